From an optimization exercise on the open Yosys and OpenROAD flow, aimed at a short achievable clock period and few clock cycles per item; shortcuts taken in it are not production practice. RTL that was checked went through simulation tests only; none was proved equivalent to the original. Order is by start time. A run may have started before the one above it ended, and the first run may already hold edits. Not every run is shown, and edits may drop behaviour that the tests do not exercise. The RTL of runs 27, 30 and 31 was laid out without a check of its function.

[config.mk]
export PLATFORM = sky130hd
export DESIGN_NAME = array_multiplier
export DESIGN_NICKNAME = array_multiplier
export VERILOG_FILES = /design/flow/design.v
export SDC_FILE = /design/flow/constraint.sdc
export NUM_CORES = 4
export LEC_CHECK = 0
export ABC_CLOCK_PERIOD_IN_PS = 2800
export CAP_MARGIN = 20
export CORE_MARGIN = 2
export CORE_UTILIZATION = 40
export SETUP_SLACK_MARGIN = 3.3
export SLEW_MARGIN = 20
[constraint.sdc]
create_clock -name core_clock -period 6.0 [get_ports {clk}]
set_input_delay 1.2000 -clock core_clock [delete_from_list [all_inputs] [get_ports {clk}]]
set_output_delay 1.2000 -clock core_clock [all_outputs]
set_load 0.01 [all_outputs]
[design.v]
`default_nettype none
package mult_sizes_pkg;
	localparam int OPERAND_WIDTH = 16;
	localparam int PRODUCT_WIDTH = 2 * OPERAND_WIDTH;
	localparam int ROW_COUNT = OPERAND_WIDTH - 1;
	typedef logic [OPERAND_WIDTH-1:0] operand_t;
	typedef logic [PRODUCT_WIDTH-1:0] product_t;
endpackage
`default_nettype wire
`default_nettype none
package adder_cell_pkg;
	function automatic logic [1:0] half_add(
		input logic a,
		input logic b
	);
		logic s;
		logic c;
		s = a ^ b;
		c = a & b;
		half_add = {c, s};
	endfunction
	function automatic logic [1:0] full_add(
		input logic a,
		input logic b,
		input logic cin
	);
		logic s;
		logic c;
		s = a ^ b ^ cin;
		c = (a & b) | (cin & (a ^ b));  
		full_add = {c, s};
	endfunction
endpackage
`default_nettype wire
`default_nettype none
module array_multiplier (
	input  logic                     clk,
	input  logic                     reset,
	input  logic                     in_valid,
	input  logic [15:0]              x,
	input  logic [15:0]              y,
	output logic                     product_valid,
	output logic [31:0]              product
);
	logic [1:0] valid_pipe;
	always_ff @(posedge clk) begin
		if (reset) begin
			valid_pipe <= '0;
		end else begin
			valid_pipe <= {valid_pipe[0:0], in_valid};
		end
	end
	assign product_valid = valid_pipe[1];
	logic w_n32;
	logic r1_n32;
	logic r2_n32;
	logic w_n33;
	logic w_n34;
	logic w_n35;
	logic w_n36;
	logic w_n37;
	logic w_n38;
	logic w_n39;
	logic w_n40;
	logic w_n41;
	logic w_n42;
	logic w_n43;
	logic w_n44;
	logic w_n45;
	logic w_n46;
	logic w_n47;
	logic w_n48;
	logic w_n49;
	logic w_n50;
	logic w_n51;
	logic w_n52;
	logic w_n53;
	logic w_n54;
	logic w_n55;
	logic w_n56;
	logic w_n57;
	logic w_n58;
	logic w_n59;
	logic w_n60;
	logic w_n61;
	logic w_n62;
	logic w_n63;
	logic w_n64;
	logic w_n65;
	logic w_n66;
	logic w_n67;
	logic w_n68;
	logic w_n69;
	logic w_n70;
	logic w_n71;
	logic w_n72;
	logic w_n73;
	logic w_n74;
	logic w_n75;
	logic w_n76;
	logic w_n77;
	logic w_n78;
	logic w_n79;
	logic w_n80;
	logic w_n81;
	logic w_n82;
	logic w_n83;
	logic w_n84;
	logic w_n85;
	logic w_n86;
	logic w_n87;
	logic w_n88;
	logic w_n89;
	logic w_n90;
	logic w_n91;
	logic w_n92;
	logic w_n93;
	logic w_n94;
	logic w_n95;
	logic w_n96;
	logic w_n97;
	logic w_n98;
	logic w_n99;
	logic w_n100;
	logic w_n101;
	logic w_n102;
	logic w_n103;
	logic w_n104;
	logic w_n105;
	logic w_n106;
	logic w_n107;
	logic w_n108;
	logic w_n109;
	logic w_n110;
	logic w_n111;
	logic w_n112;
	logic w_n113;
	logic w_n114;
	logic w_n115;
	logic w_n116;
	logic w_n117;
	logic w_n118;
	logic w_n119;
	logic w_n120;
	logic w_n121;
	logic w_n122;
	logic w_n123;
	logic w_n124;
	logic w_n125;
	logic w_n126;
	logic w_n127;
	logic w_n128;
	logic w_n129;
	logic w_n130;
	logic w_n131;
	logic w_n132;
	logic w_n133;
	logic w_n134;
	logic w_n135;
	logic w_n136;
	logic w_n137;
	logic w_n138;
	logic w_n139;
	logic w_n140;
	logic w_n141;
	logic w_n142;
	logic w_n143;
	logic w_n144;
	logic w_n145;
	logic w_n146;
	logic w_n147;
	logic w_n148;
	logic w_n149;
	logic w_n150;
	logic w_n151;
	logic w_n152;
	logic w_n153;
	logic w_n154;
	logic w_n155;
	logic w_n156;
	logic w_n157;
	logic w_n158;
	logic w_n159;
	logic w_n160;
	logic w_n161;
	logic w_n162;
	logic w_n163;
	logic w_n164;
	logic w_n165;
	logic w_n166;
	logic w_n167;
	logic w_n168;
	logic w_n169;
	logic w_n170;
	logic w_n171;
	logic w_n172;
	logic w_n173;
	logic w_n174;
	logic w_n175;
	logic w_n176;
	logic w_n177;
	logic w_n178;
	logic w_n179;
	logic w_n180;
	logic w_n181;
	logic w_n182;
	logic w_n183;
	logic w_n184;
	logic w_n185;
	logic w_n186;
	logic w_n187;
	logic w_n188;
	logic w_n189;
	logic w_n190;
	logic w_n191;
	logic w_n192;
	logic w_n193;
	logic w_n194;
	logic w_n195;
	logic w_n196;
	logic w_n197;
	logic w_n198;
	logic w_n199;
	logic w_n200;
	logic w_n201;
	logic w_n202;
	logic w_n203;
	logic w_n204;
	logic w_n205;
	logic w_n206;
	logic w_n207;
	logic w_n208;
	logic w_n209;
	logic w_n210;
	logic w_n211;
	logic w_n212;
	logic w_n213;
	logic w_n214;
	logic w_n215;
	logic w_n216;
	logic w_n217;
	logic w_n218;
	logic w_n219;
	logic w_n220;
	logic w_n221;
	logic w_n222;
	logic w_n223;
	logic w_n224;
	logic w_n225;
	logic w_n226;
	logic w_n227;
	logic w_n228;
	logic w_n229;
	logic w_n230;
	logic w_n231;
	logic w_n232;
	logic w_n233;
	logic w_n234;
	logic w_n235;
	logic w_n236;
	logic w_n237;
	logic w_n238;
	logic w_n239;
	logic w_n240;
	logic w_n241;
	logic w_n242;
	logic w_n243;
	logic w_n244;
	logic w_n245;
	logic w_n246;
	logic w_n247;
	logic w_n248;
	logic w_n249;
	logic w_n250;
	logic w_n251;
	logic w_n252;
	logic w_n253;
	logic w_n254;
	logic w_n255;
	logic w_n256;
	logic w_n257;
	logic w_n258;
	logic w_n259;
	logic w_n260;
	logic w_n261;
	logic w_n262;
	logic w_n263;
	logic w_n264;
	logic w_n265;
	logic w_n266;
	logic w_n267;
	logic w_n268;
	logic w_n269;
	logic w_n270;
	logic w_n271;
	logic w_n272;
	logic w_n273;
	logic w_n274;
	logic w_n275;
	logic w_n276;
	logic w_n277;
	logic w_n278;
	logic w_n279;
	logic w_n280;
	logic w_n281;
	logic w_n282;
	logic w_n283;
	logic w_n284;
	logic w_n285;
	logic w_n286;
	logic w_n287;
	logic w_n288;
	logic w_n289;
	logic w_n290;
	logic r1_n290;
	logic w_n291;
	logic w_n292;
	logic w_n293;
	logic w_n294;
	logic w_n295;
	logic w_n296;
	logic w_n297;
	logic w_n298;
	logic w_n299;
	logic w_n300;
	logic w_n301;
	logic w_n302;
	logic w_n303;
	logic w_n304;
	logic w_n305;
	logic w_n306;
	logic w_n307;
	logic w_n308;
	logic w_n309;
	logic w_n310;
	logic w_n311;
	logic w_n312;
	logic w_n313;
	logic w_n314;
	logic w_n315;
	logic w_n316;
	logic w_n317;
	logic w_n318;
	logic w_n319;
	logic w_n320;
	logic w_n321;
	logic w_n322;
	logic w_n323;
	logic w_n324;
	logic w_n325;
	logic w_n326;
	logic w_n327;
	logic w_n328;
	logic w_n329;
	logic w_n330;
	logic w_n331;
	logic w_n332;
	logic w_n333;
	logic w_n334;
	logic w_n335;
	logic w_n336;
	logic w_n337;
	logic w_n338;
	logic w_n339;
	logic w_n340;
	logic w_n341;
	logic w_n342;
	logic w_n343;
	logic w_n344;
	logic r1_n344;
	logic w_n345;
	logic w_n346;
	logic r1_n346;
	logic w_n347;
	logic r1_n347;
	logic w_n348;
	logic w_n349;
	logic w_n350;
	logic w_n351;
	logic w_n352;
	logic r1_n352;
	logic w_n353;
	logic w_n354;
	logic r1_n354;
	logic w_n355;
	logic r1_n355;
	logic w_n356;
	logic w_n357;
	logic w_n358;
	logic w_n359;
	logic w_n360;
	logic r1_n360;
	logic w_n361;
	logic r1_n361;
	logic w_n362;
	logic r1_n362;
	logic w_n363;
	logic r1_n363;
	logic w_n364;
	logic w_n365;
	logic w_n366;
	logic w_n367;
	logic w_n368;
	logic w_n369;
	logic r1_n369;
	logic w_n370;
	logic r1_n370;
	logic w_n371;
	logic r1_n371;
	logic w_n372;
	logic w_n373;
	logic w_n374;
	logic w_n375;
	logic w_n376;
	logic w_n377;
	logic w_n378;
	logic r1_n378;
	logic w_n379;
	logic r1_n379;
	logic w_n380;
	logic w_n381;
	logic w_n382;
	logic w_n383;
	logic w_n384;
	logic r1_n384;
	logic w_n385;
	logic w_n386;
	logic r1_n386;
	logic w_n387;
	logic w_n388;
	logic w_n389;
	logic w_n390;
	logic w_n391;
	logic w_n392;
	logic w_n393;
	logic w_n394;
	logic w_n395;
	logic w_n396;
	logic w_n397;
	logic w_n398;
	logic w_n399;
	logic w_n400;
	logic w_n401;
	logic w_n402;
	logic w_n403;
	logic w_n404;
	logic w_n405;
	logic w_n406;
	logic w_n407;
	logic w_n408;
	logic w_n409;
	logic w_n410;
	logic w_n411;
	logic w_n412;
	logic r1_n412;
	logic w_n413;
	logic w_n414;
	logic r1_n414;
	logic w_n415;
	logic w_n416;
	logic r1_n416;
	logic w_n417;
	logic r1_n417;
	logic w_n418;
	logic w_n419;
	logic w_n420;
	logic r1_n420;
	logic w_n421;
	logic w_n422;
	logic r1_n422;
	logic w_n423;
	logic r1_n423;
	logic w_n424;
	logic w_n425;
	logic w_n426;
	logic r1_n426;
	logic w_n427;
	logic w_n428;
	logic r1_n428;
	logic w_n429;
	logic r1_n429;
	logic w_n430;
	logic w_n431;
	logic r1_n431;
	logic w_n432;
	logic r1_n432;
	logic w_n433;
	logic r1_n433;
	logic w_n434;
	logic r1_n434;
	logic w_n435;
	logic r1_n435;
	logic w_n436;
	logic r1_n436;
	logic w_n437;
	logic r1_n437;
	logic w_n438;
	logic r1_n438;
	logic w_n439;
	logic r1_n439;
	logic w_n440;
	logic r1_n440;
	logic w_n441;
	logic r1_n441;
	logic w_n442;
	logic r1_n442;
	logic w_n443;
	logic r1_n443;
	logic w_n444;
	logic r1_n444;
	logic w_n445;
	logic r1_n445;
	logic w_n446;
	logic w_n447;
	logic r1_n447;
	logic w_n448;
	logic r1_n448;
	logic w_n449;
	logic r1_n449;
	logic w_n450;
	logic r1_n450;
	logic w_n451;
	logic r1_n451;
	logic w_n452;
	logic w_n453;
	logic w_n454;
	logic r1_n454;
	logic w_n455;
	logic r1_n455;
	logic w_n456;
	logic r1_n456;
	logic w_n457;
	logic r1_n457;
	logic w_n458;
	logic w_n459;
	logic w_n460;
	logic r1_n460;
	logic w_n461;
	logic r1_n461;
	logic w_n462;
	logic r1_n462;
	logic w_n463;
	logic r1_n463;
	logic w_n464;
	logic w_n465;
	logic w_n466;
	logic r1_n466;
	logic w_n467;
	logic r1_n467;
	logic w_n468;
	logic r1_n468;
	logic w_n469;
	logic r1_n469;
	logic w_n470;
	logic w_n471;
	logic w_n472;
	logic r1_n472;
	logic w_n473;
	logic r1_n473;
	logic w_n474;
	logic r1_n474;
	logic w_n475;
	logic r1_n475;
	logic w_n476;
	logic w_n477;
	logic w_n478;
	logic r1_n478;
	logic w_n479;
	logic r1_n479;
	logic w_n480;
	logic r1_n480;
	logic w_n481;
	logic r1_n481;
	logic w_n482;
	logic r1_n482;
	logic w_n483;
	logic r1_n483;
	logic w_n484;
	logic r1_n484;
	logic w_n485;
	logic w_n486;
	logic r1_n486;
	logic w_n487;
	logic r1_n487;
	logic w_n488;
	logic r1_n488;
	logic w_n489;
	logic r1_n489;
	logic w_n490;
	logic w_n491;
	logic w_n492;
	logic w_n493;
	logic w_n494;
	logic r1_n494;
	logic w_n495;
	logic r1_n495;
	logic w_n496;
	logic w_n497;
	logic w_n498;
	logic r1_n498;
	logic w_n499;
	logic w_n500;
	logic r1_n500;
	logic w_n501;
	logic r1_n501;
	logic w_n502;
	logic r1_n502;
	logic w_n503;
	logic w_n504;
	logic r1_n504;
	logic w_n505;
	logic w_n506;
	logic w_n507;
	logic w_n508;
	logic w_n509;
	logic w_n510;
	logic r1_n510;
	logic w_n511;
	logic w_n512;
	logic w_n513;
	logic w_n514;
	logic w_n515;
	logic w_n516;
	logic r1_n516;
	logic w_n517;
	logic w_n518;
	logic w_n519;
	logic r1_n519;
	logic w_n520;
	logic r1_n520;
	logic w_n521;
	logic r1_n521;
	logic w_n522;
	logic r1_n522;
	logic w_n523;
	logic r1_n523;
	logic w_n524;
	logic r1_n524;
	logic w_n525;
	logic r1_n525;
	logic w_n526;
	logic r1_n526;
	logic w_n527;
	logic r1_n527;
	logic w_n528;
	logic w_n529;
	logic r1_n529;
	logic w_n530;
	logic r1_n530;
	logic w_n531;
	logic r1_n531;
	logic w_n532;
	logic w_n533;
	logic w_n534;
	logic r1_n534;
	logic w_n535;
	logic r1_n535;
	logic w_n536;
	logic w_n537;
	logic w_n538;
	logic r1_n538;
	logic w_n539;
	logic r1_n539;
	logic w_n540;
	logic w_n541;
	logic w_n542;
	logic w_n543;
	logic w_n544;
	logic w_n545;
	logic w_n546;
	logic w_n547;
	logic w_n548;
	logic w_n549;
	logic w_n550;
	logic w_n551;
	logic w_n552;
	logic w_n553;
	logic w_n554;
	logic w_n555;
	logic w_n556;
	logic w_n557;
	logic w_n558;
	logic w_n559;
	logic w_n560;
	logic w_n561;
	logic w_n562;
	logic w_n563;
	logic w_n564;
	logic w_n565;
	logic w_n566;
	logic w_n567;
	logic w_n568;
	logic w_n569;
	logic w_n570;
	logic w_n571;
	logic w_n572;
	logic w_n573;
	logic w_n574;
	logic w_n575;
	logic w_n576;
	logic w_n577;
	logic w_n578;
	logic r1_n578;
	logic w_n579;
	logic r1_n579;
	logic w_n580;
	logic w_n581;
	logic w_n582;
	logic r1_n582;
	logic w_n583;
	logic r1_n583;
	logic w_n584;
	logic w_n585;
	logic w_n586;
	logic r1_n586;
	logic w_n587;
	logic r1_n587;
	logic w_n588;
	logic w_n589;
	logic w_n590;
	logic r1_n590;
	logic w_n591;
	logic r1_n591;
	logic w_n592;
	logic r1_n592;
	logic w_n593;
	logic r1_n593;
	logic w_n594;
	logic r1_n594;
	logic w_n595;
	logic w_n596;
	logic r1_n596;
	logic w_n597;
	logic r1_n597;
	logic w_n598;
	logic w_n599;
	logic r1_n599;
	logic w_n600;
	logic w_n601;
	logic w_n602;
	logic w_n603;
	logic r1_n603;
	logic w_n604;
	logic r1_n604;
	logic w_n605;
	logic r1_n605;
	logic w_n606;
	logic r1_n606;
	logic w_n607;
	logic r1_n607;
	logic w_n608;
	logic r1_n608;
	logic w_n609;
	logic r1_n609;
	logic w_n610;
	logic w_n611;
	logic w_n612;
	logic w_n613;
	logic w_n614;
	logic w_n615;
	logic w_n616;
	logic w_n617;
	logic w_n618;
	logic w_n619;
	logic w_n620;
	logic w_n621;
	logic w_n622;
	logic w_n623;
	logic w_n624;
	logic w_n625;
	logic w_n626;
	logic w_n627;
	logic w_n628;
	logic w_n629;
	logic w_n630;
	logic w_n631;
	logic w_n632;
	logic w_n633;
	logic w_n634;
	logic w_n635;
	logic w_n636;
	logic w_n637;
	logic w_n638;
	logic w_n639;
	logic w_n640;
	logic w_n641;
	logic w_n642;
	logic w_n643;
	logic w_n644;
	logic w_n645;
	logic w_n646;
	logic w_n647;
	logic w_n648;
	logic r1_n648;
	logic w_n649;
	logic r1_n649;
	logic w_n650;
	logic r1_n650;
	logic w_n651;
	logic w_n652;
	logic w_n653;
	logic w_n654;
	logic w_n655;
	logic r1_n655;
	logic w_n656;
	logic r1_n656;
	logic w_n657;
	logic r1_n657;
	logic w_n658;
	logic w_n659;
	logic r1_n659;
	logic w_n660;
	logic w_n661;
	logic w_n662;
	logic w_n663;
	logic w_n664;
	logic w_n665;
	logic w_n666;
	logic w_n667;
	logic w_n668;
	logic w_n669;
	logic w_n670;
	logic w_n671;
	logic w_n672;
	logic w_n673;
	logic w_n674;
	logic w_n675;
	logic w_n676;
	logic w_n677;
	logic w_n678;
	logic w_n679;
	logic w_n680;
	logic w_n681;
	logic w_n682;
	logic w_n683;
	logic w_n684;
	logic w_n685;
	logic w_n686;
	logic w_n687;
	logic w_n688;
	logic w_n689;
	logic w_n690;
	logic w_n691;
	logic w_n692;
	logic w_n693;
	logic w_n694;
	logic w_n695;
	logic w_n696;
	logic w_n697;
	logic w_n698;
	logic w_n699;
	logic w_n700;
	logic w_n701;
	logic w_n702;
	logic w_n703;
	logic w_n704;
	logic w_n705;
	logic w_n706;
	logic r1_n706;
	logic w_n707;
	logic w_n708;
	logic r1_n708;
	logic r2_n708;
	logic w_n709;
	logic r1_n709;
	logic r2_n709;
	logic w_n710;
	logic r1_n710;
	logic w_n711;
	logic w_n712;
	logic r1_n712;
	logic w_n713;
	logic r1_n713;
	logic w_n714;
	logic r1_n714;
	logic w_n715;
	logic w_n716;
	logic w_n717;
	logic w_n718;
	logic w_n719;
	logic w_n720;
	logic w_n721;
	logic w_n722;
	logic w_n723;
	logic w_n724;
	logic w_n725;
	logic w_n726;
	logic w_n727;
	logic w_n728;
	logic w_n729;
	logic w_n730;
	logic w_n731;
	logic r2_n731;
	logic w_n732;
	logic w_n733;
	logic r2_n733;
	logic w_n734;
	logic w_n735;
	logic r2_n735;
	logic w_n736;
	logic w_n737;
	logic r2_n737;
	logic w_n738;
	logic w_n739;
	logic r2_n739;
	logic w_n740;
	logic w_n741;
	logic r2_n741;
	logic w_n742;
	logic w_n743;
	logic r2_n743;
	logic w_n744;
	logic w_n745;
	logic r2_n745;
	logic w_n746;
	logic w_n747;
	logic r2_n747;
	logic w_n748;
	logic w_n749;
	logic r2_n749;
	logic w_n750;
	logic w_n751;
	logic r2_n751;
	logic w_n752;
	logic w_n753;
	logic r2_n753;
	logic w_n754;
	logic w_n755;
	logic r2_n755;
	logic w_n756;
	logic w_n757;
	logic r2_n757;
	logic w_n758;
	logic w_n759;
	logic r2_n759;
	logic w_n760;
	logic w_n761;
	logic r2_n761;
	logic w_n762;
	logic w_n763;
	logic r2_n763;
	logic w_n764;
	logic w_n765;
	logic r2_n765;
	logic w_n766;
	logic r1_n766;
	logic w_n767;
	logic r1_n767;
	logic r2_n767;
	logic w_n768;
	logic r1_n768;
	logic r2_n768;
	logic w_n769;
	logic r1_n769;
	logic w_n770;
	logic w_n771;
	logic r1_n771;
	logic w_n772;
	logic w_n773;
	logic w_n774;
	logic w_n775;
	logic w_n776;
	logic w_n777;
	logic w_n778;
	logic w_n779;
	logic w_n780;
	logic w_n781;
	logic w_n782;
	logic w_n783;
	logic w_n784;
	logic w_n785;
	logic w_n786;
	logic w_n787;
	logic w_n788;
	logic w_n789;
	logic w_n790;
	logic w_n791;
	logic w_n792;
	logic w_n793;
	logic w_n794;
	logic w_n795;
	logic w_n796;
	logic w_n797;
	logic w_n798;
	logic w_n799;
	logic w_n800;
	logic w_n801;
	logic w_n802;
	logic w_n803;
	logic w_n804;
	logic w_n805;
	logic w_n806;
	logic w_n807;
	logic w_n808;
	logic w_n809;
	logic w_n810;
	logic w_n811;
	logic w_n812;
	logic w_n813;
	logic w_n814;
	logic w_n815;
	logic w_n816;
	logic w_n817;
	logic w_n818;
	logic w_n819;
	logic w_n820;
	logic w_n821;
	logic w_n822;
	logic w_n823;
	logic w_n824;
	logic w_n825;
	logic w_n826;
	logic r2_n826;
	logic w_n827;
	logic r2_n827;
	logic w_n828;
	logic w_n829;
	logic w_n830;
	logic w_n831;
	logic w_n832;
	logic w_n833;
	logic w_n834;
	logic w_n835;
	logic w_n836;
	logic w_n837;
	logic w_n838;
	logic w_n839;
	logic w_n840;
	logic w_n841;
	logic r2_n841;
	logic w_n842;
	logic w_n843;
	logic r2_n843;
	logic w_n844;
	logic w_n845;
	logic r2_n845;
	logic w_n846;
	logic w_n847;
	logic r2_n847;
	logic w_n848;
	logic w_n849;
	logic r2_n849;
	logic w_n850;
	logic r2_n850;
	logic w_n851;
	logic r2_n851;
	logic w_n852;
	logic r2_n852;
	logic w_n853;
	logic r2_n853;
	logic w_n854;
	logic r2_n854;
	logic w_n855;
	logic r2_n855;
	logic w_n856;
	logic r2_n856;
	logic w_n857;
	logic r2_n857;
	logic w_n858;
	logic r2_n858;
	logic w_n859;
	logic r2_n859;
	logic w_n860;
	logic r2_n860;
	logic w_n861;
	logic r2_n861;
	logic w_n862;
	logic r2_n862;
	logic w_n863;
	logic r2_n863;
	logic w_n864;
	logic r2_n864;
	logic w_n865;
	logic r2_n865;
	logic w_n866;
	logic r2_n866;
	logic w_n867;
	logic r2_n867;
	logic w_n868;
	logic r2_n868;
	logic w_n869;
	logic r2_n869;
	logic w_n870;
	logic r2_n870;
	logic w_n871;
	logic r2_n871;
	logic w_n872;
	logic r2_n872;
	logic w_n873;
	logic r2_n873;
	logic w_n874;
	logic r2_n874;
	logic w_n875;
	logic r2_n875;
	logic w_n876;
	logic r2_n876;
	logic w_n877;
	logic w_n878;
	logic w_n879;
	logic w_n880;
	logic w_n881;
	logic r2_n881;
	logic w_n882;
	logic r2_n882;
	logic w_n883;
	logic r2_n883;
	logic w_n884;
	logic r2_n884;
	logic w_n885;
	logic r2_n885;
	logic w_n886;
	logic r2_n886;
	logic w_n887;
	logic r2_n887;
	logic w_n888;
	logic r2_n888;
	logic w_n889;
	logic r2_n889;
	logic w_n890;
	logic r2_n890;
	logic w_n891;
	logic r2_n891;
	logic w_n892;
	logic r2_n892;
	logic w_n893;
	logic r2_n893;
	logic w_n894;
	logic r2_n894;
	logic w_n895;
	logic r2_n895;
	logic w_n896;
	logic r2_n896;
	logic w_n897;
	logic r2_n897;
	logic w_n898;
	logic w_n899;
	logic r2_n899;
	logic w_n900;
	logic w_n901;
	logic r2_n901;
	logic w_n902;
	logic w_n903;
	logic r2_n903;
	logic w_n904;
	logic w_n905;
	logic r2_n905;
	logic w_n906;
	logic w_n907;
	logic r2_n907;
	logic w_n908;
	logic w_n909;
	logic r2_n909;
	logic w_n910;
	logic w_n911;
	logic r2_n911;
	logic w_n912;
	logic w_n913;
	logic r2_n913;
	logic w_n914;
	logic w_n915;
	logic r2_n915;
	logic w_n916;
	logic w_n917;
	logic r2_n917;
	logic w_n918;
	logic w_n919;
	logic r2_n919;
	logic w_n920;
	logic w_n921;
	logic r2_n921;
	logic w_n922;
	logic w_n923;
	logic r2_n923;
	logic w_n924;
	logic w_n925;
	logic r2_n925;
	logic w_n926;
	logic r2_n926;
	logic w_n927;
	logic r2_n927;
	logic w_n928;
	logic r2_n928;
	logic w_n929;
	logic r2_n929;
	logic w_n930;
	logic r2_n930;
	logic w_n931;
	logic r2_n931;
	logic w_n932;
	logic r2_n932;
	logic w_n933;
	logic r2_n933;
	logic w_n934;
	logic w_n935;
	logic w_n936;
	logic w_n937;
	logic w_n939;
	logic w_n940;
	logic w_n941;
	logic w_n942;
	logic w_n943;
	logic w_n944;
	logic w_n945;
	logic w_n946;
	logic w_n947;
	logic w_n948;
	logic w_n949;
	logic w_n950;
	logic w_n951;
	logic w_n952;
	logic w_n953;
	logic w_n954;
	logic w_n955;
	logic w_n956;
	logic w_n957;
	logic w_n958;
	logic w_n959;
	logic w_n960;
	logic w_n961;
	logic w_n962;
	logic w_n963;
	logic w_n964;
	logic w_n965;
	logic w_n966;
	logic w_n967;
	logic w_n968;
	logic w_n969;
	logic w_n970;
	logic w_n971;
	logic w_n972;
	logic w_n973;
	logic w_n974;
	logic w_n975;
	logic w_n976;
	logic w_n977;
	logic w_n978;
	logic w_n979;
	logic w_n980;
	logic w_n981;
	logic r1_n981;
	logic r2_n981;
	logic w_n982;
	logic r2_n982;
	logic w_n983;
	logic r2_n983;
	logic w_n984;
	logic r2_n984;
	logic w_n985;
	logic r2_n985;
	logic w_n986;
	logic r2_n986;
	logic w_n987;
	logic r2_n987;
	logic w_n988;
	logic r2_n988;
	logic w_n989;
	logic r2_n989;
	logic w_n990;
	logic r2_n990;
	logic w_n991;
	logic w_n992;
	logic w_n993;
	logic w_n994;
	logic w_n995;
	logic w_n996;
	logic w_n997;
	logic w_n998;
	logic w_n999;
	logic w_n1000;
	logic w_n1001;
	logic w_n1002;
	logic w_n1003;
	logic w_n1004;
	logic w_n1005;
	logic w_n1006;
	logic w_n1007;
	logic w_n1008;
	logic w_n1009;
	assign w_n32 = x[0] & y[0];
	assign w_n33 = x[0] & y[1];
	assign w_n34 = x[0] & y[2];
	assign w_n35 = x[0] & y[3];
	assign w_n36 = x[0] & y[4];
	assign w_n37 = x[0] & y[5];
	assign w_n38 = x[0] & y[6];
	assign w_n39 = x[0] & y[7];
	assign w_n40 = x[0] & y[8];
	assign w_n41 = x[0] & y[9];
	assign w_n42 = x[0] & y[10];
	assign w_n43 = x[0] & y[11];
	assign w_n44 = x[0] & y[12];
	assign w_n45 = x[0] & y[13];
	assign w_n46 = x[0] & y[14];
	assign w_n47 = x[0] & y[15];
	assign w_n48 = x[1] & y[0];
	assign w_n49 = x[1] & y[1];
	assign w_n50 = x[1] & y[2];
	assign w_n51 = x[1] & y[3];
	assign w_n52 = x[1] & y[4];
	assign w_n53 = x[1] & y[5];
	assign w_n54 = x[1] & y[6];
	assign w_n55 = x[1] & y[7];
	assign w_n56 = x[1] & y[8];
	assign w_n57 = x[1] & y[9];
	assign w_n58 = x[1] & y[10];
	assign w_n59 = x[1] & y[11];
	assign w_n60 = x[1] & y[12];
	assign w_n61 = x[1] & y[13];
	assign w_n62 = x[1] & y[14];
	assign w_n63 = x[1] & y[15];
	assign w_n64 = x[2] & y[0];
	assign w_n65 = x[2] & y[1];
	assign w_n66 = x[2] & y[2];
	assign w_n67 = x[2] & y[3];
	assign w_n68 = x[2] & y[4];
	assign w_n69 = x[2] & y[5];
	assign w_n70 = x[2] & y[6];
	assign w_n71 = x[2] & y[7];
	assign w_n72 = x[2] & y[8];
	assign w_n73 = x[2] & y[9];
	assign w_n74 = x[2] & y[10];
	assign w_n75 = x[2] & y[11];
	assign w_n76 = x[2] & y[12];
	assign w_n77 = x[2] & y[13];
	assign w_n78 = x[2] & y[14];
	assign w_n79 = x[2] & y[15];
	assign w_n80 = x[3] & y[0];
	assign w_n81 = x[3] & y[1];
	assign w_n82 = x[3] & y[2];
	assign w_n83 = x[3] & y[3];
	assign w_n84 = x[3] & y[4];
	assign w_n85 = x[3] & y[5];
	assign w_n86 = x[3] & y[6];
	assign w_n87 = x[3] & y[7];
	assign w_n88 = x[3] & y[8];
	assign w_n89 = x[3] & y[9];
	assign w_n90 = x[3] & y[10];
	assign w_n91 = x[3] & y[11];
	assign w_n92 = x[3] & y[12];
	assign w_n93 = x[3] & y[13];
	assign w_n94 = x[3] & y[14];
	assign w_n95 = x[3] & y[15];
	assign w_n96 = x[4] & y[0];
	assign w_n97 = x[4] & y[1];
	assign w_n98 = x[4] & y[2];
	assign w_n99 = x[4] & y[3];
	assign w_n100 = x[4] & y[4];
	assign w_n101 = x[4] & y[5];
	assign w_n102 = x[4] & y[6];
	assign w_n103 = x[4] & y[7];
	assign w_n104 = x[4] & y[8];
	assign w_n105 = x[4] & y[9];
	assign w_n106 = x[4] & y[10];
	assign w_n107 = x[4] & y[11];
	assign w_n108 = x[4] & y[12];
	assign w_n109 = x[4] & y[13];
	assign w_n110 = x[4] & y[14];
	assign w_n111 = x[4] & y[15];
	assign w_n112 = x[5] & y[0];
	assign w_n113 = x[5] & y[1];
	assign w_n114 = x[5] & y[2];
	assign w_n115 = x[5] & y[3];
	assign w_n116 = x[5] & y[4];
	assign w_n117 = x[5] & y[5];
	assign w_n118 = x[5] & y[6];
	assign w_n119 = x[5] & y[7];
	assign w_n120 = x[5] & y[8];
	assign w_n121 = x[5] & y[9];
	assign w_n122 = x[5] & y[10];
	assign w_n123 = x[5] & y[11];
	assign w_n124 = x[5] & y[12];
	assign w_n125 = x[5] & y[13];
	assign w_n126 = x[5] & y[14];
	assign w_n127 = x[5] & y[15];
	assign w_n128 = x[6] & y[0];
	assign w_n129 = x[6] & y[1];
	assign w_n130 = x[6] & y[2];
	assign w_n131 = x[6] & y[3];
	assign w_n132 = x[6] & y[4];
	assign w_n133 = x[6] & y[5];
	assign w_n134 = x[6] & y[6];
	assign w_n135 = x[6] & y[7];
	assign w_n136 = x[6] & y[8];
	assign w_n137 = x[6] & y[9];
	assign w_n138 = x[6] & y[10];
	assign w_n139 = x[6] & y[11];
	assign w_n140 = x[6] & y[12];
	assign w_n141 = x[6] & y[13];
	assign w_n142 = x[6] & y[14];
	assign w_n143 = x[6] & y[15];
	assign w_n144 = x[7] & y[0];
	assign w_n145 = x[7] & y[1];
	assign w_n146 = x[7] & y[2];
	assign w_n147 = x[7] & y[3];
	assign w_n148 = x[7] & y[4];
	assign w_n149 = x[7] & y[5];
	assign w_n150 = x[7] & y[6];
	assign w_n151 = x[7] & y[7];
	assign w_n152 = x[7] & y[8];
	assign w_n153 = x[7] & y[9];
	assign w_n154 = x[7] & y[10];
	assign w_n155 = x[7] & y[11];
	assign w_n156 = x[7] & y[12];
	assign w_n157 = x[7] & y[13];
	assign w_n158 = x[7] & y[14];
	assign w_n159 = x[7] & y[15];
	assign w_n160 = x[8] & y[0];
	assign w_n161 = x[8] & y[1];
	assign w_n162 = x[8] & y[2];
	assign w_n163 = x[8] & y[3];
	assign w_n164 = x[8] & y[4];
	assign w_n165 = x[8] & y[5];
	assign w_n166 = x[8] & y[6];
	assign w_n167 = x[8] & y[7];
	assign w_n168 = x[8] & y[8];
	assign w_n169 = x[8] & y[9];
	assign w_n170 = x[8] & y[10];
	assign w_n171 = x[8] & y[11];
	assign w_n172 = x[8] & y[12];
	assign w_n173 = x[8] & y[13];
	assign w_n174 = x[8] & y[14];
	assign w_n175 = x[8] & y[15];
	assign w_n176 = x[9] & y[0];
	assign w_n177 = x[9] & y[1];
	assign w_n178 = x[9] & y[2];
	assign w_n179 = x[9] & y[3];
	assign w_n180 = x[9] & y[4];
	assign w_n181 = x[9] & y[5];
	assign w_n182 = x[9] & y[6];
	assign w_n183 = x[9] & y[7];
	assign w_n184 = x[9] & y[8];
	assign w_n185 = x[9] & y[9];
	assign w_n186 = x[9] & y[10];
	assign w_n187 = x[9] & y[11];
	assign w_n188 = x[9] & y[12];
	assign w_n189 = x[9] & y[13];
	assign w_n190 = x[9] & y[14];
	assign w_n191 = x[9] & y[15];
	assign w_n192 = x[10] & y[0];
	assign w_n193 = x[10] & y[1];
	assign w_n194 = x[10] & y[2];
	assign w_n195 = x[10] & y[3];
	assign w_n196 = x[10] & y[4];
	assign w_n197 = x[10] & y[5];
	assign w_n198 = x[10] & y[6];
	assign w_n199 = x[10] & y[7];
	assign w_n200 = x[10] & y[8];
	assign w_n201 = x[10] & y[9];
	assign w_n202 = x[10] & y[10];
	assign w_n203 = x[10] & y[11];
	assign w_n204 = x[10] & y[12];
	assign w_n205 = x[10] & y[13];
	assign w_n206 = x[10] & y[14];
	assign w_n207 = x[10] & y[15];
	assign w_n208 = x[11] & y[0];
	assign w_n209 = x[11] & y[1];
	assign w_n210 = x[11] & y[2];
	assign w_n211 = x[11] & y[3];
	assign w_n212 = x[11] & y[4];
	assign w_n213 = x[11] & y[5];
	assign w_n214 = x[11] & y[6];
	assign w_n215 = x[11] & y[7];
	assign w_n216 = x[11] & y[8];
	assign w_n217 = x[11] & y[9];
	assign w_n218 = x[11] & y[10];
	assign w_n219 = x[11] & y[11];
	assign w_n220 = x[11] & y[12];
	assign w_n221 = x[11] & y[13];
	assign w_n222 = x[11] & y[14];
	assign w_n223 = x[11] & y[15];
	assign w_n224 = x[12] & y[0];
	assign w_n225 = x[12] & y[1];
	assign w_n226 = x[12] & y[2];
	assign w_n227 = x[12] & y[3];
	assign w_n228 = x[12] & y[4];
	assign w_n229 = x[12] & y[5];
	assign w_n230 = x[12] & y[6];
	assign w_n231 = x[12] & y[7];
	assign w_n232 = x[12] & y[8];
	assign w_n233 = x[12] & y[9];
	assign w_n234 = x[12] & y[10];
	assign w_n235 = x[12] & y[11];
	assign w_n236 = x[12] & y[12];
	assign w_n237 = x[12] & y[13];
	assign w_n238 = x[12] & y[14];
	assign w_n239 = x[12] & y[15];
	assign w_n240 = x[13] & y[0];
	assign w_n241 = x[13] & y[1];
	assign w_n242 = x[13] & y[2];
	assign w_n243 = x[13] & y[3];
	assign w_n244 = x[13] & y[4];
	assign w_n245 = x[13] & y[5];
	assign w_n246 = x[13] & y[6];
	assign w_n247 = x[13] & y[7];
	assign w_n248 = x[13] & y[8];
	assign w_n249 = x[13] & y[9];
	assign w_n250 = x[13] & y[10];
	assign w_n251 = x[13] & y[11];
	assign w_n252 = x[13] & y[12];
	assign w_n253 = x[13] & y[13];
	assign w_n254 = x[13] & y[14];
	assign w_n255 = x[13] & y[15];
	assign w_n256 = x[14] & y[0];
	assign w_n257 = x[14] & y[1];
	assign w_n258 = x[14] & y[2];
	assign w_n259 = x[14] & y[3];
	assign w_n260 = x[14] & y[4];
	assign w_n261 = x[14] & y[5];
	assign w_n262 = x[14] & y[6];
	assign w_n263 = x[14] & y[7];
	assign w_n264 = x[14] & y[8];
	assign w_n265 = x[14] & y[9];
	assign w_n266 = x[14] & y[10];
	assign w_n267 = x[14] & y[11];
	assign w_n268 = x[14] & y[12];
	assign w_n269 = x[14] & y[13];
	assign w_n270 = x[14] & y[14];
	assign w_n271 = x[14] & y[15];
	assign w_n272 = x[15] & y[0];
	assign w_n273 = x[15] & y[1];
	assign w_n274 = x[15] & y[2];
	assign w_n275 = x[15] & y[3];
	assign w_n276 = x[15] & y[4];
	assign w_n277 = x[15] & y[5];
	assign w_n278 = x[15] & y[6];
	assign w_n279 = x[15] & y[7];
	assign w_n280 = x[15] & y[8];
	assign w_n281 = x[15] & y[9];
	assign w_n282 = x[15] & y[10];
	assign w_n283 = x[15] & y[11];
	assign w_n284 = x[15] & y[12];
	assign w_n285 = x[15] & y[13];
	assign w_n286 = x[15] & y[14];
	assign w_n287 = x[15] & y[15];
	assign w_n288 = w_n45 ^ w_n60;
	assign w_n289 = w_n45 & w_n60;
	assign w_n290 = w_n46 ^ w_n61 ^ w_n76;
	assign w_n291 = (w_n46 & w_n61) | (w_n76 & (w_n46 ^ w_n61));
	assign w_n292 = w_n91 ^ w_n106;
	assign w_n293 = w_n91 & w_n106;
	assign w_n294 = w_n47 ^ w_n62 ^ w_n77;
	assign w_n295 = (w_n47 & w_n62) | (w_n77 & (w_n47 ^ w_n62));
	assign w_n296 = w_n92 ^ w_n107 ^ w_n122;
	assign w_n297 = (w_n92 & w_n107) | (w_n122 & (w_n92 ^ w_n107));
	assign w_n298 = w_n137 ^ w_n152;
	assign w_n299 = w_n137 & w_n152;
	assign w_n300 = w_n63 ^ w_n78 ^ w_n93;
	assign w_n301 = (w_n63 & w_n78) | (w_n93 & (w_n63 ^ w_n78));
	assign w_n302 = w_n108 ^ w_n123 ^ w_n138;
	assign w_n303 = (w_n108 & w_n123) | (w_n138 & (w_n108 ^ w_n123));
	assign w_n304 = w_n153 ^ w_n168;
	assign w_n305 = w_n153 & w_n168;
	assign w_n306 = w_n79 ^ w_n94 ^ w_n109;
	assign w_n307 = (w_n79 & w_n94) | (w_n109 & (w_n79 ^ w_n94));
	assign w_n308 = w_n124 ^ w_n139 ^ w_n154;
	assign w_n309 = (w_n124 & w_n139) | (w_n154 & (w_n124 ^ w_n139));
	assign w_n310 = w_n95 ^ w_n110 ^ w_n125;
	assign w_n311 = (w_n95 & w_n110) | (w_n125 & (w_n95 ^ w_n110));
	assign w_n312 = w_n41 ^ w_n56;
	assign w_n313 = w_n41 & w_n56;
	assign w_n314 = w_n42 ^ w_n57 ^ w_n72;
	assign w_n315 = (w_n42 & w_n57) | (w_n72 & (w_n42 ^ w_n57));
	assign w_n316 = w_n87 ^ w_n102;
	assign w_n317 = w_n87 & w_n102;
	assign w_n318 = w_n43 ^ w_n58 ^ w_n73;
	assign w_n319 = (w_n43 & w_n58) | (w_n73 & (w_n43 ^ w_n58));
	assign w_n320 = w_n88 ^ w_n103 ^ w_n118;
	assign w_n321 = (w_n88 & w_n103) | (w_n118 & (w_n88 ^ w_n103));
	assign w_n322 = w_n133 ^ w_n148;
	assign w_n323 = w_n133 & w_n148;
	assign w_n324 = w_n44 ^ w_n59 ^ w_n74;
	assign w_n325 = (w_n44 & w_n59) | (w_n74 & (w_n44 ^ w_n59));
	assign w_n326 = w_n89 ^ w_n104 ^ w_n119;
	assign w_n327 = (w_n89 & w_n104) | (w_n119 & (w_n89 ^ w_n104));
	assign w_n328 = w_n134 ^ w_n149 ^ w_n164;
	assign w_n329 = (w_n134 & w_n149) | (w_n164 & (w_n134 ^ w_n149));
	assign w_n330 = w_n179 ^ w_n194;
	assign w_n331 = w_n179 & w_n194;
	assign w_n332 = w_n75 ^ w_n90 ^ w_n105;
	assign w_n333 = (w_n75 & w_n90) | (w_n105 & (w_n75 ^ w_n90));
	assign w_n334 = w_n120 ^ w_n135 ^ w_n150;
	assign w_n335 = (w_n120 & w_n135) | (w_n150 & (w_n120 ^ w_n135));
	assign w_n336 = w_n165 ^ w_n180 ^ w_n195;
	assign w_n337 = (w_n165 & w_n180) | (w_n195 & (w_n165 ^ w_n180));
	assign w_n338 = w_n210 ^ w_n225 ^ w_n240;
	assign w_n339 = (w_n210 & w_n225) | (w_n240 & (w_n210 ^ w_n225));
	assign w_n340 = w_n121 ^ w_n136 ^ w_n151;
	assign w_n341 = (w_n121 & w_n136) | (w_n151 & (w_n121 ^ w_n136));
	assign w_n342 = w_n166 ^ w_n181 ^ w_n196;
	assign w_n343 = (w_n166 & w_n181) | (w_n196 & (w_n166 ^ w_n181));
	assign w_n344 = w_n211 ^ w_n226 ^ w_n241;
	assign w_n345 = (w_n211 & w_n226) | (w_n241 & (w_n211 ^ w_n226));
	assign w_n346 = w_n256 ^ w_n289 ^ w_n292;
	assign w_n347 = (w_n256 & w_n289) | (w_n292 & (w_n256 ^ w_n289));
	assign w_n348 = w_n167 ^ w_n182 ^ w_n197;
	assign w_n349 = (w_n167 & w_n182) | (w_n197 & (w_n167 ^ w_n182));
	assign w_n350 = w_n212 ^ w_n227 ^ w_n242;
	assign w_n351 = (w_n212 & w_n227) | (w_n242 & (w_n212 ^ w_n227));
	assign w_n352 = w_n257 ^ w_n272 ^ w_n293;
	assign w_n353 = (w_n257 & w_n272) | (w_n293 & (w_n257 ^ w_n272));
	assign w_n354 = w_n298 ^ w_n291 ^ w_n294;
	assign w_n355 = (w_n298 & w_n291) | (w_n294 & (w_n298 ^ w_n291));
	assign w_n356 = w_n183 ^ w_n198 ^ w_n213;
	assign w_n357 = (w_n183 & w_n198) | (w_n213 & (w_n183 ^ w_n198));
	assign w_n358 = w_n228 ^ w_n243 ^ w_n258;
	assign w_n359 = (w_n228 & w_n243) | (w_n258 & (w_n228 ^ w_n243));
	assign w_n360 = w_n273 ^ w_n299 ^ w_n304;
	assign w_n361 = (w_n273 & w_n299) | (w_n304 & (w_n273 ^ w_n299));
	assign w_n362 = w_n295 ^ w_n297 ^ w_n300;
	assign w_n363 = (w_n295 & w_n297) | (w_n300 & (w_n295 ^ w_n297));
	assign w_n364 = w_n169 ^ w_n184 ^ w_n199;
	assign w_n365 = (w_n169 & w_n184) | (w_n199 & (w_n169 ^ w_n184));
	assign w_n366 = w_n214 ^ w_n229 ^ w_n244;
	assign w_n367 = (w_n214 & w_n229) | (w_n244 & (w_n214 ^ w_n229));
	assign w_n368 = w_n259 ^ w_n274 ^ w_n305;
	assign w_n369 = (w_n259 & w_n274) | (w_n305 & (w_n259 ^ w_n274));
	assign w_n370 = w_n301 ^ w_n303 ^ w_n306;
	assign w_n371 = (w_n301 & w_n303) | (w_n306 & (w_n301 ^ w_n303));
	assign w_n372 = w_n140 ^ w_n155 ^ w_n170;
	assign w_n373 = (w_n140 & w_n155) | (w_n170 & (w_n140 ^ w_n155));
	assign w_n374 = w_n185 ^ w_n200 ^ w_n215;
	assign w_n375 = (w_n185 & w_n200) | (w_n215 & (w_n185 ^ w_n200));
	assign w_n376 = w_n230 ^ w_n245 ^ w_n260;
	assign w_n377 = (w_n230 & w_n245) | (w_n260 & (w_n230 ^ w_n245));
	assign w_n378 = w_n275 ^ w_n307 ^ w_n309;
	assign w_n379 = (w_n275 & w_n307) | (w_n309 & (w_n275 ^ w_n307));
	assign w_n380 = w_n111 ^ w_n126 ^ w_n141;
	assign w_n381 = (w_n111 & w_n126) | (w_n141 & (w_n111 ^ w_n126));
	assign w_n382 = w_n156 ^ w_n171 ^ w_n186;
	assign w_n383 = (w_n156 & w_n171) | (w_n186 & (w_n156 ^ w_n171));
	assign w_n384 = w_n201 ^ w_n216 ^ w_n231;
	assign w_n385 = (w_n201 & w_n216) | (w_n231 & (w_n201 ^ w_n216));
	assign w_n386 = w_n246 ^ w_n261 ^ w_n276;
	assign w_n387 = (w_n246 & w_n261) | (w_n276 & (w_n246 ^ w_n261));
	assign w_n388 = w_n127 ^ w_n142 ^ w_n157;
	assign w_n389 = (w_n127 & w_n142) | (w_n157 & (w_n127 ^ w_n142));
	assign w_n390 = w_n172 ^ w_n187 ^ w_n202;
	assign w_n391 = (w_n172 & w_n187) | (w_n202 & (w_n172 ^ w_n187));
	assign w_n392 = w_n217 ^ w_n232 ^ w_n247;
	assign w_n393 = (w_n217 & w_n232) | (w_n247 & (w_n217 ^ w_n232));
	assign w_n394 = w_n143 ^ w_n158 ^ w_n173;
	assign w_n395 = (w_n143 & w_n158) | (w_n173 & (w_n143 ^ w_n158));
	assign w_n396 = w_n188 ^ w_n203 ^ w_n218;
	assign w_n397 = (w_n188 & w_n203) | (w_n218 & (w_n188 ^ w_n203));
	assign w_n398 = w_n159 ^ w_n174 ^ w_n189;
	assign w_n399 = (w_n159 & w_n174) | (w_n189 & (w_n159 ^ w_n174));
	assign w_n400 = w_n38 ^ w_n53;
	assign w_n401 = w_n38 & w_n53;
	assign w_n402 = w_n39 ^ w_n54 ^ w_n69;
	assign w_n403 = (w_n39 & w_n54) | (w_n69 & (w_n39 ^ w_n54));
	assign w_n404 = w_n84 ^ w_n99;
	assign w_n405 = w_n84 & w_n99;
	assign w_n406 = w_n40 ^ w_n55 ^ w_n70;
	assign w_n407 = (w_n40 & w_n55) | (w_n70 & (w_n40 ^ w_n55));
	assign w_n408 = w_n85 ^ w_n100 ^ w_n115;
	assign w_n409 = (w_n85 & w_n100) | (w_n115 & (w_n85 ^ w_n100));
	assign w_n410 = w_n130 ^ w_n145;
	assign w_n411 = w_n130 & w_n145;
	assign w_n412 = w_n71 ^ w_n86 ^ w_n101;
	assign w_n413 = (w_n71 & w_n86) | (w_n101 & (w_n71 ^ w_n86));
	assign w_n414 = w_n116 ^ w_n131 ^ w_n146;
	assign w_n415 = (w_n116 & w_n131) | (w_n146 & (w_n116 ^ w_n131));
	assign w_n416 = w_n161 ^ w_n176 ^ w_n312;
	assign w_n417 = (w_n161 & w_n176) | (w_n312 & (w_n161 ^ w_n176));
	assign w_n418 = w_n117 ^ w_n132 ^ w_n147;
	assign w_n419 = (w_n117 & w_n132) | (w_n147 & (w_n117 ^ w_n132));
	assign w_n420 = w_n162 ^ w_n177 ^ w_n192;
	assign w_n421 = (w_n162 & w_n177) | (w_n192 & (w_n162 ^ w_n177));
	assign w_n422 = w_n313 ^ w_n316 ^ w_n314;
	assign w_n423 = (w_n313 & w_n316) | (w_n314 & (w_n313 ^ w_n316));
	assign w_n424 = w_n163 ^ w_n178 ^ w_n193;
	assign w_n425 = (w_n163 & w_n178) | (w_n193 & (w_n163 ^ w_n178));
	assign w_n426 = w_n208 ^ w_n317 ^ w_n322;
	assign w_n427 = (w_n208 & w_n317) | (w_n322 & (w_n208 ^ w_n317));
	assign w_n428 = w_n315 ^ w_n318 ^ w_n320;
	assign w_n429 = (w_n315 & w_n318) | (w_n320 & (w_n315 ^ w_n318));
	assign w_n430 = w_n209 ^ w_n224 ^ w_n323;
	assign w_n431 = (w_n209 & w_n224) | (w_n323 & (w_n209 ^ w_n224));
	assign w_n432 = w_n330 ^ w_n319 ^ w_n321;
	assign w_n433 = (w_n330 & w_n319) | (w_n321 & (w_n330 ^ w_n319));
	assign w_n434 = w_n324 ^ w_n326 ^ w_n328;
	assign w_n435 = (w_n324 & w_n326) | (w_n328 & (w_n324 ^ w_n326));
	assign w_n436 = w_n331 ^ w_n288 ^ w_n325;
	assign w_n437 = (w_n331 & w_n288) | (w_n325 & (w_n331 ^ w_n288));
	assign w_n438 = w_n327 ^ w_n329 ^ w_n332;
	assign w_n439 = (w_n327 & w_n329) | (w_n332 & (w_n327 ^ w_n329));
	assign w_n440 = w_n334 ^ w_n336 ^ w_n338;
	assign w_n441 = (w_n334 & w_n336) | (w_n338 & (w_n334 ^ w_n336));
	assign w_n442 = w_n333 ^ w_n335 ^ w_n337;
	assign w_n443 = (w_n333 & w_n335) | (w_n337 & (w_n333 ^ w_n335));
	assign w_n444 = w_n339 ^ w_n340 ^ w_n342;
	assign w_n445 = (w_n339 & w_n340) | (w_n342 & (w_n339 ^ w_n340));
	assign w_n446 = r1_n344 ^ r1_n290 ^ r1_n346;
	assign w_n447 = (w_n344 & w_n290) | (w_n346 & (w_n344 ^ w_n290));
	assign w_n448 = w_n341 ^ w_n343 ^ w_n345;
	assign w_n449 = (w_n341 & w_n343) | (w_n345 & (w_n341 ^ w_n343));
	assign w_n450 = w_n348 ^ w_n350 ^ w_n296;
	assign w_n451 = (w_n348 & w_n350) | (w_n296 & (w_n348 ^ w_n350));
	assign w_n452 = r1_n352 ^ r1_n347 ^ r1_n354;
	assign w_n453 = (r1_n352 & r1_n347) | (r1_n354 & (r1_n352 ^ r1_n347));
	assign w_n454 = w_n349 ^ w_n351 ^ w_n356;
	assign w_n455 = (w_n349 & w_n351) | (w_n356 & (w_n349 ^ w_n351));
	assign w_n456 = w_n358 ^ w_n302 ^ w_n353;
	assign w_n457 = (w_n358 & w_n302) | (w_n353 & (w_n358 ^ w_n302));
	assign w_n458 = r1_n360 ^ r1_n355 ^ r1_n362;
	assign w_n459 = (r1_n360 & r1_n355) | (r1_n362 & (r1_n360 ^ r1_n355));
	assign w_n460 = w_n357 ^ w_n359 ^ w_n364;
	assign w_n461 = (w_n357 & w_n359) | (w_n364 & (w_n357 ^ w_n359));
	assign w_n462 = w_n366 ^ w_n308 ^ w_n368;
	assign w_n463 = (w_n366 & w_n308) | (w_n368 & (w_n366 ^ w_n308));
	assign w_n464 = r1_n361 ^ r1_n363 ^ r1_n370;
	assign w_n465 = (r1_n361 & r1_n363) | (r1_n370 & (r1_n361 ^ r1_n363));
	assign w_n466 = w_n365 ^ w_n367 ^ w_n372;
	assign w_n467 = (w_n365 & w_n367) | (w_n372 & (w_n365 ^ w_n367));
	assign w_n468 = w_n374 ^ w_n376 ^ w_n310;
	assign w_n469 = (w_n374 & w_n376) | (w_n310 & (w_n374 ^ w_n376));
	assign w_n470 = r1_n369 ^ r1_n378 ^ r1_n371;
	assign w_n471 = (r1_n369 & r1_n378) | (r1_n371 & (r1_n369 ^ r1_n378));
	assign w_n472 = w_n311 ^ w_n373 ^ w_n375;
	assign w_n473 = (w_n311 & w_n373) | (w_n375 & (w_n311 ^ w_n373));
	assign w_n474 = w_n377 ^ w_n380 ^ w_n382;
	assign w_n475 = (w_n377 & w_n380) | (w_n382 & (w_n377 ^ w_n380));
	assign w_n476 = r1_n384 ^ r1_n386 ^ r1_n379;
	assign w_n477 = (r1_n384 & r1_n386) | (r1_n379 & (r1_n384 ^ r1_n386));
	assign w_n478 = w_n262 ^ w_n277 ^ w_n381;
	assign w_n479 = (w_n262 & w_n277) | (w_n381 & (w_n262 ^ w_n277));
	assign w_n480 = w_n383 ^ w_n385 ^ w_n387;
	assign w_n481 = (w_n383 & w_n385) | (w_n387 & (w_n383 ^ w_n385));
	assign w_n482 = w_n388 ^ w_n390 ^ w_n392;
	assign w_n483 = (w_n388 & w_n390) | (w_n392 & (w_n388 ^ w_n390));
	assign w_n484 = w_n233 ^ w_n248 ^ w_n263;
	assign w_n485 = (w_n233 & w_n248) | (w_n263 & (w_n233 ^ w_n248));
	assign w_n486 = w_n278 ^ w_n389 ^ w_n391;
	assign w_n487 = (w_n278 & w_n389) | (w_n391 & (w_n278 ^ w_n389));
	assign w_n488 = w_n393 ^ w_n394 ^ w_n396;
	assign w_n489 = (w_n393 & w_n394) | (w_n396 & (w_n393 ^ w_n394));
	assign w_n490 = w_n204 ^ w_n219 ^ w_n234;
	assign w_n491 = (w_n204 & w_n219) | (w_n234 & (w_n204 ^ w_n219));
	assign w_n492 = w_n249 ^ w_n264 ^ w_n279;
	assign w_n493 = (w_n249 & w_n264) | (w_n279 & (w_n249 ^ w_n264));
	assign w_n494 = w_n395 ^ w_n397 ^ w_n398;
	assign w_n495 = (w_n395 & w_n397) | (w_n398 & (w_n395 ^ w_n397));
	assign w_n496 = w_n175 ^ w_n190 ^ w_n205;
	assign w_n497 = (w_n175 & w_n190) | (w_n205 & (w_n175 ^ w_n190));
	assign w_n498 = w_n220 ^ w_n235 ^ w_n250;
	assign w_n499 = (w_n220 & w_n235) | (w_n250 & (w_n220 ^ w_n235));
	assign w_n500 = w_n265 ^ w_n280 ^ w_n399;
	assign w_n501 = (w_n265 & w_n280) | (w_n399 & (w_n265 ^ w_n280));
	assign w_n502 = w_n191 ^ w_n206 ^ w_n221;
	assign w_n503 = (w_n191 & w_n206) | (w_n221 & (w_n191 ^ w_n206));
	assign w_n504 = w_n236 ^ w_n251 ^ w_n266;
	assign w_n505 = (w_n236 & w_n251) | (w_n266 & (w_n236 ^ w_n251));
	assign w_n506 = w_n207 ^ w_n222 ^ w_n237;
	assign w_n507 = (w_n207 & w_n222) | (w_n237 & (w_n207 ^ w_n222));
	assign w_n508 = w_n36 ^ w_n51;
	assign w_n509 = w_n36 & w_n51;
	assign w_n510 = w_n37 ^ w_n52 ^ w_n67;
	assign w_n511 = (w_n37 & w_n52) | (w_n67 & (w_n37 ^ w_n52));
	assign w_n512 = w_n82 ^ w_n97;
	assign w_n513 = w_n82 & w_n97;
	assign w_n514 = w_n68 ^ w_n83 ^ w_n98;
	assign w_n515 = (w_n68 & w_n83) | (w_n98 & (w_n68 ^ w_n83));
	assign w_n516 = w_n113 ^ w_n128 ^ w_n400;
	assign w_n517 = (w_n113 & w_n128) | (w_n400 & (w_n113 ^ w_n128));
	assign w_n518 = w_n114 ^ w_n129 ^ w_n144;
	assign w_n519 = (w_n114 & w_n129) | (w_n144 & (w_n114 ^ w_n129));
	assign w_n520 = w_n401 ^ w_n404 ^ w_n402;
	assign w_n521 = (w_n401 & w_n404) | (w_n402 & (w_n401 ^ w_n404));
	assign w_n522 = w_n160 ^ w_n405 ^ w_n410;
	assign w_n523 = (w_n160 & w_n405) | (w_n410 & (w_n160 ^ w_n405));
	assign w_n524 = w_n403 ^ w_n406 ^ w_n408;
	assign w_n525 = (w_n403 & w_n406) | (w_n408 & (w_n403 ^ w_n406));
	assign w_n526 = w_n411 ^ w_n407 ^ w_n409;
	assign w_n527 = (w_n411 & w_n407) | (w_n409 & (w_n411 ^ w_n407));
	assign w_n528 = r1_n412 ^ r1_n414 ^ r1_n416;
	assign w_n529 = (w_n412 & w_n414) | (w_n416 & (w_n412 ^ w_n414));
	assign w_n530 = w_n413 ^ w_n415 ^ w_n418;
	assign w_n531 = (w_n413 & w_n415) | (w_n418 & (w_n413 ^ w_n415));
	assign w_n532 = r1_n420 ^ r1_n417 ^ r1_n422;
	assign w_n533 = (r1_n420 & r1_n417) | (r1_n422 & (r1_n420 ^ r1_n417));
	assign w_n534 = w_n419 ^ w_n421 ^ w_n424;
	assign w_n535 = (w_n419 & w_n421) | (w_n424 & (w_n419 ^ w_n421));
	assign w_n536 = r1_n426 ^ r1_n423 ^ r1_n428;
	assign w_n537 = (r1_n426 & r1_n423) | (r1_n428 & (r1_n426 ^ r1_n423));
	assign w_n538 = w_n425 ^ w_n430 ^ w_n427;
	assign w_n539 = (w_n425 & w_n430) | (w_n427 & (w_n425 ^ w_n430));
	assign w_n540 = r1_n432 ^ r1_n429 ^ r1_n434;
	assign w_n541 = (r1_n432 & r1_n429) | (r1_n434 & (r1_n432 ^ r1_n429));
	assign w_n542 = r1_n431 ^ r1_n433 ^ r1_n436;
	assign w_n543 = (r1_n431 & r1_n433) | (r1_n436 & (r1_n431 ^ r1_n433));
	assign w_n544 = r1_n435 ^ r1_n438 ^ r1_n440;
	assign w_n545 = (r1_n435 & r1_n438) | (r1_n440 & (r1_n435 ^ r1_n438));
	assign w_n546 = r1_n437 ^ r1_n442 ^ r1_n439;
	assign w_n547 = (r1_n437 & r1_n442) | (r1_n439 & (r1_n437 ^ r1_n442));
	assign w_n548 = r1_n441 ^ r1_n444 ^ w_n446;
	assign w_n549 = (r1_n441 & r1_n444) | (w_n446 & (r1_n441 ^ r1_n444));
	assign w_n550 = r1_n443 ^ r1_n448 ^ r1_n445;
	assign w_n551 = (r1_n443 & r1_n448) | (r1_n445 & (r1_n443 ^ r1_n448));
	assign w_n552 = r1_n450 ^ r1_n447 ^ w_n452;
	assign w_n553 = (r1_n450 & r1_n447) | (w_n452 & (r1_n450 ^ r1_n447));
	assign w_n554 = r1_n449 ^ r1_n451 ^ r1_n454;
	assign w_n555 = (r1_n449 & r1_n451) | (r1_n454 & (r1_n449 ^ r1_n451));
	assign w_n556 = r1_n456 ^ w_n453 ^ w_n458;
	assign w_n557 = (r1_n456 & w_n453) | (w_n458 & (r1_n456 ^ w_n453));
	assign w_n558 = r1_n455 ^ r1_n460 ^ r1_n457;
	assign w_n559 = (r1_n455 & r1_n460) | (r1_n457 & (r1_n455 ^ r1_n460));
	assign w_n560 = r1_n462 ^ w_n459 ^ w_n464;
	assign w_n561 = (r1_n462 & w_n459) | (w_n464 & (r1_n462 ^ w_n459));
	assign w_n562 = r1_n461 ^ r1_n466 ^ r1_n468;
	assign w_n563 = (r1_n461 & r1_n466) | (r1_n468 & (r1_n461 ^ r1_n466));
	assign w_n564 = r1_n463 ^ w_n465 ^ w_n470;
	assign w_n565 = (r1_n463 & w_n465) | (w_n470 & (r1_n463 ^ w_n465));
	assign w_n566 = r1_n472 ^ r1_n467 ^ r1_n469;
	assign w_n567 = (r1_n472 & r1_n467) | (r1_n469 & (r1_n472 ^ r1_n467));
	assign w_n568 = r1_n474 ^ w_n471 ^ w_n476;
	assign w_n569 = (r1_n474 & w_n471) | (w_n476 & (r1_n474 ^ w_n471));
	assign w_n570 = r1_n473 ^ r1_n478 ^ r1_n480;
	assign w_n571 = (r1_n473 & r1_n478) | (r1_n480 & (r1_n473 ^ r1_n478));
	assign w_n572 = r1_n475 ^ r1_n482 ^ w_n477;
	assign w_n573 = (r1_n475 & r1_n482) | (w_n477 & (r1_n475 ^ r1_n482));
	assign w_n574 = r1_n484 ^ r1_n479 ^ r1_n481;
	assign w_n575 = (r1_n484 & r1_n479) | (r1_n481 & (r1_n484 ^ r1_n479));
	assign w_n576 = r1_n486 ^ r1_n483 ^ r1_n488;
	assign w_n577 = (r1_n486 & r1_n483) | (r1_n488 & (r1_n486 ^ r1_n483));
	assign w_n578 = w_n485 ^ w_n490 ^ w_n492;
	assign w_n579 = (w_n485 & w_n490) | (w_n492 & (w_n485 ^ w_n490));
	assign w_n580 = r1_n487 ^ r1_n489 ^ r1_n494;
	assign w_n581 = (r1_n487 & r1_n489) | (r1_n494 & (r1_n487 ^ r1_n489));
	assign w_n582 = w_n491 ^ w_n493 ^ w_n496;
	assign w_n583 = (w_n491 & w_n493) | (w_n496 & (w_n491 ^ w_n493));
	assign w_n584 = r1_n498 ^ r1_n500 ^ r1_n495;
	assign w_n585 = (r1_n498 & r1_n500) | (r1_n495 & (r1_n498 ^ r1_n500));
	assign w_n586 = w_n281 ^ w_n497 ^ w_n499;
	assign w_n587 = (w_n281 & w_n497) | (w_n499 & (w_n281 ^ w_n497));
	assign w_n588 = r1_n502 ^ r1_n504 ^ r1_n501;
	assign w_n589 = (r1_n502 & r1_n504) | (r1_n501 & (r1_n502 ^ r1_n504));
	assign w_n590 = w_n252 ^ w_n267 ^ w_n282;
	assign w_n591 = (w_n252 & w_n267) | (w_n282 & (w_n252 ^ w_n267));
	assign w_n592 = w_n503 ^ w_n505 ^ w_n506;
	assign w_n593 = (w_n503 & w_n505) | (w_n506 & (w_n503 ^ w_n505));
	assign w_n594 = w_n223 ^ w_n238 ^ w_n253;
	assign w_n595 = (w_n223 & w_n238) | (w_n253 & (w_n223 ^ w_n238));
	assign w_n596 = w_n268 ^ w_n283 ^ w_n507;
	assign w_n597 = (w_n268 & w_n283) | (w_n507 & (w_n268 ^ w_n283));
	assign w_n598 = w_n239 ^ w_n254 ^ w_n269;
	assign w_n599 = (w_n239 & w_n254) | (w_n269 & (w_n239 ^ w_n254));
	assign w_n600 = w_n35 ^ w_n50;
	assign w_n601 = w_n35 & w_n50;
	assign w_n602 = w_n66 ^ w_n81 ^ w_n96;
	assign w_n603 = (w_n66 & w_n81) | (w_n96 & (w_n66 ^ w_n81));
	assign w_n604 = w_n112 ^ w_n509 ^ w_n512;
	assign w_n605 = (w_n112 & w_n509) | (w_n512 & (w_n112 ^ w_n509));
	assign w_n606 = w_n513 ^ w_n511 ^ w_n514;
	assign w_n607 = (w_n513 & w_n511) | (w_n514 & (w_n513 ^ w_n511));
	assign w_n608 = w_n515 ^ w_n518 ^ w_n517;
	assign w_n609 = (w_n515 & w_n518) | (w_n517 & (w_n515 ^ w_n518));
	assign w_n610 = r1_n519 ^ r1_n522 ^ r1_n521;
	assign w_n611 = (r1_n519 & r1_n522) | (r1_n521 & (r1_n519 ^ r1_n522));
	assign w_n612 = r1_n523 ^ r1_n526 ^ r1_n525;
	assign w_n613 = (r1_n523 & r1_n526) | (r1_n525 & (r1_n523 ^ r1_n526));
	assign w_n614 = r1_n527 ^ r1_n530 ^ r1_n529;
	assign w_n615 = (r1_n527 & r1_n530) | (r1_n529 & (r1_n527 ^ r1_n530));
	assign w_n616 = r1_n531 ^ r1_n534 ^ w_n533;
	assign w_n617 = (r1_n531 & r1_n534) | (w_n533 & (r1_n531 ^ r1_n534));
	assign w_n618 = r1_n535 ^ r1_n538 ^ w_n537;
	assign w_n619 = (r1_n535 & r1_n538) | (w_n537 & (r1_n535 ^ r1_n538));
	assign w_n620 = r1_n539 ^ w_n541 ^ w_n542;
	assign w_n621 = (r1_n539 & w_n541) | (w_n542 & (r1_n539 ^ w_n541));
	assign w_n622 = w_n543 ^ w_n545 ^ w_n546;
	assign w_n623 = (w_n543 & w_n545) | (w_n546 & (w_n543 ^ w_n545));
	assign w_n624 = w_n547 ^ w_n550 ^ w_n549;
	assign w_n625 = (w_n547 & w_n550) | (w_n549 & (w_n547 ^ w_n550));
	assign w_n626 = w_n551 ^ w_n554 ^ w_n553;
	assign w_n627 = (w_n551 & w_n554) | (w_n553 & (w_n551 ^ w_n554));
	assign w_n628 = w_n555 ^ w_n558 ^ w_n557;
	assign w_n629 = (w_n555 & w_n558) | (w_n557 & (w_n555 ^ w_n558));
	assign w_n630 = w_n559 ^ w_n562 ^ w_n561;
	assign w_n631 = (w_n559 & w_n562) | (w_n561 & (w_n559 ^ w_n562));
	assign w_n632 = w_n563 ^ w_n566 ^ w_n565;
	assign w_n633 = (w_n563 & w_n566) | (w_n565 & (w_n563 ^ w_n566));
	assign w_n634 = w_n567 ^ w_n570 ^ w_n572;
	assign w_n635 = (w_n567 & w_n570) | (w_n572 & (w_n567 ^ w_n570));
	assign w_n636 = w_n571 ^ w_n574 ^ w_n576;
	assign w_n637 = (w_n571 & w_n574) | (w_n576 & (w_n571 ^ w_n574));
	assign w_n638 = r1_n578 ^ w_n575 ^ w_n577;
	assign w_n639 = (r1_n578 & w_n575) | (w_n577 & (r1_n578 ^ w_n575));
	assign w_n640 = r1_n579 ^ r1_n582 ^ w_n581;
	assign w_n641 = (r1_n579 & r1_n582) | (w_n581 & (r1_n579 ^ r1_n582));
	assign w_n642 = r1_n586 ^ r1_n583 ^ w_n585;
	assign w_n643 = (r1_n586 & r1_n583) | (w_n585 & (r1_n586 ^ r1_n583));
	assign w_n644 = r1_n590 ^ r1_n587 ^ r1_n592;
	assign w_n645 = (r1_n590 & r1_n587) | (r1_n592 & (r1_n590 ^ r1_n587));
	assign w_n646 = r1_n591 ^ r1_n594 ^ r1_n596;
	assign w_n647 = (r1_n591 & r1_n594) | (r1_n596 & (r1_n591 ^ r1_n594));
	assign w_n648 = w_n284 ^ w_n595 ^ w_n598;
	assign w_n649 = (w_n284 & w_n595) | (w_n598 & (w_n284 ^ w_n595));
	assign w_n650 = w_n255 ^ w_n270 ^ w_n285;
	assign w_n651 = (w_n255 & w_n270) | (w_n285 & (w_n255 ^ w_n270));
	assign w_n652 = w_n34 ^ w_n49;
	assign w_n653 = w_n34 & w_n49;
	assign w_n654 = w_n65 ^ w_n80 ^ w_n600;
	assign w_n655 = (w_n65 & w_n80) | (w_n600 & (w_n65 ^ w_n80));
	assign w_n656 = w_n601 ^ w_n508 ^ w_n602;
	assign w_n657 = (w_n601 & w_n508) | (w_n602 & (w_n601 ^ w_n508));
	assign w_n658 = r1_n603 ^ r1_n510 ^ r1_n604;
	assign w_n659 = (w_n603 & w_n510) | (w_n604 & (w_n603 ^ w_n510));
	assign w_n660 = r1_n605 ^ r1_n516 ^ r1_n606;
	assign w_n661 = (r1_n605 & r1_n516) | (r1_n606 & (r1_n605 ^ r1_n516));
	assign w_n662 = r1_n607 ^ r1_n520 ^ r1_n608;
	assign w_n663 = (r1_n607 & r1_n520) | (r1_n608 & (r1_n607 ^ r1_n520));
	assign w_n664 = r1_n524 ^ r1_n609 ^ w_n610;
	assign w_n665 = (r1_n524 & r1_n609) | (w_n610 & (r1_n524 ^ r1_n609));
	assign w_n666 = w_n611 ^ w_n612 ^ w_n528;
	assign w_n667 = (w_n611 & w_n612) | (w_n528 & (w_n611 ^ w_n612));
	assign w_n668 = w_n613 ^ w_n614 ^ w_n532;
	assign w_n669 = (w_n613 & w_n614) | (w_n532 & (w_n613 ^ w_n614));
	assign w_n670 = w_n615 ^ w_n536 ^ w_n616;
	assign w_n671 = (w_n615 & w_n536) | (w_n616 & (w_n615 ^ w_n536));
	assign w_n672 = w_n540 ^ w_n617 ^ w_n618;
	assign w_n673 = (w_n540 & w_n617) | (w_n618 & (w_n540 ^ w_n617));
	assign w_n674 = w_n544 ^ w_n619 ^ w_n620;
	assign w_n675 = (w_n544 & w_n619) | (w_n620 & (w_n544 ^ w_n619));
	assign w_n676 = w_n621 ^ w_n622 ^ w_n548;
	assign w_n677 = (w_n621 & w_n622) | (w_n548 & (w_n621 ^ w_n622));
	assign w_n678 = w_n623 ^ w_n552 ^ w_n624;
	assign w_n679 = (w_n623 & w_n552) | (w_n624 & (w_n623 ^ w_n552));
	assign w_n680 = w_n556 ^ w_n625 ^ w_n626;
	assign w_n681 = (w_n556 & w_n625) | (w_n626 & (w_n556 ^ w_n625));
	assign w_n682 = w_n560 ^ w_n627 ^ w_n628;
	assign w_n683 = (w_n560 & w_n627) | (w_n628 & (w_n560 ^ w_n627));
	assign w_n684 = w_n564 ^ w_n629 ^ w_n630;
	assign w_n685 = (w_n564 & w_n629) | (w_n630 & (w_n564 ^ w_n629));
	assign w_n686 = w_n568 ^ w_n631 ^ w_n632;
	assign w_n687 = (w_n568 & w_n631) | (w_n632 & (w_n568 ^ w_n631));
	assign w_n688 = w_n569 ^ w_n633 ^ w_n634;
	assign w_n689 = (w_n569 & w_n633) | (w_n634 & (w_n569 ^ w_n633));
	assign w_n690 = w_n573 ^ w_n636 ^ w_n635;
	assign w_n691 = (w_n573 & w_n636) | (w_n635 & (w_n573 ^ w_n636));
	assign w_n692 = w_n580 ^ w_n638 ^ w_n637;
	assign w_n693 = (w_n580 & w_n638) | (w_n637 & (w_n580 ^ w_n638));
	assign w_n694 = w_n584 ^ w_n639 ^ w_n640;
	assign w_n695 = (w_n584 & w_n639) | (w_n640 & (w_n584 ^ w_n639));
	assign w_n696 = w_n588 ^ w_n641 ^ w_n642;
	assign w_n697 = (w_n588 & w_n641) | (w_n642 & (w_n588 ^ w_n641));
	assign w_n698 = w_n589 ^ w_n644 ^ w_n643;
	assign w_n699 = (w_n589 & w_n644) | (w_n643 & (w_n589 ^ w_n644));
	assign w_n700 = r1_n593 ^ w_n645 ^ w_n646;
	assign w_n701 = (r1_n593 & w_n645) | (w_n646 & (r1_n593 ^ w_n645));
	assign w_n702 = r1_n597 ^ r1_n648 ^ w_n647;
	assign w_n703 = (r1_n597 & r1_n648) | (w_n647 & (r1_n597 ^ r1_n648));
	assign w_n704 = r1_n599 ^ r1_n650 ^ r1_n649;
	assign w_n705 = (r1_n599 & r1_n650) | (r1_n649 & (r1_n599 ^ r1_n650));
	assign w_n706 = w_n271 ^ w_n286 ^ w_n651;
	assign w_n707 = (w_n271 & w_n286) | (w_n651 & (w_n271 ^ w_n286));
	assign w_n708 = w_n33 & w_n48;
	assign w_n709 = w_n33 ^ w_n48;
	assign w_n710 = w_n652 & w_n64;
	assign w_n711 = w_n652 ^ w_n64;
	assign w_n712 = w_n654 & w_n653;
	assign w_n713 = w_n654 ^ w_n653;
	assign w_n714 = w_n656 & w_n655;
	assign w_n715 = r1_n656 ^ r1_n655;
	assign w_n716 = w_n658 & r1_n657;
	assign w_n717 = w_n658 ^ r1_n657;
	assign w_n718 = w_n660 & r1_n659;
	assign w_n719 = w_n660 ^ r1_n659;
	assign w_n720 = w_n662 & w_n661;
	assign w_n721 = w_n662 ^ w_n661;
	assign w_n722 = w_n664 & w_n663;
	assign w_n723 = w_n664 ^ w_n663;
	assign w_n724 = w_n666 & w_n665;
	assign w_n725 = w_n666 ^ w_n665;
	assign w_n726 = w_n668 & w_n667;
	assign w_n727 = w_n668 ^ w_n667;
	assign w_n728 = w_n670 & w_n669;
	assign w_n729 = w_n670 ^ w_n669;
	assign w_n730 = w_n672 & w_n671;
	assign w_n731 = w_n672 ^ w_n671;
	assign w_n732 = w_n674 & w_n673;
	assign w_n733 = w_n674 ^ w_n673;
	assign w_n734 = w_n676 & w_n675;
	assign w_n735 = w_n676 ^ w_n675;
	assign w_n736 = w_n678 & w_n677;
	assign w_n737 = w_n678 ^ w_n677;
	assign w_n738 = w_n680 & w_n679;
	assign w_n739 = w_n680 ^ w_n679;
	assign w_n740 = w_n682 & w_n681;
	assign w_n741 = w_n682 ^ w_n681;
	assign w_n742 = w_n684 & w_n683;
	assign w_n743 = w_n684 ^ w_n683;
	assign w_n744 = w_n686 & w_n685;
	assign w_n745 = w_n686 ^ w_n685;
	assign w_n746 = w_n688 & w_n687;
	assign w_n747 = w_n688 ^ w_n687;
	assign w_n748 = w_n690 & w_n689;
	assign w_n749 = w_n690 ^ w_n689;
	assign w_n750 = w_n692 & w_n691;
	assign w_n751 = w_n692 ^ w_n691;
	assign w_n752 = w_n694 & w_n693;
	assign w_n753 = w_n694 ^ w_n693;
	assign w_n754 = w_n696 & w_n695;
	assign w_n755 = w_n696 ^ w_n695;
	assign w_n756 = w_n698 & w_n697;
	assign w_n757 = w_n698 ^ w_n697;
	assign w_n758 = w_n700 & w_n699;
	assign w_n759 = w_n700 ^ w_n699;
	assign w_n760 = w_n702 & w_n701;
	assign w_n761 = w_n702 ^ w_n701;
	assign w_n762 = w_n704 & w_n703;
	assign w_n763 = w_n704 ^ w_n703;
	assign w_n764 = r1_n706 & w_n705;
	assign w_n765 = r1_n706 ^ w_n705;
	assign w_n766 = w_n287 & w_n707;
	assign w_n767 = w_n287 ^ w_n707;
	assign w_n768 = w_n710 | (w_n711 & w_n708);
	assign w_n769 = w_n711 & w_n709;
	assign w_n770 = r1_n712 | (r1_n713 & r1_n710);
	assign w_n771 = w_n713 & w_n711;
	assign w_n772 = r1_n714 | (w_n715 & r1_n712);
	assign w_n773 = w_n715 & r1_n713;
	assign w_n774 = w_n716 | (w_n717 & r1_n714);
	assign w_n775 = w_n717 & w_n715;
	assign w_n776 = w_n718 | (w_n719 & w_n716);
	assign w_n777 = w_n719 & w_n717;
	assign w_n778 = w_n720 | (w_n721 & w_n718);
	assign w_n779 = w_n721 & w_n719;
	assign w_n780 = w_n722 | (w_n723 & w_n720);
	assign w_n781 = w_n723 & w_n721;
	assign w_n782 = w_n724 | (w_n725 & w_n722);
	assign w_n783 = w_n725 & w_n723;
	assign w_n784 = w_n726 | (w_n727 & w_n724);
	assign w_n785 = w_n727 & w_n725;
	assign w_n786 = w_n728 | (w_n729 & w_n726);
	assign w_n787 = w_n729 & w_n727;
	assign w_n788 = w_n730 | (w_n731 & w_n728);
	assign w_n789 = w_n731 & w_n729;
	assign w_n790 = w_n732 | (w_n733 & w_n730);
	assign w_n791 = w_n733 & w_n731;
	assign w_n792 = w_n734 | (w_n735 & w_n732);
	assign w_n793 = w_n735 & w_n733;
	assign w_n794 = w_n736 | (w_n737 & w_n734);
	assign w_n795 = w_n737 & w_n735;
	assign w_n796 = w_n738 | (w_n739 & w_n736);
	assign w_n797 = w_n739 & w_n737;
	assign w_n798 = w_n740 | (w_n741 & w_n738);
	assign w_n799 = w_n741 & w_n739;
	assign w_n800 = w_n742 | (w_n743 & w_n740);
	assign w_n801 = w_n743 & w_n741;
	assign w_n802 = w_n744 | (w_n745 & w_n742);
	assign w_n803 = w_n745 & w_n743;
	assign w_n804 = w_n746 | (w_n747 & w_n744);
	assign w_n805 = w_n747 & w_n745;
	assign w_n806 = w_n748 | (w_n749 & w_n746);
	assign w_n807 = w_n749 & w_n747;
	assign w_n808 = w_n750 | (w_n751 & w_n748);
	assign w_n809 = w_n751 & w_n749;
	assign w_n810 = w_n752 | (w_n753 & w_n750);
	assign w_n811 = w_n753 & w_n751;
	assign w_n812 = w_n754 | (w_n755 & w_n752);
	assign w_n813 = w_n755 & w_n753;
	assign w_n814 = w_n756 | (w_n757 & w_n754);
	assign w_n815 = w_n757 & w_n755;
	assign w_n816 = w_n758 | (w_n759 & w_n756);
	assign w_n817 = w_n759 & w_n757;
	assign w_n818 = w_n760 | (w_n761 & w_n758);
	assign w_n819 = w_n761 & w_n759;
	assign w_n820 = w_n762 | (w_n763 & w_n760);
	assign w_n821 = w_n763 & w_n761;
	assign w_n822 = w_n764 | (w_n765 & w_n762);
	assign w_n823 = w_n765 & w_n763;
	assign w_n824 = r1_n766 | (r1_n767 & w_n764);
	assign w_n825 = r1_n767 & w_n765;
	assign w_n826 = w_n770 | (r1_n771 & r1_n708);
	assign w_n827 = w_n772 | (w_n773 & r1_n768);
	assign w_n828 = w_n773 & r1_n769;
	assign w_n829 = w_n774 | (w_n775 & w_n770);
	assign w_n830 = w_n775 & r1_n771;
	assign w_n831 = w_n776 | (w_n777 & w_n772);
	assign w_n832 = w_n777 & w_n773;
	assign w_n833 = w_n778 | (w_n779 & w_n774);
	assign w_n834 = w_n779 & w_n775;
	assign w_n835 = w_n780 | (w_n781 & w_n776);
	assign w_n836 = w_n781 & w_n777;
	assign w_n837 = w_n782 | (w_n783 & w_n778);
	assign w_n838 = w_n783 & w_n779;
	assign w_n839 = w_n784 | (w_n785 & w_n780);
	assign w_n840 = w_n785 & w_n781;
	assign w_n841 = w_n786 | (w_n787 & w_n782);
	assign w_n842 = w_n787 & w_n783;
	assign w_n843 = w_n788 | (w_n789 & w_n784);
	assign w_n844 = w_n789 & w_n785;
	assign w_n845 = w_n790 | (w_n791 & w_n786);
	assign w_n846 = w_n791 & w_n787;
	assign w_n847 = w_n792 | (w_n793 & w_n788);
	assign w_n848 = w_n793 & w_n789;
	assign w_n849 = w_n794 | (w_n795 & w_n790);
	assign w_n850 = w_n795 & w_n791;
	assign w_n851 = w_n796 | (w_n797 & w_n792);
	assign w_n852 = w_n797 & w_n793;
	assign w_n853 = w_n798 | (w_n799 & w_n794);
	assign w_n854 = w_n799 & w_n795;
	assign w_n855 = w_n800 | (w_n801 & w_n796);
	assign w_n856 = w_n801 & w_n797;
	assign w_n857 = w_n802 | (w_n803 & w_n798);
	assign w_n858 = w_n803 & w_n799;
	assign w_n859 = w_n804 | (w_n805 & w_n800);
	assign w_n860 = w_n805 & w_n801;
	assign w_n861 = w_n806 | (w_n807 & w_n802);
	assign w_n862 = w_n807 & w_n803;
	assign w_n863 = w_n808 | (w_n809 & w_n804);
	assign w_n864 = w_n809 & w_n805;
	assign w_n865 = w_n810 | (w_n811 & w_n806);
	assign w_n866 = w_n811 & w_n807;
	assign w_n867 = w_n812 | (w_n813 & w_n808);
	assign w_n868 = w_n813 & w_n809;
	assign w_n869 = w_n814 | (w_n815 & w_n810);
	assign w_n870 = w_n815 & w_n811;
	assign w_n871 = w_n816 | (w_n817 & w_n812);
	assign w_n872 = w_n817 & w_n813;
	assign w_n873 = w_n818 | (w_n819 & w_n814);
	assign w_n874 = w_n819 & w_n815;
	assign w_n875 = w_n820 | (w_n821 & w_n816);
	assign w_n876 = w_n821 & w_n817;
	assign w_n877 = w_n822 | (w_n823 & w_n818);
	assign w_n878 = w_n823 & w_n819;
	assign w_n879 = w_n824 | (w_n825 & w_n820);
	assign w_n880 = w_n825 & w_n821;
	assign w_n881 = w_n829 | (w_n830 & r1_n708);
	assign w_n882 = w_n831 | (w_n832 & r1_n768);
	assign w_n883 = w_n833 | (w_n834 & w_n826);
	assign w_n884 = w_n835 | (w_n836 & w_n827);
	assign w_n885 = w_n836 & w_n828;
	assign w_n886 = w_n837 | (w_n838 & w_n829);
	assign w_n887 = w_n838 & w_n830;
	assign w_n888 = w_n839 | (w_n840 & w_n831);
	assign w_n889 = w_n840 & w_n832;
	assign w_n890 = w_n841 | (w_n842 & w_n833);
	assign w_n891 = w_n842 & w_n834;
	assign w_n892 = w_n843 | (w_n844 & w_n835);
	assign w_n893 = w_n844 & w_n836;
	assign w_n894 = w_n845 | (w_n846 & w_n837);
	assign w_n895 = w_n846 & w_n838;
	assign w_n896 = w_n847 | (w_n848 & w_n839);
	assign w_n897 = w_n848 & w_n840;
	assign w_n898 = r2_n849 | (r2_n850 & r2_n841);
	assign w_n899 = w_n850 & w_n842;
	assign w_n900 = r2_n851 | (r2_n852 & r2_n843);
	assign w_n901 = w_n852 & w_n844;
	assign w_n902 = r2_n853 | (r2_n854 & r2_n845);
	assign w_n903 = w_n854 & w_n846;
	assign w_n904 = r2_n855 | (r2_n856 & r2_n847);
	assign w_n905 = w_n856 & w_n848;
	assign w_n906 = r2_n857 | (r2_n858 & r2_n849);
	assign w_n907 = w_n858 & w_n850;
	assign w_n908 = r2_n859 | (r2_n860 & r2_n851);
	assign w_n909 = w_n860 & w_n852;
	assign w_n910 = r2_n861 | (r2_n862 & r2_n853);
	assign w_n911 = w_n862 & w_n854;
	assign w_n912 = r2_n863 | (r2_n864 & r2_n855);
	assign w_n913 = w_n864 & w_n856;
	assign w_n914 = r2_n865 | (r2_n866 & r2_n857);
	assign w_n915 = w_n866 & w_n858;
	assign w_n916 = r2_n867 | (r2_n868 & r2_n859);
	assign w_n917 = w_n868 & w_n860;
	assign w_n918 = r2_n869 | (r2_n870 & r2_n861);
	assign w_n919 = w_n870 & w_n862;
	assign w_n920 = r2_n871 | (r2_n872 & r2_n863);
	assign w_n921 = w_n872 & w_n864;
	assign w_n922 = r2_n873 | (r2_n874 & r2_n865);
	assign w_n923 = w_n874 & w_n866;
	assign w_n924 = r2_n875 | (r2_n876 & r2_n867);
	assign w_n925 = w_n876 & w_n868;
	assign w_n926 = w_n877 | (w_n878 & w_n869);
	assign w_n927 = w_n878 & w_n870;
	assign w_n928 = w_n879 | (w_n880 & w_n871);
	assign w_n929 = w_n880 & w_n872;
	assign w_n930 = w_n886 | (w_n887 & r1_n708);
	assign w_n931 = w_n888 | (w_n889 & r1_n768);
	assign w_n932 = w_n890 | (w_n891 & w_n826);
	assign w_n933 = w_n892 | (w_n893 & w_n827);
	assign w_n934 = r2_n894 | (r2_n895 & r2_n881);
	assign w_n935 = r2_n896 | (r2_n897 & r2_n882);
	assign w_n936 = w_n898 | (r2_n899 & r2_n883);
	assign w_n937 = w_n900 | (r2_n901 & r2_n884);
	assign w_n939 = w_n902 | (r2_n903 & r2_n886);
	assign w_n940 = r2_n903 & r2_n887;
	assign w_n941 = w_n904 | (r2_n905 & r2_n888);
	assign w_n942 = r2_n905 & r2_n889;
	assign w_n943 = w_n906 | (r2_n907 & r2_n890);
	assign w_n944 = r2_n907 & r2_n891;
	assign w_n945 = w_n908 | (r2_n909 & r2_n892);
	assign w_n946 = r2_n909 & r2_n893;
	assign w_n947 = w_n910 | (r2_n911 & r2_n894);
	assign w_n948 = r2_n911 & r2_n895;
	assign w_n949 = w_n912 | (r2_n913 & r2_n896);
	assign w_n950 = r2_n913 & r2_n897;
	assign w_n951 = w_n914 | (r2_n915 & w_n898);
	assign w_n952 = r2_n915 & r2_n899;
	assign w_n953 = w_n916 | (r2_n917 & w_n900);
	assign w_n954 = r2_n917 & r2_n901;
	assign w_n955 = w_n918 | (r2_n919 & w_n902);
	assign w_n956 = r2_n919 & r2_n903;
	assign w_n957 = w_n920 | (r2_n921 & w_n904);
	assign w_n958 = r2_n921 & r2_n905;
	assign w_n959 = w_n922 | (r2_n923 & w_n906);
	assign w_n960 = r2_n923 & r2_n907;
	assign w_n961 = w_n924 | (r2_n925 & w_n908);
	assign w_n962 = r2_n925 & r2_n909;
	assign w_n963 = r2_n926 | (r2_n927 & w_n910);
	assign w_n964 = r2_n927 & r2_n911;
	assign w_n965 = r2_n928 | (r2_n929 & w_n912);
	assign w_n966 = r2_n929 & r2_n913;
	assign w_n967 = w_n939 | (w_n940 & r2_n708);
	assign w_n968 = w_n941 | (w_n942 & r2_n768);
	assign w_n969 = w_n943 | (w_n944 & r2_n826);
	assign w_n970 = w_n945 | (w_n946 & r2_n827);
	assign w_n971 = w_n947 | (w_n948 & r2_n881);
	assign w_n972 = w_n949 | (w_n950 & r2_n882);
	assign w_n973 = w_n951 | (w_n952 & r2_n883);
	assign w_n974 = w_n953 | (w_n954 & r2_n884);
	assign w_n975 = w_n955 | (w_n956 & r2_n930);
	assign w_n976 = w_n957 | (w_n958 & r2_n931);
	assign w_n977 = w_n959 | (w_n960 & r2_n932);
	assign w_n978 = w_n961 | (w_n962 & r2_n933);
	assign w_n979 = w_n963 | (w_n964 & w_n934);
	assign w_n980 = w_n965 | (w_n966 & w_n935);
	assign w_n981 = w_n711 ^ w_n708;
	assign w_n982 = r1_n713 ^ r1_n768;
	assign w_n983 = w_n715 ^ w_n826;
	assign w_n984 = w_n717 ^ w_n827;
	assign w_n985 = w_n719 ^ w_n881;
	assign w_n986 = w_n721 ^ w_n882;
	assign w_n987 = w_n723 ^ w_n883;
	assign w_n988 = w_n725 ^ w_n884;
	assign w_n989 = w_n727 ^ w_n930;
	assign w_n990 = w_n729 ^ w_n931;
	assign w_n991 = r2_n731 ^ r2_n932;
	assign w_n992 = r2_n733 ^ r2_n933;
	assign w_n993 = r2_n735 ^ w_n934;
	assign w_n994 = r2_n737 ^ w_n935;
	assign w_n995 = r2_n739 ^ w_n936;
	assign w_n996 = r2_n741 ^ w_n937;
	assign w_n997 = r2_n743 ^ w_n967;
	assign w_n998 = r2_n745 ^ w_n968;
	assign w_n999 = r2_n747 ^ w_n969;
	assign w_n1000 = r2_n749 ^ w_n970;
	assign w_n1001 = r2_n751 ^ w_n971;
	assign w_n1002 = r2_n753 ^ w_n972;
	assign w_n1003 = r2_n755 ^ w_n973;
	assign w_n1004 = r2_n757 ^ w_n974;
	assign w_n1005 = r2_n759 ^ w_n975;
	assign w_n1006 = r2_n761 ^ w_n976;
	assign w_n1007 = r2_n763 ^ w_n977;
	assign w_n1008 = r2_n765 ^ w_n978;
	assign w_n1009 = r2_n767 ^ w_n979;
	always_ff @(posedge clk) begin
		r1_n32 <= w_n32;
		r2_n32 <= r1_n32;
		r1_n290 <= w_n290;
		r1_n344 <= w_n344;
		r1_n346 <= w_n346;
		r1_n347 <= w_n347;
		r1_n352 <= w_n352;
		r1_n354 <= w_n354;
		r1_n355 <= w_n355;
		r1_n360 <= w_n360;
		r1_n361 <= w_n361;
		r1_n362 <= w_n362;
		r1_n363 <= w_n363;
		r1_n369 <= w_n369;
		r1_n370 <= w_n370;
		r1_n371 <= w_n371;
		r1_n378 <= w_n378;
		r1_n379 <= w_n379;
		r1_n384 <= w_n384;
		r1_n386 <= w_n386;
		r1_n412 <= w_n412;
		r1_n414 <= w_n414;
		r1_n416 <= w_n416;
		r1_n417 <= w_n417;
		r1_n420 <= w_n420;
		r1_n422 <= w_n422;
		r1_n423 <= w_n423;
		r1_n426 <= w_n426;
		r1_n428 <= w_n428;
		r1_n429 <= w_n429;
		r1_n431 <= w_n431;
		r1_n432 <= w_n432;
		r1_n433 <= w_n433;
		r1_n434 <= w_n434;
		r1_n435 <= w_n435;
		r1_n436 <= w_n436;
		r1_n437 <= w_n437;
		r1_n438 <= w_n438;
		r1_n439 <= w_n439;
		r1_n440 <= w_n440;
		r1_n441 <= w_n441;
		r1_n442 <= w_n442;
		r1_n443 <= w_n443;
		r1_n444 <= w_n444;
		r1_n445 <= w_n445;
		r1_n447 <= w_n447;
		r1_n448 <= w_n448;
		r1_n449 <= w_n449;
		r1_n450 <= w_n450;
		r1_n451 <= w_n451;
		r1_n454 <= w_n454;
		r1_n455 <= w_n455;
		r1_n456 <= w_n456;
		r1_n457 <= w_n457;
		r1_n460 <= w_n460;
		r1_n461 <= w_n461;
		r1_n462 <= w_n462;
		r1_n463 <= w_n463;
		r1_n466 <= w_n466;
		r1_n467 <= w_n467;
		r1_n468 <= w_n468;
		r1_n469 <= w_n469;
		r1_n472 <= w_n472;
		r1_n473 <= w_n473;
		r1_n474 <= w_n474;
		r1_n475 <= w_n475;
		r1_n478 <= w_n478;
		r1_n479 <= w_n479;
		r1_n480 <= w_n480;
		r1_n481 <= w_n481;
		r1_n482 <= w_n482;
		r1_n483 <= w_n483;
		r1_n484 <= w_n484;
		r1_n486 <= w_n486;
		r1_n487 <= w_n487;
		r1_n488 <= w_n488;
		r1_n489 <= w_n489;
		r1_n494 <= w_n494;
		r1_n495 <= w_n495;
		r1_n498 <= w_n498;
		r1_n500 <= w_n500;
		r1_n501 <= w_n501;
		r1_n502 <= w_n502;
		r1_n504 <= w_n504;
		r1_n510 <= w_n510;
		r1_n516 <= w_n516;
		r1_n519 <= w_n519;
		r1_n520 <= w_n520;
		r1_n521 <= w_n521;
		r1_n522 <= w_n522;
		r1_n523 <= w_n523;
		r1_n524 <= w_n524;
		r1_n525 <= w_n525;
		r1_n526 <= w_n526;
		r1_n527 <= w_n527;
		r1_n529 <= w_n529;
		r1_n530 <= w_n530;
		r1_n531 <= w_n531;
		r1_n534 <= w_n534;
		r1_n535 <= w_n535;
		r1_n538 <= w_n538;
		r1_n539 <= w_n539;
		r1_n578 <= w_n578;
		r1_n579 <= w_n579;
		r1_n582 <= w_n582;
		r1_n583 <= w_n583;
		r1_n586 <= w_n586;
		r1_n587 <= w_n587;
		r1_n590 <= w_n590;
		r1_n591 <= w_n591;
		r1_n592 <= w_n592;
		r1_n593 <= w_n593;
		r1_n594 <= w_n594;
		r1_n596 <= w_n596;
		r1_n597 <= w_n597;
		r1_n599 <= w_n599;
		r1_n603 <= w_n603;
		r1_n604 <= w_n604;
		r1_n605 <= w_n605;
		r1_n606 <= w_n606;
		r1_n607 <= w_n607;
		r1_n608 <= w_n608;
		r1_n609 <= w_n609;
		r1_n648 <= w_n648;
		r1_n649 <= w_n649;
		r1_n650 <= w_n650;
		r1_n655 <= w_n655;
		r1_n656 <= w_n656;
		r1_n657 <= w_n657;
		r1_n659 <= w_n659;
		r1_n706 <= w_n706;
		r1_n708 <= w_n708;
		r2_n708 <= r1_n708;
		r1_n709 <= w_n709;
		r2_n709 <= r1_n709;
		r1_n710 <= w_n710;
		r1_n712 <= w_n712;
		r1_n713 <= w_n713;
		r1_n714 <= w_n714;
		r2_n731 <= w_n731;
		r2_n733 <= w_n733;
		r2_n735 <= w_n735;
		r2_n737 <= w_n737;
		r2_n739 <= w_n739;
		r2_n741 <= w_n741;
		r2_n743 <= w_n743;
		r2_n745 <= w_n745;
		r2_n747 <= w_n747;
		r2_n749 <= w_n749;
		r2_n751 <= w_n751;
		r2_n753 <= w_n753;
		r2_n755 <= w_n755;
		r2_n757 <= w_n757;
		r2_n759 <= w_n759;
		r2_n761 <= w_n761;
		r2_n763 <= w_n763;
		r2_n765 <= w_n765;
		r1_n766 <= w_n766;
		r1_n767 <= w_n767;
		r2_n767 <= r1_n767;
		r1_n768 <= w_n768;
		r2_n768 <= r1_n768;
		r1_n769 <= w_n769;
		r1_n771 <= w_n771;
		r2_n826 <= w_n826;
		r2_n827 <= w_n827;
		r2_n841 <= w_n841;
		r2_n843 <= w_n843;
		r2_n845 <= w_n845;
		r2_n847 <= w_n847;
		r2_n849 <= w_n849;
		r2_n850 <= w_n850;
		r2_n851 <= w_n851;
		r2_n852 <= w_n852;
		r2_n853 <= w_n853;
		r2_n854 <= w_n854;
		r2_n855 <= w_n855;
		r2_n856 <= w_n856;
		r2_n857 <= w_n857;
		r2_n858 <= w_n858;
		r2_n859 <= w_n859;
		r2_n860 <= w_n860;
		r2_n861 <= w_n861;
		r2_n862 <= w_n862;
		r2_n863 <= w_n863;
		r2_n864 <= w_n864;
		r2_n865 <= w_n865;
		r2_n866 <= w_n866;
		r2_n867 <= w_n867;
		r2_n868 <= w_n868;
		r2_n869 <= w_n869;
		r2_n870 <= w_n870;
		r2_n871 <= w_n871;
		r2_n872 <= w_n872;
		r2_n873 <= w_n873;
		r2_n874 <= w_n874;
		r2_n875 <= w_n875;
		r2_n876 <= w_n876;
		r2_n881 <= w_n881;
		r2_n882 <= w_n882;
		r2_n883 <= w_n883;
		r2_n884 <= w_n884;
		r2_n885 <= w_n885;
		r2_n886 <= w_n886;
		r2_n887 <= w_n887;
		r2_n888 <= w_n888;
		r2_n889 <= w_n889;
		r2_n890 <= w_n890;
		r2_n891 <= w_n891;
		r2_n892 <= w_n892;
		r2_n893 <= w_n893;
		r2_n894 <= w_n894;
		r2_n895 <= w_n895;
		r2_n896 <= w_n896;
		r2_n897 <= w_n897;
		r2_n899 <= w_n899;
		r2_n901 <= w_n901;
		r2_n903 <= w_n903;
		r2_n905 <= w_n905;
		r2_n907 <= w_n907;
		r2_n909 <= w_n909;
		r2_n911 <= w_n911;
		r2_n913 <= w_n913;
		r2_n915 <= w_n915;
		r2_n917 <= w_n917;
		r2_n919 <= w_n919;
		r2_n921 <= w_n921;
		r2_n923 <= w_n923;
		r2_n925 <= w_n925;
		r2_n926 <= w_n926;
		r2_n927 <= w_n927;
		r2_n928 <= w_n928;
		r2_n929 <= w_n929;
		r2_n930 <= w_n930;
		r2_n931 <= w_n931;
		r2_n932 <= w_n932;
		r2_n933 <= w_n933;
		r1_n981 <= w_n981;
		r2_n981 <= r1_n981;
		r2_n982 <= w_n982;
		r2_n983 <= w_n983;
		r2_n984 <= w_n984;
		r2_n985 <= w_n985;
		r2_n986 <= w_n986;
		r2_n987 <= w_n987;
		r2_n988 <= w_n988;
		r2_n989 <= w_n989;
		r2_n990 <= w_n990;
	end
	assign product[0] = r2_n32;
	assign product[1] = r2_n709;
	assign product[2] = r2_n981;
	assign product[3] = r2_n982;
	assign product[4] = r2_n983;
	assign product[5] = r2_n984;
	assign product[6] = r2_n985;
	assign product[7] = r2_n986;
	assign product[8] = r2_n987;
	assign product[9] = r2_n988;
	assign product[10] = r2_n989;
	assign product[11] = r2_n990;
	assign product[12] = w_n991;
	assign product[13] = w_n992;
	assign product[14] = w_n993;
	assign product[15] = w_n994;
	assign product[16] = w_n995;
	assign product[17] = w_n996;
	assign product[18] = w_n997;
	assign product[19] = w_n998;
	assign product[20] = w_n999;
	assign product[21] = w_n1000;
	assign product[22] = w_n1001;
	assign product[23] = w_n1002;
	assign product[24] = w_n1003;
	assign product[25] = w_n1004;
	assign product[26] = w_n1005;
	assign product[27] = w_n1006;
	assign product[28] = w_n1007;
	assign product[29] = w_n1008;
	assign product[30] = w_n1009;
	assign product[31] = w_n980;
endmodule
`default_nettype wire
[run.sh]
#!/bin/bash
# synth_recipe.tcl (not shown) runs the flow's synth.tcl, then flattens the netlist and writes it again
# the make line also repeats each setting of config.mk as NAME=value (left out here)
make -C /OpenROAD-flow-scripts/flow DESIGN_CONFIG=/design/flow/config.mk WORK_HOME=/design/flow/orfs CLKGATE_MAP_FILE= SYNTH_SCRIPT=/design/flow/synth_recipe.tcl finish
==> results of run 1 <==
timing repair:
item                       CTS  global route
setup endpoints to repair  181            94
setup buffers               25            18
pin swaps                   79            60
hold buffers                 0             0
resized for setup          289            87
worst max path at each step:
stage	slack (ps)	from	depth (start not counted)	endpoint
after floorplan	3160	r1_n422	11	r2_n894
after global placement	2330	x[7]	7	r1_n539
after detailed placement	2290	y[2]	6	r1_n771
after CTS	2920	r2_n843	4	product[25]
after global routing	2890	r2_n882	5	product[23]
final	2980	r1_n378	9	r2_n919
synth_stat cells (3+ instances only):
library cell / count
and2_1: 138
nor3_1: 6
inv_1: 245
fa_1: 193
clkbuf_1: 35
nand4_1: 14
xnor2_1: 15
xor2_1: 19
o21ai_0: 24
o21bai_1: 4
a21o_1: 20
nand2_1: 152
nand2b_1: 3
a221oi_1: 6
dfxtp_1: 248
a31oi_1: 4
and3_1: 6
nor2_1: 17
ha_1: 47
buf_4: 33
nor2b_1: 4
a221o_1: 3
a21oi_1: 36
logic make-up after synthesis:
logic type                 count (synthesis)
AOI/OAI and AO/OA                        104
xor gates and xnor gates                  35
adders and majority gates                240
buffers and inverters                    313
DFF                                      248
and+or+nand+nor                          343
per-stage QoR:
step	instances	setup WS (ps)	util	hold WS [ps]
detailed placement	1730	2290	0.434	315
global placement	1730	2330	0.434	310
finish	1822	2980	0.491	326
global route	1822	2890	0.491	334
CTS	1804	2920	0.479	329
floorplan	1283	3160	-	310
area by class of cell:
| cell class | count | area share |
|---|---|---|
| multi-input cells | 722 | 0.485 |
| flip-flops and latches | 248 | 0.306 |
| repair buffers | 110 | 0.0598 |
| inverters | 245 | 0.0562 |
| clock buffers | 39 | 0.0496 |
| well taps | 448 | 0.0343 |
| clock inverters | 10 | 0.00842 |
metal layers:
layer	wire [um]	vias to the layer above	GRT usage
li1	-	3945	-
met1	15000	4253	0.257
met2	15100	211	0.307
met3	1400	45	0.0235
met4	553	0	0.0455
met5	0	-	0
worst register-to-register path, stage by stage (launching register included):
cell and delay (ps):
dfxtp_2 320, fa_1 500, fa_2 390, inv_2 70, fa_1 440, fa_1 540
inv_2 50, ha_4 320, nand4_1 160, nor3_1 160
==> out/results.ini, run 1 <==
[setup_path]
critPathCaptureType = flip-flop
slowest_delay_ps = 540
r2r_slack_ps = 2980
crit_arrival_ps = 3480
cp_slowest_cell = fa_1
reg2reg_from = r1_n378
cp_common_cell = fa_1
cp.required_ps = 6450
cp-start-kind = flip-flop
path_cells = fa_1 > fa_2 > inv_2 > fa_1 > fa_1 > inv_2 > ha_4 > nand4_1 > nor3_1
crit_buf_inv = 2
cpLargestDelayFamily = adder cells
reg2reg_depth = 9
path_class = reg2reg
worstReg2RegEnd = r2_n919
cp_max_fo = 7

[synth]
synth-edff-count = 0
avgSynthCellArea_um2 = 10.5
synth_fp_nets = 1558
synth_seq_cells = 248
async_flop_share = 0
synth_area_um2 = 13400
synthFlopType = dfxtp_1
synth_comb_area_leader = adder cells
synth_adder_area_share = 0.332
syn_inst = 1283
synthTopCellsByArea = dfxtp_1 (37%), fa_1 (29%), inv_1 (6.9%), and2_1 (6.4%), ha_1 (4.4%)
synth_simple_gate_area_frac = 0.128
yosysTopAreaCell = dfxtp_1
yosysWarnings = 1
synthXorXnorAreaFrac = 0.0234
ys_types = 34
synthMuxAreaShare = 0
yosysTopAreaCellShare = 0.370
synth_compound_area_frac = 0.0491
yosysSeqAreaShare = 0.370

[worst_hold_path]
hold_depth = 0
min_from = r1_n981
hold_class = reg2reg
worstHoldEndpoint = r2_n981

[floorplan]
die_h_um = 187
row_count = 67
die_w_um = 187
num_io_pins = 68
design.core.area_um2 = 33300
die_area_um2 = 35000
start_util = 0.403

[route]
detail_route.wl_per_cell_um = 17.6
vias = 8454
drt-total-wl_mm = 32.0
ant_nets = 0
drt_iter0_drc = 357
avgViaCountPerCell = 4.64
drc = 0
firstDrtPassIters = 4

[cells_and_area]
final_common_cell = dfxtp_1
diodes = 0
largest_register_ffs = 2
fill_cells = 3007
layout_common_cells = dfxtp_1 (219), inv_1 (218), fa_1 (173)
finalInstanceArea_um2 = 16300
regMostFlops = valid_pipe
drive_above_1_share = 0.233
fin_nets = 1629
regArea_um2 = 5010
area_growth_syn_to_layout_pct = 21.9
multiInputGateArea_um2 = 7940

[grt]
grt_max_degree = 17
grt_overflow = 0
grt_pass1_vias = 9019
grt_antenna_before_repair = 0
grt_pass1_wl_mm = 50.3
grt_usage = 0.185

[clock_tree]
clk_path_buf_depth = 3
clkTransAtPathRegs_ps = 60
cts_tree = done
worstSkewPairLatency_ps = 530
cts_buffers = 27
cts-root-buf = clkbuf_16
cts_num_sinks = 248
cts_max_level = 1

[timing]
relSlewSlack = 0.651
finalMaxSlewViolations = 0
fin_crit_ps = 3020
setup_viol = 0
fin_tns_setup_ps = 0
finalCritPeriodShare = 0.504
clock.fmax_mhz = 331
hold_violations = 0
rsz0062_at_grt = true
tightestPinTransition_ps = 524
finClkSkew_ps = 8.67

[placement]
placed_area_um2 = 14400
gp_congestion = 0.813
numPortBuffers = 67
dp_hpwl_mm = 22.9

[status]
status = complete, no violations

[run]
maxCapViolations = 0

Testbench counts, summed over its fixed seeds: cycles 6,392, products 3,200.
Power of run 1 is not shown: the default activity estimate is doubtful for this run.
## Run 2: large edit since run 1, in outline
design.v: 2539 -> 3689 lines; modules unchanged: 0
  mg_a21o: new, 3 lines
  mg_and2: new, 3 lines
  mg_nand2: new, 3 lines
  mg_xor2: new, 3 lines
  array_multiplier: edited, 2503 -> 3641 lines, shown in part
==> module mg_a21o as of run 2 <==
module mg_a21o (input logic a, input logic b, input logic c, output logic y);
	assign y = a | (b & c);
endmodule
==> module mg_and2 as of run 2 <==
module mg_and2 (input logic a, input logic b, output logic y);
	assign y = a & b;
endmodule
==> module mg_nand2 as of run 2 <==
module mg_nand2 (input logic a, input logic b, output logic y);
	assign y = ~(a & b);
endmodule
==> module mg_xor2 as of run 2 <==
module mg_xor2 (input logic a, input logic b, output logic y);
	assign y = a ^ b;
endmodule
==> module array_multiplier, changes in run 2, first 37 of 4689 lines <==
@@ -1,11 +1,11 @@
 module array_multiplier (
-	input  logic                     clk,
-	input  logic                     reset,
-	input  logic                     in_valid,
-	input  logic [15:0]              x,
-	input  logic [15:0]              y,
-	output logic                     product_valid,
-	output logic [31:0]              product
+	input  logic        clk,
+	input  logic        reset,
+	input  logic        in_valid,
+	input  logic [15:0] x,
+	input  logic [15:0] y,
+	output logic        product_valid,
+	output logic [31:0] product
 );
 	logic [1:0] valid_pipe;
 	always_ff @(posedge clk) begin
@@ -277,7 +277,6 @@
 	logic w_n288;
 	logic w_n289;
 	logic w_n290;
-	logic r1_n290;
 	logic w_n291;
 	logic w_n292;
 	logic w_n293;
@@ -332,46 +331,33 @@
 	logic w_n342;
 	logic w_n343;
 	logic w_n344;
-	logic r1_n344;
 	logic w_n345;
 	logic w_n346;
-	logic r1_n346;
 	logic w_n347;
-	logic r1_n347;
--- a/config.mk
+++ b/config.mk
@@ -5,9 +5,9 @@
 export SDC_FILE = /design/flow/constraint.sdc
 export NUM_CORES = 4
 export LEC_CHECK = 0
-export ABC_CLOCK_PERIOD_IN_PS = 2800
 export CAP_MARGIN = 20
 export CORE_MARGIN = 2
 export CORE_UTILIZATION = 40
-export SETUP_SLACK_MARGIN = 3.3
+export SETUP_SLACK_MARGIN = 3.6
 export SLEW_MARGIN = 20
+export SYNTH_HIERARCHICAL = 1
==> run 2 against run 1 <==
Net effect:
- global-route usage up 1.2 points
- non-clock buffer count up 2
- utilization up 2.9 points
- fmax up 18%
- setup slack better by 450 ps
- clock skew up 1.5 ps
- critical path depth down 6
- first-iteration DRC count up 36%
- routed wire length up 18%
- final area up 14%
- largest cell class unchanged
==> out/results.ini, run 2 <==
[cells_and_area]
multiInputGateArea_um2 = 11300
final_common_cell = nand2_1
regMostFlops = valid_pipe
layout_common_cells = nand2_1 (572), xor2_1 (306), and2_1 (251)
regArea_um2 = 4700
finalInstanceArea_um2 = 18600
drive_above_1_share = 0.240
fin_nets = 1968
largest_register_ffs = 2
fill_cells = 3400
area_growth_syn_to_layout_pct = 27.9

[status]
status = complete, no violations

[placement]
gp_congestion = 0.816
numPortBuffers = 67
place_ws_ps = 1960
placed_area_um2 = 16100
dp_hpwl_mm = 26.9

[timing]
hold_violations = 0
finalMaxSlewViolations = 0
setup_viol = 0
worst_slack_ps = 3430
finalCritPeriodShare = 0.429
fin_crit_ps = 2570
relSlewSlack = 0.647
finClkSkew_ps = 10.1
clock.fmax_mhz = 389
tightestPinTransition_ps = 528
rsz0062_at_grt = true
fin_tns_setup_ps = 0
hold-worst-slack_ps = 326

[floorplan]
design.core.area_um2 = 35700
die_area_um2 = 37800
num_io_pins = 68
die_w_um = 195
die_h_um = 195
row_count = 69
start_util = 0.407

[synth]
synthTopCellsByArea = dfxtp_1 (32%), xor2_1 (28%), and2_1 (17%), nand2_1 (15%), a21o_1 (6.2%)
synth_most_common_cell = nand2_1
synth-edff-count = 0
synth_fp_nets = 1861
syn_inst = 1826
yosysSeqAreaShare = 0.321
synthFlopType = dfxtp_1
avgSynthCellArea_um2 = 7.95
yosysTopAreaCellShare = 0.321
async_flop_share = 0
synth_seq_cells = 233
ys_types = 7
yosysTopAreaCell = dfxtp_1
yosysWarnings = 7
synth_area_um2 = 14500
synth_common_cells = nand2_1 (585), xor2_1 (464), and2_1 (391)

[clock_tree]
clkTransAtPathRegs_ps = 60
cts_max_level = 1
cts-root-buf = clkbuf_16
worstSkewPairLatency_ps = 530
cts_buffers = 25
ctsHoldBuffers = 0
clk_path_buf_depth = 3
cts_num_sinks = 233
cts_tree = done

[grt]
grt_antenna_before_repair = 0
grt_overflow = 0
grt_pass1_vias = 11000
grt_pass1_wl_mm = 58.3
grt_max_degree = 17
grt_usage = 0.197

[route]
vias = 11300
drt-total-wl_mm = 37.7
detail_route.wl_per_cell_um = 15.7
ant_nets = 0
drc = 0
firstDrtPassIters = 5
avgViaCountPerCell = 4.68
drt_iter0_drc = 484

[setup_path]
cp_max_fo = 1
crit_arrival_ps = 1370
cp_slowest_cell = dfxtp_2
crit_buf_inv = 1
reg2reg_depth = 10
critPathCaptureType = primary output
cp-start-kind = flip-flop
crit_cells = 3
path_class = reg2out
cp.required_ps = 4800
path_cells = a21o_1 > xor2_1 > buf_2
slowest_delay_ps = 330
cpLargestDelayFamily = flip-flops

[run]
maxCapViolations = 0

[worst_hold_path]
hold_class = reg2reg
hold_depth = 0

-- run 2: cell types whose count changed after synthesis, moves of 36 or more --
cell	delta
a21oi_1	-36
inv_1	-245
a21o_1	+99
ha_1	-47
fa_1	-193
and2_1	+253
xor2_1	+445
nand2_1	+433
-- run 2: cells by family after synthesis --
family                    count (synthesis)  share of synthesized area
buffers and inverters                    32                     0.0165
DFF                                     233                      0.321
xor gates and xnor gates                464                      0.280
AOI/OAI and AO/OA                       119                     0.0615
and+or+nand+nor                         978                      0.321
-- run 2: final cells by class --
type,instances,area share
multi-input combinational,1561,0.610
sequential,233,0.253
timing repair buffer,112,0.0619
clock buffer,34,0.0387
tap,461,0.0311
clock inverter,9,0.00532
antenna,1,0.000135
-- run 2: timing repair --
| item | CTS | global route |
|---|---|---|
| endpoints found under the setup margin | 218 | 107 |
| pin swaps | 82 | 160 |
| cloned | 1 | 1 |
| setup buffers | 18 | 24 |
| resized for setup | 371 | 177 |
-- run 2: modules after synthesis (local to each module, per instance) --
module | cells | cell area (um^2)
array_multiplier | 267 | 4920
mg_xor2 | 1 | 8.76
mg_a21o | 1 | 7.51
mg_and2 | 1 | 6.26
mg_nand2 | 1 | 3.75
-- run 2: stage by stage --
stage,util,instances
6_report,0.521,2411
5_1_grt,0.521,2410
4_1_cts,0.488,2385
3_5_place_dp,0.452,2323
3_3_place_gp,0.452,2323
2_1_floorplan,-,1826
-- run 2: worst paths after layout --
kind | start | endpoint | slack, ps
worst max-delay path | r2_n1517 | product[28] | 3430
worst min-delay path | r1_n1567 | r2_n1567 | 330
worst max register to register | r1_n954 | r2_n1546 | 3460
worst min register to register | r1_n1567 | r2_n1567 | 330
-- run 2: per-layer routing --
| metal | share of wire | global-route usage | routed length [um] | vias up |
|---|---|---|---|---|
| met2 | 0.48 | 0.342 | 17900 | 212 |
| met3 | 0.039 | 0.0206 | 1470 | 70 |
| met5 | 0 | 0 | 0 | - |
| li1 | - | - | - | 5713 |
| met1 | 0.46 | 0.259 | 17200 | 5294 |
| met4 | 0.029 | 0.0550 | 1100 | 0 |
Testbench counts for the RTL of run 2, summed over its fixed seeds: cycles 6,392, products 3,200.
Power of run 2 is not shown: the default activity estimate is doubtful for this run.
## Run 3: large edit since run 2, in outline
design.v: 3689 -> 3567 lines; modules unchanged: 2
  mg_a21oi: new, 3 lines
  mg_inv: new, 3 lines
  mg_nor2: new, 3 lines
  mg_o21ai: new, 3 lines
  mg_or2: new, 3 lines
  mg_xnor2: new, 3 lines
  array_multiplier: edited, 3641 -> 3507 lines, shown in part
  removed: mg_a21o, mg_and2
==> module mg_a21oi as of run 3 <==
module mg_a21oi (input logic a, input logic b, input logic c, output logic y);
	assign y = ~((a & b) | c);
endmodule
==> module mg_inv as of run 3 <==
module mg_inv (input logic a, output logic y);
	assign y = ~a;
endmodule
==> module mg_nor2 as of run 3 <==
module mg_nor2 (input logic a, input logic b, output logic y);
	assign y = ~(a | b);
endmodule
==> module mg_o21ai as of run 3 <==
module mg_o21ai (input logic a, input logic b, input logic c, output logic y);
	assign y = ~((a | b) & c);
endmodule
==> module mg_or2 as of run 3 <==
module mg_or2 (input logic a, input logic b, output logic y);
	assign y = a | b;
endmodule
==> module mg_xnor2 as of run 3 <==
module mg_xnor2 (input logic a, input logic b, output logic y);
	assign y = ~(a ^ b);
endmodule
==> module array_multiplier as of run 3, first 41 of 3507 lines <==
module array_multiplier (
	input  logic        clk,
	input  logic        reset,
	input  logic        in_valid,
	input  logic [15:0] x,
	input  logic [15:0] y,
	output logic        product_valid,
	output logic [31:0] product
);
	logic [1:0] valid_pipe;
	always_ff @(posedge clk) begin
		if (reset) begin
			valid_pipe <= '0;
		end else begin
			valid_pipe <= {valid_pipe[0:0], in_valid};
		end
	end
	assign product_valid = valid_pipe[1];
	logic w_n32;
	logic w_n33;
	logic w_n34;
	logic w_n35;
	logic w_n36;
	logic w_n37;
	logic w_n38;
	logic w_n39;
	logic w_n40;
	logic w_n41;
	logic w_n42;
	logic w_n43;
	logic w_n44;
	logic w_n45;
	logic w_n46;
	logic w_n47;
	logic w_n48;
	logic w_n49;
	logic w_n50;
	logic w_n51;
	logic w_n52;
	logic w_n53;
	logic w_n54;
--- a/config.mk
+++ b/config.mk
@@ -8,6 +8,6 @@
 export CAP_MARGIN = 20
 export CORE_MARGIN = 2
 export CORE_UTILIZATION = 40
-export SETUP_SLACK_MARGIN = 3.6
+export SETUP_SLACK_MARGIN = 3.7
 export SLEW_MARGIN = 20
 export SYNTH_HIERARCHICAL = 1
==> run 3 against run 2 <==
Net effect:
- synthesized cell count down 3.7%
- non-clock buffer count is 261 higher
- sequential cell count shrank 77
- clock skew up 5.7 ps
- critical path type is now in2reg
- routed wire length up 29%
- utilization up 24 points
- global-route usage increased by 5.8 points
- setup slack got worse by 31 ps
==> out/results.ini, run 3 <==
[setup_path]
cp-start-kind = input pin
worstReg2RegEnd = r2_n1565
critPathCaptureType = flip-flop
path_class = in2reg
crit_arrival_ps = 2990
setup.worst_path.start = y[5]
cp.required_ps = 6390
crit_end = r1_n903
reg2reg_depth = 10
cp_max_fo = 7
r2r_slack_ps = 3460
reg2reg_from = r1_n938

[synth]
synthTopCellsByArea = xor2_1 (31%), nand2_1 (28%), dfxtp_1 (26%), a21oi_2 (5.0%), xnor2_1 (2.4%)
yosysTopAreaCell = xor2_1
synth-edff-count = 0
synth_most_common_cell = nand2_1
async_flop_share = 0
synth_area_um2 = 12000
yosysWarnings = 7
avgSynthCellArea_um2 = 6.84
yosysSeqAreaShare = 0.260
synthFlopType = dfxtp_1
syn_inst = 1759
synth_common_cells = nand2_1 (891), xor2_1 (431), dfxtp_1 (156)
synth_seq_cells = 156
ys_types = 11
synth_fp_nets = 1794
yosysTopAreaCellShare = 0.314

[grt]
grt_usage = 0.254
grt_max_degree = 17
grt_overflow = 0
grt_pass1_wl_mm = 61.1
grt_antenna_before_repair = 0
grt_pass1_vias = 11800

[timing]
relSlewSlack = 0.676
clock.fmax_mhz = 384
finalMaxSlewViolations = 0
hold_violations = 0
tightestPinTransition_ps = 484
setup_viol = 0
rsz0062_at_grt = true
finClkSkew_ps = 15.9
finalCritPeriodShare = 0.434
fin_crit_ps = 2600
fin_tns_setup_ps = 0

[clock_tree]
worstSkewPairLatency_ps = 440
cts_buffers = 17
cts_tree = done
clk_path_buf_depth = 2
cts_num_sinks = 156
clkTransAtPathRegs_ps = 70
ctsHoldBuffers = 0
cts_max_level = 4
cts-root-buf = clkbuf_16

[cells_and_area]
final_common_cell = nand2_1
fin_nets = 2154
regMostFlops = valid_pipe
layout_common_cells = nand2_1 (630), xor2_2 (223), buf_4 (203)
area_growth_syn_to_layout_pct = 86.6
diodes = 0
largest_register_ffs = 2
drive_above_1_share = 0.514

[worst_hold_path]
hold_class = reg2reg
hold_depth = 0
min_from = r1_n1575

[route]
firstDrtPassIters = 7
ant_nets = 0
avgViaCountPerCell = 5.19
drt-total-wl_mm = 48.7
detail_route.wl_per_cell_um = 19.3
drc = 0
vias = 13100
drt_iter0_drc = 905

[floorplan]
die_h_um = 177
design.core.area_um2 = 29600
row_count = 63
start_util = 0.406
num_io_pins = 68
die_w_um = 177
die_area_um2 = 31500

[placement]
numPortBuffers = 67
gp_congestion = 0.856
dp_hpwl_mm = 25.6

[run]
maxCapViolations = 0

[status]
status = complete, no violations

-- run 3: cell count changes in the layout (fill, tap and decap cells not counted), sizes merged, moves of 50 or more --
cell / change
and2: -391
nand2: +306
buf: +255
a21o: -119
dfxtp: -77
nor2: +70
a21oi: +69
o21ai: +50
-- run 3: what timing repair did --
action                     CTS  global route
pin swaps                  293           318
setup endpoints to repair  162           119
gates resized for setup    670           411
setup buffers              175            95
cloned                      10             3
-- run 3: through the flow --
step	cells	cell area [um^2]	util	hold WS, ps	setup WS (ps)
final	2522	22500	0.758	327	3400
after global routing	2522	22500	0.758	331	3310
after CTS	2424	19100	0.644	329	3540
after detailed placement	2207	14500	0.489	315	1880
after global placement	2207	14500	0.490	313	1830
after floorplan	1759	13500	-	310	3410
-- run 3: area by class of cell --
| cell class | instances | area (um^2) |
|---|---|---|
| Clock buffer | 18 | 439 |
| Clock inverter | 14 | 209 |
| Fill cell | 1773 | 7190 |
| Inverter | 10 | 37.5 |
| Multi-Input combinational cell | 1561 | 13700 |
| Sequential cell | 156 | 3170 |
| Tap cell | 390 | 488 |
| Timing Repair Buffer | 373 | 4430 |
-- run 3: worst max-delay path: stages --
cell and delay (ps):
buf_12 110, buf_16 150, buf_6 120, nand2_4 70, xor2_4 190, xor2_2 220, xor2_1 260, nand2_1 110
nand2_2 110, xor2_2 230, nand2_1 110, nand2_1 80
-- run 3: routing by layer --
metal	wire (um)	vias to the layer above	part of all wire	GRT usage
met1	18000	6384	0.37	0.317
met2	24800	558	0.51	0.448
met4	2860	0	0.059	0.0902
met5	0	-	0	0
met3	3090	198	0.063	0.0351
li1	-	5941	-	-
-- run 3: worst min path at each step --
stage / end / slack [ps]
after floorplan: r2_n1294 / 310
after global placement: r2_n1574 / 310
after detailed placement: r2_n1574 / 310
after CTS: r2_n1574 / 330
after global routing: r2_n1574 / 330
final: r2_n1575 / 330
-- run 3: per-module statistics from Yosys, one instance, submodules excluded --
module            cells inside  times used  cell area (um^2)  flops+latches
mg_xor2                      1         431              8.76              0
mg_a21oi                     1          69              8.76              0
mg_nor2                      1          70              3.75              0
mg_o21ai                     1          50              5.00              0
mg_xnor2                     1          33              8.76              0
array_multiplier           190           1              3380            156
mg_inv                       1          10              3.75              0
mg_nand2                     1         891              3.75              0
mg_or2                       1          15              6.26              0
-- run 3: cells by family after synthesis --
group,after synthesis,share of synthesized area
and+or+nand+nor,978,0.309
xor gates and xnor gates,464,0.338
AOI/OAI and AO/OA,119,0.0710
DFF,156,0.260
buffers and inverters,42,0.0231
Testbench counts for the RTL of run 3, summed over its fixed seeds: cycles 6,392, products 3,200.
Power of run 3 is not shown: the default activity estimate is doubtful for this run.
==> run 4: too many edits to list; what changed since run 3 <==
design.v: 3567 -> 3687 lines; modules unchanged: 8
  array_multiplier: edited, 3507 -> 3627 lines, shown in part
==> module array_multiplier, changes in run 4, first 108 of 1806 lines <==
@@ -435,6 +435,7 @@
 	logic w_n448;
 	logic w_n449;
 	logic w_n450;
+	logic r1_n450;
 	logic w_n451;
 	logic w_n452;
 	logic w_n453;
@@ -455,6 +456,7 @@
 	logic w_n468;
 	logic w_n469;
 	logic w_n470;
+	logic r1_n470;
 	logic w_n471;
 	logic w_n472;
 	logic w_n473;
@@ -475,6 +477,7 @@
 	logic w_n488;
 	logic w_n489;
 	logic w_n490;
+	logic r1_n490;
 	logic w_n491;
 	logic w_n492;
 	logic w_n493;
@@ -606,6 +609,7 @@
 	logic w_n619;
 	logic w_n620;
 	logic w_n621;
+	logic r1_n621;
 	logic w_n622;
 	logic w_n623;
 	logic w_n624;
@@ -621,9 +625,11 @@
 	logic w_n634;
 	logic w_n635;
 	logic w_n636;
+	logic r1_n636;
 	logic w_n637;
 	logic w_n638;
 	logic w_n639;
+	logic r1_n639;
 	logic w_n640;
 	logic w_n641;
 	logic w_n642;
@@ -640,6 +646,7 @@
 	logic w_n652;
 	logic w_n653;
 	logic w_n654;
+	logic r1_n654;
 	logic w_n655;
 	logic w_n656;
 	logic w_n657;
@@ -656,25 +663,30 @@
 	logic w_n667;
 	logic w_n668;
 	logic w_n669;
+	logic r1_n669;
 	logic w_n670;
 	logic w_n671;
+	logic r1_n671;
 	logic w_n672;
 	logic w_n673;
 	logic w_n674;
 	logic w_n675;
 	logic w_n676;
+	logic r1_n676;
 	logic w_n677;
 	logic w_n678;
 	logic w_n679;
 	logic w_n680;
+	logic r1_n680;
 	logic w_n681;
-	logic r1_n681;
 	logic w_n682;
+	logic r1_n682;
 	logic w_n683;
+	logic r1_n683;
 	logic w_n684;
-	logic r1_n684;
 	logic w_n685;
 	logic w_n686;
+	logic r1_n686;
 	logic w_n687;
 	logic w_n688;
 	logic w_n689;
@@ -685,14 +697,16 @@
 	logic w_n693;
 	logic w_n694;
 	logic w_n695;
+	logic r1_n695;
 	logic w_n696;
-	logic r1_n696;
 	logic w_n697;
+	logic r1_n697;
 	logic w_n698;
+	logic r1_n698;
 	logic w_n699;
-	logic r1_n699;
 	logic w_n700;
 	logic w_n701;
+	logic r1_n701;
 	logic w_n702;
 	logic w_n703;
 	logic w_n704;
@@ -703,24 +717,29 @@
 	logic w_n708;
 	logic w_n709;
 	logic w_n710;
==> run 4 against run 3 <==
Net effect:
- via count decreased by 12%
- clock skew decreased by 5.0 ps
- sequential cell count increased by 60
- area after synthesis increased by 10%
- setup slack improved by 83 ps
- first-iteration DRC count decreased by 45%
==> out/results.ini, run 4 <==
[timing]
relSlewSlack = 0.649
finalCritPeriodShare = 0.420
clock.fmax_mhz = 397
finClkSkew_ps = 10.8
fin_tns_setup_ps = 0
hold_violations = 0
setup_viol = 0
rsz0062_at_grt = true
tightestPinTransition_ps = 525
fin_crit_ps = 2520
finalMaxSlewViolations = 0

[setup_path]
crit_end = product[19]
path_class = reg2out
cp-start-kind = flip-flop
reg2reg_depth = 11
worstReg2RegEnd = r2_n1532
r2r_slack_ps = 3500
setup.worst_path.start = r2_n1468
reg2reg_from = r1_n721
crit_arrival_ps = 1320
cp_max_fo = 1
critPathCaptureType = primary output
cp.required_ps = 4800

[route]
detail_route.wl_per_cell_um = 14.8
drc = 0
drt-total-wl_mm = 35.7
ant_nets = 0
vias = 11500
avgViaCountPerCell = 4.74
firstDrtPassIters = 4
drt_iter0_drc = 501

[synth]
avgSynthCellArea_um2 = 7.28
yosysWarnings = 7
synth_common_cells = nand2_1 (891), xor2_1 (431), dfxtp_1 (216)
async_flop_share = 0
synth_seq_cells = 216
yosysSeqAreaShare = 0.327
yosysTopAreaCell = dfxtp_1
ys_types = 11
syn_inst = 1819
synthTopCellsByArea = dfxtp_1 (33%), xor2_1 (29%), nand2_1 (25%), a21oi_2 (4.6%), xnor2_1 (2.2%)
synth_area_um2 = 13200
synthFlopType = dfxtp_1
yosysTopAreaCellShare = 0.327
synth_most_common_cell = nand2_1
synth_fp_nets = 1854
synth-edff-count = 0

[grt]
grt_pass1_wl_mm = 54.4
grt_usage = 0.202
grt_antenna_before_repair = 0
grt_max_degree = 17
grt_overflow = 0
grt_pass1_vias = 10700

[clock_tree]
cts-root-buf = clkbuf_16
cts_num_sinks = 216
cts_tree = done
clk_path_buf_depth = 3
worstSkewPairLatency_ps = 510
cts_buffers = 24
ctsHoldBuffers = 0
cts_max_level = 1
clkTransAtPathRegs_ps = 60

[worst_hold_path]
min_from = r1_n1575
hold_class = reg2reg

[run]
maxCapViolations = 0

[cells_and_area]
largest_register_ffs = 2
layout_common_cells = nand2_1 (775), xor2_1 (318), dfxtp_1 (180)
area_growth_syn_to_layout_pct = 34.3
regMostFlops = valid_pipe
drive_above_1_share = 0.279
fin_nets = 1995
diodes = 0
final_common_cell = nand2_1

[floorplan]
die_area_um2 = 34600
num_io_pins = 68
start_util = 0.407
die_w_um = 186
die_h_um = 186
row_count = 66
design.core.area_um2 = 32500

[placement]
gp_congestion = 0.816
numPortBuffers = 67
dp_hpwl_mm = 25.4

[status]
status = complete, no violations

## run 4: cell types whose count changed in the layout (fill, tap and decap cells not counted), moves of 11 or more
| cell | before | now |
|---|---|---|
| xor2_4 | 53 | 20 |
| nand2_2 | 143 | 92 |
| o21ai_2 | 27 | 16 |
| xor2_2 | 223 | 93 |
| buf_16 | 29 | 0 |
| nand2_4 | 53 | 20 |
| buf_4 | 203 | 75 |
| nand2_8 | 65 | 4 |
| xor2_1 | 155 | 318 |
| nand2_1 | 630 | 775 |
| dfxtp_1 | 134 | 180 |
| buf_12 | 59 | 2 |
| dlygate4sd2_1 | 20 | 9 |
| dfxtp_2 | 14 | 28 |
## run 4: what timing repair did
item	CTS	global route
cloned	1	0
setup buffers	46	30
resized for setup	411	227
pin swaps	91	130
setup endpoints to repair	212	127
endpoints found under the hold margin	0	0
## run 4: logic make-up (layout without fill, tap and decap cells)
group                     count (synthesis)  count (layout)  synth area share
and+or+nand+nor                         978             978             0.281
xor gates and xnor gates                464             464             0.307
DFF                                     216             216             0.327
AOI/OAI and AO/OA                       119             119            0.0646
buffers and inverters                    42             200            0.0210
## run 4: final cells by class
cell class,instances,area (um^2)
fill,3020,14800
multi-input combinational,1561,10600
sequential,216,4390
timing repair buffer,147,1300
clock buffer,33,706
tap,442,553
clock inverter,10,209
inverter,10,37.5
## run 4: per-layer routing
layer,part of all wire,global-route usage,wire length (um),vias up
met1,0.46,0.274,16400,5355
met2,0.48,0.339,17100,243
met3,0.044,0.0235,1580,55
met4,0.020,0.0567,728,0
li1,-,-,-,5805
met5,0,0,0,-
## run 4: metrics by stage
stage	hold WS [ps]	std cells	cell area [um^2]	setup slack (ps)	util
after floorplan	310	1819	13600	3650	-
after global placement	314	2299	14600	2160	0.448
after detailed placement	312	2299	14600	2180	0.448
after CTS	326	2389	16400	3460	0.504
after global routing	332	2419	17800	3380	0.546
final	325	2419	17800	3480	0.546
## run 4: how the worst min path moves through the flow
stage | to | depth (start not counted)
2_1_floorplan | r2_n1294 | 0
3_3_place_gp | r2_n1575 | 0
3_5_place_dp | r2_n1575 | 0
4_1_cts | r2_n1575 | 0
5_1_grt | r2_n1575 | 0
6_report | r2_n1575 | 0
## run 4: worst max-delay path: stages, from the launching register on
cell,delay (ps)
dfxtp_2,320
a21oi_2,170
xnor2_2,150
buf_2,170
## run 4: modules after synthesis, one instance, submodules excluded
module / copies in the design / cell area [um^2] / cells / flops+latches
array_multiplier: 1 / 4580 / 250 / 216
mg_a21oi: 69 / 8.76 / 1 / 0
mg_inv: 10 / 3.75 / 1 / 0
mg_nand2: 891 / 3.75 / 1 / 0
mg_nor2: 70 / 3.75 / 1 / 0
mg_o21ai: 50 / 5.00 / 1 / 0
mg_or2: 15 / 6.26 / 1 / 0
mg_xnor2: 33 / 8.76 / 1 / 0
mg_xor2: 431 / 8.76 / 1 / 0
Testbench counts for the RTL of run 4, summed over its fixed seeds: cycles 6,392, products 3,200.
Power of run 4 is not shown: default switching activity piles up to over one toggle a cycle in this logic, so the estimate is an artifact.
==> run 5: changes to the inputs <==
--- a/config.mk
+++ b/config.mk
@@ -7,7 +7,8 @@
 export LEC_CHECK = 0
 export CAP_MARGIN = 20
 export CORE_MARGIN = 2
-export CORE_UTILIZATION = 40
+export CORE_UTILIZATION = 60
+export PLACE_DENSITY = 0.75
 export SETUP_SLACK_MARGIN = 3.7
 export SLEW_MARGIN = 20
 export SYNTH_HIERARCHICAL = 1
==> run 5 against run 4 <==
Net effect:
- still clean on timing, DRC and antenna
- count of clock-buffer cells in the layout shrank 1
- non-clock buffer count grew 5
- fmax shrank 7.9%
- global-route usage grew 8.7 points
- die area shrank 33%
- register-to-register slack lost 230 ps
- utilization grew 26 points
- highest routed layer unchanged
==> out/results.ini, run 5 <==
[status]
status = complete, no violations

[timing]
finalMaxSlewViolations = 0
finalCritPeriodShare = 0.456
rsz0062_at_grt = true
setup_viol = 0
finClkSkew_ps = 14.0
fin_crit_ps = 2730
clock.fmax_mhz = 366
hold_violations = 0
tightestPinTransition_ps = 591
relSlewSlack = 0.604
fin_tns_setup_ps = 0

[grt]
grt_use_met3 = 0.0407
grt_usage = 0.289
grt_antenna_before_repair = 0
grt_pass1_wl_mm = 54.6
grt_overflow = 0
top_usage_layer = met2
use_met2 = 0.515
grt_max_degree = 17
grtUsageMet1 = 0.354
grt_pass1_vias = 11400

[synth]
yosysTopAreaCellShare = 0.327
synth_most_common_cell = nand2_1
synth_common_cells = nand2_1 (891), xor2_1 (431), dfxtp_1 (216)
yosysWarnings = 7
synthTopCellsByArea = dfxtp_1 (33%), xor2_1 (29%), nand2_1 (25%), a21oi_2 (4.6%), xnor2_1 (2.2%)
synth_seq_cells = 216
async_flop_share = 0
yosysTopAreaCell = dfxtp_1
avgSynthCellArea_um2 = 7.28
synth-edff-count = 0
ys_types = 11
syn_inst = 1819
yosysSeqAreaShare = 0.327
synthFlopType = dfxtp_1
synth_fp_nets = 1854
synth_area_um2 = 13200

[floorplan]
start_util = 0.608
num_io_pins = 68
design.core.area_um2 = 21800
die_h_um = 153
die_area_um2 = 23300
die_w_um = 153
row_count = 54

[route]
avgViaCountPerCell = 5.55
firstDrtPassIters = 13
drt_iter0_drc = 983
drc = 0
drt-total-wl_mm = 40.9
detail_route.wl_per_cell_um = 18.1
vias = 12600
ant_nets = 0

[setup_path]
cp.required_ps = 6400
critPathCaptureType = flip-flop
cp_slowest_cell = xor2_1
cpLargestDelayFamily = XOR/XNOR gates
slowest_delay_ps = 340
reg2reg_depth = 11
worstReg2RegEnd = r2_n1534
path_class = reg2reg
crit_buf_inv = 1
cp_common_cell = xor2_2
crit_arrival_ps = 3140
reg2reg_from = r1_n698
cp_max_fo = 3
r2r_slack_ps = 3270
path_cells = nand2_1 > xor2_1 > xor2_2 > xor2_2 > xor2_2 > xor2_2 > buf_4 > a21oi_4 > o21ai_4 > a21oi_2 > o21ai_1
crit_cells = 11
cp-start-kind = flip-flop

[cells_and_area]
regMostFlops = valid_pipe
largest_register_ffs = 2
drive_above_1_share = 0.282
area_growth_syn_to_layout_pct = 32.6
fin_nets = 2000
final_common_cell = nand2_1
layout_common_cells = nand2_1 (784), xor2_1 (307), dfxtp_1 (185)
diodes = 0

[worst_hold_path]
hold_depth = 0
hold_class = reg2reg
worstHoldEndpoint = r2_n1294
min_from = r1_n1294

[clock_tree]
clkTransAtPathRegs_ps = 70
ctsHoldBuffers = 0
cts_max_level = 1
worstSkewPairLatency_ps = 520
cts_buffers = 24
cts-root-buf = clkbuf_16
cts_num_sinks = 216
clk_path_buf_depth = 3
cts_tree = done

[placement]
gp_congestion = 0.894
dp_hpwl_mm = 23.9
numPortBuffers = 67

[run]
maxCapViolations = 0

## run 5: cell counts after synthesis
Identical to the previous run, type by type.
## run 5: routing by layer
layer / share of wire / vias up
met5: 0 / -
met4: 0.046 / 0
met3: 0.083 / 180
met2: 0.50 / 645
met1: 0.37 / 5932
li1: - / 5800
## run 5: repair_timing
| item | 4_1_cts | 5_1_grt |
|---|---|---|
| setup buffers | 33 | 49 |
| setup endpoints to repair | 211 | 138 |
| resized for setup | 392 | 253 |
| endpoints found under the hold margin | 0 | 0 |
| pin swaps | 80 | 118 |
| cloned | 1 | 0 |
## run 5: worst max path at each step
stage,from,end,slack (ps)
2_1_floorplan,x[0],r1_n1519,3650
3_3_place_gp,x[0],r1_n1576,2150
3_5_place_dp,x[3],r1_n951,2170
4_1_cts,r1_n716,r2_n1548,3460
5_1_grt,r1_n698,r2_n1538,3140
6_report,r1_n698,r2_n1534,3270
## run 5: cell families after synthesis
family                    synth area share
DFF                                  0.327
xor gates and xnor gates             0.307
buffers and inverters               0.0210
and+or+nand+nor                      0.281
AOI/OAI and AO/OA                   0.0646
## run 5: area by class of cell
| type | instances | area, um^2 |
|---|---|---|
| multi-input cells | 1561 | 10600 |
| flip-flops and latches | 216 | 4380 |
| fillers | 1260 | 4210 |
| repair buffers | 152 | 1360 |
| clock buffers | 32 | 692 |
| well taps | 280 | 350 |
| clock inverters | 12 | 156 |
| inverters | 10 | 37.5 |
## run 5: per-stage QoR
| step | hold slack (ps) | util | setup slack (ps) | std cells | cell area (um^2) |
|---|---|---|---|---|---|
| 6_report | 329 | 0.806 | 3270 | 2263 | 17500 |
| 5_1_grt | 334 | 0.806 | 3140 | 2263 | 17500 |
| 4_1_cts | 328 | 0.730 | 3460 | 2214 | 15900 |
| 3_5_place_dp | 313 | 0.660 | 2170 | 2136 | 14400 |
| 3_3_place_gp | 310 | 0.660 | 2150 | 2136 | 14400 |
| 2_1_floorplan | 310 | - | 3650 | 1819 | 13600 |
## run 5: modules after synthesis (local to each module, per instance), a selection
| module | times used | flops+latches | cell area [um^2] | cells inside |
|---|---|---|---|---|
| array_multiplier | 1 | 216 | 4580 | 250 |
| mg_inv | 10 | 0 | 3.75 | 1 |
| mg_nand2 | 891 | 0 | 3.75 | 1 |
| mg_nor2 | 70 | 0 | 3.75 | 1 |
| mg_or2 | 15 | 0 | 6.26 | 1 |
| mg_xnor2 | 33 | 0 | 8.76 | 1 |
| mg_xor2 | 431 | 0 | 8.76 | 1 |
Power of run 5 is left out for the same reason.
==> run 6: changes to the inputs <==
--- a/design.v
+++ b/design.v
@@ -688,9 +688,9 @@
 	logic w_n637;
 	logic w_n638;
 	logic w_n639;
-	logic r1_n639;
 	logic w_n640;
 	logic w_n641;
+	logic r1_n641;
 	logic w_n642;
 	logic w_n643;
 	logic w_n644;
@@ -699,13 +699,13 @@
 	logic w_n647;
 	logic w_n648;
 	logic w_n649;
+	logic r1_n649;
 	logic w_n650;
 	logic w_n651;
 	logic r1_n651;
 	logic w_n652;
 	logic w_n653;
 	logic w_n654;
-	logic r1_n654;
 	logic w_n655;
 	logic w_n656;
 	logic w_n657;
@@ -716,6 +716,7 @@
 	logic w_n662;
 	logic w_n663;
 	logic w_n664;
+	logic r1_n664;
 	logic w_n665;
 	logic w_n666;
 	logic r1_n666;
@@ -725,7 +726,6 @@
 	logic r1_n669;
 	logic w_n670;
 	logic w_n671;
-	logic r1_n671;
 	logic w_n672;
 	logic w_n673;
 	logic w_n674;
@@ -735,6 +735,7 @@
 	logic w_n677;
 	logic w_n678;
 	logic w_n679;
+	logic r1_n679;
 	logic w_n680;
 	logic r1_n680;
 	logic w_n681;
@@ -745,7 +746,6 @@
 	logic w_n684;
 	logic w_n685;
 	logic w_n686;
-	logic r1_n686;
 	logic w_n687;
 	logic w_n688;
 	logic w_n689;
@@ -755,6 +755,7 @@
 	logic w_n692;
 	logic w_n693;
 	logic w_n694;
+	logic r1_n694;
 	logic w_n695;
 	logic r1_n695;
 	logic w_n696;
@@ -765,7 +766,6 @@
 	logic w_n699;
 	logic w_n700;
 	logic w_n701;
-	logic r1_n701;
 	logic w_n702;
 	logic w_n703;
 	logic w_n704;
@@ -775,6 +775,7 @@
 	logic w_n707;
 	logic w_n708;
 	logic w_n709;
+	logic r1_n709;
 	logic w_n710;
 	logic r1_n710;
 	logic w_n711;
@@ -785,7 +786,6 @@
 	logic w_n714;
 	logic w_n715;
 	logic w_n716;
-	logic r1_n716;
 	logic w_n717;
 	logic w_n718;
 	logic w_n719;
@@ -795,7 +795,6 @@
 	logic w_n722;
 	logic w_n723;
 	logic w_n724;
-	logic r1_n724;
 	logic w_n725;
 	logic w_n726;
 	logic r1_n726;
@@ -810,6 +809,7 @@
 	logic w_n734;
 	logic w_n735;
 	logic w_n736;
+	logic r1_n736;
 	logic w_n737;
 	logic w_n738;
 	logic w_n739;
@@ -834,6 +834,7 @@
 	logic w_n757;
 	logic w_n758;
 	logic w_n759;
+	logic r1_n759;
 	logic w_n760;
 	logic w_n761;
 	logic w_n762;
@@ -846,7 +847,6 @@
 	logic w_n769;
 	logic w_n770;
 	logic w_n771;
-	logic r1_n771;
 	logic w_n772;
 	logic w_n773;
 	logic w_n774;
@@ -919,9 +919,9 @@
 	logic w_n841;
 	logic w_n842;
 	logic w_n843;
+	logic r1_n843;
 	logic w_n844;
 	logic w_n845;
-	logic r1_n845;
 	logic w_n846;
 	logic w_n847;
 	logic w_n848;
@@ -931,9 +931,9 @@
 	logic w_n851;
 	logic w_n852;
 	logic w_n853;
+	logic r1_n853;
 	logic w_n854;
 	logic w_n855;
-	logic r1_n855;
 	logic w_n856;
 	logic w_n857;
 	logic w_n858;
@@ -943,9 +943,9 @@
 	logic w_n861;
 	logic w_n862;
 	logic w_n863;
+	logic r1_n863;
 	logic w_n864;
 	logic w_n865;
-	logic r1_n865;
 	logic w_n866;
 	logic w_n867;
 	logic w_n868;
@@ -968,6 +968,7 @@
 	logic w_n881;
 	logic r1_n881;
 	logic w_n882;
+	logic r1_n882;
 	logic w_n883;
 	logic w_n884;
 	logic w_n885;
@@ -982,6 +983,7 @@
 	logic w_n891;
 	logic r1_n891;
 	logic w_n892;
+	logic r1_n892;
 	logic w_n893;
 	logic w_n894;
 	logic r1_n894;
@@ -997,6 +999,7 @@
 	logic w_n901;
 	logic r1_n901;
 	logic w_n902;
+	logic r1_n902;
 	logic w_n903;
 	logic w_n904;
 	logic r1_n904;
@@ -1004,6 +1007,7 @@
 	logic w_n906;
 	logic r1_n906;
 	logic w_n907;
+	logic r1_n907;
 	logic w_n908;
 	logic w_n909;
 	logic r1_n909;
@@ -1011,6 +1015,7 @@
 	logic w_n911;
 	logic r1_n911;
 	logic w_n912;
+	logic r1_n912;
 	logic w_n913;
 	logic w_n914;
 	logic r1_n914;
@@ -1018,6 +1023,7 @@
 	logic w_n916;
 	logic r1_n916;
 	logic w_n917;
+	logic r1_n917;
 	logic w_n918;
 	logic w_n919;
 	logic w_n920;
@@ -1031,6 +1037,7 @@
 	logic w_n926;
 	logic r1_n926;
 	logic w_n927;
+	logic r1_n927;
 	logic w_n928;
 	logic w_n929;
 	logic w_n930;
@@ -1043,6 +1050,7 @@
 	logic w_n936;
 	logic r1_n936;
 	logic w_n937;
+	logic r1_n937;
 	logic w_n938;
 	logic w_n939;
 	logic w_n940;
@@ -1055,6 +1063,7 @@
 	logic w_n946;
 	logic r1_n946;
 	logic w_n947;
+	logic r1_n947;
 	logic w_n948;
 	logic w_n949;
 	logic w_n950;
@@ -1076,6 +1085,7 @@
 	logic w_n961;
 	logic r1_n961;
 	logic w_n962;
+	logic r1_n962;
 	logic w_n963;
 	logic w_n964;
 	logic w_n965;
@@ -1090,6 +1100,7 @@
 	logic w_n971;
 	logic r1_n971;
 	logic w_n972;
+	logic r1_n972;
 	logic w_n973;
 	logic w_n974;
 	logic w_n975;
@@ -1103,6 +1114,7 @@
 	logic w_n981;
 	logic r1_n981;
 	logic w_n982;
+	logic r1_n982;
 	logic w_n983;
 	logic w_n984;
 	logic w_n985;
@@ -1190,6 +1202,7 @@
 	logic w_n1058;
 	logic r1_n1058;
 	logic w_n1059;
+	logic r1_n1059;
 	logic w_n1060;
 	logic w_n1061;
 	logic r1_n1061;
@@ -1197,6 +1210,7 @@
 	logic w_n1063;
 	logic r1_n1063;
 	logic w_n1064;
+	logic r1_n1064;
 	logic w_n1065;
 	logic w_n1066;
 	logic r1_n1066;
@@ -1204,6 +1218,7 @@
 	logic w_n1068;
 	logic r1_n1068;
 	logic w_n1069;
+	logic r1_n1069;
 	logic w_n1070;
 	logic w_n1071;
 	logic r1_n1071;
@@ -1211,10 +1226,12 @@
 	logic w_n1073;
 	logic r1_n1073;
 	logic w_n1074;
+	logic r1_n1074;
 	logic w_n1075;
 	logic w_n1076;
 	logic w_n1077;
 	logic w_n1078;
+	logic r1_n1078;
 	logic w_n1079;
 	logic w_n1080;
 	logic w_n1081;
@@ -1269,6 +1286,7 @@
 	logic w_n1128;
 	logic r1_n1128;
 	logic w_n1129;
+	logic r1_n1129;
 	logic w_n1130;
 	logic w_n1131;
 	logic r1_n1131;
@@ -1276,6 +1294,7 @@
 	logic w_n1133;
 	logic r1_n1133;
 	logic w_n1134;
+	logic r1_n1134;
 	logic w_n1135;
 	logic w_n1136;
 	logic r1_n1136;
@@ -1290,9 +1309,9 @@
 	logic w_n1143;
 	logic w_n1144;
 	logic w_n1145;
+	logic r1_n1145;
 	logic w_n1146;
 	logic w_n1147;
-	logic r1_n1147;
 	logic w_n1148;
 	logic w_n1149;
 	logic w_n1150;
@@ -1340,6 +1359,7 @@
 	logic w_n1185;
 	logic r1_n1185;
 	logic w_n1186;
+	logic r1_n1186;
 	logic w_n1187;
 	logic w_n1188;
 	logic w_n1189;
@@ -1440,6 +1460,7 @@
 	logic w_n1280;
 	logic r1_n1280;
 	logic w_n1281;
+	logic r1_n1281;
 	logic w_n1282;
 	logic w_n1283;
 	logic w_n1284;
@@ -1467,12 +1488,12 @@
 	logic w_n1299;
 	logic r1_n1299;
 	logic w_n1300;
-	logic r1_n1300;
 	logic w_n1301;
 	logic r1_n1301;
 	logic w_n1302;
 	logic r1_n1302;
 	logic w_n1303;
+	logic r1_n1303;
 	logic w_n1304;
 	logic w_n1305;
 	logic w_n1306;
@@ -1553,6 +1574,7 @@
 	logic r1_n1358;
 	logic w_n1359;
 	logic w_n1360;
+	logic r1_n1360;
 	logic w_n1361;
 	logic w_n1362;
 	logic w_n1363;
@@ -1609,6 +1631,7 @@
 	logic r1_n1412;
 	logic r2_n1412;
 	logic w_n1413;
+	logic r1_n1413;
 	logic r2_n1413;
 	logic w_n1414;
 	logic r1_n1414;
@@ -1823,6 +1846,7 @@
 	logic r1_n1576;
 	logic r2_n1576;
 	logic w_n1577;
+	logic r1_n1577;
 	logic r2_n1577;
 	logic w_n1578;
 	logic r2_n1578;
@@ -2709,111 +2733,111 @@
 	mg_nand2 g_n876 (w_n599, w_n611, w_n876);
 	mg_nand2 g_n877 (w_n874, w_n604, w_n877);
 	mg_nand2 g_n878 (w_n876, w_n877, w_n878);
-	mg_xor2 g_n879 (w_n609, w_n616, w_n879);
+	mg_xor2 g_n879 (w_n616, w_n609, w_n879);
 	mg_xor2 g_n880 (r1_n879, r1_n621, w_n880);
-	mg_nand2 g_n881 (w_n609, w_n616, w_n881);
-	mg_nand2 g_n882 (r1_n879, r1_n621, w_n882);
-	mg_nand2 g_n883 (r1_n881, w_n882, w_n883);
+	mg_nand2 g_n881 (w_n616, w_n609, w_n881);
+	mg_nand2 g_n882 (w_n879, w_n621, w_n882);
+	mg_nand2 g_n883 (r1_n881, r1_n882, w_n883);
 	mg_xor2 g_n884 (w_n614, w_n626, w_n884);
 	mg_xor2 g_n885 (w_n884, w_n619, w_n885);
 	mg_nand2 g_n886 (w_n614, w_n626, w_n886);
 	mg_nand2 g_n887 (w_n884, w_n619, w_n887);
 	mg_nand2 g_n888 (w_n886, w_n887, w_n888);
-	mg_xor2 g_n889 (w_n624, w_n631, w_n889);
+	mg_xor2 g_n889 (w_n631, w_n624, w_n889);
 	mg_xor2 g_n890 (r1_n889, r1_n636, w_n890);
-	mg_nand2 g_n891 (w_n624, w_n631, w_n891);
-	mg_nand2 g_n892 (r1_n889, r1_n636, w_n892);
-	mg_nand2 g_n893 (r1_n891, w_n892, w_n893);
+	mg_nand2 g_n891 (w_n631, w_n624, w_n891);
+	mg_nand2 g_n892 (w_n889, w_n636, w_n892);
+	mg_nand2 g_n893 (r1_n891, r1_n892, w_n893);
 	mg_xor2 g_n894 (w_n629, w_n634, w_n894);
-	mg_xor2 g_n895 (r1_n894, r1_n639, w_n895);
+	mg_xor2 g_n895 (r1_n894, r1_n641, w_n895);
 	mg_nand2 g_n896 (w_n629, w_n634, w_n896);
-	mg_nand2 g_n897 (w_n894, w_n639, w_n897);
+	mg_nand2 g_n897 (w_n894, w_n641, w_n897);
 	mg_nand2 g_n898 (r1_n896, r1_n897, w_n898);
-	mg_xor2 g_n899 (w_n641, w_n646, w_n899);
+	mg_xor2 g_n899 (w_n639, w_n646, w_n899);
 	mg_xor2 g_n900 (r1_n899, r1_n651, w_n900);
-	mg_nand2 g_n901 (w_n641, w_n646, w_n901);
-	mg_nand2 g_n902 (r1_n899, r1_n651, w_n902);
-	mg_nand2 g_n903 (r1_n901, w_n902, w_n903);
-	mg_xor2 g_n904 (w_n644, w_n649, w_n904);
-	mg_xor2 g_n905 (r1_n904, r1_n654, w_n905);
-	mg_nand2 g_n906 (w_n644, w_n649, w_n906);
-	mg_nand2 g_n907 (r1_n904, r1_n654, w_n907);
-	mg_nand2 g_n908 (r1_n906, w_n907, w_n908);
-	mg_xor2 g_n909 (w_n656, w_n661, w_n909);
+	mg_nand2 g_n901 (w_n639, w_n646, w_n901);
+	mg_nand2 g_n902 (w_n899, w_n651, w_n902);
+	mg_nand2 g_n903 (r1_n901, r1_n902, w_n903);
+	mg_xor2 g_n904 (w_n644, w_n656, w_n904);
+	mg_xor2 g_n905 (r1_n904, r1_n649, w_n905);
+	mg_nand2 g_n906 (w_n644, w_n656, w_n906);
+	mg_nand2 g_n907 (w_n904, w_n649, w_n907);
+	mg_nand2 g_n908 (r1_n906, r1_n907, w_n908);
+	mg_xor2 g_n909 (w_n654, w_n661, w_n909);
 	mg_xor2 g_n910 (r1_n909, r1_n666, w_n910);
-	mg_nand2 g_n911 (w_n656, w_n661, w_n911);
-	mg_nand2 g_n912 (r1_n909, r1_n666, w_n912);
-	mg_nand2 g_n913 (r1_n911, w_n912, w_n913);
-	mg_xor2 g_n914 (w_n659, w_n664, w_n914);
-	mg_xor2 g_n915 (r1_n914, r1_n671, w_n915);
-	mg_nand2 g_n916 (w_n659, w_n664, w_n916);
-	mg_nand2 g_n917 (r1_n914, r1_n671, w_n917);
-	mg_nand2 g_n918 (r1_n916, w_n917, w_n918);
+	mg_nand2 g_n911 (w_n654, w_n661, w_n911);
+	mg_nand2 g_n912 (w_n909, w_n666, w_n912);
+	mg_nand2 g_n913 (r1_n911, r1_n912, w_n913);
+	mg_xor2 g_n914 (w_n659, w_n671, w_n914);
+	mg_xor2 g_n915 (r1_n914, r1_n664, w_n915);
+	mg_nand2 g_n916 (w_n659, w_n671, w_n916);
+	mg_nand2 g_n917 (w_n914, w_n664, w_n917);
+	mg_nand2 g_n918 (r1_n916, r1_n917, w_n918);
 	mg_xor2 g_n919 (r1_n676, r1_n669, w_n919);
 	mg_xor2 g_n920 (w_n919, w_n681, w_n920);
 	mg_nand2 g_n921 (w_n676, w_n669, w_n921);
 	mg_nand2 g_n922 (w_n919, w_n681, w_n922);
 	mg_nand2 g_n923 (r1_n921, w_n922, w_n923);
-	mg_xor2 g_n924 (w_n674, w_n679, w_n924);
-	mg_xor2 g_n925 (r1_n924, r1_n686, w_n925);
-	mg_nand2 g_n926 (w_n674, w_n679, w_n926);
-	mg_nand2 g_n927 (r1_n924, r1_n686, w_n927);
-	mg_nand2 g_n928 (r1_n926, w_n927, w_n928);
+	mg_xor2 g_n924 (w_n674, w_n686, w_n924);
+	mg_xor2 g_n925 (r1_n924, r1_n679, w_n925);
+	mg_nand2 g_n926 (w_n674, w_n686, w_n926);
+	mg_nand2 g_n927 (w_n924, w_n679, w_n927);
+	mg_nand2 g_n928 (r1_n926, r1_n927, w_n928);
 	mg_xor2 g_n929 (r1_n691, w_n684, w_n929);
 	mg_xor2 g_n930 (w_n929, w_n696, w_n930);
 	mg_nand2 g_n931 (r1_n691, w_n684, w_n931);
 	mg_nand2 g_n932 (w_n929, w_n696, w_n932);
 	mg_nand2 g_n933 (w_n931, w_n932, w_n933);
-	mg_xor2 g_n934 (w_n689, w_n694, w_n934);
-	mg_xor2 g_n935 (r1_n934, r1_n701, w_n935);
-	mg_nand2 g_n936 (w_n689, w_n694, w_n936);
-	mg_nand2 g_n937 (r1_n934, r1_n701, w_n937);
-	mg_nand2 g_n938 (r1_n936, w_n937, w_n938);
+	mg_xor2 g_n934 (w_n689, w_n701, w_n934);
+	mg_xor2 g_n935 (r1_n934, r1_n694, w_n935);
+	mg_nand2 g_n936 (w_n689, w_n701, w_n936);
+	mg_nand2 g_n937 (w_n934, w_n694, w_n937);
+	mg_nand2 g_n938 (r1_n936, r1_n937, w_n938);
 	mg_xor2 g_n939 (r1_n706, w_n699, w_n939);
 	mg_xor2 g_n940 (w_n939, w_n711, w_n940);
 	mg_nand2 g_n941 (r1_n706, w_n699, w_n941);
 	mg_nand2 g_n942 (w_n939, w_n711, w_n942);
 	mg_nand2 g_n943 (w_n941, w_n942, w_n943);
-	mg_xor2 g_n944 (w_n704, w_n709, w_n944);
-	mg_xor2 g_n945 (r1_n944, r1_n716, w_n945);
-	mg_nand2 g_n946 (w_n704, w_n709, w_n946);
-	mg_nand2 g_n947 (r1_n944, r1_n716, w_n947);
-	mg_nand2 g_n948 (r1_n946, w_n947, w_n948);
+	mg_xor2 g_n944 (w_n704, w_n716, w_n944);
+	mg_xor2 g_n945 (r1_n944, r1_n709, w_n945);
+	mg_nand2 g_n946 (w_n704, w_n716, w_n946);
+	mg_nand2 g_n947 (w_n944, w_n709, w_n947);
+	mg_nand2 g_n948 (r1_n946, r1_n947, w_n948);
 	mg_xor2 g_n949 (r1_n721, r1_n726, w_n949);
 	mg_xor2 g_n950 (w_n949, w_n714, w_n950);
 	mg_nand2 g_n951 (w_n721, w_n726, w_n951);
 	mg_nand2 g_n952 (w_n949, w_n714, w_n952);
 	mg_nand2 g_n953 (r1_n951, w_n952, w_n953);
 	mg_xor2 g_n954 (w_n731, w_n719, w_n954);
-	mg_xor2 g_n955 (r1_n954, r1_n724, w_n955);
+	mg_xor2 g_n955 (r1_n954, r1_n736, w_n955);
 	mg_nand2 g_n956 (w_n731, w_n719, w_n956);
-	mg_nand2 g_n957 (w_n954, w_n724, w_n957);
+	mg_nand2 g_n957 (w_n954, w_n736, w_n957);
 	mg_nand2 g_n958 (r1_n956, r1_n957, w_n958);
-	mg_xor2 g_n959 (w_n736, w_n741, w_n959);
+	mg_xor2 g_n959 (w_n724, w_n741, w_n959);
 	mg_xor2 g_n960 (r1_n959, r1_n729, w_n960);
-	mg_nand2 g_n961 (w_n736, w_n741, w_n961);
-	mg_nand2 g_n962 (r1_n959, r1_n729, w_n962);
-	mg_nand2 g_n963 (r1_n961, w_n962, w_n963);
+	mg_nand2 g_n961 (w_n724, w_n741, w_n961);
+	mg_nand2 g_n962 (w_n959, w_n729, w_n962);
+	mg_nand2 g_n963 (r1_n961, r1_n962, w_n963);
 	mg_xor2 g_n964 (w_n746, w_n734, w_n964);
 	mg_xor2 g_n965 (w_n964, w_n739, w_n965);
 	mg_nand2 g_n966 (w_n746, w_n734, w_n966);
 	mg_nand2 g_n967 (w_n964, w_n739, w_n967);
 	mg_nand2 g_n968 (w_n966, w_n967, w_n968);
-	mg_xor2 g_n969 (w_n744, w_n751, w_n969);
+	mg_xor2 g_n969 (w_n751, w_n744, w_n969);
 	mg_xor2 g_n970 (r1_n969, r1_n756, w_n970);
-	mg_nand2 g_n971 (w_n744, w_n751, w_n971);
-	mg_nand2 g_n972 (r1_n969, r1_n756, w_n972);
-	mg_nand2 g_n973 (r1_n971, w_n972, w_n973);
+	mg_nand2 g_n971 (w_n751, w_n744, w_n971);
+	mg_nand2 g_n972 (w_n969, w_n756, w_n972);
+	mg_nand2 g_n973 (r1_n971, r1_n972, w_n973);
 	mg_xor2 g_n974 (w_n749, w_n761, w_n974);
 	mg_xor2 g_n975 (w_n974, w_n766, w_n975);
 	mg_nand2 g_n976 (w_n749, w_n761, w_n976);
 	mg_nand2 g_n977 (w_n974, w_n766, w_n977);
 	mg_nand2 g_n978 (w_n976, w_n977, w_n978);
-	mg_xor2 g_n979 (w_n754, w_n759, w_n979);
-	mg_xor2 g_n980 (r1_n979, r1_n771, w_n980);
-	mg_nand2 g_n981 (w_n754, w_n759, w_n981);
-	mg_nand2 g_n982 (r1_n979, r1_n771, w_n982);
-	mg_nand2 g_n983 (r1_n981, w_n982, w_n983);
+	mg_xor2 g_n979 (w_n754, w_n771, w_n979);
+	mg_xor2 g_n980 (r1_n979, r1_n759, w_n980);
+	mg_nand2 g_n981 (w_n754, w_n771, w_n981);
+	mg_nand2 g_n982 (w_n979, w_n759, w_n982);
+	mg_nand2 g_n983 (r1_n981, r1_n982, w_n983);
 	mg_xor2 g_n984 (w_n764, w_n769, w_n984);
 	mg_xor2 g_n985 (w_n984, w_n776, w_n985);
 	mg_nand2 g_n986 (w_n764, w_n769, w_n986);
@@ -2886,31 +2910,31 @@
 	mg_nand2 g_n1053 (w_n828, w_n833, w_n1053);
 	mg_nand2 g_n1054 (w_n1051, w_n835, w_n1054);
 	mg_nand2 g_n1055 (w_n1053, w_n1054, w_n1055);
-	mg_xor2 g_n1056 (w_n838, w_n843, w_n1056);
-	mg_xor2 g_n1057 (r1_n1056, r1_n845, w_n1057);
-	mg_nand2 g_n1058 (w_n838, w_n843, w_n1058);
-	mg_nand2 g_n1059 (r1_n1056, r1_n845, w_n1059);
-	mg_nand2 g_n1060 (r1_n1058, w_n1059, w_n1060);
-	mg_xor2 g_n1061 (w_n848, w_n853, w_n1061);
-	mg_xor2 g_n1062 (r1_n1061, r1_n855, w_n1062);
-	mg_nand2 g_n1063 (w_n848, w_n853, w_n1063);
-	mg_nand2 g_n1064 (r1_n1061, r1_n855, w_n1064);
-	mg_nand2 g_n1065 (r1_n1063, w_n1064, w_n1065);
-	mg_xor2 g_n1066 (w_n858, w_n863, w_n1066);
-	mg_xor2 g_n1067 (r1_n1066, r1_n865, w_n1067);
-	mg_nand2 g_n1068 (w_n858, w_n863, w_n1068);
-	mg_nand2 g_n1069 (r1_n1066, r1_n865, w_n1069);
-	mg_nand2 g_n1070 (r1_n1068, w_n1069, w_n1070);
+	mg_xor2 g_n1056 (w_n838, w_n845, w_n1056);
+	mg_xor2 g_n1057 (r1_n1056, r1_n843, w_n1057);
+	mg_nand2 g_n1058 (w_n838, w_n845, w_n1058);
+	mg_nand2 g_n1059 (w_n1056, w_n843, w_n1059);
+	mg_nand2 g_n1060 (r1_n1058, r1_n1059, w_n1060);
+	mg_xor2 g_n1061 (w_n848, w_n855, w_n1061);
+	mg_xor2 g_n1062 (r1_n1061, r1_n853, w_n1062);
+	mg_nand2 g_n1063 (w_n848, w_n855, w_n1063);
+	mg_nand2 g_n1064 (w_n1061, w_n853, w_n1064);
+	mg_nand2 g_n1065 (r1_n1063, r1_n1064, w_n1065);
+	mg_xor2 g_n1066 (w_n858, w_n865, w_n1066);
+	mg_xor2 g_n1067 (r1_n1066, r1_n863, w_n1067);
+	mg_nand2 g_n1068 (w_n858, w_n865, w_n1068);
+	mg_nand2 g_n1069 (w_n1066, w_n863, w_n1069);
+	mg_nand2 g_n1070 (r1_n1068, r1_n1069, w_n1070);
 	mg_xor2 g_n1071 (w_n868, w_n875, w_n1071);
 	mg_xor2 g_n1072 (r1_n1071, r1_n873, w_n1072);
 	mg_nand2 g_n1073 (w_n868, w_n875, w_n1073);
-	mg_nand2 g_n1074 (r1_n1071, r1_n873, w_n1074);
-	mg_nand2 g_n1075 (r1_n1073, w_n1074, w_n1075);
+	mg_nand2 g_n1074 (w_n1071, w_n873, w_n1074);
+	mg_nand2 g_n1075 (r1_n1073, r1_n1074, w_n1075);
 	mg_xor2 g_n1076 (r1_n878, r1_n885, w_n1076);
 	mg_xor2 g_n1077 (w_n1076, w_n883, w_n1077);
-	mg_nand2 g_n1078 (r1_n878, r1_n885, w_n1078);
+	mg_nand2 g_n1078 (w_n878, w_n885, w_n1078);
 	mg_nand2 g_n1079 (w_n1076, w_n883, w_n1079);
-	mg_nand2 g_n1080 (w_n1078, w_n1079, w_n1080);
+	mg_nand2 g_n1080 (r1_n1078, w_n1079, w_n1080);
 	mg_xor2 g_n1081 (r1_n888, w_n893, w_n1081);
 	mg_xor2 g_n1082 (w_n1081, w_n895, w_n1082);
 	mg_nand2 g_n1083 (r1_n888, w_n893, w_n1083);
@@ -2956,20 +2980,20 @@
 	mg_nand2 g_n1123 (w_n975, w_n968, w_n1123);
 	mg_nand2 g_n1124 (w_n1121, w_n973, w_n1124);
 	mg_nand2 g_n1125 (r1_n1123, w_n1124, w_n1125);
-	mg_xor2 g_n1126 (w_n978, w_n985, w_n1126);
+	mg_xor2 g_n1126 (w_n985, w_n978, w_n1126);
 	mg_xor2 g_n1127 (r1_n1126, r1_n990, w_n1127);
-	mg_nand2 g_n1128 (w_n978, w_n985, w_n1128);
-	mg_nand2 g_n1129 (r1_n1126, r1_n990, w_n1129);
-	mg_nand2 g_n1130 (r1_n1128, w_n1129, w_n1130);
+	mg_nand2 g_n1128 (w_n985, w_n978, w_n1128);
+	mg_nand2 g_n1129 (w_n1126, w_n990, w_n1129);
+	mg_nand2 g_n1130 (r1_n1128, r1_n1129, w_n1130);
 	mg_xor2 g_n1131 (w_n988, w_n995, w_n1131);
 	mg_xor2 g_n1132 (r1_n1131, r1_n1000, w_n1132);
 	mg_nand2 g_n1133 (w_n988, w_n995, w_n1133);
-	mg_nand2 g_n1134 (r1_n1131, r1_n1000, w_n1134);
-	mg_nand2 g_n1135 (r1_n1133, w_n1134, w_n1135);
+	mg_nand2 g_n1134 (w_n1131, w_n1000, w_n1134);
+	mg_nand2 g_n1135 (r1_n1133, r1_n1134, w_n1135);
 	mg_xor2 g_n1136 (w_n1005, w_n998, w_n1136);
-	mg_xor2 g_n1137 (r1_n1136, r1_n1003, w_n1137);
+	mg_xor2 g_n1137 (r1_n1136, r1_n1010, w_n1137);
 	mg_nand2 g_n1138 (w_n1005, w_n998, w_n1138);
-	mg_nand2 g_n1139 (w_n1136, w_n1003, w_n1139);
+	mg_nand2 g_n1139 (w_n1136, w_n1010, w_n1139);
 	mg_nand2 g_n1140 (r1_n1138, r1_n1139, w_n1140);
 	mg_xor2 g_n1141 (w_n1008, w_n1015, w_n1141);
 	mg_xor2 g_n1142 (w_n1141, w_n1020, w_n1142);
@@ -3016,8 +3040,8 @@
 	mg_xor2 g_n1183 (w_n1050, w_n840, w_n1183);
 	mg_xor2 g_n1184 (r1_n1183, r1_n1052, w_n1184);
 	mg_nand2 g_n1185 (w_n1050, w_n840, w_n1185);
-	mg_nand2 g_n1186 (r1_n1183, r1_n1052, w_n1186);
-	mg_nand2 g_n1187 (r1_n1185, w_n1186, w_n1187);
+	mg_nand2 g_n1186 (w_n1183, w_n1052, w_n1186);
+	mg_nand2 g_n1187 (r1_n1185, r1_n1186, w_n1187);
 	mg_xor2 g_n1188 (r1_n850, r1_n1055, w_n1188);
 	mg_xor2 g_n1189 (w_n1188, w_n1057, w_n1189);
 	mg_nand2 g_n1190 (w_n850, w_n1055, w_n1190);
@@ -3058,9 +3082,9 @@
 	mg_nand2 g_n1225 (w_n920, w_n1090, w_n1225);
 	mg_nand2 g_n1226 (w_n1223, w_n1092, w_n1226);
 	mg_nand2 g_n1227 (w_n1225, w_n1226, w_n1227);
-	mg_xor2 g_n1228 (w_n930, w_n1095, w_n1228);
+	mg_xor2 g_n1228 (w_n1095, w_n930, w_n1228);
 	mg_xor2 g_n1229 (w_n1228, w_n1097, w_n1229);
-	mg_nand2 g_n1230 (w_n930, w_n1095, w_n1230);
+	mg_nand2 g_n1230 (w_n1095, w_n930, w_n1230);
 	mg_nand2 g_n1231 (w_n1228, w_n1097, w_n1231);
 	mg_nand2 g_n1232 (w_n1230, w_n1231, w_n1232);
 	mg_xor2 g_n1233 (w_n940, w_n1100, w_n1233);
@@ -3098,9 +3122,9 @@
 	mg_nand2 g_n1265 (r1_n993, w_n1130, w_n1265);
 	mg_nand2 g_n1266 (w_n1263, w_n1132, w_n1266);
 	mg_nand2 g_n1267 (w_n1265, w_n1266, w_n1267);
-	mg_xor2 g_n1268 (r1_n1010, w_n1135, w_n1268);
+	mg_xor2 g_n1268 (r1_n1003, w_n1135, w_n1268);
 	mg_xor2 g_n1269 (w_n1268, w_n1137, w_n1269);
-	mg_nand2 g_n1270 (r1_n1010, w_n1135, w_n1270);
+	mg_nand2 g_n1270 (r1_n1003, w_n1135, w_n1270);
 	mg_nand2 g_n1271 (w_n1268, w_n1137, w_n1271);
 	mg_nand2 g_n1272 (w_n1270, w_n1271, w_n1272);
 	mg_xor2 g_n1273 (w_n1013, w_n1142, w_n1273);
@@ -3108,11 +3132,11 @@
 	mg_nand2 g_n1275 (w_n1013, w_n1142, w_n1275);
 	mg_nand2 g_n1276 (r1_n1273, w_n1140, w_n1276);
 	mg_nand2 g_n1277 (r1_n1275, w_n1276, w_n1277);
-	mg_xor2 g_n1278 (w_n1023, w_n1145, w_n1278);
-	mg_xor2 g_n1279 (r1_n1278, r1_n1147, w_n1279);
-	mg_nand2 g_n1280 (w_n1023, w_n1145, w_n1280);
-	mg_nand2 g_n1281 (r1_n1278, r1_n1147, w_n1281);
-	mg_nand2 g_n1282 (r1_n1280, w_n1281, w_n1282);
+	mg_xor2 g_n1278 (w_n1023, w_n1147, w_n1278);
+	mg_xor2 g_n1279 (r1_n1278, r1_n1145, w_n1279);
+	mg_nand2 g_n1280 (w_n1023, w_n1147, w_n1280);
+	mg_nand2 g_n1281 (w_n1278, w_n1145, w_n1281);
+	mg_nand2 g_n1282 (r1_n1280, r1_n1281, w_n1282);
 	mg_xor2 g_n1283 (w_n1028, w_n1152, w_n1283);
 	mg_xor2 g_n1284 (w_n1283, w_n1150, w_n1284);
 	mg_nand2 g_n1285 (w_n1028, w_n1152, w_n1285);
@@ -3133,7 +3157,7 @@
 	mg_xor2 g_n1300 (w_n1164, w_n1162, w_n1300);
 	mg_nor2 g_n1301 (w_n1169, w_n1167, w_n1301);
 	mg_xor2 g_n1302 (w_n1169, w_n1167, w_n1302);
-	mg_nor2 g_n1303 (r1_n1174, r1_n1172, w_n1303);
+	mg_nor2 g_n1303 (w_n1174, w_n1172, w_n1303);
 	mg_xor2 g_n1304 (r1_n1174, r1_n1172, w_n1304);
 	mg_nor2 g_n1305 (w_n1179, r1_n1177, w_n1305);
 	mg_xor2 g_n1306 (w_n1179, r1_n1177, w_n1306);
@@ -3190,10 +3214,10 @@
 	mg_a21oi g_n1357 (w_n1300, w_n1297, w_n1299, w_n1357);
 	mg_nand2 g_n1358 (w_n1300, w_n1298, w_n1358);
 	mg_a21oi g_n1359 (r1_n1302, r1_n1299, r1_n1301, w_n1359);
-	mg_nand2 g_n1360 (r1_n1302, r1_n1300, w_n1360);
-	mg_a21oi g_n1361 (w_n1304, r1_n1301, w_n1303, w_n1361);
+	mg_nand2 g_n1360 (w_n1302, w_n1300, w_n1360);
+	mg_a21oi g_n1361 (w_n1304, r1_n1301, r1_n1303, w_n1361);
 	mg_nand2 g_n1362 (w_n1304, r1_n1302, w_n1362);
-	mg_a21oi g_n1363 (w_n1306, w_n1303, w_n1305, w_n1363);
+	mg_a21oi g_n1363 (w_n1306, r1_n1303, w_n1305, w_n1363);
 	mg_nand2 g_n1364 (w_n1306, w_n1304, w_n1364);
 	mg_a21oi g_n1365 (w_n1308, w_n1305, w_n1307, w_n1365);
 	mg_nand2 g_n1366 (w_n1308, w_n1306, w_n1366);
@@ -3243,14 +3267,14 @@
 	mg_nand2 g_n1410 (r1_n1352, w_n1350, w_n1410);
 	mg_inv g_n1411 (w_n1293, w_n1411);
 	mg_o21ai g_n1412 (w_n1356, w_n1411, w_n1355, w_n1412);
-	mg_o21ai g_n1413 (r1_n1358, r1_n1353, r1_n1357, w_n1413);
+	mg_o21ai g_n1413 (w_n1358, w_n1353, w_n1357, w_n1413);
 	mg_nor2 g_n1414 (w_n1358, w_n1354, w_n1414);
-	mg_o21ai g_n1415 (w_n1360, r1_n1355, w_n1359, w_n1415);
-	mg_nor2 g_n1416 (w_n1360, r1_n1356, w_n1416);
+	mg_o21ai g_n1415 (r1_n1360, r1_n1355, w_n1359, w_n1415);
+	mg_nor2 g_n1416 (r1_n1360, r1_n1356, w_n1416);
 	mg_o21ai g_n1417 (w_n1362, r1_n1357, w_n1361, w_n1417);
 	mg_nor2 g_n1418 (w_n1362, r1_n1358, w_n1418);
 	mg_o21ai g_n1419 (w_n1364, w_n1359, w_n1363, w_n1419);
-	mg_nor2 g_n1420 (w_n1364, w_n1360, w_n1420);
+	mg_nor2 g_n1420 (w_n1364, r1_n1360, w_n1420);
 	mg_o21ai g_n1421 (w_n1366, w_n1361, w_n1365, w_n1421);
 	mg_nor2 g_n1422 (w_n1366, w_n1362, w_n1422);
 	mg_o21ai g_n1423 (w_n1368, w_n1363, w_n1367, w_n1423);
@@ -3301,7 +3325,7 @@
 	mg_inv g_n1468 (w_n1353, w_n1468);
 	mg_a21oi g_n1469 (w_n1418, r1_n1468, w_n1417, w_n1469);
 	mg_a21oi g_n1470 (w_n1420, r1_n1412, w_n1419, w_n1470);
-	mg_a21oi g_n1471 (w_n1422, w_n1413, w_n1421, w_n1471);
+	mg_a21oi g_n1471 (w_n1422, r1_n1413, w_n1421, w_n1471);
 	mg_nand2 g_n1472 (w_n1422, r1_n1414, w_n1472);
 	mg_a21oi g_n1473 (w_n1424, w_n1415, w_n1423, w_n1473);
 	mg_nand2 g_n1474 (w_n1424, w_n1416, w_n1474);
@@ -3351,7 +3375,7 @@
 	mg_o21ai g_n1518 (w_n1476, r1_n1353, w_n1475, w_n1518);
 	mg_inv g_n1519 (w_n1412, w_n1519);
 	mg_o21ai g_n1520 (w_n1478, r1_n1519, w_n1477, w_n1520);
-	mg_inv g_n1521 (w_n1413, w_n1521);
+	mg_inv g_n1521 (r1_n1413, w_n1521);
 	mg_o21ai g_n1522 (w_n1480, w_n1521, w_n1479, w_n1522);
 	mg_o21ai g_n1523 (w_n1482, w_n1467, w_n1481, w_n1523);
 	mg_o21ai g_n1524 (w_n1484, w_n1469, w_n1483, w_n1524);
@@ -3406,8 +3430,8 @@
 	mg_inv g_n1574 (w_n32, w_n1574);
 	mg_xor2 g_n1575 (w_n1296, w_n1293, w_n1575);
 	mg_xnor2 g_n1576 (w_n1298, w_n1353, w_n1576);
-	mg_xor2 g_n1577 (r1_n1300, r1_n1412, w_n1577);
-	mg_xor2 g_n1578 (r1_n1302, w_n1413, w_n1578);
+	mg_xor2 g_n1577 (w_n1300, w_n1412, w_n1577);
+	mg_xor2 g_n1578 (r1_n1302, r1_n1413, w_n1578);
 	mg_xnor2 g_n1579 (w_n1304, w_n1467, w_n1579);
 	mg_xnor2 g_n1580 (w_n1306, w_n1469, w_n1580);
 	mg_xnor2 g_n1581 (w_n1308, w_n1470, w_n1581);
@@ -3440,78 +3464,90 @@
 		r1_n490 <= w_n490;
 		r1_n621 <= w_n621;
 		r1_n636 <= w_n636;
-		r1_n639 <= w_n639;
+		r1_n641 <= w_n641;
+		r1_n649 <= w_n649;
 		r1_n651 <= w_n651;
-		r1_n654 <= w_n654;
+		r1_n664 <= w_n664;
 		r1_n666 <= w_n666;
 		r1_n669 <= w_n669;
-		r1_n671 <= w_n671;
 		r1_n676 <= w_n676;
+		r1_n679 <= w_n679;
 		r1_n680 <= w_n680;
 		r1_n682 <= w_n682;
 		r1_n683 <= w_n683;
-		r1_n686 <= w_n686;
 		r1_n691 <= w_n691;
+		r1_n694 <= w_n694;
 		r1_n695 <= w_n695;
 		r1_n697 <= w_n697;
 		r1_n698 <= w_n698;
-		r1_n701 <= w_n701;
 		r1_n706 <= w_n706;
+		r1_n709 <= w_n709;
 		r1_n710 <= w_n710;
 		r1_n712 <= w_n712;
 		r1_n713 <= w_n713;
-		r1_n716 <= w_n716;
 		r1_n721 <= w_n721;
-		r1_n724 <= w_n724;
 		r1_n726 <= w_n726;
 		r1_n729 <= w_n729;
+		r1_n736 <= w_n736;
 		r1_n756 <= w_n756;
-		r1_n771 <= w_n771;
-		r1_n845 <= w_n845;
+		r1_n759 <= w_n759;
+		r1_n843 <= w_n843;
 		r1_n850 <= w_n850;
-		r1_n855 <= w_n855;
+		r1_n853 <= w_n853;
 		r1_n860 <= w_n860;
-		r1_n865 <= w_n865;
+		r1_n863 <= w_n863;
 		r1_n870 <= w_n870;
 		r1_n873 <= w_n873;
 		r1_n878 <= w_n878;
 		r1_n879 <= w_n879;
 		r1_n881 <= w_n881;
+		r1_n882 <= w_n882;
 		r1_n885 <= w_n885;
 		r1_n888 <= w_n888;
 		r1_n889 <= w_n889;
 		r1_n891 <= w_n891;
+		r1_n892 <= w_n892;
 		r1_n894 <= w_n894;
 		r1_n896 <= w_n896;
 		r1_n897 <= w_n897;
 		r1_n899 <= w_n899;
 		r1_n901 <= w_n901;
+		r1_n902 <= w_n902;
 		r1_n904 <= w_n904;
 		r1_n906 <= w_n906;
+		r1_n907 <= w_n907;
 		r1_n909 <= w_n909;
 		r1_n911 <= w_n911;
+		r1_n912 <= w_n912;
 		r1_n914 <= w_n914;
 		r1_n916 <= w_n916;
+		r1_n917 <= w_n917;
 		r1_n921 <= w_n921;
 		r1_n924 <= w_n924;
 		r1_n926 <= w_n926;
+		r1_n927 <= w_n927;
 		r1_n934 <= w_n934;
 		r1_n936 <= w_n936;
+		r1_n937 <= w_n937;
 		r1_n944 <= w_n944;
 		r1_n946 <= w_n946;
+		r1_n947 <= w_n947;
 		r1_n951 <= w_n951;
 		r1_n954 <= w_n954;
 		r1_n956 <= w_n956;
 		r1_n957 <= w_n957;
 		r1_n959 <= w_n959;
 		r1_n961 <= w_n961;
+		r1_n962 <= w_n962;
 		r1_n965 <= w_n965;
 		r1_n968 <= w_n968;
 		r1_n969 <= w_n969;
 		r1_n971 <= w_n971;
+		r1_n972 <= w_n972;
 		r1_n975 <= w_n975;
 		r1_n979 <= w_n979;
 		r1_n981 <= w_n981;
+		r1_n982 <= w_n982;
 		r1_n990 <= w_n990;
 		r1_n993 <= w_n993;
 		r1_n1000 <= w_n1000;
@@ -3522,21 +3558,28 @@
 		r1_n1055 <= w_n1055;
 		r1_n1056 <= w_n1056;
 		r1_n1058 <= w_n1058;
+		r1_n1059 <= w_n1059;
 		r1_n1061 <= w_n1061;
 		r1_n1063 <= w_n1063;
+		r1_n1064 <= w_n1064;
 		r1_n1066 <= w_n1066;
 		r1_n1068 <= w_n1068;
+		r1_n1069 <= w_n1069;
 		r1_n1071 <= w_n1071;
 		r1_n1073 <= w_n1073;
+		r1_n1074 <= w_n1074;
+		r1_n1078 <= w_n1078;
 		r1_n1123 <= w_n1123;
 		r1_n1126 <= w_n1126;
 		r1_n1128 <= w_n1128;
+		r1_n1129 <= w_n1129;
 		r1_n1131 <= w_n1131;
 		r1_n1133 <= w_n1133;
+		r1_n1134 <= w_n1134;
 		r1_n1136 <= w_n1136;
 		r1_n1138 <= w_n1138;
 		r1_n1139 <= w_n1139;
-		r1_n1147 <= w_n1147;
+		r1_n1145 <= w_n1145;
 		r1_n1172 <= w_n1172;
 		r1_n1174 <= w_n1174;
 		r1_n1177 <= w_n1177;
@@ -3545,11 +3588,13 @@
 		r1_n1181 <= w_n1181;
 		r1_n1183 <= w_n1183;
 		r1_n1185 <= w_n1185;
+		r1_n1186 <= w_n1186;
 		r1_n1190 <= w_n1190;
 		r1_n1273 <= w_n1273;
 		r1_n1275 <= w_n1275;
 		r1_n1278 <= w_n1278;
 		r1_n1280 <= w_n1280;
+		r1_n1281 <= w_n1281;
 		r1_n1284 <= w_n1284;
 		r1_n1287 <= w_n1287;
 		r1_n1289 <= w_n1289;
@@ -3558,9 +3603,9 @@
 		r1_n1294 <= w_n1294;
 		r2_n1294 <= r1_n1294;
 		r1_n1299 <= w_n1299;
-		r1_n1300 <= w_n1300;
 		r1_n1301 <= w_n1301;
 		r1_n1302 <= w_n1302;
+		r1_n1303 <= w_n1303;
 		r2_n1324 <= w_n1324;
 		r2_n1326 <= w_n1326;
 		r2_n1328 <= w_n1328;
@@ -3584,10 +3629,12 @@
 		r1_n1356 <= w_n1356;
 		r1_n1357 <= w_n1357;
 		r1_n1358 <= w_n1358;
+		r1_n1360 <= w_n1360;
 		r1_n1411 <= w_n1411;
 		r1_n1412 <= w_n1412;
 		r2_n1412 <= r1_n1412;
-		r2_n1413 <= w_n1413;
+		r1_n1413 <= w_n1413;
+		r2_n1413 <= r1_n1413;
 		r1_n1414 <= w_n1414;
 		r1_n1468 <= w_n1468;
 		r2_n1468 <= r1_n1468;
@@ -3638,7 +3685,8 @@
 		r2_n1575 <= r1_n1575;
 		r1_n1576 <= w_n1576;
 		r2_n1576 <= r1_n1576;
-		r2_n1577 <= w_n1577;
+		r1_n1577 <= w_n1577;
+		r2_n1577 <= r1_n1577;
 		r2_n1578 <= w_n1578;
 		r2_n1579 <= w_n1579;
 		r2_n1580 <= w_n1580;
--- a/config.mk
+++ b/config.mk
@@ -7,8 +7,7 @@
 export LEC_CHECK = 0
 export CAP_MARGIN = 20
 export CORE_MARGIN = 2
-export CORE_UTILIZATION = 60
-export PLACE_DENSITY = 0.75
+export CORE_UTILIZATION = 40
 export SETUP_SLACK_MARGIN = 3.7
 export SLEW_MARGIN = 20
 export SYNTH_HIERARCHICAL = 1
==> run 6 against run 5 <==
Net effect:
- critical path type is now reg2out
- global-route usage shrank 7.8 points
- setup slack gained 200 ps
- via count shrank 3.8%
- final area grew 22%
- worst hold slack lost 2.1 ps
- utilization shrank 17 points
- synthesized cell count grew 1.3%
- routed wire length grew 1.2%
- cell count grew 13%
- sequential cell count grew 24
==> out/results.ini, run 6 <==
[timing]
fin_crit_ps = 2530
fin_tns_setup_ps = 0
clock.fmax_mhz = 395
finalCritPeriodShare = 0.422
finalMaxSlewViolations = 0
rsz0062_at_grt = true
hold_violations = 0
tightestPinTransition_ps = 552
setup_viol = 0
finClkSkew_ps = 18.4
relSlewSlack = 0.631

[floorplan]
start_util = 0.408
row_count = 67
num_io_pins = 68
die_w_um = 189
design.core.area_um2 = 33600
die_area_um2 = 35800
die_h_um = 189

[synth]
yosysWarnings = 7
synth_area_um2 = 13700
synth_most_common_cell = nand2_1
yosysTopAreaCell = dfxtp_1
synthTopCellsByArea = dfxtp_1 (35%), xor2_1 (28%), nand2_1 (24%), a21oi_2 (4.4%), xnor2_1 (2.1%)
async_flop_share = 0
synth_common_cells = nand2_1 (891), xor2_1 (431), dfxtp_1 (240)
synth-edff-count = 0
yosysSeqAreaShare = 0.350
synthFlopType = dfxtp_1
synth_seq_cells = 240
ys_types = 11
syn_inst = 1843
avgSynthCellArea_um2 = 7.44
synth_fp_nets = 1878
yosysTopAreaCellShare = 0.350

[setup_path]
reg2reg_depth = 13
cp.required_ps = 4800
critPathCaptureType = primary output
slowest_delay_ps = 330
cp-start-kind = flip-flop
path_class = reg2out
cp_max_fo = 1
crit_arrival_ps = 1330
cp_slowest_cell = dfxtp_2
path_cells = a21oi_4 > xnor2_2 > buf_2

[grt]
grt_pass1_wl_mm = 59.5
grt_max_degree = 17
grt_usage = 0.211
grt_antenna_before_repair = 0
grt_overflow = 0
grt_pass1_vias = 11200

[clock_tree]
cts_num_sinks = 240
cts_buffers = 27
clkTransAtPathRegs_ps = 60
clk_path_buf_depth = 3
cts_tree = done
cts-root-buf = clkbuf_16
cts_max_level = 1
worstSkewPairLatency_ps = 540

[route]
ant_nets = 0
detail_route.wl_per_cell_um = 16.2
drt-total-wl_mm = 41.4
vias = 12100
drc = 0
drt_iter0_drc = 577
avgViaCountPerCell = 4.73
firstDrtPassIters = 5

[cells_and_area]
regMostFlops = valid_pipe
layout_common_cells = nand2_1 (719), xor2_1 (217), dfxtp_1 (217)
largest_register_ffs = 2
fin_cells = 2555
area_growth_syn_to_layout_pct = 55.5
final_common_cell = nand2_1
fin_nets = 2121
diodes = 0
drive_above_1_share = 0.392

[placement]
dp_hpwl_mm = 26.9
dp_cells = 2345
numPortBuffers = 67
gp_congestion = 0.838

[status]
status = complete, no violations

[worst_hold_path]
hold_class = reg2reg
hold_depth = 0

[run]
maxCapViolations = 0

[run 6: changes by cell type after synthesis]
cell and change:
dfxtp_1 +24
[run 6: metrics by stage]
stage          cell area [um^2]  setup WS [ps]  hold slack [ps]   util
3_3_place_gp              16000           1830              311  0.477
4_1_cts                   18600           3440              327  0.555
6_report                  21300           3470              327  0.634
5_1_grt                   21300           3290              337  0.634
2_1_floorplan             14900           3540              310      -
3_5_place_dp              16000           1880              313  0.477
[run 6: area by class of cell]
| class | count | area, um^2 |
|---|---|---|
| Inverter | 10 | 37.5 |
| Tap cell | 448 | 561 |
| Clock buffer | 35 | 726 |
| Fill cell | 2636 | 12300 |
| Clock inverter | 15 | 243 |
| Sequential cell | 240 | 4840 |
| Timing Repair Buffer | 246 | 2690 |
| Multi-Input combinational cell | 1561 | 12200 |
[run 6: path summary, 6_finish.rpt]
| check | from | slack, ps | endpoint |
|---|---|---|---|
| hold / removal | r1_n1576 | 330 | r2_n1576 |
| setup reg to reg | r1_n709 | 3490 | r2_n1540 |
| setup / recovery | r2_n1412 | 3470 | product[20] |
| hold reg to reg | r1_n1576 | 330 | r2_n1576 |
[run 6: kinds of logic (layout without fill, tap and decap cells)]
group / Yosys count / in the layout / synth area share
AOI/OAI and AO/OA: 119 / 119 / 0.0623
xor gates and xnor gates: 464 / 464 / 0.296
buffers and inverters: 42 / 306 / 0.0203
DFF: 240 / 240 / 0.350
and+or+nand+nor: 978 / 978 / 0.271
[run 6: per-module statistics from Yosys, one instance, submodules excluded, a selection]
module / area [um^2] / flops+latches
mg_or2: 6.26 / 0
mg_a21oi: 8.76 / 0
mg_o21ai: 5.00 / 0
array_multiplier: 5060 / 240
mg_xor2: 8.76 / 0
mg_inv: 3.75 / 0
[run 6: routing by layer]
| metal | up-vias | share of wire | track usage |
|---|---|---|---|
| li1 | 6023 | - | - |
| met2 | 301 | 0.49 | 0.355 |
| met1 | 5672 | 0.43 | 0.285 |
| met5 | - | 0 | 0 |
| met4 | 0 | 0.026 | 0.0523 |
| met3 | 82 | 0.051 | 0.0295 |
[run 6: what timing repair did]
item,4_1_cts,5_1_grt
cloned,5,1
setup endpoints to repair,236,139
pin swaps,121,196
hold buffers,0,0
gates resized for setup,477,348
setup buffers,70,84
[run 6: critical path, delay by kind of cell, from the launching register on]
family	cells	cell delay [ps]
compound gates	1	170
xor+xnor	1	140
buf+inv	1	160
flops	1	330
Testbench counts for the RTL of run 6, summed over its fixed seeds: cycles 6,392, products 3,200.
Power of run 6 is left out for the same reason.
==> run 7: changes to the inputs <==
--- a/config.mk
+++ b/config.mk
@@ -8,6 +8,6 @@
 export CAP_MARGIN = 20
 export CORE_MARGIN = 2
 export CORE_UTILIZATION = 40
-export SETUP_SLACK_MARGIN = 3.7
+export SETUP_SLACK_MARGIN = 3.5
 export SLEW_MARGIN = 20
 export SYNTH_HIERARCHICAL = 1
==> run 7 against run 6 <==
Net effect:
- largest cell class unchanged
- die area stayed put
- critical path type unchanged
- fmax fell by 0.23%
- clock skew decreased by 5.7 ps
==> out/results.ini, run 7 <==
[timing]
fin_crit_ps = 2540
hold_violations = 0
finalCritPeriodShare = 0.423
setup_viol = 0
fin_tns_setup_ps = 0
finClkSkew_ps = 12.7
rsz0062_at_grt = true
relSlewSlack = 0.657
finalMaxSlewViolations = 0
tightestPinTransition_ps = 512
clock.fmax_mhz = 394

[setup_path]
cp.required_ps = 4800
crit_arrival_ps = 1340
crit_buf_inv = 1
cp_slowest_cell = dfxtp_2
critPathCaptureType = primary output
cpLargestDelayFamily = flip-flops
path_class = reg2out
cp_max_fo = 1
cp-start-kind = flip-flop
path_cells = a21oi_4 > xnor2_2 > buf_2
slowest_delay_ps = 330

[clock_tree]
clk_path_buf_depth = 3
cts_max_level = 1
cts_buffers = 27
cts_tree = done
ctsHoldBuffers = 0
worstSkewPairLatency_ps = 530
clkTransAtPathRegs_ps = 60
cts_num_sinks = 240
cts-root-buf = clkbuf_16

[cells_and_area]
layout_common_cells = nand2_1 (864), xor2_1 (339), dfxtp_1 (228)
regMostFlops = valid_pipe
final_common_cell = nand2_1
area_growth_syn_to_layout_pct = 24.5
fill_cells = 3207
fin_nets = 1996
largest_register_ffs = 2
diodes = 0
drive_above_1_share = 0.193

[floorplan]
die_area_um2 = 35800
start_util = 0.408
design.core.area_um2 = 33600
row_count = 67
die_h_um = 189
die_w_um = 189
num_io_pins = 68

[status]
status = complete, no violations

[grt]
grt_pass1_wl_mm = 57.2
grt_usage = 0.204
grt_overflow = 0
grt_pass1_vias = 10600
grt_antenna_before_repair = 0
grt_max_degree = 17

[synth]
yosysWarnings = 7
synth-edff-count = 0
synth_most_common_cell = nand2_1
ys_types = 11
synth_common_cells = nand2_1 (891), xor2_1 (431), dfxtp_1 (240)
yosysSeqAreaShare = 0.350
synthFlopType = dfxtp_1
avgSynthCellArea_um2 = 7.44
yosysTopAreaCellShare = 0.350
yosysTopAreaCell = dfxtp_1
syn_inst = 1843
async_flop_share = 0
synthTopCellsByArea = dfxtp_1 (35%), xor2_1 (28%), nand2_1 (24%), a21oi_2 (4.4%), xnor2_1 (2.1%)
synth_fp_nets = 1878
synth_seq_cells = 240
synth_area_um2 = 13700

[placement]
dp_hpwl_mm = 27.0
gp_congestion = 0.891
numPortBuffers = 67

[route]
detail_route.wl_per_cell_um = 15.2
ant_nets = 0
vias = 11200
firstDrtPassIters = 5
avgViaCountPerCell = 4.63
drt_iter0_drc = 659
drc = 0
drt-total-wl_mm = 36.9

[run]
maxCapViolations = 0

[worst_hold_path]
hold_class = reg2reg

==> run 7: cell families after synthesis <==
kind of cell / count (synthesis) / share of synthesized area
XOR/XNOR: 464 / 0.296
AO/OA/AOI/OAI: 119 / 0.0623
buffers and inverters: 42 / 0.0203
AND/OR/NAND/NOR: 978 / 0.271
flip-flops: 240 / 0.350
==> run 7: metal layers <==
metal / up-vias / global-route usage / wire (um)
met5: - / 0 / 0
met4: 0 / 0.0505 / 770
li1: 5835 / - / -
met3: 51 / 0.0247 / 1680
met2: 203 / 0.338 / 16900
met1: 5136 / 0.283 / 17600
==> run 7: modules after synthesis, one instance, submodules excluded, excerpt <==
module | times used | cells
array_multiplier | 1 | 274
mg_a21oi | 69 | 1
mg_inv | 10 | 1
mg_nand2 | 891 | 1
mg_nor2 | 70 | 1
mg_or2 | 15 | 1
mg_xnor2 | 33 | 1
==> run 7: worst paths after layout <==
kind	start	endpoint	slack [ps]	cells after the start
min reg2reg	r1_n1574	r2_n1574	330	0
max reg2reg	r1_n944	r2_n1534	3520	10
min	r1_n1574	r2_n1574	330	0
max	r2_n1517	product[26]	3460	3
==> run 7: through the flow <==
stage | utilization | worst slack, ps | hold WS (ps) | cell area, um^2 | cells
final | 0.508 | 3460 | 335 | 17100 | 2426
after global placement | 0.438 | 2040 | 317 | 14700 | 2330
after global routing | 0.508 | 3370 | 339 | 17100 | 2426
after CTS | 0.479 | 3420 | 335 | 16100 | 2402
after floorplan | - | 3500 | 310 | 13700 | 1843
after detailed placement | 0.438 | 2030 | 321 | 14700 | 2330
==> run 7: timing repair <==
| action | CTS | global route |
|---|---|---|
| setup buffers | 25 | 24 |
| pin swaps | 58 | 89 |
| setup endpoints to repair | 224 | 117 |
| endpoints found under the hold margin | 0 | 0 |
| gates cloned | 1 | 0 |
| resized for setup | 325 | 161 |
==> run 7: layout make-up <==
type,count,area [um^2],share of cell area
Timing Repair Buffer,121,1030,0.0605
Inverter,10,37.5,0.00220
Clock inverter,11,154,0.00901
Clock buffer,35,756,0.0443
Sequential cell,240,4820,0.282
Tap cell,448,561,0.0328
Multi-Input combinational cell,1561,9710,0.569
Power of run 7 is left out for the same reason.
==> run 8: changes to the inputs <==
--- a/config.mk
+++ b/config.mk
@@ -7,7 +7,7 @@
 export LEC_CHECK = 0
 export CAP_MARGIN = 20
 export CORE_MARGIN = 2
-export CORE_UTILIZATION = 40
-export SETUP_SLACK_MARGIN = 3.5
+export CORE_UTILIZATION = 30
+export SETUP_SLACK_MARGIN = 3.7
 export SLEW_MARGIN = 20
 export SYNTH_HIERARCHICAL = 1
==> run 8 against run 7 <==
Net effect:
- sequential cell count unchanged
- via count up 8.1%
- first-iteration DRC count down 9.9%
- critical path depth unchanged
- still clean
- routed wire length up 14%
- global-route usage down 4.2 points
- utilization down 3.4 points
==> out/results.ini, run 8 <==
[route]
drt-total-wl_mm = 42.0
avgViaCountPerCell = 4.49
drt_iter0_drc = 594
detail_route.wl_per_cell_um = 15.5
drc = 0
firstDrtPassIters = 7
ant_nets = 0
vias = 12100

[grt]
grt_overflow = 0
top_usage_layer = met2
grtUsageMet1 = 0.214
grt_usage = 0.162
grt_pass1_vias = 11500
grt_pass1_wl_mm = 60.4
grt_antenna_before_repair = 0
grt_use_met3 = 0.0215
grt_max_degree = 17
use_met2 = 0.275

[synth]
yosysSeqAreaShare = 0.350
async_flop_share = 0
synth_common_cells = nand2_1 (891), xor2_1 (431), dfxtp_1 (240)
synth_most_common_cell = nand2_1
ys_types = 11
yosysTopAreaCell = dfxtp_1
synth-edff-count = 0
synth_seq_cells = 240
synthTopCellsByArea = dfxtp_1 (35%), xor2_1 (28%), nand2_1 (24%), a21oi_2 (4.4%), xnor2_1 (2.1%)
synth_area_um2 = 13700
synth_fp_nets = 1878
synthFlopType = dfxtp_1
yosysWarnings = 7
avgSynthCellArea_um2 = 7.44
yosysTopAreaCellShare = 0.350
syn_inst = 1843

[clock_tree]
cts_buffers = 28
clk_path_buf_depth = 3
cts_num_sinks = 240
cts_max_level = 1
ctsHoldBuffers = 0
cts_tree = done
worstSkewPairLatency_ps = 560
cts-root-buf = clkbuf_16
clkTransAtPathRegs_ps = 60

[timing]
finalMaxSlewViolations = 0
rsz0062_at_grt = true
setup_viol = 0
finalCritPeriodShare = 0.429
relSlewSlack = 0.682
finClkSkew_ps = 22.0
tightestPinTransition_ps = 476
fin_crit_ps = 2570
clock.fmax_mhz = 388
fin_tns_setup_ps = 0
hold_violations = 0

[cells_and_area]
drive_above_1_share = 0.389
layout_common_cells = nand2_1 (721), xor2_1 (220), dfxtp_1 (217)
fin_nets = 2118
final_common_cell = nand2_1
fill_cells = 4100
regMostFlops = valid_pipe
largest_register_ffs = 2
area_growth_syn_to_layout_pct = 56.6
finalInstanceArea_um2 = 21500
diodes = 0
finish.utilization = 0.474

[setup_path]
crit_arrival_ps = 1370
path_class = reg2out
critPathCaptureType = primary output
reg2reg_depth = 13
cp.required_ps = 4800
cp-start-kind = flip-flop
cp_max_fo = 1

[placement]
dp_hpwl_mm = 27.6
gp_congestion = 0.841
numPortBuffers = 67
placed_area_um2 = 16300

[run]
maxCapViolations = 0

[worst_hold_path]
hold_class = reg2reg
hold_depth = 0

[floorplan]
start_util = 0.303
design.core.area_um2 = 45300
die_h_um = 218
row_count = 78
die_area_um2 = 47400
die_w_um = 218
num_io_pins = 68

[status]
status = complete, no violations

==> run 8: cell count changes in the layout (fill, tap and decap cells not counted), sizes merged, moves of 2 or more <==
cell / change
buf: +142
clkinv: +2
clkinvlp: +3
bufinv: +2
clkbuf: -3
dlygate4sd2: -19
==> run 8: routing by layer <==
layer / share of wire / vias up
li1: - / 6005
met1: 0.43 / 5742
met2: 0.49 / 299
met3: 0.048 / 88
met4: 0.027 / 0
met5: 0 / -
==> run 8: worst paths after layout <==
check	startpoint	slack (ps)	to
worst max-delay path	r2_n1537	3430	product[22]
worst min-delay path	r1_n1574	330	r2_n1574
worst max register to register	r1_n709	3490	r2_n1534
worst min register to register	r1_n1574	330	r2_n1574
==> run 8: cells by family after synthesis <==
family,share of synthesized area
and+or+nand+nor,0.271
xor gates and xnor gates,0.296
DFF,0.350
AOI/OAI and AO/OA,0.0623
buffers and inverters,0.0203
==> run 8: stage by stage <==
step	setup slack [ps]	hold WS (ps)	instances
6_report	3430	325	2702
5_1_grt	3370	334	2702
4_1_cts	3380	325	2625
3_5_place_dp	1840	312	2501
3_3_place_gp	1890	313	2501
2_1_floorplan	3540	310	1843
==> run 8: layout make-up <==
class,instances,area (um^2),area share
repair buffers,242,2620,0.122
clock buffers,31,732,0.0341
multi-input cells,1561,12200,0.570
well taps,600,751,0.0349
flip-flops and latches,240,4840,0.225
clock inverters,18,255,0.0119
inverters,10,37.5,0.00175
==> run 8: worst max-delay path: stages (launching register included) <==
cell and delay (ps):
dfxtp_2 330, a21oi_4 160, xnor2_2 160, buf_2 180
==> run 8: timing repair <==
item	in CTS	in global routing
pin swaps	126	215
gates cloned	4	3
setup buffers	71	74
endpoints found under the setup margin	235	132
resized for setup	528	327
==> run 8: per-module statistics from Yosys, one instance, submodules excluded <==
module | cell area (um^2) | flops+latches | cells | times used
mg_xnor2 | 8.76 | 0 | 1 | 33
mg_o21ai | 5.00 | 0 | 1 | 50
mg_xor2 | 8.76 | 0 | 1 | 431
mg_nand2 | 3.75 | 0 | 1 | 891
mg_inv | 3.75 | 0 | 1 | 10
mg_or2 | 6.26 | 0 | 1 | 15
mg_nor2 | 3.75 | 0 | 1 | 70
mg_a21oi | 8.76 | 0 | 1 | 69
array_multiplier | 5060 | 240 | 274 | 1
Power of run 8 is left out for the same reason.
--- run 9: outline of the changes from run 8 ---
design.v: 3735 -> 3031 lines; modules unchanged: 8
  mg_a22oi: new, 3 lines
  mg_and2: new, 3 lines
  array_multiplier: edited, 3675 -> 2965 lines, shown in part
==> module mg_a22oi as of run 9 <==
module mg_a22oi (input logic a, input logic b, input logic c, input logic d, output logic y);
	assign y = ~((a & b) | (c & d));
endmodule
==> module mg_and2 as of run 9 <==
module mg_and2 (input logic a, input logic b, output logic y);
	assign y = a & b;
endmodule
==> module array_multiplier, changes in run 9, first 74 of 4833 lines <==
@@ -295,6 +295,7 @@
 	logic w_n308;
 	logic w_n309;
 	logic w_n310;
+	logic r1_n310;
 	logic w_n311;
 	logic w_n312;
 	logic w_n313;
@@ -339,14 +340,18 @@
 	logic w_n352;
 	logic w_n353;
 	logic w_n354;
+	logic r1_n354;
 	logic w_n355;
 	logic w_n356;
 	logic w_n357;
+	logic r1_n357;
 	logic w_n358;
 	logic w_n359;
 	logic w_n360;
+	logic r1_n360;
 	logic w_n361;
 	logic w_n362;
+	logic r1_n362;
 	logic w_n363;
 	logic w_n364;
 	logic w_n365;
@@ -355,22 +360,30 @@
 	logic w_n368;
 	logic w_n369;
 	logic w_n370;
+	logic r1_n370;
 	logic w_n371;
 	logic w_n372;
 	logic w_n373;
+	logic r1_n373;
 	logic w_n374;
+	logic r1_n374;
 	logic w_n375;
 	logic w_n376;
 	logic w_n377;
+	logic r1_n377;
 	logic w_n378;
 	logic w_n379;
 	logic w_n380;
+	logic r1_n380;
 	logic w_n381;
 	logic w_n382;
+	logic r1_n382;
 	logic w_n383;
 	logic w_n384;
 	logic w_n385;
+	logic r1_n385;
 	logic w_n386;
+	logic r1_n386;
 	logic w_n387;
 	logic w_n388;
 	logic w_n389;
@@ -379,14 +392,18 @@
 	logic w_n392;
 	logic w_n393;
 	logic w_n394;
+	logic r1_n394;
 	logic w_n395;
 	logic w_n396;
 	logic w_n397;
+	logic r1_n397;
 	logic w_n398;
 	logic w_n399;
+	logic r1_n399;
 	logic w_n400;
 	logic w_n401;
 	logic w_n402;
+	logic r1_n402;
--- a/config.mk
+++ b/config.mk
@@ -7,7 +7,7 @@
 export LEC_CHECK = 0
 export CAP_MARGIN = 20
 export CORE_MARGIN = 2
-export CORE_UTILIZATION = 30
-export SETUP_SLACK_MARGIN = 3.7
+export CORE_UTILIZATION = 40
+export SETUP_SLACK_MARGIN = 3.5
 export SLEW_MARGIN = 20
 export SYNTH_HIERARCHICAL = 1
==> run 9 against run 8 <==
Net effect:
- worst hold slack gained 1.4 ps
- non-clock buffer count fell by 9
- fmax up 2.2%
- global-route usage rose by 4.8 points
- final area fell by 16%
- highest routed layer unchanged
==> out/results.ini, run 9 <==
[placement]
dp_cells = 1938
numPortBuffers = 67
dp_hpwl_mm = 24.7
gp_congestion = 0.940

[setup_path]
cp-start-kind = flip-flop
crit_end = product[25]
cp_max_fo = 1
reg2reg_depth = 12
path_cells = a21oi_4 > xnor2_2 > buf_2
worstReg2RegEnd = r2_n1216
crit_buf_inv = 1
slowest_delay_ps = 320
cpLargestDelayFamily = flip-flops
r2r_slack_ps = 3590
reg2reg_from = r1_n397
crit_arrival_ps = 1320
critPathCaptureType = primary output
setup.worst_path.start = r2_n1209
crit_cells = 3
cp_slowest_cell = dfxtp_2
cp.required_ps = 4800
path_class = reg2out

[timing]
relSlewSlack = 0.656
finalMaxSlewViolations = 0
clock.fmax_mhz = 397
rsz0062_at_grt = true
setup_viol = 0
finClkSkew_ps = 22.0
fin_crit_ps = 2520
fin_tns_setup_ps = 0
finalCritPeriodShare = 0.420
hold_violations = 0
tightestPinTransition_ps = 514
hold-worst-slack_ps = 327

[cells_and_area]
regMostFlops = valid_pipe
drive_above_1_share = 0.390
largest_register_ffs = 2
area_growth_syn_to_layout_pct = 39.4
regArea_um2 = 4330
final_common_cell = nand2_1
fill_cells = 2655
fin_cells = 2123
fin_nets = 1739
finish.utilization = 0.569
diodes = 0
multiInputGateArea_um2 = 9910
layout_common_cells = nand2_1 (389), xor2_1 (280), dfxtp_1 (181)

[grt]
grt_max_degree = 36
grt_pass1_wl_mm = 54.8
grt_usage = 0.210
grt_antenna_before_repair = 0
grt_pass1_vias = 9916
grt_overflow = 0

[route]
drt-total-wl_mm = 36.8
drt_iter0_drc = 522
avgViaCountPerCell = 4.91
vias = 10400
firstDrtPassIters = 5
ant_nets = 0
detail_route.wl_per_cell_um = 17.3
drc = 0

[floorplan]
num_io_pins = 68
die_area_um2 = 33700
start_util = 0.408
die_h_um = 184
die_w_um = 184
design.core.area_um2 = 31600
row_count = 65

[synth]
synth_seq_cells = 214
synthFlopType = dfxtp_1
yosysSeqAreaShare = 0.332
yosysTopAreaCellShare = 0.332
synth-edff-count = 0
syn_inst = 1478
synth_area_um2 = 12900
avgSynthCellArea_um2 = 8.74
synth_most_common_cell = nand2_1
ys_types = 13
yosysWarnings = 7
async_flop_share = 0
synth_common_cells = nand2_1 (417), xor2_1 (408), dfxtp_1 (214)
yosysTopAreaCell = dfxtp_1
synthTopCellsByArea = dfxtp_1 (33%), xor2_1 (28%), nand2_1 (12%), a22oi_2 (12%), a21oi_2 (4.8%)
synth_fp_nets = 1513

[clock_tree]
cts_buffers = 23
clkTransAtPathRegs_ps = 60
cts-root-buf = clkbuf_16
clk_path_buf_depth = 3
cts_max_level = 1
ctsHoldBuffers = 0
cts_num_sinks = 214
cts_tree = done
worstSkewPairLatency_ps = 530

[status]
status = complete, no violations

[run]
maxCapViolations = 0

[worst_hold_path]
hold_class = reg2reg

[run 9: cell type report]
class | instances | share of cell area
multi-input cells | 1206 | 0.550
flip-flops and latches | 214 | 0.241
repair buffers | 233 | 0.129
clock buffers | 28 | 0.0347
well taps | 402 | 0.0279
clock inverters | 14 | 0.0119
inverters | 26 | 0.00542
[run 9: how the worst min path moves through the flow]
stage,slack [ps],endpoint,depth (start not counted),startpoint
after floorplan,310,r2_n1006,0,r1_n1006
after global placement,310,r2_n946,0,r1_n946
after detailed placement,310,r2_n1245,0,r1_n1245
after CTS,330,r2_n1245,0,r1_n1245
after global routing,340,r2_n1244,0,r1_n1244
final,330,r2_n1245,0,r1_n1245
[run 9: stage by stage]
| stage | setup WS [ps] | area [um^2] |
|---|---|---|
| after floorplan | 3250 | 13100 |
| after global placement | 1910 | 14200 |
| after detailed placement | 1870 | 14200 |
| after CTS | 3430 | 16500 |
| after global routing | 3430 | 18000 |
| final | 3480 | 18000 |
[run 9: cell families after synthesis]
logic type | synth area share
buffers and inverters | 0.0262
AO/OA/AOI/OAI | 0.184
XOR/XNOR | 0.305
flip-flops | 0.332
AND/OR/NAND/NOR | 0.153
[run 9: modules after synthesis (local to each module, per instance), a selection]
module	cells	copies in the design
array_multiplier	248	1
mg_a21oi	1	71
mg_and2	1	1
mg_inv	1	26
mg_nand2	1	417
mg_nor2	1	80
mg_o21ai	1	51
mg_or2	1	14
mg_xnor2	1	42
mg_xor2	1	408
[run 9: worst register-to-register path: cells and delay by family (launching register included)]
family / cells / cell delay, ps
AO/OA/AOI/OAI: 4 / 490
XOR/XNOR: 5 / 1080
buffers and inverters: 1 / 180
flip-flops: 1 / 400
AND/OR/NAND/NOR: 2 / 190
[run 9: routing by layer]
layer,GRT usage,vias up,part of all wire
li1,-,5147,-
met1,0.279,4918,0.44
met2,0.355,281,0.48
met3,0.0244,76,0.044
met4,0.0653,0,0.029
met5,0,-,0
[run 9: repair_timing]
item / 4_1_cts / 5_1_grt
resized for setup: 242 / 225
gates cloned: 7 / 1
endpoints found under the setup margin: 206 / 137
setup buffers: 84 / 51
pin swaps: 73 / 107
Testbench counts for the RTL of run 9, summed over its fixed seeds: cycles 6,392, products 3,200.
Power of run 9 is left out for the same reason.
--- run 10: outline of the changes from run 9 ---
design.v: 3031 -> 3715 lines; modules unchanged: 8
  array_multiplier: edited, 2965 -> 3655 lines, shown in part
  removed: mg_a22oi, mg_and2
==> module array_multiplier as of run 10, first 113 of 3655 lines <==
module array_multiplier (
	input  logic        clk,
	input  logic        reset,
	input  logic        in_valid,
	input  logic [15:0] x,
	input  logic [15:0] y,
	output logic        product_valid,
	output logic [31:0] product
);
	logic [1:0] valid_pipe;
	always_ff @(posedge clk) begin
		if (reset) begin
			valid_pipe <= '0;
		end else begin
			valid_pipe <= {valid_pipe[0:0], in_valid};
		end
	end
	assign product_valid = valid_pipe[1];
	logic w_n32;
	logic w_n33;
	logic w_n34;
	logic w_n35;
	logic w_n36;
	logic w_n37;
	logic w_n38;
	logic w_n39;
	logic w_n40;
	logic w_n41;
	logic w_n42;
	logic w_n43;
	logic w_n44;
	logic w_n45;
	logic w_n46;
	logic w_n47;
	logic w_n48;
	logic w_n49;
	logic w_n50;
	logic w_n51;
	logic w_n52;
	logic w_n53;
	logic w_n54;
	logic w_n55;
	logic w_n56;
	logic w_n57;
	logic w_n58;
	logic w_n59;
	logic w_n60;
	logic w_n61;
	logic w_n62;
	logic w_n63;
	logic w_n64;
	logic w_n65;
	logic w_n66;
	logic w_n67;
	logic w_n68;
	logic w_n69;
	logic w_n70;
	logic w_n71;
	logic w_n72;
	logic w_n73;
	logic w_n74;
	logic w_n75;
	logic w_n76;
	logic w_n77;
	logic w_n78;
	logic w_n79;
	logic w_n80;
	logic w_n81;
	logic w_n82;
	logic w_n83;
	logic w_n84;
	logic w_n85;
	logic w_n86;
	logic w_n87;
	logic w_n88;
	logic w_n89;
	logic w_n90;
	logic w_n91;
	logic w_n92;
	logic w_n93;
	logic w_n94;
	logic w_n95;
	logic w_n96;
	logic w_n97;
	logic w_n98;
	logic w_n99;
	logic w_n100;
	logic w_n101;
	logic w_n102;
	logic w_n103;
	logic w_n104;
	logic w_n105;
	logic w_n106;
	logic w_n107;
	logic w_n108;
	logic w_n109;
	logic w_n110;
	logic w_n111;
	logic w_n112;
	logic w_n113;
	logic w_n114;
	logic w_n115;
	logic w_n116;
	logic w_n117;
	logic w_n118;
	logic w_n119;
	logic w_n120;
	logic w_n121;
	logic w_n122;
	logic w_n123;
	logic w_n124;
	logic w_n125;
	logic w_n126;
==> run 10 against run 9 <==
Net effect:
- highest routed layer unchanged
- synthesized cell count up 24%
- non-clock buffer count down 131
- still clean
- critical endpoint is now product[26]
- count of clock-buffer cells in the layout up 9
==> out/results.ini, run 10 <==
[status]
status = complete, no violations

[cells_and_area]
fin_nets = 1966
final_common_cell = nand2_1
fill_cells = 3274
regMostFlops = valid_pipe
area_growth_syn_to_layout_pct = 21.9
finish.utilization = 0.494
layout_common_cells = nand2_1 (869), xor2_1 (366), dfxtp_1 (217)
drive_above_1_share = 0.170
largest_register_ffs = 2
diodes = 0

[setup_path]
critPathCaptureType = primary output
reg2reg_from = r1_n709
cp_max_fo = 1
cp-start-kind = flip-flop
cp.required_ps = 4800
crit_arrival_ps = 1350
path_class = reg2out
setup.worst_path.start = r2_n1545

[grt]
grt_pass1_wl_mm = 55.5
grt_antenna_before_repair = 0
grt_overflow = 0
grt_max_degree = 17
grt_usage = 0.199
grt_pass1_vias = 10500

[synth]
synth_common_cells = nand2_1 (891), xor2_1 (431), dfxtp_1 (230)
synth_adder_area_share = 0
syn_inst = 1833
synthXorXnorAreaFrac = 0.301
synth-edff-count = 0
yosysTopAreaCell = dfxtp_1
synth_compound_area_frac = 0.0632
synthMuxAreaShare = 0
synthFlopType = dfxtp_1
synth_seq_cells = 230
yosysTopAreaCellShare = 0.341
synth_comb_area_leader = XOR/XNOR gates
synth_simple_gate_area_frac = 0.275
yosysWarnings = 7
ys_types = 11
synthTopCellsByArea = dfxtp_1 (34%), xor2_1 (28%), nand2_1 (25%), a21oi_2 (4.5%), xnor2_1 (2.1%)
yosysSeqAreaShare = 0.341
synth_most_common_cell = nand2_1
synth_area_um2 = 13500
async_flop_share = 0
synth_fp_nets = 1868
avgSynthCellArea_um2 = 7.37

[clock_tree]
cts_tree = done
cts_max_level = 1
worstSkewPairLatency_ps = 540
cts_num_sinks = 230
ctsHoldBuffers = 0
clkTransAtPathRegs_ps = 60
clk_path_buf_depth = 3
cts-root-buf = clkbuf_16
cts_buffers = 26

[timing]
relSlewSlack = 0.668
fin_crit_ps = 2550
hold_violations = 0
tightestPinTransition_ps = 497
finalCritPeriodShare = 0.425
finClkSkew_ps = 9.74
fin_tns_setup_ps = 0
finalMaxSlewViolations = 0
rsz0062_at_grt = true
clock.fmax_mhz = 392
setup_viol = 0

[worst_hold_path]
hold_class = reg2reg
min_from = r1_n1294

[floorplan]
die_area_um2 = 35300
start_util = 0.405
die_h_um = 188
die_w_um = 188
design.core.area_um2 = 33400
num_io_pins = 68
row_count = 67

[route]
drt-total-wl_mm = 35.8
detail_route.wl_per_cell_um = 14.9
firstDrtPassIters = 5
drt_iter0_drc = 569
drc = 0
avgViaCountPerCell = 4.66
ant_nets = 0
vias = 11200

[run]
maxCapViolations = 0

[placement]
gp_congestion = 0.882
dp_hpwl_mm = 26.8
numPortBuffers = 67

run 10: cell types whose count changed after synthesis, sizes merged, moves of 10 or more:
cell / before / now
inv: 26 / 10
nor2: 80 / 70
nand2: 417 / 891
dfxtp: 214 / 230
a22oi: 120 / 0
xor2: 408 / 431
run 10: repair_timing:
action | in CTS | in global routing
hold endpoints to repair | 0 | 0
endpoints found under the setup margin | 214 | 109
pin swaps | 22 | 65
gates resized for setup | 290 | 147
cloned | 0 | 0
setup buffers | 10 | 21
run 10: modules after synthesis, one instance, submodules excluded:
| module | flip-flops and latches | cells inside | area (um^2) | times used |
|---|---|---|---|---|
| array_multiplier | 230 | 264 | 4860 | 1 |
| mg_a21oi | 0 | 1 | 8.76 | 69 |
| mg_inv | 0 | 1 | 3.75 | 10 |
| mg_nand2 | 0 | 1 | 3.75 | 891 |
| mg_nor2 | 0 | 1 | 3.75 | 70 |
| mg_o21ai | 0 | 1 | 5.00 | 50 |
| mg_or2 | 0 | 1 | 6.26 | 15 |
| mg_xnor2 | 0 | 1 | 8.76 | 33 |
| mg_xor2 | 0 | 1 | 8.76 | 431 |
run 10: kinds of logic (layout without fill, tap and decap cells):
kind of cell | count (synthesis) | count (layout)
and+or+nand+nor | 978 | 978
xor gates and xnor gates | 464 | 464
DFF | 230 | 230
AOI/OAI and AO/OA | 119 | 119
buffers and inverters | 42 | 160
run 10: routing by layer:
layer	global-route usage	up-vias	routed length [um]
met2	0.338	260	16700
met4	0.0642	0	1100
met5	0	-	0
met1	0.264	5043	16400
li1	-	5804	-
met3	0.0255	67	1660
run 10: critical path, cell delays in order, from the launching register on:
cell     delay (ps)
dfxtp_2         330
a21oi_4         210
xnor2_2         130
buf_2           150
run 10: per-stage QoR:
| stage | hold WS, ps | area (um^2) | instances | worst slack, ps |
|---|---|---|---|---|
| after detailed placement | 314 | 14600 | 2320 | 2040 |
| after global routing | 325 | 16500 | 2399 | 3410 |
| after CTS | 323 | 15600 | 2378 | 3410 |
| final | 322 | 16500 | 2399 | 3450 |
| after floorplan | 310 | 13600 | 1833 | 3410 |
| after global placement | 312 | 14600 | 2320 | 2120 |
run 10: final timing paths:
check | cells after the start | end | slack [ps]
setup / recovery | 3 | product[26] | 3450
hold / removal | 0 | r2_n1294 | 320
setup reg to reg | 11 | r2_n1550 | 3520
hold reg to reg | 0 | r2_n1294 | 320
run 10: final cells by class:
type | count | area, um^2 | area share
clock buffer | 37 | 782 | 0.0475
clock inverter | 11 | 181 | 0.0110
inverter | 10 | 37.5 | 0.00228
multi-input combinational | 1561 | 9460 | 0.574
sequential | 230 | 4620 | 0.281
tap | 448 | 561 | 0.0340
timing repair buffer | 102 | 828 | 0.0503
Testbench counts for the RTL of run 10, summed over its fixed seeds: cycles 6,392, products 3,200.
Power of run 10 is left out for the same reason.
==> run 11: changes to the inputs <==
--- a/design.v
+++ b/design.v
@@ -494,7 +494,6 @@
 	logic w_n448;
 	logic w_n449;
 	logic w_n450;
-	logic r1_n450;
 	logic w_n451;
 	logic w_n452;
 	logic w_n453;
@@ -515,7 +514,6 @@
 	logic w_n468;
 	logic w_n469;
 	logic w_n470;
-	logic r1_n470;
 	logic w_n471;
 	logic w_n472;
 	logic w_n473;
@@ -536,7 +534,6 @@
 	logic w_n488;
 	logic w_n489;
 	logic w_n490;
-	logic r1_n490;
 	logic w_n491;
 	logic w_n492;
 	logic w_n493;
@@ -690,7 +687,6 @@
 	logic w_n639;
 	logic w_n640;
 	logic w_n641;
-	logic r1_n641;
 	logic w_n642;
 	logic w_n643;
 	logic w_n644;
@@ -723,7 +719,6 @@
 	logic w_n667;
 	logic w_n668;
 	logic w_n669;
-	logic r1_n669;
 	logic w_n670;
 	logic w_n671;
 	logic w_n672;
@@ -731,14 +726,13 @@
 	logic w_n674;
 	logic w_n675;
 	logic w_n676;
-	logic r1_n676;
 	logic w_n677;
 	logic w_n678;
 	logic w_n679;
 	logic r1_n679;
 	logic w_n680;
-	logic r1_n680;
 	logic w_n681;
+	logic r1_n681;
 	logic w_n682;
 	logic w_n683;
 	logic w_n684;
@@ -756,8 +750,8 @@
 	logic w_n694;
 	logic r1_n694;
 	logic w_n695;
-	logic r1_n695;
 	logic w_n696;
+	logic r1_n696;
 	logic w_n697;
 	logic w_n698;
 	logic w_n699;
@@ -775,8 +769,8 @@
 	logic w_n709;
 	logic r1_n709;
 	logic w_n710;
-	logic r1_n710;
 	logic w_n711;
+	logic r1_n711;
 	logic w_n712;
 	logic w_n713;
 	logic w_n714;
@@ -788,13 +782,11 @@
 	logic w_n719;
 	logic w_n720;
 	logic w_n721;
-	logic r1_n721;
 	logic w_n722;
 	logic w_n723;
 	logic w_n724;
 	logic w_n725;
 	logic w_n726;
-	logic r1_n726;
 	logic w_n727;
 	logic w_n728;
 	logic w_n729;
@@ -806,7 +798,6 @@
 	logic w_n734;
 	logic w_n735;
 	logic w_n736;
-	logic r1_n736;
 	logic w_n737;
 	logic w_n738;
 	logic w_n739;
@@ -924,7 +915,6 @@
 	logic w_n848;
 	logic w_n849;
 	logic w_n850;
-	logic r1_n850;
 	logic w_n851;
 	logic w_n852;
 	logic w_n853;
@@ -963,10 +953,9 @@
 	logic r1_n879;
 	logic w_n880;
 	logic w_n881;
-	logic r1_n881;
 	logic w_n882;
-	logic r1_n882;
 	logic w_n883;
+	logic r1_n883;
 	logic w_n884;
 	logic w_n885;
 	logic r1_n885;
@@ -978,13 +967,12 @@
 	logic r1_n889;
 	logic w_n890;
 	logic w_n891;
-	logic r1_n891;
 	logic w_n892;
-	logic r1_n892;
 	logic w_n893;
+	logic r1_n893;
 	logic w_n894;
-	logic r1_n894;
 	logic w_n895;
+	logic r1_n895;
 	logic w_n896;
 	logic w_n897;
 	logic w_n898;
@@ -1001,10 +989,9 @@
 	logic r1_n904;
 	logic w_n905;
 	logic w_n906;
-	logic r1_n906;
 	logic w_n907;
-	logic r1_n907;
 	logic w_n908;
+	logic r1_n908;
 	logic w_n909;
 	logic r1_n909;
 	logic w_n910;
@@ -1017,11 +1004,11 @@
 	logic r1_n914;
 	logic w_n915;
 	logic w_n916;
-	logic r1_n916;
 	logic w_n917;
-	logic r1_n917;
 	logic w_n918;
+	logic r1_n918;
 	logic w_n919;
+	logic r1_n919;
 	logic w_n920;
 	logic w_n921;
 	logic r1_n921;
@@ -1031,10 +1018,9 @@
 	logic r1_n924;
 	logic w_n925;
 	logic w_n926;
-	logic r1_n926;
 	logic w_n927;
-	logic r1_n927;
 	logic w_n928;
+	logic r1_n928;
 	logic w_n929;
 	logic w_n930;
 	logic w_n931;
@@ -1044,10 +1030,9 @@
 	logic r1_n934;
 	logic w_n935;
 	logic w_n936;
-	logic r1_n936;
 	logic w_n937;
-	logic r1_n937;
 	logic w_n938;
+	logic r1_n938;
 	logic w_n939;
 	logic w_n940;
 	logic w_n941;
@@ -1057,19 +1042,19 @@
 	logic r1_n944;
 	logic w_n945;
 	logic w_n946;
-	logic r1_n946;
 	logic w_n947;
-	logic r1_n947;
 	logic w_n948;
+	logic r1_n948;
 	logic w_n949;
+	logic r1_n949;
 	logic w_n950;
 	logic w_n951;
 	logic r1_n951;
 	logic w_n952;
 	logic w_n953;
 	logic w_n954;
-	logic r1_n954;
 	logic w_n955;
+	logic r1_n955;
 	logic w_n956;
 	logic w_n957;
 	logic w_n958;
@@ -1092,10 +1077,9 @@
 	logic r1_n969;
 	logic w_n970;
 	logic w_n971;
-	logic r1_n971;
 	logic w_n972;
-	logic r1_n972;
 	logic w_n973;
+	logic r1_n973;
 	logic w_n974;
 	logic w_n975;
 	logic w_n976;
@@ -1105,10 +1089,9 @@
 	logic r1_n979;
 	logic w_n980;
 	logic w_n981;
-	logic r1_n981;
 	logic w_n982;
-	logic r1_n982;
 	logic w_n983;
+	logic r1_n983;
 	logic w_n984;
 	logic w_n985;
 	logic w_n986;
@@ -1140,7 +1123,6 @@
 	logic w_n1008;
 	logic w_n1009;
 	logic w_n1010;
-	logic r1_n1010;
 	logic w_n1011;
 	logic w_n1012;
 	logic w_n1013;
@@ -1178,7 +1160,6 @@
 	logic w_n1045;
 	logic w_n1046;
 	logic w_n1047;
-	logic r1_n1047;
 	logic w_n1048;
 	logic w_n1049;
 	logic w_n1050;
@@ -1188,31 +1169,27 @@
 	logic w_n1053;
 	logic w_n1054;
 	logic w_n1055;
-	logic r1_n1055;
 	logic w_n1056;
 	logic r1_n1056;
 	logic w_n1057;
 	logic w_n1058;
-	logic r1_n1058;
 	logic w_n1059;
-	logic r1_n1059;
 	logic w_n1060;
+	logic r1_n1060;
 	logic w_n1061;
 	logic r1_n1061;
 	logic w_n1062;
 	logic w_n1063;
-	logic r1_n1063;
 	logic w_n1064;
-	logic r1_n1064;
 	logic w_n1065;
+	logic r1_n1065;
 	logic w_n1066;
 	logic r1_n1066;
 	logic w_n1067;
 	logic w_n1068;
-	logic r1_n1068;
 	logic w_n1069;
-	logic r1_n1069;
 	logic w_n1070;
+	logic r1_n1070;
 	logic w_n1071;
 	logic r1_n1071;
 	logic w_n1072;
@@ -1278,21 +1255,19 @@
 	logic r1_n1126;
 	logic w_n1127;
 	logic w_n1128;
-	logic r1_n1128;
 	logic w_n1129;
-	logic r1_n1129;
 	logic w_n1130;
+	logic r1_n1130;
 	logic w_n1131;
 	logic r1_n1131;
 	logic w_n1132;
 	logic w_n1133;
-	logic r1_n1133;
 	logic w_n1134;
-	logic r1_n1134;
 	logic w_n1135;
+	logic r1_n1135;
 	logic w_n1136;
-	logic r1_n1136;
 	logic w_n1137;
+	logic r1_n1137;
 	logic w_n1138;
 	logic w_n1139;
 	logic w_n1140;
@@ -1339,8 +1314,8 @@
 	logic w_n1177;
 	logic r1_n1177;
 	logic w_n1178;
-	logic r1_n1178;
 	logic w_n1179;
+	logic r1_n1179;
 	logic w_n1180;
 	logic w_n1181;
 	logic w_n1182;
@@ -1354,6 +1329,7 @@
 	logic r1_n1186;
 	logic w_n1187;
 	logic w_n1188;
+	logic r1_n1188;
 	logic w_n1189;
 	logic w_n1190;
 	logic r1_n1190;
@@ -1450,10 +1426,9 @@
 	logic r1_n1278;
 	logic w_n1279;
 	logic w_n1280;
-	logic r1_n1280;
 	logic w_n1281;
-	logic r1_n1281;
 	logic w_n1282;
+	logic r1_n1282;
 	logic w_n1283;
 	logic w_n1284;
 	logic r1_n1284;
@@ -1475,7 +1450,6 @@
 	logic w_n1297;
 	logic w_n1298;
 	logic w_n1299;
-	logic r1_n1299;
 	logic w_n1300;
 	logic w_n1301;
 	logic r1_n1301;
@@ -1504,7 +1478,6 @@
 	logic w_n1322;
 	logic w_n1323;
 	logic w_n1324;
-	logic r2_n1324;
 	logic w_n1325;
 	logic w_n1326;
 	logic r2_n1326;
@@ -1547,7 +1520,6 @@
 	logic r1_n1350;
 	logic r2_n1350;
 	logic w_n1351;
-	logic r1_n1351;
 	logic w_n1352;
 	logic r1_n1352;
 	logic r2_n1352;
@@ -1563,6 +1535,7 @@
 	logic w_n1358;
 	logic r1_n1358;
 	logic w_n1359;
+	logic r1_n1359;
 	logic w_n1360;
 	logic r1_n1360;
 	logic w_n1361;
@@ -1614,6 +1587,7 @@
 	logic w_n1407;
 	logic w_n1408;
 	logic w_n1409;
+	logic r1_n1409;
 	logic w_n1410;
 	logic w_n1411;
 	logic r1_n1411;
@@ -1746,7 +1720,6 @@
 	logic w_n1524;
 	logic r2_n1524;
 	logic w_n1525;
-	logic r2_n1525;
 	logic w_n1526;
 	logic r2_n1526;
 	logic w_n1528;
@@ -1861,6 +1834,7 @@
 	logic w_n1588;
 	logic r2_n1588;
 	logic w_n1589;
+	logic r2_n1589;
 	logic w_n1590;
 	logic w_n1591;
 	logic w_n1592;
@@ -2525,7 +2499,7 @@
 	mg_nand2 g_n678 (w_n675, w_n315, w_n678);
 	mg_nand2 g_n679 (w_n677, w_n678, w_n679);
 	mg_xor2 g_n680 (w_n445, w_n433, w_n680);
-	mg_xor2 g_n681 (r1_n680, r1_n450, w_n681);
+	mg_xor2 g_n681 (w_n680, w_n450, w_n681);
 	mg_nand2 g_n682 (w_n445, w_n433, w_n682);
 	mg_nand2 g_n683 (w_n680, w_n450, w_n683);
 	mg_nand2 g_n684 (w_n682, w_n683, w_n684);
@@ -2540,7 +2514,7 @@
 	mg_nand2 g_n693 (w_n690, w_n327, w_n693);
 	mg_nand2 g_n694 (w_n692, w_n693, w_n694);
 	mg_xor2 g_n695 (w_n448, w_n453, w_n695);
-	mg_xor2 g_n696 (r1_n695, r1_n470, w_n696);
+	mg_xor2 g_n696 (w_n695, w_n470, w_n696);
 	mg_nand2 g_n697 (w_n448, w_n453, w_n697);
 	mg_nand2 g_n698 (w_n695, w_n470, w_n698);
 	mg_nand2 g_n699 (w_n697, w_n698, w_n699);
@@ -2555,7 +2529,7 @@
 	mg_nand2 g_n708 (w_n705, w_n485, w_n708);
 	mg_nand2 g_n709 (w_n707, w_n708, w_n709);
 	mg_xor2 g_n710 (w_n332, w_n473, w_n710);
-	mg_xor2 g_n711 (r1_n710, r1_n490, w_n711);
+	mg_xor2 g_n711 (w_n710, w_n490, w_n711);
 	mg_nand2 g_n712 (w_n332, w_n473, w_n712);
 	mg_nand2 g_n713 (w_n710, w_n490, w_n713);
 	mg_nand2 g_n714 (w_n712, w_n713, w_n714);
@@ -2727,7 +2701,7 @@
 	mg_xor2 g_n880 (r1_n879, r1_n621, w_n880);
 	mg_nand2 g_n881 (w_n616, w_n609, w_n881);
 	mg_nand2 g_n882 (w_n879, w_n621, w_n882);
-	mg_nand2 g_n883 (r1_n881, r1_n882, w_n883);
+	mg_nand2 g_n883 (w_n881, w_n882, w_n883);
 	mg_xor2 g_n884 (w_n614, w_n626, w_n884);
 	mg_xor2 g_n885 (w_n884, w_n619, w_n885);
 	mg_nand2 g_n886 (w_n614, w_n626, w_n886);
@@ -2737,9 +2711,9 @@
 	mg_xor2 g_n890 (r1_n889, r1_n636, w_n890);
 	mg_nand2 g_n891 (w_n631, w_n624, w_n891);
 	mg_nand2 g_n892 (w_n889, w_n636, w_n892);
-	mg_nand2 g_n893 (r1_n891, r1_n892, w_n893);
+	mg_nand2 g_n893 (w_n891, w_n892, w_n893);
 	mg_xor2 g_n894 (w_n629, w_n634, w_n894);
-	mg_xor2 g_n895 (r1_n894, r1_n641, w_n895);
+	mg_xor2 g_n895 (w_n894, w_n641, w_n895);
 	mg_nand2 g_n896 (w_n629, w_n634, w_n896);
 	mg_nand2 g_n897 (w_n894, w_n641, w_n897);
 	mg_nand2 g_n898 (w_n896, w_n897, w_n898);
@@ -2752,7 +2726,7 @@
 	mg_xor2 g_n905 (r1_n904, r1_n649, w_n905);
 	mg_nand2 g_n906 (w_n644, w_n656, w_n906);
 	mg_nand2 g_n907 (w_n904, w_n649, w_n907);
-	mg_nand2 g_n908 (r1_n906, r1_n907, w_n908);
+	mg_nand2 g_n908 (w_n906, w_n907, w_n908);
 	mg_xor2 g_n909 (w_n654, w_n661, w_n909);
 	mg_xor2 g_n910 (r1_n909, r1_n666, w_n910);
 	mg_nand2 g_n911 (w_n654, w_n661, w_n911);
@@ -2762,44 +2736,44 @@
 	mg_xor2 g_n915 (r1_n914, r1_n664, w_n915);
 	mg_nand2 g_n916 (w_n659, w_n671, w_n916);
 	mg_nand2 g_n917 (w_n914, w_n664, w_n917);
-	mg_nand2 g_n918 (r1_n916, r1_n917, w_n918);
-	mg_xor2 g_n919 (r1_n676, r1_n669, w_n919);
-	mg_xor2 g_n920 (w_n919, w_n681, w_n920);
+	mg_nand2 g_n918 (w_n916, w_n917, w_n918);
+	mg_xor2 g_n919 (w_n676, w_n669, w_n919);
+	mg_xor2 g_n920 (r1_n919, r1_n681, w_n920);
 	mg_nand2 g_n921 (w_n676, w_n669, w_n921);
-	mg_nand2 g_n922 (w_n919, w_n681, w_n922);
+	mg_nand2 g_n922 (r1_n919, r1_n681, w_n922);
 	mg_nand2 g_n923 (r1_n921, w_n922, w_n923);
 	mg_xor2 g_n924 (w_n674, w_n686, w_n924);
 	mg_xor2 g_n925 (r1_n924, r1_n679, w_n925);
 	mg_nand2 g_n926 (w_n674, w_n686, w_n926);
 	mg_nand2 g_n927 (w_n924, w_n679, w_n927);
-	mg_nand2 g_n928 (r1_n926, r1_n927, w_n928);
+	mg_nand2 g_n928 (w_n926, w_n927, w_n928);
 	mg_xor2 g_n929 (r1_n691, r1_n684, w_n929);
-	mg_xor2 g_n930 (w_n929, w_n696, w_n930);
+	mg_xor2 g_n930 (w_n929, r1_n696, w_n930);
 	mg_nand2 g_n931 (r1_n691, r1_n684, w_n931);
-	mg_nand2 g_n932 (w_n929, w_n696, w_n932);
+	mg_nand2 g_n932 (w_n929, r1_n696, w_n932);
 	mg_nand2 g_n933 (w_n931, w_n932, w_n933);
 	mg_xor2 g_n934 (w_n689, w_n701, w_n934);
 	mg_xor2 g_n935 (r1_n934, r1_n694, w_n935);
 	mg_nand2 g_n936 (w_n689, w_n701, w_n936);
 	mg_nand2 g_n937 (w_n934, w_n694, w_n937);
-	mg_nand2 g_n938 (r1_n936, r1_n937, w_n938);
+	mg_nand2 g_n938 (w_n936, w_n937, w_n938);
 	mg_xor2 g_n939 (r1_n706, r1_n699, w_n939);
-	mg_xor2 g_n940 (w_n939, w_n711, w_n940);
+	mg_xor2 g_n940 (w_n939, r1_n711, w_n940);
 	mg_nand2 g_n941 (r1_n706, r1_n699, w_n941);
-	mg_nand2 g_n942 (w_n939, w_n711, w_n942);
+	mg_nand2 g_n942 (w_n939, r1_n711, w_n942);
 	mg_nand2 g_n943 (w_n941, w_n942, w_n943);
 	mg_xor2 g_n944 (w_n704, w_n716, w_n944);
 	mg_xor2 g_n945 (r1_n944, r1_n709, w_n945);
 	mg_nand2 g_n946 (w_n704, w_n716, w_n946);
 	mg_nand2 g_n947 (w_n944, w_n709, w_n947);
-	mg_nand2 g_n948 (r1_n946, r1_n947, w_n948);
-	mg_xor2 g_n949 (r1_n721, r1_n726, w_n949);
-	mg_xor2 g_n950 (w_n949, r1_n714, w_n950);
+	mg_nand2 g_n948 (w_n946, w_n947, w_n948);
+	mg_xor2 g_n949 (w_n721, w_n726, w_n949);
+	mg_xor2 g_n950 (r1_n949, r1_n714, w_n950);
 	mg_nand2 g_n951 (w_n721, w_n726, w_n951);
-	mg_nand2 g_n952 (w_n949, r1_n714, w_n952);
+	mg_nand2 g_n952 (r1_n949, r1_n714, w_n952);
 	mg_nand2 g_n953 (r1_n951, w_n952, w_n953);
 	mg_xor2 g_n954 (w_n731, w_n719, w_n954);
-	mg_xor2 g_n955 (r1_n954, r1_n736, w_n955);
+	mg_xor2 g_n955 (w_n954, w_n736, w_n955);
 	mg_nand2 g_n956 (w_n731, w_n719, w_n956);
 	mg_nand2 g_n957 (w_n954, w_n736, w_n957);
 	mg_nand2 g_n958 (w_n956, w_n957, w_n958);
@@ -2817,7 +2791,7 @@
 	mg_xor2 g_n970 (r1_n969, r1_n756, w_n970);
 	mg_nand2 g_n971 (w_n751, w_n744, w_n971);
 	mg_nand2 g_n972 (w_n969, w_n756, w_n972);
-	mg_nand2 g_n973 (r1_n971, r1_n972, w_n973);
+	mg_nand2 g_n973 (w_n971, w_n972, w_n973);
 	mg_xor2 g_n974 (w_n749, w_n761, w_n974);
 	mg_xor2 g_n975 (w_n974, w_n766, w_n975);
 	mg_nand2 g_n976 (w_n749, w_n761, w_n976);
@@ -2827,7 +2801,7 @@
 	mg_xor2 g_n980 (r1_n979, r1_n759, w_n980);
 	mg_nand2 g_n981 (w_n754, w_n771, w_n981);
 	mg_nand2 g_n982 (w_n979, w_n759, w_n982);
-	mg_nand2 g_n983 (r1_n981, r1_n982, w_n983);
+	mg_nand2 g_n983 (w_n981, w_n982, w_n983);
 	mg_xor2 g_n984 (w_n764, w_n769, w_n984);
 	mg_xor2 g_n985 (w_n984, w_n776, w_n985);
 	mg_nand2 g_n986 (w_n764, w_n769, w_n986);
@@ -2904,61 +2878,61 @@
 	mg_xor2 g_n1057 (r1_n1056, r1_n843, w_n1057);
 	mg_nand2 g_n1058 (w_n838, w_n845, w_n1058);
 	mg_nand2 g_n1059 (w_n1056, w_n843, w_n1059);
-	mg_nand2 g_n1060 (r1_n1058, r1_n1059, w_n1060);
+	mg_nand2 g_n1060 (w_n1058, w_n1059, w_n1060);
 	mg_xor2 g_n1061 (w_n848, w_n855, w_n1061);
 	mg_xor2 g_n1062 (r1_n1061, r1_n853, w_n1062);
 	mg_nand2 g_n1063 (w_n848, w_n855, w_n1063);
 	mg_nand2 g_n1064 (w_n1061, w_n853, w_n1064);
-	mg_nand2 g_n1065 (r1_n1063, r1_n1064, w_n1065);
+	mg_nand2 g_n1065 (w_n1063, w_n1064, w_n1065);
 	mg_xor2 g_n1066 (w_n858, w_n865, w_n1066);
 	mg_xor2 g_n1067 (r1_n1066, r1_n863, w_n1067);
 	mg_nand2 g_n1068 (w_n858, w_n865, w_n1068);
 	mg_nand2 g_n1069 (w_n1066, w_n863, w_n1069);
-	mg_nand2 g_n1070 (r1_n1068, r1_n1069, w_n1070);
+	mg_nand2 g_n1070 (w_n1068, w_n1069, w_n1070);
 	mg_xor2 g_n1071 (w_n868, w_n875, w_n1071);
 	mg_xor2 g_n1072 (r1_n1071, r1_n873, w_n1072);
 	mg_nand2 g_n1073 (w_n868, w_n875, w_n1073);
 	mg_nand2 g_n1074 (w_n1071, w_n873, w_n1074);
 	mg_nand2 g_n1075 (r1_n1073, r1_n1074, w_n1075);
 	mg_xor2 g_n1076 (r1_n878, r1_n885, w_n1076);
-	mg_xor2 g_n1077 (w_n1076, w_n883, w_n1077);
+	mg_xor2 g_n1077 (w_n1076, r1_n883, w_n1077);
 	mg_nand2 g_n1078 (w_n878, w_n885, w_n1078);
-	mg_nand2 g_n1079 (w_n1076, w_n883, w_n1079);
+	mg_nand2 g_n1079 (w_n1076, r1_n883, w_n1079);
 	mg_nand2 g_n1080 (r1_n1078, w_n1079, w_n1080);
-	mg_xor2 g_n1081 (r1_n888, w_n893, w_n1081);
-	mg_xor2 g_n1082 (w_n1081, w_n895, w_n1082);
-	mg_nand2 g_n1083 (r1_n888, w_n893, w_n1083);
-	mg_nand2 g_n1084 (w_n1081, w_n895, w_n1084);
+	mg_xor2 g_n1081 (r1_n888, r1_n895, w_n1081);
+	mg_xor2 g_n1082 (w_n1081, r1_n893, w_n1082);
+	mg_nand2 g_n1083 (r1_n888, r1_n895, w_n1083);
+	mg_nand2 g_n1084 (w_n1081, r1_n893, w_n1084);
 	mg_nand2 g_n1085 (w_n1083, w_n1084, w_n1085);
 	mg_xor2 g_n1086 (r1_n898, w_n903, w_n1086);
 	mg_xor2 g_n1087 (w_n1086, w_n905, w_n1087);
 	mg_nand2 g_n1088 (r1_n898, w_n903, w_n1088);
 	mg_nand2 g_n1089 (w_n1086, w_n905, w_n1089);
 	mg_nand2 g_n1090 (w_n1088, w_n1089, w_n1090);
-	mg_xor2 g_n1091 (w_n908, w_n913, w_n1091);
+	mg_xor2 g_n1091 (r1_n908, w_n913, w_n1091);
 	mg_xor2 g_n1092 (w_n1091, w_n915, w_n1092);
-	mg_nand2 g_n1093 (w_n908, w_n913, w_n1093);
+	mg_nand2 g_n1093 (r1_n908, w_n913, w_n1093);
 	mg_nand2 g_n1094 (w_n1091, w_n915, w_n1094);
 	mg_nand2 g_n1095 (w_n1093, w_n1094, w_n1095);
-	mg_xor2 g_n1096 (w_n918, w_n925, w_n1096);
-	mg_xor2 g_n1097 (w_n1096, w_n923, w_n1097);
-	mg_nand2 g_n1098 (w_n918, w_n925, w_n1098);
-	mg_nand2 g_n1099 (w_n1096, w_n923, w_n1099);
+	mg_xor2 g_n1096 (r1_n918, w_n923, w_n1096);
+	mg_xor2 g_n1097 (w_n1096, w_n925, w_n1097);
+	mg_nand2 g_n1098 (r1_n918, w_n923, w_n1098);
+	mg_nand2 g_n1099 (w_n1096, w_n925, w_n1099);
 	mg_nand2 g_n1100 (w_n1098, w_n1099, w_n1100);
-	mg_xor2 g_n1101 (w_n928, w_n935, w_n1101);
+	mg_xor2 g_n1101 (r1_n928, w_n935, w_n1101);
 	mg_xor2 g_n1102 (w_n1101, w_n933, w_n1102);
-	mg_nand2 g_n1103 (w_n928, w_n935, w_n1103);
+	mg_nand2 g_n1103 (r1_n928, w_n935, w_n1103);
 	mg_nand2 g_n1104 (w_n1101, w_n933, w_n1104);
 	mg_nand2 g_n1105 (w_n1103, w_n1104, w_n1105);
-	mg_xor2 g_n1106 (w_n938, w_n945, w_n1106);
-	mg_xor2 g_n1107 (w_n1106, w_n943, w_n1107);
-	mg_nand2 g_n1108 (w_n938, w_n945, w_n1108);
-	mg_nand2 g_n1109 (w_n1106, w_n943, w_n1109);
+	mg_xor2 g_n1106 (r1_n938, w_n945, w_n1106);
+	mg_xor2 g_n1107 (w_n1106, w_n950, w_n1107);
+	mg_nand2 g_n1108 (r1_n938, w_n945, w_n1108);
+	mg_nand2 g_n1109 (w_n1106, w_n950, w_n1109);
 	mg_nand2 g_n1110 (w_n1108, w_n1109, w_n1110);
-	mg_xor2 g_n1111 (w_n948, w_n955, w_n1111);
-	mg_xor2 g_n1112 (w_n1111, w_n960, w_n1112);
-	mg_nand2 g_n1113 (w_n948, w_n955, w_n1113);
-	mg_nand2 g_n1114 (w_n1111, w_n960, w_n1114);
+	mg_xor2 g_n1111 (r1_n955, r1_n948, w_n1111);
+	mg_xor2 g_n1112 (w_n1111, w_n953, w_n1112);
+	mg_nand2 g_n1113 (r1_n955, r1_n948, w_n1113);
+	mg_nand2 g_n1114 (w_n1111, w_n953, w_n1114);
 	mg_nand2 g_n1115 (w_n1113, w_n1114, w_n1115);
 	mg_xor2 g_n1116 (r1_n965, r1_n958, w_n1116);
 	mg_xor2 g_n1117 (w_n1116, w_n963, w_n1117);
@@ -2966,22 +2940,22 @@
 	mg_nand2 g_n1119 (w_n1116, w_n963, w_n1119);
 	mg_nand2 g_n1120 (w_n1118, w_n1119, w_n1120);
 	mg_xor2 g_n1121 (w_n975, w_n968, w_n1121);
-	mg_xor2 g_n1122 (r1_n1121, w_n973, w_n1122);
+	mg_xor2 g_n1122 (r1_n1121, r1_n973, w_n1122);
 	mg_nand2 g_n1123 (w_n975, w_n968, w_n1123);
-	mg_nand2 g_n1124 (r1_n1121, w_n973, w_n1124);
+	mg_nand2 g_n1124 (r1_n1121, r1_n973, w_n1124);
 	mg_nand2 g_n1125 (r1_n1123, w_n1124, w_n1125);
 	mg_xor2 g_n1126 (w_n985, w_n978, w_n1126);
 	mg_xor2 g_n1127 (r1_n1126, r1_n990, w_n1127);
 	mg_nand2 g_n1128 (w_n985, w_n978, w_n1128);
 	mg_nand2 g_n1129 (w_n1126, w_n990, w_n1129);
-	mg_nand2 g_n1130 (r1_n1128, r1_n1129, w_n1130);
+	mg_nand2 g_n1130 (w_n1128, w_n1129, w_n1130);
 	mg_xor2 g_n1131 (w_n988, w_n995, w_n1131);
 	mg_xor2 g_n1132 (r1_n1131, r1_n1000, w_n1132);
 	mg_nand2 g_n1133 (w_n988, w_n995, w_n1133);
 	mg_nand2 g_n1134 (w_n1131, w_n1000, w_n1134);
-	mg_nand2 g_n1135 (r1_n1133, r1_n1134, w_n1135);
+	mg_nand2 g_n1135 (w_n1133, w_n1134, w_n1135);
 	mg_xor2 g_n1136 (w_n1005, w_n998, w_n1136);
-	mg_xor2 g_n1137 (r1_n1136, r1_n1010, w_n1137);
+	mg_xor2 g_n1137 (w_n1136, w_n1010, w_n1137);
 	mg_nand2 g_n1138 (w_n1005, w_n998, w_n1138);
 	mg_nand2 g_n1139 (w_n1136, w_n1010, w_n1139);
 	mg_nand2 g_n1140 (w_n1138, w_n1139, w_n1140);
@@ -3023,7 +2997,7 @@
 	mg_nand2 g_n1176 (w_n1173, w_n1042, w_n1176);
 	mg_nand2 g_n1177 (w_n1175, w_n1176, w_n1177);
 	mg_xor2 g_n1178 (w_n830, w_n1045, w_n1178);
-	mg_xor2 g_n1179 (r1_n1178, r1_n1047, w_n1179);
+	mg_xor2 g_n1179 (w_n1178, w_n1047, w_n1179);
 	mg_nand2 g_n1180 (w_n830, w_n1045, w_n1180);
 	mg_nand2 g_n1181 (w_n1178, w_n1047, w_n1181);
 	mg_nand2 g_n1182 (w_n1180, w_n1181, w_n1182);
@@ -3032,24 +3006,24 @@
 	mg_nand2 g_n1185 (w_n1050, w_n840, w_n1185);
 	mg_nand2 g_n1186 (w_n1183, w_n1052, w_n1186);
 	mg_nand2 g_n1187 (r1_n1185, r1_n1186, w_n1187);
-	mg_xor2 g_n1188 (r1_n850, r1_n1055, w_n1188);
-	mg_xor2 g_n1189 (w_n1188, w_n1057, w_n1189);
+	mg_xor2 g_n1188 (w_n850, w_n1055, w_n1188);
+	mg_xor2 g_n1189 (r1_n1188, w_n1057, w_n1189);
 	mg_nand2 g_n1190 (w_n850, w_n1055, w_n1190);
-	mg_nand2 g_n1191 (w_n1188, w_n1057, w_n1191);
+	mg_nand2 g_n1191 (r1_n1188, w_n1057, w_n1191);
 	mg_nand2 g_n1192 (r1_n1190, w_n1191, w_n1192);
-	mg_xor2 g_n1193 (r1_n860, w_n1060, w_n1193);
+	mg_xor2 g_n1193 (r1_n860, r1_n1060, w_n1193);
 	mg_xor2 g_n1194 (w_n1193, w_n1062, w_n1194);
-	mg_nand2 g_n1195 (r1_n860, w_n1060, w_n1195);
+	mg_nand2 g_n1195 (r1_n860, r1_n1060, w_n1195);
 	mg_nand2 g_n1196 (w_n1193, w_n1062, w_n1196);
 	mg_nand2 g_n1197 (w_n1195, w_n1196, w_n1197);
-	mg_xor2 g_n1198 (r1_n870, w_n1065, w_n1198);
+	mg_xor2 g_n1198 (r1_n870, r1_n1065, w_n1198);
 	mg_xor2 g_n1199 (w_n1198, w_n1067, w_n1199);
-	mg_nand2 g_n1200 (r1_n870, w_n1065, w_n1200);
+	mg_nand2 g_n1200 (r1_n870, r1_n1065, w_n1200);
 	mg_nand2 g_n1201 (w_n1198, w_n1067, w_n1201);
 	mg_nand2 g_n1202 (w_n1200, w_n1201, w_n1202);
-	mg_xor2 g_n1203 (w_n1070, w_n1072, w_n1203);
+	mg_xor2 g_n1203 (r1_n1070, w_n1072, w_n1203);
 	mg_xor2 g_n1204 (w_n1203, w_n880, w_n1204);
-	mg_nand2 g_n1205 (w_n1070, w_n1072, w_n1205);
+	mg_nand2 g_n1205 (r1_n1070, w_n1072, w_n1205);
 	mg_nand2 g_n1206 (w_n1203, w_n880, w_n1206);
 	mg_nand2 g_n1207 (w_n1205, w_n1206, w_n1207);
 	mg_xor2 g_n1208 (w_n1075, w_n890, w_n1208);
@@ -3082,40 +3056,40 @@
 	mg_nand2 g_n1235 (w_n940, w_n1100, w_n1235);
 	mg_nand2 g_n1236 (w_n1233, w_n1102, w_n1236);
 	mg_nand2 g_n1237 (w_n1235, w_n1236, w_n1237);
-	mg_xor2 g_n1238 (w_n950, w_n1105, w_n1238);
+	mg_xor2 g_n1238 (w_n943, w_n1105, w_n1238);
 	mg_xor2 g_n1239 (w_n1238, w_n1107, w_n1239);
-	mg_nand2 g_n1240 (w_n950, w_n1105, w_n1240);
+	mg_nand2 g_n1240 (w_n943, w_n1105, w_n1240);
 	mg_nand2 g_n1241 (w_n1238, w_n1107, w_n1241);
 	mg_nand2 g_n1242 (w_n1240, w_n1241, w_n1242);
-	mg_xor2 g_n1243 (w_n953, w_n1110, w_n1243);
-	mg_xor2 g_n1244 (w_n1243, w_n1112, w_n1244);
-	mg_nand2 g_n1245 (w_n953, w_n1110, w_n1245);
-	mg_nand2 g_n1246 (w_n1243, w_n1112, w_n1246);
+	mg_xor2 g_n1243 (w_n960, w_n1112, w_n1243);
+	mg_xor2 g_n1244 (w_n1243, w_n1110, w_n1244);
+	mg_nand2 g_n1245 (w_n960, w_n1112, w_n1245);
+	mg_nand2 g_n1246 (w_n1243, w_n1110, w_n1246);
 	mg_nand2 g_n1247 (w_n1245, w_n1246, w_n1247);
-	mg_xor2 g_n1248 (w_n970, w_n1117, w_n1248);
-	mg_xor2 g_n1249 (w_n1248, w_n1115, w_n1249);
-	mg_nand2 g_n1250 (w_n970, w_n1117, w_n1250);
-	mg_nand2 g_n1251 (w_n1248, w_n1115, w_n1251);
+	mg_xor2 g_n1248 (w_n970, w_n1115, w_n1248);
+	mg_xor2 g_n1249 (w_n1248, w_n1117, w_n1249);
+	mg_nand2 g_n1250 (w_n970, w_n1115, w_n1250);
+	mg_nand2 g_n1251 (w_n1248, w_n1117, w_n1251);
 	mg_nand2 g_n1252 (w_n1250, w_n1251, w_n1252);
-	mg_xor2 g_n1253 (w_n980, w_n1122, w_n1253);
+	mg_xor2 g_n1253 (w_n1122, w_n980, w_n1253);
 	mg_xor2 g_n1254 (w_n1253, w_n1120, w_n1254);
-	mg_nand2 g_n1255 (w_n980, w_n1122, w_n1255);
+	mg_nand2 g_n1255 (w_n1122, w_n980, w_n1255);
 	mg_nand2 g_n1256 (w_n1253, w_n1120, w_n1256);
 	mg_nand2 g_n1257 (w_n1255, w_n1256, w_n1257);
-	mg_xor2 g_n1258 (w_n983, w_n1127, w_n1258);
-	mg_xor2 g_n1259 (w_n1258, w_n1125, w_n1259);
-	mg_nand2 g_n1260 (w_n983, w_n1127, w_n1260);
-	mg_nand2 g_n1261 (w_n1258, w_n1125, w_n1261);
+	mg_xor2 g_n1258 (r1_n983, w_n1125, w_n1258);
+	mg_xor2 g_n1259 (w_n1258, w_n1127, w_n1259);
+	mg_nand2 g_n1260 (r1_n983, w_n1125, w_n1260);
+	mg_nand2 g_n1261 (w_n1258, w_n1127, w_n1261);
 	mg_nand2 g_n1262 (w_n1260, w_n1261, w_n1262);
-	mg_xor2 g_n1263 (r1_n993, w_n1130, w_n1263);
+	mg_xor2 g_n1263 (r1_n993, r1_n1130, w_n1263);
 	mg_xor2 g_n1264 (w_n1263, w_n1132, w_n1264);
-	mg_nand2 g_n1265 (r1_n993, w_n1130, w_n1265);
+	mg_nand2 g_n1265 (r1_n993, r1_n1130, w_n1265);
 	mg_nand2 g_n1266 (w_n1263, w_n1132, w_n1266);
 	mg_nand2 g_n1267 (w_n1265, w_n1266, w_n1267);
-	mg_xor2 g_n1268 (r1_n1003, w_n1135, w_n1268);
-	mg_xor2 g_n1269 (w_n1268, w_n1137, w_n1269);
-	mg_nand2 g_n1270 (r1_n1003, w_n1135, w_n1270);
-	mg_nand2 g_n1271 (w_n1268, w_n1137, w_n1271);
+	mg_xor2 g_n1268 (r1_n1003, r1_n1137, w_n1268);
+	mg_xor2 g_n1269 (w_n1268, r1_n1135, w_n1269);
+	mg_nand2 g_n1270 (r1_n1003, r1_n1137, w_n1270);
+	mg_nand2 g_n1271 (w_n1268, r1_n1135, w_n1271);
 	mg_nand2 g_n1272 (w_n1270, w_n1271, w_n1272);
 	mg_xor2 g_n1273 (w_n1013, w_n1142, w_n1273);
 	mg_xor2 g_n1274 (r1_n1273, r1_n1140, w_n1274);
@@ -3126,7 +3100,7 @@
 	mg_xor2 g_n1279 (r1_n1278, r1_n1145, w_n1279);
 	mg_nand2 g_n1280 (w_n1023, w_n1147, w_n1280);
 	mg_nand2 g_n1281 (w_n1278, w_n1145, w_n1281);
-	mg_nand2 g_n1282 (r1_n1280, r1_n1281, w_n1282);
+	mg_nand2 g_n1282 (w_n1280, w_n1281, w_n1282);
 	mg_xor2 g_n1283 (w_n1028, w_n1152, w_n1283);
 	mg_xor2 g_n1284 (w_n1283, w_n1150, w_n1284);
 	mg_nand2 g_n1285 (w_n1028, w_n1152, w_n1285);
@@ -3149,8 +3123,8 @@
 	mg_xor2 g_n1302 (w_n1169, w_n1167, w_n1302);
 	mg_nor2 g_n1303 (w_n1174, w_n1172, w_n1303);
 	mg_xor2 g_n1304 (r1_n1174, r1_n1172, w_n1304);
-	mg_nor2 g_n1305 (w_n1179, r1_n1177, w_n1305);
-	mg_xor2 g_n1306 (w_n1179, r1_n1177, w_n1306);
+	mg_nor2 g_n1305 (r1_n1179, r1_n1177, w_n1305);
+	mg_xor2 g_n1306 (r1_n1179, r1_n1177, w_n1306);
 	mg_nor2 g_n1307 (w_n1184, r1_n1182, w_n1307);
 	mg_xor2 g_n1308 (w_n1184, r1_n1182, w_n1308);
 	mg_nor2 g_n1309 (w_n1189, w_n1187, w_n1309);
@@ -3191,8 +3165,8 @@
 	mg_xor2 g_n1344 (w_n1274, w_n1272, w_n1344);
 	mg_nor2 g_n1345 (w_n1279, w_n1277, w_n1345);
 	mg_xor2 g_n1346 (w_n1279, w_n1277, w_n1346);
-	mg_nor2 g_n1347 (r1_n1284, w_n1282, w_n1347);
-	mg_xor2 g_n1348 (r1_n1284, w_n1282, w_n1348);
+	mg_nor2 g_n1347 (r1_n1284, r1_n1282, w_n1347);
+	mg_xor2 g_n1348 (r1_n1284, r1_n1282, w_n1348);
 	mg_nor2 g_n1349 (w_n1289, w_n1287, w_n1349);
 	mg_xor2 g_n1350 (w_n1289, w_n1287, w_n1350);
 	mg_nor2 g_n1351 (w_n287, w_n1292, w_n1351);
@@ -3203,7 +3177,7 @@
 	mg_nand2 g_n1356 (w_n1298, w_n1296, w_n1356);
 	mg_a21oi g_n1357 (w_n1300, w_n1297, w_n1299, w_n1357);
 	mg_nand2 g_n1358 (w_n1300, w_n1298, w_n1358);
-	mg_a21oi g_n1359 (r1_n1302, r1_n1299, r1_n1301, w_n1359);
+	mg_a21oi g_n1359 (w_n1302, w_n1299, w_n1301, w_n1359);
 	mg_nand2 g_n1360 (w_n1302, w_n1300, w_n1360);
 	mg_a21oi g_n1361 (w_n1304, r1_n1301, r1_n1303, w_n1361);
 	mg_nand2 g_n1362 (w_n1304, r1_n1302, w_n1362);
@@ -3253,17 +3227,17 @@
 	mg_nand2 g_n1406 (w_n1348, w_n1346, w_n1406);
 	mg_a21oi g_n1407 (r1_n1350, w_n1347, r1_n1349, w_n1407);
 	mg_nand2 g_n1408 (r1_n1350, w_n1348, w_n1408);
-	mg_a21oi g_n1409 (r1_n1352, r1_n1349, r1_n1351, w_n1409);
+	mg_a21oi g_n1409 (w_n1352, w_n1349, w_n1351, w_n1409);
 	mg_nand2 g_n1410 (r1_n1352, r1_n1350, w_n1410);
 	mg_inv g_n1411 (w_n1293, w_n1411);
 	mg_o21ai g_n1412 (w_n1356, w_n1411, w_n1355, w_n1412);
 	mg_o21ai g_n1413 (w_n1358, w_n1353, w_n1357, w_n1413);
 	mg_nor2 g_n1414 (w_n1358, w_n1354, w_n1414);
-	mg_o21ai g_n1415 (r1_n1360, r1_n1355, w_n1359, w_n1415);
+	mg_o21ai g_n1415 (r1_n1360, r1_n1355, r1_n1359, w_n1415);
 	mg_nor2 g_n1416 (r1_n1360, r1_n1356, w_n1416);
 	mg_o21ai g_n1417 (w_n1362, r1_n1357, w_n1361, w_n1417);
 	mg_nor2 g_n1418 (w_n1362, r1_n1358, w_n1418);
-	mg_o21ai g_n1419 (w_n1364, w_n1359, w_n1363, w_n1419);
+	mg_o21ai g_n1419 (w_n1364, r1_n1359, w_n1363, w_n1419);
 	mg_nor2 g_n1420 (w_n1364, r1_n1360, w_n1420);
 	mg_o21ai g_n1421 (w_n1366, w_n1361, w_n1365, w_n1421);
 	mg_nor2 g_n1422 (w_n1366, w_n1362, w_n1422);
@@ -3309,7 +3283,7 @@
 	mg_nor2 g_n1462 (w_n1406, w_n1402, w_n1462);
 	mg_o21ai g_n1463 (w_n1408, w_n1403, w_n1407, w_n1463);
 	mg_nor2 g_n1464 (w_n1408, w_n1404, w_n1464);
-	mg_o21ai g_n1465 (w_n1410, w_n1405, w_n1409, w_n1465);
+	mg_o21ai g_n1465 (w_n1410, w_n1405, r1_n1409, w_n1465);
 	mg_nor2 g_n1466 (w_n1410, w_n1406, w_n1466);
 	mg_a21oi g_n1467 (w_n1416, r1_n1293, w_n1415, w_n1467);
 	mg_inv g_n1468 (w_n1353, w_n1468);
@@ -3432,7 +3406,7 @@
 	mg_xor2 g_n1586 (w_n1318, w_n1522, w_n1586);
 	mg_xor2 g_n1587 (w_n1320, w_n1523, w_n1587);
 	mg_xor2 g_n1588 (w_n1322, w_n1524, w_n1588);
-	mg_xor2 g_n1589 (r2_n1324, r2_n1525, w_n1589);
+	mg_xor2 g_n1589 (w_n1324, w_n1525, w_n1589);
 	mg_xor2 g_n1590 (r2_n1326, r2_n1526, w_n1590);
 	mg_xnor2 g_n1591 (r2_n1328, r2_n1556, w_n1591);
 	mg_xnor2 g_n1592 (r2_n1330, w_n1557, w_n1592);
@@ -3449,37 +3423,27 @@
 	mg_xnor2 g_n1603 (r2_n1352, w_n1572, w_n1603);
 	mg_inv g_n1604 (w_n1573, w_n1604);
 	always_ff @(posedge clk) begin
-		r1_n450 <= w_n450;
-		r1_n470 <= w_n470;
-		r1_n490 <= w_n490;
 		r1_n621 <= w_n621;
 		r1_n636 <= w_n636;
-		r1_n641 <= w_n641;
 		r1_n649 <= w_n649;
 		r1_n651 <= w_n651;
 		r1_n664 <= w_n664;
 		r1_n666 <= w_n666;
-		r1_n669 <= w_n669;
-		r1_n676 <= w_n676;
 		r1_n679 <= w_n679;
-		r1_n680 <= w_n680;
+		r1_n681 <= w_n681;
 		r1_n684 <= w_n684;
 		r1_n691 <= w_n691;
 		r1_n694 <= w_n694;
-		r1_n695 <= w_n695;
+		r1_n696 <= w_n696;
 		r1_n699 <= w_n699;
 		r1_n706 <= w_n706;
 		r1_n709 <= w_n709;
-		r1_n710 <= w_n710;
+		r1_n711 <= w_n711;
 		r1_n714 <= w_n714;
-		r1_n721 <= w_n721;
-		r1_n726 <= w_n726;
 		r1_n729 <= w_n729;
-		r1_n736 <= w_n736;
 		r1_n756 <= w_n756;
 		r1_n759 <= w_n759;
 		r1_n843 <= w_n843;
-		r1_n850 <= w_n850;
 		r1_n853 <= w_n853;
 		r1_n860 <= w_n860;
 		r1_n863 <= w_n863;
@@ -3487,67 +3451,54 @@
 		r1_n873 <= w_n873;
 		r1_n878 <= w_n878;
 		r1_n879 <= w_n879;
-		r1_n881 <= w_n881;
-		r1_n882 <= w_n882;
+		r1_n883 <= w_n883;
 		r1_n885 <= w_n885;
 		r1_n888 <= w_n888;
 		r1_n889 <= w_n889;
-		r1_n891 <= w_n891;
-		r1_n892 <= w_n892;
-		r1_n894 <= w_n894;
+		r1_n893 <= w_n893;
+		r1_n895 <= w_n895;
 		r1_n898 <= w_n898;
 		r1_n899 <= w_n899;
 		r1_n901 <= w_n901;
 		r1_n902 <= w_n902;
 		r1_n904 <= w_n904;
-		r1_n906 <= w_n906;
-		r1_n907 <= w_n907;
+		r1_n908 <= w_n908;
 		r1_n909 <= w_n909;
 		r1_n911 <= w_n911;
 		r1_n912 <= w_n912;
 		r1_n914 <= w_n914;
-		r1_n916 <= w_n916;
-		r1_n917 <= w_n917;
+		r1_n918 <= w_n918;
+		r1_n919 <= w_n919;
 		r1_n921 <= w_n921;
 		r1_n924 <= w_n924;
-		r1_n926 <= w_n926;
-		r1_n927 <= w_n927;
+		r1_n928 <= w_n928;
 		r1_n934 <= w_n934;
-		r1_n936 <= w_n936;
-		r1_n937 <= w_n937;
+		r1_n938 <= w_n938;
 		r1_n944 <= w_n944;
-		r1_n946 <= w_n946;
-		r1_n947 <= w_n947;
+		r1_n948 <= w_n948;
+		r1_n949 <= w_n949;
 		r1_n951 <= w_n951;
-		r1_n954 <= w_n954;
+		r1_n955 <= w_n955;
 		r1_n958 <= w_n958;
 		r1_n959 <= w_n959;
 		r1_n961 <= w_n961;
 		r1_n962 <= w_n962;
 		r1_n965 <= w_n965;
 		r1_n969 <= w_n969;
-		r1_n971 <= w_n971;
-		r1_n972 <= w_n972;
+		r1_n973 <= w_n973;
 		r1_n979 <= w_n979;
-		r1_n981 <= w_n981;
-		r1_n982 <= w_n982;
+		r1_n983 <= w_n983;
 		r1_n990 <= w_n990;
 		r1_n993 <= w_n993;
 		r1_n1000 <= w_n1000;
 		r1_n1003 <= w_n1003;
-		r1_n1010 <= w_n1010;
-		r1_n1047 <= w_n1047;
 		r1_n1052 <= w_n1052;
-		r1_n1055 <= w_n1055;
 		r1_n1056 <= w_n1056;
-		r1_n1058 <= w_n1058;
-		r1_n1059 <= w_n1059;
+		r1_n1060 <= w_n1060;
 		r1_n1061 <= w_n1061;
-		r1_n1063 <= w_n1063;
-		r1_n1064 <= w_n1064;
+		r1_n1065 <= w_n1065;
 		r1_n1066 <= w_n1066;
-		r1_n1068 <= w_n1068;
-		r1_n1069 <= w_n1069;
+		r1_n1070 <= w_n1070;
 		r1_n1071 <= w_n1071;
 		r1_n1073 <= w_n1073;
 		r1_n1074 <= w_n1074;
@@ -3555,37 +3506,33 @@
 		r1_n1121 <= w_n1121;
 		r1_n1123 <= w_n1123;
 		r1_n1126 <= w_n1126;
-		r1_n1128 <= w_n1128;
-		r1_n1129 <= w_n1129;
+		r1_n1130 <= w_n1130;
 		r1_n1131 <= w_n1131;
-		r1_n1133 <= w_n1133;
-		r1_n1134 <= w_n1134;
-		r1_n1136 <= w_n1136;
+		r1_n1135 <= w_n1135;
+		r1_n1137 <= w_n1137;
 		r1_n1140 <= w_n1140;
 		r1_n1145 <= w_n1145;
 		r1_n1172 <= w_n1172;
 		r1_n1174 <= w_n1174;
 		r1_n1177 <= w_n1177;
-		r1_n1178 <= w_n1178;
+		r1_n1179 <= w_n1179;
 		r1_n1182 <= w_n1182;
 		r1_n1183 <= w_n1183;
 		r1_n1185 <= w_n1185;
 		r1_n1186 <= w_n1186;
+		r1_n1188 <= w_n1188;
 		r1_n1190 <= w_n1190;
 		r1_n1273 <= w_n1273;
 		r1_n1275 <= w_n1275;
 		r1_n1278 <= w_n1278;
-		r1_n1280 <= w_n1280;
-		r1_n1281 <= w_n1281;
+		r1_n1282 <= w_n1282;
 		r1_n1284 <= w_n1284;
 		r1_n1293 <= w_n1293;
 		r1_n1294 <= w_n1294;
 		r2_n1294 <= r1_n1294;
-		r1_n1299 <= w_n1299;
 		r1_n1301 <= w_n1301;
 		r1_n1302 <= w_n1302;
 		r1_n1303 <= w_n1303;
-		r2_n1324 <= w_n1324;
 		r2_n1326 <= w_n1326;
 		r2_n1328 <= w_n1328;
 		r2_n1330 <= w_n1330;
@@ -3601,7 +3548,6 @@
 		r1_n1349 <= w_n1349;
 		r1_n1350 <= w_n1350;
 		r2_n1350 <= r1_n1350;
-		r1_n1351 <= w_n1351;
 		r1_n1352 <= w_n1352;
 		r2_n1352 <= r1_n1352;
 		r1_n1353 <= w_n1353;
@@ -3609,7 +3555,9 @@
 		r1_n1356 <= w_n1356;
 		r1_n1357 <= w_n1357;
 		r1_n1358 <= w_n1358;
+		r1_n1359 <= w_n1359;
 		r1_n1360 <= w_n1360;
+		r1_n1409 <= w_n1409;
 		r1_n1411 <= w_n1411;
 		r1_n1412 <= w_n1412;
 		r2_n1412 <= r1_n1412;
@@ -3626,7 +3574,6 @@
 		r2_n1522 <= w_n1522;
 		r2_n1523 <= w_n1523;
 		r2_n1524 <= w_n1524;
-		r2_n1525 <= w_n1525;
 		r2_n1526 <= w_n1526;
 		r2_n1530 <= w_n1530;
 		r2_n1531 <= w_n1531;
@@ -3678,6 +3625,7 @@
 		r2_n1586 <= w_n1586;
 		r2_n1587 <= w_n1587;
 		r2_n1588 <= w_n1588;
+		r2_n1589 <= w_n1589;
 	end
 	assign product[0] = r2_n1574;
 	assign product[1] = r2_n1294;
@@ -3695,7 +3643,7 @@
 	assign product[13] = r2_n1586;
 	assign product[14] = r2_n1587;
 	assign product[15] = r2_n1588;
-	assign product[16] = w_n1589;
+	assign product[16] = r2_n1589;
 	assign product[17] = w_n1590;
 	assign product[18] = w_n1591;
 	assign product[19] = w_n1592;
==> run 11 against run 10 <==
Net effect:
- count of clock-buffer cells in the layout down 5
- die area shrank 3.8%
- final area down 2.8%
- register-to-register slack better by 50 ps
- non-clock buffer count grew 8
- via count down 1.8%
- first-iteration DRC count down 13%
- cell count shrank 1.6%
- sequential cell count decreased by 26
- critical endpoint unchanged
- highest routed layer unchanged
==> out/results.ini, run 11 <==
[timing]
rsz0062_at_grt = true
relSlewSlack = 0.663
worst_slack_ps = 3480
clock.fmax_mhz = 396
fin_tns_setup_ps = 0
finalCritPeriodShare = 0.420
finalMaxSlewViolations = 0
hold_violations = 0
setup_viol = 0
tightestPinTransition_ps = 503
fin_crit_ps = 2520
finClkSkew_ps = 20.0

[setup_path]
critPathCaptureType = primary output
cp_max_fo = 1
cp-start-kind = flip-flop
path_class = reg2out
r2r_slack_ps = 3570
reg2reg_from = r1_n934
cp.required_ps = 4800
reg2reg_depth = 10
crit_arrival_ps = 1320
worstReg2RegEnd = r2_n1547

[placement]
gp_congestion = 0.860
dp_hpwl_mm = 24.9
place_ws_ps = 1960
numPortBuffers = 67

[floorplan]
num_io_pins = 68
die_area_um2 = 33900
die_w_um = 184
start_util = 0.409
row_count = 65
die_h_um = 184
design.core.area_um2 = 31800

[route]
drc = 0
firstDrtPassIters = 7
drt_iter0_drc = 497
detail_route.wl_per_cell_um = 14.3
avgViaCountPerCell = 4.65
vias = 11000
drt-total-wl_mm = 33.6
ant_nets = 0

[clock_tree]
cts_buffers = 23
cts_max_level = 1
worstSkewPairLatency_ps = 530
cts_tree = done
clkTransAtPathRegs_ps = 60
ctsHoldBuffers = 0
clk_path_buf_depth = 3
cts_num_sinks = 204
cts-root-buf = clkbuf_16

[synth]
synth_fp_nets = 1842
yosysTopAreaCellShare = 0.314
synth_adder_area_share = 0
synth_comb_area_leader = XOR/XNOR gates
synth_common_cells = nand2_1 (891), xor2_1 (431), dfxtp_1 (204)
async_flop_share = 0
synth_compound_area_frac = 0.0658
syn_inst = 1807
avgSynthCellArea_um2 = 7.19
synthXorXnorAreaFrac = 0.313
synth_area_um2 = 13000
synth_simple_gate_area_frac = 0.286
yosysWarnings = 7
synth-edff-count = 0
synth_seq_cells = 204
synthTopCellsByArea = dfxtp_1 (31%), xor2_1 (29%), nand2_1 (26%), a21oi_2 (4.7%), xnor2_1 (2.2%)
synthMuxAreaShare = 0
synthFlopType = dfxtp_1
ys_types = 11
yosysSeqAreaShare = 0.314
yosysTopAreaCell = dfxtp_1
synth_most_common_cell = nand2_1

[cells_and_area]
drive_above_1_share = 0.175
layout_common_cells = nand2_1 (872), xor2_1 (340), dfxtp_1 (197)
area_growth_syn_to_layout_pct = 23.2
largest_register_ffs = 2
regMostFlops = valid_pipe
diodes = 0
fin_nets = 1945
final_common_cell = nand2_1
finish.utilization = 0.503

[grt]
grt_pass1_wl_mm = 52.4
grt_antenna_before_repair = 0
grt_usage = 0.196
grt_overflow = 0
grt_max_degree = 17
grt_pass1_vias = 10200

[worst_hold_path]
hold_depth = 0
worstHoldEndpoint = r2_n1294
hold_class = reg2reg
min_from = r1_n1294

[run]
maxCapViolations = 0

[status]
status = complete, no violations

run 11: changes by cell type in the layout (fill, tap and decap cells not counted), sizes merged, moves of 2 or more:
cell	before	now
buf	76	86
clkinvlp	3	0
dfxtp	230	204
clkbuf	44	33
clkdlybuf4s15	0	2
clkinv	2	4
run 11: metal layers:
metal	vias to the layer above	global-route usage	share of wire	routed length [um]
met2	214	0.333	0.47	15700
met5	-	0	0	0
met3	40	0.0202	0.039	1300
met4	0	0.0387	0.017	566
met1	5030	0.269	0.48	16000
li1	5693	-	-	-
run 11: cell families after synthesis:
kind of cell           after synthesis
flip-flops                         204
buffers and inverters               42
AND/OR/NAND/NOR                    978
AO/OA/AOI/OAI                      119
XOR/XNOR                           464
run 11: final cells by class:
| type | instances | area (um^2) |
|---|---|---|
| fillers | 3070 | 15800 |
| multi-input cells | 1561 | 9580 |
| flip-flops and latches | 204 | 4090 |
| repair buffers | 110 | 967 |
| clock buffers | 32 | 649 |
| well taps | 435 | 544 |
| clock inverters | 8 | 134 |
| inverters | 10 | 37.5 |
run 11: per-module statistics from Yosys (local to each module, per instance):
module / area, um^2 / cells inside
mg_xnor2: 8.76 / 1
mg_nand2: 3.75 / 1
mg_xor2: 8.76 / 1
mg_inv: 3.75 / 1
mg_a21oi: 8.76 / 1
mg_o21ai: 5.00 / 1
array_multiplier: 4340 / 238
mg_nor2: 3.75 / 1
mg_or2: 6.26 / 1
run 11: how the worst max path moves through the flow:
stage | start | end | slack, ps
floorplan | x[1] | r1_n1521 | 3410
global placement | y[3] | r1_n1521 | 2000
detailed placement | y[3] | r1_n1521 | 1960
CTS | r2_n1517 | product[26] | 3440
global route | r1_n899 | r2_n1589 | 3410
finish | r2_n1517 | product[26] | 3480
run 11: timing repair:
item | in CTS | in global routing
pin swaps | 34 | 71
cloned | 1 | 0
setup endpoints to repair | 191 | 116
setup buffers | 15 | 23
resized for setup | 293 | 145
run 11: stage by stage:
stage | hold WS, ps | cell area [um^2] | cells
finish | 320 | 16000 | 2360
global route | 335 | 16000 | 2360
detailed placement | 317 | 14100 | 2281
floorplan | 310 | 13100 | 1807
CTS | 318 | 15100 | 2337
global placement | 311 | 14100 | 2281
run 11: worst max-delay path: stages (launching register included):
cell and delay [ps]:
dfxtp_2 330, a21oi_4 190, xnor2_1 130, buf_2 150
Testbench counts for the RTL of run 11, summed over its fixed seeds: cycles 6,392, products 3,200.
Power of run 11 is left out for the same reason.
==> run 12: changes to the inputs <==
==> design.v: back to that of run 9 <==
--- a/config.mk
+++ b/config.mk
@@ -7,7 +7,7 @@
 export LEC_CHECK = 0
 export CAP_MARGIN = 20
 export CORE_MARGIN = 2
-export CORE_UTILIZATION = 40
+export CORE_UTILIZATION = 50
 export SETUP_SLACK_MARGIN = 3.5
 export SLEW_MARGIN = 20
 export SYNTH_HIERARCHICAL = 1
==> run 12 against run 11 <==
Net effect:
- highest routed layer unchanged
- first-iteration DRC count increased by 10%
- setup slack improved by 7.7 ps
- die area decreased by 20%
- still clean
- worst hold slack improved by 5.6 ps
- sequential share of layout area decreased by 0.94 points
- non-clock buffer count increased by 112
- area after synthesis decreased by 0.62%
- cell count decreased by 13%
- critical path depth unchanged
==> out/results.ini, run 12 <==
[route]
drt-total-wl_mm = 36.2
drc = 0
firstDrtPassIters = 5
wl_met1_mm = 16.0
dr.max_layer_used = met4
avgViaCountPerCell = 5.10
drt_iter0_drc = 548
routed-wl-met2_mm = 17.3
vias = 10400
met3_length_mm = 1.61
ant_nets = 0
detail_route.wl_per_cell_um = 17.7

[placement]
gp_congestion = 0.817
dp_hpwl_mm = 24.0
numPortBuffers = 67

[setup_path]
path_class = reg2out
worstReg2RegEnd = r2_n1210
reg2reg_depth = 10
cp.required_ps = 4800
cp-start-kind = flip-flop
reg2reg_from = r1_n397
critPathCaptureType = primary output
crit_arrival_ps = 1320
r2r_slack_ps = 3490
cp_max_fo = 1

[worst_hold_path]
worstHoldEndpoint = r2_n1245
min_from = r1_n1245
hold_class = reg2reg
hold_depth = 0

[clock_tree]
cts_max_level = 1
ctsHoldBuffers = 0
cts-root-buf = clkbuf_16
cts_buffers = 24
clkTransAtPathRegs_ps = 60
cts_tree = done
worstSkewPairLatency_ps = 520
clk_path_buf_depth = 3
cts_num_sinks = 214

[cells_and_area]
area_growth_syn_to_layout_pct = 36.5
final_common_cell = nand2_1
fin_nets = 1729
drive_above_1_share = 0.390
diodes = 0
largest_register_ffs = 2
layout_common_cells = nand2_1 (383), xor2_1 (280), dfxtp_1 (181)
regMostFlops = valid_pipe

[run]
maxCapViolations = 0

[timing]
finClkSkew_ps = 9.88
fin_tns_setup_ps = 0
relSlewSlack = 0.571
clock.fmax_mhz = 398
rsz0062_at_grt = true
finalMaxSlewViolations = 0
finalCritPeriodShare = 0.419
fin_crit_ps = 2520
hold_violations = 0
setup_viol = 0
tightestPinTransition_ps = 643

[floorplan]
die_h_um = 165
num_io_pins = 68
design.core.area_um2 = 25300
die_w_um = 165
row_count = 58
die_area_um2 = 27100
start_util = 0.511

[grt]
grt_pass1_vias = 10000
grt_max_degree = 36
grt_usage = 0.260
grt_overflow = 0
grt_pass1_wl_mm = 53.9
grt_antenna_before_repair = 0

[synth]
synthTopCellsByArea = dfxtp_1 (33%), xor2_1 (28%), nand2_1 (12%), a22oi_2 (12%), a21oi_2 (4.8%)
synth_seq_cells = 214
synth_most_common_cell = nand2_1
yosysTopAreaCellShare = 0.332
syn_inst = 1478
ys_types = 13
avgSynthCellArea_um2 = 8.74
yosysTopAreaCell = dfxtp_1
synth-edff-count = 0
async_flop_share = 0
synth_fp_nets = 1513
synthFlopType = dfxtp_1
yosysWarnings = 7
synth_common_cells = nand2_1 (417), xor2_1 (408), dfxtp_1 (214)
synth_area_um2 = 12900
yosysSeqAreaShare = 0.332

[status]
status = complete, no violations

run 12: through the flow:
| stage | hold WS, ps | setup slack [ps] | util | instances | area, um^2 |
|---|---|---|---|---|---|
| 2_1_floorplan | 310 | 3250 | - | 1478 | 13100 |
| 3_3_place_gp | 311 | 2010 | 0.558 | 1863 | 14100 |
| 3_5_place_dp | 315 | 2000 | 0.557 | 1863 | 14100 |
| 4_1_cts | 329 | 3440 | 0.643 | 2000 | 16200 |
| 5_1_grt | 336 | 3410 | 0.698 | 2042 | 17600 |
| 6_report | 326 | 3480 | 0.698 | 2042 | 17600 |
run 12: repair_timing:
| action | in CTS | in global routing |
|---|---|---|
| setup buffers | 86 | 42 |
| resized for setup | 234 | 232 |
| pin swaps | 77 | 121 |
| endpoints found under the setup margin | 206 | 142 |
| cloned | 7 | 0 |
| hold endpoints to repair | 0 | 0 |
run 12: layout make-up:
cell class	instances	area, um^2
Tap cell	330	413
Timing Repair Buffer	222	2050
Inverter	26	97.6
Multi-Input combinational cell	1206	9910
Sequential cell	214	4340
Clock buffer	37	741
Fill cell	1982	7630
Clock inverter	7	68.8
run 12: worst max path at each step:
stage	startpoint	endpoint	slack [ps]	depth (start not counted)
floorplan	y[2]	r1_n1070	3250	8
global placement	y[1]	r1_n1070	2010	10
detailed placement	y[1]	r1_n561	2000	8
CTS	r2_n1185	product[27]	3440	3
global route	r1_n410	r2_n1218	3410	13
finish	r2_n1209	product[25]	3480	3
run 12: cells by family after synthesis:
kind of cell	after synthesis	share of synthesized area
xor+xnor	450	0.305
flops	214	0.332
simple gates	514	0.153
buf+inv	58	0.0262
compound gates	242	0.184
run 12: routing by layer:
| metal | vias to the layer above | GRT usage |
|---|---|---|
| met5 | - | 0 |
| met4 | 0 | 0.0960 |
| met3 | 84 | 0.0316 |
| met2 | 259 | 0.430 |
| met1 | 4942 | 0.349 |
| li1 | 5119 | - |
run 12: modules after synthesis (local to each module, per instance):
module / times used / flip-flops and latches
array_multiplier: 1 / 214
mg_nand2: 417 / 0
mg_and2: 1 / 0
mg_o21ai: 51 / 0
mg_a22oi: 120 / 0
mg_or2: 14 / 0
mg_nor2: 80 / 0
mg_xnor2: 42 / 0
mg_inv: 26 / 0
mg_a21oi: 71 / 0
mg_xor2: 408 / 0
run 12: critical path: stages (launching register included):
cell and delay (ps):
dfxtp_2 330, a21oi_4 190, xnor2_2 130, buf_2 150
Testbench counts for the RTL of run 12, summed over its fixed seeds: cycles 6,392, products 3,200.
Power of run 12 is left out for the same reason.
==> run 13: changes to the inputs <==
--- a/config.mk
+++ b/config.mk
@@ -7,7 +7,8 @@
 export LEC_CHECK = 0
 export CAP_MARGIN = 20
 export CORE_MARGIN = 2
-export CORE_UTILIZATION = 50
+export CORE_UTILIZATION = 40
+export PLACE_DENSITY = 0.7
 export SETUP_SLACK_MARGIN = 3.5
 export SLEW_MARGIN = 20
 export SYNTH_HIERARCHICAL = 1
==> run 13 against run 12 <==
Net effect:
- worst hold slack got worse by 4.1 ps
- count of clock-buffer cells in the layout down 6
- still clean
- critical path depth up 7
- setup slack got worse by 110 ps
- fmax decreased by 4.4%
- synthesized cell count is the same
- sequential share of layout area down 0.41 points
- first-iteration DRC count rose by 53%
==> out/results.ini, run 13 <==
[cells_and_area]
fill_cells = 2493
regMostFlops = valid_pipe
regArea_um2 = 4340
area_growth_syn_to_layout_pct = 38.8
multiInputGateArea_um2 = 9820
drive_above_1_share = 0.384
diodes = 0
layout_common_cells = nand2_1 (394), xor2_1 (292), dfxtp_1 (182)
largest_register_ffs = 2
fin_nets = 1747
final_common_cell = nand2_1

[synth]
synth_area_um2 = 12900
yosysSeqAreaShare = 0.332
syn_inst = 1478
async_flop_share = 0
avgSynthCellArea_um2 = 8.74
yosysTopAreaCellShare = 0.332
synthTopCellsByArea = dfxtp_1 (33%), xor2_1 (28%), nand2_1 (12%), a22oi_2 (12%), a21oi_2 (4.8%)
synth_common_cells = nand2_1 (417), xor2_1 (408), dfxtp_1 (214)
synth_seq_cells = 214
synth_most_common_cell = nand2_1
synth_fp_nets = 1513
synth-edff-count = 0
synthFlopType = dfxtp_1
yosysWarnings = 7
yosysTopAreaCell = dfxtp_1
ys_types = 13

[placement]
dp_hpwl_mm = 23.7
numPortBuffers = 67
gp_congestion = 0.950

[route]
avgViaCountPerCell = 5.19
vias = 11100
drc = 0
ant_nets = 0
drt-total-wl_mm = 39.8
detail_route.wl_per_cell_um = 18.7
firstDrtPassIters = 5
drt_iter0_drc = 840

[floorplan]
row_count = 65
design.core.area_um2 = 31600
die_area_um2 = 33700
die_h_um = 184
num_io_pins = 68
die_w_um = 184
start_util = 0.408

[timing]
finalMaxSlewViolations = 0
rsz0062_at_grt = true
relSlewSlack = 0.504
fin_tns_setup_ps = 0
finalCritPeriodShare = 0.438
clock.fmax_mhz = 380
setup_viol = 0
hold-worst-slack_ps = 321
fin_crit_ps = 2630
tightestPinTransition_ps = 744
hold_violations = 0
finClkSkew_ps = 14.2

[clock_tree]
clk_path_buf_depth = 3
cts_max_level = 1
cts-root-buf = clkbuf_16
cts_buffers = 24
cts_tree = done
cts_num_sinks = 214
worstSkewPairLatency_ps = 520
ctsHoldBuffers = 0
clkTransAtPathRegs_ps = 60

[run]
maxCapViolations = 0

[grt]
use_met2 = 0.370
grt_overflow = 0
grt_usage = 0.214
grtUsageMet1 = 0.274
grt_pass1_vias = 10400
grt_pass1_wl_mm = 56.1
grt_antenna_before_repair = 0
grt_max_degree = 36
top_usage_layer = met2
grt_use_met3 = 0.0196

[setup_path]
cp_max_fo = 4
critPathCaptureType = flip-flop
crit_arrival_ps = 3070
cp-start-kind = flip-flop
path_class = reg2reg
cp.required_ps = 6440

[worst_hold_path]
hold_class = reg2reg

[status]
status = complete, no violations

run 13: cell types whose count changed in the layout (fill, tap and decap cells not counted), sizes merged:
cell,change
buf,+19
bufbuf,-1
bufinv,+4
clkbuf,-8
clkdlybuf4s50,+1
inv,+2
nor2,+1
run 13: logic make-up after synthesis:
group,count (synthesis),synth area share
buf+inv,58,0.0262
simple gates,514,0.153
xor+xnor,450,0.305
flops,214,0.332
compound gates,242,0.184
run 13: area by class of cell:
type / count / area share
clock inverters: 13 / 0.0115
well taps: 402 / 0.0281
clock buffers: 31 / 0.0395
inverters: 26 / 0.00545
multi-input cells: 1207 / 0.548
repair buffers: 239 / 0.125
flip-flops and latches: 214 / 0.242
run 13: metal layers:
| metal | share of wire | vias up |
|---|---|---|
| met2 | 0.49 | 455 |
| met5 | 0 | - |
| met3 | 0.061 | 144 |
| li1 | - | 5181 |
| met1 | 0.40 | 5290 |
| met4 | 0.049 | 0 |
run 13: worst max-delay path, stage by stage (launching register included):
cell,delay (ps)
dfxtp_4,410
xor2_4,210
xor2_2,200
buf_4,140
xor2_1,280
xor2_2,240
xor2_2,310
nand2_2,190
nor2_4,180
nand2_1,200
o21ai_1,190
run 13: path summary, 6_finish.rpt:
kind,start,end,slack [ps],cells past startpoint
max reg2reg,r1_n413,r2_n1196,3370,10
max,r1_n413,r2_n1196,3370,10
min,r1_n1245,r2_n1245,320,0
min reg2reg,r1_n1245,r2_n1245,320,0
run 13: per-stage QoR:
step	utilization	cells	setup WS (ps)	cell area, um^2
finish	0.566	2132	3370	17900
global route	0.566	2132	3320	17900
CTS	0.524	2085	3440	16600
detailed placement	0.447	1933	1870	14100
global placement	0.448	1933	1900	14200
floorplan	-	1478	3250	13100
run 13: per-module statistics from Yosys, one instance, submodules excluded, a selection:
module,cells inside,area (um^2),copies in the design
mg_a22oi,1,12.5,120
mg_nand2,1,3.75,417
mg_and2,1,6.26,1
array_multiplier,248,4540,1
mg_nor2,1,3.75,80
mg_xnor2,1,8.76,42
mg_xor2,1,8.76,408
mg_a21oi,1,8.76,71
mg_o21ai,1,5.00,51
mg_inv,1,3.75,26
run 13: what timing repair did:
action	in CTS	in global routing
gates resized for setup	230	209
pin swaps	71	109
setup buffers	101	47
gates cloned	7	0
setup endpoints to repair	205	141
Power of run 13 is left out for the same reason.
## Run 14: large edit since run 13, in outline
design.v: 3031 -> 3729 lines; modules unchanged: 8
  array_multiplier: edited, 2965 -> 3669 lines, shown in part
  removed: mg_a22oi, mg_and2
==> module array_multiplier as of run 14, first 97 of 3669 lines <==
module array_multiplier (
	input  logic        clk,
	input  logic        reset,
	input  logic        in_valid,
	input  logic [15:0] x,
	input  logic [15:0] y,
	output logic        product_valid,
	output logic [31:0] product
);
	logic [1:0] valid_pipe;
	always_ff @(posedge clk) begin
		if (reset) begin
			valid_pipe <= '0;
		end else begin
			valid_pipe <= {valid_pipe[0:0], in_valid};
		end
	end
	assign product_valid = valid_pipe[1];
	logic w_n32;
	logic w_n33;
	logic w_n34;
	logic w_n35;
	logic w_n36;
	logic w_n37;
	logic w_n38;
	logic w_n39;
	logic w_n40;
	logic w_n41;
	logic w_n42;
	logic w_n43;
	logic w_n44;
	logic w_n45;
	logic w_n46;
	logic w_n47;
	logic w_n48;
	logic w_n49;
	logic w_n50;
	logic w_n51;
	logic w_n52;
	logic w_n53;
	logic w_n54;
	logic w_n55;
	logic w_n56;
	logic w_n57;
	logic w_n58;
	logic w_n59;
	logic w_n60;
	logic w_n61;
	logic w_n62;
	logic w_n63;
	logic w_n64;
	logic w_n65;
	logic w_n66;
	logic w_n67;
	logic w_n68;
	logic w_n69;
	logic w_n70;
	logic w_n71;
	logic w_n72;
	logic w_n73;
	logic w_n74;
	logic w_n75;
	logic w_n76;
	logic w_n77;
	logic w_n78;
	logic w_n79;
	logic w_n80;
	logic w_n81;
	logic w_n82;
	logic w_n83;
	logic w_n84;
	logic w_n85;
	logic w_n86;
	logic w_n87;
	logic w_n88;
	logic w_n89;
	logic w_n90;
	logic w_n91;
	logic w_n92;
	logic w_n93;
	logic w_n94;
	logic w_n95;
	logic w_n96;
	logic w_n97;
	logic w_n98;
	logic w_n99;
	logic w_n100;
	logic w_n101;
	logic w_n102;
	logic w_n103;
	logic w_n104;
	logic w_n105;
	logic w_n106;
	logic w_n107;
	logic w_n108;
	logic w_n109;
	logic w_n110;
--- a/config.mk
+++ b/config.mk
@@ -8,7 +8,6 @@
 export CAP_MARGIN = 20
 export CORE_MARGIN = 2
 export CORE_UTILIZATION = 40
-export PLACE_DENSITY = 0.7
 export SETUP_SLACK_MARGIN = 3.5
 export SLEW_MARGIN = 20
 export SYNTH_HIERARCHICAL = 1
==> run 14 against run 13 <==
Net effect:
- still clean on timing, DRC and antenna
- count of clock-buffer cells in the layout stayed put
- fmax grew 6.6%
- global-route usage shrank 1.0 points
- setup slack improved by 160 ps
- routed wire length down 12%
- die area is 1.9% higher
- clock skew increased by 4.9 ps
- critical endpoint is now r1_n902
- largest cell class unchanged
==> out/results.ini, run 14 <==
[worst_hold_path]
hold_class = reg2reg

[timing]
fin_tns_setup_ps = 0
setup_viol = 0
clock.fmax_mhz = 405
finalCritPeriodShare = 0.411
rsz0062_at_grt = true
finalMaxSlewViolations = 0
fin_crit_ps = 2470
finClkSkew_ps = 19.1
hold_violations = 0
tightestPinTransition_ps = 464
relSlewSlack = 0.691

[clock_tree]
cts_max_level = 1
cts_num_sinks = 207
worstSkewPairLatency_ps = 520
clkTransAtPathRegs_ps = 60
cts_tree = done
cts_buffers = 24
clk_path_buf_depth = 3
cts-root-buf = clkbuf_16
ctsHoldBuffers = 0

[cells_and_area]
diodes = 0
largest_register_ffs = 2
final_common_cell = nand2_1
fin_nets = 1968
layout_common_cells = nand2_1 (901), xor2_1 (365), dfxtp_1 (201)
regMostFlops = valid_pipe
area_growth_syn_to_layout_pct = 20.6
drive_above_1_share = 0.149

[setup_path]
r2r_slack_ps = 3590
crit_arrival_ps = 2870
worstReg2RegEnd = r2_n1589
cp_slowest_cell = bufbuf_16
slowest_delay_ps = 290
cp_common_cell = nand2_1
path_class = in2reg
crit_end = r1_n902
crit_cells = 10
cpLargestDelayFamily = buffers and inverters
setup.worst_path.start = x[13]
critPathCaptureType = flip-flop
crit_buf_inv = 3
cp-start-kind = input pin
path_cells = clkdlybuf4s15_2 > bufbuf_16 > buf_4 > nand2_1 > nand2_1 > nand2_2 > xor2_2 > xor2_1 > xor2_1 > nand2_1
cp.required_ps = 6410
cp_max_fo = 5
reg2reg_from = r1_n944
reg2reg_depth = 13

[route]
drt_iter0_drc = 605
drc = 0
ant_nets = 0
vias = 11200
firstDrtPassIters = 5
drt-total-wl_mm = 34.9
avgViaCountPerCell = 4.70
detail_route.wl_per_cell_um = 14.6

[synth]
synth_common_cells = nand2_1 (920), xor2_1 (431), dfxtp_1 (207)
avgSynthCellArea_um2 = 7.16
synth_seq_cells = 207
synthTopCellsByArea = dfxtp_1 (31%), xor2_1 (29%), nand2_1 (26%), a21oi_2 (4.6%), xnor2_1 (2.2%)
ys_types = 11
synth_area_um2 = 13200
yosysWarnings = 7
yosysTopAreaCell = dfxtp_1
synthFlopType = dfxtp_1
syn_inst = 1839
async_flop_share = 0
synth_fp_nets = 1874
yosysSeqAreaShare = 0.315
synth_most_common_cell = nand2_1
synth-edff-count = 0
yosysTopAreaCellShare = 0.315

[floorplan]
row_count = 66
design.core.area_um2 = 32500
die_w_um = 185
die_h_um = 185
start_util = 0.406
die_area_um2 = 34400
num_io_pins = 68

[placement]
gp_congestion = 0.858
numPortBuffers = 67
dp_hpwl_mm = 25.6

[status]
status = complete, no violations

[grt]
grt_pass1_vias = 10400
grt_antenna_before_repair = 1
grt_pass1_wl_mm = 54.0
grt_overflow = 0
grt_usage = 0.203
grt_max_degree = 17

[run]
maxCapViolations = 0

-- run 14: cell types whose count changed after synthesis --
cell | before | now
a21oi_2 | 71 | 69
a22oi_2 | 120 | 0
and2_1 | 1 | 0
dfxtp_1 | 214 | 207
inv_1 | 26 | 10
nand2_1 | 417 | 920
nor2_1 | 80 | 70
o21ai_1 | 51 | 50
or2_1 | 14 | 15
xnor2_1 | 42 | 33
xor2_1 | 408 | 431
-- run 14: final cells by class --
class | count | area, um^2
flip-flops and latches | 207 | 4150
clock inverters | 13 | 155
clock buffers | 31 | 698
multi-input cells | 1590 | 9370
well taps | 442 | 553
inverters | 10 | 37.5
repair buffers | 100 | 907
fillers | 3221 | 16600
-- run 14: metrics by stage --
step                instances  utilization  instance area [um^2]  setup slack, ps  hold WS, ps
global route             2393        0.489                 15900             3440          333
CTS                      2380        0.467                 15200             3500          327
finish                   2393        0.489                 15900             3530          325
floorplan                1839            -                 13200             3510          310
detailed placement       2320        0.437                 14200             2090          313
global placement         2320        0.437                 14200             2160          311
-- run 14: cells by family after synthesis --
family / after synthesis / share of synthesized area
xor gates and xnor gates: 464 / 0.309
AOI/OAI and AO/OA: 119 / 0.0649
buffers and inverters: 42 / 0.0211
and+or+nand+nor: 1007 / 0.290
DFF: 207 / 0.315
-- run 14: worst min path at each step --
stage                     depth (start not counted)  slack [ps]      from       end
after detailed placement                          0         310  r1_n1379  r2_n1379
after global routing                              0         330  r1_n1382  r2_n1382
final                                             0         320  r1_n1382  r2_n1382
after global placement                            0         310  r1_n1604  r2_n1604
after CTS                                         0         330  r1_n1295  r2_n1295
after floorplan                                   0         310  r1_n1295  r2_n1295
-- run 14: repair_timing --
item | CTS | global route
gates resized for setup | 234 | 144
endpoints found under the hold margin | 0 | 0
pin swaps | 20 | 68
setup buffers | 15 | 13
cloned | 1 | 0
setup endpoints to repair | 201 | 90
-- run 14: worst register-to-register path: cells and delay by family (launching register included) --
kind / cells / cell delay (ps)
xor+xnor: 4 / 810
simple gates: 5 / 600
flops: 1 / 330
compound gates: 3 / 440
buf+inv: 1 / 140
-- run 14: metal layers --
| metal | wire length [um] | global-route usage | vias to the layer above |
|---|---|---|---|
| met5 | 0 | 0 | - |
| met4 | 669 | 0.0543 | 0 |
| met3 | 1530 | 0.0216 | 50 |
| met2 | 15900 | 0.338 | 235 |
| met1 | 16800 | 0.280 | 5151 |
| li1 | - | - | 5801 |
-- run 14: Yosys stat by module, one instance, submodules excluded --
module            flops+latches  cells inside
mg_a21oi                      0             1
mg_or2                        0             1
mg_nor2                       0             1
array_multiplier            207           241
mg_xor2                       0             1
mg_inv                        0             1
mg_o21ai                      0             1
mg_xnor2                      0             1
mg_nand2                      0             1
Testbench counts for the RTL of run 14, summed over its fixed seeds: cycles 6,392, products 3,200.
Power of run 14 is left out for the same reason.
--- run 15: outline of the changes from run 14 ---
design.v: 3729 -> 3097 lines; modules unchanged: 8
  mg_a22oi: new, 3 lines
  mg_and2: new, 3 lines
  array_multiplier: edited, 3669 -> 3031 lines, shown in part
==> module mg_a22oi as of run 15 <==
module mg_a22oi (input logic a, input logic b, input logic c, input logic d, output logic y);
	assign y = ~((a & b) | (c & d));
endmodule
==> module mg_and2 as of run 15 <==
module mg_and2 (input logic a, input logic b, output logic y);
	assign y = a & b;
endmodule
==> module array_multiplier, changes in run 15, first 91 of 4908 lines <==
@@ -295,6 +295,7 @@
 	logic w_n308;
 	logic w_n309;
 	logic w_n310;
+	logic r1_n310;
 	logic w_n311;
 	logic w_n312;
 	logic w_n313;
@@ -339,14 +340,18 @@
 	logic w_n352;
 	logic w_n353;
 	logic w_n354;
+	logic r1_n354;
 	logic w_n355;
 	logic w_n356;
 	logic w_n357;
+	logic r1_n357;
 	logic w_n358;
 	logic w_n359;
 	logic w_n360;
+	logic r1_n360;
 	logic w_n361;
 	logic w_n362;
+	logic r1_n362;
 	logic w_n363;
 	logic w_n364;
 	logic w_n365;
@@ -355,22 +360,30 @@
 	logic w_n368;
 	logic w_n369;
 	logic w_n370;
+	logic r1_n370;
 	logic w_n371;
 	logic w_n372;
 	logic w_n373;
+	logic r1_n373;
 	logic w_n374;
+	logic r1_n374;
 	logic w_n375;
 	logic w_n376;
 	logic w_n377;
+	logic r1_n377;
 	logic w_n378;
 	logic w_n379;
 	logic w_n380;
+	logic r1_n380;
 	logic w_n381;
 	logic w_n382;
+	logic r1_n382;
 	logic w_n383;
 	logic w_n384;
 	logic w_n385;
+	logic r1_n385;
 	logic w_n386;
+	logic r1_n386;
 	logic w_n387;
 	logic w_n388;
 	logic w_n389;
@@ -379,14 +392,18 @@
 	logic w_n392;
 	logic w_n393;
 	logic w_n394;
+	logic r1_n394;
 	logic w_n395;
 	logic w_n396;
 	logic w_n397;
+	logic r1_n397;
 	logic w_n398;
 	logic w_n399;
+	logic r1_n399;
 	logic w_n400;
 	logic w_n401;
 	logic w_n402;
+	logic r1_n402;
 	logic w_n403;
 	logic w_n404;
 	logic w_n405;
@@ -395,14 +412,18 @@
 	logic w_n408;
 	logic w_n409;
 	logic w_n410;
+	logic r1_n410;
 	logic w_n411;
 	logic w_n412;
 	logic w_n413;
+	logic r1_n413;
 	logic w_n414;
 	logic w_n415;
+	logic r1_n415;
 	logic w_n416;
 	logic w_n417;
==> run 15 against run 14 <==
Net effect:
- worst hold slack better by 1.5 ps
- synthesized cell count down 18%
- cell count down 11%
- setup slack got worse by 100 ps
- final area grew 5.8%
- critical path depth is 7 lower
- still clean
- count of clock-buffer cells in the layout grew 1
- area after synthesis is 0.76% lower
==> out/results.ini, run 15 <==
[timing]
setup_viol = 0
tightestPinTransition_ps = 630
fin_crit_ps = 2570
rsz0062_at_grt = true
finalCritPeriodShare = 0.428
finalMaxSlewViolations = 0
relSlewSlack = 0.580
finClkSkew_ps = 18.4
fin_tns_setup_ps = 0
hold_violations = 0
clock.fmax_mhz = 389

[floorplan]
die_area_um2 = 34100
design.core.area_um2 = 32400
num_io_pins = 68
die_w_um = 185
die_h_um = 185
row_count = 66
start_util = 0.404

[setup_path]
path_class = reg2out
crit_arrival_ps = 1370
critPathCaptureType = primary output
cp.required_ps = 4800
cp_slowest_cell = dfxtp_2
cp-start-kind = flip-flop
cp_max_fo = 1
reg2reg_from = r1_n374
slowest_delay_ps = 330
path_cells = a21oi_4 > xnor2_2 > buf_2
setup.worst_path.start = r2_n1240

[cells_and_area]
fill_cells = 3017
largest_register_ffs = 2
regMostFlops = valid_pipe
final_common_cell = nand2_1
fin_nets = 1707
diodes = 0
area_growth_syn_to_layout_pct = 28.6
layout_common_cells = nand2_1 (440), xor2_1 (348), dfxtp_1 (198)
drive_above_1_share = 0.281
fin_cells = 2132

[synth]
synth_fp_nets = 1544
yosysSeqAreaShare = 0.331
synth_area_um2 = 13100
ys_types = 13
yosysTopAreaCell = dfxtp_1
avgSynthCellArea_um2 = 8.66
synth_seq_cells = 216
synthTopCellsByArea = dfxtp_1 (33%), xor2_1 (27%), nand2_1 (13%), a22oi_2 (11%), a21oi_2 (4.8%)
yosysWarnings = 7
synth_common_cells = nand2_1 (446), xor2_1 (408), dfxtp_1 (216)
synthFlopType = dfxtp_1
syn_inst = 1509
async_flop_share = 0
synth-edff-count = 0
synth_most_common_cell = nand2_1
yosysTopAreaCellShare = 0.331

[clock_tree]
cts_buffers = 26
ctsHoldBuffers = 0
cts_max_level = 1
clkTransAtPathRegs_ps = 60
clk_path_buf_depth = 3
cts-root-buf = clkbuf_16
cts_tree = done
cts_num_sinks = 216
worstSkewPairLatency_ps = 540

[route]
vias = 10200
detail_route.wl_per_cell_um = 16.9
drt_iter0_drc = 562
firstDrtPassIters = 4
drc = 0
drt-total-wl_mm = 35.9
ant_nets = 0
avgViaCountPerCell = 4.81

[placement]
numPortBuffers = 67
dp_hpwl_mm = 25.2
dp_cells = 2007
gp_congestion = 0.950

[grt]
grt_pass1_vias = 9886
grt_overflow = 0
grt_pass1_wl_mm = 55.2
grt_usage = 0.211
grt_max_degree = 37
grt_antenna_before_repair = 0

[status]
status = complete, no violations

[worst_hold_path]
hold_class = reg2reg
min_from = r1_n1276

[run]
maxCapViolations = 0

run 15: cell count changes in the layout (fill, tap and decap cells not counted), sizes merged, moves of 3 or more:
| cell | before | now |
|---|---|---|
| a22oi | 0 | 120 |
| clkdlybuf4s50 | 2 | 14 |
| nor2 | 70 | 80 |
| xor2 | 431 | 408 |
| nand2 | 920 | 446 |
| buf | 62 | 114 |
| bufbuf | 1 | 7 |
| clkbuf | 38 | 41 |
| dlygate4sd2 | 23 | 19 |
| dfxtp | 207 | 216 |
| inv | 11 | 27 |
| xnor2 | 33 | 42 |
run 15: final timing paths:
kind,endpoint,slack [ps],cells after the start
worst max register to register,r2_n1289,3560,10
worst max-delay path,product[25],3430,3
worst min-delay path,r2_n1276,330,0
worst min register to register,r2_n1276,330,0
run 15: stage by stage:
stage | hold WS (ps) | utilization | instance area, um^2 | worst slack, ps
finish | 326 | 0.519 | 16800 | 3430
global route | 333 | 0.519 | 16800 | 3380
CTS | 329 | 0.502 | 16200 | 3400
detailed placement | 314 | 0.444 | 14400 | 2040
floorplan | 310 | - | 13200 | 3250
global placement | 310 | 0.444 | 14400 | 2100
run 15: layout make-up:
type | instances | area, um^2 | share of cell area
inverter | 26 | 97.6 | 0.00581
sequential | 216 | 4350 | 0.259
clock inverter | 14 | 228 | 0.0136
multi-input combinational | 1235 | 9170 | 0.546
clock buffer | 32 | 723 | 0.0430
tap | 442 | 553 | 0.0329
timing repair buffer | 167 | 1680 | 0.100
run 15: metal layers:
layer | global-route usage | share of wire | vias up | wire length (um)
li1 | - | - | 5166 | -
met1 | 0.287 | 0.47 | 4817 | 16800
met2 | 0.357 | 0.47 | 216 | 16800
met3 | 0.0225 | 0.042 | 47 | 1490
met4 | 0.0476 | 0.022 | 0 | 792
met5 | 0 | 0 | - | 0
run 15: what timing repair did:
item,CTS,global route
endpoints found under the setup margin,171,135
cloned,7,0
setup buffers,57,15
pin swaps,42,54
gates resized for setup,178,109
run 15: worst max-delay path, delay by kind of cell (launching register included):
family / cells / cell delay (ps)
DFF: 1 / 330
xor gates and xnor gates: 1 / 130
buffers and inverters: 1 / 150
AOI/OAI and AO/OA: 1 / 230
run 15: cell families after synthesis:
| family | synth area share |
|---|---|
| and+or+nand+nor | 0.159 |
| xor gates and xnor gates | 0.302 |
| AOI/OAI and AO/OA | 0.182 |
| DFF | 0.331 |
| buffers and inverters | 0.0259 |
run 15: per-module statistics from Yosys (local to each module, per instance):
module / cells / flops+latches / copies in the design / area, um^2
array_multiplier: 250 / 216 / 1 / 4580
mg_a21oi: 1 / 0 / 71 / 8.76
mg_a22oi: 1 / 0 / 120 / 12.5
mg_and2: 1 / 0 / 1 / 6.26
mg_inv: 1 / 0 / 26 / 3.75
mg_nand2: 1 / 0 / 446 / 3.75
mg_nor2: 1 / 0 / 80 / 3.75
mg_o21ai: 1 / 0 / 51 / 5.00
mg_or2: 1 / 0 / 14 / 6.26
mg_xnor2: 1 / 0 / 42 / 8.76
mg_xor2: 1 / 0 / 408 / 8.76
Testbench counts for the RTL of run 15, summed over its fixed seeds: cycles 6,392, products 3,200.
Power of run 15 is left out for the same reason.
==> run 16: changes to the inputs <==
==> design.v: back to that of run 9 <==
--- a/config.mk
+++ b/config.mk
@@ -8,6 +8,7 @@
 export CAP_MARGIN = 20
 export CORE_MARGIN = 2
 export CORE_UTILIZATION = 40
+export GPL_ROUTABILITY_DRIVEN = 0
 export SETUP_SLACK_MARGIN = 3.5
 export SLEW_MARGIN = 20
 export SYNTH_HIERARCHICAL = 1
==> run 16 against run 15 <==
Net effect:
- register-to-register slack improved by 30 ps
- routed wire length rose by 2.3%
- critical path depth unchanged
- highest routed layer unchanged
- setup slack improved by 52 ps
- cell count is 0.42% lower
- synthesized cell count shrank 2.1%
- non-clock buffer count increased by 66
- first-iteration DRC count decreased by 7.1%
- final area grew 7.1%
- worst hold slack barely moved
- die area down 1.1%
- largest cell class unchanged
- fmax increased by 2.1%
==> out/results.ini, run 16 <==
[status]
status = complete, no violations

[clock_tree]
worstSkewPairLatency_ps = 530
ctsHoldBuffers = 0
cts-root-buf = clkbuf_16
cts_buffers = 23
cts_tree = done
clk_path_buf_depth = 3
cts_max_level = 1
clkTransAtPathRegs_ps = 60
cts_num_sinks = 214

[cells_and_area]
regArea_um2 = 4330
multiInputGateArea_um2 = 9910
fin_nets = 1739
regMostFlops = valid_pipe
layout_common_cells = nand2_1 (389), xor2_1 (280), dfxtp_1 (181)
diodes = 0
final_common_cell = nand2_1
largest_register_ffs = 2
area_growth_syn_to_layout_pct = 39.4
drive_above_1_share = 0.390
fill_cells = 2655

[placement]
dp_hpwl_mm = 24.7
numPortBuffers = 67

[setup_path]
crit_arrival_ps = 1320
reg2reg_from = r1_n397
cp-start-kind = flip-flop
path_class = reg2out
cp_max_fo = 1
cp_slowest_cell = dfxtp_2
crit_buf_inv = 1
cpLargestDelayFamily = flip-flops
cp.required_ps = 4800
path_cells = a21oi_4 > xnor2_2 > buf_2
r2r_slack_ps = 3590
critPathCaptureType = primary output
worstReg2RegEnd = r2_n1216
slowest_delay_ps = 320
reg2reg_depth = 12

[timing]
finalMaxSlewViolations = 0
fin_tns_setup_ps = 0
tightestPinTransition_ps = 514
hold_violations = 0
rsz0062_at_grt = true
clock.fmax_mhz = 397
relSlewSlack = 0.656
finClkSkew_ps = 22.0
setup_viol = 0
finalCritPeriodShare = 0.420
fin_crit_ps = 2520

[floorplan]
die_h_um = 184
die_area_um2 = 33700
num_io_pins = 68
row_count = 65
die_w_um = 184
start_util = 0.408
design.core.area_um2 = 31600

[grt]
grt_max_degree = 36
grt_usage = 0.210
grt_pass1_vias = 9916
grt_pass1_wl_mm = 54.8
grt_antenna_before_repair = 0
grt_overflow = 0

[route]
firstDrtPassIters = 5
drt-total-wl_mm = 36.8
vias = 10400
drt_iter0_drc = 522
detail_route.wl_per_cell_um = 17.3
ant_nets = 0
avgViaCountPerCell = 4.91
drc = 0

[synth]
synthTopCellsByArea = dfxtp_1 (33%), xor2_1 (28%), nand2_1 (12%), a22oi_2 (12%), a21oi_2 (4.8%)
yosysTopAreaCellShare = 0.332
yosysTopAreaCell = dfxtp_1
synth_most_common_cell = nand2_1
synth_area_um2 = 12900
synthFlopType = dfxtp_1
synth_common_cells = nand2_1 (417), xor2_1 (408), dfxtp_1 (214)
yosysWarnings = 7
syn_inst = 1478
synth-edff-count = 0
synth_fp_nets = 1513
async_flop_share = 0
yosysSeqAreaShare = 0.332
avgSynthCellArea_um2 = 8.74
ys_types = 13
synth_seq_cells = 214

[run]
maxCapViolations = 0

[worst_hold_path]
min_from = r1_n1245
hold_depth = 0
worstHoldEndpoint = r2_n1245
hold_class = reg2reg

[run 16: modules after synthesis (local to each module, per instance)]
| module | cells inside | flops+latches | times used |
|---|---|---|---|
| mg_inv | 1 | 0 | 26 |
| mg_a21oi | 1 | 0 | 71 |
| mg_a22oi | 1 | 0 | 120 |
| mg_nand2 | 1 | 0 | 417 |
| mg_o21ai | 1 | 0 | 51 |
| mg_and2 | 1 | 0 | 1 |
| mg_or2 | 1 | 0 | 14 |
| mg_xor2 | 1 | 0 | 408 |
| mg_xnor2 | 1 | 0 | 42 |
| mg_nor2 | 1 | 0 | 80 |
| array_multiplier | 248 | 214 | 1 |
[run 16: what timing repair did]
item | CTS | global route
gates resized for setup | 242 | 225
setup buffers | 84 | 51
setup endpoints to repair | 206 | 137
pin swaps | 73 | 107
cloned | 7 | 1
[run 16: cell type report]
type	instances	share of cell area
clock buffers	28	0.0347
clock inverters	14	0.0119
inverters	26	0.00542
multi-input cells	1206	0.550
flip-flops and latches	214	0.241
well taps	402	0.0279
repair buffers	233	0.129
[run 16: per-stage QoR]
step	cells	setup WS, ps	util	hold WS, ps	cell area (um^2)
global placement	1938	1910	0.449	310	14200
global route	2123	3430	0.569	339	18000
floorplan	1478	3250	-	310	13100
finish	2123	3480	0.569	327	18000
detailed placement	1938	1870	0.449	313	14200
CTS	2071	3430	0.521	327	16500
[run 16: kinds of logic after synthesis]
logic type      Yosys count  synth area share
flops                   214             0.332
xor+xnor                450             0.305
compound gates          242             0.184
buf+inv                  58            0.0262
simple gates            514             0.153
[run 16: per-layer routing]
| layer | global-route usage | wire length (um) | up-vias |
|---|---|---|---|
| li1 | - | - | 5147 |
| met1 | 0.279 | 16300 | 4918 |
| met2 | 0.355 | 17800 | 281 |
| met3 | 0.0244 | 1630 | 76 |
| met4 | 0.0653 | 1080 | 0 |
| met5 | 0 | 0 | - |
[run 16: worst max path at each step]
| stage | slack, ps | startpoint | cells after the start | to |
|---|---|---|---|---|
| 2_1_floorplan | 3250 | y[2] | 8 | r1_n1070 |
| 5_1_grt | 3430 | r2_n1209 | 3 | product[25] |
| 4_1_cts | 3430 | r2_n1183 | 3 | product[25] |
| 6_report | 3480 | r2_n1209 | 3 | product[25] |
| 3_5_place_dp | 1870 | y[3] | 9 | r1_n604 |
| 3_3_place_gp | 1910 | y[3] | 9 | r1_n604 |
Testbench counts for the RTL of run 16, summed over its fixed seeds: cycles 6,392, products 3,200.
Power of run 16 is left out for the same reason.
==> run 17: changes to the inputs <==
==> design.v: back to that of run 14 <==
==> flow/run.sh (new file) <==
#!/bin/bash
# The standard layout (standard.sh: the standard flow's synthesis and ORFS flow), with one
# change: the buffers that buffer_ports puts on every input and output port
# are sky130_fd_sc_hd__buf_4 instead of the cell buffer_ports picks itself
# (a clkdlybuf4s50 delay cell), so that timing repair can size them within
# the buf_* family.  make's full output goes to flow_make.log.
set -euo pipefail
bash standard.sh "BUFFER_PORTS_ARGS=-buffer_cell sky130_fd_sc_hd__buf_4" finish > flow_make.log 2>&1
==> standard.sh (new file) <==
#!/bin/bash
# synth_recipe.tcl (not shown) runs the flow's synth.tcl, then flattens the netlist and writes it again
# the make line also repeats each setting of config.mk as NAME=value (left out here)
make -C /OpenROAD-flow-scripts/flow DESIGN_CONFIG=/design/flow/config.mk WORK_HOME=/design/flow/orfs CLKGATE_MAP_FILE= SYNTH_SCRIPT=/design/flow/synth_recipe.tcl "${@:-finish}"
--- a/config.mk
+++ b/config.mk
@@ -8,7 +8,6 @@
 export CAP_MARGIN = 20
 export CORE_MARGIN = 2
 export CORE_UTILIZATION = 40
-export GPL_ROUTABILITY_DRIVEN = 0
-export SETUP_SLACK_MARGIN = 3.5
+export SETUP_SLACK_MARGIN = 4.0
 export SLEW_MARGIN = 20
 export SYNTH_HIERARCHICAL = 1
removed: run.sh
==> run 17 against run 16 <==
Net effect:
- still clean on timing, DRC and antenna
- setup slack got worse by 36 ps
- die area rose by 1.9%
- sequential cell count down 7
- sequential share of layout area decreased by 7.5 points
- first-iteration DRC count increased by 120%
- critical path depth up 10
- utilization is 22 points higher
- count of clock-buffer cells in the layout rose by 3
- largest cell class unchanged
==> out/results.ini, run 17 <==
[status]
status = complete, no violations

[floorplan]
die_h_um = 185
num_io_pins = 68
die_w_um = 185
design.core.area_um2 = 32500
start_util = 0.406
row_count = 66
die_area_um2 = 34400

[grt]
grt_max_degree = 17
grt_pass1_vias = 13300
grt_usage = 0.287
grt_overflow = 0
grt_pass1_wl_mm = 74.0
grt_antenna_before_repair = 0

[setup_path]
cp.required_ps = 6430
reg2reg_from = r1_n490
crit_arrival_ps = 2990
path_class = reg2reg
reg2reg_depth = 13
cp-start-kind = flip-flop
worstReg2RegEnd = r2_n1589
cp_max_fo = 3
critPathCaptureType = flip-flop
r2r_slack_ps = 3450

[cells_and_area]
final_common_cell = nand2_1
area_growth_syn_to_layout_pct = 93.3
layout_common_cells = nand2_1 (598), buf_4 (212), xor2_2 (205)
fill_cells = 1696
diodes = 0
finish.utilization = 0.784
drive_above_1_share = 0.555
fin_nets = 2297
fin_cells = 2721
largest_register_ffs = 2
regMostFlops = valid_pipe

[synth]
syn_inst = 1839
yosysWarnings = 7
yosysSeqAreaShare = 0.315
synthTopCellsByArea = dfxtp_1 (31%), xor2_1 (29%), nand2_1 (26%), a21oi_2 (4.6%), xnor2_1 (2.2%)
synth_most_common_cell = nand2_1
synth_fp_nets = 1874
synthFlopType = dfxtp_1
yosysTopAreaCell = dfxtp_1
synth-edff-count = 0
synth_area_um2 = 13200
avgSynthCellArea_um2 = 7.16
synth_seq_cells = 207
async_flop_share = 0
synth_common_cells = nand2_1 (920), xor2_1 (431), dfxtp_1 (207)
yosysTopAreaCellShare = 0.315
ys_types = 11

[route]
wl_met1_mm = 21.7
drc = 0
detail_route.wl_per_cell_um = 23.3
drt-total-wl_mm = 63.3
met3_length_mm = 5.53
dr.max_layer_used = met4
drt_iter0_drc = 1163
firstDrtPassIters = 5
routed-wl-met2_mm = 30.5
ant_nets = 0
vias = 14700
avgViaCountPerCell = 5.39

[timing]
hold_violations = 0
tightestPinTransition_ps = 509
clock.fmax_mhz = 392
finalCritPeriodShare = 0.426
finClkSkew_ps = 25.3
fin_crit_ps = 2550
relSlewSlack = 0.660
rsz0062_at_grt = true
setup_viol = 0
finalMaxSlewViolations = 0
hold-worst-slack_ps = 324
fin_tns_setup_ps = 0

[worst_hold_path]
hold_class = reg2reg
hold_depth = 0
min_from = r1_n1605
worstHoldEndpoint = r2_n1605

[placement]
dp_hpwl_mm = 26.5
dp_cells = 2316
numPortBuffers = 67
gp_congestion = 0.835

[run]
maxCapViolations = 0

[clock_tree]
cts-root-buf = clkbuf_16
worstSkewPairLatency_ps = 530
clkTransAtPathRegs_ps = 60
cts_num_sinks = 207
cts_buffers = 25
cts_tree = done
clk_path_buf_depth = 3
cts_max_level = 1

[run 17: area by class of cell]
class | instances | area (um^2) | share of cell area
clock buffer | 31 | 678 | 0.0267
clock inverter | 13 | 169 | 0.00664
inverter | 10 | 37.5 | 0.00148
multi-input combinational | 1590 | 14400 | 0.566
sequential | 207 | 4230 | 0.166
tap | 442 | 553 | 0.0217
timing repair buffer | 428 | 5390 | 0.212
[run 17: layer usage]
metal,GRT usage,vias to the layer above
met4,0.133,0
met5,0,-
met3,0.0350,367
met1,0.353,7144
met2,0.501,838
li1,-,6325
[run 17: cell families (layout without fill, tap and decap cells)]
group | after synthesis | count (layout) | share of synthesized area
AOI/OAI and AO/OA | 119 | 119 | 0.0649
buffers and inverters | 42 | 482 | 0.0211
and+or+nand+nor | 1007 | 1007 | 0.290
xor gates and xnor gates | 464 | 464 | 0.309
DFF | 207 | 207 | 0.315
[run 17: worst max-delay path by stage]
stage                        start     endpoint  slack [ps]  cells past startpoint
after global routing       r1_n490     r2_n1589        3360                     13
after detailed placement      x[9]     r1_n1078        2760                      8
after CTS                 r2_n1352  product[20]        3550                      2
after floorplan               x[0]     r1_n1446        3520                      8
after global placement        x[9]     r1_n1074        2780                      9
final                      r1_n490     r2_n1589        3450                     13
[run 17: metrics by stage]
| stage | area [um^2] | setup WS [ps] |
|---|---|---|
| finish | 25400 | 3450 |
| global route | 25400 | 3360 |
| CTS | 22100 | 3550 |
| detailed placement | 16000 | 2760 |
| global placement | 16000 | 2780 |
| floorplan | 15200 | 3520 |
[run 17: worst max-delay path, stage by stage, from the launching register on]
cell and delay (ps):
dfxtp_1 330, xor2_1 240, nand2_1 120, nand2_1 170, nand2_1 120, nand2_2 120, xor2_2 210, xor2_2 310
nand2_4 120, a21oi_4 180, o21ai_2 100, a21oi_2 180, o21ai_1 110, a21oi_2 150
[run 17: what timing repair did]
item | CTS | global route
gates resized for setup | 492 | 444
cloned | 22 | 1
setup buffers | 230 | 108
pin swaps | 336 | 293
hold buffers | 0 | 0
endpoints found under the setup margin | 211 | 199
[run 17: Yosys stat by module, one instance, submodules excluded]
module            flops+latches  cells  cell area, um^2
mg_nor2                       0      1             3.75
mg_nand2                      0      1             3.75
mg_xnor2                      0      1             8.76
array_multiplier            207    241             4400
mg_or2                        0      1             6.26
mg_a21oi                      0      1             8.76
mg_xor2                       0      1             8.76
mg_inv                        0      1             3.75
mg_o21ai                      0      1             5.00
Testbench counts for the RTL of run 17, summed over its fixed seeds: cycles 6,392, products 3,200.
Power of run 17 is not shown: the default activity estimate is doubtful for this run.
==> run 18: changes to the inputs <==
--- a/config.mk
+++ b/config.mk
@@ -8,6 +8,6 @@
 export CAP_MARGIN = 20
 export CORE_MARGIN = 2
 export CORE_UTILIZATION = 40
-export SETUP_SLACK_MARGIN = 4.0
+export SETUP_SLACK_MARGIN = 3.8
 export SLEW_MARGIN = 20
 export SYNTH_HIERARCHICAL = 1
==> run 18 against run 17 <==
Net effect:
- first-iteration DRC count shrank 31%
- synthesized cell count did not move
- utilization down 8.5 points
- count of clock-buffer cells in the layout shrank 4
- fmax up 0.73%
- critical path type unchanged
==> out/results.ini, run 18 <==
[route]
detail_route.wl_per_cell_um = 19.2
vias = 13100
avgViaCountPerCell = 5.02
drc = 0
ant_nets = 0
drt_iter0_drc = 800
drt-total-wl_mm = 50.1
firstDrtPassIters = 5

[timing]
fin_crit_ps = 2540
fin_tns_setup_ps = 0
setup_viol = 0
finalCritPeriodShare = 0.423
clock.fmax_mhz = 394
hold_violations = 0
hold-worst-slack_ps = 326
tightestPinTransition_ps = 443
rsz0062_at_grt = true
finClkSkew_ps = 23.1
relSlewSlack = 0.702
finalMaxSlewViolations = 0

[grt]
top_usage_layer = met2
grt_usage = 0.234
grt_use_met3 = 0.0230
grt_max_degree = 17
use_met2 = 0.402
grt_pass1_vias = 11500
grt_pass1_wl_mm = 61.4
grt_overflow = 0
grt_antenna_before_repair = 0
grtUsageMet1 = 0.306

[cells_and_area]
layout_common_cells = nand2_1 (683), xor2_2 (202), buf_4 (190)
drive_above_1_share = 0.468
diodes = 0
fin_nets = 2190
finalInstanceArea_um2 = 22700
regMostFlops = valid_pipe
area_growth_syn_to_layout_pct = 72.4
final_common_cell = nand2_1
largest_register_ffs = 2

[setup_path]
slowest_delay_ps = 360
cp-start-kind = flip-flop
path_cells = xor2_4 > xor2_2 > nand2_1 > nand2_2 > xor2_2 > xor2_2 > nor2_1 > a21oi_4 > o21ai_2 > a21oi_2 > o21ai_2 > a21oi_2
critPathCaptureType = flip-flop
reg2reg_from = r1_n924
cp_common_cell = xor2_2
crit_buf_inv = 0
cp_slowest_cell = dfxtp_2
setup.worst_path.start = r1_n924
path_class = reg2reg
cpLargestDelayFamily = XOR/XNOR gates
crit_arrival_ps = 2940
cp_max_fo = 3
cp.required_ps = 6410

[floorplan]
start_util = 0.406
row_count = 66
design.core.area_um2 = 32500
die_area_um2 = 34400
num_io_pins = 68
die_h_um = 185
die_w_um = 185

[synth]
ys_types = 11
synth-edff-count = 0
synthTopCellsByArea = dfxtp_1 (31%), xor2_1 (29%), nand2_1 (26%), a21oi_2 (4.6%), xnor2_1 (2.2%)
syn_inst = 1839
avgSynthCellArea_um2 = 7.16
synth_area_um2 = 13200
synth_most_common_cell = nand2_1
yosysTopAreaCellShare = 0.315
yosysWarnings = 7
synth_fp_nets = 1874
synth_common_cells = nand2_1 (920), xor2_1 (431), dfxtp_1 (207)
synthFlopType = dfxtp_1
synth_seq_cells = 207
async_flop_share = 0
yosysTopAreaCell = dfxtp_1
yosysSeqAreaShare = 0.315

[placement]
placed_area_um2 = 15500
dp_hpwl_mm = 26.4
numPortBuffers = 67
gp_congestion = 0.862

[run]
maxCapViolations = 0

[clock_tree]
clkTransAtPathRegs_ps = 60
cts_num_sinks = 207
ctsHoldBuffers = 0
cts_buffers = 25
cts-root-buf = clkbuf_16
cts_tree = done
clk_path_buf_depth = 3
cts_max_level = 1
worstSkewPairLatency_ps = 540

[worst_hold_path]
min_from = r1_n1379
hold_class = reg2reg

[status]
status = complete, no violations

run 18: cell counts after synthesis:
Identical to the previous run, type by type.
run 18: cells by family (layout without fill, tap and decap cells):
group,Yosys count,count (layout),share of synthesized area
DFF,207,207,0.315
AOI/OAI and AO/OA,119,119,0.0649
xor gates and xnor gates,464,464,0.309
and+or+nand+nor,1007,1007,0.290
buffers and inverters,42,376,0.0211
run 18: worst paths after layout:
path                            endpoint  slack [ps]  depth (start not counted)
worst min-delay path            r2_n1379         330                          0
worst max-delay path            r2_n1598        3460                         12
worst max register to register  r2_n1598        3460                         12
worst min register to register  r2_n1379         330                          0
run 18: area by class of cell:
cell class              count  area (um^2)
fillers                  2158         9760
flip-flops and latches    207         4200
clock buffers              27          653
clock inverters            18          136
multi-input cells        1590        13100
well taps                 442          553
repair buffers            321         4000
inverters                  10         37.5
run 18: stage by stage:
stage / cells / util / worst slack [ps]
floorplan: 1839 / - / 3520
global placement: 2316 / 0.476 / 2900
detailed placement: 2316 / 0.476 / 2870
CTS: 2503 / 0.583 / 3560
global route: 2615 / 0.699 / 3410
finish: 2615 / 0.699 / 3460
run 18: layer usage:
metal  up-vias  wire length, um
met1      6320            19500
met2       521            24800
met4         0             2850
met3       190             2950
li1       6107                -
met5         -                0
run 18: worst reg2reg max path, delay by kind of cell, from the launching register on:
family                    cells  cell delay (ps)
DFF                           1              360
and+or+nand+nor               3              370
xor gates and xnor gates      4              940
AOI/OAI and AO/OA             5              740
run 18: Yosys stat by module, one instance, submodules excluded:
module            flops+latches  cells  area, um^2
mg_a21oi                      0      1        8.76
mg_nand2                      0      1        3.75
array_multiplier            207    241        4400
mg_inv                        0      1        3.75
mg_or2                        0      1        6.26
mg_nor2                       0      1        3.75
mg_xor2                       0      1        8.76
mg_o21ai                      0      1        5.00
mg_xnor2                      0      1        8.76
run 18: what timing repair did:
item / in CTS / in global routing
gates resized for setup: 203 / 486
pin swaps: 109 / 297
cloned: 10 / 9
setup endpoints to repair: 172 / 127
setup buffers: 132 / 103
Power of run 18 is left out: the tool's default activity adds up to more than one toggle a clock period on the data nets, which glitch-free logic cannot reach.
==> run 19: changes to the inputs <==
--- a/config.mk
+++ b/config.mk
@@ -8,6 +8,6 @@
 export CAP_MARGIN = 20
 export CORE_MARGIN = 2
 export CORE_UTILIZATION = 40
-export SETUP_SLACK_MARGIN = 3.8
+export SETUP_SLACK_MARGIN = 3.5
 export SLEW_MARGIN = 20
 export SYNTH_HIERARCHICAL = 1
==> run 19 against run 18 <==
Net effect:
- still clean on timing, DRC and antenna
- register-to-register slack better by 150 ps
- cell count down 9.2%
- first-iteration DRC count down 47%
- non-clock buffer count down 236
- worst hold slack about the same
==> out/results.ini, run 19 <==
[setup_path]
path_class = reg2out
cp-start-kind = flip-flop
worstReg2RegEnd = r2_n1589
r2r_slack_ps = 3610
cp.required_ps = 4800
crit_end = product[20]
critPathCaptureType = primary output
cp_max_fo = 1
reg2reg_from = r1_n944
reg2reg_depth = 13
setup.worst_path.start = r2_n1588
crit_arrival_ps = 1230

[cells_and_area]
regMostFlops = valid_pipe
regArea_um2 = 4150
largest_register_ffs = 2
multiInputGateArea_um2 = 9130
area_growth_syn_to_layout_pct = 16.9
diodes = 0
final_common_cell = nand2_1
fin_nets = 1952
layout_common_cells = nand2_1 (911), xor2_1 (391), dfxtp_1 (203)
fill_cells = 3229
drive_above_1_share = 0.134

[route]
avgViaCountPerCell = 4.63
detail_route.wl_per_cell_um = 14.5
drt-total-wl_mm = 34.3
vias = 11000
ant_nets = 0
firstDrtPassIters = 5
drc = 0
drt_iter0_drc = 427

[timing]
setup_viol = 0
finalMaxSlewViolations = 0
finalCritPeriodShare = 0.405
clock.fmax_mhz = 412
relSlewSlack = 0.664
finClkSkew_ps = 25.4
hold_violations = 0
fin_crit_ps = 2430
rsz0062_at_grt = true
hold-worst-slack_ps = 326
tightestPinTransition_ps = 502
fin_tns_setup_ps = 0

[synth]
avgSynthCellArea_um2 = 7.16
yosysSeqAreaShare = 0.315
ys_types = 11
synth_most_common_cell = nand2_1
yosysWarnings = 7
async_flop_share = 0
synth_common_cells = nand2_1 (920), xor2_1 (431), dfxtp_1 (207)
yosysTopAreaCellShare = 0.315
yosysTopAreaCell = dfxtp_1
synth_area_um2 = 13200
syn_inst = 1839
synthTopCellsByArea = dfxtp_1 (31%), xor2_1 (29%), nand2_1 (26%), a21oi_2 (4.6%), xnor2_1 (2.2%)
synth_seq_cells = 207
synth-edff-count = 0
synthFlopType = dfxtp_1
synth_fp_nets = 1874

[placement]
dp_hpwl_mm = 26.2
gp_congestion = 0.862
numPortBuffers = 67

[floorplan]
start_util = 0.406
row_count = 66
die_h_um = 185
die_w_um = 185
num_io_pins = 68
design.core.area_um2 = 32500
die_area_um2 = 34400

[clock_tree]
cts_max_level = 1
worstSkewPairLatency_ps = 520
cts_tree = done
cts_buffers = 23
ctsHoldBuffers = 0
clkTransAtPathRegs_ps = 60
cts-root-buf = clkbuf_16
clk_path_buf_depth = 3
cts_num_sinks = 207

[grt]
grt_antenna_before_repair = 0
grt_overflow = 0
grt_usage = 0.202
grt_pass1_wl_mm = 53.8
grt_pass1_vias = 10400
grt_max_degree = 17

[worst_hold_path]
hold_class = reg2reg

[run]
maxCapViolations = 0

[status]
status = complete, no violations

==> run 19: cell counts after synthesis <==
Identical to the previous run, type by type.
==> run 19: logic make-up after synthesis <==
group	share of synthesized area
xor gates and xnor gates	0.309
DFF	0.315
AOI/OAI and AO/OA	0.0649
and+or+nand+nor	0.290
buffers and inverters	0.0211
==> run 19: worst min path at each step <==
stage	from	endpoint	slack (ps)	cells after the start
finish	r1_n1605	r2_n1605	330	0
global route	r1_n1605	r2_n1605	340	0
CTS	r1_n1605	r2_n1605	330	0
detailed placement	r1_n1605	r2_n1605	310	0
global placement	r1_n1604	r2_n1604	310	0
floorplan	r1_n1295	r2_n1295	310	0
==> run 19: modules after synthesis (local to each module, per instance) <==
module,flip-flops and latches,times used,cells inside,cell area (um^2)
mg_a21oi,0,69,1,8.76
mg_xnor2,0,33,1,8.76
mg_nor2,0,70,1,3.75
mg_inv,0,10,1,3.75
mg_or2,0,15,1,6.26
mg_xor2,0,431,1,8.76
mg_o21ai,0,50,1,5.00
mg_nand2,0,920,1,3.75
array_multiplier,207,1,241,4400
==> run 19: worst max-delay path, cell delays in order, from the launching register on <==
cell,delay [ps]
dfxtp_1,310
xnor2_1,240
buf_4,170
==> run 19: through the flow <==
stage	cells	worst slack [ps]	utilization	cell area (um^2)
CTS	2365	3500	0.458	14900
global placement	2316	3030	0.431	14000
global route	2375	3450	0.474	15400
floorplan	1839	3510	-	13200
finish	2375	3570	0.474	15400
detailed placement	2316	3020	0.431	14000
==> run 19: timing repair <==
action	4_1_cts	5_1_grt
resized for setup	4	80
cloned	0	0
setup buffers	8	10
setup endpoints to repair	13	44
pin swaps	4	37
==> run 19: final cells by class <==
cell class                      instances  area share
Tap cell                              442      0.0359
Clock inverter                         11      0.0102
Inverter                               10     0.00244
Sequential cell                       207       0.270
Clock buffer                           30      0.0424
Multi-Input combinational cell       1590       0.593
Timing Repair Buffer                   85      0.0461
==> run 19: layer usage <==
layer  routed length (um)  up-vias  track usage
met5                    0        -            0
met4                  530        0       0.0425
met3                 1590       43       0.0244
met2                15500      216        0.336
met1                16700     4964        0.279
li1                     -     5783            -
Power of run 19 is left out for the same reason.
==> run 20: changes to the inputs <==
==> flow/run.sh (replaced) <==
#!/bin/bash
# The standard layout (standard.sh: the standard flow's synthesis and ORFS flow), with one
# change: the buffers that buffer_ports puts on every input and output port
# are sky130_fd_sc_hd__buf_8 instead of the cell buffer_ports picks itself
# (a clkdlybuf4s50 delay cell), so that timing repair can size them within
# the buf_* family.  make's full output goes to flow_make.log.
set -euo pipefail
bash standard.sh "BUFFER_PORTS_ARGS=-buffer_cell sky130_fd_sc_hd__buf_8" finish > flow_make.log 2>&1
==> run 20 against run 19 <==
Net effect:
- non-clock buffer count down 10
- largest cell class unchanged
- synthesized cell count unchanged
- via count shrank 0.76%
- fmax down 1.3%
- cell count down 0.29%
- critical endpoint unchanged
- sequential cell count did not move
- first-iteration DRC count is 38% higher
- die area is the same
- critical path type unchanged
- register-to-register slack got worse by 50 ps
- global-route usage is 0.28 points lower
- utilization grew 0.60 points
==> out/results.ini, run 20 <==
[status]
status = complete, no violations

[route]
avgViaCountPerCell = 4.61
vias = 10900
drt_iter0_drc = 588
drc = 0
detail_route.wl_per_cell_um = 14.2
drt-total-wl_mm = 33.7
firstDrtPassIters = 5
ant_nets = 0

[setup_path]
critPathCaptureType = primary output
path_class = reg2out
cp_max_fo = 1
cp.required_ps = 4800
crit_arrival_ps = 1260
cp-start-kind = flip-flop

[synth]
synth_most_common_cell = nand2_1
syn_inst = 1839
synthTopCellsByArea = dfxtp_1 (31%), xor2_1 (29%), nand2_1 (26%), a21oi_2 (4.6%), xnor2_1 (2.2%)
synth_adder_area_share = 0
synthMuxAreaShare = 0
ys_types = 11
synth_seq_cells = 207
synthFlopType = dfxtp_1
synth_common_cells = nand2_1 (920), xor2_1 (431), dfxtp_1 (207)
yosysWarnings = 7
synth_comb_area_leader = XOR/XNOR gates
yosysTopAreaCellShare = 0.315
yosysTopAreaCell = dfxtp_1
synth-edff-count = 0
synth_fp_nets = 1874
yosysSeqAreaShare = 0.315
async_flop_share = 0
synth_compound_area_frac = 0.0649
synth_area_um2 = 13200
synth_simple_gate_area_frac = 0.290
avgSynthCellArea_um2 = 7.16
synthXorXnorAreaFrac = 0.309

[worst_hold_path]
hold_class = reg2reg

[timing]
finalCritPeriodShare = 0.410
finClkSkew_ps = 14.9
hold_violations = 0
fin_crit_ps = 2460
tightestPinTransition_ps = 515
clock.fmax_mhz = 407
finalMaxSlewViolations = 0
setup_viol = 0
rsz0062_at_grt = true
relSlewSlack = 0.655
fin_tns_setup_ps = 0

[floorplan]
start_util = 0.406
design.core.area_um2 = 32500
die_area_um2 = 34400
die_h_um = 185
num_io_pins = 68
row_count = 66
die_w_um = 185

[clock_tree]
cts_num_sinks = 207
ctsHoldBuffers = 0
cts-root-buf = clkbuf_16
clkTransAtPathRegs_ps = 70
cts_buffers = 24
clk_path_buf_depth = 3
cts_tree = done
worstSkewPairLatency_ps = 530
cts_max_level = 1

[grt]
grt_pass1_wl_mm = 53.0
grt_antenna_before_repair = 0
grt_pass1_vias = 10300
grt_overflow = 0
grt_usage = 0.199
grt_max_degree = 17

[cells_and_area]
drive_above_1_share = 0.116
fin_nets = 1943
layout_common_cells = nand2_1 (914), xor2_1 (408), dfxtp_1 (205)
final_common_cell = nand2_1
area_growth_syn_to_layout_pct = 18.4
largest_register_ffs = 2
regMostFlops = valid_pipe
fill_cells = 3194
diodes = 0

[placement]
gp_congestion = 0.850
numPortBuffers = 67
dp_hpwl_mm = 26.2

[run]
maxCapViolations = 0

[run 20: cell counts after synthesis]
Identical to the previous run, type by type.
[run 20: cell families (layout without fill, tap and decap cells)]
| kind of cell | Yosys count | count (layout) |
|---|---|---|
| AOI/OAI and AO/OA | 119 | 119 |
| DFF | 207 | 207 |
| buffers and inverters | 42 | 129 |
| and+or+nand+nor | 1007 | 1007 |
| xor gates and xnor gates | 464 | 464 |
[run 20: worst paths after layout]
kind | cells after the start | slack [ps] | endpoint | startpoint
worst min-delay path | 0 | 330 | r2_n1295 | r1_n1295
worst max register to register | 13 | 3560 | r2_n1589 | r1_n934
worst max-delay path | 2 | 3540 | product[20] | r2_n1352
worst min register to register | 0 | 330 | r2_n1295 | r1_n1295
[run 20: final cells by class]
class | count | area (um^2) | area share
clock buffer | 32 | 651 | 0.0417
clock inverter | 12 | 150 | 0.00963
inverter | 10 | 37.5 | 0.00241
multi-input combinational | 1590 | 8980 | 0.576
sequential | 207 | 4150 | 0.266
tap | 442 | 553 | 0.0355
timing repair buffer | 75 | 1070 | 0.0684
[run 20: per-layer routing]
metal,up-vias,part of all wire,GRT usage
li1,5788,-,-
met1,4872,0.48,0.274
met2,204,0.44,0.326
met3,58,0.048,0.0254
met4,0,0.025,0.0565
met5,-,0,0
[run 20: Yosys stat by module (local to each module, per instance), a selection]
module / times used / cells / flops+latches / area (um^2)
array_multiplier: 1 / 241 / 207 / 4400
mg_or2: 15 / 1 / 0 / 6.26
mg_inv: 10 / 1 / 0 / 3.75
mg_o21ai: 50 / 1 / 0 / 5.00
mg_a21oi: 69 / 1 / 0 / 8.76
mg_xor2: 431 / 1 / 0 / 8.76
[run 20: worst max-delay path, cell delays in order (launching register included)]
cell	delay, ps
dfxtp_1	330
xnor2_2	250
buf_8	140
[run 20: stage by stage]
step	setup slack, ps	cell area, um^2	hold slack (ps)	utilization	std cells
after global routing	3440	15600	336	0.480	2368
after detailed placement	3110	14500	312	0.446	2316
after global placement	3120	14500	314	0.446	2316
after floorplan	3510	13200	310	-	1839
after CTS	3500	15400	327	0.473	2364
final	3540	15600	326	0.480	2368
[run 20: repair_timing]
| action | 4_1_cts | 5_1_grt |
|---|---|---|
| resized for setup | 5 | 36 |
| setup buffers | 4 | 4 |
| setup endpoints to repair | 14 | 23 |
| pin swaps | 1 | 20 |
Power of run 20 is left out for the same reason.
--- run 21: outline of the changes from run 20 ---
design.v: 3729 -> 3756 lines; modules unchanged: 7
  array_multiplier: edited, 3669 -> 3699 lines, shown in part
  removed: mg_or2
==> module array_multiplier, changes in run 21, first 85 of 4023 lines <==
@@ -435,10 +435,10 @@
 	logic w_n448;
 	logic w_n449;
 	logic w_n450;
-	logic r1_n450;
 	logic w_n451;
 	logic w_n452;
 	logic w_n453;
+	logic r1_n453;
 	logic w_n454;
 	logic w_n455;
 	logic w_n456;
@@ -456,11 +456,11 @@
 	logic w_n468;
 	logic w_n469;
 	logic w_n470;
-	logic r1_n470;
 	logic w_n471;
 	logic w_n472;
 	logic w_n473;
 	logic w_n474;
+	logic r1_n474;
 	logic w_n475;
 	logic w_n476;
 	logic w_n477;
@@ -477,11 +477,11 @@
 	logic w_n488;
 	logic w_n489;
 	logic w_n490;
-	logic r1_n490;
 	logic w_n491;
 	logic w_n492;
 	logic w_n493;
 	logic w_n494;
+	logic r1_n494;
 	logic w_n495;
 	logic w_n496;
 	logic w_n497;
@@ -609,7 +609,6 @@
 	logic w_n619;
 	logic w_n620;
 	logic w_n621;
-	logic r1_n621;
 	logic w_n622;
 	logic w_n623;
 	logic w_n624;
@@ -617,6 +616,7 @@
 	logic w_n626;
 	logic w_n627;
 	logic w_n628;
+	logic r1_n628;
 	logic w_n629;
 	logic w_n630;
 	logic w_n631;
@@ -625,16 +625,15 @@
 	logic w_n634;
 	logic w_n635;
 	logic w_n636;
-	logic r1_n636;
 	logic w_n637;
 	logic w_n638;
 	logic w_n639;
 	logic w_n640;
 	logic w_n641;
-	logic r1_n641;
 	logic w_n642;
 	logic w_n643;
 	logic w_n644;
+	logic r1_n644;
 	logic w_n645;
 	logic w_n646;
 	logic w_n647;
@@ -643,42 +642,40 @@
 	logic r1_n649;
 	logic w_n650;
 	logic w_n651;
-	logic r1_n651;
 	logic w_n652;
 	logic w_n653;
 	logic w_n654;
 	logic w_n655;
 	logic w_n656;
 	logic w_n657;
+	logic r1_n657;
 	logic w_n658;
==> flow/run.sh (replaced) <==
#!/bin/bash
# The standard layout (standard.sh: the standard flow's synthesis and ORFS flow), with one
# change: the buffers that buffer_ports puts on every input and output port
# are sky130_fd_sc_hd__buf_4 instead of the cell buffer_ports picks itself
# (a clkdlybuf4s50 delay cell), so that timing repair can size them within
# the buf_* family.  make's full output goes to flow_make.log.
set -euo pipefail
bash standard.sh "BUFFER_PORTS_ARGS=-buffer_cell sky130_fd_sc_hd__buf_4" finish > flow_make.log 2>&1
==> run 21 against run 20 <==
Net effect:
- final area shrank 0.96%
- clock skew down 0.64 ps
- sequential share of layout area is 0.26 points higher
- routed wire length shrank 1.1%
- cell count rose by 0.93%
- sequential cell count unchanged
- largest cell class unchanged
- highest routed layer unchanged
==> out/results.ini, run 21 <==
[status]
status = complete, no violations

[timing]
clock.fmax_mhz = 406
tightestPinTransition_ps = 476
rsz0062_at_grt = true
relSlewSlack = 0.682
setup_viol = 0
hold_violations = 0
fin_tns_setup_ps = 0
finalCritPeriodShare = 0.410
finClkSkew_ps = 14.3
finalMaxSlewViolations = 0
fin_crit_ps = 2460

[grt]
grt_overflow = 0
grt_antenna_before_repair = 0
grt_max_degree = 17
grt_usage = 0.195
grt_pass1_wl_mm = 52.3
grt_pass1_vias = 10200

[setup_path]
critPathCaptureType = flip-flop
path_class = in2reg
reg2reg_from = r1_n714
r2r_slack_ps = 3590
crit_arrival_ps = 2830
worstReg2RegEnd = r2_n1604
reg2reg_depth = 13
cp-start-kind = input pin
cp_max_fo = 16
cp.required_ps = 6370

[route]
vias = 11000
detail_route.wl_per_cell_um = 14.0
firstDrtPassIters = 5
drc = 0
drt_iter0_drc = 600
avgViaCountPerCell = 4.62
drt-total-wl_mm = 33.4
ant_nets = 0

[synth]
synth_seq_cells = 207
synth_fp_nets = 1889
synth_adder_area_share = 0
yosysWarnings = 7
synth_common_cells = nand2_1 (920), xor2_1 (431), dfxtp_1 (207)
yosysTopAreaCellShare = 0.314
synth_compound_area_frac = 0.0648
synth_most_common_cell = nand2_1
synthXorXnorAreaFrac = 0.308
synthFlopType = dfxtp_1
synth_area_um2 = 13200
syn_inst = 1854
synth_simple_gate_area_frac = 0.287
synthTopCellsByArea = dfxtp_1 (31%), xor2_1 (29%), nand2_1 (26%), a21oi_2 (4.6%), nor2_1 (2.4%)
synth-edff-count = 0
ys_types = 10
yosysSeqAreaShare = 0.314
async_flop_share = 0
synth_comb_area_leader = XOR/XNOR gates
synthMuxAreaShare = 0
avgSynthCellArea_um2 = 7.11
yosysTopAreaCell = dfxtp_1

[floorplan]
die_area_um2 = 34400
die_w_um = 186
num_io_pins = 68
row_count = 66
design.core.area_um2 = 32500
die_h_um = 186
start_util = 0.406

[clock_tree]
worstSkewPairLatency_ps = 510
cts-root-buf = clkbuf_16
cts_buffers = 24
cts_max_level = 1
clkTransAtPathRegs_ps = 60
clk_path_buf_depth = 3
cts_num_sinks = 207
ctsHoldBuffers = 0
cts_tree = done

[worst_hold_path]
hold_depth = 0
hold_class = reg2reg
worstHoldEndpoint = r2_n1621
min_from = r1_n1621

[cells_and_area]
drive_above_1_share = 0.129
largest_register_ffs = 2
fill_cells = 3221
fin_nets = 1965
fin_cells = 2390
regMostFlops = valid_pipe
area_growth_syn_to_layout_pct = 17.1
final_common_cell = nand2_1
layout_common_cells = nand2_1 (912), xor2_1 (391), dfxtp_1 (205)

[run]
maxCapViolations = 0

[placement]
numPortBuffers = 67
gp_congestion = 0.863
dp_cells = 2331
dp_hpwl_mm = 26.1

-- run 21: changes by cell type in the layout (fill, tap and decap cells not counted), sizes merged, moves of 2 or more --
cell,change
buf,+7
bufinv,+2
clkbuf,-3
clkinv,+4
clkinvlp,-3
inv,+14
nor2,+15
or2,-15
-- run 21: per-layer routing --
layer,vias to the layer above,part of all wire,global-route usage
met5,-,0,0
met4,0,0.018,0.0529
met3,40,0.040,0.0209
met2,196,0.46,0.326
met1,4984,0.48,0.266
li1,5820,-,-
-- run 21: layout make-up --
class / count / area, um^2 / share of cell area
Clock buffer: 29 / 641 / 0.0415
Antenna cell: 1 / 2.50 / 0.000162
Sequential cell: 207 / 4150 / 0.269
Tap cell: 442 / 553 / 0.0358
Multi-Input combinational cell: 1590 / 9110 / 0.590
Timing Repair Buffer: 82 / 694 / 0.0450
Clock inverter: 14 / 199 / 0.0129
Inverter: 25 / 93.8 / 0.00608
-- run 21: modules after synthesis, one instance, submodules excluded --
module	times used	area, um^2
mg_nor2	85	3.75
mg_nand2	920	3.75
mg_a21oi	69	8.76
mg_inv	25	3.75
mg_xor2	431	8.76
mg_xnor2	33	8.76
array_multiplier	1	4400
mg_o21ai	50	5.00
-- run 21: logic make-up (layout without fill, tap and decap cells) --
group,Yosys count,count (layout)
xor gates and xnor gates,464,464
and+or+nand+nor,1007,1007
DFF,207,207
AOI/OAI and AO/OA,119,119
buffers and inverters,57,150
other,0,1
-- run 21: how the worst max path moves through the flow --
stage,startpoint,to,slack [ps],depth (start not counted)
floorplan,x[1],r1_n1461,3510,8
global placement,y[5],r1_n1461,2990,9
detailed placement,x[6],r1_n913,2980,8
CTS,r1_n717,r2_n1604,3470,12
global route,y[4],r1_n1082,3450,9
finish,y[4],r1_n1458,3540,8
-- run 21: worst max-delay path, cell delays in order --
cell     delay (ps)
buf_4           220
nand2_1         150
xnor2_2         220
xor2_1          310
xor2_2          250
nand2_1         140
a21oi_2         220
o21ai_1         120
-- run 21: stage by stage --
step / worst slack (ps) / hold slack [ps] / cell area [um^2] / util
after floorplan: 3510 / 310 / 13200 / -
after global placement: 2990 / 312 / 14000 / 0.431
after detailed placement: 2980 / 313 / 14000 / 0.431
after CTS: 3470 / 327 / 14900 / 0.459
after global routing: 3450 / 335 / 15400 / 0.476
final: 3540 / 327 / 15400 / 0.476
-- run 21: repair_timing --
action	in CTS	in global routing
setup buffers	3	12
pin swaps	2	43
resized for setup	4	80
setup endpoints to repair	13	47
Testbench counts for the RTL of run 21, summed over its fixed seeds: cycles 6,392, products 3,200.
Power of run 21 is left out for the same reason.
==> run 22: changes to the inputs <==
==> flow/run.sh (replaced) <==
#!/bin/bash
# The standard layout (standard.sh: the standard flow's synthesis and ORFS flow), with two
# changes to port buffering: buffer_ports puts sky130_fd_sc_hd__buf_4 on every
# input and output port instead of the cell it picks itself (a clkdlybuf4s50
# delay cell), and after global placement flow/inbuf.tcl makes the input
# ports' buffers buf_12, as each drives a wide fanout.  Timing repair may
# still resize them within the buf_* family.  make's full output goes to
# flow_make.log.
set -euo pipefail
bash standard.sh "BUFFER_PORTS_ARGS=-buffer_cell sky130_fd_sc_hd__buf_4" \
  "POST_GLOBAL_PLACE_TCL=$PWD/flow/inbuf.tcl" finish > flow_make.log 2>&1
==> flow/inbuf.tcl (new file) <==
# POST_GLOBAL_PLACE hook: the buffers on the input ports each drive a wide
# fanout, so start them at buf_12 (timing repair may still resize them).
foreach port [get_ports *] {
  if { [get_property $port direction] != "input" } { continue }
  set net [get_nets -of_objects $port]
  if { $net == "" } { continue }
  foreach pin [get_pins -of_objects $net] {
    if { [get_property $pin direction] != "input" } { continue }
    set inst [get_cells -of_objects $pin]
    if { [string match "sky130_fd_sc_hd__buf_*" [get_property $inst ref_name]] } {
      replace_cell $inst sky130_fd_sc_hd__buf_12
    }
  }
}
==> run 22 against run 21 <==
Net effect:
- the flow now stops in global placement
- synthesized cell count is the same
- area after synthesis stayed put
==> out/results.ini, run 22 <==
[status]
status = aborted with a tool error
haltStage = global placement
error = [ERROR STA-0100] unsupported object type Port.

[floorplan]
die_w_um = 186
die_h_um = 186
start_util = 0.406
num_io_pins = 68
row_count = 66

[synth]
synth_area_um2 = 13200
avgSynthCellArea_um2 = 7.11
yosysSeqAreaShare = 0.314
yosysTopAreaCell = dfxtp_1
synth-edff-count = 0
syn_inst = 1854
synth_seq_cells = 207
synthFlopType = dfxtp_1
synth_fp_nets = 1889
yosysWarnings = 7
synthTopCellsByArea = dfxtp_1 (31%), xor2_1 (29%), nand2_1 (26%), a21oi_2 (4.6%), nor2_1 (2.4%)
async_flop_share = 0
synth_common_cells = nand2_1 (920), xor2_1 (431), dfxtp_1 (207)
synth_most_common_cell = nand2_1
ys_types = 10
yosysTopAreaCellShare = 0.314

[placement]
numPortBuffers = 67

==> run 22: Yosys stat by module, one instance, submodules excluded <==
module,copies in the design,area [um^2],flops+latches
array_multiplier,1,4400,207
mg_a21oi,69,8.76,0
mg_xnor2,33,8.76,0
mg_xor2,431,8.76,0
mg_o21ai,50,5.00,0
mg_inv,25,3.75,0
mg_nand2,920,3.75,0
mg_nor2,85,3.75,0
==> run 22: cell families after synthesis <==
family,after synthesis,share of synthesized area
AO/OA/AOI/OAI,119,0.0648
XOR/XNOR,464,0.308
buffers and inverters,57,0.0253
flip-flops,207,0.314
AND/OR/NAND/NOR,1007,0.287
==> run 23: changes to the inputs <==
==> flow/inbuf.tcl (replaced) <==
# POST_GLOBAL_PLACE hook: the buffers on the input ports each drive a wide
# fanout, so start them at buf_12 (timing repair may still resize them).
foreach bterm [[ord::get_db_block] getBTerms] {
  if { [$bterm getIoType] != "INPUT" } { continue }
  set net [$bterm getNet]
  if { $net == "NULL" } { continue }
  foreach iterm [$net getITerms] {
    set inst [$iterm getInst]
    if { [string match "sky130_fd_sc_hd__buf_*" [[$inst getMaster] getName]] } {
      replace_cell [$inst getName] sky130_fd_sc_hd__buf_12
    }
  }
}
==> run 23 against run 22 <==
Net effect:
- the run now finishes clean
- synthesized cell count stayed put
- area after synthesis stayed put
==> out/results.ini, run 23 <==
[cells_and_area]
fin_cells = 2381
fill_cells = 3193
largest_register_ffs = 2
diodes = 0
drive_above_1_share = 0.116
area_growth_syn_to_layout_pct = 17.6
multiInputGateArea_um2 = 8940
fin_nets = 1957
final_common_cell = nand2_1
layout_common_cells = nand2_1 (911), xor2_1 (411), dfxtp_1 (205)
regArea_um2 = 4150
regMostFlops = valid_pipe

[timing]
relSlewSlack = 0.688
clock.fmax_mhz = 412
rsz0062_at_grt = true
finalCritPeriodShare = 0.405
fin_tns_setup_ps = 0
tightestPinTransition_ps = 466
finalMaxSlewViolations = 0
fin_crit_ps = 2430
setup_viol = 0
hold_violations = 0
finClkSkew_ps = 19.2

[synth]
synthTopCellsByArea = dfxtp_1 (31%), xor2_1 (29%), nand2_1 (26%), a21oi_2 (4.6%), nor2_1 (2.4%)
yosysWarnings = 7
synth-edff-count = 0
ys_types = 10
syn_inst = 1854
avgSynthCellArea_um2 = 7.11
yosysSeqAreaShare = 0.314
synth_fp_nets = 1889
synth_most_common_cell = nand2_1
synth_seq_cells = 207
async_flop_share = 0
yosysTopAreaCellShare = 0.314
synth_area_um2 = 13200
yosysTopAreaCell = dfxtp_1
synthFlopType = dfxtp_1
synth_common_cells = nand2_1 (920), xor2_1 (431), dfxtp_1 (207)

[clock_tree]
clk_path_buf_depth = 3
ctsHoldBuffers = 0
cts_tree = done
clkTransAtPathRegs_ps = 60
cts_num_sinks = 207
cts_buffers = 24
worstSkewPairLatency_ps = 520
cts-root-buf = clkbuf_16
cts_max_level = 1

[floorplan]
row_count = 66
num_io_pins = 68
start_util = 0.406
die_area_um2 = 34400
design.core.area_um2 = 32500
die_h_um = 186
die_w_um = 186

[route]
avgViaCountPerCell = 4.62
firstDrtPassIters = 5
vias = 11000
ant_nets = 0
drc = 0
drt_iter0_drc = 543
detail_route.wl_per_cell_um = 13.9
drt-total-wl_mm = 33.1

[grt]
grt_pass1_wl_mm = 52.4
grt_pass1_vias = 10300
top_usage_layer = met2
grt_antenna_before_repair = 0
grt_usage = 0.195
grtUsageMet1 = 0.265
grt_overflow = 0
use_met2 = 0.327
grt_use_met3 = 0.0227
grt_max_degree = 17

[placement]
numPortBuffers = 67
dp_cells = 2331
dp_hpwl_mm = 26.3

[setup_path]
cp_slowest_cell = dfxtp_1
cp-start-kind = flip-flop
setup.worst_path.start = r2_n1603
cp.required_ps = 4800
critPathCaptureType = primary output
cp_max_fo = 1
path_class = reg2out
reg2reg_from = r1_n955
crit_buf_inv = 1
slowest_delay_ps = 320
cpLargestDelayFamily = flip-flops
crit_arrival_ps = 1230
path_cells = xnor2_2 > buf_4

[worst_hold_path]
min_from = r1_n1621
hold_class = reg2reg

[status]
status = complete, no violations

[run]
maxCapViolations = 0

-- run 23: cells by family after synthesis --
family / Yosys count / share of synthesized area
xor+xnor: 464 / 0.308
flops: 207 / 0.314
simple gates: 1007 / 0.287
compound gates: 119 / 0.0648
buf+inv: 57 / 0.0253
-- run 23: through the flow --
step / area, um^2 / hold slack [ps] / utilization / worst slack [ps]
final: 15500 / 327 / 0.478 / 3570
after global routing: 15500 / 339 / 0.478 / 3450
after CTS: 15300 / 327 / 0.471 / 3480
after detailed placement: 14400 / 313 / 0.445 / 3120
after global placement: 14000 / 312 / 0.431 / 2990
after floorplan: 13200 / 310 / - / 3510
-- run 23: routing by layer --
metal  up-vias  share of wire
met5         -              0
met4         0          0.022
met3        54          0.037
met2       189           0.45
met1      4940           0.49
li1       5823              -
-- run 23: modules after synthesis (local to each module, per instance) --
| module | copies in the design | cells |
|---|---|---|
| mg_a21oi | 69 | 1 |
| mg_inv | 25 | 1 |
| array_multiplier | 1 | 241 |
| mg_xnor2 | 33 | 1 |
| mg_nand2 | 920 | 1 |
| mg_xor2 | 431 | 1 |
| mg_nor2 | 85 | 1 |
| mg_o21ai | 50 | 1 |
-- run 23: timing repair --
action,4_1_cts,5_1_grt
setup buffers,3,4
endpoints found under the hold margin,0,0
pin swaps,6,18
cloned,0,0
gates resized for setup,4,39
endpoints found under the setup margin,13,19
-- run 23: cell type report --
class                           instances  area share
Multi-Input combinational cell       1590       0.577
Sequential cell                       207       0.267
Timing Repair Buffer                   74      0.0633
Clock buffer                           28      0.0404
Tap cell                              442      0.0357
Clock inverter                         15      0.0106
Inverter                               25     0.00605
-- run 23: worst register-to-register path: cells and delay by family, from the launching register on --
kind | cells | cell delay, ps
flops | 1 | 340
compound gates | 5 | 700
xor+xnor | 4 | 930
simple gates | 3 | 330
-- run 23: worst paths after layout --
| kind | end | cells past startpoint | slack (ps) |
|---|---|---|---|
| setup / recovery | product[20] | 2 | 3570 |
| setup reg to reg | r2_n1604 | 12 | 3620 |
| hold / removal | r2_n1621 | 0 | 330 |
| hold reg to reg | r2_n1621 | 0 | 330 |
Power of run 23 is left out for the same reason.
==> run 24: changes to the inputs <==
--- a/config.mk
+++ b/config.mk
@@ -8,6 +8,6 @@
 export CAP_MARGIN = 20
 export CORE_MARGIN = 2
 export CORE_UTILIZATION = 40
-export SETUP_SLACK_MARGIN = 3.5
+export SETUP_SLACK_MARGIN = 3.6
 export SLEW_MARGIN = 20
 export SYNTH_HIERARCHICAL = 1
==> run 24 against run 23 <==
Net effect:
- routed wire length is 5.6% higher
- sequential cell count stayed put
- critical path depth stayed put
- fmax is 0.30% higher
- setup slack better by 7.3 ps
- non-clock buffer count is 7 higher
- cell count is 0.38% higher
- via count is 1.0% higher
- highest routed layer unchanged
==> out/results.ini, run 24 <==
[route]
ant_nets = 0
drt_iter0_drc = 480
detail_route.wl_per_cell_um = 14.6
routed-wl-met2_mm = 16.2
wl_met1_mm = 16.3
drt-total-wl_mm = 35.0
met3_length_mm = 1.69
avgViaCountPerCell = 4.65
vias = 11100
drc = 0
dr.max_layer_used = met4
firstDrtPassIters = 5

[synth]
synthFlopType = dfxtp_1
synth_most_common_cell = nand2_1
synth_seq_cells = 207
synth-edff-count = 0
yosysSeqAreaShare = 0.314
ys_types = 10
async_flop_share = 0
syn_inst = 1854
yosysTopAreaCellShare = 0.314
yosysTopAreaCell = dfxtp_1
synth_area_um2 = 13200
yosysWarnings = 7
synth_common_cells = nand2_1 (920), xor2_1 (431), dfxtp_1 (207)
synth_fp_nets = 1889
avgSynthCellArea_um2 = 7.11
synthTopCellsByArea = dfxtp_1 (31%), xor2_1 (29%), nand2_1 (26%), a21oi_2 (4.6%), nor2_1 (2.4%)

[floorplan]
die_w_um = 186
row_count = 66
start_util = 0.406
num_io_pins = 68
die_h_um = 186
design.core.area_um2 = 32500
die_area_um2 = 34400

[cells_and_area]
finalInstanceArea_um2 = 16100
drive_above_1_share = 0.162
regMostFlops = valid_pipe
fin_nets = 1965
largest_register_ffs = 2
diodes = 0
fill_cells = 3206
final_common_cell = nand2_1
layout_common_cells = nand2_1 (888), xor2_1 (377), dfxtp_1 (195)
finish.utilization = 0.497
area_growth_syn_to_layout_pct = 22.4

[clock_tree]
ctsHoldBuffers = 0
worstSkewPairLatency_ps = 540
clk_path_buf_depth = 3
cts_num_sinks = 207
cts_buffers = 25
clkTransAtPathRegs_ps = 60
cts_max_level = 1
cts-root-buf = clkbuf_16
cts_tree = done

[timing]
finClkSkew_ps = 26.7
tightestPinTransition_ps = 529
hold_violations = 0
fin_crit_ps = 2420
worst_slack_ps = 3580
clock.fmax_mhz = 413
finalMaxSlewViolations = 0
rsz0062_at_grt = true
setup_viol = 0
finalCritPeriodShare = 0.404
relSlewSlack = 0.646
fin_tns_setup_ps = 0

[grt]
grt_pass1_vias = 10600
grt_max_degree = 17
grt_overflow = 0
grt_usage = 0.205
grt_antenna_before_repair = 0
grt_pass1_wl_mm = 55.0

[setup_path]
path_class = reg2out
critPathCaptureType = primary output
cpLargestDelayFamily = flip-flops
crit_buf_inv = 1
slowest_delay_ps = 320
cp_max_fo = 1
crit_arrival_ps = 1220
path_cells = xnor2_2 > buf_4
cp_slowest_cell = dfxtp_2
cp.required_ps = 4800
cp-start-kind = flip-flop

[placement]
dp_hpwl_mm = 26.6
place_ws_ps = 3190
placed_area_um2 = 14600
numPortBuffers = 67

[status]
status = complete, no violations

[worst_hold_path]
hold_class = reg2reg

[run]
maxCapViolations = 0

[run 24: cell types whose count changed in the layout (fill, tap and decap cells not counted), sizes merged]
| cell | change |
|---|---|
| clkinvlp | +2 |
| clkbuf | +4 |
| clkinv | -4 |
| buf | +7 |
[run 24: final timing paths]
| check | cells after the start | endpoint | slack, ps | startpoint |
|---|---|---|---|---|
| setup / recovery | 2 | product[20] | 3580 | r2_n1367 |
| hold / removal | 0 | r2_n1621 | 320 | r1_n1621 |
| setup reg to reg | 14 | r2_n1617 | 3600 | r1_n945 |
| hold reg to reg | 0 | r2_n1621 | 320 | r1_n1621 |
[run 24: what timing repair did]
| item | 4_1_cts | 5_1_grt |
|---|---|---|
| resized for setup | 15 | 84 |
| pin swaps | 11 | 36 |
| setup endpoints to repair | 18 | 31 |
| setup buffers | 6 | 8 |
[run 24: cells by family (layout without fill, tap and decap cells)]
group / after synthesis / after routing / share of synthesized area
buffers and inverters: 57 / 151 / 0.0253
DFF: 207 / 207 / 0.314
xor gates and xnor gates: 464 / 464 / 0.308
AOI/OAI and AO/OA: 119 / 119 / 0.0648
and+or+nand+nor: 1007 / 1007 / 0.287
[run 24: per-module statistics from Yosys, one instance, submodules excluded]
module            area (um^2)  copies in the design
array_multiplier         4400                     1
mg_inv                   3.75                    25
mg_nand2                 3.75                   920
mg_nor2                  3.75                    85
mg_a21oi                 8.76                    69
mg_o21ai                 5.00                    50
mg_xor2                  8.76                   431
mg_xnor2                 8.76                    33
[run 24: worst reg2reg max path, delay by kind of cell, from the launching register on]
family	cells	cell delay [ps]
AO/OA/AOI/OAI	5	700
XOR/XNOR	3	680
buffers and inverters	1	140
flip-flops	1	330
AND/OR/NAND/NOR	5	480
[run 24: layout make-up]
| cell class | count | area [um^2] | area share |
|---|---|---|---|
| multi-input cells | 1590 | 9440 | 0.585 |
| flip-flops and latches | 207 | 4160 | 0.258 |
| repair buffers | 81 | 1030 | 0.0641 |
| clock buffers | 32 | 702 | 0.0435 |
| well taps | 442 | 553 | 0.0343 |
| clock inverters | 13 | 153 | 0.00946 |
| inverters | 25 | 93.8 | 0.00582 |
[run 24: per-stage QoR]
stage	hold slack (ps)	cells
after CTS	325	2382
after floorplan	310	1854
after detailed placement	312	2331
after global routing	336	2390
final	325	2390
after global placement	311	2331
[run 24: layer usage]
layer,GRT usage,vias up
li1,-,5817
met1,0.271,5001
met2,0.354,247
met3,0.0254,52
met4,0.0539,0
met5,0,-
Power of run 24 is left out for the same reason.
==> run 25: changes to the inputs <==
==> design.v: back to that of run 14 <==
==> flow/run.sh (replaced) <==
#!/bin/bash
# The standard layout (standard.sh: the standard flow's synthesis and ORFS flow), with one
# change: the buffers that buffer_ports puts on every input and output port
# are sky130_fd_sc_hd__buf_4 instead of the cell buffer_ports picks itself
# (a clkdlybuf4s50 delay cell), so that timing repair can size them within
# the buf_* family.  make's full output goes to flow_make.log.
set -euo pipefail
bash standard.sh "BUFFER_PORTS_ARGS=-buffer_cell sky130_fd_sc_hd__buf_4" finish > flow_make.log 2>&1
removed: flow/inbuf.tcl
==> run 25 against run 24 <==
Net effect:
- fmax grew 0.55%
- utilization grew 0.35 points
- count of clock-buffer cells in the layout is the same
- first-iteration DRC count grew 19%
- critical path depth is the same
- routed wire length grew 1.9%
- highest routed layer unchanged
==> out/results.ini, run 25 <==
[grt]
grt_overflow = 0
grt_antenna_before_repair = 0
grt_max_degree = 17
grt_usage = 0.202
grt_pass1_wl_mm = 54.0
grt_pass1_vias = 10300

[setup_path]
crit_buf_inv = 1
cp.required_ps = 4800
cp_max_fo = 1
path_cells = xnor2_2 > buf_4
r2r_slack_ps = 3630
critPathCaptureType = primary output
cp_slowest_cell = dfxtp_2
slowest_delay_ps = 330
path_class = reg2out
cpLargestDelayFamily = flip-flops
crit_arrival_ps = 1210
cp-start-kind = flip-flop

[timing]
relSlewSlack = 0.736
hold_violations = 0
fin_crit_ps = 2410
fin_tns_setup_ps = 0
rsz0062_at_grt = true
clock.fmax_mhz = 415
finalCritPeriodShare = 0.401
finClkSkew_ps = 12.1
finalMaxSlewViolations = 0
setup_viol = 0
tightestPinTransition_ps = 394

[status]
status = complete, no violations

[synth]
synth_seq_cells = 207
synthXorXnorAreaFrac = 0.309
synth_fp_nets = 1874
yosysWarnings = 7
synth_compound_area_frac = 0.0649
yosysTopAreaCell = dfxtp_1
async_flop_share = 0
synthMuxAreaShare = 0
syn_inst = 1839
synth_area_um2 = 13200
synthTopCellsByArea = dfxtp_1 (31%), xor2_1 (29%), nand2_1 (26%), a21oi_2 (4.6%), xnor2_1 (2.2%)
avgSynthCellArea_um2 = 7.16
synth_simple_gate_area_frac = 0.290
synth-edff-count = 0
ys_types = 11
synthFlopType = dfxtp_1
yosysSeqAreaShare = 0.315
synth_comb_area_leader = XOR/XNOR gates
synth_adder_area_share = 0
synth_common_cells = nand2_1 (920), xor2_1 (431), dfxtp_1 (207)
yosysTopAreaCellShare = 0.315
synth_most_common_cell = nand2_1

[clock_tree]
ctsHoldBuffers = 0
clkTransAtPathRegs_ps = 60
cts-root-buf = clkbuf_16
worstSkewPairLatency_ps = 530
cts_num_sinks = 207
cts_tree = done
clk_path_buf_depth = 3
cts_buffers = 24
cts_max_level = 1

[route]
firstDrtPassIters = 5
drt_iter0_drc = 572
vias = 11100
ant_nets = 0
drc = 0
detail_route.wl_per_cell_um = 14.9
drt-total-wl_mm = 35.6
avgViaCountPerCell = 4.65

[cells_and_area]
layout_common_cells = nand2_1 (875), xor2_1 (338), dfxtp_1 (194)
area_growth_syn_to_layout_pct = 23.4
fill_cells = 3139
drive_above_1_share = 0.197
regMostFlops = valid_pipe
largest_register_ffs = 2
fin_nets = 1961
diodes = 0
final_common_cell = nand2_1

[floorplan]
die_h_um = 185
start_util = 0.406
row_count = 66
design.core.area_um2 = 32500
die_area_um2 = 34400
die_w_um = 185
num_io_pins = 68

[worst_hold_path]
hold_class = reg2reg

[placement]
dp_hpwl_mm = 26.8
gp_congestion = 0.875
numPortBuffers = 67

[run]
maxCapViolations = 0

## run 25: cell types whose count changed after synthesis, sizes merged
cell,delta
inv,-15
or2,+15
nor2,-15
## run 25: stage by stage
stage          setup WS (ps)  std cells   util  hold slack (ps)  area, um^2
2_1_floorplan           3520       1839      -              310       13400
3_3_place_gp            3040       2316  0.437              311       14200
3_5_place_dp            3030       2316  0.437              312       14200
4_1_cts                 3560       2369  0.467              325       15200
5_1_grt                 3450       2385  0.501              333       16200
6_report                3590       2385  0.501              326       16200
## run 25: final timing paths
check	cells after the start	endpoint	from
worst min register to register	0	r2_n1382	r1_n1382
worst max-delay path	2	product[22]	r2_n1358
worst min-delay path	0	r2_n1382	r1_n1382
worst max register to register	13	r2_n1589	r1_n676
## run 25: layout make-up
type | count | area [um^2] | area share
clock buffer | 32 | 681 | 0.0419
clock inverter | 11 | 128 | 0.00786
inverter | 10 | 37.5 | 0.00231
multi-input combinational | 1590 | 9850 | 0.606
sequential | 207 | 4170 | 0.257
tap | 442 | 553 | 0.0340
timing repair buffer | 93 | 830 | 0.0511
## run 25: kinds of logic after synthesis
kind of cell / after synthesis
xor gates and xnor gates: 464
AOI/OAI and AO/OA: 119
DFF: 207
buffers and inverters: 42
and+or+nand+nor: 1007
## run 25: what timing repair did
item                                   in CTS  in global routing
setup buffers                              10                 16
setup endpoints to repair                  24                 83
pin swaps                                  10                 88
endpoints found under the hold margin       0                  0
resized for setup                          19                178
## run 25: modules after synthesis, one instance, submodules excluded, excerpt
module            flops+latches  cell area (um^2)  copies in the design  cells
array_multiplier            207              4400                     1    241
mg_nor2                       0              3.75                    70      1
mg_xnor2                      0              8.76                    33      1
mg_inv                        0              3.75                    10      1
mg_xor2                       0              8.76                   431      1
mg_nand2                      0              3.75                   920      1
mg_o21ai                      0              5.00                    50      1
## run 25: metal layers
layer  part of all wire  track usage
met1               0.47        0.275
met2               0.47        0.343
met3              0.039       0.0214
met4              0.016       0.0460
met5                  0            0
Testbench counts for the RTL of run 25, summed over its fixed seeds: cycles 6,392, products 3,200.
Power of run 25 is left out for the same reason.
==> run 26: changes to the inputs <==
==> design.v: back to that of run 21 <==
==> flow/run.sh (replaced) <==
#!/bin/bash
# The standard layout (standard.sh: the standard flow's synthesis and ORFS flow), with two
# changes to port buffering: buffer_ports puts sky130_fd_sc_hd__buf_4 on every
# input and output port instead of the cell it picks itself (a clkdlybuf4s50
# delay cell), and after global placement flow/inbuf.tcl makes the input
# ports' buffers buf_12, as each drives a wide fanout.  Timing repair may
# still resize them within the buf_* family.  make's full output goes to
# flow_make.log.
set -euo pipefail
bash standard.sh "BUFFER_PORTS_ARGS=-buffer_cell sky130_fd_sc_hd__buf_4" \
  "POST_GLOBAL_PLACE_TCL=$PWD/flow/inbuf.tcl" finish > flow_make.log 2>&1
==> flow/inbuf.tcl (new file) <==
# POST_GLOBAL_PLACE hook: the buffers on the input ports each drive a wide
# fanout, so start them at buf_12 (timing repair may still resize them).
foreach bterm [[ord::get_db_block] getBTerms] {
  if { [$bterm getIoType] != "INPUT" } { continue }
  set net [$bterm getNet]
  if { $net == "NULL" } { continue }
  foreach iterm [$net getITerms] {
    set inst [$iterm getInst]
    if { [string match "sky130_fd_sc_hd__buf_*" [[$inst getMaster] getName]] } {
      replace_cell [$inst getName] sky130_fd_sc_hd__buf_12
    }
  }
}
--- a/config.mk
+++ b/config.mk
@@ -8,6 +8,6 @@
 export CAP_MARGIN = 20
 export CORE_MARGIN = 2
 export CORE_UTILIZATION = 40
-export SETUP_SLACK_MARGIN = 3.6
+export SETUP_SLACK_MARGIN = 3.7
 export SLEW_MARGIN = 20
 export SYNTH_HIERARCHICAL = 1
==> run 26 against run 25 <==
Net effect:
- worst hold slack barely moved
- count of clock-buffer cells in the layout decreased by 4
- utilization grew 9.2 points
- setup slack worse by 16 ps
- sequential cell count is the same
- die area increased by 0.14%
- critical path type unchanged
- critical endpoint is now product[18]
==> out/results.ini, run 26 <==
[route]
avgViaCountPerCell = 4.70
drt_iter0_drc = 492
ant_nets = 0
firstDrtPassIters = 5
drt-total-wl_mm = 38.3
drc = 0
detail_route.wl_per_cell_um = 15.5
vias = 11600

[timing]
finalCritPeriodShare = 0.404
fin_crit_ps = 2420
tightestPinTransition_ps = 403
hold-worst-slack_ps = 326
clock.fmax_mhz = 413
relSlewSlack = 0.730
setup_viol = 0
fin_tns_setup_ps = 0
finClkSkew_ps = 27.8
hold_violations = 0
rsz0062_at_grt = true
finalMaxSlewViolations = 0

[grt]
grt_pass1_vias = 10700
grt_pass1_wl_mm = 55.6
grt_overflow = 0
grt_max_degree = 17
grt_antenna_before_repair = 0
grt_usage = 0.209

[clock_tree]
cts_buffers = 23
cts_max_level = 1
clk_path_buf_depth = 3
clkTransAtPathRegs_ps = 60
cts_num_sinks = 207
cts-root-buf = clkbuf_16
ctsHoldBuffers = 0
worstSkewPairLatency_ps = 530
cts_tree = done

[worst_hold_path]
hold_class = reg2reg
worstHoldEndpoint = r2_n1619
hold_depth = 0
min_from = r1_n1619

[synth]
synth_most_common_cell = nand2_1
synth_area_um2 = 13200
avgSynthCellArea_um2 = 7.11
async_flop_share = 0
yosysTopAreaCell = dfxtp_1
synth_common_cells = nand2_1 (920), xor2_1 (431), dfxtp_1 (207)
yosysWarnings = 7
synthFlopType = dfxtp_1
yosysTopAreaCellShare = 0.314
synth_fp_nets = 1889
syn_inst = 1854
ys_types = 10
synth-edff-count = 0
synth_seq_cells = 207
synthTopCellsByArea = dfxtp_1 (31%), xor2_1 (29%), nand2_1 (26%), a21oi_2 (4.6%), nor2_1 (2.4%)
yosysSeqAreaShare = 0.314

[setup_path]
path_class = reg2out
cp-start-kind = flip-flop
crit_arrival_ps = 1220
cp_max_fo = 1
reg2reg_from = r1_n945
critPathCaptureType = primary output
worstReg2RegEnd = r2_n1610
cp.required_ps = 4800
r2r_slack_ps = 3620
reg2reg_depth = 13

[cells_and_area]
final_common_cell = nand2_1
area_growth_syn_to_layout_pct = 45.9
fin_nets = 2056
fill_cells = 2793
fin_cells = 2478
regArea_um2 = 4190
finish.utilization = 0.593
regMostFlops = valid_pipe
drive_above_1_share = 0.308
diodes = 0
layout_common_cells = nand2_1 (800), xor2_1 (276), dfxtp_1 (183)
multiInputGateArea_um2 = 11500
largest_register_ffs = 2

[placement]
numPortBuffers = 67
dp_cells = 2331
dp_hpwl_mm = 26.4

[floorplan]
start_util = 0.406
die_w_um = 186
design.core.area_um2 = 32500
num_io_pins = 68
row_count = 66
die_h_um = 186
die_area_um2 = 34400

[status]
status = complete, no violations

[run]
maxCapViolations = 0

## run 26: cell count changes in the layout (fill, tap and decap cells not counted), sizes merged
cell,previous run,this run
buf,93,170
clkinv,6,4
clkinvlp,3,4
or2,15,0
nor2,70,85
inv,10,27
## run 26: how the worst max path moves through the flow
stage	slack [ps]	cells past startpoint	endpoint	start
6_report	3580	2	product[18]	r2_n1361
5_1_grt	3510	13	r2_n1604	r1_n687
4_1_cts	3550	2	product[18]	r2_n1361
3_5_place_dp	3120	9	r1_n923	x[12]
3_3_place_gp	2900	9	r1_n923	x[12]
2_1_floorplan	3560	8	r1_n1461	x[1]
## run 26: final cells by class
cell class              instances  area share
multi-input cells            1590       0.596
flip-flops and latches        207       0.218
repair buffers                174       0.115
clock buffers                  28      0.0314
well taps                     442      0.0288
clock inverters                12     0.00664
inverters                      25     0.00488
## run 26: modules after synthesis (local to each module, per instance)
module,flops+latches,cell area (um^2),cells inside
mg_xnor2,0,8.76,1
mg_nor2,0,3.75,1
mg_nand2,0,3.75,1
mg_o21ai,0,5.00,1
array_multiplier,207,4400,241
mg_xor2,0,8.76,1
mg_a21oi,0,8.76,1
mg_inv,0,3.75,1
## run 26: what timing repair did
action,in CTS,in global routing
setup buffers,36,67
pin swaps,42,128
gates cloned,0,4
endpoints found under the setup margin,34,80
resized for setup,60,243
hold endpoints to repair,0,0
## run 26: cell families (layout without fill, tap and decap cells)
family	count (synthesis)	count (layout)	share of synthesized area
simple gates	1007	1007	0.287
compound gates	119	119	0.0648
buf+inv	57	239	0.0253
xor+xnor	464	464	0.308
flops	207	207	0.314
## run 26: metal layers
| layer | global-route usage | up-vias | share of wire |
|---|---|---|---|
| met5 | 0 | - | 0 |
| met3 | 0.0205 | 63 | 0.048 |
| met4 | 0.0545 | 0 | 0.024 |
| li1 | - | 5908 | - |
| met1 | 0.287 | 5410 | 0.45 |
| met2 | 0.352 | 260 | 0.48 |
## run 26: worst max-delay path, stage by stage, from the launching register on
cell and delay, ps:
dfxtp_2 340, xnor2_4 210, buf_6 130
## run 26: through the flow
step	instance area [um^2]	worst slack, ps
2_1_floorplan	14400	3560
3_3_place_gp	15300	2900
3_5_place_dp	15700	3120
4_1_cts	17000	3550
5_1_grt	19200	3510
6_report	19200	3580
Testbench counts for the RTL of run 26, summed over its fixed seeds: cycles 6,392, products 3,200.
Power of run 26 is left out for the same reason.
--- run 27: outline of the changes from run 26 ---
design.v: 3756 -> 3114 lines; modules unchanged: 7
  mg_a22oi: new, 3 lines
  mg_and2: new, 3 lines
  array_multiplier: edited, 3699 -> 3051 lines, shown in part
==> module mg_a22oi as of run 27 <==
module mg_a22oi (input logic a, input logic b, input logic c, input logic d, output logic y);
	assign y = ~((a & b) | (c & d));
endmodule
==> module mg_and2 as of run 27 <==
module mg_and2 (input logic a, input logic b, output logic y);
	assign y = a & b;
endmodule
==> module array_multiplier, changes in run 27, first 77 of 4915 lines <==
@@ -339,38 +339,50 @@
 	logic w_n352;
 	logic w_n353;
 	logic w_n354;
+	logic r1_n354;
 	logic w_n355;
 	logic w_n356;
 	logic w_n357;
+	logic r1_n357;
 	logic w_n358;
 	logic w_n359;
 	logic w_n360;
+	logic r1_n360;
 	logic w_n361;
 	logic w_n362;
 	logic w_n363;
 	logic w_n364;
 	logic w_n365;
+	logic r1_n365;
 	logic w_n366;
 	logic w_n367;
 	logic w_n368;
 	logic w_n369;
 	logic w_n370;
+	logic r1_n370;
 	logic w_n371;
 	logic w_n372;
 	logic w_n373;
+	logic r1_n373;
 	logic w_n374;
+	logic r1_n374;
 	logic w_n375;
 	logic w_n376;
 	logic w_n377;
+	logic r1_n377;
 	logic w_n378;
 	logic w_n379;
 	logic w_n380;
+	logic r1_n380;
 	logic w_n381;
 	logic w_n382;
+	logic r1_n382;
 	logic w_n383;
 	logic w_n384;
 	logic w_n385;
+	logic r1_n385;
 	logic w_n386;
+	logic r1_n386;
 	logic w_n387;
 	logic w_n388;
 	logic w_n389;
@@ -379,14 +391,18 @@
 	logic w_n392;
 	logic w_n393;
 	logic w_n394;
+	logic r1_n394;
 	logic w_n395;
 	logic w_n396;
 	logic w_n397;
+	logic r1_n397;
 	logic w_n398;
 	logic w_n399;
+	logic r1_n399;
 	logic w_n400;
 	logic w_n401;
 	logic w_n402;
+	logic r1_n402;
 	logic w_n403;
 	logic w_n404;
 	logic w_n405;
@@ -395,14 +411,18 @@
 	logic w_n408;
 	logic w_n409;
 	logic w_n410;
+	logic r1_n410;
 	logic w_n411;
 	logic w_n412;
--- a/config.mk
+++ b/config.mk
@@ -8,6 +8,6 @@
 export CAP_MARGIN = 20
 export CORE_MARGIN = 2
 export CORE_UTILIZATION = 40
-export SETUP_SLACK_MARGIN = 3.7
+export SETUP_SLACK_MARGIN = 3.6
 export SLEW_MARGIN = 20
 export SYNTH_HIERARCHICAL = 1
==> run 27 against run 26 <==
Net effect:
- cell count down 13%
- critical endpoint is now r2_n1282
- critical path depth up 10
- utilization decreased by 4.5 points
- fmax increased by 0.46%
- sequential cell count rose by 7
- worst hold slack barely moved
- die area is 1.0% lower
- synthesized cell count decreased by 18%
- clock skew fell by 15 ps
- setup slack better by 11 ps
==> out/results.ini, run 27 <==
[status]
status = complete, no violations

[grt]
grt_usage = 0.212
grt_pass1_wl_mm = 55.5
grt_pass1_vias = 10300
grt_overflow = 0
top_usage_layer = met2
grt_antenna_before_repair = 0
grt_max_degree = 37
use_met2 = 0.360
grt_use_met3 = 0.0285
grtUsageMet1 = 0.282

[synth]
yosysTopAreaCell = dfxtp_1
async_flop_share = 0
yosysWarnings = 7
synthTopCellsByArea = dfxtp_1 (33%), xor2_1 (27%), nand2_1 (13%), a22oi_2 (12%), a21oi_2 (4.8%)
synth_most_common_cell = nand2_1
synth_area_um2 = 13000
yosysTopAreaCellShare = 0.329
synth-edff-count = 0
syn_inst = 1521
yosysSeqAreaShare = 0.329
synth_common_cells = nand2_1 (446), xor2_1 (408), dfxtp_1 (214)
ys_types = 12
synthFlopType = dfxtp_1
avgSynthCellArea_um2 = 8.57
synth_seq_cells = 214
synth_fp_nets = 1556

[route]
drt_iter0_drc = 516
ant_nets = 0
avgViaCountPerCell = 4.90
vias = 10600
firstDrtPassIters = 4
drc = 0
drt-total-wl_mm = 37.8
detail_route.wl_per_cell_um = 17.4

[placement]
dp_hpwl_mm = 25.3
numPortBuffers = 67

[run]
maxCapViolations = 0

[timing]
tightestPinTransition_ps = 458
fin_crit_ps = 2410
finClkSkew_ps = 12.7
clock.fmax_mhz = 414
fin_tns_setup_ps = 0
relSlewSlack = 0.694
setup_viol = 0
finalMaxSlewViolations = 0
rsz0062_at_grt = true
finalCritPeriodShare = 0.402
hold_violations = 0

[clock_tree]
clk_path_buf_depth = 3
cts_buffers = 24
clkTransAtPathRegs_ps = 60
cts_num_sinks = 214
worstSkewPairLatency_ps = 520
cts-root-buf = clkbuf_16
ctsHoldBuffers = 0
cts_max_level = 1
cts_tree = done

[cells_and_area]
fin_nets = 1745
fill_cells = 2894
diodes = 0
largest_register_ffs = 2
finish.utilization = 0.548
layout_common_cells = nand2_1 (416), xor2_1 (316), dfxtp_1 (201)
drive_above_1_share = 0.356
area_growth_syn_to_layout_pct = 35.7
final_common_cell = nand2_1
regMostFlops = valid_pipe

[setup_path]
cp_max_fo = 3
reg2reg_depth = 12
cp-start-kind = flip-flop
critPathCaptureType = flip-flop
path_class = reg2reg
crit_arrival_ps = 2850
r2r_slack_ps = 3590
cp.required_ps = 6440

[floorplan]
die_h_um = 185
num_io_pins = 68
row_count = 66
die_area_um2 = 34100
start_util = 0.404
design.core.area_um2 = 32300
die_w_um = 185

[worst_hold_path]
hold_class = reg2reg
hold_depth = 0

[run 27: changes by cell type in the layout (fill, tap and decap cells not counted), moves of 14 or more]
cell | previous run | this run
buf_4 | 112 | 129
nand2_4 | 14 | 0
xor2_2 | 144 | 81
dfxtp_1 | 183 | 201
a22oi_2 | 0 | 120
nand2_8 | 57 | 0
xor2_1 | 276 | 316
nand2_1 | 800 | 416
inv_1 | 25 | 40
nand2_2 | 49 | 30
[run 27: final timing paths]
kind / start / end
worst max-delay path: r1_n556 / r2_n1282
worst min-delay path: r1_n1290 / r2_n1290
worst max register to register: r1_n556 / r2_n1282
worst min register to register: r1_n1290 / r2_n1290
[run 27: worst max-delay path: stages (launching register included)]
cell     delay [ps]
dfxtp_2         330
xor2_2          220
xor2_2          230
nand2_2          80
nand2_2         100
xor2_2          210
xor2_2          280
nand2_2         160
nand2_2         140
o21ai_2         100
a21oi_2         230
o21ai_2          90
a21oi_2         150
[run 27: cell type report]
class / instances / area, um^2 / share of cell area
well taps: 442 / 553 / 0.0313
clock inverters: 10 / 134 / 0.00757
repair buffers: 195 / 2330 / 0.132
flip-flops and latches: 214 / 4300 / 0.243
clock buffers: 32 / 662 / 0.0374
multi-input cells: 1235 / 9570 / 0.541
inverters: 40 / 150 / 0.00848
[run 27: kinds of logic (layout without fill, tap and decap cells)]
group | Yosys count | after routing | synth area share
DFF | 214 | 214 | 0.329
xor gates and xnor gates | 450 | 450 | 0.302
AOI/OAI and AO/OA | 242 | 242 | 0.182
and+or+nand+nor | 543 | 543 | 0.157
buffers and inverters | 72 | 277 | 0.0299
[run 27: per-stage QoR]
step	cell area, um^2	setup slack [ps]	instances	hold slack (ps)
2_1_floorplan	13200	3170	1521	310
3_3_place_gp	14000	2280	1998	314
3_5_place_dp	14500	2440	1998	316
4_1_cts	16300	3550	2124	330
5_1_grt	17700	3440	2168	335
6_report	17700	3590	2168	327
[run 27: what timing repair did]
action | 4_1_cts | 5_1_grt
pin swaps | 29 | 105
gates resized for setup | 28 | 178
setup buffers | 83 | 39
cloned | 1 | 5
endpoints found under the setup margin | 180 | 86
[run 27: modules after synthesis, one instance, submodules excluded]
module,cells inside,times used,cell area [um^2]
mg_inv,1,40,3.75
mg_and2,1,1,6.26
mg_nand2,1,446,3.75
mg_a22oi,1,120,12.5
mg_xnor2,1,42,8.76
mg_nor2,1,94,3.75
mg_o21ai,1,51,5.00
mg_a21oi,1,71,8.76
array_multiplier,248,1,4540
mg_xor2,1,408,8.76
[run 27: routing by layer]
layer	part of all wire	wire [um]
met1	0.45	17100
met2	0.47	17900
met3	0.047	1770
met4	0.028	1070
met5	0	0
Power of run 27 is left out for the same reason.
==> run 28: changes to the inputs <==
==> design.v: back to that of run 14 <==
==> flow/run.sh (replaced) <==
#!/bin/bash
# The standard layout (standard.sh: the standard flow's synthesis and ORFS flow), with one
# change: the buffers that buffer_ports puts on every input and output port
# are sky130_fd_sc_hd__buf_4 instead of the cell buffer_ports picks itself
# (a clkdlybuf4s50 delay cell), so that timing repair can size them within
# the buf_* family.  make's full output goes to flow_make.log.
set -euo pipefail
bash standard.sh "BUFFER_PORTS_ARGS=-buffer_cell sky130_fd_sc_hd__buf_4" finish > flow_make.log 2>&1
--- a/config.mk
+++ b/config.mk
@@ -7,7 +7,7 @@
 export LEC_CHECK = 0
 export CAP_MARGIN = 20
 export CORE_MARGIN = 2
-export CORE_UTILIZATION = 40
+export CORE_UTILIZATION = 34
 export SETUP_SLACK_MARGIN = 3.6
 export SLEW_MARGIN = 20
 export SYNTH_HIERARCHICAL = 1
removed: flow/inbuf.tcl
==> run 28 against run 27 <==
Net effect:
- area after synthesis rose by 0.94%
- synthesized cell count grew 21%
- first-iteration DRC count grew 0.97%
- still clean
- die area grew 18%
- critical endpoint is now product[18]
- fmax fell by 0.14%
- cell count rose by 14%
- global-route usage decreased by 3.9 points
- utilization down 13 points
- setup slack got worse by 3.5 ps
- worst hold slack improved by 0.72 ps
==> out/results.ini, run 28 <==
[cells_and_area]
largest_register_ffs = 2
final_common_cell = nand2_1
drive_above_1_share = 0.190
diodes = 0
area_growth_syn_to_layout_pct = 23.6
fin_nets = 1969
layout_common_cells = nand2_1 (879), xor2_1 (355), dfxtp_1 (190)
regMostFlops = valid_pipe

[route]
firstDrtPassIters = 5
avgViaCountPerCell = 4.54
drt_iter0_drc = 521
detail_route.wl_per_cell_um = 14.4
ant_nets = 0
drc = 0
vias = 11200
drt-total-wl_mm = 35.5

[setup_path]
cp.required_ps = 4800
path_class = reg2out
r2r_slack_ps = 3620
path_cells = xnor2_4 > buf_6
reg2reg_from = r1_n924
crit_arrival_ps = 1220
cp_max_fo = 1
reg2reg_depth = 11
cp-start-kind = flip-flop
critPathCaptureType = primary output
crit_buf_inv = 1
slowest_delay_ps = 340
cpLargestDelayFamily = flip-flops
worstReg2RegEnd = r2_n1602
cp_slowest_cell = dfxtp_2

[timing]
finClkSkew_ps = 26.5
fin_tns_setup_ps = 0
hold_violations = 0
worst_slack_ps = 3580
setup_viol = 0
tightestPinTransition_ps = 496
rsz0062_at_grt = true
fin_crit_ps = 2420
finalCritPeriodShare = 0.403
relSlewSlack = 0.668
clock.fmax_mhz = 414
finalMaxSlewViolations = 0

[grt]
grt_overflow = 0
grt_pass1_vias = 10700
grt_pass1_wl_mm = 55.7
grt_max_degree = 17
grt_antenna_before_repair = 0
grt_usage = 0.174

[floorplan]
die_w_um = 201
row_count = 72
design.core.area_um2 = 38500
die_h_um = 201
num_io_pins = 68
start_util = 0.342
die_area_um2 = 40300

[synth]
ys_types = 11
async_flop_share = 0
syn_inst = 1839
yosysTopAreaCellShare = 0.315
yosysTopAreaCell = dfxtp_1
synth_seq_cells = 207
synth_common_cells = nand2_1 (920), xor2_1 (431), dfxtp_1 (207)
yosysSeqAreaShare = 0.315
synth_fp_nets = 1874
synthFlopType = dfxtp_1
synthTopCellsByArea = dfxtp_1 (31%), xor2_1 (29%), nand2_1 (26%), a21oi_2 (4.6%), xnor2_1 (2.2%)
yosysWarnings = 7
avgSynthCellArea_um2 = 7.16
synth_area_um2 = 13200
synth-edff-count = 0
synth_most_common_cell = nand2_1

[worst_hold_path]
min_from = r1_n1382
hold_depth = 0
hold_class = reg2reg
worstHoldEndpoint = r2_n1382

[placement]
dp_hpwl_mm = 26.6
place_ws_ps = 2990
gp_congestion = 0.848
numPortBuffers = 67

[clock_tree]
cts_max_level = 1
cts_tree = done
clkTransAtPathRegs_ps = 60
ctsHoldBuffers = 0
clk_path_buf_depth = 3
cts-root-buf = clkbuf_16
cts_buffers = 23
cts_num_sinks = 207
worstSkewPairLatency_ps = 540

[run]
maxCapViolations = 0

[status]
status = complete, no violations

## run 28: final cells by class
cell class | instances | area, um^2
sequential | 207 | 4170
clock buffer | 26 | 597
tap | 518 | 648
clock inverter | 15 | 194
timing repair buffer | 102 | 931
inverter | 10 | 37.5
multi-input combinational | 1590 | 9700
fill | 3846 | 22200
## run 28: logic make-up (layout without fill, tap and decap cells)
group | after synthesis | after routing | synth area share
xor gates and xnor gates | 464 | 464 | 0.309
buffers and inverters | 42 | 153 | 0.0211
AOI/OAI and AO/OA | 119 | 119 | 0.0649
DFF | 207 | 207 | 0.315
and+or+nand+nor | 1007 | 1007 | 0.290
## run 28: per-module statistics from Yosys (local to each module, per instance), excerpt
module,cell area [um^2],copies in the design,flops+latches,cells inside
mg_a21oi,8.76,69,0,1
mg_inv,3.75,10,0,1
mg_nand2,3.75,920,0,1
mg_or2,6.26,15,0,1
mg_xnor2,8.76,33,0,1
mg_xor2,8.76,431,0,1
## run 28: routing by layer
metal / up-vias / GRT usage / routed length (um)
met4: 0 / 0.0394 / 640
met3: 47 / 0.0200 / 1440
met2: 191 / 0.315 / 17700
li1: 5802 / - / -
met1: 5173 / 0.220 / 15700
met5: - / 0 / 0
## run 28: worst max path at each step
stage               cells after the start     endpoint  startpoint  slack [ps]
floorplan                               8     r1_n1446        x[0]        3520
global placement                        8      r1_n962        x[5]        3030
detailed placement                      8     r1_n1078        x[1]        2990
CTS                                     2  product[18]    r2_n1586        3550
global route                           10     r2_n1599     r1_n934        3470
finish                                  2  product[18]    r2_n1346        3580
## run 28: what timing repair did
item | in CTS | in global routing
setup endpoints to repair | 25 | 83
pin swaps | 12 | 71
setup buffers | 11 | 24
gates resized for setup | 37 | 146
## run 28: through the flow
stage / util / std cells / hold slack [ps] / instance area (um^2)
after floorplan: - / 1839 / 310 / 13400
final: 0.423 / 2468 / 327 / 16300
after global routing: 0.423 / 2468 / 339 / 16300
after CTS: 0.399 / 2444 / 328 / 15300
after detailed placement: 0.371 / 2392 / 314 / 14300
after global placement: 0.371 / 2392 / 310 / 14300
Testbench counts for the RTL of run 28, summed over its fixed seeds: cycles 6,392, products 3,200.
Power of run 28 is left out for the same reason.
==> run 29: changes to the inputs <==
--- a/config.mk
+++ b/config.mk
@@ -7,7 +7,7 @@
 export LEC_CHECK = 0
 export CAP_MARGIN = 20
 export CORE_MARGIN = 2
-export CORE_UTILIZATION = 34
+export CORE_UTILIZATION = 46
 export SETUP_SLACK_MARGIN = 3.6
 export SLEW_MARGIN = 20
 export SYNTH_HIERARCHICAL = 1
==> run 29 against run 28 <==
Net effect:
- still clean on timing, DRC and antenna
- critical path depth unchanged
- sequential share of layout area grew 0.14 points
- die area down 26%
- critical endpoint is now product[20]
==> out/results.ini, run 29 <==
[run]
maxCapViolations = 0

[floorplan]
row_count = 61
die_h_um = 173
start_util = 0.470
die_w_um = 173
die_area_um2 = 30000
design.core.area_um2 = 28000
num_io_pins = 68

[timing]
worst_slack_ps = 3590
hold_violations = 0
hold-worst-slack_ps = 326
finalCritPeriodShare = 0.402
relSlewSlack = 0.715
clock.fmax_mhz = 415
rsz0062_at_grt = true
finClkSkew_ps = 9.06
fin_tns_setup_ps = 0
fin_crit_ps = 2410
tightestPinTransition_ps = 424
finalMaxSlewViolations = 0
setup_viol = 0

[grt]
grt_max_degree = 17
grt_pass1_wl_mm = 53.4
grt_overflow = 0
grt_antenna_before_repair = 0
grt_usage = 0.222
grt_pass1_vias = 10400

[synth]
async_flop_share = 0
synth_area_um2 = 13200
syn_inst = 1839
synth_common_cells = nand2_1 (920), xor2_1 (431), dfxtp_1 (207)
synthTopCellsByArea = dfxtp_1 (31%), xor2_1 (29%), nand2_1 (26%), a21oi_2 (4.6%), xnor2_1 (2.2%)
yosysTopAreaCellShare = 0.315
synth_fp_nets = 1874
synth_most_common_cell = nand2_1
avgSynthCellArea_um2 = 7.16
yosysWarnings = 7
synth_seq_cells = 207
yosysSeqAreaShare = 0.315
synthFlopType = dfxtp_1
ys_types = 11
synth-edff-count = 0
yosysTopAreaCell = dfxtp_1

[clock_tree]
cts_max_level = 1
cts_num_sinks = 207
cts_buffers = 23
worstSkewPairLatency_ps = 500
cts_tree = done
ctsHoldBuffers = 0
clkTransAtPathRegs_ps = 60
clk_path_buf_depth = 3
cts-root-buf = clkbuf_16

[setup_path]
cp-start-kind = flip-flop
path_cells = xnor2_2 > buf_4
cp_max_fo = 1
cpLargestDelayFamily = flip-flops
crit_buf_inv = 1
cp.required_ps = 4800
critPathCaptureType = primary output
crit_arrival_ps = 1210
path_class = reg2out
cp_slowest_cell = dfxtp_2
reg2reg_from = r1_n944
slowest_delay_ps = 320
setup.worst_path.start = r2_n1352

[worst_hold_path]
hold_class = reg2reg
min_from = r1_n1295

[cells_and_area]
drive_above_1_share = 0.198
largest_register_ffs = 2
fin_nets = 1957
finalInstanceArea_um2 = 16200
final_common_cell = nand2_1
regMostFlops = valid_pipe
area_growth_syn_to_layout_pct = 22.8
diodes = 0
layout_common_cells = nand2_1 (877), xor2_1 (329), dfxtp_1 (196)

[status]
status = complete, no violations

[route]
drc = 0
detail_route.wl_per_cell_um = 14.7
firstDrtPassIters = 5
vias = 11100
drt_iter0_drc = 605
avgViaCountPerCell = 4.79
ant_nets = 0
drt-total-wl_mm = 34.0

[placement]
place_ws_ps = 3020
gp_congestion = 0.875
numPortBuffers = 67
dp_hpwl_mm = 25.6
placed_area_um2 = 14100

## run 29: cell counts after synthesis
Identical to the previous run, type by type.
## run 29: kinds of logic (layout without fill, tap and decap cells)
logic type,Yosys count,in the layout,synth area share
xor+xnor,464,464,0.309
compound gates,119,119,0.0649
flops,207,207,0.315
buf+inv,42,140,0.0211
simple gates,1007,1007,0.290
## run 29: metal layers
layer  wire length (um)  track usage  vias up
li1                   -            -     5728
met1              15800        0.306     5055
met2              15600        0.369      248
met3               1790       0.0288       60
met4                841       0.0537        0
met5                  0            0        -
## run 29: area by class of cell
cell class	instances	area (um^2)
repair buffers	90	822
multi-input cells	1590	9890
fillers	2649	11800
inverters	10	37.5
well taps	378	473
flip-flops and latches	207	4160
clock inverters	12	180
clock buffers	28	604
## run 29: path summary, 6_finish.rpt
kind	to	slack, ps	cells after the start
hold reg to reg	r2_n1295	330	0
setup reg to reg	r2_n1599	3680	12
setup / recovery	product[20]	3590	2
hold / removal	r2_n1295	330	0
## run 29: through the flow
| stage | utilization | cells |
|---|---|---|
| floorplan | - | 1839 |
| global placement | 0.503 | 2252 |
| detailed placement | 0.503 | 2252 |
| CTS | 0.536 | 2299 |
| global route | 0.577 | 2315 |
| finish | 0.577 | 2315 |
## run 29: modules after synthesis, one instance, submodules excluded, excerpt
module | copies in the design | area (um^2) | cells inside
mg_a21oi | 69 | 8.76 | 1
mg_xnor2 | 33 | 8.76 | 1
mg_xor2 | 431 | 8.76 | 1
mg_or2 | 15 | 6.26 | 1
mg_o21ai | 50 | 5.00 | 1
mg_nor2 | 70 | 3.75 | 1
mg_nand2 | 920 | 3.75 | 1
## run 29: worst reg2reg max path: stages, from the launching register on
cell and delay (ps):
dfxtp_2 330, xor2_2 210, xor2_1 210, nand2_1 90, nand2_2 90, xor2_2 210, xor2_2 270, nand2_2 150
a21oi_4 190, o21ai_2 110, a21oi_2 150, o21ai_1 100, a21oi_2 150
## run 29: what timing repair did
| action | in CTS | in global routing |
|---|---|---|
| resized for setup | 20 | 187 |
| pin swaps | 8 | 75 |
| endpoints found under the setup margin | 23 | 84 |
| setup buffers | 7 | 16 |
Power of run 29 is left out for the same reason.
## Run 30: large edit since run 29, in outline
design.v: 3729 -> 3778 lines; modules unchanged: 8
  mg_a22oi: new, 3 lines
  mg_mux2i: new, 3 lines
  mg_o22ai: new, 3 lines
  array_multiplier: edited, 3669 -> 3709 lines, shown in part
==> module mg_a22oi as of run 30 <==
module mg_a22oi (input logic a, input logic b, input logic c, input logic d, output logic y);
	assign y = ~((a & b) | (c & d));
endmodule
==> module mg_mux2i as of run 30 <==
module mg_mux2i (input logic a, input logic b, input logic c, output logic y);
	assign y = ~(a ? b : c);
endmodule
==> module mg_o22ai as of run 30 <==
module mg_o22ai (input logic a, input logic b, input logic c, input logic d, output logic y);
	assign y = ~((a | b) & (c | d));
endmodule
==> module array_multiplier as of run 30, first 64 of 3709 lines <==
module array_multiplier (
	input  logic        clk,
	input  logic        reset,
	input  logic        in_valid,
	input  logic [15:0] x,
	input  logic [15:0] y,
	output logic        product_valid,
	output logic [31:0] product
);
	logic [1:0] valid_pipe;
	always_ff @(posedge clk) begin
		if (reset) begin
			valid_pipe <= '0;
		end else begin
			valid_pipe <= {valid_pipe[0:0], in_valid};
		end
	end
	assign product_valid = valid_pipe[1];
	logic w_n32;
	logic w_n33;
	logic w_n34;
	logic w_n35;
	logic w_n36;
	logic w_n37;
	logic w_n38;
	logic w_n39;
	logic w_n40;
	logic w_n41;
	logic w_n42;
	logic w_n43;
	logic w_n44;
	logic w_n45;
	logic w_n46;
	logic w_n47;
	logic w_n48;
	logic w_n49;
	logic w_n50;
	logic w_n51;
	logic w_n52;
	logic w_n53;
	logic w_n54;
	logic w_n55;
	logic w_n56;
	logic w_n57;
	logic w_n58;
	logic w_n59;
	logic w_n60;
	logic w_n61;
	logic w_n62;
	logic w_n63;
	logic w_n64;
	logic w_n65;
	logic w_n66;
	logic w_n67;
	logic w_n68;
	logic w_n69;
	logic w_n70;
	logic w_n71;
	logic w_n72;
	logic w_n73;
	logic w_n74;
	logic w_n75;
	logic w_n76;
	logic w_n77;
--- a/config.mk
+++ b/config.mk
@@ -7,7 +7,7 @@
 export LEC_CHECK = 0
 export CAP_MARGIN = 20
 export CORE_MARGIN = 2
-export CORE_UTILIZATION = 46
+export CORE_UTILIZATION = 40
 export SETUP_SLACK_MARGIN = 3.6
 export SLEW_MARGIN = 20
 export SYNTH_HIERARCHICAL = 1
==> run 30 against run 29 <==
Net effect:
- cell count grew 5.3%
- die area grew 11%
- synthesized cell count up 0.54%
- setup slack worse by 56 ps
- via count increased by 6.3%
- count of clock-buffer cells in the layout decreased by 7
- sequential share of layout area down 8.9 points
- area after synthesis is 2.9% lower
- non-clock buffer count up 97
- global-route usage shrank 0.65 points
==> out/results.ini, run 30 <==
[status]
status = complete, no violations

[cells_and_area]
diodes = 0
regMostFlops = valid_pipe
fin_nets = 2058
fill_cells = 2691
final_common_cell = nand2_1
area_growth_syn_to_layout_pct = 47.8
largest_register_ffs = 2
drive_above_1_share = 0.351
layout_common_cells = nand2_1 (764), xor2_1 (240), xor2_2 (180)

[grt]
grt_antenna_before_repair = 0
grt_pass1_vias = 10900
grt_pass1_wl_mm = 56.2
grt_max_degree = 17
grt_overflow = 0
grt_usage = 0.216

[floorplan]
die_w_um = 183
start_util = 0.406
die_area_um2 = 33400
num_io_pins = 68
design.core.area_um2 = 31500
row_count = 65
die_h_um = 183

[route]
drc = 0
firstDrtPassIters = 5
vias = 11800
wl_met1_mm = 17.1
ant_nets = 0
detail_route.wl_per_cell_um = 16.0
drt_iter0_drc = 652
met3_length_mm = 1.32
routed-wl-met2_mm = 19.1
drt-total-wl_mm = 38.9
avgViaCountPerCell = 4.84
dr.max_layer_used = met4

[worst_hold_path]
hold_class = reg2reg

[synth]
yosysWarnings = 7
avgSynthCellArea_um2 = 6.91
synth_most_common_cell = nand2_1
synth_area_um2 = 12800
synth-edff-count = 0
ys_types = 14
yosysTopAreaCellShare = 0.308
synthFlopType = dfxtp_1
synthTopCellsByArea = xor2_1 (31%), nand2_1 (27%), dfxtp_1 (25%), a21oi_2 (3.4%), a22oi_2 (2.7%)
syn_inst = 1849
synth_seq_cells = 157
synth_common_cells = nand2_1 (912), xor2_1 (449), dfxtp_1 (157)
yosysTopAreaCell = xor2_1
async_flop_share = 0
synth_fp_nets = 1884
yosysSeqAreaShare = 0.246

[setup_path]
critPathCaptureType = flip-flop
crit_arrival_ps = 2800
cp-start-kind = flip-flop
reg2reg_depth = 10
worstReg2RegEnd = r2_n1701
cp_slowest_cell = dfxtp_1
path_class = reg2reg
slowest_delay_ps = 370
r2r_slack_ps = 3530
cp_common_cell = xor2_2
reg2reg_from = r1_n714
crit_end = r2_n1701
cp.required_ps = 6330
cp_max_fo = 6
path_cells = xor2_2 > xor2_2 > xor2_2 > xor2_2 > a22oi_2 > nand2_2 > nor2_4 > nand2_1 > o21ai_2 > mux2i_1
setup.worst_path.start = r1_n714

[placement]
gp_congestion = 0.858
dp_hpwl_mm = 26.1
numPortBuffers = 67
place_ws_ps = 2820

[clock_tree]
cts_buffers = 17
clk_path_buf_depth = 2
worstSkewPairLatency_ps = 420
cts_tree = done
clkTransAtPathRegs_ps = 60
cts_max_level = 4
cts_num_sinks = 157
cts-root-buf = clkbuf_16

[run]
maxCapViolations = 0

[timing]
worst_slack_ps = 3530
tightestPinTransition_ps = 676
clock.fmax_mhz = 405
relSlewSlack = 0.548
rsz0062_at_grt = true
finalMaxSlewViolations = 0
hold_violations = 0
finalCritPeriodShare = 0.411
fin_tns_setup_ps = 0
fin_crit_ps = 2470
finClkSkew_ps = 11.5
setup_viol = 0

[run 30: kinds of logic (layout without fill, tap and decap cells)]
kind of cell | Yosys count | after routing | synth area share
AND/OR/NAND/NOR | 952 | 952 | 0.283
XOR/XNOR | 464 | 464 | 0.318
flip-flops | 157 | 157 | 0.246
AO/OA/AOI/OAI | 147 | 147 | 0.0915
buffers and inverters | 100 | 287 | 0.0388
multiplexers | 29 | 29 | 0.0227
[run 30: cell type report]
| cell class | instances | area, um^2 | share of cell area |
|---|---|---|---|
| inverters | 68 | 255 | 0.0135 |
| flip-flops and latches | 157 | 3170 | 0.168 |
| multi-input cells | 1592 | 12100 | 0.642 |
| repair buffers | 187 | 2220 | 0.118 |
| clock buffers | 21 | 470 | 0.0249 |
| clock inverters | 11 | 130 | 0.00689 |
| well taps | 402 | 503 | 0.0266 |
[run 30: repair_timing]
| item | 4_1_cts | 5_1_grt |
|---|---|---|
| cloned | 4 | 6 |
| endpoints found under the setup margin | 98 | 100 |
| setup buffers | 51 | 59 |
| resized for setup | 172 | 315 |
| pin swaps | 65 | 174 |
| hold buffers | 0 | 0 |
[run 30: layer usage]
layer	GRT usage	vias to the layer above
met1	0.287	5530
met5	0	-
met2	0.367	243
met4	0.0645	0
li1	-	5935
met3	0.0252	80
[run 30: worst min-delay path by stage]
stage              from  cells past startpoint        to
4_1_cts        r1_n1621                      0  r2_n1621
3_3_place_gp   r1_n1384                      0  r2_n1384
2_1_floorplan  r1_n1295                      0  r2_n1295
5_1_grt        r1_n1384                      0  r2_n1384
3_5_place_dp   r1_n1295                      0  r2_n1295
6_report       r1_n1621                      0  r2_n1621
[run 30: stage by stage]
stage | hold slack, ps | instances | utilization | cell area, um^2
4_1_cts | 325 | 2373 | 0.518 | 16300
2_1_floorplan | 310 | 1849 | - | 13600
6_report | 327 | 2438 | 0.600 | 18900
5_1_grt | 331 | 2438 | 0.600 | 18900
3_3_place_gp | 314 | 2286 | 0.455 | 14300
3_5_place_dp | 312 | 2286 | 0.455 | 14300
[run 30: critical path, delay by kind of cell, from the launching register on]
kind / cells / cell delay (ps)
AO/OA/AOI/OAI: 2 / 540
flip-flops: 1 / 370
XOR/XNOR: 4 / 820
AND/OR/NAND/NOR: 3 / 400
multiplexers: 1 / 270
[run 30: Yosys stat by module, one instance, submodules excluded, a selection]
module	copies in the design	flops+latches	area, um^2	cells inside
array_multiplier	1	157	3400	191
mg_a22oi	28	0	12.5	1
mg_nand2	912	0	3.75	1
mg_nor2	23	0	3.75	1
mg_o21ai	40	0	5.00	1
mg_o22ai	29	0	6.26	1
mg_xnor2	15	0	8.76	1
mg_xor2	449	0	8.76	1
Power of run 30 is left out for the same reason.
--- run 31: outline of the changes from run 30 ---
design.v: 3778 -> 3597 lines; modules unchanged: 8
  array_multiplier: edited, 3709 -> 3537 lines, not shown
  removed: mg_a22oi, mg_mux2i, mg_o22ai
==> run 31 against run 30 <==
Net effect:
- synthesized cell count down 4.1%
- routed wire length down 0.74%
- count of clock-buffer cells in the layout down 3
- global-route usage up 0.76 points
- clock skew up 2.9 ps
==> out/results.ini, run 31 <==
[status]
status = complete, no violations

[floorplan]
start_util = 0.409
row_count = 62
num_io_pins = 68
die_h_um = 176
design.core.area_um2 = 28900
die_area_um2 = 31000
die_w_um = 176

[grt]
grt_antenna_before_repair = 0
grt_pass1_vias = 10600
grt_max_degree = 17
grt_pass1_wl_mm = 54.1
grt_usage = 0.223
grt_overflow = 0

[timing]
finalCritPeriodShare = 0.427
finClkSkew_ps = 14.5
hold-worst-slack_ps = 328
setup_viol = 0
rsz0062_at_grt = true
relSlewSlack = 0.712
tightestPinTransition_ps = 431
fin_tns_setup_ps = 0
hold_violations = 0
clock.fmax_mhz = 390
finalMaxSlewViolations = 0
fin_crit_ps = 2560

[synth]
ys_types = 11
yosysTopAreaCellShare = 0.319
synth_seq_cells = 141
synthFlopType = dfxtp_1
avgSynthCellArea_um2 = 6.68
synth_area_um2 = 11800
yosysSeqAreaShare = 0.238
synth_common_cells = nand2_1 (920), xor2_1 (431), dfxtp_1 (141)
yosysTopAreaCell = xor2_1
synth_fp_nets = 1808
synthTopCellsByArea = xor2_1 (32%), nand2_1 (29%), dfxtp_1 (24%), a21oi_2 (5.1%), xnor2_1 (2.4%)
async_flop_share = 0
synth_most_common_cell = nand2_1
synth-edff-count = 0
syn_inst = 1773
yosysWarnings = 7

[setup_path]
cp.required_ps = 6320
reg2reg_from = r1_n918
r2r_slack_ps = 3610
path_class = in2reg
cp-start-kind = input pin
crit_arrival_ps = 2890
reg2reg_depth = 13
worstReg2RegEnd = r2_n1623
cp_max_fo = 16
critPathCaptureType = flip-flop

[placement]
gp_congestion = 0.871
dp_hpwl_mm = 24.5
numPortBuffers = 67
placed_area_um2 = 13400

[cells_and_area]
fin_nets = 2005
final_common_cell = nand2_1
largest_register_ffs = 2
drive_above_1_share = 0.361
finalInstanceArea_um2 = 18000
diodes = 0
area_growth_syn_to_layout_pct = 52.3
regMostFlops = valid_pipe
layout_common_cells = nand2_1 (756), xor2_1 (228), xor2_2 (177)

[route]
drc = 0
vias = 11600
detail_route.wl_per_cell_um = 16.3
avgViaCountPerCell = 4.91
ant_nets = 0
firstDrtPassIters = 5
drt-total-wl_mm = 38.6
drt_iter0_drc = 672

[clock_tree]
ctsHoldBuffers = 0
cts_num_sinks = 141
cts_tree = done
cts_max_level = 4
cts_buffers = 17
worstSkewPairLatency_ps = 420
cts-root-buf = clkbuf_16
clkTransAtPathRegs_ps = 60
clk_path_buf_depth = 2

[worst_hold_path]
worstHoldEndpoint = r2_n1604
hold_class = reg2reg
min_from = r1_n1604
hold_depth = 0

[run]
maxCapViolations = 0

run 31: cell types whose count changed in the layout (fill, tap and decap cells not counted), moves of 17 or more:
cell / change
a21oi_2: +20
a22oi_2: -28
buf_4: +17
nor2_1: +52
inv_1: -58
o22ai_1: -26
xnor2_1: +17
o21ai_1: +22
mux2i_1: -28
run 31: timing repair:
item	in CTS	in global routing
pin swaps	95	219
cloned	3	7
endpoints found under the setup margin	96	96
resized for setup	135	356
setup buffers	79	54
run 31: how the worst max path moves through the flow:
stage,start,endpoint,cells past startpoint
finish,y[9],r1_n1072,10
global route,y[9],r1_n1072,10
CTS,y[10],r1_n1072,10
detailed placement,x[9],r1_n1072,9
global placement,x[9],r1_n1072,9
floorplan,x[0],r1_n1445,8
run 31: per-layer routing:
layer  track usage  routed length [um]  vias to the layer above
met3        0.0256                2270                       79
met5             0                   0                        -
met2         0.379               19100                      380
met4        0.0640                1240                        0
li1              -                   -                     5719
met1         0.299               16000                     5442
run 31: cells by family (layout without fill, tap and decap cells):
family | Yosys count | count (layout) | synth area share
xor gates and xnor gates | 464 | 464 | 0.343
and+or+nand+nor | 1007 | 1007 | 0.323
buffers and inverters | 42 | 252 | 0.0235
AOI/OAI and AO/OA | 119 | 119 | 0.0722
DFF | 141 | 141 | 0.238
run 31: metrics by stage:
stage | utilization | std cells | setup WS, ps
final | 0.623 | 2367 | 3440
after global routing | 0.623 | 2367 | 3410
after CTS | 0.530 | 2306 | 3530
after detailed placement | 0.463 | 2192 | 2770
after global placement | 0.463 | 2192 | 2840
after floorplan | - | 1773 | 3430
run 31: final cells by class:
type	count	area, um^2
repair buffers	210	2470
clock inverters	14	126
flip-flops and latches	141	2840
multi-input cells	1590	11700
fillers	2417	10900
clock buffers	18	429
inverters	10	37.5
well taps	384	480
run 31: critical path: stages:
cell and delay [ps]:
buf_8 210, nand2_2 110, xor2_2 200, nand2_1 100, nand2_1 160, xor2_2 230, xor2_1 240, nand2_1 80
nand2_1 130, xor2_2 200
run 31: modules after synthesis, one instance, submodules excluded:
module            copies in the design  flops+latches  area (um^2)
array_multiplier                     1            141         3080
mg_a21oi                            69              0         8.76
mg_xnor2                            33              0         8.76
mg_xor2                            431              0         8.76
mg_or2                              15              0         6.26
mg_o21ai                            50              0         5.00
mg_inv                              10              0         3.75
mg_nand2                           920              0         3.75
mg_nor2                             70              0         3.75
Power of run 31 is not shown: the default activity estimate is doubtful for this run.
==> run 32: changes to the inputs <==
==> design.v: back to that of run 14 <==
==> flow/run.sh (replaced) <==
#!/bin/bash
# The standard layout (standard.sh: the standard flow's synthesis and ORFS flow), with two
# changes: buffer_ports puts sky130_fd_sc_hd__buf_4 on every input and output
# port instead of the cell it picks itself (a clkdlybuf4s50 delay cell), and
# after global placement flow/outdrv.tcl sizes up each output port's buffer
# and the XOR/XNOR gate driving it.  Timing repair may still resize them.
# make's full output goes to flow_make.log.
set -euo pipefail
bash standard.sh "BUFFER_PORTS_ARGS=-buffer_cell sky130_fd_sc_hd__buf_4" \
  "POST_GLOBAL_PLACE_TCL=$PWD/flow/outdrv.tcl" finish > flow_make.log 2>&1
==> flow/outdrv.tcl (new file) <==
# POST_GLOBAL_PLACE hook: on each output port, make the port buffer buf_6
# and an XOR, XNOR or inverter that drives it the _4 size, as these paths end a
# clock period early (the output delay) and cross a long wire to the pin.
foreach bterm [[ord::get_db_block] getBTerms] {
  if { [$bterm getIoType] != "OUTPUT" } { continue }
  set net [$bterm getNet]
  if { $net == "NULL" } { continue }
  foreach iterm [$net getITerms] {
    if { ![$iterm isOutputSignal] } { continue }
    set buf [$iterm getInst]
    if { ![string match "sky130_fd_sc_hd__buf_*" [[$buf getMaster] getName]] } { continue }
    replace_cell [$buf getName] sky130_fd_sc_hd__buf_6
    foreach bin [$buf getITerms] {
      if { ![$bin isInputSignal] } { continue }
      set inet [$bin getNet]
      if { $inet == "NULL" } { continue }
      foreach drv [$inet getITerms] {
        if { ![$drv isOutputSignal] } { continue }
        set gate [$drv getInst]
        set m [[$gate getMaster] getName]
        if { [regexp {^sky130_fd_sc_hd__(xnor2|xor2|inv)_[0-9]+$} $m -> f] } {
          replace_cell [$gate getName] sky130_fd_sc_hd__${f}_4
        }
      }
    }
  }
}
--- a/config.mk
+++ b/config.mk
@@ -7,7 +7,7 @@
 export LEC_CHECK = 0
 export CAP_MARGIN = 20
 export CORE_MARGIN = 2
-export CORE_UTILIZATION = 40
+export CORE_UTILIZATION = 46
 export SETUP_SLACK_MARGIN = 3.6
 export SLEW_MARGIN = 20
 export SYNTH_HIERARCHICAL = 1
==> run 32 against run 31 <==
Net effect:
- still clean on timing, DRC and antenna
- non-clock buffer count fell by 115
- global-route usage rose by 0.15 points
- sequential share of layout area rose by 9.5 points
- die area fell by 3.3%
- register-to-register slack got worse by 30 ps
- final area fell by 7.8%
- area after synthesis rose by 11%
- worst hold slack got worse by 5.4 ps
- critical path depth rose by 2
- first-iteration DRC count fell by 4.6%
- routed wire length fell by 11%
- largest cell class unchanged
==> out/results.ini, run 32 <==
[status]
status = complete, no violations

[route]
firstDrtPassIters = 5
avgViaCountPerCell = 4.81
vias = 11200
drc = 0
drt-total-wl_mm = 34.5
ant_nets = 0
detail_route.wl_per_cell_um = 14.9
drt_iter0_drc = 641

[timing]
finalCritPeriodShare = 0.404
hold-worst-slack_ps = 322
rsz0062_at_grt = true
hold_violations = 0
finalMaxSlewViolations = 0
relSlewSlack = 0.707
tightestPinTransition_ps = 437
setup_viol = 0
clock.fmax_mhz = 412
fin_tns_setup_ps = 0
finClkSkew_ps = 26.7
fin_crit_ps = 2420

[synth]
ys_types = 11
synth-edff-count = 0
synth_area_um2 = 13200
avgSynthCellArea_um2 = 7.16
yosysTopAreaCellShare = 0.315
synth_fp_nets = 1874
synth_seq_cells = 207
yosysTopAreaCell = dfxtp_1
synth_most_common_cell = nand2_1
synth_common_cells = nand2_1 (920), xor2_1 (431), dfxtp_1 (207)
yosysWarnings = 7
synthTopCellsByArea = dfxtp_1 (31%), xor2_1 (29%), nand2_1 (26%), a21oi_2 (4.6%), xnor2_1 (2.2%)
synthFlopType = dfxtp_1
yosysSeqAreaShare = 0.315
syn_inst = 1839
async_flop_share = 0

[clock_tree]
worstSkewPairLatency_ps = 530
cts_buffers = 24
cts-root-buf = clkbuf_16
cts_num_sinks = 207
cts_max_level = 1
cts_tree = done
clkTransAtPathRegs_ps = 60
clk_path_buf_depth = 3

[setup_path]
r2r_slack_ps = 3580
path_class = reg2reg
cp.required_ps = 6440
cp_max_fo = 3
reg2reg_from = r1_n679
worstReg2RegEnd = r2_n1599
crit_arrival_ps = 2870
reg2reg_depth = 12
cp-start-kind = flip-flop
critPathCaptureType = flip-flop

[cells_and_area]
diodes = 0
finalInstanceArea_um2 = 16600
fin_cells = 2322
regMostFlops = valid_pipe
largest_register_ffs = 2
multiInputGateArea_um2 = 10100
area_growth_syn_to_layout_pct = 26.3
final_common_cell = nand2_1
layout_common_cells = nand2_1 (877), xor2_1 (338), dfxtp_1 (173)
regArea_um2 = 4190
drive_above_1_share = 0.210
fill_cells = 2565
fin_nets = 1963

[floorplan]
die_h_um = 173
die_w_um = 173
die_area_um2 = 30000
row_count = 61
design.core.area_um2 = 28000
start_util = 0.470
num_io_pins = 68

[worst_hold_path]
hold_class = reg2reg
min_from = r1_n1604
worstHoldEndpoint = r2_n1604
hold_depth = 0

[placement]
dp_hpwl_mm = 25.9
numPortBuffers = 67
dp_cells = 2252
placed_area_um2 = 14500

[grt]
grt_overflow = 0
grt_antenna_before_repair = 0
grt_pass1_wl_mm = 54.0
grt_usage = 0.225
grt_max_degree = 17
grt_pass1_vias = 10500

[run]
maxCapViolations = 0

[run 32: kinds of logic (layout without fill, tap and decap cells)]
group | Yosys count | in the layout | synth area share
flops | 207 | 207 | 0.315
compound gates | 119 | 119 | 0.0649
xor+xnor | 464 | 464 | 0.309
buf+inv | 42 | 147 | 0.0211
simple gates | 1007 | 1007 | 0.290
[run 32: metal layers]
metal | GRT usage | routed length, um
met1 | 0.310 | 15700
met2 | 0.376 | 16000
met3 | 0.0248 | 2000
met4 | 0.0551 | 787
met5 | 0 | 0
[run 32: worst max path at each step]
| stage | from | end | slack, ps | cells past startpoint |
|---|---|---|---|---|
| floorplan | x[0] | r1_n1446 | 3520 | 8 |
| global placement | x[6] | r1_n1069 | 3070 | 9 |
| detailed placement | y[12] | r1_n912 | 3030 | 9 |
| CTS | r1_n944 | r2_n1599 | 3560 | 12 |
| global route | r1_n706 | r2_n1600 | 3440 | 13 |
| finish | r1_n679 | r2_n1599 | 3580 | 12 |
[run 32: area by class of cell]
| cell class | instances | area share |
|---|---|---|
| clock buffer | 29 | 0.0390 |
| sequential | 207 | 0.252 |
| multi-input combinational | 1590 | 0.606 |
| timing repair buffer | 95 | 0.0603 |
| inverter | 10 | 0.00241 |
| tap | 378 | 0.0284 |
| clock inverter | 13 | 0.0117 |
[run 32: critical path, stage by stage (launching register included)]
cell and delay, ps:
dfxtp_4 360, xor2_4 250, xor2_2 180, nand2_1 110, nand2_2 110, xor2_2 200
xor2_2 230, nand2_2 150, a21oi_4 220, o21ai_2 110, a21oi_2 150, o21ai_1 90
a21oi_2 170
[run 32: repair_timing]
action | in CTS | in global routing
hold buffers | 0 | 0
setup endpoints to repair | 30 | 84
gates resized for setup | 35 | 187
pin swaps | 7 | 68
setup buffers | 12 | 16
[run 32: per-module statistics from Yosys, one instance, submodules excluded]
module / area [um^2] / flip-flops and latches
mg_o21ai: 5.00 / 0
mg_inv: 3.75 / 0
mg_nor2: 3.75 / 0
mg_or2: 6.26 / 0
mg_xnor2: 8.76 / 0
array_multiplier: 4400 / 207
mg_nand2: 3.75 / 0
mg_xor2: 8.76 / 0
mg_a21oi: 8.76 / 0
[run 32: metrics by stage]
step	util	worst slack (ps)
2_1_floorplan	-	3520
6_report	0.594	3580
5_1_grt	0.594	3440
3_5_place_dp	0.516	3030
3_3_place_gp	0.503	3070
4_1_cts	0.553	3560
Testbench counts for the RTL of run 32, summed over its fixed seeds: cycles 6,392, products 3,200.
Power of run 32 is not shown: default switching activity piles up to over one toggle a cycle in this logic, so the estimate is an artifact.
==> run 33: changes to the inputs <==
==> flow/run.sh (replaced) <==
#!/bin/bash
# The standard layout (standard.sh: the standard flow's synthesis and ORFS flow), with two
# changes: buffer_ports puts sky130_fd_sc_hd__buf_4 on every input and output
# port instead of the cell it picks itself (a clkdlybuf4s50 delay cell), and
# after global placement flow/both.tcl makes the input port buffers buf_12
# and sizes up each output port's buffer
# and the XOR/XNOR gate driving it.  Timing repair may still resize them.
# make's full output goes to flow_make.log.
set -euo pipefail
bash standard.sh "BUFFER_PORTS_ARGS=-buffer_cell sky130_fd_sc_hd__buf_4" \
  "POST_GLOBAL_PLACE_TCL=$PWD/flow/both.tcl" finish > flow_make.log 2>&1
==> flow/both.tcl (new file) <==
# POST_GLOBAL_PLACE hook: size up the port buffers (flow/inbuf.tcl) and the
# output ports' drivers (flow/outdrv.tcl).
set here [file dirname [info script]]
source $here/inbuf.tcl
source $here/outdrv.tcl
==> flow/inbuf.tcl (new file) <==
# POST_GLOBAL_PLACE hook: the buffers on the input ports each drive a wide
# fanout, so start them at buf_12 (timing repair may still resize them).
foreach bterm [[ord::get_db_block] getBTerms] {
  if { [$bterm getIoType] != "INPUT" } { continue }
  set net [$bterm getNet]
  if { $net == "NULL" } { continue }
  foreach iterm [$net getITerms] {
    set inst [$iterm getInst]
    if { [string match "sky130_fd_sc_hd__buf_*" [[$inst getMaster] getName]] } {
      replace_cell [$inst getName] sky130_fd_sc_hd__buf_12
    }
  }
}
==> run 33 against run 32 <==
Net effect:
- still clean on timing, DRC and antenna
- worst hold slack better by 4.1 ps
- count of clock-buffer cells in the layout down 2
- setup slack improved by 33 ps
- fmax up 1.4%
- cell count decreased by 0.34%
==> out/results.ini, run 33 <==
[route]
ant_nets = 0
vias = 11100
avgViaCountPerCell = 4.80
firstDrtPassIters = 6
drc = 0
drt_iter0_drc = 603
detail_route.wl_per_cell_um = 14.8
drt-total-wl_mm = 34.2

[cells_and_area]
regMostFlops = valid_pipe
diodes = 0
final_common_cell = nand2_1
fin_nets = 1954
area_growth_syn_to_layout_pct = 24.8
largest_register_ffs = 2
layout_common_cells = nand2_1 (875), xor2_1 (380), dfxtp_1 (179)
drive_above_1_share = 0.184

[clock_tree]
cts_buffers = 23
cts_tree = done
ctsHoldBuffers = 0
cts-root-buf = clkbuf_16
worstSkewPairLatency_ps = 520
clk_path_buf_depth = 3
cts_max_level = 1
cts_num_sinks = 207
clkTransAtPathRegs_ps = 60

[timing]
clock.fmax_mhz = 418
fin_tns_setup_ps = 0
fin_crit_ps = 2390
finalCritPeriodShare = 0.399
finClkSkew_ps = 7.51
setup_viol = 0
rsz0062_at_grt = true
hold_violations = 0
tightestPinTransition_ps = 446
finalMaxSlewViolations = 0
relSlewSlack = 0.701

[synth]
yosysTopAreaCellShare = 0.315
synth_common_cells = nand2_1 (920), xor2_1 (431), dfxtp_1 (207)
synth_fp_nets = 1874
synth_area_um2 = 13200
yosysWarnings = 7
avgSynthCellArea_um2 = 7.16
ys_types = 11
syn_inst = 1839
synth_most_common_cell = nand2_1
yosysTopAreaCell = dfxtp_1
synthFlopType = dfxtp_1
async_flop_share = 0
synthTopCellsByArea = dfxtp_1 (31%), xor2_1 (29%), nand2_1 (26%), a21oi_2 (4.6%), xnor2_1 (2.2%)
synth_seq_cells = 207
yosysSeqAreaShare = 0.315
synth-edff-count = 0

[setup_path]
critPathCaptureType = primary output
cp_max_fo = 1
cp.required_ps = 4800
crit_arrival_ps = 1190
path_class = reg2out
cp-start-kind = flip-flop

[floorplan]
row_count = 61
die_area_um2 = 30000
design.core.area_um2 = 28000
num_io_pins = 68
die_w_um = 173
die_h_um = 173
start_util = 0.470

[grt]
grt_pass1_wl_mm = 54.2
grt_usage = 0.226
grt_max_degree = 17
grt_antenna_before_repair = 0
grt_overflow = 0
grt_pass1_vias = 10600

[placement]
numPortBuffers = 67
dp_hpwl_mm = 26.1

[run]
maxCapViolations = 0

[status]
status = complete, no violations

[worst_hold_path]
hold_class = reg2reg

==> run 33: cell counts after synthesis <==
No cell type changed its count.
==> run 33: path summary, 6_finish.rpt <==
path	end	cells after the start	from	slack, ps
worst min-delay path	r2_n1295	0	r1_n1295	330
worst min register to register	r2_n1295	0	r1_n1295	330
worst max-delay path	product[22]	2	r2_n1591	3610
worst max register to register	r2_n1600	12	r1_n934	3610
==> run 33: modules after synthesis, one instance, submodules excluded <==
module,flip-flops and latches,copies in the design,area (um^2)
array_multiplier,207,1,4400
mg_a21oi,0,69,8.76
mg_inv,0,10,3.75
mg_nand2,0,920,3.75
mg_nor2,0,70,3.75
mg_o21ai,0,50,5.00
mg_or2,0,15,6.26
mg_xnor2,0,33,8.76
mg_xor2,0,431,8.76
==> run 33: layer usage <==
layer,up-vias,global-route usage,share of wire
met1,4998,0.304,0.46
met2,245,0.377,0.46
met4,0,0.0664,0.028
li1,5796,-,-
met3,64,0.0295,0.051
met5,-,0,0
==> run 33: logic make-up (layout without fill, tap and decap cells) <==
family,count (synthesis),in the layout,share of synthesized area
xor gates and xnor gates,464,464,0.309
buffers and inverters,42,139,0.0211
and+or+nand+nor,1007,1007,0.290
AOI/OAI and AO/OA,119,119,0.0649
DFF,207,207,0.315
==> run 33: worst max-delay path, cell delays in order, from the launching register on <==
cell and delay [ps]:
dfxtp_2 340, xnor2_4 200, buf_6 130
==> run 33: layout make-up <==
cell class / count / area, um^2
tap: 378 / 473
sequential: 207 / 4180
clock buffer: 27 / 621
timing repair buffer: 87 / 1200
inverter: 10 / 40.0
clock inverter: 15 / 200
multi-input combinational: 1590 / 9700
fill: 2566 / 11600
==> run 33: metrics by stage <==
stage,hold WS (ps),utilization,setup WS [ps],cells,cell area (um^2)
2_1_floorplan,310,-,3520,1839,13400
3_3_place_gp,312,0.503,3070,2252,14100
3_5_place_dp,312,0.531,3190,2252,14900
4_1_cts,324,0.565,3570,2301,15800
5_1_grt,323,0.586,3500,2314,16400
6_report,326,0.586,3610,2314,16400
==> run 33: what timing repair did <==
| action | CTS | global route |
|---|---|---|
| hold endpoints to repair | 0 | 0 |
| setup buffers | 7 | 13 |
| resized for setup | 24 | 102 |
| pin swaps | 7 | 48 |
| setup endpoints to repair | 24 | 34 |
Power of run 33 is left out for the same reason.

-- what the ideal ports hide --
The flow's constraints put no driver on any port. The routed layouts listed below were extracted and timed again, unchanged, in two steps.
Step 1, drivers: a clkbuf_16 drives clk and a buf_2 each remaining input, both assumed.
Step 2 times the ports against the registers' clock, not the clock port: input delays grow and output delays shrink by t, the midpoint of the rising clock arrivals with the driver on.
a / b / c = ideal / step 1 / step 2; a / b = the first two.
| run | t (ns) | setup slack, ns | hold WS [ns] | worst data-port slew with drivers (ns) | cell pins on the clock port's net |
|---|---|---|---|---|---|
| run 1 | 0.573 | 2.976 / 2.942 / 2.801 | 0.326 / 0.326 / 0.326 | 0.03 | 1 |
| run 2 | 0.568 | 3.428 / 3.382 / 3.032 | 0.326 / 0.326 / 0.326 | 0.17 | 1 |
| run 3 | 0.480 | 3.397 / 3.335 / 2.855 | 0.327 / 0.327 / 0.327 | 0.21 | 1 |
| run 4 | 0.556 | 3.480 / 3.433 / 3.193 | 0.325 / 0.325 / 0.325 | 0.05 | 1 |
| run 5 | 0.560 | 3.266 / 3.266 / 3.047 | 0.329 / 0.329 / 0.329 | 0.05 | 1 |
| run 6 | 0.581 | 3.465 / 3.417 / 2.998 | 0.327 / 0.327 / 0.327 | 0.16 | 1 |
| run 7 | 0.573 | 3.459 / 3.411 / 2.980 | 0.335 / 0.335 / 0.335 | 0.04 | 1 |
| run 8 | 0.597 | 3.426 / 3.373 / 2.993 | 0.325 / 0.325 / 0.325 | 0.21 | 1 |
| run 9 | 0.562 | 3.482 / 3.433 / 2.973 | 0.327 / 0.327 / 0.327 | 0.05 | 1 |
| run 10 | 0.585 | 3.448 / 3.396 / 3.004 | 0.322 / 0.322 / 0.322 | 0.05 | 1 |
| run 11 | 0.560 | 3.477 / 3.435 / 3.008 | 0.320 / 0.320 / 0.320 | 0.04 | 1 |
| run 12 | 0.565 | 3.485 / 3.435 / 2.991 | 0.326 / 0.326 / 0.326 | 0.03 | 1 |
| run 13 | 0.569 | 3.370 / 3.370 / 2.986 | 0.321 / 0.321 / 0.321 | 0.04 | 1 |
| run 14 | 0.562 | 3.533 / 3.523 / 2.996 | 0.325 / 0.325 / 0.325 | 0.05 | 1 |
| run 15 | 0.579 | 3.429 / 3.379 / 2.995 | 0.326 / 0.326 / 0.326 | 0.04 | 1 |
| run 16 | 0.562 | 3.482 / 3.433 / 2.973 | 0.327 / 0.327 / 0.327 | 0.05 | 1 |
| run 17 | 0.571 | 3.446 / 3.356 / 2.786 | 0.324 / 0.324 / 0.324 | 0.26 | 1 |
| run 18 | 0.583 | 3.465 / 3.372 / 2.789 | 0.326 / 0.326 / 0.326 | 0.22 | 1 |
| run 19 | 0.555 | 3.573 / 3.526 / 3.043 | 0.326 / 0.326 / 0.326 | 0.05 | 1 |
| run 20 | 0.569 | 3.542 / 3.495 / 3.056 | 0.326 / 0.326 / 0.326 | 0.06 | 1 |
| run 21 | 0.550 | 3.539 / 3.545 / 3.011 | 0.327 / 0.327 / 0.327 | 0.05 | 1 |
| run 23 | 0.559 | 3.571 / 3.523 / 3.037 | 0.327 / 0.327 / 0.327 | 0.08 | 1 |
| run 24 | 0.576 | 3.579 / 3.532 / 3.103 | 0.325 / 0.325 / 0.325 | 0.07 | 1 |
| run 25 | 0.569 | 3.592 / 3.544 / 3.108 | 0.326 / 0.326 / 0.326 | 0.07 | 1 |
| run 26 | 0.567 | 3.576 / 3.526 / 3.048 | 0.326 / 0.326 / 0.326 | 0.20 | 1 |
| run 27 | 0.569 | 3.587 / 3.495 / 2.927 | 0.327 / 0.327 / 0.327 | 0.19 | 1 |
| run 28 | 0.579 | 3.584 / 3.529 / 3.089 | 0.327 / 0.327 / 0.327 | 0.05 | 1 |
| run 29 | 0.549 | 3.589 / 3.538 / 3.123 | 0.326 / 0.326 / 0.326 | 0.05 | 1 |
| run 30 | 0.463 | 3.533 / 3.455 / 2.992 | 0.327 / 0.327 / 0.327 | 0.20 | 1 |
| run 31 | 0.454 | 3.435 / 3.336 / 2.883 | 0.328 / 0.328 / 0.328 | 0.21 | 1 |
| run 32 | 0.571 | 3.575 / 3.542 / 3.088 | 0.322 / 0.322 / 0.322 | 0.06 | 1 |
| run 33 | 0.567 | 3.608 / 3.556 / 3.136 | 0.326 / 0.326 / 0.326 | 0.08 | 1 |
After both steps setup and hold are still met in every run listed. The setup slack of run 18, which loses most, moves by -0.093 ns with the drivers and by -0.676 ns with both steps.
